What follows belongs to an exercise in optimizing a design on an open flow for small area, a short achievable clock period and few clock cycles per item; a production flow would make more cautious choices.
Where RTL was checked, it was by simulation tests only, not by an equivalence proof against the original.
Order is by start time. A run may have started before the one above it ended, and the first run may already hold edits.
Some runs may be left out. An edit can pass the tests and still lose a function that they never use.
Function not checked in runs 7, 9, 11 to 15, 27, 31 to 33, 35 and 40: the RTL went through the layout flow alone.
No activity file was given, so power comes from the tool's default toggle rates.

<file path="design/flow/run.sh">
#!/bin/bash
# synth_recipe.tcl (not shown) runs the flow's synth.tcl, then flattens the netlist and writes it again
# the make line also repeats each setting of config.mk as NAME=value (left out here)
make -C /OpenROAD-flow-scripts/flow DESIGN_CONFIG=/design/flow/config.mk WORK_HOME=/design/flow/orfs CLKGATE_MAP_FILE= SYNTH_SCRIPT=/design/flow/synth_recipe.tcl finish
</file>
<file path="design/flow/config.mk">
export PLATFORM = sky130hd
export DESIGN_NAME = aes_dec_core
export DESIGN_NICKNAME = aes_dec_core
export VERILOG_FILES = /design/flow/design.v
export SDC_FILE = /design/flow/constraint.sdc
export NUM_CORES = 4
export LEC_CHECK = 0
export CAP_MARGIN = 20
export CELL_PAD_IN_SITES_DETAIL_PLACEMENT = 1
export CELL_PAD_IN_SITES_GLOBAL_PLACEMENT = 2
export CORE_MARGIN = 2
export CORE_UTILIZATION = 30
export PLACE_DENSITY = 0.5
export SLEW_MARGIN = 20
</file>
<file path="design/flow/constraint.sdc">
create_clock -name core_clock -period 8.0 [get_ports {clk}]
set_input_delay 1.6000 -clock core_clock [delete_from_list [all_inputs] [get_ports {clk}]]
set_output_delay 1.6000 -clock core_clock [all_outputs]
set_load 0.01 [all_outputs]
</file>
<file path="design/flow/design.v">
module aes_dec_core (
    input  logic         clk,
    input  logic         rst,
    input  logic         start,
    input  logic [127:0] key,
    input  logic [127:0] ciphertext,
    input  logic         step_en,
    output logic         busy,
    output logic         done,
    output logic [127:0] plaintext
);
    typedef enum logic [2:0] {
        IDLE  = 3'd0,
        KEXP  = 3'd1,
        ADD0  = 3'd2,
        ROUND = 3'd3,
        FINAL = 3'd4
    } state_t;
    localparam logic [2047:0] SBOX = {
        128'h637c777bf26b6fc53001672bfed7ab76, 128'hca82c97dfa5947f0add4a2af9ca472c0,
        128'hb7fd9326363ff7cc34a5e5f171d83115, 128'h04c723c31896059a071280e2eb27b275,
        128'h09832c1a1b6e5aa0523bd6b329e32f84, 128'h53d100ed20fcb15b6acbbe394a4c58cf,
        128'hd0efaafb434d338545f9027f503c9fa8, 128'h51a3408f929d38f5bcb6da2110fff3d2,
        128'hcd0c13ec5f974417c4a77e3d645d1973, 128'h60814fdc222a908846eeb814de5e0bdb,
        128'he0323a0a4906245cc2d3ac629195e479, 128'he7c8376d8dd54ea96c56f4ea657aae08,
        128'hba78252e1ca6b4c6e8dd741f4bbd8b8a, 128'h703eb5664803f60e613557b986c11d9e,
        128'he1f8981169d98e949b1e87e9ce5528df, 128'h8ca1890dbfe6426841992d0fb054bb16
    };
    localparam logic [2047:0] INV_SBOX = {
        128'h52096ad53036a538bf40a39e81f3d7fb, 128'h7ce339829b2fff87348e4344c4dee9cb,
        128'h547b9432a6c2233dee4c950b42fac34e, 128'h082ea16628d924b2765ba2496d8bd125,
        128'h72f8f66486689816d4a45ccc5d65b692, 128'h6c704850fdedb9da5e154657a78d9d84,
        128'h90d8ab008cbcd30af7e45805b8b34506, 128'hd02c1e8fca3f0f02c1afbd0301138a6b,
        128'h3a9111414f67dcea97f2cfcef0b4e673, 128'h96ac7422e7ad3585e2f937e81c75df6e,
        128'h47f11a711d29c5896fb7620eaa18be1b, 128'hfc563e4bc6d279209adbc0fe78cd5af4,
        128'h1fdda8338807c731b11210592780ec5f, 128'h60517fa919b54a0d2de57a9f93c99cef,
        128'ha0e03b4dae2af5b0c8ebbb3c83539961, 128'h172b047eba77d626e169146355210c7d
    };
    function automatic logic [7:0] sbox(input logic [7:0] x);
        sbox = SBOX[{~x, 3'b000} +: 8];
    endfunction
    function automatic logic [7:0] inv_sbox(input logic [7:0] x);
        inv_sbox = INV_SBOX[{~x, 3'b000} +: 8];
    endfunction
    function automatic logic [7:0] xtime(input logic [7:0] x);
        xtime = {x[6:0], 1'b0} ^ (x[7] ? 8'h1b : 8'h00);
    endfunction
    function automatic logic [7:0] inv_xtime(input logic [7:0] x);
        inv_xtime = x[0] ? {1'b1, x[7:1] ^ 7'h0d} : {1'b0, x[7:1]};
    endfunction
    function automatic logic [31:0] sub_rot_word(input logic [31:0] w);
        sub_rot_word = {sbox(w[23:16]), sbox(w[15:8]), sbox(w[7:0]), sbox(w[31:24])};
    endfunction
    function automatic logic [127:0] fwd_key(input logic [127:0] rk, input logic [7:0] rc);
        logic [31:0] n0, n1, n2, n3;
        n0 = rk[127:96] ^ sub_rot_word(rk[31:0]) ^ {rc, 24'h000000};
        n1 = rk[95:64] ^ n0;
        n2 = rk[63:32] ^ n1;
        n3 = rk[31:0] ^ n2;
        fwd_key = {n0, n1, n2, n3};
    endfunction
    function automatic logic [127:0] inv_key(input logic [127:0] rk, input logic [7:0] rc);
        logic [31:0] n0, n1, n2, n3;
        n3 = rk[31:0] ^ rk[63:32];
        n2 = rk[63:32] ^ rk[95:64];
        n1 = rk[95:64] ^ rk[127:96];
        n0 = rk[127:96] ^ sub_rot_word(n3) ^ {rc, 24'h000000};
        inv_key = {n0, n1, n2, n3};
    endfunction
    function automatic logic [127:0] inv_shift_sub(input logic [127:0] s);
        logic [127:0] o;
        logic [3:0]   dst;
        logic [3:0]   src;
        o = 128'h0;
        for (int i = 0; i < 16; i++) begin
            dst = 4'(i);
            src = {dst[3:2] - dst[1:0], dst[1:0]};
            o[127 - 8*i -: 8] = inv_sbox(s[127 - 8*int'(src) -: 8]);
        end
        inv_shift_sub = o;
    endfunction
    function automatic logic [31:0] inv_mix_col(input logic [31:0] col);
        logic [7:0] a [4];
        logic [7:0] x2 [4];
        logic [7:0] x4 [4];
        logic [7:0] x8 [4];
        logic [7:0] m9 [4];
        logic [7:0] mb [4];
        logic [7:0] md [4];
        logic [7:0] me [4];
        for (int j = 0; j < 4; j++) begin
            a[j]  = col[31 - 8*j -: 8];
            x2[j] = xtime(a[j]);
            x4[j] = xtime(x2[j]);
            x8[j] = xtime(x4[j]);
            m9[j] = x8[j] ^ a[j];
            mb[j] = x8[j] ^ x2[j] ^ a[j];
            md[j] = x8[j] ^ x4[j] ^ a[j];
            me[j] = x8[j] ^ x4[j] ^ x2[j];
        end
        inv_mix_col = {me[0] ^ mb[1] ^ md[2] ^ m9[3],
                m9[0] ^ me[1] ^ mb[2] ^ md[3],
                md[0] ^ m9[1] ^ me[2] ^ mb[3],
                mb[0] ^ md[1] ^ m9[2] ^ me[3]};
    endfunction
    function automatic logic [127:0] inv_mix(input logic [127:0] s);
        logic [127:0] o;
        o = 128'h0;
        for (int c = 0; c < 4; c++) begin
            o[127 - 32*c -: 32] = inv_mix_col(s[127 - 32*c -: 32]);
        end
        inv_mix = o;
    endfunction
    state_t       state_r, state_s;
    logic [127:0] st_r, st_s;
    logic [127:0] rk_r, rk_s;
    logic [3:0]   rnd_r, rnd_s;
    logic [7:0]   rcon_r, rcon_s;
    logic         busy_r, busy_s;
    logic         done_r, done_s;
    logic [127:0] pt_r, pt_s;
    logic [127:0] inv_st_s;
    always_comb begin
        state_s  = state_r;
        st_s     = st_r;
        rk_s     = rk_r;
        rnd_s    = rnd_r;
        rcon_s   = rcon_r;
        busy_s   = busy_r;
        done_s   = 1'b0;
        pt_s     = pt_r;
        inv_st_s = inv_shift_sub(st_r);
        if (state_r == IDLE) begin
            if (start) begin
                rk_s    = key;
                st_s    = ciphertext;
                rnd_s   = 4'd1;
                rcon_s  = 8'h01;
                pt_s    = 128'h0;
                busy_s  = 1'b1;
                state_s = KEXP;
            end else begin
                busy_s  = 1'b0;
            end
        end else if (step_en) begin
            case (state_r)
                KEXP: begin
                    rk_s = fwd_key(rk_r, rcon_r);
                    if (rnd_r == 4'd10) begin
                        rcon_s  = 8'h36;
                        state_s = ADD0;
                    end else begin
                        rcon_s  = xtime(rcon_r);
                        rnd_s   = rnd_r + 4'd1;
                    end
                end
                ADD0: begin
                    st_s    = st_r ^ rk_r;
                    rk_s    = inv_key(rk_r, rcon_r);
                    rcon_s  = inv_xtime(rcon_r);
                    rnd_s   = 4'd9;
                    state_s = ROUND;
                end
                ROUND: begin
                    st_s   = inv_mix(inv_st_s ^ rk_r);
                    rk_s   = inv_key(rk_r, rcon_r);
                    rcon_s = inv_xtime(rcon_r);
                    rnd_s  = rnd_r - 4'd1;
                    if (rnd_r == 4'd1) begin
                        state_s = FINAL;
                    end else begin
                        state_s = ROUND;
                    end
                end
                FINAL: begin
                    pt_s    = inv_st_s ^ rk_r;
                    done_s  = 1'b1;
                    busy_s  = 1'b0;
                    state_s = IDLE;
                end
                default: begin
                    busy_s  = 1'b0;
                    state_s = IDLE;
                end
            endcase
        end else begin
            state_s = state_r;
        end
    end
    always_ff @(posedge clk) begin
        if (rst) begin
            state_r <= IDLE;
            st_r    <= 128'h0;
            rk_r    <= 128'h0;
            rnd_r   <= 4'd0;
            rcon_r  <= 8'h00;
            busy_r  <= 1'b0;
            done_r  <= 1'b0;
            pt_r    <= 128'h0;
        end else begin
            state_r <= state_s;
            st_r    <= st_s;
            rk_r    <= rk_s;
            rnd_r   <= rnd_s;
            rcon_r  <= rcon_s;
            busy_r  <= busy_s;
            done_r  <= done_s;
            pt_r    <= pt_s;
        end
    end
    assign busy      = busy_r;
    assign done      = done_r;
    assign plaintext = pt_r;
endmodule
</file>
==> results.yml, run 1 <==
outcome:
  status: "complete, no violations"
sta:
  finalHoldViolations: 0
  tns_ns: 0
  min_period_ns: 6.74
  fmax_mhz: 148
  rsz0062_at_grt: "no"
  slew_viol_final: 0
  fin_skew_ns: 0.0491
  tightest_slew_ns: 1.25
  relSlewSlack: 0.163
  finalCritPeriodShare: 0.842
  setup_viol: 0
worst_setup_path:
  crit_fanout: 34
  startpoint_type: "flip-flop"
  critPathLaunch: "st_r[25]"
  crit_path_end: "st_r[18]"
  worstPathArrival_ns: 7.39
  cp_num_buf_inv: 2
  max_stage_delay_ns: 0.96
  r2r_setup_slack_ns: 1.26
  critPathKind: "reg2reg"
  reg2reg_depth: 15
  cp.depth: 15
  cp_cell_sequence: "buf_4 -> inv_1 -> ha_1 -> nand2b_1 -> a21oi_1 -> o21a_1 -> o32ai_1 -> mux2i_1 -> nand4_1 -> xor2_1 -> xor2_1 -> xnor2_1 -> xnor2_1 -> xnor2_1 -> a21oi_1"
  reg2reg_from: "st_r[25]"
  crit_slowest_cell: "xor2_1"
  end_kind: "flip-flop"
  cp_common_cell: "xnor2_1"
  timing.rr.end: "st_r[18]"
  required_ns: 8.65
  cp_top_family: "XOR/XNOR gates"
hold_path:
  hold_class: "reg2reg"
drt:
  drc: 0
  drtPass1Iterations: 8
  top_layer: "met5"
  drt_iter0_drc: 20000
  ant_nets: 0
  vias_per_cell: 6.96
  wire_per_inst_um: 39.1
  num_vias: 143000
  wirelength_mm: 800
  met1_length_mm: 325
  wl_met2_mm: 344
  wl_met3_mm: 71.1
synth:
  yosysTopAreaCell: "dfxtp_1"
  synth.distinct_cells: 121
  synthCells: 16400
  synth_edf_count: 0
  synth_ff_type: "dfxtp_1"
  syn_area_per_cell_um2: 6.81
  synth_top_area_frac: 0.0719
  ys_warn_count: 33
  synth_seq_cells: 401
  seq_area_frac_synth: 0.0719
  synth_area_leaders: "dfxtp_1, a21oi_1, o21ai_0"
  synth_area_um2: 112000
  synth_nets: 17000
  synth-async-reset-ratio: 0
floorplan:
  ios: 390
  chipHeight_um: 614
  start_util: 0.302
  die_area_um2: 377000
  fp.coreArea_um2: 370000
  die_width_um: 614
  rows: 223
cts:
  path_clk_slew_ns: 0.06
  clk_latency_ns: 0.85
  h-tree-depth: 3
  cts_setup_buffers: 0
  hold_buffers: 0
  cts_resized: 0
  cts_root_buffer: "clkbuf_16"
  numCtsBuffers: 72
  clk_path_buf_depth: 4
  tritoncts: "built"
  clock_sinks: 401
finish:
  final.fill_count: 45500
  nets: 16100
  utilization: 0.328
  fin_cells: 20500
  drive_gt1_frac: 0.0973
  areaGrowthSynthToFinish_pct: 8.60
grt:
  antenna_found_initial: 77
  grt_pass1_wl_mm: 1120
  grt_pass1_vias: 138000
  grt_max_degree: 129
  grt_use_total: 0.406
  grt_overflow: 0
place:
  port_buffers: 389
  post-place-cells: 20300
  gp_congestion: 1.05
  hpwl_mm: 587
power:
  ir_drop_uv: 757
  leakage_nw: 41.5
  power_density_nw_per_um2: 380
job:
  cap_violations: 0
report_power, final:
| part | leakage, nW | internal [mW] | switching [mW] | total [mW] |
|---|---|---|---|---|
| Sequential | 3.33 | 2.16 | 0.706 | 2.86 |
| Combinational | 37.0 | 14.5 | 25.3 | 39.7 |
| Clock | 1.19 | 1.98 | 1.44 | 3.42 |
state kept, by name, indices dropped and copies added, names as in the netlist:
name / flops
state_r: 3
rk_r: 128
st_r: 128
done_r: 1
rcon_r: 8
rnd_r: 4
busy_r: 1
pt_r: 128
cell usage after synthesis (all sizes together), types with 90 or more instances:
cell type,n
ha,386
xnor3,92
nand2b,492
buf,755
o2111ai,97
a211oi,367
o31ai,155
nor3,450
or3,114
a21o,120
a311oi,340
inv,230
o311ai,223
nand2,1416
mux4,227
nor2b,343
and3,95
xnor2,780
mux2i,177
a211o,90
a221oi,180
dfxtp,401
nor2,1299
o221ai,220
o211ai,322
nand3,421
o21ai,1347
o22ai,146
clkbuf,1258
or2,155
xor2,320
a21oi,1415
a31oi,348
and2,151
how the worst min path moves through the flow:
stage / start / end / slack (ns) / cells past startpoint
floorplan: rcon_r[1] / rcon_r[1] / 0.48 / 2
global placement: pt_r[75] / pt_r[75] / 0.44 / 2
detailed placement: pt_r[13] / pt_r[13] / 0.45 / 2
CTS: rk_r[15] / rk_r[15] / 0.46 / 2
global route: rk_r[72] / rk_r[72] / 0.48 / 2
finish: pt_r[81] / pt_r[81] / 0.46 / 2
cells by family after synthesis:
| family | synth area share |
|---|---|
| AND/OR/NAND/NOR | 0.229 |
| AO/OA/AOI/OAI | 0.387 |
| adder cells (fa/ha/maj) | 0.0435 |
| multiplexers | 0.0672 |
| buffers and inverters | 0.0861 |
| XOR/XNOR | 0.115 |
| flip-flops | 0.0719 |
area by class of cell:
class	count	area, um^2	area share
repair buffers	994	8570	0.0707
clock inverters	33	362	0.00298
inverters	271	1020	0.00840
clock buffers	94	2050	0.0169
diodes	48	120	0.000991
well taps	4950	6190	0.0511
flip-flops and latches	401	8240	0.0680
multi-input cells	13700	94600	0.781
metal layers:
layer	track usage	up-vias
met5	0	-
met4	0.256	26
met3	0.0715	1672
met2	0.615	8686
met1	0.530	72500
li1	-	59600
worst register-to-register path, delay by kind of cell (launching register included):
| kind | cells | cell delay [ns] |
|---|---|---|
| AO/OA/AOI/OAI | 4 | 1.02 |
| XOR/XNOR | 5 | 2.29 |
| adder cells (fa/ha/maj) | 1 | 0.86 |
| buffers and inverters | 2 | 0.76 |
| flip-flops | 1 | 0.30 |
| multiplexers | 1 | 0.27 |
| AND/OR/NAND/NOR | 2 | 1.06 |
layout by cell type (no fill, tap or decap), types with 227 or more instances in the layout:
master / count
nand2b_1: 491
buf_4: 594
nor3_1: 450
nand3_1: 421
clkdlybuf4s50_1: 388
a21oi_1: 1414
dfxtp_1: 312
nand2_1: 1407
xor2_1: 277
xnor2_1: 712
o211ai_1: 322
nor2b_1: 343
ha_1: 385
nor2_1: 1292
a211oi_1: 363
o21ai_0: 1334
mux4_2: 227
a311oi_1: 338
a31oi_1: 348
metrics by stage:
stage	power (mW)	cell area [um^2]	hold slack (ns)	worst slack [ns]
floorplan	26.9	112000	0.479	3.03
global route	47.3	121000	0.478	1.22
finish	46.0	121000	0.456	1.26
global placement	41.4	119000	0.437	1.46
CTS	45.1	121000	0.457	1.44
detailed placement	41.4	119000	0.447	1.51
Testbench counts, summed over its fixed seeds: cycles 12,320, blocks 560.
==> run 2, diff against run 1 <==
==> design/flow/design.v (replaced) <==
module aes_dec_core (
    input  logic         clk,
    input  logic         rst,
    input  logic         start,
    input  logic [127:0] key,
    input  logic [127:0] ciphertext,
    input  logic         step_en,
    output logic         busy,
    output logic         done,
    output logic [127:0] plaintext
);
    typedef enum logic [2:0] {
        IDLE  = 3'd0,
        KEXP  = 3'd1,
        ADD0  = 3'd2,
        ROUND = 3'd3,
        FINAL = 3'd4
    } state_t;
    function automatic logic [1:0] gf4_mul(input logic [1:0] a, input logic [1:0] b);
        logic t;
        t = a[1] & b[1];
        gf4_mul = {t ^ (a[1] & b[0]) ^ (a[0] & b[1]), t ^ (a[0] & b[0])};
    endfunction
    function automatic logic [3:0] gf16_mul(input logic [3:0] a, input logic [3:0] b);
        logic [1:0] t, u;
        t = gf4_mul(a[3:2], b[3:2]);
        u = gf4_mul(a[3:2] ^ a[1:0], b[3:2] ^ b[1:0]);
        gf16_mul = {u ^ gf4_mul(a[1:0], b[1:0]), {t[0] ^ t[1], t[1]} ^ gf4_mul(a[1:0], b[1:0])};
    endfunction
    function automatic logic [3:0] gf16_inv(input logic [3:0] a);
        case (a)
            4'h0: gf16_inv = 4'h0;
            4'h1: gf16_inv = 4'h1;
            4'h2: gf16_inv = 4'h3;
            4'h3: gf16_inv = 4'h2;
            4'h4: gf16_inv = 4'hf;
            4'h5: gf16_inv = 4'hc;
            4'h6: gf16_inv = 4'h9;
            4'h7: gf16_inv = 4'hb;
            4'h8: gf16_inv = 4'ha;
            4'h9: gf16_inv = 4'h6;
            4'ha: gf16_inv = 4'h8;
            4'hb: gf16_inv = 4'h7;
            4'hc: gf16_inv = 4'h5;
            4'hd: gf16_inv = 4'he;
            4'he: gf16_inv = 4'hd;
            4'hf: gf16_inv = 4'h4;
            default: gf16_inv = 4'h0;
        endcase
    endfunction
    function automatic logic [7:0] gf256_inv(input logic [7:0] a);
        logic [3:0] d;
        d = gf16_inv({a[4] ^ a[3], a[5] ^ a[2] ^ a[3], a[5] ^ a[7] ^ a[1] ^ a[2], a[4] ^ a[5] ^ a[6] ^ a[7] ^ a[0] ^ a[1] ^ a[3]} ^ gf16_mul(a[7:4], a[3:0]));
        gf256_inv = {gf16_mul(a[7:4], d), gf16_mul(a[7:4] ^ a[3:0], d)};
    endfunction
    function automatic logic [7:0] inv_sbox(input logic [7:0] x);
        logic [7:0] t;
        t = gf256_inv({x[1] ^ x[2] ^ x[6] ^ x[7], ~(x[0] ^ x[3]), x[3] ^ x[4] ^ x[5] ^ x[6], ~(x[1] ^ x[2] ^ x[7]), ~(x[5] ^ x[7]), x[1] ^ x[2] ^ x[6], x[2] ^ x[3] ^ x[5] ^ x[6], x[3]});
        inv_sbox = {t[1] ^ t[2] ^ t[5], t[2] ^ t[3] ^ t[6] ^ t[7], t[1] ^ t[2] ^ t[5] ^ t[7], t[1] ^ t[3] ^ t[4], t[1] ^ t[4] ^ t[6] ^ t[7], t[1] ^ t[4] ^ t[5], t[4] ^ t[6] ^ t[7], t[0] ^ t[1] ^ t[2] ^ t[4]};
    endfunction
    function automatic logic [7:0] sbox(input logic [7:0] x);
        logic [7:0] t;
        t = gf256_inv({x[5] ^ x[7], x[1] ^ x[2] ^ x[3] ^ x[4] ^ x[5] ^ x[6], x[1] ^ x[4] ^ x[6] ^ x[7], x[2] ^ x[3] ^ x[4] ^ x[6] ^ x[7], x[1] ^ x[2] ^ x[6] ^ x[7], x[3] ^ x[4] ^ x[6], x[1] ^ x[3], x[0] ^ x[1] ^ x[2] ^ x[3] ^ x[7]});
        sbox = {t[2] ^ t[7], ~(t[4] ^ t[7]), ~(t[2] ^ t[3] ^ t[7]), t[0] ^ t[2] ^ t[3] ^ t[4] ^ t[5], t[0], t[0] ^ t[1] ^ t[2] ^ t[3] ^ t[4], ~(t[0] ^ t[1] ^ t[3] ^ t[7]), ~(t[0] ^ t[6])};
    endfunction
    function automatic logic [7:0] xtime(input logic [7:0] x);
        xtime = {x[6:0], 1'b0} ^ (x[7] ? 8'h1b : 8'h00);
    endfunction
    function automatic logic [7:0] inv_xtime(input logic [7:0] x);
        inv_xtime = x[0] ? {1'b1, x[7:1] ^ 7'h0d} : {1'b0, x[7:1]};
    endfunction
    function automatic logic [31:0] sub_rot_word(input logic [31:0] w);
        sub_rot_word = {sbox(w[23:16]), sbox(w[15:8]), sbox(w[7:0]), sbox(w[31:24])};
    endfunction
    function automatic logic [127:0] fwd_key(input logic [127:0] rk, input logic [31:0] sw,
                                             input logic [7:0] rc);
        logic [31:0] n0, n1, n2, n3;
        n0 = rk[127:96] ^ sw ^ {rc, 24'h000000};
        n1 = rk[95:64] ^ n0;
        n2 = rk[63:32] ^ n1;
        n3 = rk[31:0] ^ n2;
        fwd_key = {n0, n1, n2, n3};
    endfunction
    function automatic logic [127:0] inv_shift_sub(input logic [127:0] s);
        logic [127:0] o;
        logic [3:0]   dst;
        logic [3:0]   src;
        o = 128'h0;
        for (int i = 0; i < 16; i++) begin
            dst = 4'(i);
            src = {dst[3:2] - dst[1:0], dst[1:0]};
            o[127 - 8*i -: 8] = inv_sbox(s[127 - 8*int'(src) -: 8]);
        end
        inv_shift_sub = o;
    endfunction
    function automatic logic [31:0] inv_mix_col(input logic [31:0] col);
        logic [7:0] a [4];
        logic [7:0] b [4];
        logic [7:0] u, v, t;
        for (int j = 0; j < 4; j++) a[j] = col[31 - 8*j -: 8];
        u = xtime(xtime(a[0] ^ a[2]));
        v = xtime(xtime(a[1] ^ a[3]));
        b[0] = a[0] ^ u;
        b[1] = a[1] ^ v;
        b[2] = a[2] ^ u;
        b[3] = a[3] ^ v;
        t = b[0] ^ b[1] ^ b[2] ^ b[3];
        inv_mix_col = {b[0] ^ t ^ xtime(b[0] ^ b[1]),
                       b[1] ^ t ^ xtime(b[1] ^ b[2]),
                       b[2] ^ t ^ xtime(b[2] ^ b[3]),
                       b[3] ^ t ^ xtime(b[3] ^ b[0])};
    endfunction
    function automatic logic [127:0] inv_mix(input logic [127:0] s);
        logic [127:0] o;
        o = 128'h0;
        for (int c = 0; c < 4; c++) begin
            o[127 - 32*c -: 32] = inv_mix_col(s[127 - 32*c -: 32]);
        end
        inv_mix = o;
    endfunction
    state_t       state_r, state_s;
    logic [127:0] st_r, st_s;       
    logic [127:0] rk_r, rk_s;       
    logic [127:0] kc_r, kc_s;       
    logic         kv_r, kv_s;       
    logic [7:0]   rcon_r, rcon_s;
    logic         busy_r, busy_s;
    logic         done_r, done_s;
    logic         pend_r, pend_s;   
    logic [127:0] pt_r;
    logic         pt_en;
    logic [127:0] isr;              
    logic [31:0]  ks_in, ks_out;    
    logic [127:0] kb;               
    logic         accept, hit, load;
    logic [127:0] ld_src;
    assign isr = inv_shift_sub(st_r) ^ rk_r;
    assign kb     = (state_r == IDLE || state_r == FINAL || state_r == ADD0) ? kc_r : rk_r;
    assign ks_in  = (state_r == KEXP) ? kb[31:0] : (kb[31:0] ^ kb[63:32]);
    assign ks_out = sub_rot_word(ks_in);
    assign accept = start && !busy_r;
    assign hit    = kv_r && (key == rk_r);
    assign load   = (accept && hit) || (state_r == ADD0 && step_en);
    assign ld_src = (state_r == ADD0) ? st_r : ciphertext;
    always_comb begin
        state_s = state_r;
        st_s    = st_r;
        rk_s    = rk_r;
        kc_s    = kc_r;
        kv_s    = kv_r;
        rcon_s  = rcon_r;
        busy_s  = busy_r;
        done_s  = 1'b0;
        pend_s  = pend_r;
        pt_en   = 1'b0;
        if (state_r == FINAL || pend_r) begin
            pt_en   = (state_r == FINAL);
            done_s  = step_en;
            pend_s  = !step_en;
            if (state_r == FINAL) state_s = IDLE;
        end
        if (load) begin
            st_s    = ld_src ^ kc_r;
            rk_s    = {kb[127:96] ^ ks_out ^ 32'h36000000,
                       kb[127:96] ^ kb[95:64], kb[95:64] ^ kb[63:32], kb[63:32] ^ kb[31:0]};
            rcon_s  = 8'h1b;
            busy_s  = 1'b1;
            state_s = ROUND;
        end else if (accept) begin
            st_s    = ciphertext;
            rk_s    = key;
            kv_s    = 1'b0;
            rcon_s  = 8'h01;
            busy_s  = 1'b1;
            state_s = KEXP;
        end else if (step_en) begin
            case (state_r)
                KEXP: begin
                    rk_s         = fwd_key(rk_r, ks_out, rcon_r);
                    rcon_s       = xtime(rcon_r);
                    if (rcon_r == 8'h36) begin
                        kc_s    = rk_s;
                        kv_s    = 1'b1;
                        state_s = ADD0;
                    end
                end
                ROUND: begin
                    st_s   = inv_mix(isr);
                    rk_s   = {rk_r[127:96] ^ ks_out ^ {rcon_r, 24'h0},
                              rk_r[127:96] ^ rk_r[95:64], rk_r[95:64] ^ rk_r[63:32],
                              rk_r[63:32] ^ rk_r[31:0]};
                    rcon_s = inv_xtime(rcon_r);
                    if (rcon_r == 8'h01) begin
                        busy_s  = 1'b0;
                        state_s = FINAL;
                    end
                end
                default: ;
            endcase
        end
    end
    always_ff @(posedge clk) begin
        if (rst) begin
            state_r <= IDLE;
            kv_r    <= 1'b0;
            busy_r  <= 1'b0;
            done_r  <= 1'b0;
            pend_r  <= 1'b0;
        end else begin
            state_r <= state_s;
            kv_r    <= kv_s;
            busy_r  <= busy_s;
            done_r  <= done_s;
            pend_r  <= pend_s;
        end
        st_r   <= st_s;
        rk_r   <= rk_s;
        kc_r   <= kc_s;
        rcon_r <= rcon_s;
        if (pt_en) pt_r <= isr;
    end
    assign busy      = busy_r;
    assign done      = done_r;
    assign plaintext = pt_r;
endmodule
==> results.yml, run 2 <==
hold_path:
  hold_class: "reg2reg"
  whs_path_depth: 2
worst_setup_path:
  end_kind: "flip-flop"
  crit_fanout: 9
  required_ns: 8.42
  cp_num_buf_inv: 6
  cp.depth: 28
  critPathKind: "reg2reg"
  reg2reg_depth: 28
  worstPathArrival_ns: 8.16
  startpoint_type: "flip-flop"
  cp_top_family: "XOR/XNOR gates"
  max_stage_delay_ns: 0.58
  crit_slowest_cell: "mux4_2"
finish:
  final.fill_count: 28700
  final_cell_mix: "xnor2_1, buf_4, xor2_1, nand2_1, nor2_1"
  multiInputGateArea_um2: 58900
  drive_gt1_frac: 0.182
  seq_area_um2: 15700
  areaGrowthSynthToFinish_pct: 23.1
  final_common_cell: "xnor2_1"
  utilization: 0.372
  nets: 9735
synth:
  synth.top_cells.by_count: "xnor2_1, xor2_1, nand2_1"
  syn_area_per_cell_um2: 9.08
  yosysTopAreaCell: "edfxtp_1"
  synth.distinct_cells: 133
  synth.most_common_cell: "xnor2_1"
  seq_area_frac_synth: 0.206
  synth_seq_cells: 527
  synth-async-reset-ratio: 0
  synth_area_leaders: "edfxtp_1, xnor2_1, xor2_1"
  synth_ff_type: "edfxtp_1"
  synth_area_um2: 76100
  synth_top_area_frac: 0.202
  ys_warn_count: 9
  synth_nets: 8858
  synthCells: 8382
  synth_edf_count: 512
cts:
  clock_sinks: 527
  clk_path_buf_depth: 3
  h-tree-depth: 3
  path_clk_slew_ns: 0.06
  clk_latency_ns: 0.75
  cts_root_buffer: "clkbuf_16"
  tritoncts: "built"
  numCtsBuffers: 83
drt:
  drc: 0
  drtPass1Iterations: 7
  num_vias: 67300
  vias_per_cell: 5.31
  wirelength_mm: 396
  wire_per_inst_um: 31.2
  ant_nets: 0
  drt_iter0_drc: 4857
sta:
  finalCritPeriodShare: 0.967
  finalHoldViolations: 0
  fmax_mhz: 129
  rsz0062_at_grt: "yes"
  min_period_ns: 7.74
  slew_viol_final: 0
  fin_skew_ns: 0.0359
  tightest_slew_ns: 1.13
  relSlewSlack: 0.245
  setup_viol: 0
floorplan:
  die_width_um: 508
  rows: 184
  start_util: 0.302
  fp.coreArea_um2: 252000
  die_area_um2: 258000
  ios: 390
  chipHeight_um: 508
grt:
  grt_max_degree: 173
  grt_pass1_vias: 67600
  grt_use_total: 0.297
  antenna_found_initial: 11
  grt_pass1_wl_mm: 546
  grt_overflow: 0
place:
  gp_congestion: 0.937
  hpwl_mm: 326
  port_buffers: 389
outcome:
  status: "complete, no violations"
job:
  cap_violations: 0
[run 2: changes by cell type after synthesis, sizes merged, moves of 328 or more]
cell,change
dfxtp,-386
a311oi,-328
nand2,-827
xor2,+579
nand2b,-451
clkbuf,-925
edfxtp,+512
xnor2,+1040
nor2,-740
buf,-571
o21ai,-997
a21oi,-1112
[run 2: final cells by class]
cell class | instances | share of cell area
Antenna cell | 4 | 0.000107
Clock buffer | 107 | 0.0235
Clock inverter | 41 | 0.00413
Inverter | 328 | 0.0131
Multi-Input combinational cell | 7010 | 0.629
Sequential cell | 527 | 0.167
Tap cell | 3348 | 0.0447
Timing Repair Buffer | 1309 | 0.118
[run 2: cell families (layout without fill, tap and decap cells)]
kind of cell,after synthesis,count (layout),share of synthesized area
DFF,527,527,0.206
other,0,4,0
muxes,444,444,0.0667
buffers and inverters,845,1785,0.0456
adders and majority gates,231,231,0.0375
AOI/OAI and AO/OA,1523,1523,0.137
xor gates and xnor gates,2909,2909,0.391
and+or+nand+nor,1903,1903,0.117
[run 2: worst paths after layout]
| check | slack, ns | startpoint | to |
|---|---|---|---|
| worst max-delay path | 0.26 | st_r[73] | st_r[21] |
| worst min-delay path | 0.52 | pend_r | pend_r |
| worst max register to register | 0.26 | st_r[73] | st_r[21] |
| worst min register to register | 0.52 | pend_r | pend_r |
[run 2: layer usage]
| layer | GRT usage | part of all wire | wire, um |
|---|---|---|---|
| met1 | 0.423 | 0.47 | 187000 |
| met2 | 0.481 | 0.46 | 181000 |
| met3 | 0.0277 | 0.041 | 16200 |
| met4 | 0.0734 | 0.030 | 11800 |
| met5 | 0 | 0.000076 | 30 |
[run 2: worst register-to-register path, delay by kind of cell (launching register included)]
kind	cells	cell delay [ns]
flip-flops	1	0.43
buffers and inverters	6	1.04
XOR/XNOR	12	3.43
multiplexers	1	0.58
AND/OR/NAND/NOR	1	0.13
adder cells (fa/ha/maj)	3	0.72
AO/OA/AOI/OAI	5	1.10
[run 2: repair_timing]
action / 4_1_cts / 5_1_grt
pin swaps: 4 / 52
endpoints found under the setup margin: 44 / 214
hold buffers: 0 / 0
setup buffers: 5 / 71
resized for setup: 38 / 250
cloned: 0 / 1
[run 2: through the flow]
stage	setup TNS, ns	hold WS (ns)	worst slack [ns]	instances	instance area (um^2)
floorplan	0	0.476	0.235	8382	76100
global placement	-2.02	0.485	-0.441	12400	88600
detailed placement	-2.55	0.503	-0.380	12400	88600
CTS	0	0.516	0.00164	12600	91500
global route	-0.211	0.549	-0.0946	12700	93700
finish	0	0.518	0.264	12700	93700
Testbench counts for the RTL of run 2, summed over its fixed seeds: cycles 6,488, blocks 560.
Power of run 2 is not shown: default switching activity piles up to over one toggle a cycle in this logic, so the estimate is an artifact.
==> run 3, diff against run 2 <==
==> design/flow/design.v (replaced) <==
module aes_dec_core (
    input  logic         clk,
    input  logic         rst,
    input  logic         start,
    input  logic [127:0] key,
    input  logic [127:0] ciphertext,
    input  logic         step_en,
    output logic         busy,
    output logic         done,
    output logic [127:0] plaintext
);
    function automatic logic [1:0] gf4_mul(input logic [1:0] a, input logic [1:0] b);
        logic t;
        t = a[1] & b[1];
        gf4_mul = {t ^ (a[1] & b[0]) ^ (a[0] & b[1]), t ^ (a[0] & b[0])};
    endfunction
    function automatic logic [3:0] gf16_mul(input logic [3:0] a, input logic [3:0] b);
        logic [1:0] t, u;
        t = gf4_mul(a[3:2], b[3:2]);
        u = gf4_mul(a[3:2] ^ a[1:0], b[3:2] ^ b[1:0]);
        gf16_mul = {u ^ gf4_mul(a[1:0], b[1:0]), {t[0] ^ t[1], t[1]} ^ gf4_mul(a[1:0], b[1:0])};
    endfunction
    function automatic logic [3:0] gf16_inv(input logic [3:0] a);
        case (a)
            4'h0: gf16_inv = 4'h0;
            4'h1: gf16_inv = 4'h1;
            4'h2: gf16_inv = 4'h3;
            4'h3: gf16_inv = 4'h2;
            4'h4: gf16_inv = 4'hf;
            4'h5: gf16_inv = 4'hc;
            4'h6: gf16_inv = 4'h9;
            4'h7: gf16_inv = 4'hb;
            4'h8: gf16_inv = 4'ha;
            4'h9: gf16_inv = 4'h6;
            4'ha: gf16_inv = 4'h8;
            4'hb: gf16_inv = 4'h7;
            4'hc: gf16_inv = 4'h5;
            4'hd: gf16_inv = 4'he;
            4'he: gf16_inv = 4'hd;
            4'hf: gf16_inv = 4'h4;
            default: gf16_inv = 4'h0;
        endcase
    endfunction
    function automatic logic [11:0] gf256_inv_a(input logic [7:0] a);
        gf256_inv_a = {a[7:4], a[7:4] ^ a[3:0],
                       gf16_inv({a[4] ^ a[3], a[5] ^ a[2] ^ a[3], a[5] ^ a[7] ^ a[1] ^ a[2], a[4] ^ a[5] ^ a[6] ^ a[7] ^ a[0] ^ a[1] ^ a[3]} ^ gf16_mul(a[7:4], a[3:0]))};
    endfunction
    function automatic logic [7:0] gf256_inv_b(input logic [11:0] p);
        gf256_inv_b = {gf16_mul(p[11:8], p[3:0]), gf16_mul(p[7:4], p[3:0])};
    endfunction
    function automatic logic [11:0] inv_sbox_a(input logic [7:0] x);
        inv_sbox_a = gf256_inv_a({x[1] ^ x[2] ^ x[6] ^ x[7], ~(x[0] ^ x[3]), x[3] ^ x[4] ^ x[5] ^ x[6], ~(x[1] ^ x[2] ^ x[7]), ~(x[5] ^ x[7]), x[1] ^ x[2] ^ x[6], x[2] ^ x[3] ^ x[5] ^ x[6], x[3]});
    endfunction
    function automatic logic [7:0] inv_sbox_b(input logic [11:0] p);
        logic [7:0] t;
        t = gf256_inv_b(p);
        inv_sbox_b = {t[1] ^ t[2] ^ t[5], t[2] ^ t[3] ^ t[6] ^ t[7], t[1] ^ t[2] ^ t[5] ^ t[7], t[1] ^ t[3] ^ t[4], t[1] ^ t[4] ^ t[6] ^ t[7], t[1] ^ t[4] ^ t[5], t[4] ^ t[6] ^ t[7], t[0] ^ t[1] ^ t[2] ^ t[4]};
    endfunction
    function automatic logic [11:0] sbox_a(input logic [7:0] x);
        sbox_a = gf256_inv_a({x[5] ^ x[7], x[1] ^ x[2] ^ x[3] ^ x[4] ^ x[5] ^ x[6], x[1] ^ x[4] ^ x[6] ^ x[7], x[2] ^ x[3] ^ x[4] ^ x[6] ^ x[7], x[1] ^ x[2] ^ x[6] ^ x[7], x[3] ^ x[4] ^ x[6], x[1] ^ x[3], x[0] ^ x[1] ^ x[2] ^ x[3] ^ x[7]});
    endfunction
    function automatic logic [7:0] sbox_b(input logic [11:0] p);
        logic [7:0] t;
        t = gf256_inv_b(p);
        sbox_b = {t[2] ^ t[7], ~(t[4] ^ t[7]), ~(t[2] ^ t[3] ^ t[7]), t[0] ^ t[2] ^ t[3] ^ t[4] ^ t[5], t[0], t[0] ^ t[1] ^ t[2] ^ t[3] ^ t[4], ~(t[0] ^ t[1] ^ t[3] ^ t[7]), ~(t[0] ^ t[6])};
    endfunction
    function automatic logic [7:0] xtime(input logic [7:0] x);
        xtime = {x[6:0], 1'b0} ^ (x[7] ? 8'h1b : 8'h00);
    endfunction
    function automatic logic [7:0] inv_xtime(input logic [7:0] x);
        inv_xtime = x[0] ? {1'b1, x[7:1] ^ 7'h0d} : {1'b0, x[7:1]};
    endfunction
    function automatic logic [31:0] inv_mix_col(input logic [31:0] col);
        logic [7:0] a0, a1, a2, a3, b0, b1, b2, b3, u, v, t;
        a0 = col[31:24];
        a1 = col[23:16];
        a2 = col[15:8];
        a3 = col[7:0];
        u  = xtime(xtime(a0 ^ a2));
        v  = xtime(xtime(a1 ^ a3));
        b0 = a0 ^ u;
        b1 = a1 ^ v;
        b2 = a2 ^ u;
        b3 = a3 ^ v;
        t  = b0 ^ b1 ^ b2 ^ b3;
        inv_mix_col = {b0 ^ t ^ xtime(b0 ^ b1), b1 ^ t ^ xtime(b1 ^ b2),
                       b2 ^ t ^ xtime(b2 ^ b3), b3 ^ t ^ xtime(b3 ^ b0)};
    endfunction
    function automatic logic [127:0] inv_mix(input logic [127:0] s);
        inv_mix = {inv_mix_col(s[127:96]), inv_mix_col(s[95:64]),
                   inv_mix_col(s[63:32]), inv_mix_col(s[31:0])};
    endfunction
    function automatic logic [191:0] round_a(input logic [127:0] s);
        logic [191:0] o;
        logic [3:0]   dst;
        logic [3:0]   src;
        o = '0;
        for (int i = 0; i < 16; i++) begin
            dst = 4'(i);
            src = {dst[3:2] - dst[1:0], dst[1:0]};
            o[191 - 12*i -: 12] = inv_sbox_a(s[127 - 8*int'(src) -: 8]);
        end
        round_a = o;
    endfunction
    function automatic logic [127:0] round_b(input logic [191:0] p);
        logic [127:0] o;
        o = '0;
        for (int i = 0; i < 16; i++) o[127 - 8*i -: 8] = inv_sbox_b(p[191 - 12*i -: 12]);
        round_b = o;
    endfunction
    function automatic logic [47:0] key_a(input logic [31:0] w);
        key_a = {sbox_a(w[23:16]), sbox_a(w[15:8]), sbox_a(w[7:0]), sbox_a(w[31:24])};
    endfunction
    function automatic logic [31:0] key_b(input logic [47:0] m);
        key_b = {sbox_b(m[47:36]), sbox_b(m[35:24]), sbox_b(m[23:12]), sbox_b(m[11:0])};
    endfunction
    localparam logic DEC = 1'b0;   
    localparam logic EXP = 1'b1;   
    logic         phi_r;           
    logic [1:0]   act_r;           
    logic [1:0]   mode_r;
    logic [1:0]   half_r;          
    logic [1:0]   chk_r;           
    logic [1:0]   own_r;           
    logic [1:0]   go_r;            
    logic         yng_r;           
    logic [15:0]  rc_r;            
    logic [255:0] s_r;             
    logic [255:0] r_r;             
    logic [191:0] p_r;
    logic [47:0]  m_r;
    logic [127:0] k10c_r;          
    logic [127:0] k0c_r;           
    logic         kv_r;
    logic         hit_r;
    logic [127:0] pt_r;
    logic         busy_r, done_r, pend_r;
    logic         a, b;            
    logic [127:0] s_a, r_a, r_b;
    logic [31:0]  kw_a;
    logic [31:0]  ksub;
    logic [127:0] y, kdec, kfwd, z;
    logic         do_a, do_b, fin_b, expend_b, hit, accept, ld;
    logic [1:0]   free;
    assign a = phi_r;
    assign b = ~phi_r;
    assign s_a  = s_r[128*a +: 128];
    assign r_b  = r_r[128*b +: 128];
    assign r_a  = r_r[128*a +: 128];
    assign kw_a = (mode_r[a] == EXP) ? r_a[31:0] : (r_a[31:0] ^ r_a[63:32]);
    assign y    = round_b(p_r);
    assign ksub = key_b(m_r);
    assign kdec = {r_b[127:96] ^ ksub ^ {rc_r[8*b +: 8], 24'h0}, r_b[127:96] ^ r_b[95:64],
                   r_b[95:64] ^ r_b[63:32], r_b[63:32] ^ r_b[31:0]};
    always_comb begin
        kfwd[127:96] = r_b[127:96] ^ ksub ^ {rc_r[8*b +: 8], 24'h0};
        kfwd[95:64]  = r_b[95:64] ^ kfwd[127:96];
        kfwd[63:32]  = r_b[63:32] ^ kfwd[95:64];
        kfwd[31:0]   = r_b[31:0] ^ kfwd[63:32];
    end
    assign z    = y ^ kdec;
    assign fin_b    = act_r[b] && half_r[b] && (mode_r[b] == DEC) && (rc_r[8*b +: 8] == 8'h01);
    assign do_b     = act_r[b] && half_r[b] && (step_en || fin_b);
    assign expend_b = (mode_r[b] == EXP) && (rc_r[8*b +: 8] == 8'h36);
    assign do_a     = step_en && act_r[a] && !(a == yng_r && act_r[b] && !go_r[b]);
    assign hit    = kv_r && (key == k0c_r);
    assign accept = start && !busy_r;
    assign free[0] = !act_r[0] || (do_b && fin_b && b == 1'b0);
    assign free[1] = !act_r[1] || (do_b && fin_b && b == 1'b1);
    logic phi_n;
    assign phi_n = phi_r ^ step_en;
    assign ld    = (free[phi_n] ? phi_n : ~phi_n);
    logic [1:0]   act_s, mode_s, half_s, chk_s, own_s, go_s;
    logic         yng_s;
    logic [15:0]  rc_s;
    logic [255:0] s_s;
    logic [255:0] r_s;
    logic [127:0] k10c_s, k0c_s;
    logic         kv_s, hit_s, busy_s, done_s, pend_s, pt_en;
    always_comb begin
        act_s  = act_r;
        mode_s = mode_r;
        half_s = half_r;
        chk_s  = 2'b00;
        own_s  = own_r;
        go_s   = go_r;
        yng_s  = yng_r;
        rc_s   = rc_r;
        s_s    = s_r;
        r_s    = r_r;
        k10c_s = k10c_r;
        k0c_s  = k0c_r;
        kv_s   = kv_r;
        hit_s  = hit_r;
        pt_en  = 1'b0;
        done_s = step_en && (pend_r || (do_b && fin_b));
        pend_s = !step_en && (pend_r || (do_b && fin_b));
        if (do_a) begin
            half_s[a] = 1'b1;
            go_s[a]   = 1'b1;
        end
        if (do_b && fin_b) pt_en = 1'b1;
        if (do_b && expend_b && own_r[b] && !accept) begin
            k10c_s = kfwd;
            kv_s   = 1'b1;
        end
        for (int j = 0; j < 2; j++) begin
            if (do_b && b == 1'(j)) begin
                half_s[j] = 1'b0;
                if (mode_r[j] == DEC) begin
                    r_s[128*j +: 128] = kdec;
                    rc_s[8*j +: 8]    = inv_xtime(rc_r[8*j +: 8]);
                    if (fin_b) act_s[j] = 1'b0;
                    else       s_s[128*j +: 128] = inv_mix(z);
                end else begin
                    r_s[128*j +: 128] = kfwd;
                    rc_s[8*j +: 8]    = xtime(rc_r[8*j +: 8]);
                    if (expend_b) begin
                        s_s[128*j +: 128] = s_r[128*j +: 128] ^ k10c_r ^ kfwd;
                        rc_s[8*j +: 8]    = 8'h36;
                        mode_s[j]         = DEC;
                    end
                end
            end
            if (chk_r[j] && !hit_r) begin
                mode_s[j]         = EXP;
                half_s[j]         = 1'b0;
                go_s[j]           = 1'b0;
                r_s[128*j +: 128] = k0c_r;
                rc_s[8*j +: 8]    = 8'h01;
            end
            if (accept && ld == 1'(j)) begin
                act_s[j]          = 1'b1;
                mode_s[j]         = DEC;
                half_s[j]         = 1'b0;
                go_s[j]           = 1'b0;
                chk_s[j]          = 1'b1;
                rc_s[8*j +: 8]    = 8'h36;
                s_s[128*j +: 128] = ciphertext ^ k10c_r;
                r_s[128*j +: 128] = k10c_r;
            end
        end
        if (accept) begin
            yng_s  = ld;
            own_s  = ld ? 2'b10 : 2'b01;
            k0c_s  = key;
            kv_s   = hit;
            hit_s  = hit;
        end
        busy_s = 1'b1;
        for (int j = 0; j < 2; j++) begin
            if (!act_s[j] || (half_s[j] && mode_s[j] == DEC && rc_s[8*j +: 8] == 8'h01)) busy_s = 1'b0;
        end
    end
    always_ff @(posedge clk) begin
        if (rst) begin
            phi_r  <= 1'b0;
            act_r  <= 2'b00;
            half_r <= 2'b00;
            chk_r  <= 2'b00;
            own_r  <= 2'b00;
            go_r   <= 2'b00;
            yng_r  <= 1'b0;
            kv_r   <= 1'b0;
            busy_r <= 1'b0;
            done_r <= 1'b0;
            pend_r <= 1'b0;
        end else begin
            phi_r  <= phi_n;
            act_r  <= act_s;
            half_r <= half_s;
            chk_r  <= chk_s;
            own_r  <= own_s;
            go_r   <= go_s;
            yng_r  <= yng_s;
            kv_r   <= kv_s;
            busy_r <= busy_s;
            done_r <= done_s;
            pend_r <= pend_s;
        end
        mode_r <= mode_s;
        rc_r   <= rc_s;
        s_r    <= s_s;
        r_r    <= r_s;
        k10c_r <= k10c_s;
        k0c_r  <= k0c_s;
        hit_r  <= hit_s;
        if (step_en) begin
            p_r <= round_a(s_a);
            m_r <= key_a(kw_a);
        end
        if (pt_en) pt_r <= z;
    end
    assign busy      = busy_r;
    assign done      = done_r;
    assign plaintext = pt_r;
endmodule
==> results.yml, run 3 <==
drt:
  wire_per_inst_um: 34.9
  drt_iter0_drc: 6032
  ant_nets: 0
  wirelength_mm: 503
  drc: 0
  vias_per_cell: 5.21
  num_vias: 75200
  drtPass1Iterations: 5
grt:
  antenna_found_initial: 38
  grt_pass1_vias: 76400
  use_met1: 0.393
  grt_use_total: 0.297
  met2_usage: 0.498
  top_usage_layer: "met2"
  grt_pass1_wl_mm: 676
  grt_overflow: 0
  grt_max_degree: 151
  use_met3: 0.0313
sta:
  finalHoldViolations: 0
  finalCritPeriodShare: 0.808
  tns_ns: 0
  min_period_ns: 6.46
  setup_viol: 0
  tightest_slew_ns: 1.20
  rsz0062_at_grt: "no"
  relSlewSlack: 0.196
  setup_ws_ns: 1.54
  fin_skew_ns: 0.0591
  fmax_mhz: 155
  slew_viol_final: 0
worst_setup_path:
  worstPathArrival_ns: 7.11
  cp_num_buf_inv: 2
  cp_common_cell: "xnor2_1"
  end_kind: "flip-flop"
  reg2reg_depth: 16
  crit_fanout: 60
  cp_top_family: "XOR/XNOR gates"
  max_stage_delay_ns: 0.72
  r2r_setup_slack_ns: 1.54
  cp.depth: 16
  cp_cell_sequence: "buf_12 -> mux2_2 -> o21ai_0 -> a211oi_1 -> o31ai_1 -> xor2_1 -> ha_1 -> xnor2_1 -> xnor2_1 -> xnor2_1 -> xnor2_1 -> xor2_1 -> inv_1 -> ha_1 -> or2_2 -> mux4_2"
  critPathKind: "reg2reg"
  startpoint_type: "flip-flop"
  reg2reg_from: "phi_r"
  required_ns: 8.64
  timing.rr.end: "m_r[12]"
  crit_slowest_cell: "dfxtp_4"
finish:
  multiInputGateArea_um2: 60800
  final_cell_mix: "xnor2_1, edfxtp_1, xor2_1, nand2_1, o21ai_0"
  seq_area_um2: 34800
  top_regs: "r_r: 256 flops, s_r: 256 flops, p_r: 192 flops"
  final_common_cell: "xnor2_1"
  final.fill_count: 36000
  utilization: 0.350
  fin_cells: 14400
  nets: 10400
  drive_gt1_frac: 0.0826
  areaGrowthSynthToFinish_pct: 15.8
cts:
  path_clk_slew_ns: 0.06
  clock_sinks: 1170
  cts_setup_buffers: 0
  cts_resized: 0
  tritoncts: "built"
  h-tree-depth: 4
  hold_buffers: 0
  cts_root_buffer: "clkbuf_16"
  clk_path_buf_depth: 4
  clk_latency_ns: 0.91
  numCtsBuffers: 170
place:
  gp_congestion: 0.910
  post-place-cells: 14100
  hpwl_mm: 395
  pre_cts_ws_ns: 1.56
  port_buffers: 389
floorplan:
  die_area_um2: 332000
  start_util: 0.302
  fp.coreArea_um2: 325000
  chipHeight_um: 576
  ios: 390
  die_width_um: 576
  rows: 209
hold_path:
  hold_class: "reg2reg"
  hold_start: "go_r[0]"
  whs_endpoint: "go_r[0]"
  whs_path_depth: 2
synth:
  synth-async-reset-ratio: 0
  ys_warn_count: 1
  synth.distinct_cells: 94
  synth_area_leaders: "edfxtp_1, xnor2_1, xor2_1"
  synth_seq_cells: 1170
  synth.top_cells.by_count: "xnor2_1, edfxtp_1, xor2_1"
  syn_area_per_cell_um2: 10.2
  synth.most_common_cell: "xnor2_1"
  yosysTopAreaCell: "edfxtp_1"
  synth_edf_count: 1137
  synth_area_um2: 98100
  synthCells: 9608
  seq_area_frac_synth: 0.355
  synth_ff_type: "edfxtp_1"
  synth_top_area_frac: 0.348
  synth_nets: 10100
job:
  cap_violations: 0
outcome:
  status: "complete, no violations"
==> run 3: cells by family (layout without fill, tap and decap cells) <==
family | after synthesis | after routing | synth area share
buf+inv | 743 | 1225 | 0.0309
fa+ha+maj | 236 | 236 | 0.0301
compound gates | 1830 | 1830 | 0.110
xor+xnor | 3223 | 3223 | 0.337
simple gates | 1956 | 1956 | 0.0865
flops | 1170 | 1170 | 0.355
mux | 450 | 450 | 0.0508
other cells | 0 | 16 | 0
==> run 3: cell type report <==
cell class                      count  share of cell area
Clock buffer                      204              0.0399
Antenna cell                       16            0.000352
Sequential cell                  1170               0.306
Clock inverter                    105             0.00862
Inverter                          287             0.00966
Multi-Input combinational cell   7695               0.535
Timing Repair Buffer              629              0.0528
Tap cell                         4325              0.0476
==> run 3: how the worst max path moves through the flow <==
stage	slack (ns)	endpoint	startpoint
6_report	1.54	m_r[12]	phi_r
5_1_grt	1.13	m_r[12]	phi_r
4_1_cts	1.59	p_r[156]	phi_r
3_5_place_dp	1.56	m_r[12]	phi_r
3_3_place_gp	1.74	m_r[12]	phi_r
2_1_floorplan	0.002	k10c_r[0]	phi_r
==> run 3: stage by stage <==
step	hold WS (ns)	instance area, um^2
floorplan	0.465	98200
CTS	0.507	114000
finish	0.503	114000
global placement	0.496	108000
global route	0.534	114000
detailed placement	0.496	108000
==> run 3: metal layers <==
metal	part of all wire	wire length, um
met4	0.042	21000
met3	0.040	20200
met2	0.47	238000
met1	0.44	224000
met5	0.00013	67
==> run 3: worst reg2reg max path, cell delays in order (launching register included) <==
cell      delay [ns]
dfxtp_4         0.72
buf_12          0.45
mux2_2          0.73
o21ai_0         0.37
a211oi_1        0.14
o31ai_1         0.72
xor2_1          0.51
ha_1            0.26
xnor2_1         0.18
xnor2_1         0.19
xnor2_1         0.16
xnor2_1         0.17
xor2_1          0.47
inv_1           0.19
ha_1            0.24
or2_2           0.28
mux4_2          0.46
Testbench counts for the RTL of run 3, summed over its fixed seeds: cycles 7,280, blocks 560.
Power of run 3 is left out for the same reason.
==> run 4, diff against run 3 <==
--- a/design/flow/config.mk
+++ b/design/flow/config.mk
@@ -12,3 +12,4 @@
 export CORE_UTILIZATION = 30
 export PLACE_DENSITY = 0.5
+export SETUP_SLACK_MARGIN = 2.5
 export SLEW_MARGIN = 20
==> results.yml, run 4 <==
synth:
  synth.top_cells.by_count: "xnor2_1, edfxtp_1, xor2_1"
  synth.distinct_cells: 94
  synth.most_common_cell: "xnor2_1"
  seq_area_frac_synth: 0.355
  synthCells: 9608
  synth_area_um2: 98100
  syn_area_per_cell_um2: 10.2
  synth_ff_type: "edfxtp_1"
  synth-async-reset-ratio: 0
  ys_warn_count: 1
  synth_area_leaders: "edfxtp_1, xnor2_1, xor2_1"
  yosysTopAreaCell: "edfxtp_1"
  synth_seq_cells: 1170
  synth_top_area_frac: 0.348
  synth_edf_count: 1137
  synth_nets: 10100
cts:
  h-tree-depth: 4
  hold_buffers: 0
  clock_sinks: 1170
  clk_latency_ns: 0.89
  numCtsBuffers: 169
  tritoncts: "built"
  path_clk_slew_ns: 0.07
  cts_root_buffer: "clkbuf_16"
  clk_path_buf_depth: 4
place:
  port_buffers: 389
  pre_cts_ws_ns: 1.66
  hpwl_mm: 399
  gp_congestion: 0.891
drt:
  ant_nets: 0
  num_vias: 75900
  drt_iter0_drc: 6433
  drc: 0
  vias_per_cell: 5.25
  drtPass1Iterations: 6
  wirelength_mm: 509
  wire_per_inst_um: 35.2
sta:
  fin_skew_ns: 0.0371
  tns_ns: 0
  relSlewSlack: 0.0861
  min_period_ns: 5.44
  fmax_mhz: 184
  rsz0062_at_grt: "yes"
  slew_viol_final: 0
  setup_ws_ns: 2.56
  setup_viol: 0
  tightest_slew_ns: 1.36
  finalCritPeriodShare: 0.680
  finalHoldViolations: 0
worst_setup_path:
  cp_num_buf_inv: 0
  required_ns: 8.63
  critPathLaunch: "m_r[1]"
  crit_path_end: "s_r[108]"
  timing.rr.end: "s_r[108]"
  reg2reg_from: "m_r[1]"
  reg2reg_depth: 12
  crit_fanout: 10
  cp_top_family: "XOR/XNOR gates"
  cp_cell_sequence: "mux2_2 -> a221oi_1 -> xnor2_2 -> xnor3_2 -> xnor2_4 -> xnor3_4 -> xnor2_4 -> xnor3_2 -> xor2_2 -> xnor3_1 -> xnor2_1 -> o21ai_1"
  max_stage_delay_ns: 0.71
  startpoint_type: "flip-flop"
  worstPathArrival_ns: 6.07
  end_kind: "flip-flop"
  r2r_setup_slack_ns: 2.56
  cp.depth: 12
  critPathKind: "reg2reg"
  crit_slowest_cell: "xnor3_4"
grt:
  grt_max_degree: 147
  grt_use_total: 0.299
  grt_pass1_wl_mm: 681
  grt_pass1_vias: 76600
  antenna_found_initial: 40
  grt_overflow: 0
floorplan:
  start_util: 0.302
  rows: 209
  die_area_um2: 332000
  die_width_um: 576
  chipHeight_um: 576
  fp.coreArea_um2: 325000
  ios: 390
finish:
  top_regs: "r_r: 256 flops, s_r: 256 flops, p_r: 192 flops"
  nets: 10500
  drive_gt1_frac: 0.103
  final_common_cell: "xnor2_1"
  final.fill_count: 35900
  final_cell_mix: "xnor2_1, edfxtp_1, xor2_1, nand2_1, o21ai_0"
  areaGrowthSynthToFinish_pct: 17.7
job:
  cap_violations: 0
hold_path:
  hold_class: "reg2reg"
outcome:
  status: "complete, no violations"
==> run 4: logic make-up (layout without fill, tap and decap cells) <==
kind of cell	Yosys count	after routing	share of synthesized area
buf+inv	743	1257	0.0309
xor+xnor	3223	3223	0.337
fa+ha+maj	236	236	0.0301
flops	1170	1170	0.355
compound gates	1830	1830	0.110
simple gates	1956	1956	0.0865
mux	450	450	0.0508
other cells	0	18	0
==> run 4: tightest hold or removal path, cell delays in order, from the launching register on <==
cell and delay, ns:
dfxtp_1 0.31, nor2_1 0.10, nor3_1 0.04
==> run 4: stage by stage <==
| step | cell area [um^2] | utilization | instances | hold WS [ns] |
|---|---|---|---|---|
| 2_1_floorplan | 98200 | - | 9608 | 0.468 |
| 3_3_place_gp | 108000 | 0.333 | 14100 | 0.478 |
| 3_5_place_dp | 108000 | 0.333 | 14100 | 0.486 |
| 4_1_cts | 114000 | 0.352 | 14400 | 0.498 |
| 5_1_grt | 115000 | 0.355 | 14500 | 0.517 |
| 6_report | 115000 | 0.355 | 14500 | 0.493 |
==> run 4: timing repair <==
item,CTS,global route
cloned,1,1
setup buffers,9,25
gates resized for setup,103,101
endpoints found under the setup margin,239,135
pin swaps,4,5
==> run 4: cell type report <==
type,count,area [um^2],share of cell area
Multi-Input combinational cell,7695,62000,0.537
Tap cell,4325,5410,0.0469
Timing Repair Buffer,670,6410,0.0555
Antenna cell,18,45.0,0.000390
Clock buffer,202,4440,0.0384
Timing Repair inverter,1,11.3,0.0000976
Clock inverter,97,1150,0.00994
Sequential cell,1170,34800,0.302
Inverter,287,1120,0.00967
==> run 4: how the worst min path moves through the flow <==
stage,start,endpoint,slack (ns),cells past startpoint
after detailed placement,go_r[0],go_r[0],0.49,2
after global routing,go_r[0],go_r[0],0.52,2
final,go_r[0],go_r[0],0.49,2
after global placement,go_r[1],go_r[1],0.48,2
after floorplan,own_r[0],own_r[0],0.47,2
after CTS,go_r[0],go_r[0],0.50,2
==> run 4: metal layers <==
metal / share of wire / up-vias / GRT usage
li1: - / 34000 / -
met1: 0.44 / 39500 / 0.402
met2: 0.47 / 1956 / 0.494
met3: 0.046 / 450 / 0.0328
met4: 0.044 / 6 / 0.114
met5: 0.000092 / - / 0
Power of run 4 is left out for the same reason.
==> run 5, diff against run 4 <==
--- a/design/flow/config.mk
+++ b/design/flow/config.mk
@@ -12,4 +12,4 @@
 export CORE_UTILIZATION = 30
 export PLACE_DENSITY = 0.5
-export SETUP_SLACK_MARGIN = 2.5
+export SETUP_SLACK_MARGIN = 4
 export SLEW_MARGIN = 20
==> results.yml, run 5 <==
outcome:
  status: "complete, no violations"
sta:
  rsz0062_at_grt: "yes"
  relSlewSlack: 0.210
  finalCritPeriodShare: 0.610
  fmax_mhz: 205
  tightest_slew_ns: 1.18
  hold_slack_ns: 0.501
  min_period_ns: 4.88
  tns_ns: 0
  fin_skew_ns: 0.0670
  slew_viol_final: 0
  finalHoldViolations: 0
  setup_viol: 0
cts:
  h-tree-depth: 4
  tritoncts: "built"
  cts_root_buffer: "clkbuf_16"
  clock_sinks: 1170
  clk_path_buf_depth: 4
  path_clk_slew_ns: 0.06
  numCtsBuffers: 167
  clk_latency_ns: 0.92
worst_setup_path:
  required_ns: 8.60
  crit_fanout: 19
  end_kind: "flip-flop"
  worstPathArrival_ns: 5.48
  critPathKind: "reg2reg"
  startpoint_type: "flip-flop"
synth:
  yosysTopAreaCell: "edfxtp_1"
  synth.distinct_cells: 94
  synth_ff_type: "edfxtp_1"
  synth_area_um2: 98100
  ys_warn_count: 1
  syn_area_per_cell_um2: 10.2
  synth_nets: 10100
  synth_area_leaders: "edfxtp_1, xnor2_1, xor2_1"
  synth_top_area_frac: 0.348
  synth_edf_count: 1137
  seq_area_frac_synth: 0.355
  synth.most_common_cell: "xnor2_1"
  synthCells: 9608
  synth-async-reset-ratio: 0
  synth.top_cells.by_count: "xnor2_1, edfxtp_1, xor2_1"
  synth_seq_cells: 1170
floorplan:
  start_util: 0.302
  die_area_um2: 332000
  ios: 390
  chipHeight_um: 576
  rows: 209
  die_width_um: 576
  fp.coreArea_um2: 325000
grt:
  grt_max_degree: 154
  antenna_found_initial: 43
  grt_pass1_wl_mm: 752
  grt_overflow: 0
  grt_use_total: 0.332
  grt_pass1_vias: 84200
drt:
  wire_per_inst_um: 36.0
  ant_nets: 0
  drtPass1Iterations: 6
  wirelength_mm: 586
  num_vias: 85900
  vias_per_cell: 5.28
  drc: 0
  drt_iter0_drc: 7415
place:
  port_buffers: 389
  placed_area_um2: 108000
  hpwl_mm: 396
  gp_congestion: 0.889
finish:
  nets: 12300
  seq_area_um2: 34800
  multiInputGateArea_um2: 78200
  final_cell_mix: "buf_4, edfxtp_1, xnor2_1, nand2_1, xor2_1"
  top_regs: "r_r: 256 flops, s_r: 256 flops, p_r: 192 flops"
  areaGrowthSynthToFinish_pct: 53.1
  final.fill_count: 33900
  final_common_cell: "buf_4"
  fin_area_um2: 150000
  drive_gt1_frac: 0.381
hold_path:
  hold_class: "reg2reg"
job:
  cap_violations: 0
run 5: cell counts after synthesis:
No cell type changed its count.
run 5: timing repair:
action                                  4_1_cts  5_1_grt
hold buffers                                  0        0
hold endpoints to repair                      0        0
resized for setup                          1891     1489
setup buffers                              1002      758
cloned                                       55       21
pin swaps                                   447      714
endpoints found under the setup margin     1295     1006
run 5: worst max-delay path: stages (launching register included):
cell and delay (ns):
dfxtp_4 0.46, buf_12 0.17, buf_8 0.11, buf_4 0.21
buf_16 0.25, mux2i_1 0.25, xnor3_1 0.44, buf_6 0.14
xnor3_4 0.59, xor3_2 0.39, xnor2_4 0.21, xnor3_2 0.44
xor2_1 0.27, xnor2_1 0.19, a221o_1 0.39
run 5: layout make-up:
type                            count  share of cell area
Inverter                          287             0.00778
Clock buffer                      221              0.0302
Antenna cell                       14            0.000233
Multi-Input combinational cell   7702               0.520
Sequential cell                  1170               0.232
Timing Repair inverter              8             0.00107
Timing Repair Buffer             2459               0.168
Tap cell                         4325              0.0360
Clock inverter                     81             0.00457
run 5: final timing paths:
kind | startpoint | to | slack (ns) | depth (start not counted)
min | go_r[0] | go_r[0] | 0.50 | 2
min reg2reg | go_r[0] | go_r[0] | 0.50 | 2
max reg2reg | phi_r | s_r[243] | 3.12 | 14
max | phi_r | s_r[243] | 3.12 | 14
run 5: kinds of logic after synthesis:
kind of cell / Yosys count / synth area share
AO/OA/AOI/OAI: 1830 / 0.110
XOR/XNOR: 3223 / 0.337
adder cells (fa/ha/maj): 236 / 0.0301
buffers and inverters: 743 / 0.0309
flip-flops: 1170 / 0.355
multiplexers: 450 / 0.0508
AND/OR/NAND/NOR: 1956 / 0.0865
run 5: metrics by stage:
stage,instances,worst slack [ns],util
after floorplan,9608,0.00260,-
after global placement,14100,1.49,0.333
after detailed placement,14100,1.44,0.333
after CTS,15500,3.26,0.416
after global routing,16300,3.12,0.462
final,16300,3.12,0.463
run 5: routing by layer:
metal / part of all wire / track usage / up-vias
li1: - / - / 37600
met1: 0.41 / 0.432 / 44700
met2: 0.46 / 0.546 / 2809
met3: 0.055 / 0.0422 / 842
met4: 0.068 / 0.156 / 16
met5: 0.00017 / 0 / -
Power of run 5 is left out for the same reason.
==> run 6, diff against run 5 <==
==> design/flow/design.v: back to that of run 2 <==
==> design/flow/flow/run.sh (new file) <==
#!/bin/bash
# Standard ORFS layout, with the synthesis technology mapping done by the ABC
# script in flow/abc_speed.script (area-oriented mapping, then sizing).
set -euo pipefail
cd "$(dirname "${BASH_SOURCE[0]}")/.."
W=$PWD
rm -rf "$W/scripts_own"
cp -r "$FLOW_HOME/scripts" "$W/scripts_own"
cp "$W/flow/abc_speed.script" "$W/scripts_own/abc_speed.script"
bash standard.sh SCRIPTS_DIR="$W/scripts_own" finish > "$W/standard_flow.log" 2>&1
==> design/flow/flow/abc_speed.script (new file) <==
strash
dch -f
amap
topo
stime -c
buffer -c
upsize -c
dnsize -c
==> design/flow/standard.sh (new file) <==
#!/bin/bash
# synth_recipe.tcl (not shown) runs the flow's synth.tcl, then flattens the netlist and writes it again
# the make line also repeats each setting of config.mk as NAME=value (left out here)
make -C /OpenROAD-flow-scripts/flow DESIGN_CONFIG=/design/flow/config.mk WORK_HOME=/design/flow/orfs CLKGATE_MAP_FILE= SYNTH_SCRIPT=/design/flow/synth_recipe.tcl "${@:-finish}"
--- a/design/flow/config.mk
+++ b/design/flow/config.mk
@@ -12,4 +12,3 @@
 export CORE_UTILIZATION = 30
 export PLACE_DENSITY = 0.5
-export SETUP_SLACK_MARGIN = 4
 export SLEW_MARGIN = 20
removed: design/flow/run.sh
==> results.yml, run 6 <==
synth:
  synth_area_leaders: "edfxtp_1, o22ai_1, nor2_1"
  synth_seq_cells: 527
  synthCells: 9042
  seq_area_frac_synth: 0.259
  synth_area_um2: 60500
  synth_edf_count: 512
  synth_nets: 9518
  ys_warn_count: 9
  yosysTopAreaCell: "edfxtp_1"
  synth_top_area_frac: 0.254
  synth.top_cells.by_count: "o22ai_1, nor2_1, inv_1"
  synth.most_common_cell: "o22ai_1"
  syn_area_per_cell_um2: 6.69
  synth.distinct_cells: 71
  synth-async-reset-ratio: 0
  synth_ff_type: "edfxtp_1"
worst_setup_path:
  cp_top_family: "compound AO/OA/AOI/OAI gates"
  required_ns: 8.45
  end_kind: "flip-flop"
  startpoint_type: "flip-flop"
  max_stage_delay_ns: 0.34
  r2r_setup_slack_ns: -0.46
  crit_fanout: 9
  crit_slowest_cell: "dfxtp_2"
  cp_num_buf_inv: 15
  worstPathArrival_ns: 8.91
  critPathKind: "reg2reg"
place:
  pre_cts_ws_ns: -1.09
  placed_area_um2: 89600
  gp_congestion: 1.00
  hpwl_mm: 313
  port_buffers: 389
finish:
  final.fill_count: 24000
  areaGrowthSynthToFinish_pct: 88.4
  utilization: 0.570
  multiInputGateArea_um2: 53000
  nets: 13400
  fin_area_um2: 114000
  seq_area_um2: 15700
  final_cell_mix: "buf_4, nor2_1, o22ai_1, inv_1, a21oi_1"
  drive_gt1_frac: 0.506
  final_common_cell: "buf_4"
cts:
  h-tree-depth: 3
  hold_buffers: 0
  clk_path_buf_depth: 3
  path_clk_slew_ns: 0.06
  clock_sinks: 527
  tritoncts: "built"
  numCtsBuffers: 78
  clk_latency_ns: 0.75
  cts_root_buffer: "clkbuf_16"
grt:
  grt_use_total: 0.360
  grt_pass1_wl_mm: 555
  grt_pass1_vias: 85800
  antenna_found_initial: 23
  grt_max_degree: 125
  grt_overflow: 0
job:
  cap_violations: 0
drt:
  drtPass1Iterations: 6
  wl_met3_mm: 28.8
  met1_length_mm: 166
  num_vias: 90600
  wl_met2_mm: 191
  wire_per_inst_um: 26.7
  vias_per_cell: 5.77
  ant_nets: 0
  top_layer: "met5"
  drc: 0
  drt_iter0_drc: 7263
  wirelength_mm: 419
floorplan:
  die_width_um: 453
  chipHeight_um: 453
  start_util: 0.302
  die_area_um2: 205000
  rows: 164
  ios: 390
  fp.coreArea_um2: 200000
sta:
  setup_viol: 108
  setup_ws_ns: -0.464
  finalHoldViolations: 0
  slew_viol_final: 0
  rsz0062_at_grt: "yes"
  tns_ns: -12.54
  fin_skew_ns: 0.0408
  fmax_mhz: 118
  min_period_ns: 8.46
  relSlewSlack: 0.259
  finalCritPeriodShare: 1.06
  tightest_slew_ns: 1.10
outcome:
  status: "complete, but fails checks"
  so.violations: "negative setup slack"
hold_path:
  hold_class: "reg2reg"
==> run 6: changes by cell type after synthesis, sizes merged, moves of 248 or more <==
cell / previous run / this run
a21oi: 576 / 1092
edfxtp: 1137 / 512
inv: 286 / 1537
mux2i: 297 / 0
nand2: 910 / 662
nor2: 611 / 1564
o22ai: 31 / 1808
xnor2: 1877 / 17
xnor3: 254 / 0
xor2: 1045 / 57
==> run 6: final timing paths <==
path,end,cells after the start,start
max,rk_r[60],55,state_r[0]
min,pend_r,2,pend_r
max reg2reg,rk_r[60],55,state_r[0]
min reg2reg,pend_r,2,pend_r
==> run 6: through the flow <==
step | cells | hold slack, ns
after floorplan | 9042 | 0.441
after global placement | 14900 | 0.480
after detailed placement | 14900 | 0.495
after CTS | 15100 | 0.509
after global routing | 15700 | 0.565
final | 15700 | 0.516
==> run 6: final cells by class <==
cell class              count  share of cell area
multi-input cells        6781               0.465
repair buffers           4032               0.291
flip-flops and latches    527               0.138
inverters                1550              0.0527
well taps                2656              0.0292
clock buffers              87              0.0178
clock inverters            59             0.00629
diodes                     11            0.000241
==> run 6: what timing repair did <==
action                     4_1_cts  5_1_grt
resized for setup             1002     2924
pin swaps                      141      816
hold endpoints to repair         0        0
gates cloned                     0        3
setup endpoints to repair      267      325
setup buffers                  129      585
==> run 6: cell families after synthesis <==
kind of cell             after synthesis  synth area share
flip-flops                           527             0.259
buffers and inverters               1734             0.112
AO/OA/AOI/OAI                       4180             0.426
AND/OR/NAND/NOR                     2311             0.147
XOR/XNOR                              74            0.0110
adder cells (fa/ha/maj)              216            0.0447
==> run 6: worst reg2reg max path, delay by kind of cell, from the launching register on <==
family,cells,cell delay [ns]
xor gates and xnor gates,1,0.23
and+or+nand+nor,14,1.44
buffers and inverters,15,2.09
adders and majority gates,2,0.57
DFF,1,0.34
AOI/OAI and AO/OA,23,3.53
==> run 6: routing by layer <==
| metal | track usage | vias up |
|---|---|---|
| met3 | 0.0519 | 973 |
| li1 | - | 41200 |
| met1 | 0.459 | 45100 |
| met5 | 0 | - |
| met4 | 0.202 | 18 |
| met2 | 0.583 | 3343 |
Testbench counts for the RTL of run 6, summed over its fixed seeds: cycles 6,488, blocks 560.
Power of run 6 is left out for the same reason.
==> run 7, diff against run 6 <==
==> design/flow/design.v (replaced) <==
module aes_dec_core (
    input  logic         clk,
    input  logic         rst,
    input  logic         start,
    input  logic [127:0] key,
    input  logic [127:0] ciphertext,
    input  logic         step_en,
    output logic         busy,
    output logic         done,
    output logic [127:0] plaintext
);
    function automatic logic [1:0] gf4_mul(input logic [1:0] a, input logic [1:0] b);
        logic t;
        t = a[1] & b[1];
        gf4_mul = {t ^ (a[1] & b[0]) ^ (a[0] & b[1]), t ^ (a[0] & b[0])};
    endfunction
    function automatic logic [3:0] gf16_mul(input logic [3:0] a, input logic [3:0] b);
        logic [1:0] t, u;
        t = gf4_mul(a[3:2], b[3:2]);
        u = gf4_mul(a[3:2] ^ a[1:0], b[3:2] ^ b[1:0]);
        gf16_mul = {u ^ gf4_mul(a[1:0], b[1:0]), {t[0] ^ t[1], t[1]} ^ gf4_mul(a[1:0], b[1:0])};
    endfunction
    function automatic logic [3:0] gf16_inv(input logic [3:0] a);
        case (a)
            4'h0: gf16_inv = 4'h0;
            4'h1: gf16_inv = 4'h1;
            4'h2: gf16_inv = 4'h3;
            4'h3: gf16_inv = 4'h2;
            4'h4: gf16_inv = 4'hf;
            4'h5: gf16_inv = 4'hc;
            4'h6: gf16_inv = 4'h9;
            4'h7: gf16_inv = 4'hb;
            4'h8: gf16_inv = 4'ha;
            4'h9: gf16_inv = 4'h6;
            4'ha: gf16_inv = 4'h8;
            4'hb: gf16_inv = 4'h7;
            4'hc: gf16_inv = 4'h5;
            4'hd: gf16_inv = 4'he;
            4'he: gf16_inv = 4'hd;
            4'hf: gf16_inv = 4'h4;
            default: gf16_inv = 4'h0;
        endcase
    endfunction
    function automatic logic [11:0] gf256_inv_a(input logic [7:0] a);
        gf256_inv_a = {a[7:4], a[7:4] ^ a[3:0],
                       gf16_inv({a[4] ^ a[3], a[5] ^ a[2] ^ a[3], a[5] ^ a[7] ^ a[1] ^ a[2], a[4] ^ a[5] ^ a[6] ^ a[7] ^ a[0] ^ a[1] ^ a[3]} ^ gf16_mul(a[7:4], a[3:0]))};
    endfunction
    function automatic logic [7:0] gf256_inv_b(input logic [11:0] p);
        gf256_inv_b = {gf16_mul(p[11:8], p[3:0]), gf16_mul(p[7:4], p[3:0])};
    endfunction
    function automatic logic [11:0] inv_sbox_a(input logic [7:0] x);
        inv_sbox_a = gf256_inv_a({x[1] ^ x[2] ^ x[6] ^ x[7], ~(x[0] ^ x[3]), x[3] ^ x[4] ^ x[5] ^ x[6], ~(x[1] ^ x[2] ^ x[7]), ~(x[5] ^ x[7]), x[1] ^ x[2] ^ x[6], x[2] ^ x[3] ^ x[5] ^ x[6], x[3]});
    endfunction
    function automatic logic [7:0] inv_sbox_b(input logic [11:0] p);
        logic [7:0] t;
        t = gf256_inv_b(p);
        inv_sbox_b = {t[1] ^ t[2] ^ t[5], t[2] ^ t[3] ^ t[6] ^ t[7], t[1] ^ t[2] ^ t[5] ^ t[7], t[1] ^ t[3] ^ t[4], t[1] ^ t[4] ^ t[6] ^ t[7], t[1] ^ t[4] ^ t[5], t[4] ^ t[6] ^ t[7], t[0] ^ t[1] ^ t[2] ^ t[4]};
    endfunction
    function automatic logic [11:0] sbox_a(input logic [7:0] x);
        sbox_a = gf256_inv_a({x[5] ^ x[7], x[1] ^ x[2] ^ x[3] ^ x[4] ^ x[5] ^ x[6], x[1] ^ x[4] ^ x[6] ^ x[7], x[2] ^ x[3] ^ x[4] ^ x[6] ^ x[7], x[1] ^ x[2] ^ x[6] ^ x[7], x[3] ^ x[4] ^ x[6], x[1] ^ x[3], x[0] ^ x[1] ^ x[2] ^ x[3] ^ x[7]});
    endfunction
    function automatic logic [7:0] sbox_b(input logic [11:0] p);
        logic [7:0] t;
        t = gf256_inv_b(p);
        sbox_b = {t[2] ^ t[7], ~(t[4] ^ t[7]), ~(t[2] ^ t[3] ^ t[7]), t[0] ^ t[2] ^ t[3] ^ t[4] ^ t[5], t[0], t[0] ^ t[1] ^ t[2] ^ t[3] ^ t[4], ~(t[0] ^ t[1] ^ t[3] ^ t[7]), ~(t[0] ^ t[6])};
    endfunction
    function automatic logic [7:0] xtime(input logic [7:0] x);
        xtime = {x[6:0], 1'b0} ^ (x[7] ? 8'h1b : 8'h00);
    endfunction
    function automatic logic [7:0] inv_xtime(input logic [7:0] x);
        inv_xtime = x[0] ? {1'b1, x[7:1] ^ 7'h0d} : {1'b0, x[7:1]};
    endfunction
    function automatic logic [31:0] inv_mix_col(input logic [31:0] col);
        logic [7:0] a0, a1, a2, a3, b0, b1, b2, b3, u, v, t;
        a0 = col[31:24];
        a1 = col[23:16];
        a2 = col[15:8];
        a3 = col[7:0];
        u  = xtime(xtime(a0 ^ a2));
        v  = xtime(xtime(a1 ^ a3));
        b0 = a0 ^ u;
        b1 = a1 ^ v;
        b2 = a2 ^ u;
        b3 = a3 ^ v;
        t  = b0 ^ b1 ^ b2 ^ b3;
        inv_mix_col = {b0 ^ t ^ xtime(b0 ^ b1), b1 ^ t ^ xtime(b1 ^ b2),
                       b2 ^ t ^ xtime(b2 ^ b3), b3 ^ t ^ xtime(b3 ^ b0)};
    endfunction
    function automatic logic [127:0] inv_mix(input logic [127:0] s);
        inv_mix = {inv_mix_col(s[127:96]), inv_mix_col(s[95:64]),
                   inv_mix_col(s[63:32]), inv_mix_col(s[31:0])};
    endfunction
    function automatic logic [191:0] round_a(input logic [127:0] s);
        logic [191:0] o;
        logic [3:0]   dst;
        logic [3:0]   src;
        o = '0;
        for (int i = 0; i < 16; i++) begin
            dst = 4'(i);
            src = {dst[3:2] - dst[1:0], dst[1:0]};
            o[191 - 12*i -: 12] = inv_sbox_a(s[127 - 8*int'(src) -: 8]);
        end
        round_a = o;
    endfunction
    function automatic logic [127:0] round_b(input logic [191:0] p);
        logic [127:0] o;
        o = '0;
        for (int i = 0; i < 16; i++) o[127 - 8*i -: 8] = inv_sbox_b(p[191 - 12*i -: 12]);
        round_b = o;
    endfunction
    function automatic logic [47:0] key_a(input logic [31:0] w);
        key_a = {sbox_a(w[23:16]), sbox_a(w[15:8]), sbox_a(w[7:0]), sbox_a(w[31:24])};
    endfunction
    function automatic logic [31:0] key_b(input logic [47:0] m);
        key_b = {sbox_b(m[47:36]), sbox_b(m[35:24]), sbox_b(m[23:12]), sbox_b(m[11:0])};
    endfunction
    localparam logic DEC = 1'b0;   
    localparam logic EXP = 1'b1;   
    logic         phi_r;           
    logic [1:0]   act_r;           
    logic [1:0]   mode_r;
    logic [1:0]   half_r;          
    logic [1:0]   chk_r;           
    logic [1:0]   own_r;           
    logic [1:0]   go_r;            
    logic         yng_r;           
    logic [15:0]  rc_r;            
    logic [255:0] s_r;             
    logic [255:0] r_r;             
    logic [191:0] p_r;
    logic [47:0]  m_r;
    logic [127:0] k10c_r;          
    logic [127:0] k0c_r;           
    logic         kv_r;
    logic         hit_r;
    logic [127:0] pt_r;
    logic         busy_r, done_r, pend_r;
    logic         a, b;            
    logic [127:0] s_a, r_b;
    logic [31:0]  kw_a;
    logic [31:0]  ksub;
    logic [127:0] y, kdec, kfwd, z;
    logic         do_a, do_b, fin_b, expend_b, hit, accept, ld;
    logic [1:0]   free;
    assign a = phi_r;
    assign b = ~phi_r;
    logic [13:0]  phi_q;
    logic [31:0]  kw0, kw1;
    for (genvar g = 0; g < 8; g++) begin : g_sa
        assign s_a[16*g +: 16] = phi_q[g] ? s_r[128 + 16*g +: 16] : s_r[16*g +: 16];
    end
    for (genvar g = 0; g < 4; g++) begin : g_rb
        assign r_b[32*g +: 32] = phi_q[8 + g] ? r_r[32*g +: 32] : r_r[128 + 32*g +: 32];
    end
    assign kw0  = (mode_r[0] == EXP) ? r_r[31:0] : (r_r[31:0] ^ r_r[63:32]);
    assign kw1  = (mode_r[1] == EXP) ? r_r[159:128] : (r_r[159:128] ^ r_r[191:160]);
    assign kw_a = phi_q[12] ? kw1 : kw0;
    assign y    = round_b(p_r);
    assign ksub = key_b(m_r);
    assign kdec = {r_b[127:96] ^ ksub ^ {rc_r[8*b +: 8], 24'h0}, r_b[127:96] ^ r_b[95:64],
                   r_b[95:64] ^ r_b[63:32], r_b[63:32] ^ r_b[31:0]};
    always_comb begin
        kfwd[127:96] = r_b[127:96] ^ ksub ^ {rc_r[8*b +: 8], 24'h0};
        kfwd[95:64]  = r_b[95:64] ^ kfwd[127:96];
        kfwd[63:32]  = r_b[63:32] ^ kfwd[95:64];
        kfwd[31:0]   = r_b[31:0] ^ kfwd[63:32];
    end
    assign z    = y ^ kdec;
    assign fin_b    = act_r[b] && half_r[b] && (mode_r[b] == DEC) && (rc_r[8*b +: 8] == 8'h01);
    assign do_b     = act_r[b] && half_r[b] && (step_en || fin_b);
    assign expend_b = (mode_r[b] == EXP) && (rc_r[8*b +: 8] == 8'h36);
    assign do_a     = step_en && act_r[a] && !(a == yng_r && act_r[b] && !go_r[b]);
    assign hit    = kv_r && (key == k0c_r);
    assign accept = start && !busy_r;
    assign free[0] = !act_r[0] || (do_b && fin_b && b == 1'b0);
    assign free[1] = !act_r[1] || (do_b && fin_b && b == 1'b1);
    logic phi_n;
    assign phi_n = phi_r ^ step_en;
    assign ld    = (free[phi_n] ? phi_n : ~phi_n);
    logic [1:0]   act_s, mode_s, half_s, chk_s, own_s, go_s;
    logic         yng_s;
    logic [15:0]  rc_s;
    logic [255:0] s_s;
    logic [255:0] r_s;
    logic [127:0] k10c_s, k0c_s;
    logic         kv_s, hit_s, busy_s, done_s, pend_s, pt_en;
    always_comb begin
        act_s  = act_r;
        mode_s = mode_r;
        half_s = half_r;
        chk_s  = 2'b00;
        own_s  = own_r;
        go_s   = go_r;
        yng_s  = yng_r;
        rc_s   = rc_r;
        s_s    = s_r;
        r_s    = r_r;
        k10c_s = k10c_r;
        k0c_s  = k0c_r;
        kv_s   = kv_r;
        hit_s  = hit_r;
        pt_en  = 1'b0;
        done_s = step_en && (pend_r || (do_b && fin_b));
        pend_s = !step_en && (pend_r || (do_b && fin_b));
        if (do_a) begin
            half_s[a] = 1'b1;
            go_s[a]   = 1'b1;
        end
        if (do_b && fin_b) pt_en = 1'b1;
        if (do_b && expend_b && own_r[b] && !accept) begin
            k10c_s = kfwd;
            kv_s   = 1'b1;
        end
        for (int j = 0; j < 2; j++) begin
            if (do_b && b == 1'(j)) begin
                half_s[j] = 1'b0;
                if (mode_r[j] == DEC) begin
                    r_s[128*j +: 128] = kdec;
                    rc_s[8*j +: 8]    = inv_xtime(rc_r[8*j +: 8]);
                    if (fin_b) act_s[j] = 1'b0;
                    else       s_s[128*j +: 128] = inv_mix(z);
                end else begin
                    r_s[128*j +: 128] = kfwd;
                    rc_s[8*j +: 8]    = xtime(rc_r[8*j +: 8]);
                    if (expend_b) begin
                        s_s[128*j +: 128] = s_r[128*j +: 128] ^ k10c_r ^ kfwd;
                        rc_s[8*j +: 8]    = 8'h36;
                        mode_s[j]         = DEC;
                    end
                end
            end
            if (chk_r[j] && !hit_r) begin
                mode_s[j]         = EXP;
                half_s[j]         = 1'b0;
                go_s[j]           = 1'b0;
                r_s[128*j +: 128] = k0c_r;
                rc_s[8*j +: 8]    = 8'h01;
            end
            if (accept && ld == 1'(j)) begin
                act_s[j]          = 1'b1;
                mode_s[j]         = DEC;
                half_s[j]         = 1'b0;
                go_s[j]           = 1'b0;
                chk_s[j]          = 1'b1;
                rc_s[8*j +: 8]    = 8'h36;
                s_s[128*j +: 128] = ciphertext ^ k10c_r;
                r_s[128*j +: 128] = k10c_r;
            end
        end
        if (accept) begin
            yng_s  = ld;
            own_s  = ld ? 2'b10 : 2'b01;
            k0c_s  = key;
            kv_s   = hit;
            hit_s  = hit;
        end
        busy_s = 1'b1;
        for (int j = 0; j < 2; j++) begin
            if (!act_s[j] || (half_s[j] && mode_s[j] == DEC && rc_s[8*j +: 8] == 8'h01)) busy_s = 1'b0;
        end
    end
    always_ff @(posedge clk) begin
        if (rst) begin
            phi_r  <= 1'b0;
            phi_q  <= '0;
            act_r  <= 2'b00;
            half_r <= 2'b00;
            chk_r  <= 2'b00;
            own_r  <= 2'b00;
            go_r   <= 2'b00;
            yng_r  <= 1'b0;
            kv_r   <= 1'b0;
            busy_r <= 1'b0;
            done_r <= 1'b0;
            pend_r <= 1'b0;
        end else begin
            phi_r  <= phi_n;
            for (int k = 0; k < 14; k++) phi_q[k] <= phi_q[k] ^ step_en;
            act_r  <= act_s;
            half_r <= half_s;
            chk_r  <= chk_s;
            own_r  <= own_s;
            go_r   <= go_s;
            yng_r  <= yng_s;
            kv_r   <= kv_s;
            busy_r <= busy_s;
            done_r <= done_s;
            pend_r <= pend_s;
        end
        mode_r <= mode_s;
        rc_r   <= rc_s;
        s_r    <= s_s;
        r_r    <= r_s;
        k10c_r <= k10c_s;
        k0c_r  <= k0c_s;
        hit_r  <= hit_s;
        if (step_en) begin
            p_r <= round_a(s_a);
            m_r <= key_a(kw_a);
        end
        if (pt_en) pt_r <= z;
    end
    assign busy      = busy_r;
    assign done      = done_r;
    assign plaintext = pt_r;
endmodule
==> design/flow/flow/abc_speed.script (replaced) <==
&get -n
&st
&dch -f
&nf
&put
topo
stime -c
buffer -c
upsize -c
dnsize -c
--- a/design/flow/config.mk
+++ b/design/flow/config.mk
@@ -12,3 +12,4 @@
 export CORE_UTILIZATION = 30
 export PLACE_DENSITY = 0.5
+export SETUP_SLACK_MARGIN = 2
 export SLEW_MARGIN = 20
==> results.yml, run 7 <==
outcome:
  status: "complete, no violations"
hold_path:
  whs_path_depth: 2
  hold_class: "reg2reg"
worst_setup_path:
  startpoint_type: "flip-flop"
  required_ns: 8.62
  critPathKind: "reg2reg"
  max_stage_delay_ns: 0.84
  cp_top_family: "XOR/XNOR gates"
  crit_fanout: 16
  cp.depth: 12
  worstPathArrival_ns: 6.55
  cp_cell_sequence: "buf_4 -> mux2i_1 -> xor2_1 -> xor3_1 -> xor2_1 -> xor2_1 -> xnor2_1 -> xor2_1 -> xnor2_1 -> nor2_1 -> a21oi_1 -> o21ai_0"
  reg2reg_depth: 12
  end_kind: "flip-flop"
  cp_num_buf_inv: 1
  cp_common_cell: "xor2_1"
  crit_slowest_cell: "dfxtp_2"
place:
  gp_congestion: 0.869
  hpwl_mm: 349
  placed_area_um2: 106000
  post-place-cells: 13900
  port_buffers: 389
drt:
  num_vias: 71200
  drt_iter0_drc: 5341
  vias_per_cell: 5.02
  wirelength_mm: 446
  wire_per_inst_um: 31.5
  drtPass1Iterations: 6
  ant_nets: 0
  drc: 0
finish:
  areaGrowthSynthToFinish_pct: 15.7
  final.fill_count: 35300
  drive_gt1_frac: 0.0706
  final_cell_mix: "xnor2_1, edfxtp_1, nand2_1, xor2_1, o21ai_0"
  fin_area_um2: 112000
  seq_area_um2: 35100
  final_common_cell: "xnor2_1"
  top_regs: "r_r: 256 flops, s_r: 256 flops, p_r: 192 flops"
  fin_cells: 14200
  multiInputGateArea_um2: 58900
  nets: 10200
grt:
  grt_overflow: 0
  grt_pass1_vias: 72700
  grt_use_total: 0.267
  antenna_found_initial: 30
  grt_max_degree: 133
  grt_pass1_wl_mm: 608
synth:
  synth_seq_cells: 1183
  synth_area_leaders: "edfxtp_1, xnor2_1, xor2_1"
  syn_area_per_cell_um2: 10.2
  synth_nets: 9970
  synth.distinct_cells: 73
  synth_area_um2: 96600
  synth_edf_count: 1137
  synth_ff_type: "edfxtp_1"
  synthCells: 9474
  seq_area_frac_synth: 0.363
  yosysTopAreaCell: "edfxtp_1"
  synth_top_area_frac: 0.353
  ys_warn_count: 1
  synth.most_common_cell: "xnor2_1"
  synth.top_cells.by_count: "xnor2_1, edfxtp_1, nand2_1"
  synth-async-reset-ratio: 0
sta:
  tightest_slew_ns: 1.20
  fin_skew_ns: 0.0347
  setup_viol: 0
  finalCritPeriodShare: 0.741
  slew_viol_final: 0
  tns_ns: 0
  relSlewSlack: 0.176
  rsz0062_at_grt: "yes"
  fmax_mhz: 169
  finalHoldViolations: 0
  hold_slack_ns: 0.493
  min_period_ns: 5.93
floorplan:
  die_width_um: 572
  die_area_um2: 327000
  chipHeight_um: 572
  ios: 390
  rows: 208
  fp.coreArea_um2: 321000
  start_util: 0.301
cts:
  tritoncts: "built"
  clock_sinks: 1183
  hold_buffers: 0
  clk_latency_ns: 0.88
  numCtsBuffers: 172
  clk_path_buf_depth: 4
  path_clk_slew_ns: 0.06
  cts_root_buffer: "clkbuf_16"
  h-tree-depth: 4
job:
  cap_violations: 0
==> run 7: cell count changes in the layout (fill, tap and decap cells not counted), sizes merged, moves of 891 or more <==
cell / before / now
inv: 1547 / 320
xnor2: 17 / 1887
xor2: 57 / 948
buf: 3641 / 221
nor2: 1564 / 458
o22ai: 1808 / 12
==> run 7: cell families after synthesis <==
group | count (synthesis) | synth area share
flip-flops | 1183 | 0.363
AO/OA/AOI/OAI | 1795 | 0.101
adder cells (fa/ha/maj) | 236 | 0.0306
multiplexers | 442 | 0.0470
XOR/XNOR | 3179 | 0.346
AND/OR/NAND/NOR | 1794 | 0.0792
buffers and inverters | 845 | 0.0340
==> run 7: worst reg2reg max path, cell delays in order, from the launching register on <==
cell	delay, ns
dfxtp_2	0.84
buf_4	0.38
mux2i_1	0.33
xor2_1	0.82
xor3_1	0.76
xor2_1	0.41
xor2_1	0.51
xnor2_1	0.22
xor2_1	0.19
xnor2_1	0.83
nor2_1	0.11
a21oi_1	0.16
o21ai_0	0.10
==> run 7: metal layers <==
metal | vias to the layer above | global-route usage | share of wire
li1 | 32700 | - | -
met1 | 36600 | 0.392 | 0.49
met2 | 1577 | 0.426 | 0.45
met3 | 326 | 0.0208 | 0.036
met4 | 4 | 0.0549 | 0.021
met5 | - | 0 | 0.000069
==> run 7: final cells by class <==
class / instances / share of cell area
inverter: 316 / 0.0108
clock inverter: 89 / 0.00771
antenna: 9 / 0.000201
tap: 4305 / 0.0482
clock buffer: 223 / 0.0410
timing repair buffer: 608 / 0.0518
multi-input combinational: 7446 / 0.527
sequential: 1183 / 0.314
==> run 7: what timing repair did <==
action                     CTS  global route
gates resized for setup     20            21
setup buffers                0             1
setup endpoints to repair   73            50
==> run 7: metrics by stage <==
step	setup WS, ns	util
final	2.07	0.348
after detailed placement	1.47	0.331
after floorplan	-8.90	-
after global placement	1.29	0.330
after CTS	2.02	0.348
after global routing	1.97	0.348
==> run 7: worst paths after layout <==
kind	to	slack [ns]	start
worst max-delay path	s_r[158]	2.07	phi_q[8]
worst min register to register	go_r[0]	0.49	go_r[0]
worst max register to register	s_r[158]	2.07	phi_q[8]
worst min-delay path	go_r[0]	0.49	go_r[0]
Power of run 7 is left out for the same reason.
==> run 8, diff against run 7 <==
==> design/flow/design.v: back to that of run 2 <==
--- a/design/flow/config.mk
+++ b/design/flow/config.mk
@@ -12,4 +12,3 @@
 export CORE_UTILIZATION = 30
 export PLACE_DENSITY = 0.5
-export SETUP_SLACK_MARGIN = 2
 export SLEW_MARGIN = 20
==> results.yml, run 8 <==
synth:
  synth_ff_type: "edfxtp_1"
  synth.top_cells.by_count: "xnor2_1, xor2_1, edfxtp_1"
  synth_comb_area_leader: "XOR/XNOR gates"
  synth_nets: 6966
  seq_area_frac_synth: 0.240
  synth_top_area_frac: 0.236
  synth.distinct_cells: 92
  muxShareOfSynthArea: 0.0919
  syn_area_per_cell_um2: 10.1
  ys_warn_count: 9
  synth_compound_area_frac: 0.0910
  synth_edf_count: 512
  synth_area_um2: 65300
  synth_seq_cells: 527
  yosysTopAreaCell: "edfxtp_1"
  synth.most_common_cell: "xnor2_1"
  synthCells: 6490
  synth_area_leaders: "edfxtp_1, xnor2_1, xor2_1"
  synthXorXnorAreaFrac: 0.436
  synth-simple-area-share: 0.0665
  synth-async-reset-ratio: 0
  synth_fa_ha_area_frac: 0.0414
cts:
  path_clk_slew_ns: 0.06
  clk_path_buf_depth: 3
  numCtsBuffers: 81
  clk_latency_ns: 0.74
  clock_sinks: 527
  h-tree-depth: 3
  tritoncts: "built"
  cts_root_buffer: "clkbuf_16"
worst_setup_path:
  startpoint_type: "flip-flop"
  crit_fanout: 6
  required_ns: 8.42
  worstPathArrival_ns: 8.18
  end_kind: "flip-flop"
  reg2reg_depth: 27
  critPathKind: "reg2reg"
drt:
  num_vias: 52100
  drtPass1Iterations: 5
  drc: 0
  wire_per_inst_um: 29.7
  vias_per_cell: 4.96
  drt_iter0_drc: 3430
  ant_nets: 0
  wirelength_mm: 311
floorplan:
  die_area_um2: 221000
  rows: 171
  fp.coreArea_um2: 217000
  chipHeight_um: 470
  die_width_um: 470
  start_util: 0.301
  ios: 390
place:
  hpwl_mm: 257
  gp_congestion: 0.904
  post-place-cells: 10300
  port_buffers: 389
sta:
  min_period_ns: 7.76
  tightest_slew_ns: 1.14
  finalCritPeriodShare: 0.970
  hold_slack_ns: 0.512
  fmax_mhz: 129
  tns_ns: 0
  rsz0062_at_grt: "yes"
  fin_skew_ns: 0.0373
  setup_viol: 0
  finalHoldViolations: 0
  slew_viol_final: 0
  relSlewSlack: 0.237
grt:
  grt_overflow: 0
  use_met1: 0.373
  grt_pass1_vias: 54400
  top_usage_layer: "met2"
  antenna_found_initial: 17
  use_met3: 0.0216
  grt_use_total: 0.274
  grt_max_degree: 176
  grt_pass1_wl_mm: 431
  met2_usage: 0.463
finish:
  drive_gt1_frac: 0.201
  final_cell_mix: "xnor2_1, buf_4, xor2_1, edfxtp_1, mux2i_1"
  fin_cells: 10500
  final_common_cell: "xnor2_1"
  final.fill_count: 24000
  areaGrowthSynthToFinish_pct: 27.1
  nets: 8059
hold_path:
  whs_path_depth: 2
  hold_class: "reg2reg"
outcome:
  status: "complete, no violations"
job:
  cap_violations: 0
## run 8: cell types whose count changed in the layout (fill, tap and decap cells not counted), moves of 64 or more
cell	previous run	this run
buf_4	197	894
edfxtp_1	1137	512
nand2_1	968	354
xnor2_1	1816	1272
a21oi_1	661	167
o21ai_0	745	396
o22ai_1	12	166
nand2b_1	166	63
clkbuf_16	175	81
nor2_1	456	362
xnor2_2	63	148
inv_1	310	244
a31oi_1	68	4
## run 8: critical path, cell delays in order, from the launching register on
cell and delay [ns]:
edfxtp_1 0.43, xor3_1 0.51, ha_1 0.37, inv_1 0.13, ha_1 0.28, xnor2_2 0.21
xnor3_1 0.37, xnor2_1 0.18, xnor3_1 0.51, ha_1 0.35, mux2i_1 0.15, a22oi_1 0.10
buf_4 0.17, xor2_1 0.18, nor2_1 0.14, xor3_2 0.51, xnor3_1 0.40, xnor3_2 0.47
xor2_2 0.28, buf_4 0.21, xor2_1 0.26, xor2_1 0.28, buf_4 0.18, xnor2_1 0.22
o21ai_0 0.17, a21oi_1 0.17, buf_4 0.12, o22ai_1 0.09
## run 8: worst paths after layout
path                            startpoint  endpoint  slack [ns]
worst min register to register      pend_r    pend_r        0.51
worst min-delay path                pend_r    pend_r        0.51
worst max-delay path             st_r[113]  st_r[81]        0.24
worst max register to register   st_r[113]  st_r[81]        0.24
## run 8: what timing repair did
item / in CTS / in global routing
gates resized for setup: 34 / 205
hold buffers: 0 / 0
setup buffers: 0 / 31
setup endpoints to repair: 55 / 161
pin swaps: 1 / 32
## run 8: cell families (layout without fill, tap and decap cells)
family	after synthesis	after routing
xor gates and xnor gates	2684	2684
AOI/OAI and AO/OA	990	990
and+or+nand+nor	981	981
muxes	556	556
buffers and inverters	536	1690
DFF	527	527
adders and majority gates	216	216
other	0	5
## run 8: layer usage
metal | part of all wire | wire length (um)
met1 | 0.47 | 145000
met5 | 0.00013 | 42
met3 | 0.030 | 9290
met2 | 0.47 | 148000
met4 | 0.031 | 9540
## run 8: layout make-up
| cell class | instances | area, um^2 | area share |
|---|---|---|---|
| inverters | 248 | 931 | 0.0112 |
| multi-input cells | 5427 | 49200 | 0.593 |
| flip-flops and latches | 527 | 15700 | 0.189 |
| clock inverters | 47 | 612 | 0.00737 |
| diodes | 5 | 12.5 | 0.000151 |
| well taps | 2854 | 3570 | 0.0430 |
| clock buffers | 97 | 2090 | 0.0252 |
| repair buffers | 1298 | 10900 | 0.131 |
## run 8: per-stage QoR
stage	util	instance area, um^2	setup slack [ns]
after floorplan	-	65300	0.651
after global placement	0.362	78400	-0.326
after CTS	0.375	81300	-0.0434
final	0.383	83000	0.237
after detailed placement	0.362	78400	-0.333
after global routing	0.383	83000	-0.158
Testbench counts for the RTL of run 8, summed over its fixed seeds: cycles 6,488, blocks 560.
Power of run 8 is left out for the same reason.
==> run 9, diff against run 8 <==
==> design/flow/design.v (replaced) <==
module aes_dec_core (
    input  logic         clk,
    input  logic         rst,
    input  logic         start,
    input  logic [127:0] key,
    input  logic [127:0] ciphertext,
    input  logic         step_en,
    output logic         busy,
    output logic         done,
    output logic [127:0] plaintext
);
    function automatic logic [1:0] gf4_mul(input logic [1:0] a, input logic [1:0] b);
        logic t;
        t = a[1] & b[1];
        gf4_mul = {t ^ (a[1] & b[0]) ^ (a[0] & b[1]), t ^ (a[0] & b[0])};
    endfunction
    function automatic logic [3:0] gf16_mul(input logic [3:0] a, input logic [3:0] b);
        logic [1:0] t, u;
        t = gf4_mul(a[3:2], b[3:2]);
        u = gf4_mul(a[3:2] ^ a[1:0], b[3:2] ^ b[1:0]);
        gf16_mul = {u ^ gf4_mul(a[1:0], b[1:0]), {t[0] ^ t[1], t[1]} ^ gf4_mul(a[1:0], b[1:0])};
    endfunction
    function automatic logic [3:0] gf16_inv(input logic [3:0] a);
        case (a)
            4'h0: gf16_inv = 4'h0;
            4'h1: gf16_inv = 4'h1;
            4'h2: gf16_inv = 4'h3;
            4'h3: gf16_inv = 4'h2;
            4'h4: gf16_inv = 4'hf;
            4'h5: gf16_inv = 4'hc;
            4'h6: gf16_inv = 4'h9;
            4'h7: gf16_inv = 4'hb;
            4'h8: gf16_inv = 4'ha;
            4'h9: gf16_inv = 4'h6;
            4'ha: gf16_inv = 4'h8;
            4'hb: gf16_inv = 4'h7;
            4'hc: gf16_inv = 4'h5;
            4'hd: gf16_inv = 4'he;
            4'he: gf16_inv = 4'hd;
            4'hf: gf16_inv = 4'h4;
            default: gf16_inv = 4'h0;
        endcase
    endfunction
    function automatic logic [11:0] gf256_inv_a(input logic [7:0] a);
        gf256_inv_a = {a[7:4], a[7:4] ^ a[3:0],
                       gf16_inv({a[4] ^ a[3], a[5] ^ a[2] ^ a[3], a[5] ^ a[7] ^ a[1] ^ a[2], a[4] ^ a[5] ^ a[6] ^ a[7] ^ a[0] ^ a[1] ^ a[3]} ^ gf16_mul(a[7:4], a[3:0]))};
    endfunction
    function automatic logic [7:0] gf256_inv_b(input logic [11:0] p);
        gf256_inv_b = {gf16_mul(p[11:8], p[3:0]), gf16_mul(p[7:4], p[3:0])};
    endfunction
    function automatic logic [11:0] inv_sbox_a(input logic [7:0] x);
        inv_sbox_a = gf256_inv_a({x[1] ^ x[2] ^ x[6] ^ x[7], ~(x[0] ^ x[3]), x[3] ^ x[4] ^ x[5] ^ x[6], ~(x[1] ^ x[2] ^ x[7]), ~(x[5] ^ x[7]), x[1] ^ x[2] ^ x[6], x[2] ^ x[3] ^ x[5] ^ x[6], x[3]});
    endfunction
    function automatic logic [7:0] inv_sbox_b(input logic [11:0] p);
        logic [7:0] t;
        t = gf256_inv_b(p);
        inv_sbox_b = {t[1] ^ t[2] ^ t[5], t[2] ^ t[3] ^ t[6] ^ t[7], t[1] ^ t[2] ^ t[5] ^ t[7], t[1] ^ t[3] ^ t[4], t[1] ^ t[4] ^ t[6] ^ t[7], t[1] ^ t[4] ^ t[5], t[4] ^ t[6] ^ t[7], t[0] ^ t[1] ^ t[2] ^ t[4]};
    endfunction
    function automatic logic [11:0] sbox_a(input logic [7:0] x);
        sbox_a = gf256_inv_a({x[5] ^ x[7], x[1] ^ x[2] ^ x[3] ^ x[4] ^ x[5] ^ x[6], x[1] ^ x[4] ^ x[6] ^ x[7], x[2] ^ x[3] ^ x[4] ^ x[6] ^ x[7], x[1] ^ x[2] ^ x[6] ^ x[7], x[3] ^ x[4] ^ x[6], x[1] ^ x[3], x[0] ^ x[1] ^ x[2] ^ x[3] ^ x[7]});
    endfunction
    function automatic logic [7:0] sbox_b(input logic [11:0] p);
        logic [7:0] t;
        t = gf256_inv_b(p);
        sbox_b = {t[2] ^ t[7], ~(t[4] ^ t[7]), ~(t[2] ^ t[3] ^ t[7]), t[0] ^ t[2] ^ t[3] ^ t[4] ^ t[5], t[0], t[0] ^ t[1] ^ t[2] ^ t[3] ^ t[4], ~(t[0] ^ t[1] ^ t[3] ^ t[7]), ~(t[0] ^ t[6])};
    endfunction
    function automatic logic [7:0] xtime(input logic [7:0] x);
        xtime = {x[6:0], 1'b0} ^ (x[7] ? 8'h1b : 8'h00);
    endfunction
    function automatic logic [7:0] inv_xtime(input logic [7:0] x);
        inv_xtime = x[0] ? {1'b1, x[7:1] ^ 7'h0d} : {1'b0, x[7:1]};
    endfunction
    function automatic logic [31:0] inv_mix_col(input logic [31:0] col);
        logic [7:0] a0, a1, a2, a3, b0, b1, b2, b3, u, v, t;
        a0 = col[31:24];
        a1 = col[23:16];
        a2 = col[15:8];
        a3 = col[7:0];
        u  = xtime(xtime(a0 ^ a2));
        v  = xtime(xtime(a1 ^ a3));
        b0 = a0 ^ u;
        b1 = a1 ^ v;
        b2 = a2 ^ u;
        b3 = a3 ^ v;
        t  = b0 ^ b1 ^ b2 ^ b3;
        inv_mix_col = {b0 ^ t ^ xtime(b0 ^ b1), b1 ^ t ^ xtime(b1 ^ b2),
                       b2 ^ t ^ xtime(b2 ^ b3), b3 ^ t ^ xtime(b3 ^ b0)};
    endfunction
    function automatic logic [127:0] inv_mix(input logic [127:0] s);
        inv_mix = {inv_mix_col(s[127:96]), inv_mix_col(s[95:64]),
                   inv_mix_col(s[63:32]), inv_mix_col(s[31:0])};
    endfunction
    function automatic logic [191:0] round_a(input logic [127:0] s);
        logic [191:0] o;
        logic [3:0]   dst;
        logic [3:0]   src;
        o = '0;
        for (int i = 0; i < 16; i++) begin
            dst = 4'(i);
            src = {dst[3:2] - dst[1:0], dst[1:0]};
            o[191 - 12*i -: 12] = inv_sbox_a(s[127 - 8*int'(src) -: 8]);
        end
        round_a = o;
    endfunction
    function automatic logic [127:0] round_b(input logic [191:0] p);
        logic [127:0] o;
        o = '0;
        for (int i = 0; i < 16; i++) o[127 - 8*i -: 8] = inv_sbox_b(p[191 - 12*i -: 12]);
        round_b = o;
    endfunction
    function automatic logic [47:0] key_a(input logic [31:0] w);
        key_a = {sbox_a(w[23:16]), sbox_a(w[15:8]), sbox_a(w[7:0]), sbox_a(w[31:24])};
    endfunction
    function automatic logic [31:0] key_b(input logic [47:0] m);
        key_b = {sbox_b(m[47:36]), sbox_b(m[35:24]), sbox_b(m[23:12]), sbox_b(m[11:0])};
    endfunction
    logic [13:0]  phi_q;           
    logic [1:0]   act_r;           
    logic [1:0]   half_r;          
    logic [1:0]   go_r;            
    logic         yng_r;           
    logic [15:0]  rc_r;            
    logic [255:0] s_r;             
    logic [255:0] r_r;             
    logic [191:0] p_r;
    logic [47:0]  m_r;
    logic [127:0] k10c_r;          
    logic [127:0] k0c_r;           
    logic         kv_r;
    logic [127:0] pt_r;
    logic         busy_r, done_r, pend_r;
    logic         x_act_r;         
    logic         x_rdy_r;         
    logic         x_half_r;        
    logic [127:0] x_ct_r;
    logic [127:0] x_k_r;
    logic [47:0]  x_m_r;
    logic [7:0]   x_rc_r;
    logic         a, b;            
    logic [127:0] s_a, r_b;
    logic [31:0]  kw_a, kw0, kw1;
    logic [31:0]  ksub, x_sub;
    logic [127:0] y, kdec, z, x_next;
    logic [7:0]   rc_b;
    logic         do_a, do_b, fin_b, hit, accept, to_x, direct, mv, ld;
    logic [1:0]   free;
    assign a = phi_q[13];
    assign b = ~phi_q[13];
    for (genvar g = 0; g < 8; g++) begin : g_sa
        assign s_a[16*g +: 16] = phi_q[g] ? s_r[128 + 16*g +: 16] : s_r[16*g +: 16];
    end
    for (genvar g = 0; g < 4; g++) begin : g_rb
        assign r_b[32*g +: 32] = phi_q[8 + g] ? r_r[32*g +: 32] : r_r[128 + 32*g +: 32];
    end
    assign kw0  = r_r[31:0] ^ r_r[63:32];
    assign kw1  = r_r[159:128] ^ r_r[191:160];
    assign kw_a = phi_q[12] ? kw1 : kw0;
    assign rc_b = b ? rc_r[15:8] : rc_r[7:0];
    assign y    = round_b(p_r);
    assign ksub = key_b(m_r);
    assign kdec = {r_b[127:96] ^ ksub ^ {rc_b, 24'h0}, r_b[127:96] ^ r_b[95:64],
                   r_b[95:64] ^ r_b[63:32], r_b[63:32] ^ r_b[31:0]};
    assign z    = y ^ kdec;
    assign fin_b = act_r[b] && half_r[b] && (rc_b == 8'h01);
    assign do_b  = act_r[b] && half_r[b] && (step_en || fin_b);
    assign do_a  = step_en && act_r[a] && !(a == yng_r && act_r[b] && !go_r[b]);
    assign free[0] = !act_r[0] || (do_b && fin_b && !b);
    assign free[1] = !act_r[1] || (do_b && fin_b && b);
    assign x_sub  = key_b(x_m_r);
    always_comb begin
        x_next[127:96] = x_k_r[127:96] ^ x_sub ^ {x_rc_r, 24'h0};
        x_next[95:64]  = x_k_r[95:64] ^ x_next[127:96];
        x_next[63:32]  = x_k_r[63:32] ^ x_next[95:64];
        x_next[31:0]   = x_k_r[31:0] ^ x_next[63:32];
    end
    assign hit    = kv_r && (key == k0c_r);
    assign accept = start && !busy_r;
    assign direct = accept && hit && (free != 2'b00);
    assign to_x   = accept && !direct;
    assign mv     = x_act_r && x_rdy_r && (free != 2'b00);
    assign ld     = free[a ^ step_en] ? (a ^ step_en) : (b ^ step_en);
    logic [1:0]   act_s, half_s, go_s;
    logic         yng_s;
    logic [15:0]  rc_s;
    logic [255:0] s_s, r_s;
    logic [127:0] k10c_s, k0c_s, ld_src;
    logic         kv_s, busy_s, done_s, pend_s, pt_en;
    logic         x_act_s, x_rdy_s, x_half_s;
    logic [127:0] x_ct_s, x_k_s;
    logic [7:0]   x_rc_s;
    assign ld_src = mv ? x_ct_r : ciphertext;
    always_comb begin
        act_s    = act_r;
        half_s   = half_r;
        go_s     = go_r;
        yng_s    = yng_r;
        rc_s     = rc_r;
        s_s      = s_r;
        r_s      = r_r;
        k10c_s   = k10c_r;
        k0c_s    = k0c_r;
        kv_s     = kv_r;
        pt_en    = do_b && fin_b;
        done_s   = step_en && (pend_r || (do_b && fin_b));
        pend_s   = !step_en && (pend_r || (do_b && fin_b));
        x_act_s  = x_act_r;
        x_rdy_s  = x_rdy_r;
        x_half_s = x_half_r;
        x_ct_s   = x_ct_r;
        x_k_s    = x_k_r;
        x_rc_s   = x_rc_r;
        if (do_a) begin
            half_s[a] = 1'b1;
            go_s[a]   = 1'b1;
        end
        for (int j = 0; j < 2; j++) begin
            if (do_b && b == 1'(j)) begin
                half_s[j]         = 1'b0;
                r_s[128*j +: 128] = kdec;
                rc_s[8*j +: 8]    = inv_xtime(rc_r[8*j +: 8]);
                if (fin_b) act_s[j] = 1'b0;
                else       s_s[128*j +: 128] = inv_mix(z);
            end
            if ((direct || mv) && ld == 1'(j)) begin
                act_s[j]          = 1'b1;
                half_s[j]         = 1'b0;
                go_s[j]           = 1'b0;
                rc_s[8*j +: 8]    = 8'h36;
                s_s[128*j +: 128] = ld_src ^ k10c_r;
                r_s[128*j +: 128] = k10c_r;
            end
        end
        if (direct || mv) yng_s = ld;
        if (mv) begin
            x_act_s = 1'b0;
        end else if (x_act_r && !x_rdy_r && step_en) begin
            x_half_s = !x_half_r;
            if (x_half_r) begin
                x_k_s  = x_next;
                x_rc_s = xtime(x_rc_r);
                if (x_rc_r == 8'h36) begin
                    x_rdy_s = 1'b1;
                    k10c_s  = x_next;
                    kv_s    = 1'b1;
                end
            end
        end
        if (to_x) begin
            x_act_s  = 1'b1;
            x_rdy_s  = hit;
            x_half_s = 1'b0;
            x_ct_s   = ciphertext;
            x_k_s    = key;
            x_rc_s   = 8'h01;
            k0c_s    = key;
            kv_s     = hit;
        end
        busy_s = x_act_s;
    end
    always_ff @(posedge clk) begin
        if (rst) begin
            phi_q   <= '0;
            act_r   <= 2'b00;
            half_r  <= 2'b00;
            go_r    <= 2'b00;
            yng_r   <= 1'b0;
            kv_r    <= 1'b0;
            busy_r  <= 1'b0;
            done_r  <= 1'b0;
            pend_r  <= 1'b0;
            x_act_r <= 1'b0;
        end else begin
            for (int k = 0; k < 14; k++) phi_q[k] <= phi_q[k] ^ step_en;
            act_r   <= act_s;
            half_r  <= half_s;
            go_r    <= go_s;
            yng_r   <= yng_s;
            kv_r    <= kv_s;
            busy_r  <= busy_s;
            done_r  <= done_s;
            pend_r  <= pend_s;
            x_act_r <= x_act_s;
        end
        rc_r     <= rc_s;
        s_r      <= s_s;
        r_r      <= r_s;
        k10c_r   <= k10c_s;
        k0c_r    <= k0c_s;
        x_rdy_r  <= x_rdy_s;
        x_half_r <= x_half_s;
        x_ct_r   <= x_ct_s;
        x_k_r    <= x_k_s;
        x_rc_r   <= x_rc_s;
        if (step_en) begin
            p_r   <= round_a(s_a);
            m_r   <= key_a(kw_a);
            x_m_r <= key_a(x_k_r[31:0]);
        end
        if (pt_en) pt_r <= z;
    end
    assign busy      = busy_r;
    assign done      = done_r;
    assign plaintext = pt_r;
endmodule
--- a/design/flow/config.mk
+++ b/design/flow/config.mk
@@ -12,3 +12,4 @@
 export CORE_UTILIZATION = 30
 export PLACE_DENSITY = 0.5
+export SETUP_SLACK_MARGIN = 2
 export SLEW_MARGIN = 20
==> results.yml, run 9 <==
outcome:
  status: "complete, no violations"
sta:
  min_period_ns: 5.98
  relSlewSlack: 0.186
  fin_skew_ns: 0.0729
  tns_ns: 0
  setup_viol: 0
  slew_viol_final: 0
  finalCritPeriodShare: 0.747
  finalHoldViolations: 0
  rsz0062_at_grt: "yes"
  fmax_mhz: 167
  tightest_slew_ns: 1.21
finish:
  drive_gt1_frac: 0.0701
  final_cell_mix: "xnor2_1, edfxtp_1, xor2_1, nand2_1, mux2i_1"
  areaGrowthSynthToFinish_pct: 16.7
  top_regs: "r_r: 256 flops, s_r: 256 flops, p_r: 192 flops"
  final_common_cell: "xnor2_1"
  nets: 9605
floorplan:
  die_width_um: 583
  die_area_um2: 340000
  start_util: 0.301
  rows: 212
  chipHeight_um: 583
  ios: 390
  fp.coreArea_um2: 334000
place:
  hpwl_mm: 300
  gp_congestion: 0.839
  port_buffers: 389
grt:
  grt_use_total: 0.218
  top_usage_layer: "met2"
  use_met3: 0.0207
  grt_pass1_wl_mm: 524
  grt_overflow: 0
  grt_pass1_vias: 67100
  grt_max_degree: 138
  antenna_found_initial: 24
  met2_usage: 0.357
  use_met1: 0.309
synth:
  yosysTopAreaCell: "edfxtp_1"
  synth.top_cells.by_count: "xnor2_1, edfxtp_1, xor2_1"
  synth_top_area_frac: 0.430
  ys_warn_count: 1
  synth-async-reset-ratio: 0
  synth_ff_type: "edfxtp_1"
  synth.most_common_cell: "xnor2_1"
  synthCells: 8559
  synth_edf_count: 1441
  synth_area_leaders: "edfxtp_1, xnor2_1, mux2i_1"
  synth_area_um2: 101000
  synth.distinct_cells: 68
  seq_area_frac_synth: 0.440
  syn_area_per_cell_um2: 11.8
  synth_nets: 9099
  synth_seq_cells: 1491
worst_setup_path:
  crit_fanout: 95
  cp_top_family: "simple AND/OR/NAND/NOR gates"
  required_ns: 8.63
  cp_num_buf_inv: 2
  worstPathArrival_ns: 6.61
  end_kind: "flip-flop"
  cp_cell_sequence: "clkdlybuf4s50_1 -> xnor2_1 -> nand2_1 -> a2111oi_1 -> nand4_1 -> nor4_1 -> nand4_1 -> nor4_4 -> nand3_2 -> nand2_1 -> and2_4 -> buf_16 -> mux2_2"
  max_stage_delay_ns: 0.58
  crit_slowest_cell: "a2111oi_1"
  critPathKind: "in2reg"
  startpoint_type: "input port"
job:
  cap_violations: 0
drt:
  drtPass1Iterations: 5
  ant_nets: 0
  drt_iter0_drc: 4245
  num_vias: 64300
  wire_per_inst_um: 27.7
  wirelength_mm: 377
  vias_per_cell: 4.72
  drc: 0
cts:
  numCtsBuffers: 199
  path_clk_slew_ns: 0.06
  clk_latency_ns: 0.92
  clock_sinks: 1491
  tritoncts: "built"
  h-tree-depth: 4
  cts_root_buffer: "clkbuf_16"
  hold_buffers: 0
  clk_path_buf_depth: 4
hold_path:
  hold_class: "reg2reg"
[run 9: cell count changes in the layout (fill, tap and decap cells not counted), moves of 134 or more]
cell      previous run  this run
buf_4              894       128
edfxtp_1           512      1441
mux2i_1            418       806
nand2_1            354       877
o22ai_1            166        32
xnor2_1           1272      1888
[run 9: worst paths after layout]
path	start	end	slack (ns)	depth (start not counted)
worst min-delay path	go_r[0]	go_r[0]	0.50	2
worst max-delay path	key[76]	r_r[106]	2.02	13
worst max register to register	phi_q[10]	s_r[92]	2.25	13
worst min register to register	go_r[0]	go_r[0]	0.50	2
[run 9: routing by layer]
layer | part of all wire | wire length [um]
met4 | 0.024 | 9000
met2 | 0.46 | 175000
met3 | 0.034 | 13000
met1 | 0.48 | 180000
met5 | 0 | 0
[run 9: final cells by class]
class | count | area, um^2
diodes | 9 | 22.5
clock buffers | 253 | 5400
clock inverters | 109 | 1120
fillers | 35700 | 216000
inverters | 261 | 987
multi-input cells | 6563 | 54600
flip-flops and latches | 1491 | 44300
well taps | 4387 | 5490
repair buffers | 549 | 5500
[run 9: through the flow]
stage               setup WS, ns   util  instances  hold slack, ns  instance area [um^2]
global route                1.98  0.352      13600           0.523                117000
global placement           0.387  0.332      13200           0.478                111000
floorplan                   1.09      -       8559           0.462                101000
finish                      2.02  0.352      13600           0.497                117000
detailed placement         0.353  0.332      13200           0.487                111000
CTS                         2.03  0.351      13600           0.499                117000
[run 9: timing repair]
item / in CTS / in global routing
setup buffers: 5 / 3
cloned: 1 / 0
pin swaps: 1 / 2
resized for setup: 4 / 6
endpoints found under the setup margin: 1395 / 221
[run 9: tightest hold or removal path, cell delays in order (launching register included)]
cell	delay (ns)
dfxtp_1	0.31
nor2_1	0.10
nor3_1	0.05
[run 9: cells by family after synthesis]
logic type                 Yosys count  synth area share
muxes                              859            0.0861
DFF                               1491             0.440
xor gates and xnor gates          3118             0.313
AOI/OAI and AO/OA                  664            0.0369
and+or+nand+nor                   1641            0.0694
adders and majority gates          280            0.0348
buffers and inverters              506            0.0199
Power of run 9 is left out for the same reason.
==> run 10, diff against run 9 <==
==> design/flow/design.v: back to that of run 2 <==
--- a/design/flow/config.mk
+++ b/design/flow/config.mk
@@ -6,5 +6,5 @@
 export NUM_CORES = 4
 export LEC_CHECK = 0
-export CAP_MARGIN = 20
+export CAP_MARGIN = 10
 export CELL_PAD_IN_SITES_DETAIL_PLACEMENT = 1
 export CELL_PAD_IN_SITES_GLOBAL_PLACEMENT = 2
@@ -12,4 +12,4 @@
 export CORE_UTILIZATION = 30
 export PLACE_DENSITY = 0.5
-export SETUP_SLACK_MARGIN = 2
-export SLEW_MARGIN = 20
+export SETUP_SLACK_MARGIN = 1.0
+export SLEW_MARGIN = 10
==> results.yml, run 10 <==
sta:
  rsz0062_at_grt: "yes"
  min_period_ns: 7.25
  finalHoldViolations: 0
  tightest_slew_ns: 1.25
  fin_skew_ns: 0.0397
  setup_ws_ns: 0.751
  hold_slack_ns: 0.508
  setup_viol: 0
  finalCritPeriodShare: 0.906
  slew_viol_final: 0
  fmax_mhz: 138
  relSlewSlack: 0.163
worst_setup_path:
  crit_slowest_cell: "xor3_2"
  startpoint_type: "flip-flop"
  cp_common_cell: "buf_6"
  critPathKind: "reg2reg"
  crit_fanout: 6
  cp_top_family: "XOR/XNOR gates"
  max_stage_delay_ns: 0.53
  cp_num_buf_inv: 9
  required_ns: 8.47
  end_kind: "flip-flop"
  worstPathArrival_ns: 7.72
cts:
  hold_buffers: 0
  tritoncts: "built"
  path_clk_slew_ns: 0.06
  numCtsBuffers: 78
  clock_sinks: 527
  clk_path_buf_depth: 3
  h-tree-depth: 3
  clk_latency_ns: 0.75
  cts_root_buffer: "clkbuf_16"
drt:
  wirelength_mm: 333
  drc: 0
  drt_iter0_drc: 3428
  wire_per_inst_um: 29.6
  ant_nets: 0
  vias_per_cell: 4.97
  num_vias: 55800
  drtPass1Iterations: 5
synth:
  synth.most_common_cell: "xnor2_1"
  synth_comb_area_leader: "XOR/XNOR gates"
  synthCells: 6490
  seq_area_frac_synth: 0.240
  synth_compound_area_frac: 0.0910
  synth_area_leaders: "edfxtp_1, xnor2_1, xor2_1"
  synth-async-reset-ratio: 0
  synth-simple-area-share: 0.0665
  synth_ff_type: "edfxtp_1"
  synth.distinct_cells: 92
  synth_seq_cells: 527
  yosysTopAreaCell: "edfxtp_1"
  synthXorXnorAreaFrac: 0.436
  muxShareOfSynthArea: 0.0919
  synth_edf_count: 512
  synth_top_area_frac: 0.236
  synth_area_um2: 65300
  synth_fa_ha_area_frac: 0.0414
  syn_area_per_cell_um2: 10.1
  synth.top_cells.by_count: "xnor2_1, xor2_1, edfxtp_1"
  ys_warn_count: 9
  synth_nets: 6966
hold_path:
  hold_class: "reg2reg"
finish:
  final.fill_count: 22800
  multiInputGateArea_um2: 60300
  final_common_cell: "buf_4"
  seq_area_um2: 15700
  areaGrowthSynthToFinish_pct: 54.8
  final_cell_mix: "buf_4, xnor2_1, xor2_1, edfxtp_1, xnor2_2"
  fin_cells: 11200
  drive_gt1_frac: 0.420
  nets: 8782
grt:
  grt_use_total: 0.283
  antenna_found_initial: 15
  grt_pass1_vias: 56100
  grt_max_degree: 143
  grt_overflow: 0
  grt_pass1_wl_mm: 445
place:
  port_buffers: 389
  post-place-cells: 10300
  pre_cts_ws_ns: -0.236
  hpwl_mm: 260
  gp_congestion: 0.901
floorplan:
  chipHeight_um: 470
  start_util: 0.301
  die_area_um2: 221000
  ios: 390
  die_width_um: 470
  rows: 171
  fp.coreArea_um2: 217000
outcome:
  status: "complete, no violations"
job:
  cap_violations: 0
==> run 10: changes by cell type after synthesis, sizes merged, moves of 37 or more <==
cell / change
edfxtp: -929
xnor3: +62
mux2: +40
clkbuf: +69
nand2: -520
a211oi: +37
o22ai: +137
mux2i: -343
xnor2: -507
ha: -64
xor2: +41
nand2b: -78
a21oi: +80
nor2: -55
==> run 10: kinds of logic after synthesis <==
kind of cell             count (synthesis)
AND/OR/NAND/NOR                        981
adder cells (fa/ha/maj)                216
XOR/XNOR                              2684
AO/OA/AOI/OAI                          990
buffers and inverters                  536
flip-flops                             527
multiplexers                           556
==> run 10: area by class of cell <==
class                   instances  share of cell area
flip-flops and latches        527               0.155
inverters                     248             0.00939
well taps                    2854              0.0353
repair buffers               2024               0.177
clock inverters                54             0.00641
multi-input cells            5427               0.596
diodes                          4           0.0000991
clock buffers                  91              0.0198
==> run 10: through the flow <==
step | utilization | TNS, ns | instance area [um^2]
2_1_floorplan | - | 0 | 65600
3_3_place_gp | 0.364 | -0.697 | 78800
3_5_place_dp | 0.364 | -0.968 | 78800
4_1_cts | 0.403 | 0 | 87400
5_1_grt | 0.466 | 0 | 101000
6_report | 0.466 | 0 | 101000
==> run 10: final timing paths <==
| check | to | slack, ns | cells after the start | startpoint |
|---|---|---|---|---|
| max reg2reg | st_r[4] | 0.75 | 30 | st_r[102] |
| max | st_r[4] | 0.75 | 30 | st_r[102] |
| min reg2reg | pend_r | 0.51 | 2 | pend_r |
| min | pend_r | 0.51 | 2 | pend_r |
==> run 10: repair_timing <==
item | in CTS | in global routing
cloned | 2 | 3
endpoints found under the setup margin | 314 | 286
pin swaps | 287 | 684
setup buffers | 223 | 531
resized for setup | 646 | 1514
==> run 10: worst register-to-register path, delay by kind of cell (launching register included) <==
| family | cells | cell delay (ns) |
|---|---|---|
| adder cells (fa/ha/maj) | 2 | 0.56 |
| AO/OA/AOI/OAI | 1 | 0.13 |
| buffers and inverters | 9 | 1.13 |
| AND/OR/NAND/NOR | 2 | 0.34 |
| flip-flops | 1 | 0.38 |
| multiplexers | 2 | 0.41 |
| XOR/XNOR | 14 | 4.05 |
==> run 10: layer usage <==
layer	part of all wire	track usage	vias to the layer above
li1	-	-	25600
met5	0.000033	0	-
met4	0.031	0.0736	2
met1	0.45	0.386	28800
met2	0.49	0.482	1099
met3	0.035	0.0221	280
Testbench counts for the RTL of run 10, summed over its fixed seeds: cycles 6,488, blocks 560.
Power of run 10 is left out for the same reason.
==> run 11, diff against run 10 <==
==> design/flow/design.v (replaced) <==
module aes_dec_core (
    input  logic         clk,
    input  logic         rst,
    input  logic         start,
    input  logic [127:0] key,
    input  logic [127:0] ciphertext,
    input  logic         step_en,
    output logic         busy,
    output logic         done,
    output logic [127:0] plaintext
);
    function automatic logic [1:0] gf4_mul(input logic [1:0] a, input logic [1:0] b);
        logic t;
        t = a[1] & b[1];
        gf4_mul = {t ^ (a[1] & b[0]) ^ (a[0] & b[1]), t ^ (a[0] & b[0])};
    endfunction
    function automatic logic [3:0] gf16_mul(input logic [3:0] a, input logic [3:0] b);
        logic [1:0] t, u;
        t = gf4_mul(a[3:2], b[3:2]);
        u = gf4_mul(a[3:2] ^ a[1:0], b[3:2] ^ b[1:0]);
        gf16_mul = {u ^ gf4_mul(a[1:0], b[1:0]), {t[0] ^ t[1], t[1]} ^ gf4_mul(a[1:0], b[1:0])};
    endfunction
    function automatic logic [3:0] gf16_inv(input logic [3:0] a);
        case (a)
            4'h0: gf16_inv = 4'h0;
            4'h1: gf16_inv = 4'h1;
            4'h2: gf16_inv = 4'h3;
            4'h3: gf16_inv = 4'h2;
            4'h4: gf16_inv = 4'hf;
            4'h5: gf16_inv = 4'hc;
            4'h6: gf16_inv = 4'h9;
            4'h7: gf16_inv = 4'hb;
            4'h8: gf16_inv = 4'ha;
            4'h9: gf16_inv = 4'h6;
            4'ha: gf16_inv = 4'h8;
            4'hb: gf16_inv = 4'h7;
            4'hc: gf16_inv = 4'h5;
            4'hd: gf16_inv = 4'he;
            4'he: gf16_inv = 4'hd;
            4'hf: gf16_inv = 4'h4;
            default: gf16_inv = 4'h0;
        endcase
    endfunction
    function automatic logic [7:0] gf256_inv(input logic [7:0] a);
        logic [3:0] d;
        d = gf16_inv({a[4] ^ a[3], a[5] ^ a[2] ^ a[3], a[5] ^ a[7] ^ a[1] ^ a[2], a[4] ^ a[5] ^ a[6] ^ a[7] ^ a[0] ^ a[1] ^ a[3]} ^ gf16_mul(a[7:4], a[3:0]));
        gf256_inv = {gf16_mul(a[7:4], d), gf16_mul(a[7:4] ^ a[3:0], d)};
    endfunction
    function automatic logic [7:0] inv_sbox_a(input logic [7:0] x);
        inv_sbox_a = gf256_inv({x[1] ^ x[2] ^ x[6] ^ x[7], ~(x[0] ^ x[3]), x[3] ^ x[4] ^ x[5] ^ x[6], ~(x[1] ^ x[2] ^ x[7]), ~(x[5] ^ x[7]), x[1] ^ x[2] ^ x[6], x[2] ^ x[3] ^ x[5] ^ x[6], x[3]});
    endfunction
    function automatic logic [7:0] inv_sbox_b(input logic [7:0] t);
        inv_sbox_b = {t[1] ^ t[2] ^ t[5], t[2] ^ t[3] ^ t[6] ^ t[7], t[1] ^ t[2] ^ t[5] ^ t[7], t[1] ^ t[3] ^ t[4], t[1] ^ t[4] ^ t[6] ^ t[7], t[1] ^ t[4] ^ t[5], t[4] ^ t[6] ^ t[7], t[0] ^ t[1] ^ t[2] ^ t[4]};
    endfunction
    function automatic logic [7:0] sbox_a(input logic [7:0] x);
        sbox_a = gf256_inv({x[5] ^ x[7], x[1] ^ x[2] ^ x[3] ^ x[4] ^ x[5] ^ x[6], x[1] ^ x[4] ^ x[6] ^ x[7], x[2] ^ x[3] ^ x[4] ^ x[6] ^ x[7], x[1] ^ x[2] ^ x[6] ^ x[7], x[3] ^ x[4] ^ x[6], x[1] ^ x[3], x[0] ^ x[1] ^ x[2] ^ x[3] ^ x[7]});
    endfunction
    function automatic logic [7:0] sbox_b(input logic [7:0] t);
        sbox_b = {t[2] ^ t[7], ~(t[4] ^ t[7]), ~(t[2] ^ t[3] ^ t[7]), t[0] ^ t[2] ^ t[3] ^ t[4] ^ t[5], t[0], t[0] ^ t[1] ^ t[2] ^ t[3] ^ t[4], ~(t[0] ^ t[1] ^ t[3] ^ t[7]), ~(t[0] ^ t[6])};
    endfunction
    function automatic logic [7:0] xtime(input logic [7:0] x);
        xtime = {x[6:0], 1'b0} ^ (x[7] ? 8'h1b : 8'h00);
    endfunction
    function automatic logic [7:0] inv_xtime(input logic [7:0] x);
        inv_xtime = x[0] ? {1'b1, x[7:1] ^ 7'h0d} : {1'b0, x[7:1]};
    endfunction
    function automatic logic [31:0] inv_mix_col(input logic [31:0] col);
        logic [7:0] a0, a1, a2, a3, b0, b1, b2, b3, u, v, t;
        a0 = col[31:24];
        a1 = col[23:16];
        a2 = col[15:8];
        a3 = col[7:0];
        u  = xtime(xtime(a0 ^ a2));
        v  = xtime(xtime(a1 ^ a3));
        b0 = a0 ^ u;
        b1 = a1 ^ v;
        b2 = a2 ^ u;
        b3 = a3 ^ v;
        t  = b0 ^ b1 ^ b2 ^ b3;
        inv_mix_col = {b0 ^ t ^ xtime(b0 ^ b1), b1 ^ t ^ xtime(b1 ^ b2),
                       b2 ^ t ^ xtime(b2 ^ b3), b3 ^ t ^ xtime(b3 ^ b0)};
    endfunction
    function automatic logic [127:0] inv_mix(input logic [127:0] s);
        inv_mix = {inv_mix_col(s[127:96]), inv_mix_col(s[95:64]),
                   inv_mix_col(s[63:32]), inv_mix_col(s[31:0])};
    endfunction
    function automatic logic [127:0] round_a(input logic [127:0] s);
        logic [127:0] o;
        logic [3:0]   dst;
        logic [3:0]   src;
        o = '0;
        for (int i = 0; i < 16; i++) begin
            dst = 4'(i);
            src = {dst[3:2] - dst[1:0], dst[1:0]};
            o[127 - 8*i -: 8] = inv_sbox_a(s[127 - 8*int'(src) -: 8]);
        end
        round_a = o;
    endfunction
    function automatic logic [127:0] round_b(input logic [127:0] p);
        logic [127:0] o;
        o = '0;
        for (int i = 0; i < 16; i++) o[127 - 8*i -: 8] = inv_sbox_b(p[127 - 8*i -: 8]);
        round_b = o;
    endfunction
    function automatic logic [31:0] key_a(input logic [31:0] w);
        key_a = {sbox_a(w[23:16]), sbox_a(w[15:8]), sbox_a(w[7:0]), sbox_a(w[31:24])};
    endfunction
    function automatic logic [31:0] key_b(input logic [31:0] m);
        key_b = {sbox_b(m[31:24]), sbox_b(m[23:16]), sbox_b(m[15:8]), sbox_b(m[7:0])};
    endfunction
    logic [13:0]  phi_q;           
    logic [1:0]   act_r;           
    logic [1:0]   half_r;          
    logic [1:0]   go_r;            
    logic         yng_r;           
    logic [15:0]  rc_r;            
    logic [255:0] s_r;             
    logic [255:0] r_r;             
    logic [127:0] p_r;
    logic [31:0]  m_r;
    logic [127:0] k10c_r;          
    logic [127:0] k0c_r;           
    logic         kv_r;
    logic [127:0] pt_r;
    logic         busy_r, done_r, pend_r;
    logic         x_act_r;         
    logic         x_rdy_r;         
    logic         x_half_r;        
    logic [127:0] x_ct_r;
    logic [127:0] x_k_r;
    logic [31:0]  x_m_r;
    logic [7:0]   x_rc_r;
    logic         a, b;            
    logic [127:0] s_a, r_b;
    logic [31:0]  kw_a, kw0, kw1;
    logic [31:0]  ksub, x_sub;
    logic [127:0] y, kdec, z, x_next;
    logic [7:0]   rc_b;
    logic         do_a, do_b, fin_b, hit, accept, to_x, direct, mv, ld;
    logic [1:0]   free;
    assign a = phi_q[13];
    assign b = ~phi_q[13];
    for (genvar g = 0; g < 8; g++) begin : g_sa
        assign s_a[16*g +: 16] = phi_q[g] ? s_r[128 + 16*g +: 16] : s_r[16*g +: 16];
    end
    for (genvar g = 0; g < 4; g++) begin : g_rb
        assign r_b[32*g +: 32] = phi_q[8 + g] ? r_r[32*g +: 32] : r_r[128 + 32*g +: 32];
    end
    assign kw0  = r_r[31:0] ^ r_r[63:32];
    assign kw1  = r_r[159:128] ^ r_r[191:160];
    assign kw_a = phi_q[12] ? kw1 : kw0;
    assign rc_b = b ? rc_r[15:8] : rc_r[7:0];
    assign y    = round_b(p_r);
    assign ksub = key_b(m_r);
    assign kdec = {r_b[127:96] ^ ksub ^ {rc_b, 24'h0}, r_b[127:96] ^ r_b[95:64],
                   r_b[95:64] ^ r_b[63:32], r_b[63:32] ^ r_b[31:0]};
    assign z    = y ^ kdec;
    assign fin_b = act_r[b] && half_r[b] && (rc_b == 8'h01);
    assign do_b  = act_r[b] && half_r[b] && (step_en || fin_b);
    assign do_a  = step_en && act_r[a] && !(a == yng_r && act_r[b] && !go_r[b]);
    assign free[0] = !act_r[0] || (do_b && fin_b && !b);
    assign free[1] = !act_r[1] || (do_b && fin_b && b);
    assign x_sub  = key_b(x_m_r);
    always_comb begin
        x_next[127:96] = x_k_r[127:96] ^ x_sub ^ {x_rc_r, 24'h0};
        x_next[95:64]  = x_k_r[95:64] ^ x_next[127:96];
        x_next[63:32]  = x_k_r[63:32] ^ x_next[95:64];
        x_next[31:0]   = x_k_r[31:0] ^ x_next[63:32];
    end
    assign hit    = kv_r && (key == k0c_r);
    assign accept = start && !busy_r;
    assign direct = accept && hit && (free != 2'b00);
    assign to_x   = accept && !direct;
    assign mv     = x_act_r && x_rdy_r && (free != 2'b00);
    assign ld     = free[a ^ step_en] ? (a ^ step_en) : (b ^ step_en);
    logic [1:0]   act_s, half_s, go_s;
    logic         yng_s;
    logic [15:0]  rc_s;
    logic [255:0] s_s, r_s;
    logic [127:0] k10c_s, k0c_s, ld_src;
    logic         kv_s, busy_s, done_s, pend_s, pt_en;
    logic         x_act_s, x_rdy_s, x_half_s;
    logic [127:0] x_ct_s, x_k_s;
    logic [7:0]   x_rc_s;
    assign ld_src = mv ? x_ct_r : ciphertext;
    always_comb begin
        act_s    = act_r;
        half_s   = half_r;
        go_s     = go_r;
        yng_s    = yng_r;
        rc_s     = rc_r;
        s_s      = s_r;
        r_s      = r_r;
        k10c_s   = k10c_r;
        k0c_s    = k0c_r;
        kv_s     = kv_r;
        pt_en    = do_b && fin_b;
        done_s   = step_en && (pend_r || (do_b && fin_b));
        pend_s   = !step_en && (pend_r || (do_b && fin_b));
        x_act_s  = x_act_r;
        x_rdy_s  = x_rdy_r;
        x_half_s = x_half_r;
        x_ct_s   = x_ct_r;
        x_k_s    = x_k_r;
        x_rc_s   = x_rc_r;
        if (do_a) begin
            half_s[a] = 1'b1;
            go_s[a]   = 1'b1;
        end
        for (int j = 0; j < 2; j++) begin
            if (do_b && b == 1'(j)) begin
                half_s[j]         = 1'b0;
                r_s[128*j +: 128] = kdec;
                rc_s[8*j +: 8]    = inv_xtime(rc_r[8*j +: 8]);
                if (fin_b) act_s[j] = 1'b0;
                else       s_s[128*j +: 128] = inv_mix(z);
            end
            if ((direct || mv) && ld == 1'(j)) begin
                act_s[j]          = 1'b1;
                half_s[j]         = 1'b0;
                go_s[j]           = 1'b0;
                rc_s[8*j +: 8]    = 8'h36;
                s_s[128*j +: 128] = ld_src ^ k10c_r;
                r_s[128*j +: 128] = k10c_r;
            end
        end
        if (direct || mv) yng_s = ld;
        if (mv) begin
            x_act_s = 1'b0;
        end else if (x_act_r && !x_rdy_r && step_en) begin
            x_half_s = !x_half_r;
            if (x_half_r) begin
                x_k_s  = x_next;
                x_rc_s = xtime(x_rc_r);
                if (x_rc_r == 8'h36) begin
                    x_rdy_s = 1'b1;
                    k10c_s  = x_next;
                    kv_s    = 1'b1;
                end
            end
        end
        if (to_x) begin
            x_act_s  = 1'b1;
            x_rdy_s  = hit;
            x_half_s = 1'b0;
            x_ct_s   = ciphertext;
            x_k_s    = key;
            x_rc_s   = 8'h01;
            k0c_s    = key;
            kv_s     = hit;
        end
        busy_s = x_act_s;
    end
    always_ff @(posedge clk) begin
        if (rst) begin
            phi_q   <= '0;
            act_r   <= 2'b00;
            half_r  <= 2'b00;
            go_r    <= 2'b00;
            yng_r   <= 1'b0;
            kv_r    <= 1'b0;
            busy_r  <= 1'b0;
            done_r  <= 1'b0;
            pend_r  <= 1'b0;
            x_act_r <= 1'b0;
        end else begin
            for (int k = 0; k < 14; k++) phi_q[k] <= phi_q[k] ^ step_en;
            act_r   <= act_s;
            half_r  <= half_s;
            go_r    <= go_s;
            yng_r   <= yng_s;
            kv_r    <= kv_s;
            busy_r  <= busy_s;
            done_r  <= done_s;
            pend_r  <= pend_s;
            x_act_r <= x_act_s;
        end
        rc_r     <= rc_s;
        s_r      <= s_s;
        r_r      <= r_s;
        k10c_r   <= k10c_s;
        k0c_r    <= k0c_s;
        x_rdy_r  <= x_rdy_s;
        x_half_r <= x_half_s;
        x_ct_r   <= x_ct_s;
        x_k_r    <= x_k_s;
        x_rc_r   <= x_rc_s;
        if (step_en) begin
            p_r   <= round_a(s_a);
            m_r   <= key_a(kw_a);
            x_m_r <= key_a(x_k_r[31:0]);
        end
        if (pt_en) pt_r <= z;
    end
    assign busy      = busy_r;
    assign done      = done_r;
    assign plaintext = pt_r;
endmodule
--- a/design/flow/config.mk
+++ b/design/flow/config.mk
@@ -6,5 +6,5 @@
 export NUM_CORES = 4
 export LEC_CHECK = 0
-export CAP_MARGIN = 10
+export CAP_MARGIN = 20
 export CELL_PAD_IN_SITES_DETAIL_PLACEMENT = 1
 export CELL_PAD_IN_SITES_GLOBAL_PLACEMENT = 2
@@ -12,4 +12,4 @@
 export CORE_UTILIZATION = 30
 export PLACE_DENSITY = 0.5
-export SETUP_SLACK_MARGIN = 1.0
-export SLEW_MARGIN = 10
+export SETUP_SLACK_MARGIN = 2.5
+export SLEW_MARGIN = 20
==> results.yml, run 11 <==
cts:
  h-tree-depth: 4
  clock_sinks: 1395
  clk_path_buf_depth: 4
  numCtsBuffers: 183
  cts_root_buffer: "clkbuf_16"
  hold_buffers: 0
  path_clk_slew_ns: 0.06
  tritoncts: "built"
  clk_latency_ns: 0.89
worst_setup_path:
  required_ns: 8.58
  cp_common_cell: "xnor2_1"
  cp_cell_sequence: "buf_4 -> mux2i_1 -> xnor2_1 -> xor2_1 -> xor2_1 -> xnor2_1 -> xnor2_1 -> xnor2_1 -> xor2_1 -> xnor2_1 -> o21ai_0"
  worstPathArrival_ns: 5.99
  max_stage_delay_ns: 0.74
  cp_num_buf_inv: 1
  startpoint_type: "flip-flop"
  cp_top_family: "XOR/XNOR gates"
  crit_fanout: 18
  critPathKind: "reg2reg"
  end_kind: "flip-flop"
  crit_slowest_cell: "xnor2_1"
synth:
  synth_fa_ha_area_frac: 0.0300
  synth_area_um2: 95100
  synth_ff_type: "edfxtp_1"
  synth.distinct_cells: 80
  syn_area_per_cell_um2: 10.9
  yosysTopAreaCell: "edfxtp_1"
  synthXorXnorAreaFrac: 0.306
  synth_edf_count: 1345
  synth_compound_area_frac: 0.0580
  synth_comb_area_leader: "XOR/XNOR gates"
  seq_area_frac_synth: 0.435
  synth_top_area_frac: 0.425
  synth-async-reset-ratio: 0
  muxShareOfSynthArea: 0.0688
  synth.top_cells.by_count: "xnor2_1, edfxtp_1, nand2_1"
  synth_seq_cells: 1395
  synth_nets: 9195
  synthCells: 8707
  ys_warn_count: 1
  synth-simple-area-share: 0.0778
  synth_area_leaders: "edfxtp_1, xnor2_1, xor2_1"
  synth.most_common_cell: "xnor2_1"
hold_path:
  hold_class: "reg2reg"
finish:
  areaGrowthSynthToFinish_pct: 20.2
  drive_gt1_frac: 0.110
  top_regs: "r_r: 256 flops, s_r: 256 flops"
  final_cell_mix: "xnor2_1, edfxtp_1, nand2_1, xor2_1, o21ai_0"
  seq_area_um2: 41400
  nets: 9798
  multiInputGateArea_um2: 54200
  final_common_cell: "xnor2_1"
  final.fill_count: 34100
grt:
  met2_usage: 0.378
  grt_max_degree: 179
  antenna_found_initial: 18
  grt_pass1_wl_mm: 527
  use_met1: 0.333
  top_usage_layer: "met2"
  grt_overflow: 0
  use_met3: 0.0212
  grt_pass1_vias: 67500
  grt_use_total: 0.230
drt:
  drc: 0
  drt_iter0_drc: 4702
  ant_nets: 0
  drtPass1Iterations: 5
  wirelength_mm: 383
  num_vias: 65100
  wire_per_inst_um: 28.1
  vias_per_cell: 4.78
floorplan:
  rows: 206
  chipHeight_um: 567
  die_width_um: 567
  ios: 390
  fp.coreArea_um2: 315000
  die_area_um2: 322000
  start_util: 0.302
place:
  hpwl_mm: 301
  gp_congestion: 0.835
  port_buffers: 389
sta:
  slew_viol_final: 0
  fmax_mhz: 185
  fin_skew_ns: 0.0699
  relSlewSlack: 0.127
  tns_ns: 0
  rsz0062_at_grt: "yes"
  finalCritPeriodShare: 0.676
  finalHoldViolations: 0
  tightest_slew_ns: 1.30
  setup_viol: 0
  min_period_ns: 5.41
job:
  cap_violations: 0
outcome:
  status: "complete, no violations"
## run 11: cell count changes after synthesis, sizes merged, moves of 122 or more
| cell | delta |
|---|---|
| nand2 | +766 |
| xnor3 | -148 |
| xnor2 | +567 |
| o21ai | +287 |
| o22ai | -145 |
| edfxtp | +833 |
| mux2i | +122 |
## run 11: stage by stage
step	worst slack [ns]	hold WS (ns)	cells	cell area, um^2	util
6_report	2.59	0.495	13600	114000	0.363
3_3_place_gp	1.12	0.470	13200	105000	0.332
4_1_cts	2.37	0.500	13500	112000	0.356
3_5_place_dp	1.12	0.488	13200	105000	0.332
5_1_grt	2.38	0.514	13600	114000	0.363
2_1_floorplan	2.53	0.454	8707	95200	-
## run 11: worst register-to-register path: stages, from the launching register on
cell and delay [ns]:
dfxtp_4 0.61, buf_4 0.45, mux2i_1 0.39, xnor2_1 0.22, xor2_1 0.64, xor2_1 0.52, xnor2_1 0.22, xnor2_1 0.74
xnor2_1 0.26, xor2_1 0.26, xnor2_1 0.66, o21ai_0 0.16
## run 11: path summary, 6_finish.rpt
check / from / to / slack [ns] / depth (start not counted)
max: phi_q[11] / s_r[229] / 2.59 / 11
min: half_r[0] / half_r[0] / 0.50 / 2
max reg2reg: phi_q[11] / s_r[229] / 2.59 / 11
min reg2reg: half_r[0] / half_r[0] / 0.50 / 2
## run 11: timing repair
item,CTS,global route
setup endpoints to repair,652,960
setup buffers,27,68
cloned,5,5
endpoints found under the hold margin,0,0
pin swaps,20,52
gates resized for setup,243,204
## run 11: cells by family after synthesis
| family | after synthesis |
|---|---|
| adders and majority gates | 228 |
| DFF | 1395 |
| AOI/OAI and AO/OA | 1010 |
| muxes | 621 |
| and+or+nand+nor | 1810 |
| buffers and inverters | 570 |
| xor gates and xnor gates | 3073 |
## run 11: area by class of cell
cell class,count,area share
antenna,15,0.000328
timing repair buffer,637,0.0551
inverter,349,0.0115
sequential,1395,0.362
multi-input combinational,6744,0.474
clock inverter,105,0.00972
tap,4160,0.0455
clock buffer,221,0.0419
## run 11: metal layers
layer	vias up	share of wire
met5	-	0.000081
met3	270	0.037
met2	1168	0.47
li1	30600	-
met1	33100	0.48
met4	4	0.017
Power of run 11 is left out for the same reason.
==> run 12, diff against run 11 <==
==> design/flow/design.v (replaced) <==
module aes_dec_core (
    input  logic         clk,
    input  logic         rst,
    input  logic         start,
    input  logic [127:0] key,
    input  logic [127:0] ciphertext,
    input  logic         step_en,
    output logic         busy,
    output logic         done,
    output logic [127:0] plaintext
);
    function automatic logic [1:0] gf4_mul(input logic [1:0] a, input logic [1:0] b);
        logic t;
        t = a[1] & b[1];
        gf4_mul = {t ^ (a[1] & b[0]) ^ (a[0] & b[1]), t ^ (a[0] & b[0])};
    endfunction
    function automatic logic [3:0] gf16_mul(input logic [3:0] a, input logic [3:0] b);
        logic [1:0] t, u;
        t = gf4_mul(a[3:2], b[3:2]);
        u = gf4_mul(a[3:2] ^ a[1:0], b[3:2] ^ b[1:0]);
        gf16_mul = {u ^ gf4_mul(a[1:0], b[1:0]), {t[0] ^ t[1], t[1]} ^ gf4_mul(a[1:0], b[1:0])};
    endfunction
    function automatic logic [3:0] gf16_inv(input logic [3:0] a);
        case (a)
            4'h0: gf16_inv = 4'h0;
            4'h1: gf16_inv = 4'h1;
            4'h2: gf16_inv = 4'h3;
            4'h3: gf16_inv = 4'h2;
            4'h4: gf16_inv = 4'hf;
            4'h5: gf16_inv = 4'hc;
            4'h6: gf16_inv = 4'h9;
            4'h7: gf16_inv = 4'hb;
            4'h8: gf16_inv = 4'ha;
            4'h9: gf16_inv = 4'h6;
            4'ha: gf16_inv = 4'h8;
            4'hb: gf16_inv = 4'h7;
            4'hc: gf16_inv = 4'h5;
            4'hd: gf16_inv = 4'he;
            4'he: gf16_inv = 4'hd;
            4'hf: gf16_inv = 4'h4;
            default: gf16_inv = 4'h0;
        endcase
    endfunction
    function automatic logic [7:0] gf256_inv(input logic [7:0] a);
        logic [3:0] d;
        d = gf16_inv({a[4] ^ a[3], a[5] ^ a[2] ^ a[3], a[5] ^ a[7] ^ a[1] ^ a[2], a[4] ^ a[5] ^ a[6] ^ a[7] ^ a[0] ^ a[1] ^ a[3]} ^ gf16_mul(a[7:4], a[3:0]));
        gf256_inv = {gf16_mul(a[7:4], d), gf16_mul(a[7:4] ^ a[3:0], d)};
    endfunction
    function automatic logic [7:0] inv_sbox_a(input logic [7:0] x);
        inv_sbox_a = gf256_inv({x[1] ^ x[2] ^ x[6] ^ x[7], ~(x[0] ^ x[3]), x[3] ^ x[4] ^ x[5] ^ x[6], ~(x[1] ^ x[2] ^ x[7]), ~(x[5] ^ x[7]), x[1] ^ x[2] ^ x[6], x[2] ^ x[3] ^ x[5] ^ x[6], x[3]});
    endfunction
    function automatic logic [7:0] inv_sbox_b(input logic [7:0] t);
        inv_sbox_b = {t[1] ^ t[2] ^ t[5], t[2] ^ t[3] ^ t[6] ^ t[7], t[1] ^ t[2] ^ t[5] ^ t[7], t[1] ^ t[3] ^ t[4], t[1] ^ t[4] ^ t[6] ^ t[7], t[1] ^ t[4] ^ t[5], t[4] ^ t[6] ^ t[7], t[0] ^ t[1] ^ t[2] ^ t[4]};
    endfunction
    function automatic logic [7:0] sbox_a(input logic [7:0] x);
        sbox_a = gf256_inv({x[5] ^ x[7], x[1] ^ x[2] ^ x[3] ^ x[4] ^ x[5] ^ x[6], x[1] ^ x[4] ^ x[6] ^ x[7], x[2] ^ x[3] ^ x[4] ^ x[6] ^ x[7], x[1] ^ x[2] ^ x[6] ^ x[7], x[3] ^ x[4] ^ x[6], x[1] ^ x[3], x[0] ^ x[1] ^ x[2] ^ x[3] ^ x[7]});
    endfunction
    function automatic logic [7:0] sbox_b(input logic [7:0] t);
        sbox_b = {t[2] ^ t[7], ~(t[4] ^ t[7]), ~(t[2] ^ t[3] ^ t[7]), t[0] ^ t[2] ^ t[3] ^ t[4] ^ t[5], t[0], t[0] ^ t[1] ^ t[2] ^ t[3] ^ t[4], ~(t[0] ^ t[1] ^ t[3] ^ t[7]), ~(t[0] ^ t[6])};
    endfunction
    function automatic logic [7:0] xtime(input logic [7:0] x);
        xtime = {x[6:0], 1'b0} ^ (x[7] ? 8'h1b : 8'h00);
    endfunction
    function automatic logic [7:0] inv_xtime(input logic [7:0] x);
        inv_xtime = x[0] ? {1'b1, x[7:1] ^ 7'h0d} : {1'b0, x[7:1]};
    endfunction
    function automatic logic [31:0] inv_mix_col(input logic [31:0] col);
        logic [7:0] a0, a1, a2, a3, b0, b1, b2, b3, u, v, t;
        a0 = col[31:24];
        a1 = col[23:16];
        a2 = col[15:8];
        a3 = col[7:0];
        u  = xtime(xtime(a0 ^ a2));
        v  = xtime(xtime(a1 ^ a3));
        b0 = a0 ^ u;
        b1 = a1 ^ v;
        b2 = a2 ^ u;
        b3 = a3 ^ v;
        t  = b0 ^ b1 ^ b2 ^ b3;
        inv_mix_col = {b0 ^ t ^ xtime(b0 ^ b1), b1 ^ t ^ xtime(b1 ^ b2),
                       b2 ^ t ^ xtime(b2 ^ b3), b3 ^ t ^ xtime(b3 ^ b0)};
    endfunction
    function automatic logic [127:0] inv_mix(input logic [127:0] s);
        inv_mix = {inv_mix_col(s[127:96]), inv_mix_col(s[95:64]),
                   inv_mix_col(s[63:32]), inv_mix_col(s[31:0])};
    endfunction
    function automatic logic [127:0] round_a(input logic [127:0] s);
        logic [127:0] o;
        logic [3:0]   dst;
        logic [3:0]   src;
        o = '0;
        for (int i = 0; i < 16; i++) begin
            dst = 4'(i);
            src = {dst[3:2] - dst[1:0], dst[1:0]};
            o[127 - 8*i -: 8] = inv_sbox_a(s[127 - 8*int'(src) -: 8]);
        end
        round_a = o;
    endfunction
    function automatic logic [127:0] round_b(input logic [127:0] p);
        logic [127:0] o;
        o = '0;
        for (int i = 0; i < 16; i++) o[127 - 8*i -: 8] = inv_sbox_b(p[127 - 8*i -: 8]);
        round_b = o;
    endfunction
    function automatic logic [31:0] key_a(input logic [31:0] w);
        key_a = {sbox_a(w[23:16]), sbox_a(w[15:8]), sbox_a(w[7:0]), sbox_a(w[31:24])};
    endfunction
    function automatic logic [31:0] key_b(input logic [31:0] m);
        key_b = {sbox_b(m[31:24]), sbox_b(m[23:16]), sbox_b(m[15:8]), sbox_b(m[7:0])};
    endfunction
    logic [127:0] s_r, p_r, ra_r, rb_r;
    logic [31:0]  m_r;
    logic         a_act_r, b_act_r;
    logic [7:0]   a_rc_r, b_rc_r;
    logic [127:0] k10c_r;          
    logic [127:0] k0c_r;           
    logic         kv_r;
    logic [127:0] pt_r;
    logic         busy_r, done_r;
    logic         x_act_r;         
    logic         x_rdy_r;         
    logic         x_half_r;        
    logic [127:0] x_ct_r;
    logic [127:0] x_k_r;
    logic [31:0]  x_m_r;
    logic [7:0]   x_rc_r;
    logic [127:0] kdec, z, x_next, ld_src;
    logic [31:0]  x_sub;
    logic         fin, afree, hit, accept, direct, mv, to_x, load;
    assign kdec = {rb_r[127:96] ^ key_b(m_r) ^ {b_rc_r, 24'h0}, rb_r[127:96] ^ rb_r[95:64],
                   rb_r[95:64] ^ rb_r[63:32], rb_r[63:32] ^ rb_r[31:0]};
    assign z    = round_b(p_r) ^ kdec;
    assign fin  = b_act_r && (b_rc_r == 8'h01);
    assign afree = !b_act_r || fin;
    assign x_sub = key_b(x_m_r);
    always_comb begin
        x_next[127:96] = x_k_r[127:96] ^ x_sub ^ {x_rc_r, 24'h0};
        x_next[95:64]  = x_k_r[95:64] ^ x_next[127:96];
        x_next[63:32]  = x_k_r[63:32] ^ x_next[95:64];
        x_next[31:0]   = x_k_r[31:0] ^ x_next[63:32];
    end
    assign hit    = kv_r && (key == k0c_r);
    assign accept = start && !busy_r;
    assign direct = accept && hit && step_en && afree;
    assign to_x   = accept && !direct;
    assign mv     = x_act_r && x_rdy_r && step_en && afree;
    assign load   = direct || mv;
    assign ld_src = mv ? x_ct_r : ciphertext;
    always_ff @(posedge clk) begin
        if (rst) begin
            a_act_r <= 1'b0;
            b_act_r <= 1'b0;
            x_act_r <= 1'b0;
            kv_r    <= 1'b0;
            busy_r  <= 1'b0;
            done_r  <= 1'b0;
        end else begin
            done_r <= step_en && fin;
            if (step_en) begin
                b_act_r <= a_act_r;
                a_act_r <= load || (b_act_r && !fin);
            end
            if (to_x) begin
                x_act_r <= 1'b1;
                kv_r    <= hit;
            end else if (mv) begin
                x_act_r <= 1'b0;
            end else if (x_act_r && !x_rdy_r && step_en && x_half_r && x_rc_r == 8'h36) begin
                kv_r    <= 1'b1;
            end
            busy_r <= to_x || (x_act_r && !mv);
        end
        if (step_en) begin
            p_r    <= round_a(s_r);
            rb_r   <= ra_r;
            m_r    <= key_a(ra_r[31:0] ^ ra_r[63:32]);
            b_rc_r <= a_rc_r;
            if (load) begin
                s_r    <= ld_src ^ k10c_r;
                ra_r   <= k10c_r;
                a_rc_r <= 8'h36;
            end else begin
                s_r    <= inv_mix(z);
                ra_r   <= kdec;
                a_rc_r <= inv_xtime(b_rc_r);
            end
            if (fin) pt_r <= z;
        end
        if (to_x) begin
            x_rdy_r  <= hit;
            x_half_r <= 1'b0;
            x_ct_r   <= ciphertext;
            x_k_r    <= key;
            x_rc_r   <= 8'h01;
            k0c_r    <= key;
        end else if (x_act_r && !x_rdy_r && step_en) begin
            x_half_r <= !x_half_r;
            if (x_half_r) begin
                x_k_r  <= x_next;
                x_rc_r <= xtime(x_rc_r);
                if (x_rc_r == 8'h36) begin
                    x_rdy_r <= 1'b1;
                    k10c_r  <= x_next;
                end
            end
        end
        if (step_en) x_m_r <= key_a(x_k_r[31:0]);
    end
    assign busy      = busy_r;
    assign done      = done_r;
    assign plaintext = pt_r;
endmodule
==> results.yml, run 12 <==
sta:
  tightest_slew_ns: 1.27
  rsz0062_at_grt: "yes"
  hold_slack_ns: 0.395
  slew_viol_final: 0
  relSlewSlack: 0.149
  tns_ns: 0
  fmax_mhz: 190
  finalHoldViolations: 0
  setup_viol: 0
  min_period_ns: 5.26
  finalCritPeriodShare: 0.657
  fin_skew_ns: 0.0538
worst_setup_path:
  end_kind: "flip-flop"
  required_ns: 8.57
  critPathKind: "in2reg"
  crit_fanout: 128
  worstPathArrival_ns: 5.82
  startpoint_type: "input port"
finish:
  final_common_cell: "xnor2_1"
  areaGrowthSynthToFinish_pct: 17.8
  drive_gt1_frac: 0.0878
  nets: 8331
  final_cell_mix: "xnor2_1, edfxtp_1, xor2_1, nor2_1, nand2_1"
  seq_area_um2: 37300
  final.fill_count: 30000
  multiInputGateArea_um2: 46100
synth:
  synthCells: 7292
  synth_area_um2: 84200
  synth_compound_area_frac: 0.0475
  synth.most_common_cell: "xnor2_1"
  synth_fa_ha_area_frac: 0.0346
  synth_area_leaders: "edfxtp_1, xnor2_1, xor2_1"
  synthXorXnorAreaFrac: 0.336
  synth_nets: 7785
  synth.distinct_cells: 71
  yosysTopAreaCell: "edfxtp_1"
  synth_comb_area_leader: "XOR/XNOR gates"
  synth_seq_cells: 1248
  seq_area_frac_synth: 0.443
  synth-simple-area-share: 0.0621
  ys_warn_count: 1
  muxShareOfSynthArea: 0.0566
  synth_top_area_frac: 0.440
  syn_area_per_cell_um2: 11.6
  synth_edf_count: 1233
  synth-async-reset-ratio: 0
  synth_ff_type: "edfxtp_1"
  synth.top_cells.by_count: "xnor2_1, edfxtp_1, xor2_1"
floorplan:
  die_width_um: 534
  fp.coreArea_um2: 279000
  die_area_um2: 285000
  chipHeight_um: 534
  ios: 390
  start_util: 0.301
  rows: 194
hold_path:
  hold_class: "reg2reg"
cts:
  hold_buffers: 0
  h-tree-depth: 4
  cts_root_buffer: "clkbuf_16"
  numCtsBuffers: 164
  path_clk_slew_ns: 0.06
  clk_latency_ns: 0.85
  clk_path_buf_depth: 4
  clock_sinks: 1248
  tritoncts: "built"
drt:
  wire_per_inst_um: 26.9
  vias_per_cell: 4.65
  drc: 0
  ant_nets: 0
  drtPass1Iterations: 5
  drt_iter0_drc: 3703
  num_vias: 54400
  wirelength_mm: 315
place:
  port_buffers: 389
  gp_congestion: 0.842
  hpwl_mm: 258
grt:
  grt_overflow: 0
  grt_pass1_wl_mm: 437
  grt_pass1_vias: 56400
  grt_max_degree: 166
  antenna_found_initial: 17
  grt_use_total: 0.216
job:
  cap_violations: 0
outcome:
  status: "complete, no violations"
run 12: cell types whose count changed in the layout (fill, tap and decap cells not counted), moves of 53 or more:
cell / previous run / this run
xnor2_2: 144 / 91
a21oi_1: 143 / 281
nor2_1: 435 / 549
nand2_1: 1124 / 482
buf_4: 200 / 91
o21ai_0: 690 / 249
mux2i_1: 472 / 285
edfxtp_1: 1345 / 1233
mux2_2: 19 / 129
mux2i_2: 70 / 13
run 12: area by class of cell:
class,count,area share
antenna,8,0.000202
clock buffer,197,0.0429
sequential,1248,0.376
timing repair buffer,490,0.0482
multi-input combinational,5607,0.464
tap,3724,0.0469
inverter,327,0.0124
clock inverter,100,0.00904
run 12: worst max-delay path, stage by stage:
cell,delay (ns)
clkdlybuf4s50_1,0.52
xnor2_1,0.14
nand2_1,0.08
a2111oi_1,0.44
nand4_1,0.19
a2111oi_2,0.23
nand3b_1,0.22
nor4_1,0.23
nand4_1,0.36
nor2_4,0.27
nor2_4,0.08
buf_4,0.36
buf_12,0.35
mux2_2,0.44
run 12: cell families (layout without fill, tap and decap cells):
group,Yosys count,after routing
adder cells (fa/ha/maj),233,233
AO/OA/AOI/OAI,703,703
other,0,8
multiplexers,447,447
XOR/XNOR,2972,2972
buffers and inverters,437,1114
flip-flops,1248,1248
AND/OR/NAND/NOR,1252,1252
run 12: final timing paths:
check,start,to,slack (ns),depth (start not counted)
min,a_rc_r[0],b_rc_r[0],0.39,0
max,key[46],x_k_r[2],2.74,14
min reg2reg,a_rc_r[0],b_rc_r[0],0.39,0
max reg2reg,s_r[10],p_r[75],2.83,18
run 12: metrics by stage:
stage	util	std cells	instance area [um^2]	setup slack [ns]
floorplan	-	7292	84300	1.05
global placement	0.334	11400	93300	1.36
detailed placement	0.334	11400	93300	1.51
CTS	0.353	11700	98600	2.50
global route	0.355	11700	99200	2.42
finish	0.355	11700	99300	2.74
run 12: routing by layer:
layer,global-route usage,vias up,share of wire,wire length (um)
met4,0.0430,2,0.019,6060
met2,0.351,954,0.46,145000
met3,0.0236,231,0.037,11600
li1,-,25700,-,-
met1,0.311,27500,0.48,152000
met5,0,-,0.000041,13
run 12: timing repair:
item	in CTS	in global routing
resized for setup	26	82
setup buffers	2	12
pin swaps	0	3
endpoints found under the setup margin	82	124
Power of run 12 is left out for the same reason.
==> run 13, diff against run 12 <==
--- a/design/flow/config.mk
+++ b/design/flow/config.mk
@@ -12,4 +12,4 @@
 export CORE_UTILIZATION = 30
 export PLACE_DENSITY = 0.5
-export SETUP_SLACK_MARGIN = 2.5
+export SETUP_SLACK_MARGIN = 3.2
 export SLEW_MARGIN = 20
==> results.yml, run 13 <==
outcome:
  status: "complete, no violations"
sta:
  fmax_mhz: 211
  tns_ns: 0
  min_period_ns: 4.74
  setup_viol: 0
  fin_skew_ns: 0.0499
  setup_ws_ns: 3.26
  tightest_slew_ns: 1.20
  rsz0062_at_grt: "yes"
  finalHoldViolations: 0
  finalCritPeriodShare: 0.593
  relSlewSlack: 0.197
  slew_viol_final: 0
worst_setup_path:
  cp_num_buf_inv: 3
  required_ns: 8.63
  worstPathArrival_ns: 5.37
  end_kind: "flip-flop"
  r2r_setup_slack_ns: 3.26
  timing.rr.end: "x_m_r[19]"
  cp_top_family: "XOR/XNOR gates"
  reg2reg_depth: 16
  crit_slowest_cell: "mux4_2"
  startpoint_type: "flip-flop"
  cp.depth: 16
  critPathLaunch: "x_k_r[14]"
  critPathKind: "reg2reg"
  max_stage_delay_ns: 0.72
  reg2reg_from: "x_k_r[14]"
  cp_cell_sequence: "buf_4 -> xnor3_2 -> xor2_4 -> inv_1 -> ha_1 -> xor2_2 -> xnor2_2 -> buf_4 -> xnor2_1 -> xnor2_2 -> mux4_2 -> xnor2_4 -> nand2_1 -> o21ai_0 -> mux2i_1 -> xor2_2"
  crit_path_end: "x_m_r[19]"
  crit_fanout: 6
synth:
  muxShareOfSynthArea: 0.0566
  yosysTopAreaCell: "edfxtp_1"
  synth_ff_type: "edfxtp_1"
  syn_area_per_cell_um2: 11.6
  ys_warn_count: 1
  synth.top_cells.by_count: "xnor2_1, edfxtp_1, xor2_1"
  synthXorXnorAreaFrac: 0.336
  seq_area_frac_synth: 0.443
  synth-async-reset-ratio: 0
  synth_fa_ha_area_frac: 0.0346
  synth.distinct_cells: 71
  synth_top_area_frac: 0.440
  synth_seq_cells: 1248
  synth_area_leaders: "edfxtp_1, xnor2_1, xor2_1"
  synth_comb_area_leader: "XOR/XNOR gates"
  synth_area_um2: 84200
  synth.most_common_cell: "xnor2_1"
  synthCells: 7292
  synth_nets: 7785
  synth_edf_count: 1233
  synth-simple-area-share: 0.0621
  synth_compound_area_frac: 0.0475
grt:
  grt_pass1_vias: 57700
  grt_use_total: 0.222
  grt_pass1_wl_mm: 448
  grt_max_degree: 149
  grt_overflow: 0
  antenna_found_initial: 24
finish:
  final_common_cell: "xnor2_1"
  nets: 8656
  drive_gt1_frac: 0.170
  areaGrowthSynthToFinish_pct: 25.5
  final_cell_mix: "xnor2_1, edfxtp_1, xor2_1, nor2_1, nand2_1"
  fin_area_um2: 106000
  utilization: 0.378
  final.fill_count: 29700
cts:
  path_clk_slew_ns: 0.06
  clk_latency_ns: 0.87
  cts_root_buffer: "clkbuf_16"
  clk_path_buf_depth: 4
  numCtsBuffers: 165
  clock_sinks: 1248
  h-tree-depth: 4
  hold_buffers: 0
  tritoncts: "built"
place:
  gp_congestion: 0.865
  hpwl_mm: 257
  placed_area_um2: 93300
  port_buffers: 389
  pre_cts_ws_ns: 1.19
floorplan:
  chipHeight_um: 534
  ios: 390
  fp.coreArea_um2: 279000
  rows: 194
  die_width_um: 534
  die_area_um2: 285000
  start_util: 0.301
job:
  cap_violations: 0
drt:
  vias_per_cell: 4.66
  num_vias: 56000
  drc: 0
  wirelength_mm: 327
  ant_nets: 0
  drt_iter0_drc: 3929
  wire_per_inst_um: 27.2
  drtPass1Iterations: 5
hold_path:
  hold_class: "reg2reg"
  hold_start: "ra_r[105]"
[run 13: cell counts after synthesis]
No cell type changed its count.
[run 13: timing repair]
action | in CTS | in global routing
cloned | 5 | 10
setup buffers | 119 | 195
gates resized for setup | 329 | 329
endpoints found under the setup margin | 1094 | 839
pin swaps | 93 | 211
[run 13: cell type report]
class | count | area (um^2) | share of cell area
clock buffer | 201 | 4350 | 0.0412
antenna | 8 | 20.0 | 0.000189
inverter | 327 | 1230 | 0.0116
sequential | 1248 | 37300 | 0.353
clock inverter | 92 | 798 | 0.00755
timing repair buffer | 814 | 7790 | 0.0737
tap | 3724 | 4660 | 0.0441
multi-input combinational | 5607 | 49500 | 0.469
[run 13: worst register-to-register path: cells and delay by family (launching register included)]
kind / cells / cell delay (ns)
multiplexers: 2 / 0.97
XOR/XNOR: 8 / 2.26
adder cells (fa/ha/maj): 1 / 0.28
flip-flops: 1 / 0.42
buffers and inverters: 3 / 0.42
AO/OA/AOI/OAI: 1 / 0.08
AND/OR/NAND/NOR: 1 / 0.10
[run 13: routing by layer]
layer	GRT usage	part of all wire	wire [um]
met5	0	0	0
met4	0.0449	0.022	7040
met3	0.0227	0.037	12000
met2	0.360	0.46	152000
met1	0.318	0.48	156000
[run 13: metrics by stage]
step	hold WS (ns)	cells
2_1_floorplan	0.400	7292
3_3_place_gp	0.401	11400
3_5_place_dp	0.406	11400
4_1_cts	0.403	11800
5_1_grt	0.408	12000
6_report	0.410	12000
[run 13: worst min-delay path by stage]
stage	slack, ns	depth (start not counted)	endpoint
4_1_cts	0.40	0	rb_r[105]
3_3_place_gp	0.40	0	rb_r[99]
6_report	0.41	0	rb_r[105]
5_1_grt	0.41	0	rb_r[105]
2_1_floorplan	0.40	0	b_rc_r[0]
3_5_place_dp	0.41	0	rb_r[121]
[run 13: kinds of logic (layout without fill, tap and decap cells)]
family                     after synthesis  count (layout)
and+or+nand+nor                       1252            1252
muxes                                  447             447
adders and majority gates              233             233
other                                    0               8
AOI/OAI and AO/OA                      703             703
DFF                                   1248            1248
xor gates and xnor gates              2972            2972
buffers and inverters                  437            1434
Power of run 13 is left out for the same reason.
==> run 14, diff against run 13 <==
--- a/design/flow/design.v
+++ b/design/flow/design.v
@@ -120,8 +120,6 @@
     logic         x_act_r;         
     logic         x_rdy_r;         
-    logic         x_half_r;        
     logic [127:0] x_ct_r;
     logic [127:0] x_k_r;
-    logic [31:0]  x_m_r;
     logic [7:0]   x_rc_r;
     logic [127:0] kdec, z, x_next, ld_src;
@@ -133,11 +131,9 @@
     assign fin  = b_act_r && (b_rc_r == 8'h01);
     assign afree = !b_act_r || fin;
-    assign x_sub = key_b(x_m_r);
-    always_comb begin
-        x_next[127:96] = x_k_r[127:96] ^ x_sub ^ {x_rc_r, 24'h0};
-        x_next[95:64]  = x_k_r[95:64] ^ x_next[127:96];
-        x_next[63:32]  = x_k_r[63:32] ^ x_next[95:64];
-        x_next[31:0]   = x_k_r[31:0] ^ x_next[63:32];
-    end
+    assign x_sub = key_b(key_a(x_k_r[31:0])) ^ {x_rc_r, 24'h0};
+    assign x_next = {x_k_r[127:96] ^ x_sub,
+                     x_k_r[127:96] ^ x_k_r[95:64] ^ x_sub,
+                     x_k_r[127:96] ^ x_k_r[95:64] ^ x_k_r[63:32] ^ x_sub,
+                     x_k_r[127:96] ^ x_k_r[95:64] ^ x_k_r[63:32] ^ x_k_r[31:0] ^ x_sub};
     assign hit    = kv_r && (key == k0c_r);
     assign accept = start && !busy_r;
@@ -166,5 +162,5 @@
             end else if (mv) begin
                 x_act_r <= 1'b0;
-            end else if (x_act_r && !x_rdy_r && step_en && x_half_r && x_rc_r == 8'h36) begin
+            end else if (x_act_r && !x_rdy_r && step_en && x_rc_r == 8'h36) begin
                 kv_r    <= 1'b1;
             end
@@ -189,5 +185,4 @@
         if (to_x) begin
             x_rdy_r  <= hit;
-            x_half_r <= 1'b0;
             x_ct_r   <= ciphertext;
             x_k_r    <= key;
@@ -195,15 +190,11 @@
             k0c_r    <= key;
         end else if (x_act_r && !x_rdy_r && step_en) begin
-            x_half_r <= !x_half_r;
-            if (x_half_r) begin
-                x_k_r  <= x_next;
-                x_rc_r <= xtime(x_rc_r);
-                if (x_rc_r == 8'h36) begin
-                    x_rdy_r <= 1'b1;
-                    k10c_r  <= x_next;
-                end
-            end
-        end
-        if (step_en) x_m_r <= key_a(x_k_r[31:0]);
+            x_k_r  <= x_next;
+            x_rc_r <= xtime(x_rc_r);
+            if (x_rc_r == 8'h36) begin
+                x_rdy_r <= 1'b1;
+                k10c_r  <= x_next;
+            end
+        end
     end
     assign busy      = busy_r;
--- a/design/flow/config.mk
+++ b/design/flow/config.mk
@@ -12,4 +12,4 @@
 export CORE_UTILIZATION = 30
 export PLACE_DENSITY = 0.5
-export SETUP_SLACK_MARGIN = 3.2
+export SETUP_SLACK_MARGIN = 3.8
 export SLEW_MARGIN = 20
==> results.yml, run 14 <==
outcome:
  status: "complete, no violations"
place:
  port_buffers: 389
  hpwl_mm: 258
  pre_cts_ws_ns: 1.46
  gp_congestion: 0.833
job:
  cap_violations: 0
worst_setup_path:
  max_stage_delay_ns: 0.51
  startpoint_type: "flip-flop"
  cp_cell_sequence: "buf_6 -> xnor3_2 -> buf_6 -> xor2_4 -> ha_4 -> xor2_4 -> xnor2_2 -> nor2_1 -> or2_4 -> ha_4 -> mux2_4 -> mux2_4 -> buf_6 -> mux2_4 -> mux2_4 -> xor2_4 -> buf_12 -> xnor2_4 -> xnor3_2 -> xor2_4 -> mux2_4"
  worstPathArrival_ns: 6.31
  cp_common_cell: "mux2_4"
  crit_slowest_cell: "xnor3_2"
  crit_fanout: 5
  required_ns: 8.62
  end_kind: "flip-flop"
  critPathKind: "reg2reg"
hold_path:
  hold_class: "reg2reg"
synth:
  synth.most_common_cell: "xnor2_1"
  synth_ff_type: "edfxtp_1"
  synthCells: 7215
  synth.top_cells.by_count: "xnor2_1, edfxtp_1, xor2_1"
  seq_area_frac_synth: 0.431
  yosysTopAreaCell: "edfxtp_1"
  synth_seq_cells: 1215
  synth_area_leaders: "edfxtp_1, xnor2_1, xor2_1"
  synth_edf_count: 1201
  synth-async-reset-ratio: 0
  syn_area_per_cell_um2: 11.7
  synth_area_um2: 84300
  synth.distinct_cells: 79
  ys_warn_count: 1
  synth_nets: 7712
  synth_top_area_frac: 0.428
floorplan:
  ios: 390
  die_area_um2: 285000
  fp.coreArea_um2: 280000
  start_util: 0.302
  chipHeight_um: 534
  die_width_um: 534
  rows: 194
drt:
  drtPass1Iterations: 7
  ant_nets: 0
  vias_per_cell: 4.69
  drt_iter0_drc: 3564
  wire_per_inst_um: 27.8
  drc: 0
  wirelength_mm: 356
  num_vias: 60100
sta:
  tightest_slew_ns: 1.15
  setup_viol: 0
  slew_viol_final: 0
  finalHoldViolations: 0
  finalCritPeriodShare: 0.711
  fmax_mhz: 176
  setup_ws_ns: 2.31
  min_period_ns: 5.69
  relSlewSlack: 0.231
  fin_skew_ns: 0.0628
  rsz0062_at_grt: "yes"
  tns_ns: 0
cts:
  numCtsBuffers: 160
  path_clk_slew_ns: 0.06
  h-tree-depth: 4
  tritoncts: "built"
  clk_latency_ns: 0.87
  clock_sinks: 1215
  cts_root_buffer: "clkbuf_16"
  clk_path_buf_depth: 4
finish:
  final_common_cell: "xnor2_1"
  drive_gt1_frac: 0.430
  final_cell_mix: "xnor2_1, edfxtp_1, buf_4, xor2_1, xnor2_2"
  areaGrowthSynthToFinish_pct: 52.3
  nets: 9459
grt:
  grt_max_degree: 129
  grt_overflow: 0
  grt_use_total: 0.238
  grt_pass1_wl_mm: 483
  antenna_found_initial: 18
  grt_pass1_vias: 62700
==> run 14: worst paths after layout <==
check | start | endpoint | slack, ns | cells past startpoint
setup / recovery | x_k_r[17] | x_k_r[25] | 2.31 | 21
hold / removal | ra_r[80] | rb_r[80] | 0.41 | 0
setup reg to reg | x_k_r[17] | x_k_r[25] | 2.31 | 21
hold reg to reg | ra_r[80] | rb_r[80] | 0.41 | 0
==> run 14: kinds of logic (layout without fill, tap and decap cells) <==
| group | Yosys count | in the layout | synth area share |
|---|---|---|---|
| xor gates and xnor gates | 3217 | 3219 | 0.367 |
| and+or+nand+nor | 1230 | 1231 | 0.0610 |
| DFF | 1215 | 1215 | 0.431 |
| AOI/OAI and AO/OA | 597 | 597 | 0.0402 |
| muxes | 406 | 406 | 0.0514 |
| buffers and inverters | 313 | 2184 | 0.0144 |
| adders and majority gates | 237 | 237 | 0.0352 |
| other | 0 | 5 | 0 |
==> run 14: metal layers <==
metal / routed length (um) / vias up / track usage
li1: - / 27800 / -
met1: 164000 / 31000 / 0.332
met2: 172000 / 987 / 0.397
met3: 10300 / 314 / 0.0205
met4: 10300 / 0 / 0.0599
met5: 0 / - / 0
==> run 14: timing repair <==
| item | in CTS | in global routing |
|---|---|---|
| hold buffers | 0 | 0 |
| setup buffers | 823 | 358 |
| gates resized for setup | 2225 | 1436 |
| cloned | 29 | 20 |
| setup endpoints to repair | 1202 | 938 |
| pin swaps | 726 | 720 |
==> run 14: layout make-up <==
class | count | area [um^2]
fill | 28200 | 151000
sequential | 1215 | 36300
multi-input combinational | 5690 | 64700
antenna | 5 | 12.5
timing repair buffer | 1704 | 17000
inverter | 191 | 787
tap | 3724 | 4660
clock buffer | 190 | 4180
clock inverter | 99 | 871
==> run 14: critical path: cells and delay by family, from the launching register on <==
family	cells	cell delay, ns
buffers and inverters	4	0.59
adder cells (fa/ha/maj)	2	0.45
XOR/XNOR	8	2.13
AND/OR/NAND/NOR	2	0.38
multiplexers	5	1.48
flip-flops	1	0.40
==> run 14: per-stage QoR <==
step                 util  hold WS (ns)  instances  cell area, um^2
floorplan               -         0.400       7215            85200
global placement    0.336         0.401      11300            94000
detailed placement  0.336         0.405      11300            94000
CTS                 0.422         0.398      12400           118000
global route        0.459         0.415      12800           128000
finish              0.459         0.413      12800           128000
Power of run 14 is left out for the same reason.
==> run 15, diff against run 14 <==
--- a/design/flow/config.mk
+++ b/design/flow/config.mk
@@ -12,4 +12,4 @@
 export CORE_UTILIZATION = 30
 export PLACE_DENSITY = 0.5
-export SETUP_SLACK_MARGIN = 3.8
+export SETUP_SLACK_MARGIN = 3.2
 export SLEW_MARGIN = 20
==> results.yml, run 15 <==
floorplan:
  chipHeight_um: 534
  die_area_um2: 285000
  rows: 194
  ios: 390
  start_util: 0.302
  die_width_um: 534
  fp.coreArea_um2: 280000
worst_setup_path:
  crit_slowest_cell: "xor3_2"
  required_ns: 8.59
  cp_cell_sequence: "buf_12 -> xor3_2 -> buf_12 -> xor2_4 -> ha_4 -> xnor2_2 -> xnor2_1 -> xnor3_2 -> xnor2_4 -> ha_4 -> mux2_4 -> mux2i_4 -> mux2_4 -> mux2i_4 -> xor2_4 -> xor3_2 -> xnor3_2 -> xor2_4 -> mux2_4"
  cp_num_buf_inv: 2
  cp_top_family: "XOR/XNOR gates"
  end_kind: "flip-flop"
  critPathKind: "reg2reg"
  max_stage_delay_ns: 0.49
  startpoint_type: "flip-flop"
  crit_fanout: 5
  worstPathArrival_ns: 6.24
place:
  gp_congestion: 0.823
  port_buffers: 389
  hpwl_mm: 260
synth:
  yosysTopAreaCell: "edfxtp_1"
  synth_area_um2: 84300
  synth-async-reset-ratio: 0
  synth_ff_type: "edfxtp_1"
  synth_top_area_frac: 0.428
  synth_seq_cells: 1215
  synth_edf_count: 1201
  synth.top_cells.by_count: "xnor2_1, edfxtp_1, xor2_1"
  seq_area_frac_synth: 0.431
  ys_warn_count: 1
  syn_area_per_cell_um2: 11.7
  synth_nets: 7712
  synth_area_leaders: "edfxtp_1, xnor2_1, xor2_1"
  synth.most_common_cell: "xnor2_1"
  synth.distinct_cells: 79
  synthCells: 7215
finish:
  multiInputGateArea_um2: 54800
  nets: 8870
  final_cell_mix: "xnor2_1, edfxtp_1, xor2_1, nand2_1, buf_4"
  areaGrowthSynthToFinish_pct: 33.2
  drive_gt1_frac: 0.242
  seq_area_um2: 36300
  final_common_cell: "xnor2_1"
  final.fill_count: 29400
grt:
  met2_usage: 0.359
  grt_overflow: 0
  antenna_found_initial: 33
  top_usage_layer: "met2"
  grt_max_degree: 130
  grt_pass1_wl_mm: 456
  grt_use_total: 0.225
  use_met3: 0.0329
  grt_pass1_vias: 59000
  use_met1: 0.310
cts:
  clk_path_buf_depth: 4
  clock_sinks: 1215
  cts_root_buffer: "clkbuf_16"
  numCtsBuffers: 161
  tritoncts: "built"
  clk_latency_ns: 0.87
  path_clk_slew_ns: 0.06
  h-tree-depth: 4
sta:
  rsz0062_at_grt: "yes"
  fin_skew_ns: 0.0701
  relSlewSlack: 0.240
  min_period_ns: 5.65
  setup_viol: 0
  finalCritPeriodShare: 0.706
  finalHoldViolations: 0
  slew_viol_final: 0
  tightest_slew_ns: 1.14
  hold_slack_ns: 0.410
  fmax_mhz: 177
  tns_ns: 0
hold_path:
  hold_class: "reg2reg"
drt:
  wire_per_inst_um: 27.0
  num_vias: 56700
  ant_nets: 0
  wirelength_mm: 330
  drc: 0
  vias_per_cell: 4.64
  drtPass1Iterations: 5
  drt_iter0_drc: 3387
job:
  cap_violations: 0
outcome:
  status: "complete, no violations"
run 15: cell counts after synthesis:
Identical to the previous run, type by type.
run 15: repair_timing:
action	CTS	global route
hold buffers	0	0
setup endpoints to repair	1043	486
resized for setup	711	531
cloned	8	1
pin swaps	219	270
setup buffers	362	278
run 15: path summary, 6_finish.rpt:
path / from / to / slack [ns] / cells after the start
max: x_k_r[25] / x_k_r[2] / 2.35 / 19
min: ra_r[73] / rb_r[73] / 0.41 / 0
max reg2reg: x_k_r[25] / x_k_r[2] / 2.35 / 19
min reg2reg: ra_r[73] / rb_r[73] / 0.41 / 0
run 15: cell type report:
cell class,count,share of cell area
inverter,191,0.00655
antenna,11,0.000245
sequential,1215,0.324
tap,3724,0.0415
multi-input combinational,5692,0.488
timing repair buffer,1112,0.0953
clock inverter,66,0.00557
clock buffer,214,0.0393
run 15: layer usage:
metal,part of all wire,up-vias
met5,0.000097,-
met3,0.044,334
met2,0.46,1088
met1,0.46,28600
met4,0.039,6
li1,-,26700
run 15: kinds of logic (layout without fill, tap and decap cells):
group | Yosys count | after routing | share of synthesized area
XOR/XNOR | 3217 | 3218 | 0.367
AND/OR/NAND/NOR | 1230 | 1232 | 0.0610
flip-flops | 1215 | 1215 | 0.431
AO/OA/AOI/OAI | 597 | 597 | 0.0402
multiplexers | 406 | 408 | 0.0514
buffers and inverters | 313 | 1583 | 0.0144
adder cells (fa/ha/maj) | 237 | 237 | 0.0352
other | 0 | 11 | 0
run 15: metrics by stage:
step / cells / worst slack [ns] / cell area [um^2] / utilization
floorplan: 7215 / 1.88 / 85200 / -
global placement: 11300 / 1.49 / 93900 / 0.336
detailed placement: 11300 / 1.47 / 94000 / 0.336
CTS: 11900 / 2.36 / 107000 / 0.382
global route: 12200 / 2.20 / 112000 / 0.402
finish: 12200 / 2.35 / 112000 / 0.402
Power of run 15 is left out for the same reason.
==> run 16, diff against run 15 <==
--- a/design/flow/design.v
+++ b/design/flow/design.v
@@ -113,13 +113,14 @@
     logic         a_act_r, b_act_r;
     logic [7:0]   a_rc_r, b_rc_r;
-    logic [127:0] k10c_r;          
     logic [127:0] k0c_r;           
-    logic         kv_r;
+    logic         kv_r;            
     logic [127:0] pt_r;
     logic         busy_r, done_r;
     logic         x_act_r;         
     logic         x_rdy_r;         
+    logic         x_half_r;        
     logic [127:0] x_ct_r;
-    logic [127:0] x_k_r;
+    logic [127:0] x_k_r;           
+    logic [31:0]  x_m_r;
     logic [7:0]   x_rc_r;
     logic [127:0] kdec, z, x_next, ld_src;
@@ -131,9 +132,11 @@
     assign fin  = b_act_r && (b_rc_r == 8'h01);
     assign afree = !b_act_r || fin;
-    assign x_sub = key_b(key_a(x_k_r[31:0])) ^ {x_rc_r, 24'h0};
-    assign x_next = {x_k_r[127:96] ^ x_sub,
-                     x_k_r[127:96] ^ x_k_r[95:64] ^ x_sub,
-                     x_k_r[127:96] ^ x_k_r[95:64] ^ x_k_r[63:32] ^ x_sub,
-                     x_k_r[127:96] ^ x_k_r[95:64] ^ x_k_r[63:32] ^ x_k_r[31:0] ^ x_sub};
+    assign x_sub = key_b(x_m_r);
+    always_comb begin
+        x_next[127:96] = x_k_r[127:96] ^ x_sub ^ {x_rc_r, 24'h0};
+        x_next[95:64]  = x_k_r[95:64] ^ x_next[127:96];
+        x_next[63:32]  = x_k_r[63:32] ^ x_next[95:64];
+        x_next[31:0]   = x_k_r[31:0] ^ x_next[63:32];
+    end
     assign hit    = kv_r && (key == k0c_r);
     assign accept = start && !busy_r;
@@ -162,5 +165,5 @@
             end else if (mv) begin
                 x_act_r <= 1'b0;
-            end else if (x_act_r && !x_rdy_r && step_en && x_rc_r == 8'h36) begin
+            end else if (x_act_r && !x_rdy_r && step_en && x_half_r && x_rc_r == 8'h36) begin
                 kv_r    <= 1'b1;
             end
@@ -173,6 +176,6 @@
             b_rc_r <= a_rc_r;
             if (load) begin
-                s_r    <= ld_src ^ k10c_r;
-                ra_r   <= k10c_r;
+                s_r    <= ld_src ^ x_k_r;
+                ra_r   <= x_k_r;
                 a_rc_r <= 8'h36;
             end else begin
@@ -183,18 +186,20 @@
             if (fin) pt_r <= z;
         end
+        if (to_x && !hit) x_k_r <= key;
         if (to_x) begin
             x_rdy_r  <= hit;
+            x_half_r <= 1'b0;
             x_ct_r   <= ciphertext;
-            x_k_r    <= key;
             x_rc_r   <= 8'h01;
             k0c_r    <= key;
         end else if (x_act_r && !x_rdy_r && step_en) begin
-            x_k_r  <= x_next;
-            x_rc_r <= xtime(x_rc_r);
-            if (x_rc_r == 8'h36) begin
-                x_rdy_r <= 1'b1;
-                k10c_r  <= x_next;
-            end
-        end
+            x_half_r <= !x_half_r;
+            if (x_half_r) begin
+                x_k_r  <= x_next;
+                x_rc_r <= xtime(x_rc_r);
+                if (x_rc_r == 8'h36) x_rdy_r <= 1'b1;
+            end
+        end
+        if (step_en) x_m_r <= key_a(x_k_r[31:0]);
     end
     assign busy      = busy_r;
--- a/design/flow/config.mk
+++ b/design/flow/config.mk
@@ -12,4 +12,4 @@
 export CORE_UTILIZATION = 30
 export PLACE_DENSITY = 0.5
-export SETUP_SLACK_MARGIN = 3.2
+export SETUP_SLACK_MARGIN = 3.8
 export SLEW_MARGIN = 20
==> results.yml, run 16 <==
outcome:
  status: "complete, no violations"
worst_setup_path:
  cp_num_buf_inv: 3
  reg2reg_depth: 17
  crit_fanout: 5
  end_kind: "flip-flop"
  cp_common_cell: "xnor2_2"
  worstPathArrival_ns: 5.11
  startpoint_type: "flip-flop"
  crit_slowest_cell: "mux4_2"
  critPathKind: "reg2reg"
  cp.depth: 17
  max_stage_delay_ns: 0.61
  cp_top_family: "XOR/XNOR gates"
  required_ns: 8.60
  cp_cell_sequence: "buf_6 -> xor2_4 -> xnor3_2 -> xnor2_4 -> inv_2 -> ha_2 -> xor2_2 -> xnor2_2 -> xnor2_2 -> xnor2_2 -> buf_6 -> ha_4 -> mux4_2 -> xnor2_4 -> nor2_2 -> xnor2_2 -> xnor2_2"
hold_path:
  hold_class: "reg2reg"
  whs_path_depth: 0
grt:
  antenna_found_initial: 27
  grt_max_degree: 130
  grt_pass1_vias: 62700
  grt_use_total: 0.262
  grt_pass1_wl_mm: 499
  grt_overflow: 0
drt:
  drt_iter0_drc: 3528
  ant_nets: 0
  wire_per_inst_um: 29.4
  vias_per_cell: 4.81
  num_vias: 61200
  wirelength_mm: 374
  drc: 0
  drtPass1Iterations: 5
finish:
  utilization: 0.455
  seq_area_um2: 32300
  final_cell_mix: "xnor2_1, edfxtp_1, buf_4, xor2_1, xnor2_2"
  nets: 9514
  multiInputGateArea_um2: 61600
  drive_gt1_frac: 0.394
  final_common_cell: "xnor2_1"
  final.fill_count: 27500
  areaGrowthSynthToFinish_pct: 51.3
floorplan:
  ios: 390
  die_width_um: 522
  fp.coreArea_um2: 267000
  die_area_um2: 272000
  chipHeight_um: 522
  start_util: 0.301
  rows: 190
synth:
  ys_warn_count: 1
  synth.distinct_cells: 76
  seq_area_frac_synth: 0.401
  synth_top_area_frac: 0.365
  synth_seq_cells: 1120
  syn_area_per_cell_um2: 10.8
  synth.most_common_cell: "xnor2_1"
  yosysTopAreaCell: "edfxtp_1"
  synth-async-reset-ratio: 0
  synth_area_leaders: "edfxtp_1, xnor2_1, xor2_1"
  synth_area_um2: 80400
  synth_ff_type: "edfxtp_1"
  synth_nets: 7966
  synth_edf_count: 977
  synth.top_cells.by_count: "xnor2_1, edfxtp_1, xor2_1"
  synthCells: 7473
cts:
  h-tree-depth: 4
  cts_root_buffer: "clkbuf_16"
  numCtsBuffers: 155
  clk_path_buf_depth: 3
  clk_latency_ns: 0.85
  tritoncts: "built"
  path_clk_slew_ns: 0.06
  clock_sinks: 1120
place:
  hpwl_mm: 272
  pre_cts_ws_ns: 0.933
  gp_congestion: 0.838
  port_buffers: 389
sta:
  rsz0062_at_grt: "yes"
  tightest_slew_ns: 1.19
  finalHoldViolations: 0
  setup_ws_ns: 3.49
  fmax_mhz: 222
  finalCritPeriodShare: 0.564
  fin_skew_ns: 0.0468
  relSlewSlack: 0.186
  min_period_ns: 4.51
  setup_viol: 0
  slew_viol_final: 0
  tns_ns: 0
job:
  cap_violations: 0
[run 16: changes by cell type after synthesis, sizes merged, moves of 46 or more]
cell	change
inv	+131
mux2	-113
nor2b	+46
a21oi	+47
edfxtp	-224
dfxtp	+129
xor2	-168
mux2i	+121
nor2	+170
o21ai	+127
[run 16: layout make-up]
cell class / instances / area share
multi-input cells: 5887 / 0.507
flip-flops and latches: 1120 / 0.266
repair buffers: 1535 / 0.136
well taps: 3552 / 0.0366
clock buffers: 205 / 0.0345
inverters: 322 / 0.0106
clock inverters: 83 / 0.00931
diodes: 10 / 0.000206
[run 16: through the flow]
step	instance area, um^2	hold slack, ns	cells
finish	122000	0.411	12700
global route	122000	0.416	12700
CTS	112000	0.398	12400
detailed placement	90300	0.405	11400
global placement	90300	0.402	11400
floorplan	81600	0.400	7473
[run 16: kinds of logic after synthesis]
logic type / count (synthesis) / share of synthesized area
muxes: 422 / 0.0550
buffers and inverters: 475 / 0.0226
DFF: 1120 / 0.401
xor gates and xnor gates: 2979 / 0.353
AOI/OAI and AO/OA: 800 / 0.0569
and+or+nand+nor: 1444 / 0.0751
adders and majority gates: 233 / 0.0363
[run 16: path summary, 6_finish.rpt]
kind,startpoint,endpoint,slack [ns]
setup reg to reg,ra_r[27],m_r[7],3.49
setup / recovery,ra_r[27],m_r[7],3.49
hold / removal,ra_r[78],rb_r[78],0.41
hold reg to reg,ra_r[78],rb_r[78],0.41
[run 16: per-layer routing]
| metal | wire length (um) | track usage |
|---|---|---|
| met1 | 173000 | 0.367 |
| met4 | 9370 | 0.0555 |
| met3 | 12700 | 0.0240 |
| met2 | 179000 | 0.436 |
| met5 | 0 | 0 |
[run 16: timing repair]
action | CTS | global route
pin swaps | 600 | 572
hold buffers | 0 | 0
gates resized for setup | 1837 | 1484
setup buffers | 654 | 283
gates cloned | 76 | 36
endpoints found under the setup margin | 968 | 854
Testbench counts for the RTL of run 16, summed over its fixed seeds: cycles 6,396, blocks 560.
Power of run 16 is left out for the same reason.
==> run 17, diff against run 16 <==
--- a/design/flow/config.mk
+++ b/design/flow/config.mk
@@ -12,4 +12,4 @@
 export CORE_UTILIZATION = 30
 export PLACE_DENSITY = 0.5
-export SETUP_SLACK_MARGIN = 3.8
+export SETUP_SLACK_MARGIN = 3.2
 export SLEW_MARGIN = 20
==> results.yml, run 17 <==
finish:
  nets: 8759
  final_common_cell: "xnor2_1"
  final_cell_mix: "xnor2_1, edfxtp_1, xor2_1, nand2_1, nor2_1"
  areaGrowthSynthToFinish_pct: 25.7
  drive_gt1_frac: 0.156
worst_setup_path:
  startpoint_type: "input port"
  required_ns: 8.41
  crit_fanout: 59
  end_kind: "flip-flop"
  critPathKind: "in2reg"
  worstPathArrival_ns: 5.08
sta:
  finalHoldViolations: 0
  hold_slack_ns: 0.390
  fmax_mhz: 214
  slew_viol_final: 0
  tightest_slew_ns: 1.23
  fin_skew_ns: 0.0624
  min_period_ns: 4.66
  rsz0062_at_grt: "yes"
  finalCritPeriodShare: 0.583
  setup_viol: 0
  tns_ns: 0
  relSlewSlack: 0.179
grt:
  grt_pass1_vias: 58700
  use_met1: 0.344
  met2_usage: 0.407
  grt_use_total: 0.246
  grt_pass1_wl_mm: 469
  use_met3: 0.0201
  top_usage_layer: "met2"
  grt_max_degree: 149
  antenna_found_initial: 29
  grt_overflow: 0
synth:
  synth.distinct_cells: 76
  synth_area_leaders: "edfxtp_1, xnor2_1, xor2_1"
  synth_nets: 7966
  synth.top_cells.by_count: "xnor2_1, edfxtp_1, xor2_1"
  synth_area_um2: 80400
  synth.most_common_cell: "xnor2_1"
  seq_area_frac_synth: 0.401
  syn_area_per_cell_um2: 10.8
  synth_ff_type: "edfxtp_1"
  yosysTopAreaCell: "edfxtp_1"
  synth_seq_cells: 1120
  synth_edf_count: 977
  synth-async-reset-ratio: 0
  synthCells: 7473
  synth_top_area_frac: 0.365
  ys_warn_count: 1
drt:
  num_vias: 57100
  wirelength_mm: 344
  drt_iter0_drc: 3544
  wire_per_inst_um: 28.8
  drc: 0
  vias_per_cell: 4.78
  drtPass1Iterations: 5
  ant_nets: 0
cts:
  h-tree-depth: 4
  cts_root_buffer: "clkbuf_16"
  hold_buffers: 0
  tritoncts: "built"
  clk_latency_ns: 0.87
  clk_path_buf_depth: 4
  numCtsBuffers: 151
  path_clk_slew_ns: 0.06
  clock_sinks: 1120
floorplan:
  ios: 390
  rows: 190
  start_util: 0.301
  die_width_um: 522
  die_area_um2: 272000
  fp.coreArea_um2: 267000
  chipHeight_um: 522
job:
  cap_violations: 0
place:
  hpwl_mm: 270
  port_buffers: 389
  gp_congestion: 0.871
outcome:
  status: "complete, no violations"
hold_path:
  hold_class: "reg2reg"
-- run 17: changes by cell type in the layout (fill, tap and decap cells not counted), moves of 120 or more --
cell     before   now
a21oi_1     122   278
nor2_1      316   565
nor2_4      189     4
buf_4       756   342
nand2_1     424   608
o21ai_0     131   298
xnor2_1    1337  1686
a21oi_2     139     9
xnor2_2     431   202
xnor2_4     155    35
buf_6       172     5
-- run 17: through the flow --
stage,util,worst slack [ns],cells,area (um^2)
finish,0.378,3.34,11900,101000
global route,0.378,3.15,11900,101000
CTS,0.366,3.17,11800,97700
detailed placement,0.334,0.829,11400,89300
global placement,0.334,0.848,11400,89300
floorplan,-,3.30,7473,80400
-- run 17: what timing repair did --
item | CTS | global route
endpoints found under the setup margin | 850 | 764
pin swaps | 81 | 162
resized for setup | 408 | 316
cloned | 20 | 6
setup buffers | 89 | 164
-- run 17: final timing paths --
check / slack, ns / endpoint / cells past startpoint / start
max: 3.34 / x_ct_r[59] / 12 / key[104]
min: 0.39 / rb_r[119] / 0 / ra_r[119]
max reg2reg: 3.35 / m_r[31] / 16 / ra_r[20]
min reg2reg: 0.39 / rb_r[119] / 0 / ra_r[119]
-- run 17: kinds of logic (layout without fill, tap and decap cells) --
kind of cell,after synthesis,after routing,share of synthesized area
AO/OA/AOI/OAI,800,800,0.0569
AND/OR/NAND/NOR,1444,1448,0.0751
buffers and inverters,475,1383,0.0226
multiplexers,422,422,0.0550
adder cells (fa/ha/maj),233,233,0.0363
other,0,8,0
flip-flops,1120,1120,0.401
XOR/XNOR,2979,2979,0.353
-- run 17: critical path, cell delays in order --
cell and delay, ns:
clkdlybuf4s50_1 0.69, xnor2_1 0.17, nand2_1 0.31, a2111oi_1 0.44
nand4_1 0.19, nor4_2 0.30, nand4_1 0.23, nor2_4 0.18
buf_4 0.17, nor2b_4 0.11, buf_12 0.22, buf_16 0.19
-- run 17: area by class of cell --
type | instances | area (um^2)
clock inverters | 71 | 803
well taps | 3552 | 4440
inverters | 322 | 1210
repair buffers | 789 | 7790
diodes | 8 | 20.0
fillers | 28900 | 166000
flip-flops and latches | 1120 | 32300
clock buffers | 201 | 4170
multi-input cells | 5882 | 50300
-- run 17: layer usage --
layer	share of wire	wire, um
met1	0.47	160000
met2	0.47	162000
met4	0.029	9880
met5	0.000038	13
met3	0.034	11700
Power of run 17 is left out for the same reason.
==> run 18, diff against run 17 <==
--- a/design/flow/config.mk
+++ b/design/flow/config.mk
@@ -10,6 +10,6 @@
 export CELL_PAD_IN_SITES_GLOBAL_PLACEMENT = 2
 export CORE_MARGIN = 2
-export CORE_UTILIZATION = 30
-export PLACE_DENSITY = 0.5
+export CORE_UTILIZATION = 50
+export PLACE_DENSITY = 0.7
 export SETUP_SLACK_MARGIN = 3.2
 export SLEW_MARGIN = 20
==> results.yml, run 18 <==
drt:
  vias_per_cell: 5.73
  drtPass1Iterations: 6
  drt_iter0_drc: 5899
  wirelength_mm: 303
  wire_per_inst_um: 29.1
  num_vias: 59700
  drc: 0
  ant_nets: 0
grt:
  grt_pass1_vias: 59300
  grt_max_degree: 160
  use_met1: 0.489
  grt_overflow: 0
  antenna_found_initial: 23
  met2_usage: 0.547
  use_met3: 0.0534
  grt_use_total: 0.351
  grt_pass1_wl_mm: 415
  top_usage_layer: "met2"
worst_setup_path:
  reg2reg_from: "s_r[97]"
  worstPathArrival_ns: 5.56
  required_ns: 8.63
  max_stage_delay_ns: 0.73
  critPathKind: "in2reg"
  end_kind: "flip-flop"
  reg2reg_depth: 20
  timing.rr.end: "p_r[7]"
  startpoint_type: "input port"
  cp_num_buf_inv: 4
  critPathLaunch: "key[49]"
  cp_cell_sequence: "dlygate4sd2_1 -> nor2b_1 -> a2111oi_4 -> nand4_1 -> nor2b_1 -> nand3b_1 -> nor4_2 -> nand4_1 -> buf_6 -> buf_4 -> nand2_8 -> buf_12 -> mux2i_1 -> o21ai_0"
  cp_top_family: "simple AND/OR/NAND/NOR gates"
  crit_fanout: 8
  crit_slowest_cell: "mux2i_1"
  r2r_setup_slack_ns: 3.20
sta:
  finalCritPeriodShare: 0.617
  setup_viol: 0
  fin_skew_ns: 0.0388
  min_period_ns: 4.93
  relSlewSlack: -0.157
  rsz0062_at_grt: "yes"
  tightest_slew_ns: 1.73
  tns_ns: 0
  fmax_mhz: 203
  finalHoldViolations: 0
  slew_viol_final: 10
finish:
  areaGrowthSynthToFinish_pct: 21.2
  nets: 8688
  utilization: 0.609
  multiInputGateArea_um2: 49800
  seq_area_um2: 32300
  drive_gt1_frac: 0.139
  final.fill_count: 16500
  fin_cells: 10400
  final_cell_mix: "xnor2_1, edfxtp_1, xor2_1, nand2_1, nor2_1"
  final_common_cell: "xnor2_1"
synth:
  synth_area_leaders: "edfxtp_1, xnor2_1, xor2_1"
  synth_edf_count: 977
  synth_fa_ha_area_frac: 0.0363
  synth-async-reset-ratio: 0
  synth.top_cells.by_count: "xnor2_1, edfxtp_1, xor2_1"
  synth_compound_area_frac: 0.0569
  synth_area_um2: 80400
  synth_comb_area_leader: "XOR/XNOR gates"
  synthCells: 7473
  synth_ff_type: "edfxtp_1"
  seq_area_frac_synth: 0.401
  synth_nets: 7966
  synthXorXnorAreaFrac: 0.353
  synth_seq_cells: 1120
  yosysTopAreaCell: "edfxtp_1"
  synth_top_area_frac: 0.365
  synth.most_common_cell: "xnor2_1"
  ys_warn_count: 1
  synth-simple-area-share: 0.0751
  syn_area_per_cell_um2: 10.8
  synth.distinct_cells: 76
  muxShareOfSynthArea: 0.0550
floorplan:
  die_width_um: 405
  fp.coreArea_um2: 160000
  die_area_um2: 164000
  chipHeight_um: 405
  start_util: 0.502
  ios: 390
  rows: 147
place:
  post-place-cells: 9872
  gp_congestion: 0.935
  hpwl_mm: 223
  port_buffers: 389
hold_path:
  whs_endpoint: "rb_r[122]"
  whs_path_depth: 0
  hold_class: "reg2reg"
  hold_start: "ra_r[122]"
cts:
  clk_path_buf_depth: 3
  clk_latency_ns: 0.79
  clock_sinks: 1120
  h-tree-depth: 4
  cts_root_buffer: "clkbuf_16"
  numCtsBuffers: 133
  tritoncts: "built"
  path_clk_slew_ns: 0.06
outcome:
  status: "complete, but fails checks"
  so.violations: "max-capacitance violations, max-slew violations"
job:
  cap_violations: 1
run 18: cell counts after synthesis:
Identical to the previous run, type by type.
run 18: worst max-delay path by stage:
stage,end,slack (ns),cells past startpoint
final,x_k_r[41],3.07,14
after floorplan,p_r[83],3.30,19
after global routing,m_r[15],3.04,16
after detailed placement,x_k_r[50],1.40,15
after CTS,p_r[7],3.14,18
after global placement,x_k_r[26],1.58,16
run 18: repair_timing:
action / in CTS / in global routing
hold buffers: 0 / 0
gates cloned: 21 / 15
endpoints found under the setup margin: 833 / 785
setup buffers: 59 / 179
resized for setup: 293 / 315
pin swaps: 54 / 166
run 18: layout make-up:
type                       count  area share
antenna                       13    0.000334
tap                         2086      0.0268
sequential                  1120       0.331
clock inverter                68     0.00665
inverter                     322      0.0124
timing repair buffer         733      0.0745
clock buffer                 175      0.0370
multi-input combinational   5885       0.511
run 18: through the flow:
stage	instance area, um^2	worst slack (ns)	hold WS (ns)
global route	97400	3.04	0.405
CTS	93900	3.14	0.393
detailed placement	87100	1.40	0.406
floorplan	80400	3.30	0.400
finish	97400	3.07	0.401
global placement	87100	1.58	0.401
run 18: logic make-up (layout without fill, tap and decap cells):
kind of cell	count (synthesis)	after routing
xor gates and xnor gates	2979	2979
and+or+nand+nor	1444	1451
DFF	1120	1120
AOI/OAI and AO/OA	800	800
buffers and inverters	475	1298
muxes	422	422
adders and majority gates	233	233
other	0	13
run 18: worst reg2reg max path: stages (launching register included):
cell and delay, ns:
edfxtp_1 0.44, xnor2_2 0.28, xnor2_2 0.15, ha_4 0.31, inv_1 0.08, ha_1 0.25
xor2_2 0.17, xnor2_2 0.22, xnor2_1 0.16, xnor2_1 0.14, xnor2_2 0.38, inv_1 0.14
ha_1 0.22, inv_1 0.05, mux2i_1 0.09, mux2i_4 0.30, xor2_2 0.29, nor2_1 0.10
xor2_1 0.19, xnor2_1 0.16, xnor2_2 0.40
run 18: per-layer routing:
| layer | vias to the layer above | share of wire |
|---|---|---|
| met1 | 30400 | 0.43 |
| met2 | 2356 | 0.45 |
| met4 | 0 | 0.045 |
| met5 | - | 0 |
| met3 | 490 | 0.075 |
| li1 | 26500 | - |
Power of run 18 is left out for the same reason.
==> run 19, diff against run 18 <==
--- a/design/flow/config.mk
+++ b/design/flow/config.mk
@@ -10,6 +10,6 @@
 export CELL_PAD_IN_SITES_GLOBAL_PLACEMENT = 2
 export CORE_MARGIN = 2
-export CORE_UTILIZATION = 50
-export PLACE_DENSITY = 0.7
-export SETUP_SLACK_MARGIN = 3.2
+export CORE_UTILIZATION = 30
+export PLACE_DENSITY = 0.5
+export SETUP_SLACK_MARGIN = 3.5
 export SLEW_MARGIN = 20
==> results.yml, run 19 <==
drt:
  vias_per_cell: 4.76
  met1_length_mm: 162
  ant_nets: 0
  wl_met2_mm: 164
  wirelength_mm: 345
  top_layer: "met4"
  drc: 0
  drtPass1Iterations: 5
  num_vias: 58100
  wl_met3_mm: 11.4
  wire_per_inst_um: 28.2
  drt_iter0_drc: 3644
synth:
  synth.most_common_cell: "xnor2_1"
  yosysTopAreaCell: "edfxtp_1"
  synthCells: 7473
  synth_ff_type: "edfxtp_1"
  synth_top_area_frac: 0.365
  synth_fa_ha_area_frac: 0.0363
  synth.distinct_cells: 76
  seq_area_frac_synth: 0.401
  synth_nets: 7966
  synth-simple-area-share: 0.0751
  muxShareOfSynthArea: 0.0550
  syn_area_per_cell_um2: 10.8
  synth_edf_count: 977
  synth_area_leaders: "edfxtp_1, xnor2_1, xor2_1"
  synth.top_cells.by_count: "xnor2_1, edfxtp_1, xor2_1"
  synth-async-reset-ratio: 0
  synthXorXnorAreaFrac: 0.353
  synth_area_um2: 80400
  synth_comb_area_leader: "XOR/XNOR gates"
  synth_seq_cells: 1120
  ys_warn_count: 1
  synth_compound_area_frac: 0.0569
sta:
  fmax_mhz: 220
  tightest_slew_ns: 1.35
  tns_ns: 0
  relSlewSlack: 0.0966
  slew_viol_final: 0
  finalCritPeriodShare: 0.567
  fin_skew_ns: 0.0344
  setup_viol: 0
  rsz0062_at_grt: "yes"
  min_period_ns: 4.54
  hold_slack_ns: 0.402
  finalHoldViolations: 0
grt:
  grt_use_total: 0.246
  antenna_found_initial: 38
  grt_overflow: 0
  grt_pass1_wl_mm: 470
  grt_pass1_vias: 59600
  grt_max_degree: 170
hold_path:
  hold_class: "reg2reg"
  whs_path_depth: 0
  whs_endpoint: "rb_r[123]"
  hold_start: "ra_r[123]"
worst_setup_path:
  crit_slowest_cell: "mux4_2"
  cp_cell_sequence: "xnor2_4 -> buf_12 -> xnor2_4 -> xor3_2 -> inv_2 -> buf_4 -> buf_4 -> buf_4 -> nand2_1 -> xnor2_2 -> xnor2_2 -> ha_1 -> mux4_2 -> xor2_4 -> nand2b_1 -> xnor2_1 -> xnor2_2"
  end_kind: "flip-flop"
  r2r_setup_slack_ns: 3.46
  critPathKind: "reg2reg"
  crit_fanout: 5
  startpoint_type: "flip-flop"
  required_ns: 8.59
  max_stage_delay_ns: 0.62
  reg2reg_from: "ra_r[55]"
  reg2reg_depth: 17
  timing.rr.end: "m_r[31]"
  critPathLaunch: "ra_r[55]"
  worstPathArrival_ns: 5.12
floorplan:
  die_area_um2: 272000
  rows: 190
  ios: 390
  die_width_um: 522
  chipHeight_um: 522
  fp.coreArea_um2: 267000
  start_util: 0.301
cts:
  clock_sinks: 1120
  path_clk_slew_ns: 0.06
  numCtsBuffers: 149
  h-tree-depth: 4
  clk_latency_ns: 0.82
  cts_root_buffer: "clkbuf_16"
  tritoncts: "built"
  hold_buffers: 0
  clk_path_buf_depth: 3
finish:
  utilization: 0.399
  final_cell_mix: "xnor2_1, edfxtp_1, xor2_1, nand2_1, buf_4"
  areaGrowthSynthToFinish_pct: 32.8
  fin_area_um2: 107000
  drive_gt1_frac: 0.232
  final_common_cell: "xnor2_1"
  nets: 9023
place:
  placed_area_um2: 89100
  hpwl_mm: 268
  gp_congestion: 0.832
  port_buffers: 389
job:
  cap_violations: 0
outcome:
  status: "complete, no violations"
[run 19: cell counts after synthesis]
No cell type changed its count.
[run 19: final cells by class]
class	instances	area [um^2]
Antenna cell	7	17.5
Clock buffer	196	3960
Clock inverter	83	908
Fill cell	28500	160000
Inverter	322	1230
Multi-Input combinational cell	5880	53800
Sequential cell	1120	32300
Tap cell	3552	4440
Timing Repair Buffer	1057	10100
[run 19: stage by stage]
stage / cells / worst slack, ns
2_1_floorplan: 7473 / 3.50
3_3_place_gp: 11300 / 1.44
3_5_place_dp: 11300 / 1.53
4_1_cts: 11900 / 3.40
5_1_grt: 12200 / 3.34
6_report: 12200 / 3.46
[run 19: how the worst max path moves through the flow]
stage,end,slack (ns)
after floorplan,p_r[67],3.50
after global routing,m_r[30],3.34
final,m_r[31],3.46
after global placement,x_k_r[26],1.44
after detailed placement,x_k_r[26],1.53
after CTS,x_k_r[102],3.40
[run 19: cell families after synthesis]
logic type,Yosys count
AO/OA/AOI/OAI,800
XOR/XNOR,2979
adder cells (fa/ha/maj),233
buffers and inverters,475
flip-flops,1120
multiplexers,422
AND/OR/NAND/NOR,1444
[run 19: worst max-delay path: cells and delay by family (launching register included)]
kind / cells / cell delay [ns]
flip-flops: 1 / 0.47
buffers and inverters: 5 / 0.58
XOR/XNOR: 8 / 2.16
multiplexers: 1 / 0.62
adder cells (fa/ha/maj): 1 / 0.33
AND/OR/NAND/NOR: 2 / 0.17
[run 19: metal layers]
metal / up-vias / global-route usage
li1: 27100 / -
met1: 29700 / 0.348
met2: 1026 / 0.406
met3: 262 / 0.0240
met4: 0 / 0.0510
met5: - / 0
[run 19: timing repair]
action	in CTS	in global routing
setup endpoints to repair	850	760
setup buffers	294	272
pin swaps	265	370
cloned	16	5
gates resized for setup	684	653
Power of run 19 is left out for the same reason.
==> run 20, diff against run 19 <==
==> design/flow/flow/abc_speed.script (replaced) <==
&get -n
&st
&dch -f
&nf
&put
--- a/design/flow/config.mk
+++ b/design/flow/config.mk
@@ -12,4 +12,4 @@
 export CORE_UTILIZATION = 30
 export PLACE_DENSITY = 0.5
-export SETUP_SLACK_MARGIN = 3.5
+export SETUP_SLACK_MARGIN = 3.2
 export SLEW_MARGIN = 20
==> results.yml, run 20 <==
worst_setup_path:
  crit_slowest_cell: "xnor2_1"
  crit_fanout: 6
  max_stage_delay_ns: 0.89
  reg2reg_from: "rb_r[53]"
  cp_num_buf_inv: 0
  end_kind: "flip-flop"
  cp_cell_sequence: "xnor2_1 -> xor2_1 -> xnor2_1 -> xnor2_1 -> xor2_1 -> xnor2_1 -> xnor2_1 -> xnor2_1 -> nand2_1 -> o21ai_0"
  critPathKind: "reg2reg"
  worstPathArrival_ns: 5.52
  required_ns: 8.67
  cp_top_family: "XOR/XNOR gates"
  cp_common_cell: "xnor2_1"
  startpoint_type: "flip-flop"
  critPathLaunch: "rb_r[53]"
synth:
  synth.top_cells.by_count: "xnor2_1, edfxtp_1, xor2_1"
  synth-async-reset-ratio: 0
  synth.most_common_cell: "xnor2_1"
  synth_area_leaders: "edfxtp_1, xnor2_1, xor2_1"
  synth_top_area_frac: 0.371
  synth_area_um2: 79000
  synth.distinct_cells: 51
  synthCells: 7320
  synth_ff_type: "edfxtp_1"
  synth_nets: 7813
  ys_warn_count: 1
  syn_area_per_cell_um2: 10.8
  seq_area_frac_synth: 0.407
  synth_edf_count: 977
  synth_seq_cells: 1120
  yosysTopAreaCell: "edfxtp_1"
sta:
  setup_ws_ns: 3.15
  min_period_ns: 4.85
  finalHoldViolations: 0
  relSlewSlack: 0.147
  rsz0062_at_grt: "yes"
  fmax_mhz: 206
  slew_viol_final: 0
  tightest_slew_ns: 1.27
  hold_slack_ns: 0.389
  finalCritPeriodShare: 0.606
  fin_skew_ns: 0.0710
  setup_viol: 0
cts:
  h-tree-depth: 4
  numCtsBuffers: 157
  tritoncts: "built"
  clk_latency_ns: 0.86
  hold_buffers: 0
  path_clk_slew_ns: 0.06
  clk_path_buf_depth: 4
  cts_root_buffer: "clkbuf_16"
  clock_sinks: 1120
place:
  gp_congestion: 0.846
  hpwl_mm: 260
  pre_cts_ws_ns: 0.751
  placed_area_um2: 88600
  post-place-cells: 11300
  port_buffers: 389
drt:
  top_layer: "met5"
  wl_met2_mm: 161
  wl_met3_mm: 11.0
  drc: 0
  wirelength_mm: 334
  drtPass1Iterations: 5
  drt_iter0_drc: 3424
  num_vias: 57000
  ant_nets: 0
  vias_per_cell: 4.74
  wire_per_inst_um: 27.8
  met1_length_mm: 154
finish:
  final_common_cell: "xnor2_1"
  fin_cells: 12000
  drive_gt1_frac: 0.170
  areaGrowthSynthToFinish_pct: 29.3
  final_cell_mix: "xnor2_1, edfxtp_1, xor2_1, nand2_1, nor2_1"
  fin_area_um2: 102000
  nets: 8853
grt:
  grt_max_degree: 138
  grt_use_total: 0.245
  grt_overflow: 0
  antenna_found_initial: 30
  grt_pass1_vias: 59400
  grt_pass1_wl_mm: 462
floorplan:
  start_util: 0.301
  ios: 390
  die_area_um2: 268000
  rows: 188
  die_width_um: 517
  chipHeight_um: 517
  fp.coreArea_um2: 262000
job:
  cap_violations: 0
hold_path:
  hold_start: "ra_r[100]"
  hold_class: "reg2reg"
outcome:
  status: "complete, no violations"
run 20: changes by cell type after synthesis, sizes merged:
| cell | before | now |
|---|---|---|
| buf | 49 | 0 |
| inv | 321 | 0 |
| clkinv | 1 | 322 |
| and2b | 2 | 0 |
| nor2b | 75 | 77 |
| clkbuf | 104 | 0 |
run 20: path summary, 6_finish.rpt:
path               endpoint  slack, ns  cells past startpoint
setup / recovery     s_r[7]       3.15                     10
setup reg to reg     s_r[7]       3.15                     10
hold reg to reg   rb_r[100]       0.39                      0
hold / removal    rb_r[100]       0.39                      0
run 20: metrics by stage:
| stage | utilization | TNS, ns |
|---|---|---|
| after floorplan | - | -296.12 |
| after global placement | 0.338 | 0 |
| after detailed placement | 0.338 | 0 |
| after CTS | 0.376 | 0 |
| after global routing | 0.390 | 0 |
| final | 0.390 | 0 |
run 20: layer usage:
layer,vias to the layer above,track usage
met5,-,0
met4,2,0.0566
met3,277,0.0221
met2,948,0.414
met1,29000,0.337
li1,26800,-
run 20: kinds of logic after synthesis:
logic type	count (synthesis)	share of synthesized area
compound gates	800	0.0562
xor+xnor	2979	0.352
mux	422	0.0557
flops	1120	0.407
fa+ha+maj	233	0.0369
simple gates	1444	0.0761
buf+inv	322	0.0153
run 20: layout make-up:
type / instances / area [um^2]
sequential: 1120 / 32300
antenna: 15 / 37.5
fill: 28200 / 160000
tap: 3515 / 4400
multi-input combinational: 5878 / 51000
inverter: 322 / 1280
clock buffer: 219 / 4380
clock inverter: 59 / 523
timing repair buffer: 881 / 8310
run 20: repair_timing:
action,4_1_cts,5_1_grt
pin swaps,158,213
setup buffers,185,180
resized for setup,582,362
setup endpoints to repair,855,602
gates cloned,14,0
Power of run 20 is left out for the same reason.
==> run 21, diff against run 20 <==
==> design/flow/design.v (replaced) <==
module aes_dec_core (
    input  logic         clk,
    input  logic         rst,
    input  logic         start,
    input  logic [127:0] key,
    input  logic [127:0] ciphertext,
    input  logic         step_en,
    output logic         busy,
    output logic         done,
    output logic [127:0] plaintext
);
    function automatic logic [1:0] gf4_mul(input logic [1:0] a, input logic [1:0] b);
        logic t;
        t = a[1] & b[1];
        gf4_mul = {t ^ (a[1] & b[0]) ^ (a[0] & b[1]), t ^ (a[0] & b[0])};
    endfunction
    function automatic logic [3:0] gf16_mul(input logic [3:0] a, input logic [3:0] b);
        logic [1:0] t, u;
        t = gf4_mul(a[3:2], b[3:2]);
        u = gf4_mul(a[3:2] ^ a[1:0], b[3:2] ^ b[1:0]);
        gf16_mul = {u ^ gf4_mul(a[1:0], b[1:0]), {t[0] ^ t[1], t[1]} ^ gf4_mul(a[1:0], b[1:0])};
    endfunction
    function automatic logic [3:0] gf16_inv(input logic [3:0] a);
        case (a)
            4'h0: gf16_inv = 4'h0;
            4'h1: gf16_inv = 4'h1;
            4'h2: gf16_inv = 4'h3;
            4'h3: gf16_inv = 4'h2;
            4'h4: gf16_inv = 4'hf;
            4'h5: gf16_inv = 4'hc;
            4'h6: gf16_inv = 4'h9;
            4'h7: gf16_inv = 4'hb;
            4'h8: gf16_inv = 4'ha;
            4'h9: gf16_inv = 4'h6;
            4'ha: gf16_inv = 4'h8;
            4'hb: gf16_inv = 4'h7;
            4'hc: gf16_inv = 4'h5;
            4'hd: gf16_inv = 4'he;
            4'he: gf16_inv = 4'hd;
            4'hf: gf16_inv = 4'h4;
            default: gf16_inv = 4'h0;
        endcase
    endfunction
    function automatic logic [11:0] gf256_inv_a(input logic [7:0] a);
        gf256_inv_a = {a[7:4], a[7:4] ^ a[3:0],
                       gf16_inv({a[4] ^ a[3], a[5] ^ a[2] ^ a[3], a[5] ^ a[7] ^ a[1] ^ a[2], a[4] ^ a[5] ^ a[6] ^ a[7] ^ a[0] ^ a[1] ^ a[3]} ^ gf16_mul(a[7:4], a[3:0]))};
    endfunction
    function automatic logic [7:0] gf256_inv_b(input logic [11:0] p);
        gf256_inv_b = {gf16_mul(p[11:8], p[3:0]), gf16_mul(p[7:4], p[3:0])};
    endfunction
    function automatic logic [11:0] inv_sbox_a(input logic [7:0] x);
        inv_sbox_a = gf256_inv_a({x[1] ^ x[2] ^ x[6] ^ x[7], ~(x[0] ^ x[3]), x[3] ^ x[4] ^ x[5] ^ x[6], ~(x[1] ^ x[2] ^ x[7]), ~(x[5] ^ x[7]), x[1] ^ x[2] ^ x[6], x[2] ^ x[3] ^ x[5] ^ x[6], x[3]});
    endfunction
    function automatic logic [7:0] inv_sbox_b(input logic [11:0] p);
        logic [7:0] t;
        t = gf256_inv_b(p);
        inv_sbox_b = {t[1] ^ t[2] ^ t[5], t[2] ^ t[3] ^ t[6] ^ t[7], t[1] ^ t[2] ^ t[5] ^ t[7], t[1] ^ t[3] ^ t[4], t[1] ^ t[4] ^ t[6] ^ t[7], t[1] ^ t[4] ^ t[5], t[4] ^ t[6] ^ t[7], t[0] ^ t[1] ^ t[2] ^ t[4]};
    endfunction
    function automatic logic [11:0] sbox_a(input logic [7:0] x);
        sbox_a = gf256_inv_a({x[5] ^ x[7], x[1] ^ x[2] ^ x[3] ^ x[4] ^ x[5] ^ x[6], x[1] ^ x[4] ^ x[6] ^ x[7], x[2] ^ x[3] ^ x[4] ^ x[6] ^ x[7], x[1] ^ x[2] ^ x[6] ^ x[7], x[3] ^ x[4] ^ x[6], x[1] ^ x[3], x[0] ^ x[1] ^ x[2] ^ x[3] ^ x[7]});
    endfunction
    function automatic logic [7:0] sbox_b(input logic [11:0] p);
        logic [7:0] t;
        t = gf256_inv_b(p);
        sbox_b = {t[2] ^ t[7], ~(t[4] ^ t[7]), ~(t[2] ^ t[3] ^ t[7]), t[0] ^ t[2] ^ t[3] ^ t[4] ^ t[5], t[0], t[0] ^ t[1] ^ t[2] ^ t[3] ^ t[4], ~(t[0] ^ t[1] ^ t[3] ^ t[7]), ~(t[0] ^ t[6])};
    endfunction
    function automatic logic [7:0] xtime(input logic [7:0] x);
        xtime = {x[6:0], 1'b0} ^ (x[7] ? 8'h1b : 8'h00);
    endfunction
    function automatic logic [7:0] inv_xtime(input logic [7:0] x);
        inv_xtime = x[0] ? {1'b1, x[7:1] ^ 7'h0d} : {1'b0, x[7:1]};
    endfunction
    function automatic logic [31:0] inv_mix_col(input logic [31:0] col);
        logic [7:0] a0, a1, a2, a3, b0, b1, b2, b3, u, v, t;
        a0 = col[31:24];
        a1 = col[23:16];
        a2 = col[15:8];
        a3 = col[7:0];
        u  = xtime(xtime(a0 ^ a2));
        v  = xtime(xtime(a1 ^ a3));
        b0 = a0 ^ u;
        b1 = a1 ^ v;
        b2 = a2 ^ u;
        b3 = a3 ^ v;
        t  = b0 ^ b1 ^ b2 ^ b3;
        inv_mix_col = {b0 ^ t ^ xtime(b0 ^ b1), b1 ^ t ^ xtime(b1 ^ b2),
                       b2 ^ t ^ xtime(b2 ^ b3), b3 ^ t ^ xtime(b3 ^ b0)};
    endfunction
    function automatic logic [127:0] inv_mix(input logic [127:0] s);
        inv_mix = {inv_mix_col(s[127:96]), inv_mix_col(s[95:64]),
                   inv_mix_col(s[63:32]), inv_mix_col(s[31:0])};
    endfunction
    function automatic logic [191:0] round_a(input logic [127:0] s);
        logic [191:0] o;
        logic [3:0]   dst;
        logic [3:0]   src;
        o = '0;
        for (int i = 0; i < 16; i++) begin
            dst = 4'(i);
            src = {dst[3:2] - dst[1:0], dst[1:0]};
            o[191 - 12*i -: 12] = inv_sbox_a(s[127 - 8*int'(src) -: 8]);
        end
        round_a = o;
    endfunction
    function automatic logic [127:0] round_b(input logic [191:0] p);
        logic [127:0] o;
        o = '0;
        for (int i = 0; i < 16; i++) o[127 - 8*i -: 8] = inv_sbox_b(p[191 - 12*i -: 12]);
        round_b = o;
    endfunction
    function automatic logic [47:0] key_a(input logic [31:0] w);
        key_a = {sbox_a(w[23:16]), sbox_a(w[15:8]), sbox_a(w[7:0]), sbox_a(w[31:24])};
    endfunction
    function automatic logic [31:0] key_b(input logic [47:0] m);
        key_b = {sbox_b(m[47:36]), sbox_b(m[35:24]), sbox_b(m[23:12]), sbox_b(m[11:0])};
    endfunction
    logic [127:0] s_r, p2_r, ra_r, rb_r, rc_r;
    logic [191:0] p1_r;
    logic [47:0]  m_r;
    logic         a_act_r, b_act_r, c_act_r;
    logic [7:0]   a_rc_r, b_rc_r, c_rc_r;
    logic [127:0] pt_r;
    logic         busy_r, done_r;
    logic         x_act_r;         
    logic         x_rdy_r;         
    logic         x_go_r;          
    logic         x_half_r;        
    logic [127:0] x_ct_r;
    logic [127:0] x_k_r;           
    logic [47:0]  x_m_r;
    logic [7:0]   x_rc_r;
    logic [127:0] k0c_r;           
    logic         kv_r;            
    logic [127:0] kdec, x_next;
    logic [31:0]  x_sub;
    logic         c_fin, afree, hit, accept, mv;
    assign kdec  = {rb_r[127:96] ^ key_b(m_r) ^ {b_rc_r, 24'h0}, rb_r[127:96] ^ rb_r[95:64],
                    rb_r[95:64] ^ rb_r[63:32], rb_r[63:32] ^ rb_r[31:0]};
    assign c_fin = c_act_r && (c_rc_r == 8'h8d);
    assign afree = !c_act_r || c_fin;
    assign x_sub = key_b(x_m_r);
    always_comb begin
        x_next[127:96] = x_k_r[127:96] ^ x_sub ^ {x_rc_r, 24'h0};
        x_next[95:64]  = x_k_r[95:64] ^ x_next[127:96];
        x_next[63:32]  = x_k_r[63:32] ^ x_next[95:64];
        x_next[31:0]   = x_k_r[31:0] ^ x_next[63:32];
    end
    assign hit    = kv_r && (key == k0c_r);
    assign accept = start && !busy_r;
    assign mv     = x_act_r && x_rdy_r && step_en && afree;
    always_ff @(posedge clk) begin
        if (rst) begin
            a_act_r <= 1'b0;
            b_act_r <= 1'b0;
            c_act_r <= 1'b0;
            x_act_r <= 1'b0;
            kv_r    <= 1'b0;
            busy_r  <= 1'b0;
            done_r  <= 1'b0;
        end else begin
            done_r <= step_en && c_fin;
            if (step_en) begin
                a_act_r <= mv || (c_act_r && !c_fin);
                b_act_r <= a_act_r;
                c_act_r <= b_act_r;
            end
            if (accept) begin
                x_act_r <= 1'b1;
                kv_r    <= hit;
            end else if (mv) begin
                x_act_r <= 1'b0;
            end else if (x_act_r && !x_rdy_r && step_en && x_half_r && x_rc_r == 8'h36) begin
                kv_r    <= 1'b1;
            end
            busy_r <= accept || (x_act_r && !mv);
        end
        if (step_en) begin
            p1_r   <= round_a(s_r);
            rb_r   <= ra_r;
            m_r    <= key_a(ra_r[31:0] ^ ra_r[63:32]);
            b_rc_r <= a_rc_r;
            p2_r   <= round_b(p1_r) ^ kdec;
            rc_r   <= kdec;
            c_rc_r <= inv_xtime(b_rc_r);
            if (mv) begin
                s_r    <= x_ct_r ^ x_k_r;
                ra_r   <= x_k_r;
                a_rc_r <= 8'h36;
            end else begin
                s_r    <= inv_mix(p2_r);
                ra_r   <= rc_r;
                a_rc_r <= c_rc_r;
            end
            if (c_fin) pt_r <= p2_r;
        end
        if (!x_act_r) x_ct_r <= ciphertext;
        if (accept) begin
            k0c_r   <= key;
            x_rdy_r <= hit;
            x_go_r  <= 1'b0;
        end else if (x_act_r && !x_rdy_r && step_en) begin
            if (!x_go_r) begin
                x_go_r   <= 1'b1;
                x_half_r <= 1'b0;
                x_k_r    <= k0c_r;
                x_rc_r   <= 8'h01;
            end else begin
                x_half_r <= !x_half_r;
                if (x_half_r) begin
                    x_k_r  <= x_next;
                    x_rc_r <= xtime(x_rc_r);
                    if (x_rc_r == 8'h36) x_rdy_r <= 1'b1;
                end
            end
        end
        if (step_en) x_m_r <= key_a(x_k_r[31:0]);
    end
    assign busy      = busy_r;
    assign done      = done_r;
    assign plaintext = pt_r;
endmodule
==> design/flow/flow/abc_speed.script (replaced) <==
&get -n
&st
&dch -f
&nf
&put
topo
stime -c
buffer -c
upsize -c
dnsize -c
--- a/design/flow/config.mk
+++ b/design/flow/config.mk
@@ -12,4 +12,4 @@
 export CORE_UTILIZATION = 30
 export PLACE_DENSITY = 0.5
-export SETUP_SLACK_MARGIN = 3.2
+export SETUP_SLACK_MARGIN = 4.0
 export SLEW_MARGIN = 20
==> results.yml, run 21 <==
finish:
  nets: 8361
  utilization: 0.359
  top_register: "p1_r"
  areaGrowthSynthToFinish_pct: 19.0
  final_common_cell: "xnor2_1"
  largest_reg_flops: 192
  final_cell_mix: "xnor2_1, edfxtp_1, xor2_1, nand2_1, nor2_1"
  final.fill_count: 31700
  fin_cells: 12000
  drive_gt1_frac: 0.105
grt:
  antenna_found_initial: 41
  grt_overflow: 0
  grt_max_degree: 174
  grt_pass1_vias: 57300
  grt_use_total: 0.208
  grt_pass1_wl_mm: 443
synth:
  syn_area_per_cell_um2: 12.3
  synth_nets: 7762
  synth_top_area_frac: 0.494
  synth_area_leaders: "edfxtp_1, xnor2_1, xor2_1"
  synthCells: 7278
  synth_edf_count: 1474
  synth_seq_cells: 1482
  ys_warn_count: 1
  synth_area_um2: 89500
  seq_area_frac_synth: 0.496
  synth.distinct_cells: 70
  synth.top_cells.by_count: "xnor2_1, edfxtp_1, xor2_1"
  synth_ff_type: "edfxtp_1"
  yosysTopAreaCell: "edfxtp_1"
  synth-async-reset-ratio: 0
  synth.most_common_cell: "xnor2_1"
place:
  gp_congestion: 0.814
  post-place-cells: 11500
  port_buffers: 389
  hpwl_mm: 255
hold_path:
  hold_class: "reg2reg"
  whs_endpoint: "rb_r[80]"
  whs_path_depth: 0
  hold_start: "ra_r[80]"
sta:
  fin_skew_ns: 0.0427
  fmax_mhz: 254
  finalCritPeriodShare: 0.492
  slew_viol_final: 0
  rsz0062_at_grt: "yes"
  finalHoldViolations: 0
  tns_ns: 0
  min_period_ns: 3.94
  relSlewSlack: 0.199
  tightest_slew_ns: 1.20
  setup_viol: 0
worst_setup_path:
  r2r_setup_slack_ns: 4.06
  end_kind: "flip-flop"
  timing.rr.end: "s_r[38]"
  critPathKind: "reg2reg"
  reg2reg_from: "c_rc_r[5]"
  crit_fanout: 131
  reg2reg_depth: 7
  startpoint_type: "flip-flop"
  worstPathArrival_ns: 4.56
  required_ns: 8.63
cts:
  path_clk_slew_ns: 0.06
  h-tree-depth: 4
  cts_root_buffer: "clkbuf_16"
  clock_sinks: 1482
  clk_latency_ns: 0.89
  numCtsBuffers: 192
  clk_path_buf_depth: 4
  tritoncts: "built"
floorplan:
  ios: 390
  fp.coreArea_um2: 297000
  start_util: 0.302
  die_area_um2: 303000
  chipHeight_um: 550
  die_width_um: 550
  rows: 200
drt:
  drtPass1Iterations: 7
  num_vias: 54300
  drc: 0
  wire_per_inst_um: 26.6
  drt_iter0_drc: 3593
  ant_nets: 0
  vias_per_cell: 4.54
  wirelength_mm: 319
outcome:
  status: "complete, no violations"
job:
  cap_violations: 0
-- run 21: kinds of logic (layout without fill, tap and decap cells) --
family | after synthesis | after routing | synth area share
flops | 1482 | 1482 | 0.496
other cells | 0 | 5 | 0
mux | 213 | 213 | 0.0267
simple gates | 1253 | 1253 | 0.0576
compound gates | 444 | 444 | 0.0279
xor+xnor | 3397 | 3397 | 0.349
buf+inv | 262 | 1021 | 0.0113
fa+ha+maj | 227 | 227 | 0.0317
-- run 21: per-layer routing --
layer	part of all wire	vias to the layer above	global-route usage
li1	-	25600	-
met1	0.49	27400	0.302
met2	0.45	1027	0.326
met3	0.041	294	0.0252
met4	0.024	4	0.0505
met5	0.000085	-	0
-- run 21: repair_timing --
action	4_1_cts	5_1_grt
resized for setup	72	91
setup buffers	26	66
pin swaps	23	57
hold buffers	0	0
hold endpoints to repair	0	0
setup endpoints to repair	59	61
-- run 21: cell type report --
type / count / area, um^2 / area share
Timing Repair Buffer: 526 / 5080 / 0.0477
Clock buffer: 216 / 4890 / 0.0459
Antenna cell: 5 / 12.5 / 0.000117
Sequential cell: 1482 / 44400 / 0.417
Clock inverter: 138 / 1440 / 0.0135
Tap cell: 3939 / 4930 / 0.0463
Inverter: 141 / 534 / 0.00501
Multi-Input combinational cell: 5534 / 45200 / 0.425
-- run 21: metrics by stage --
stage / setup WS (ns) / area [um^2] / hold slack [ns]
after floorplan: 2.17 / 89600 / 0.400
after global placement: 1.94 / 98400 / 0.401
after detailed placement: 2.00 / 98500 / 0.405
after CTS: 4.00 / 106000 / 0.401
after global routing: 3.90 / 107000 / 0.411
final: 4.06 / 107000 / 0.413
-- run 21: critical path: stages, from the launching register on --
cell and delay (ns):
edfxtp_1 0.43, nor4b_1 0.40, nand3_1 0.18, nor3b_2 0.98, o21bai_4 0.19, buf_4 0.32
buf_12 0.29, a21oi_1 0.57
-- run 21: how the worst max path moves through the flow --
stage,startpoint,end,slack (ns),cells after the start
final,c_rc_r[5],s_r[38],4.06,7
after global routing,s_r[26],p1_r[36],3.90,14
after detailed placement,key[86],kv_r,2.00,8
after CTS,s_r[106],p1_r[60],4.00,17
after global placement,key[86],kv_r,1.94,8
after floorplan,start,x_k_r[0],2.17,3
Testbench counts for the RTL of run 21, summed over its fixed seeds: cycles 6,361, blocks 560.
Power of run 21 is left out for the same reason.
==> run 22, diff against run 21 <==
--- a/design/flow/config.mk
+++ b/design/flow/config.mk
@@ -12,4 +12,4 @@
 export CORE_UTILIZATION = 30
 export PLACE_DENSITY = 0.5
-export SETUP_SLACK_MARGIN = 4.0
+export SETUP_SLACK_MARGIN = 4.5
 export SLEW_MARGIN = 20
==> results.yml, run 22 <==
finish:
  top_register: "p1_r"
  final_common_cell: "xnor2_1"
  drive_gt1_frac: 0.179
  areaGrowthSynthToFinish_pct: 24.5
  final_cell_mix: "xnor2_1, edfxtp_1, xor2_1, nand2_1, nor2_1"
  fin_cells: 12200
  nets: 8613
  largest_reg_flops: 192
cts:
  path_clk_slew_ns: 0.06
  clk_latency_ns: 0.88
  cts_root_buffer: "clkbuf_16"
  clock_sinks: 1482
  tritoncts: "built"
  h-tree-depth: 4
  clk_path_buf_depth: 4
  numCtsBuffers: 190
sta:
  finalHoldViolations: 0
  setup_ws_ns: 4.27
  min_period_ns: 3.73
  finalCritPeriodShare: 0.466
  relSlewSlack: 0.222
  fmax_mhz: 268
  slew_viol_final: 0
  hold_slack_ns: 0.409
  tightest_slew_ns: 1.17
  setup_viol: 0
  rsz0062_at_grt: "yes"
  tns_ns: 0
  fin_skew_ns: 0.0525
grt:
  grt_overflow: 0
  grt_pass1_wl_mm: 450
  grt_use_total: 0.210
  antenna_found_initial: 53
  grt_pass1_vias: 57700
  grt_max_degree: 167
synth:
  synth.most_common_cell: "xnor2_1"
  synthCells: 7278
  seq_area_frac_synth: 0.496
  synth.distinct_cells: 70
  ys_warn_count: 1
  yosysTopAreaCell: "edfxtp_1"
  syn_area_per_cell_um2: 12.3
  synth_seq_cells: 1482
  synth_ff_type: "edfxtp_1"
  synth-async-reset-ratio: 0
  synth_area_um2: 89500
  synth.top_cells.by_count: "xnor2_1, edfxtp_1, xor2_1"
  synth_top_area_frac: 0.494
  synth_nets: 7762
  synth_area_leaders: "edfxtp_1, xnor2_1, xor2_1"
  synth_edf_count: 1474
floorplan:
  fp.coreArea_um2: 297000
  rows: 200
  chipHeight_um: 550
  die_width_um: 550
  ios: 390
  die_area_um2: 303000
  start_util: 0.302
worst_setup_path:
  crit_fanout: 5
  crit_slowest_cell: "edfxtp_1"
  cp_cell_sequence: "xor2_2 -> xnor2_2 -> inv_2 -> ha_4 -> inv_6 -> ha_4 -> xor2_2 -> xnor2_2 -> xnor2_1 -> xnor2_1 -> xnor2_2 -> inv_2 -> ha_2 -> or3_1 -> o21ai_1 -> mux2i_1"
  critPathKind: "reg2reg"
  cp_common_cell: "xnor2_2"
  required_ns: 8.57
  worstPathArrival_ns: 4.30
  startpoint_type: "flip-flop"
  end_kind: "flip-flop"
  reg2reg_depth: 16
  r2r_setup_slack_ns: 4.27
  max_stage_delay_ns: 0.43
outcome:
  status: "complete, no violations"
drt:
  vias_per_cell: 4.53
  wirelength_mm: 325
  num_vias: 55500
  ant_nets: 0
  drc: 0
  drtPass1Iterations: 5
  drt_iter0_drc: 3862
  wire_per_inst_um: 26.6
place:
  pre_cts_ws_ns: 2.92
  hpwl_mm: 254
  gp_congestion: 0.821
  port_buffers: 389
  post-place-cells: 11500
job:
  cap_violations: 0
hold_path:
  whs_path_depth: 0
  hold_class: "reg2reg"
-- run 22: per-stage QoR --
stage	instance area, um^2	utilization
3_5_place_dp	99100	0.334
5_1_grt	111000	0.375
3_3_place_gp	99100	0.334
2_1_floorplan	90300	-
6_report	111000	0.376
4_1_cts	109000	0.366
-- run 22: cell type report --
cell class / instances / area [um^2]
fillers: 31400 / 185000
multi-input cells: 5534 / 48500
inverters: 141 / 574
well taps: 3939 / 4930
clock inverters: 112 / 953
diodes: 10 / 25.0
repair buffers: 780 / 7050
flip-flops and latches: 1482 / 44400
clock buffers: 230 / 4970
-- run 22: cell families (layout without fill, tap and decap cells) --
family	count (synthesis)	in the layout	share of synthesized area
other cells	0	10	0
simple gates	1253	1253	0.0576
fa+ha+maj	227	227	0.0317
xor+xnor	3397	3397	0.349
buf+inv	262	1263	0.0113
flops	1482	1482	0.496
mux	213	213	0.0267
compound gates	444	444	0.0279
-- run 22: layer usage --
| layer | track usage | share of wire |
|---|---|---|
| met1 | 0.310 | 0.49 |
| met2 | 0.329 | 0.45 |
| met3 | 0.0283 | 0.042 |
| met4 | 0.0385 | 0.017 |
| met5 | 0 | 0.00029 |
-- run 22: path summary, 6_finish.rpt --
kind | to | startpoint
worst max-delay path | p1_r[132] | s_r[90]
worst min-delay path | rb_r[119] | ra_r[119]
worst min register to register | rb_r[119] | ra_r[119]
worst max register to register | p1_r[132] | s_r[90]
-- run 22: repair_timing --
action / CTS / global route
resized for setup: 315 / 296
setup endpoints to repair: 302 / 179
cloned: 0 / 0
pin swaps: 203 / 183
hold buffers: 0 / 0
setup buffers: 209 / 140
-- run 22: worst max-delay path: cells and delay by family, from the launching register on --
| kind | cells | cell delay (ns) |
|---|---|---|
| AO/OA/AOI/OAI | 1 | 0.09 |
| XOR/XNOR | 7 | 1.53 |
| adder cells (fa/ha/maj) | 3 | 0.66 |
| buffers and inverters | 3 | 0.27 |
| flip-flops | 1 | 0.43 |
| multiplexers | 1 | 0.09 |
| AND/OR/NAND/NOR | 1 | 0.37 |
Power of run 22 is left out for the same reason.
==> run 23, diff against run 22 <==
--- a/design/flow/config.mk
+++ b/design/flow/config.mk
@@ -12,4 +12,4 @@
 export CORE_UTILIZATION = 30
 export PLACE_DENSITY = 0.5
-export SETUP_SLACK_MARGIN = 4.5
+export SETUP_SLACK_MARGIN = 5.0
 export SLEW_MARGIN = 20
==> results.yml, run 23 <==
finish:
  final_cell_mix: "xnor2_1, edfxtp_1, xor2_1, buf_4, nand2_1"
  final.fill_count: 30600
  final_common_cell: "xnor2_1"
  drive_gt1_frac: 0.314
  nets: 9069
  fin_cells: 12700
  largest_reg_flops: 192
  multiInputGateArea_um2: 54800
  top_register: "p1_r"
  seq_area_um2: 44400
  areaGrowthSynthToFinish_pct: 36.1
sta:
  setup_viol: 0
  min_period_ns: 3.63
  relSlewSlack: 0.276
  finalHoldViolations: 0
  rsz0062_at_grt: "yes"
  fmax_mhz: 275
  slew_viol_final: 0
  setup_ws_ns: 4.37
  tns_ns: 0
  fin_skew_ns: 0.0612
  tightest_slew_ns: 1.08
  finalCritPeriodShare: 0.454
worst_setup_path:
  critPathKind: "reg2reg"
  crit_slowest_cell: "xor3_4"
  cp_common_cell: "xor2_4"
  required_ns: 8.60
  max_stage_delay_ns: 0.63
  end_kind: "flip-flop"
  startpoint_type: "flip-flop"
  crit_fanout: 3
  cp_cell_sequence: "xor2_4 -> xor3_4 -> xor2_4 -> ha_2 -> xnor2_2 -> xnor2_1 -> xnor3_2 -> xor3_2 -> and2_4 -> or2_4 -> nor2b_4 -> a2bb2oi_1"
  cp_top_family: "XOR/XNOR gates"
  worstPathArrival_ns: 4.24
  cp_num_buf_inv: 0
cts:
  clock_sinks: 1482
  numCtsBuffers: 193
  clk_path_buf_depth: 4
  h-tree-depth: 4
  cts_root_buffer: "clkbuf_16"
  tritoncts: "built"
  path_clk_slew_ns: 0.06
  clk_latency_ns: 0.90
place:
  gp_congestion: 0.815
  post-place-cells: 11500
  hpwl_mm: 257
  pre_cts_ws_ns: 2.79
  port_buffers: 389
grt:
  grt_max_degree: 162
  antenna_found_initial: 27
  grt_use_total: 0.221
  grt_pass1_wl_mm: 473
  grt_pass1_vias: 60700
  grt_overflow: 0
drt:
  num_vias: 57900
  wirelength_mm: 343
  vias_per_cell: 4.57
  drc: 0
  wire_per_inst_um: 27.0
  ant_nets: 0
  drtPass1Iterations: 5
  drt_iter0_drc: 3966
job:
  cap_violations: 0
synth:
  synth.top_cells.by_count: "xnor2_1, edfxtp_1, xor2_1"
  synth.most_common_cell: "xnor2_1"
  synth_area_um2: 89500
  seq_area_frac_synth: 0.496
  synth_top_area_frac: 0.494
  synth_seq_cells: 1482
  syn_area_per_cell_um2: 12.3
  ys_warn_count: 1
  synth_edf_count: 1474
  synth_ff_type: "edfxtp_1"
  synthCells: 7278
  synth_nets: 7762
  synth.distinct_cells: 70
  synth-async-reset-ratio: 0
  yosysTopAreaCell: "edfxtp_1"
  synth_area_leaders: "edfxtp_1, xnor2_1, xor2_1"
hold_path:
  hold_class: "reg2reg"
floorplan:
  rows: 200
  ios: 390
  die_width_um: 550
  start_util: 0.302
  chipHeight_um: 550
  fp.coreArea_um2: 297000
  die_area_um2: 303000
outcome:
  status: "complete, no violations"
-- run 23: layout make-up --
cell class                 count  share of cell area
inverter                     141             0.00480
antenna                        5            0.000103
sequential                  1482               0.365
clock inverter               125             0.00984
clock buffer                 227              0.0410
tap                         3939              0.0404
timing repair buffer        1233              0.0892
multi-input combinational   5534               0.450
-- run 23: what timing repair did --
action / CTS / global route
hold buffers: 0 / 0
endpoints found under the setup margin: 1019 / 672
gates resized for setup: 1557 / 633
setup buffers: 573 / 216
gates cloned: 3 / 3
pin swaps: 465 / 452
-- run 23: worst paths after layout --
path / startpoint / slack [ns] / to / cells past startpoint
worst max-delay path: ra_r[1] / 4.37 / m_r[15] / 12
worst min-delay path: ra_r[73] / 0.41 / rb_r[73] / 0
worst max register to register: ra_r[1] / 4.37 / m_r[15] / 12
worst min register to register: ra_r[73] / 0.41 / rb_r[73] / 0
-- run 23: cells by family after synthesis --
| family | Yosys count | share of synthesized area |
|---|---|---|
| simple gates | 1253 | 0.0576 |
| mux | 213 | 0.0267 |
| xor+xnor | 3397 | 0.349 |
| fa+ha+maj | 227 | 0.0317 |
| buf+inv | 262 | 0.0113 |
| flops | 1482 | 0.496 |
| compound gates | 444 | 0.0279 |
-- run 23: per-layer routing --
layer | routed length (um) | track usage | vias up
met5 | 41 | 0 | -
met4 | 7990 | 0.0461 | 6
met3 | 13600 | 0.0249 | 295
met2 | 158000 | 0.355 | 1041
met1 | 163000 | 0.320 | 29600
li1 | - | - | 27000
-- run 23: stage by stage --
stage	hold slack [ns]	util	instance area [um^2]
after detailed placement	0.405	0.336	99600
after global routing	0.406	0.411	122000
after global placement	0.400	0.336	99600
final	0.408	0.411	122000
after CTS	0.400	0.392	116000
after floorplan	0.400	-	90900
Power of run 23 is left out for the same reason.
==> run 24, diff against run 23 <==
--- a/design/flow/config.mk
+++ b/design/flow/config.mk
@@ -10,6 +10,6 @@
 export CELL_PAD_IN_SITES_GLOBAL_PLACEMENT = 2
 export CORE_MARGIN = 2
-export CORE_UTILIZATION = 30
-export PLACE_DENSITY = 0.5
-export SETUP_SLACK_MARGIN = 5.0
+export CORE_UTILIZATION = 40
+export PLACE_DENSITY = 0.55
+export SETUP_SLACK_MARGIN = 4.5
 export SLEW_MARGIN = 20
==> results.yml, run 24 <==
cts:
  path_clk_slew_ns: 0.06
  clock_sinks: 1482
  clk_path_buf_depth: 3
  clk_latency_ns: 0.85
  tritoncts: "built"
  numCtsBuffers: 178
  h-tree-depth: 4
  hold_buffers: 0
  cts_root_buffer: "clkbuf_16"
sta:
  fin_skew_ns: 0.0366
  finalHoldViolations: 0
  finalCritPeriodShare: 0.458
  rsz0062_at_grt: "yes"
  relSlewSlack: 0.221
  tightest_slew_ns: 1.17
  setup_viol: 0
  min_period_ns: 3.66
  fmax_mhz: 273
  slew_viol_final: 0
  tns_ns: 0
floorplan:
  ios: 390
  chipHeight_um: 477
  die_width_um: 477
  rows: 173
  start_util: 0.403
  die_area_um2: 228000
  fp.coreArea_um2: 222000
hold_path:
  whs_endpoint: "rb_r[74]"
  hold_start: "ra_r[74]"
  hold_class: "reg2reg"
  whs_path_depth: 0
grt:
  grt_pass1_wl_mm: 415
  grt_overflow: 0
  antenna_found_initial: 43
  grt_use_total: 0.252
  grt_max_degree: 180
  grt_pass1_vias: 58100
synth:
  synth_area_leaders: "edfxtp_1, xnor2_1, xor2_1"
  synth-simple-area-share: 0.0576
  synth_edf_count: 1474
  synth_seq_cells: 1482
  syn_area_per_cell_um2: 12.3
  synth_top_area_frac: 0.494
  synth_comb_area_leader: "XOR/XNOR gates"
  yosysTopAreaCell: "edfxtp_1"
  synth_compound_area_frac: 0.0279
  synth_nets: 7762
  synth-async-reset-ratio: 0
  muxShareOfSynthArea: 0.0267
  synth.distinct_cells: 70
  ys_warn_count: 1
  synth_fa_ha_area_frac: 0.0317
  synth_area_um2: 89500
  synthCells: 7278
  synthXorXnorAreaFrac: 0.349
  synth.top_cells.by_count: "xnor2_1, edfxtp_1, xor2_1"
  synth_ff_type: "edfxtp_1"
  synth.most_common_cell: "xnor2_1"
  seq_area_frac_synth: 0.496
job:
  cap_violations: 0
place:
  gp_congestion: 0.856
  port_buffers: 389
  hpwl_mm: 227
worst_setup_path:
  required_ns: 8.57
  end_kind: "flip-flop"
  worstPathArrival_ns: 4.23
  r2r_setup_slack_ns: 4.34
  startpoint_type: "flip-flop"
  critPathKind: "reg2reg"
  reg2reg_from: "s_r[50]"
  timing.rr.end: "p1_r[24]"
  crit_fanout: 4
  reg2reg_depth: 18
finish:
  final_common_cell: "xnor2_1"
  top_register: "p1_r"
  final_cell_mix: "xnor2_1, edfxtp_1, xor2_1, nand2_1, nor2_1"
  final.fill_count: 22700
  drive_gt1_frac: 0.177
  largest_reg_flops: 192
  nets: 8612
  areaGrowthSynthToFinish_pct: 23.0
drt:
  wl_met2_mm: 134
  vias_per_cell: 4.99
  wirelength_mm: 294
  wl_met3_mm: 15.2
  drt_iter0_drc: 4063
  num_vias: 56200
  top_layer: "met5"
  ant_nets: 0
  met1_length_mm: 138
  wire_per_inst_um: 26.1
  drc: 0
  drtPass1Iterations: 5
outcome:
  status: "complete, no violations"
-- run 24: changes by cell type in the layout (fill, tap and decap cells not counted), sizes merged --
cell,change
clkdlybuf4s50,+180
dlymetal6s2s,-17
bufbuf,-2
clkbuf,-20
dlygate4sd2,-12
clkdlybuf4s15,-6
bufinv,-5
clkinv,-13
buf,-574
clkinvlp,-2
and3,+2
-- run 24: cells by family (layout without fill, tap and decap cells) --
kind of cell / after synthesis / after routing
mux: 213 / 213
flops: 1482 / 1482
buf+inv: 262 / 1255
simple gates: 1253 / 1255
xor+xnor: 3397 / 3397
compound gates: 444 / 444
other cells: 0 / 5
fa+ha+maj: 227 / 227
-- run 24: cell type report --
type                            instances  area (um^2)  share of cell area
Antenna cell                            5         12.5            0.000114
Clock buffer                          220         4670              0.0424
Clock inverter                        105         1160              0.0105
Inverter                              141          579             0.00526
Multi-Input combinational cell       5536        48400               0.440
Sequential cell                      1482        44400               0.404
Tap cell                             2975         3720              0.0338
Timing Repair Buffer                  789         7120              0.0647
-- run 24: critical path: stages (launching register included) --
cell      delay (ns)
edfxtp_1        0.43
xor2_2          0.22
xnor2_2         0.23
inv_2           0.08
buf_4           0.13
buf_4           0.12
buf_4           0.12
buf_4           0.12
ha_2            0.17
xor2_2          0.19
xnor2_2         0.15
xnor2_2         0.16
xnor2_2         0.17
xnor2_2         0.28
inv_2           0.14
ha_4            0.18
or3_4           0.36
o21ai_2         0.06
mux2i_1         0.07
-- run 24: worst max-delay path by stage --
| stage | cells after the start | from | slack (ns) | to |
|---|---|---|---|---|
| after floorplan | 3 | start | 2.17 | x_k_r[0] |
| final | 18 | s_r[50] | 4.34 | p1_r[24] |
| after global placement | 8 | key[122] | 3.27 | kv_r |
| after global routing | 16 | s_r[82] | 4.16 | p1_r[72] |
| after CTS | 17 | s_r[105] | 4.30 | p1_r[60] |
| after detailed placement | 8 | key[120] | 3.28 | kv_r |
-- run 24: metal layers --
layer | GRT usage | vias to the layer above
li1 | - | 26100
met1 | 0.362 | 28500
met2 | 0.398 | 1263
met3 | 0.0409 | 284
met4 | 0.0575 | 14
met5 | 0 | -
-- run 24: through the flow --
| step | utilization | std cells | area [um^2] | hold WS [ns] | worst slack (ns) |
|---|---|---|---|---|---|
| 2_1_floorplan | - | 7278 | 90300 | 0.400 | 2.17 |
| 6_report | 0.495 | 11300 | 110000 | 0.413 | 4.34 |
| 5_1_grt | 0.495 | 11300 | 110000 | 0.422 | 4.16 |
| 3_3_place_gp | 0.440 | 10600 | 97800 | 0.401 | 3.27 |
| 3_5_place_dp | 0.440 | 10600 | 97800 | 0.405 | 3.28 |
| 4_1_cts | 0.481 | 11100 | 107000 | 0.411 | 4.30 |
-- run 24: what timing repair did --
item,in CTS,in global routing
resized for setup,245,334
cloned,2,0
endpoints found under the setup margin,231,225
pin swaps,191,213
setup buffers,215,149
Power of run 24 is left out for the same reason.
==> run 25, diff against run 24 <==
--- a/design/flow/config.mk
+++ b/design/flow/config.mk
@@ -10,5 +10,5 @@
 export CELL_PAD_IN_SITES_GLOBAL_PLACEMENT = 2
 export CORE_MARGIN = 2
-export CORE_UTILIZATION = 40
+export CORE_UTILIZATION = 45
 export PLACE_DENSITY = 0.55
 export SETUP_SLACK_MARGIN = 4.5
==> results.yml, run 25 <==
drt:
  drtPass1Iterations: 5
  num_vias: 56800
  drt_iter0_drc: 4227
  ant_nets: 0
  drc: 0
  vias_per_cell: 5.20
  wire_per_inst_um: 26.6
  wirelength_mm: 291
synth:
  yosysTopAreaCell: "edfxtp_1"
  synth-async-reset-ratio: 0
  synth_top_area_frac: 0.494
  synthCells: 7278
  synth_seq_cells: 1482
  synth_nets: 7762
  synth_area_leaders: "edfxtp_1, xnor2_1, xor2_1"
  synth.most_common_cell: "xnor2_1"
  synth_area_um2: 89500
  syn_area_per_cell_um2: 12.3
  synth.distinct_cells: 70
  synth_edf_count: 1474
  synth.top_cells.by_count: "xnor2_1, edfxtp_1, xor2_1"
  synth_ff_type: "edfxtp_1"
  seq_area_frac_synth: 0.496
  ys_warn_count: 1
cts:
  h-tree-depth: 4
  hold_buffers: 0
  tritoncts: "built"
  cts_root_buffer: "clkbuf_16"
  path_clk_slew_ns: 0.06
  clock_sinks: 1482
  clk_latency_ns: 0.84
  numCtsBuffers: 172
  clk_path_buf_depth: 3
worst_setup_path:
  reg2reg_from: "s_r[106]"
  cp_top_family: "XOR/XNOR gates"
  startpoint_type: "flip-flop"
  crit_slowest_cell: "edfxtp_1"
  cp_cell_sequence: "xor2_2 -> xnor2_2 -> inv_2 -> ha_4 -> inv_4 -> ha_4 -> xor2_2 -> xnor2_2 -> buf_4 -> xnor2_1 -> xnor2_2 -> inv_1 -> ha_4 -> or3_1 -> o21ai_1 -> mux2i_1"
  critPathKind: "reg2reg"
  critPathLaunch: "s_r[106]"
  timing.rr.end: "p1_r[60]"
  end_kind: "flip-flop"
  r2r_setup_slack_ns: 4.31
  reg2reg_depth: 16
  required_ns: 8.54
  worstPathArrival_ns: 4.23
  max_stage_delay_ns: 0.43
  crit_fanout: 4
  cp_num_buf_inv: 4
job:
  cap_violations: 0
place:
  gp_congestion: 0.888
  placed_area_um2: 97400
  hpwl_mm: 221
  pre_cts_ws_ns: 3.48
  port_buffers: 389
hold_path:
  hold_class: "reg2reg"
  whs_endpoint: "rb_r[98]"
  hold_start: "ra_r[98]"
  whs_path_depth: 0
sta:
  slew_viol_final: 0
  finalCritPeriodShare: 0.461
  relSlewSlack: 0.254
  rsz0062_at_grt: "yes"
  fin_skew_ns: 0.0304
  min_period_ns: 3.69
  setup_viol: 0
  tns_ns: 0
  finalHoldViolations: 0
  fmax_mhz: 271
  tightest_slew_ns: 1.11
  setup_ws_ns: 4.31
floorplan:
  rows: 163
  die_area_um2: 203000
  fp.coreArea_um2: 197000
  ios: 390
  start_util: 0.453
  chipHeight_um: 450
  die_width_um: 450
finish:
  final_common_cell: "xnor2_1"
  utilization: 0.557
  areaGrowthSynthToFinish_pct: 22.9
  largest_reg_flops: 192
  fin_area_um2: 110000
  final_cell_mix: "xnor2_1, edfxtp_1, xor2_1, nand2_1, nor2_1"
  top_register: "p1_r"
  drive_gt1_frac: 0.182
  nets: 8629
outcome:
  status: "complete, no violations"
grt:
  grt_max_degree: 191
  antenna_found_initial: 17
  grt_overflow: 0
  grt_use_total: 0.278
  grt_pass1_vias: 58700
  grt_pass1_wl_mm: 409
-- run 25: per-stage QoR --
stage,hold slack (ns),std cells
after floorplan,0.400,7278
after global placement,0.401,10200
after detailed placement,0.406,10200
after CTS,0.418,10800
after global routing,0.422,10900
final,0.418,10900
-- run 25: layout make-up --
class                   count  area (um^2)
multi-input cells        5534        48600
flip-flops and latches   1482        44400
diodes                      2         5.00
inverters                 141          564
fillers                 19800        87400
repair buffers            814         7440
clock buffers             208         4480
well taps                2640         3300
clock inverters           109         1140
-- run 25: what timing repair did --
item                       4_1_cts  5_1_grt
gates resized for setup        246      377
setup buffers                  217      170
cloned                           0        1
pin swaps                      189      247
setup endpoints to repair      181      192
-- run 25: cells by family after synthesis --
logic type,after synthesis,share of synthesized area
simple gates,1253,0.0576
fa+ha+maj,227,0.0317
buf+inv,262,0.0113
xor+xnor,3397,0.349
compound gates,444,0.0279
flops,1482,0.496
mux,213,0.0267
-- run 25: layer usage --
layer / track usage / up-vias / routed length, um / share of wire
met4: 0.0747 / 2 / 8600 / 0.030
met3: 0.0282 / 325 / 12100 / 0.042
met2: 0.464 / 1302 / 141000 / 0.49
met5: 0 / - / 14 / 0.000048
met1: 0.387 / 29100 / 129000 / 0.44
li1: - / 26100 / - / -
-- run 25: worst max-delay path by stage --
stage                     end  slack, ns  cells after the start
floorplan            x_k_r[0]       2.17                      3
global placement         kv_r       3.46                      8
detailed placement       kv_r       3.48                      8
CTS                 p1_r[132]       4.27                     14
global route         p1_r[60]       4.16                     16
finish               p1_r[60]       4.31                     16
Power of run 25 is left out for the same reason.
==> run 26, diff against run 25 <==
--- a/design/flow/design.v
+++ b/design/flow/design.v
@@ -192,6 +192,6 @@
                 a_rc_r <= c_rc_r;
             end
-            if (c_fin) pt_r <= p2_r;
-        end
+        end
+        pt_r <= p2_r;
         if (!x_act_r) x_ct_r <= ciphertext;
         if (accept) begin
@@ -214,5 +214,5 @@
             end
         end
-        if (step_en) x_m_r <= key_a(x_k_r[31:0]);
+        x_m_r <= key_a(x_k_r[31:0]);
     end
     assign busy      = busy_r;
--- a/design/flow/config.mk
+++ b/design/flow/config.mk
@@ -10,5 +10,5 @@
 export CELL_PAD_IN_SITES_GLOBAL_PLACEMENT = 2
 export CORE_MARGIN = 2
-export CORE_UTILIZATION = 45
+export CORE_UTILIZATION = 40
 export PLACE_DENSITY = 0.55
 export SETUP_SLACK_MARGIN = 4.5
==> results.yml, run 26 <==
worst_setup_path:
  critPathKind: "reg2reg"
  required_ns: 8.54
  startpoint_type: "flip-flop"
  max_stage_delay_ns: 0.44
  crit_fanout: 3
  end_kind: "flip-flop"
  cp_cell_sequence: "xor2_2 -> xnor2_2 -> inv_2 -> ha_4 -> inv_4 -> ha_4 -> xor2_4 -> xnor2_2 -> xnor2_1 -> xnor2_1 -> xnor2_1 -> xnor2_2 -> inv_2 -> buf_6 -> ha_4 -> a21oi_1 -> mux2i_1"
  worstPathArrival_ns: 4.19
  crit_slowest_cell: "edfxtp_1"
sta:
  fin_skew_ns: 0.0310
  min_period_ns: 3.64
  slew_viol_final: 0
  rsz0062_at_grt: "yes"
  setup_viol: 0
  relSlewSlack: 0.186
  finalHoldViolations: 0
  fmax_mhz: 274
  tns_ns: 0
  tightest_slew_ns: 1.21
  finalCritPeriodShare: 0.456
drt:
  vias_per_cell: 5.03
  drt_iter0_drc: 4085
  wire_per_inst_um: 26.5
  wirelength_mm: 295
  ant_nets: 0
  num_vias: 56100
  drc: 0
  drtPass1Iterations: 5
synth:
  synth.most_common_cell: "xnor2_1"
  syn_area_per_cell_um2: 12.0
  seq_area_frac_synth: 0.488
  synth_ff_type: "edfxtp_1"
  synth_seq_cells: 1482
  synth_fa_ha_area_frac: 0.0321
  muxShareOfSynthArea: 0.0269
  synth_compound_area_frac: 0.0299
  ys_warn_count: 1
  synth_comb_area_leader: "XOR/XNOR gates"
  synth-simple-area-share: 0.0577
  synthXorXnorAreaFrac: 0.354
  synth_nets: 7764
  yosysTopAreaCell: "edfxtp_1"
  synth_area_leaders: "edfxtp_1, xnor2_1, xor2_1"
  synth.distinct_cells: 59
  synthCells: 7280
  synth_edf_count: 1298
  synth.top_cells.by_count: "xnor2_1, edfxtp_1, xor2_1"
  synth_area_um2: 87400
  synth-async-reset-ratio: 0
  synth_top_area_frac: 0.446
grt:
  grt_pass1_vias: 57400
  grt_use_total: 0.258
  grt_overflow: 0
  antenna_found_initial: 24
  grt_pass1_wl_mm: 414
  grt_max_degree: 163
finish:
  final.fill_count: 22100
  largest_reg_flops: 192
  drive_gt1_frac: 0.176
  fin_cells: 11100
  final_common_cell: "xnor2_1"
  top_register: "p1_r"
  final_cell_mix: "xnor2_1, edfxtp_1, xor2_1, nand2_1, nor2_1"
  areaGrowthSynthToFinish_pct: 23.7
  nets: 8617
cts:
  clock_sinks: 1482
  numCtsBuffers: 176
  hold_buffers: 0
  tritoncts: "built"
  path_clk_slew_ns: 0.06
  h-tree-depth: 4
  clk_path_buf_depth: 3
  cts_root_buffer: "clkbuf_16"
  clk_latency_ns: 0.86
floorplan:
  ios: 390
  chipHeight_um: 471
  rows: 171
  start_util: 0.402
  die_width_um: 471
  die_area_um2: 222000
  fp.coreArea_um2: 217000
hold_path:
  hold_class: "reg2reg"
job:
  cap_violations: 0
place:
  hpwl_mm: 231
  gp_congestion: 0.902
  post-place-cells: 10400
  port_buffers: 389
outcome:
  status: "complete, no violations"
-- run 26: changes by cell type after synthesis, moves of 6 or more --
| cell | previous run | this run |
|---|---|---|
| xnor2_1 | 2185 | 2235 |
| a21oi_1 | 203 | 214 |
| and2_1 | 20 | 28 |
| edfxtp_1 | 1474 | 1298 |
| o21a_1 | 0 | 6 |
| buf_2 | 23 | 17 |
| o21ai_0 | 136 | 157 |
| xnor2_2 | 38 | 19 |
| inv_1 | 141 | 129 |
| dfxtp_1 | 8 | 184 |
| nand2_1 | 634 | 619 |
-- run 26: logic make-up (layout without fill, tap and decap cells) --
logic type,after synthesis,after routing
xor gates and xnor gates,3410,3410
other,0,4
and+or+nand+nor,1230,1230
muxes,212,212
adders and majority gates,224,224
buffers and inverters,249,1255
AOI/OAI and AO/OA,473,473
DFF,1482,1482
-- run 26: critical path, delay by kind of cell, from the launching register on --
| kind | cells | cell delay (ns) |
|---|---|---|
| AOI/OAI and AO/OA | 1 | 0.17 |
| xor gates and xnor gates | 8 | 1.57 |
| adders and majority gates | 3 | 0.67 |
| buffers and inverters | 4 | 0.36 |
| DFF | 1 | 0.44 |
| muxes | 1 | 0.14 |
-- run 26: cell type report --
class / instances / area [um^2] / area share
clock inverter: 99 / 1090 / 0.0101
sequential: 1482 / 42700 / 0.395
inverter: 129 / 547 / 0.00506
multi-input combinational: 5549 / 48200 / 0.446
timing repair buffer: 795 / 7200 / 0.0666
clock buffer: 232 / 4840 / 0.0448
tap: 2854 / 3570 / 0.0330
antenna: 4 / 10.0 / 0.0000926
-- run 26: final timing paths --
kind,cells after the start,startpoint,to,slack [ns]
max,17,s_r[34],p1_r[96],4.36
min,0,ra_r[76],rb_r[76],0.41
max reg2reg,17,s_r[34],p1_r[96],4.36
min reg2reg,0,ra_r[76],rb_r[76],0.41
-- run 26: layer usage --
metal / up-vias / track usage / wire (um)
met5: - / 0 / 16
met4: 2 / 0.0698 / 8450
met3: 301 / 0.0352 / 15200
met2: 1361 / 0.414 / 136000
met1: 28400 / 0.367 / 135000
li1: 26000 / - / -
-- run 26: timing repair --
action | in CTS | in global routing
endpoints found under the setup margin | 117 | 124
pin swaps | 197 | 242
gates resized for setup | 246 | 334
setup buffers | 180 | 185
-- run 26: per-stage QoR --
stage                     setup slack (ns)  hold WS, ns  utilization  cell area [um^2]
after floorplan                       2.17        0.400            -             88300
after global placement                1.32        0.401        0.441             95700
after detailed placement              2.92        0.406        0.441             95800
after CTS                             4.37        0.414        0.482            105000
after global routing                  4.21        0.417        0.498            108000
final                                 4.36        0.414        0.498            108000
Testbench counts for the RTL of run 26, summed over its fixed seeds: cycles 6,361, blocks 560.
Power of run 26 is left out for the same reason.
==> run 27, diff against run 26 <==
--- a/design/flow/design.v
+++ b/design/flow/design.v
@@ -44,8 +44,10 @@
     function automatic logic [11:0] gf256_inv_a(input logic [7:0] a);
         gf256_inv_a = {a[7:4], a[7:4] ^ a[3:0],
-                       gf16_inv({a[4] ^ a[3], a[5] ^ a[2] ^ a[3], a[5] ^ a[7] ^ a[1] ^ a[2], a[4] ^ a[5] ^ a[6] ^ a[7] ^ a[0] ^ a[1] ^ a[3]} ^ gf16_mul(a[7:4], a[3:0]))};
+                       {a[4] ^ a[3], a[5] ^ a[2] ^ a[3], a[5] ^ a[7] ^ a[1] ^ a[2], a[4] ^ a[5] ^ a[6] ^ a[7] ^ a[0] ^ a[1] ^ a[3]} ^ gf16_mul(a[7:4], a[3:0])};
     endfunction
     function automatic logic [7:0] gf256_inv_b(input logic [11:0] p);
-        gf256_inv_b = {gf16_mul(p[11:8], p[3:0]), gf16_mul(p[7:4], p[3:0])};
+        logic [3:0] d;
+        d = gf16_inv(p[3:0]);
+        gf256_inv_b = {gf16_mul(p[11:8], d), gf16_mul(p[7:4], d)};
     endfunction
     function automatic logic [11:0] inv_sbox_a(input logic [7:0] x);
@@ -116,4 +118,5 @@
     endfunction
     logic [127:0] s_r, p2_r, ra_r, rb_r, rc_r;
+    logic [31:0]  ra3_r, rc3_r;    
     logic [191:0] p1_r;
     logic [47:0]  m_r;
@@ -132,9 +135,14 @@
     logic [127:0] k0c_r;           
     logic         kv_r;            
-    logic [127:0] kdec, x_next;
+    logic [127:0] y, kdec, z, x_next;
+    logic [31:0]  ksub, pre0;
     logic [31:0]  x_sub;
     logic         c_fin, afree, hit, accept, mv;
-    assign kdec  = {rb_r[127:96] ^ key_b(m_r) ^ {b_rc_r, 24'h0}, rb_r[127:96] ^ rb_r[95:64],
+    assign ksub  = key_b(m_r);
+    assign pre0  = rb_r[127:96] ^ {b_rc_r, 24'h0};
+    assign kdec  = {pre0 ^ ksub, rb_r[127:96] ^ rb_r[95:64],
                     rb_r[95:64] ^ rb_r[63:32], rb_r[63:32] ^ rb_r[31:0]};
+    assign y     = round_b(p1_r);
+    assign z     = {y[127:96] ^ pre0 ^ ksub, y[95:0] ^ kdec[95:0]};
     assign c_fin = c_act_r && (c_rc_r == 8'h8d);
     assign afree = !c_act_r || c_fin;
@@ -178,16 +186,19 @@
             p1_r   <= round_a(s_r);
             rb_r   <= ra_r;
-            m_r    <= key_a(ra_r[31:0] ^ ra_r[63:32]);
+            m_r    <= key_a(ra3_r);
             b_rc_r <= a_rc_r;
-            p2_r   <= round_b(p1_r) ^ kdec;
+            p2_r   <= z;
             rc_r   <= kdec;
+            rc3_r  <= rb_r[95:64] ^ rb_r[31:0];
             c_rc_r <= inv_xtime(b_rc_r);
             if (mv) begin
                 s_r    <= x_ct_r ^ x_k_r;
                 ra_r   <= x_k_r;
+                ra3_r  <= x_k_r[31:0] ^ x_k_r[63:32];
                 a_rc_r <= 8'h36;
             end else begin
                 s_r    <= inv_mix(p2_r);
                 ra_r   <= rc_r;
+                ra3_r  <= rc3_r;
                 a_rc_r <= c_rc_r;
             end
@@ -202,5 +213,5 @@
             if (!x_go_r) begin
                 x_go_r   <= 1'b1;
-                x_half_r <= 1'b0;
+                x_half_r <= 1'b1;
                 x_k_r    <= k0c_r;
                 x_rc_r   <= 8'h01;
@@ -214,5 +225,5 @@
             end
         end
-        x_m_r <= key_a(x_k_r[31:0]);
+        x_m_r <= key_a(x_go_r ? x_k_r[31:0] : k0c_r[31:0]);
     end
     assign busy      = busy_r;
==> results.yml, run 27 <==
outcome:
  status: "complete, no violations"
drt:
  ant_nets: 0
  drtPass1Iterations: 5
  num_vias: 59100
  wirelength_mm: 316
  drc: 0
  vias_per_cell: 4.98
  drt_iter0_drc: 4006
  wire_per_inst_um: 26.6
synth:
  yosysTopAreaCell: "edfxtp_1"
  synth_seq_cells: 1626
  syn_area_per_cell_um2: 12.0
  synth-async-reset-ratio: 0
  synth_area_um2: 93500
  synth.top_cells.by_count: "xnor2_1, edfxtp_1, xor2_1"
  synth_nets: 8296
  synth_ff_type: "edfxtp_1"
  synth.most_common_cell: "xnor2_1"
  seq_area_frac_synth: 0.494
  synth_edf_count: 1362
  ys_warn_count: 1
  synth_area_leaders: "edfxtp_1, xnor2_1, xor2_1"
  synthCells: 7804
  synth.distinct_cells: 62
  synth_top_area_frac: 0.437
sta:
  finalCritPeriodShare: 0.445
  slew_viol_final: 0
  fmax_mhz: 281
  tns_ns: 0
  tightest_slew_ns: 1.12
  finalHoldViolations: 0
  rsz0062_at_grt: "yes"
  min_period_ns: 3.56
  setup_viol: 0
  fin_skew_ns: 0.0301
  relSlewSlack: 0.247
worst_setup_path:
  required_ns: 8.73
  crit_fanout: 4
  critPathLaunch: "x_go_r"
  startpoint_type: "flip-flop"
  critPathKind: "reg2reg"
  r2r_setup_slack_ns: 4.44
  reg2reg_from: "x_go_r"
  worstPathArrival_ns: 4.29
  end_kind: "flip-flop"
floorplan:
  die_width_um: 488
  fp.coreArea_um2: 233000
  ios: 390
  rows: 177
  die_area_um2: 238000
  chipHeight_um: 488
  start_util: 0.402
finish:
  top_register: "p1_r"
  nets: 9145
  largest_reg_flops: 192
  drive_gt1_frac: 0.171
  final.fill_count: 23700
  final_common_cell: "xnor2_1"
  areaGrowthSynthToFinish_pct: 23.6
  fin_cells: 11900
  final_cell_mix: "xnor2_1, edfxtp_1, xor2_1, nand2_1, nor2_1"
  fin_area_um2: 116000
grt:
  grt_use_total: 0.259
  grt_pass1_vias: 61500
  use_met1: 0.361
  met2_usage: 0.431
  use_met3: 0.0326
  grt_pass1_wl_mm: 444
  grt_max_degree: 159
  top_usage_layer: "met2"
  antenna_found_initial: 16
  grt_overflow: 0
cts:
  clock_sinks: 1626
  h-tree-depth: 4
  hold_buffers: 0
  tritoncts: "built"
  clk_path_buf_depth: 3
  clk_latency_ns: 0.84
  numCtsBuffers: 192
  path_clk_slew_ns: 0.06
  cts_root_buffer: "clkbuf_16"
job:
  cap_violations: 0
hold_path:
  hold_start: "ra_r[108]"
  hold_class: "reg2reg"
place:
  post-place-cells: 11100
  hpwl_mm: 246
  gp_congestion: 0.877
  port_buffers: 389
  placed_area_um2: 101000
[run 27: cell count changes after synthesis, moves of 30 or more]
cell / delta
o21ai_0: +85
xnor3_1: +32
mux2i_1: +38
edfxtp_1: +64
dfxtp_1: +80
xor2_1: -30
clkbuf_1: +37
a21oi_1: -37
inv_1: +95
nand2_1: +113
[run 27: final timing paths]
| kind | endpoint | depth (start not counted) |
|---|---|---|
| hold reg to reg | rb_r[108] | 0 |
| setup reg to reg | flip-flop | 15 |
| setup / recovery | flip-flop | 15 |
| hold / removal | rb_r[108] | 0 |
[run 27: area by class of cell]
| class | instances | area [um^2] | share of cell area |
|---|---|---|---|
| antenna | 5 | 12.5 | 0.000108 |
| clock inverter | 98 | 1040 | 0.00904 |
| inverter | 225 | 887 | 0.00768 |
| sequential | 1626 | 46200 | 0.400 |
| timing repair buffer | 802 | 7470 | 0.0647 |
| clock buffer | 262 | 5540 | 0.0479 |
| multi-input combinational | 5806 | 50600 | 0.438 |
| tap | 3043 | 3810 | 0.0330 |
[run 27: logic make-up after synthesis]
family / share of synthesized area
xor+xnor: 0.336
flops: 0.494
simple gates: 0.0594
compound gates: 0.0345
buf+inv: 0.0152
mux: 0.0300
fa+ha+maj: 0.0310
[run 27: per-layer routing]
metal	part of all wire	wire length, um	up-vias
met4	0.023	7170	4
met1	0.46	144000	30000
met3	0.040	12700	292
met2	0.48	152000	1072
met5	0.000073	23	-
li1	-	-	27700
[run 27: per-stage QoR]
step	setup slack (ns)	util	hold slack (ns)
detailed placement	3.11	0.435	0.405
floorplan	4.25	-	0.400
global placement	3.19	0.435	0.401
global route	4.26	0.497	0.410
finish	4.44	0.497	0.411
CTS	4.46	0.479	0.407
[run 27: repair_timing]
| action | CTS | global route |
|---|---|---|
| setup endpoints to repair | 122 | 267 |
| gates resized for setup | 366 | 452 |
| setup buffers | 189 | 175 |
| cloned | 3 | 1 |
| pin swaps | 135 | 242 |
[run 27: critical path, stage by stage (launching register included)]
cell     delay, ns
dfxtp_4       0.38
buf_16        0.15
buf_4         0.14
buf_4         0.13
buf_4         0.13
mux2i_4       0.19
buf_4         0.17
xnor2_2       0.24
xor2_2        0.28
ha_4          0.23
xnor2_1       0.12
xnor2_2       0.27
xnor3_2       0.45
xnor2_2       0.23
nor2_1        0.06
o31a_1        0.28
Power of run 27 is left out for the same reason.
==> run 28, diff against run 27 <==
==> design/flow/design.v: back to that of run 26 <==
--- a/design/flow/config.mk
+++ b/design/flow/config.mk
@@ -6,5 +6,5 @@
 export NUM_CORES = 4
 export LEC_CHECK = 0
-export CAP_MARGIN = 20
+export CAP_MARGIN = 10
 export CELL_PAD_IN_SITES_DETAIL_PLACEMENT = 1
 export CELL_PAD_IN_SITES_GLOBAL_PLACEMENT = 2
@@ -13,3 +13,3 @@
 export PLACE_DENSITY = 0.55
 export SETUP_SLACK_MARGIN = 4.5
-export SLEW_MARGIN = 20
+export SLEW_MARGIN = 10
==> results.yml, run 28 <==
outcome:
  status: "complete, no violations"
floorplan:
  start_util: 0.402
  ios: 390
  chipHeight_um: 471
  rows: 171
  die_width_um: 471
  fp.coreArea_um2: 217000
  die_area_um2: 222000
sta:
  setup_viol: 0
  relSlewSlack: 0.111
  tightest_slew_ns: 1.32
  rsz0062_at_grt: "yes"
  fin_skew_ns: 0.0444
  slew_viol_final: 0
  finalHoldViolations: 0
  fmax_mhz: 274
  min_period_ns: 3.65
  tns_ns: 0
  finalCritPeriodShare: 0.457
job:
  cap_violations: 0
synth:
  synth_comb_area_leader: "XOR/XNOR gates"
  synth.top_cells.by_count: "xnor2_1, edfxtp_1, xor2_1"
  ys_warn_count: 1
  syn_area_per_cell_um2: 12.0
  synth_nets: 7764
  synthCells: 7280
  synth_compound_area_frac: 0.0299
  synth.most_common_cell: "xnor2_1"
  synth_top_area_frac: 0.446
  synth_area_um2: 87400
  synth-simple-area-share: 0.0577
  synth_fa_ha_area_frac: 0.0321
  synth_seq_cells: 1482
  synth-async-reset-ratio: 0
  muxShareOfSynthArea: 0.0269
  synth_ff_type: "edfxtp_1"
  synth_edf_count: 1298
  synthXorXnorAreaFrac: 0.354
  seq_area_frac_synth: 0.488
  synth_area_leaders: "edfxtp_1, xnor2_1, xor2_1"
  synth.distinct_cells: 59
  yosysTopAreaCell: "edfxtp_1"
worst_setup_path:
  crit_fanout: 4
  critPathKind: "reg2reg"
  reg2reg_depth: 17
  cp_top_family: "XOR/XNOR gates"
  required_ns: 8.56
  cp_num_buf_inv: 3
  timing.rr.end: "p1_r[168]"
  reg2reg_from: "s_r[18]"
  worstPathArrival_ns: 4.21
  end_kind: "flip-flop"
  max_stage_delay_ns: 0.47
  startpoint_type: "flip-flop"
  crit_slowest_cell: "edfxtp_1"
  cp_cell_sequence: "xor2_2 -> xnor2_2 -> inv_2 -> ha_4 -> inv_4 -> ha_4 -> xnor2_4 -> xnor2_2 -> xnor2_1 -> xnor2_1 -> xnor2_1 -> xnor2_2 -> inv_2 -> ha_4 -> or3_1 -> o21ai_1 -> mux2i_1"
  r2r_setup_slack_ns: 4.35
grt:
  met2_usage: 0.410
  grt_overflow: 0
  grt_max_degree: 163
  grt_use_total: 0.258
  grt_pass1_wl_mm: 412
  antenna_found_initial: 20
  use_met1: 0.367
  use_met3: 0.0315
  grt_pass1_vias: 57100
  top_usage_layer: "met2"
hold_path:
  hold_start: "ra_r[109]"
  hold_class: "reg2reg"
  whs_path_depth: 0
  whs_endpoint: "rb_r[109]"
finish:
  top_register: "p1_r"
  areaGrowthSynthToFinish_pct: 23.6
  nets: 8598
  final_cell_mix: "xnor2_1, edfxtp_1, xor2_1, nand2_1, nor2_1"
  largest_reg_flops: 192
  final_common_cell: "xnor2_1"
  drive_gt1_frac: 0.175
drt:
  vias_per_cell: 5.04
  num_vias: 56000
  drc: 0
  drt_iter0_drc: 3866
  ant_nets: 0
  drtPass1Iterations: 7
  wire_per_inst_um: 26.5
  wirelength_mm: 294
place:
  hpwl_mm: 230
  gp_congestion: 0.902
  port_buffers: 389
cts:
  hold_buffers: 0
  numCtsBuffers: 175
  tritoncts: "built"
  clk_latency_ns: 0.85
  h-tree-depth: 4
  clk_path_buf_depth: 3
  path_clk_slew_ns: 0.06
  cts_root_buffer: "clkbuf_16"
  clock_sinks: 1482
-- run 28: changes by cell type after synthesis, moves of 16 or more --
cell      change
o21ai_0      -85
buf_2        +16
nor2_1       +26
mux2i_1      -38
clkbuf_1     -37
a21oi_1      +37
a21o_1       -21
dfxtp_1      -80
nand2_1     -113
edfxtp_1     -64
xnor3_1      -32
xor2_1       +30
inv_1        -95
-- run 28: metal layers --
layer | share of wire | wire [um] | vias up
met5 | 0.000054 | 16 | -
met4 | 0.030 | 8920 | 2
met3 | 0.045 | 13200 | 299
met2 | 0.46 | 135000 | 1308
met1 | 0.46 | 137000 | 28500
li1 | - | - | 25900
-- run 28: worst max-delay path by stage --
stage                         from         to  cells past startpoint
final                      s_r[18]  p1_r[168]                     17
after global routing       s_r[18]  p1_r[168]                     17
after CTS                 s_r[113]  p1_r[120]                     18
after detailed placement   key[47]       kv_r                      8
after global placement    key[120]       kv_r                      7
after floorplan              start   x_k_r[0]                      3
-- run 28: stage by stage --
stage / setup WS, ns / cell area, um^2 / hold slack, ns / cells / utilization
after global routing: 4.16 / 108000 / 0.413 / 11100 / 0.498
after floorplan: 2.17 / 88300 / 0.400 / 7280 / -
after global placement: 1.32 / 95700 / 0.401 / 10400 / 0.441
final: 4.35 / 108000 / 0.410 / 11100 / 0.498
after CTS: 4.39 / 105000 / 0.413 / 11000 / 0.482
after detailed placement: 2.72 / 95800 / 0.406 / 10400 / 0.441
-- run 28: kinds of logic after synthesis --
logic type,Yosys count
AOI/OAI and AO/OA,473
xor gates and xnor gates,3410
adders and majority gates,224
buffers and inverters,249
DFF,1482
muxes,212
and+or+nand+nor,1230
-- run 28: worst reg2reg max path: stages (launching register included) --
cell,delay [ns]
edfxtp_1,0.47
xor2_2,0.23
xnor2_2,0.22
inv_2,0.08
ha_4,0.28
inv_4,0.04
ha_4,0.18
xnor2_4,0.15
xnor2_2,0.18
xnor2_1,0.17
xnor2_1,0.18
xnor2_1,0.15
xnor2_2,0.25
inv_2,0.13
ha_4,0.17
or3_1,0.35
o21ai_1,0.08
mux2i_1,0.08
-- run 28: repair_timing --
| action | in CTS | in global routing |
|---|---|---|
| pin swaps | 204 | 262 |
| setup buffers | 188 | 160 |
| setup endpoints to repair | 118 | 114 |
| resized for setup | 238 | 356 |
-- run 28: area by class of cell --
type	instances	area, um^2
diodes	7	17.5
clock inverters	107	1250
well taps	2854	3570
repair buffers	777	7060
flip-flops and latches	1482	42700
multi-input cells	5549	48300
inverters	129	539
fillers	22300	109000
clock buffers	222	4710
Testbench counts for the RTL of run 28, summed over its fixed seeds: cycles 6,361, blocks 560.
Power of run 28 is left out for the same reason.
==> run 29, diff against run 28 <==
--- a/design/flow/design.v
+++ b/design/flow/design.v
@@ -116,4 +116,5 @@
     endfunction
     logic [127:0] s_r, p2_r, ra_r, rb_r, rc_r;
+    logic [31:0]  ra3_r, rc3_r;    
     logic [191:0] p1_r;
     logic [47:0]  m_r;
@@ -132,9 +133,14 @@
     logic [127:0] k0c_r;           
     logic         kv_r;            
-    logic [127:0] kdec, x_next;
+    logic [127:0] y, kdec, z, x_next;
+    logic [31:0]  ksub, pre0;
     logic [31:0]  x_sub;
     logic         c_fin, afree, hit, accept, mv;
-    assign kdec  = {rb_r[127:96] ^ key_b(m_r) ^ {b_rc_r, 24'h0}, rb_r[127:96] ^ rb_r[95:64],
+    assign ksub  = key_b(m_r);
+    assign pre0  = rb_r[127:96] ^ {b_rc_r, 24'h0};
+    assign kdec  = {pre0 ^ ksub, rb_r[127:96] ^ rb_r[95:64],
                     rb_r[95:64] ^ rb_r[63:32], rb_r[63:32] ^ rb_r[31:0]};
+    assign y     = round_b(p1_r);
+    assign z     = {y[127:96] ^ pre0 ^ ksub, y[95:0] ^ kdec[95:0]};
     assign c_fin = c_act_r && (c_rc_r == 8'h8d);
     assign afree = !c_act_r || c_fin;
@@ -178,16 +184,19 @@
             p1_r   <= round_a(s_r);
             rb_r   <= ra_r;
-            m_r    <= key_a(ra_r[31:0] ^ ra_r[63:32]);
+            m_r    <= key_a(ra3_r);
             b_rc_r <= a_rc_r;
-            p2_r   <= round_b(p1_r) ^ kdec;
+            p2_r   <= z;
             rc_r   <= kdec;
+            rc3_r  <= rb_r[95:64] ^ rb_r[31:0];
             c_rc_r <= inv_xtime(b_rc_r);
             if (mv) begin
                 s_r    <= x_ct_r ^ x_k_r;
                 ra_r   <= x_k_r;
+                ra3_r  <= x_k_r[31:0] ^ x_k_r[63:32];
                 a_rc_r <= 8'h36;
             end else begin
                 s_r    <= inv_mix(p2_r);
                 ra_r   <= rc_r;
+                ra3_r  <= rc3_r;
                 a_rc_r <= c_rc_r;
             end
--- a/design/flow/config.mk
+++ b/design/flow/config.mk
@@ -6,5 +6,5 @@
 export NUM_CORES = 4
 export LEC_CHECK = 0
-export CAP_MARGIN = 10
+export CAP_MARGIN = 20
 export CELL_PAD_IN_SITES_DETAIL_PLACEMENT = 1
 export CELL_PAD_IN_SITES_GLOBAL_PLACEMENT = 2
@@ -13,3 +13,3 @@
 export PLACE_DENSITY = 0.55
 export SETUP_SLACK_MARGIN = 4.5
-export SLEW_MARGIN = 10
+export SLEW_MARGIN = 20
==> results.yml, run 29 <==
outcome:
  status: "complete, no violations"
grt:
  grt_overflow: 0
  grt_use_total: 0.256
  antenna_found_initial: 32
  grt_pass1_vias: 57700
  grt_pass1_wl_mm: 418
  grt_max_degree: 168
cts:
  numCtsBuffers: 181
  h-tree-depth: 4
  clock_sinks: 1546
  cts_root_buffer: "clkbuf_16"
  tritoncts: "built"
  hold_buffers: 0
  clk_latency_ns: 0.87
  clk_path_buf_depth: 3
  path_clk_slew_ns: 0.06
synth:
  synth.most_common_cell: "xnor2_1"
  synth.distinct_cells: 68
  synth_top_area_frac: 0.457
  synth_area_leaders: "edfxtp_1, xnor2_1, xor2_1"
  synth_ff_type: "edfxtp_1"
  synth_seq_cells: 1546
  yosysTopAreaCell: "edfxtp_1"
  synthCells: 7309
  synth_nets: 7681
  syn_area_per_cell_um2: 12.2
  synth.top_cells.by_count: "xnor2_1, edfxtp_1, xor2_1"
  seq_area_frac_synth: 0.498
  synth_edf_count: 1362
  ys_warn_count: 1
  synth-async-reset-ratio: 0
  synth_area_um2: 89500
finish:
  areaGrowthSynthToFinish_pct: 20.7
  final_common_cell: "xnor2_1"
  nets: 8361
  largest_reg_flops: 192
  seq_area_um2: 44600
  drive_gt1_frac: 0.135
  final_cell_mix: "xnor2_1, edfxtp_1, xor2_1, nand2_1, clkdlybuf4s50_1"
  multiInputGateArea_um2: 46800
  top_register: "p1_r"
  fin_area_um2: 108000
  final.fill_count: 22700
floorplan:
  fp.coreArea_um2: 222000
  rows: 173
  ios: 390
  die_width_um: 477
  start_util: 0.403
  die_area_um2: 227000
  chipHeight_um: 477
sta:
  tns_ns: 0
  relSlewSlack: 0.261
  finalCritPeriodShare: 0.434
  min_period_ns: 3.47
  rsz0062_at_grt: "yes"
  fin_skew_ns: 0.0364
  finalHoldViolations: 0
  slew_viol_final: 0
  tightest_slew_ns: 1.10
  setup_viol: 0
  fmax_mhz: 288
worst_setup_path:
  startpoint_type: "flip-flop"
  end_kind: "flip-flop"
  worstPathArrival_ns: 4.06
  cp_common_cell: "xnor2_2"
  crit_fanout: 6
  max_stage_delay_ns: 0.54
  reg2reg_from: "x_m_r[15]"
  cp_cell_sequence: "nand2_1 -> xor3_1 -> xnor2_4 -> xnor3_2 -> xnor3_1 -> xnor2_2 -> xnor2_2 -> xnor2_1 -> mux2_2"
  r2r_setup_slack_ns: 4.53
  critPathKind: "reg2reg"
  critPathLaunch: "x_m_r[15]"
  crit_slowest_cell: "dfxtp_1"
  required_ns: 8.59
drt:
  wirelength_mm: 298
  vias_per_cell: 4.99
  wire_per_inst_um: 26.7
  top_layer: "met5"
  drt_iter0_drc: 3778
  ant_nets: 0
  num_vias: 55500
  wl_met3_mm: 12.6
  met1_length_mm: 134
  wl_met2_mm: 144
  drtPass1Iterations: 6
  drc: 0
job:
  cap_violations: 0
place:
  port_buffers: 389
  gp_congestion: 0.841
  hpwl_mm: 231
  placed_area_um2: 97100
hold_path:
  hold_start: "ra_r[105]"
  hold_class: "reg2reg"
-- run 29: worst max-delay path, delay by kind of cell (launching register included) --
| kind | cells | cell delay [ns] |
|---|---|---|
| XOR/XNOR | 7 | 2.32 |
| flip-flops | 1 | 0.54 |
| multiplexers | 1 | 0.26 |
| AND/OR/NAND/NOR | 1 | 0.10 |
-- run 29: final timing paths --
check	endpoint	cells past startpoint
max	x_k_r[9]	9
min	rb_r[105]	0
max reg2reg	x_k_r[9]	9
min reg2reg	rb_r[105]	0
-- run 29: per-stage QoR --
step	hold slack (ns)	util	setup slack [ns]	instances
after CTS	0.392	0.475	4.35	11000
after floorplan	0.400	-	2.17	7309
after detailed placement	0.405	0.437	3.07	10600
after global placement	0.400	0.437	3.09	10600
final	0.404	0.486	4.53	11100
after global routing	0.416	0.486	4.33	11100
-- run 29: logic make-up after synthesis --
logic type / count (synthesis) / synth area share
AOI/OAI and AO/OA: 466 / 0.0294
adders and majority gates: 115 / 0.0160
muxes: 209 / 0.0254
xor gates and xnor gates: 3397 / 0.358
buffers and inverters: 245 / 0.0108
and+or+nand+nor: 1331 / 0.0626
DFF: 1546 / 0.498
-- run 29: routing by layer --
layer | vias up | track usage
met5 | - | 0
met4 | 2 | 0.0620
met3 | 261 | 0.0309
met2 | 1136 | 0.426
met1 | 28300 | 0.353
li1 | 25800 | -
-- run 29: what timing repair did --
item	4_1_cts	5_1_grt
endpoints found under the setup margin	201	202
cloned	0	2
gates resized for setup	182	227
setup buffers	84	120
pin swaps	41	103
-- run 29: area by class of cell --
cell class                      instances  share of cell area
Timing Repair Buffer                  645              0.0552
Clock inverter                        104              0.0138
Sequential cell                      1546               0.413
Multi-Input combinational cell       5520               0.433
Inverter                               95             0.00340
Antenna cell                            4           0.0000927
Clock buffer                          239              0.0465
Tap cell                             2975              0.0345
Testbench counts for the RTL of run 29, summed over its fixed seeds: cycles 6,361, blocks 560.
Power of run 29 is left out for the same reason.
==> run 30, diff against run 29 <==
--- a/design/flow/config.mk
+++ b/design/flow/config.mk
@@ -12,4 +12,4 @@
 export CORE_UTILIZATION = 40
 export PLACE_DENSITY = 0.55
-export SETUP_SLACK_MARGIN = 4.5
+export SETUP_SLACK_MARGIN = 4.8
 export SLEW_MARGIN = 20
==> results.yml, run 30 <==
grt:
  antenna_found_initial: 31
  grt_pass1_vias: 58900
  grt_use_total: 0.261
  grt_pass1_wl_mm: 427
  grt_overflow: 0
  grt_max_degree: 174
place:
  hpwl_mm: 233
  gp_congestion: 0.859
  port_buffers: 389
synth:
  synth_seq_cells: 1546
  synth-async-reset-ratio: 0
  synth.distinct_cells: 68
  synth_edf_count: 1362
  synth_top_area_frac: 0.457
  synth_area_leaders: "edfxtp_1, xnor2_1, xor2_1"
  synth_nets: 7681
  synth.top_cells.by_count: "xnor2_1, edfxtp_1, xor2_1"
  seq_area_frac_synth: 0.498
  ys_warn_count: 1
  synth_ff_type: "edfxtp_1"
  syn_area_per_cell_um2: 12.2
  synthCells: 7309
  synth_area_um2: 89500
  yosysTopAreaCell: "edfxtp_1"
  synth.most_common_cell: "xnor2_1"
sta:
  fmax_mhz: 282
  tightest_slew_ns: 1.18
  finalHoldViolations: 0
  tns_ns: 0
  relSlewSlack: 0.211
  slew_viol_final: 0
  setup_viol: 0
  min_period_ns: 3.54
  finalCritPeriodShare: 0.442
  fin_skew_ns: 0.0318
  rsz0062_at_grt: "yes"
drt:
  drt_iter0_drc: 3721
  num_vias: 56600
  drtPass1Iterations: 5
  ant_nets: 0
  drc: 0
  wirelength_mm: 306
  wire_per_inst_um: 26.9
  vias_per_cell: 4.98
finish:
  final.fill_count: 22500
  drive_gt1_frac: 0.205
  top_register: "p1_r"
  nets: 8602
  final_cell_mix: "xnor2_1, edfxtp_1, xor2_1, nand2_1, buf_4"
  final_common_cell: "xnor2_1"
  areaGrowthSynthToFinish_pct: 26.3
  seq_area_um2: 44600
  multiInputGateArea_um2: 50200
  largest_reg_flops: 192
worst_setup_path:
  required_ns: 8.58
  end_kind: "flip-flop"
  critPathLaunch: "s_r[74]"
  reg2reg_from: "s_r[74]"
  critPathKind: "reg2reg"
  startpoint_type: "flip-flop"
  crit_fanout: 4
  worstPathArrival_ns: 4.12
cts:
  clock_sinks: 1546
  h-tree-depth: 4
  cts_root_buffer: "clkbuf_16"
  tritoncts: "built"
  clk_path_buf_depth: 3
  numCtsBuffers: 180
  path_clk_slew_ns: 0.06
  clk_latency_ns: 0.85
  hold_buffers: 0
floorplan:
  chipHeight_um: 477
  ios: 390
  die_area_um2: 227000
  start_util: 0.403
  rows: 173
  die_width_um: 477
  fp.coreArea_um2: 222000
outcome:
  status: "complete, no violations"
hold_path:
  hold_class: "reg2reg"
  hold_start: "ra_r[107]"
job:
  cap_violations: 0
[run 30: cell counts after synthesis]
No cell type changed its count.
[run 30: through the flow]
step / hold WS [ns] / setup slack [ns] / instances / util / instance area (um^2)
final: 0.413 / 4.46 / 11400 / 0.509 / 113000
after global routing: 0.414 / 4.35 / 11400 / 0.508 / 113000
after CTS: 0.407 / 4.56 / 11200 / 0.491 / 109000
after detailed placement: 0.405 / 3.42 / 10600 / 0.439 / 97500
after global placement: 0.400 / 3.44 / 10600 / 0.438 / 97500
after floorplan: 0.400 / 2.17 / 7309 / - / 90200
[run 30: final cells by class]
type                       count  share of cell area
clock buffer                 241              0.0444
antenna                       12            0.000266
tap                         2975              0.0329
inverter                      95             0.00341
timing repair buffer         889              0.0702
sequential                  1546               0.395
multi-input combinational   5518               0.444
clock inverter                95              0.0101
[run 30: kinds of logic (layout without fill, tap and decap cells)]
family / count (synthesis) / after routing / share of synthesized area
XOR/XNOR: 3397 / 3397 / 0.358
flip-flops: 1546 / 1546 / 0.498
AND/OR/NAND/NOR: 1331 / 1331 / 0.0626
AO/OA/AOI/OAI: 466 / 466 / 0.0294
buffers and inverters: 245 / 1320 / 0.0108
multiplexers: 209 / 209 / 0.0254
adder cells (fa/ha/maj): 115 / 115 / 0.0160
other: 0 / 12 / 0
[run 30: per-layer routing]
metal / track usage / part of all wire / vias to the layer above
li1: - / - / 26300
met1: 0.350 / 0.44 / 29000
met2: 0.452 / 0.50 / 1103
met3: 0.0298 / 0.038 / 304
met4: 0.0582 / 0.027 / 2
met5: 0 / 0.000043 / -
[run 30: what timing repair did]
item,in CTS,in global routing
setup buffers,262,185
endpoints found under the setup margin,641,350
gates cloned,2,0
pin swaps,206,230
hold endpoints to repair,0,0
resized for setup,662,382
[run 30: worst paths after layout]
| check | endpoint | slack, ns | depth (start not counted) |
|---|---|---|---|
| min | rb_r[107] | 0.41 | 0 |
| max | p1_r[13] | 4.46 | 15 |
| max reg2reg | p1_r[13] | 4.46 | 15 |
| min reg2reg | rb_r[107] | 0.41 | 0 |
[run 30: critical path: stages, from the launching register on]
cell      delay [ns]
edfxtp_1        0.54
xor2_4          0.22
xnor2_2         0.23
inv_2           0.08
ha_4            0.29
inv_4           0.04
ha_4            0.17
xnor2_4         0.14
xnor2_2         0.13
buf_4           0.14
xnor3_1         0.38
xnor2_2         0.27
nor2b_4         0.23
or2_1           0.14
nor2b_4         0.17
o32ai_1         0.10
Power of run 30 is left out for the same reason.
==> run 31, diff against run 30 <==
--- a/design/flow/design.v
+++ b/design/flow/design.v
@@ -133,5 +133,5 @@
     logic [127:0] k0c_r;           
     logic         kv_r;            
-    logic [127:0] y, kdec, z, x_next;
+    logic [127:0] y, kdec, z, x_pre, x_next;
     logic [31:0]  ksub, pre0;
     logic [31:0]  x_sub;
@@ -145,11 +145,10 @@
     assign c_fin = c_act_r && (c_rc_r == 8'h8d);
     assign afree = !c_act_r || c_fin;
-    assign x_sub = key_b(x_m_r);
-    always_comb begin
-        x_next[127:96] = x_k_r[127:96] ^ x_sub ^ {x_rc_r, 24'h0};
-        x_next[95:64]  = x_k_r[95:64] ^ x_next[127:96];
-        x_next[63:32]  = x_k_r[63:32] ^ x_next[95:64];
-        x_next[31:0]   = x_k_r[31:0] ^ x_next[63:32];
-    end
+    assign x_sub  = key_b(x_m_r);
+    assign x_pre  = {x_k_r[127:96] ^ {x_rc_r, 24'h0},
+                     x_k_r[127:96] ^ x_k_r[95:64] ^ {x_rc_r, 24'h0},
+                     x_k_r[127:96] ^ x_k_r[95:64] ^ x_k_r[63:32] ^ {x_rc_r, 24'h0},
+                     x_k_r[127:96] ^ x_k_r[95:64] ^ x_k_r[63:32] ^ x_k_r[31:0] ^ {x_rc_r, 24'h0}};
+    assign x_next = x_pre ^ {4{x_sub}};
     assign hit    = kv_r && (key == k0c_r);
     assign accept = start && !busy_r;
--- a/design/flow/config.mk
+++ b/design/flow/config.mk
@@ -12,4 +12,4 @@
 export CORE_UTILIZATION = 40
 export PLACE_DENSITY = 0.55
-export SETUP_SLACK_MARGIN = 4.8
+export SETUP_SLACK_MARGIN = 4.5
 export SLEW_MARGIN = 20
==> results.yml, run 31 <==
place:
  port_buffers: 389
  hpwl_mm: 232
  gp_congestion: 0.856
  placed_area_um2: 97600
  pre_cts_ws_ns: 3.75
cts:
  cts_root_buffer: "clkbuf_16"
  clk_path_buf_depth: 3
  clock_sinks: 1546
  clk_latency_ns: 0.85
  numCtsBuffers: 181
  hold_buffers: 0
  tritoncts: "built"
  h-tree-depth: 4
  path_clk_slew_ns: 0.07
drt:
  wirelength_mm: 293
  wire_per_inst_um: 26.3
  vias_per_cell: 4.98
  drc: 0
  drt_iter0_drc: 3722
  num_vias: 55600
  drtPass1Iterations: 6
  ant_nets: 0
finish:
  final_common_cell: "xnor2_1"
  fin_area_um2: 106000
  largest_reg_flops: 192
  nets: 8376
  final_cell_mix: "xnor2_1, edfxtp_1, xor2_1, nand2_1, nor2_1"
  final.fill_count: 23200
  drive_gt1_frac: 0.111
  top_register: "p1_r"
  utilization: 0.474
  areaGrowthSynthToFinish_pct: 18.1
worst_setup_path:
  end_kind: "flip-flop"
  cp_cell_sequence: "xnor2_1 -> xnor2_1 -> xnor2_1 -> xor2_1 -> xnor2_1 -> xnor2_1 -> nand2_1 -> o21ai_0"
  cp_common_cell: "xnor2_1"
  critPathKind: "reg2reg"
  crit_path_end: "s_r[45]"
  worstPathArrival_ns: 4.09
  cp_num_buf_inv: 0
  reg2reg_from: "p2_r[39]"
  cp_top_family: "XOR/XNOR gates"
  crit_fanout: 3
  crit_slowest_cell: "xnor2_1"
  startpoint_type: "flip-flop"
  reg2reg_depth: 8
  cp.depth: 8
  critPathLaunch: "p2_r[39]"
  timing.rr.end: "s_r[45]"
  required_ns: 8.60
  max_stage_delay_ns: 0.74
  r2r_setup_slack_ns: 4.51
grt:
  grt_pass1_wl_mm: 417
  grt_overflow: 0
  grt_pass1_vias: 57900
  grt_max_degree: 161
  grt_use_total: 0.252
  antenna_found_initial: 37
synth:
  synth_area_um2: 90100
  seq_area_frac_synth: 0.495
  synth_top_area_frac: 0.454
  yosysTopAreaCell: "edfxtp_1"
  synthCells: 7406
  synth_area_leaders: "edfxtp_1, xnor2_1, xor2_1"
  synth_seq_cells: 1546
  synth_nets: 7778
  synth.distinct_cells: 62
  synth-async-reset-ratio: 0
  synth_ff_type: "edfxtp_1"
  synth_edf_count: 1362
  syn_area_per_cell_um2: 12.2
  ys_warn_count: 1
  synth.most_common_cell: "xnor2_1"
  synth.top_cells.by_count: "xnor2_1, edfxtp_1, xor2_1"
sta:
  min_period_ns: 3.49
  tightest_slew_ns: 1.22
  setup_ws_ns: 4.51
  slew_viol_final: 0
  tns_ns: 0
  finalHoldViolations: 0
  setup_viol: 0
  relSlewSlack: 0.190
  fmax_mhz: 286
  fin_skew_ns: 0.0564
  finalCritPeriodShare: 0.436
  rsz0062_at_grt: "yes"
floorplan:
  die_width_um: 479
  rows: 174
  chipHeight_um: 479
  fp.coreArea_um2: 224000
  die_area_um2: 229000
  start_util: 0.402
  ios: 390
hold_path:
  whs_path_depth: 0
  hold_class: "reg2reg"
outcome:
  status: "complete, no violations"
job:
  cap_violations: 0
==> run 31: layer usage <==
layer  vias to the layer above  global-route usage  routed length (um)
li1                      25900                   -                   -
met2                      1103               0.416              140000
met3                       285              0.0331               13200
met4                         8              0.0554                6250
met1                     28300               0.353              134000
met5                         -                   0                  61
==> run 31: per-stage QoR <==
| stage | hold WS [ns] | instances |
|---|---|---|
| 6_report | 0.413 | 11200 |
| 5_1_grt | 0.420 | 11200 |
| 4_1_cts | 0.410 | 11100 |
| 3_5_place_dp | 0.405 | 10700 |
| 3_3_place_gp | 0.401 | 10700 |
| 2_1_floorplan | 0.400 | 7406 |
==> run 31: worst min path at each step <==
stage,from,end,slack [ns]
3_3_place_gp,ra_r[77],rb_r[77],0.40
3_5_place_dp,ra_r[26],rb_r[26],0.41
4_1_cts,ra_r[41],rb_r[41],0.41
6_report,ra_r[66],rb_r[66],0.41
5_1_grt,ra_r[66],rb_r[66],0.42
2_1_floorplan,a_rc_r[0],b_rc_r[0],0.40
==> run 31: logic make-up (layout without fill, tap and decap cells) <==
kind of cell,count (synthesis),count (layout),share of synthesized area
and+or+nand+nor,1311,1311,0.0596
AOI/OAI and AO/OA,496,496,0.0311
buffers and inverters,261,1017,0.0114
muxes,192,192,0.0233
adders and majority gates,120,120,0.0164
xor gates and xnor gates,3480,3480,0.364
other,0,6,0
DFF,1546,1546,0.495
==> run 31: cell type report <==
class / instances / area, um^2 / share of cell area
Antenna cell: 6 / 15.0 / 0.000141
Sequential cell: 1546 / 44600 / 0.419
Inverter: 109 / 414 / 0.00389
Timing Repair Buffer: 567 / 5360 / 0.0504
Tap cell: 2992 / 3740 / 0.0352
Clock buffer: 236 / 4870 / 0.0457
Clock inverter: 105 / 987 / 0.00927
Multi-Input combinational cell: 5599 / 46500 / 0.437
==> run 31: timing repair <==
action,in CTS,in global routing
gates resized for setup,127,168
setup buffers,64,77
pin swaps,30,74
gates cloned,0,0
endpoints found under the setup margin,103,118
Power of run 31 is left out for the same reason.
==> run 32, diff against run 31 <==
--- a/design/flow/design.v
+++ b/design/flow/design.v
@@ -57,6 +57,9 @@
         inv_sbox_b = {t[1] ^ t[2] ^ t[5], t[2] ^ t[3] ^ t[6] ^ t[7], t[1] ^ t[2] ^ t[5] ^ t[7], t[1] ^ t[3] ^ t[4], t[1] ^ t[4] ^ t[6] ^ t[7], t[1] ^ t[4] ^ t[5], t[4] ^ t[6] ^ t[7], t[0] ^ t[1] ^ t[2] ^ t[4]};
     endfunction
+    function automatic logic [7:0] sbox_in(input logic [7:0] x);
+        sbox_in = {x[5] ^ x[7], x[1] ^ x[2] ^ x[3] ^ x[4] ^ x[5] ^ x[6], x[1] ^ x[4] ^ x[6] ^ x[7], x[2] ^ x[3] ^ x[4] ^ x[6] ^ x[7], x[1] ^ x[2] ^ x[6] ^ x[7], x[3] ^ x[4] ^ x[6], x[1] ^ x[3], x[0] ^ x[1] ^ x[2] ^ x[3] ^ x[7]};
+    endfunction
     function automatic logic [11:0] sbox_a(input logic [7:0] x);
-        sbox_a = gf256_inv_a({x[5] ^ x[7], x[1] ^ x[2] ^ x[3] ^ x[4] ^ x[5] ^ x[6], x[1] ^ x[4] ^ x[6] ^ x[7], x[2] ^ x[3] ^ x[4] ^ x[6] ^ x[7], x[1] ^ x[2] ^ x[6] ^ x[7], x[3] ^ x[4] ^ x[6], x[1] ^ x[3], x[0] ^ x[1] ^ x[2] ^ x[3] ^ x[7]});
+        sbox_a = gf256_inv_a(sbox_in(x));
     endfunction
     function automatic logic [7:0] sbox_b(input logic [11:0] p);
@@ -108,4 +111,11 @@
         for (int i = 0; i < 16; i++) o[127 - 8*i -: 8] = inv_sbox_b(p[191 - 12*i -: 12]);
         round_b = o;
+    endfunction
+    function automatic logic [31:0] key_in(input logic [31:0] w);
+        key_in = {sbox_in(w[31:24]), sbox_in(w[23:16]), sbox_in(w[15:8]), sbox_in(w[7:0])};
+    endfunction
+    function automatic logic [47:0] key_a_t(input logic [31:0] t);
+        key_a_t = {gf256_inv_a(t[23:16]), gf256_inv_a(t[15:8]), gf256_inv_a(t[7:0]),
+                   gf256_inv_a(t[31:24])};
     endfunction
     function automatic logic [47:0] key_a(input logic [31:0] w);
@@ -183,14 +193,14 @@
             p1_r   <= round_a(s_r);
             rb_r   <= ra_r;
-            m_r    <= key_a(ra3_r);
+            m_r    <= key_a_t(ra3_r);
             b_rc_r <= a_rc_r;
             p2_r   <= z;
             rc_r   <= kdec;
-            rc3_r  <= rb_r[95:64] ^ rb_r[31:0];
+            rc3_r  <= key_in(rb_r[95:64] ^ rb_r[31:0]);
             c_rc_r <= inv_xtime(b_rc_r);
             if (mv) begin
                 s_r    <= x_ct_r ^ x_k_r;
                 ra_r   <= x_k_r;
-                ra3_r  <= x_k_r[31:0] ^ x_k_r[63:32];
+                ra3_r  <= key_in(x_k_r[31:0] ^ x_k_r[63:32]);
                 a_rc_r <= 8'h36;
             end else begin
==> results.yml, run 32 <==
drt:
  drc: 0
  ant_nets: 0
  num_vias: 57700
  drtPass1Iterations: 6
  wire_per_inst_um: 26.4
  drt_iter0_drc: 4227
  wirelength_mm: 304
  vias_per_cell: 5.01
worst_setup_path:
  startpoint_type: "flip-flop"
  r2r_setup_slack_ns: 4.56
  critPathLaunch: "s_r[25]"
  critPathKind: "reg2reg"
  reg2reg_from: "s_r[25]"
  crit_fanout: 5
  end_kind: "flip-flop"
  required_ns: 8.56
  timing.rr.end: "p1_r[37]"
  worstPathArrival_ns: 4.00
  reg2reg_depth: 14
  crit_path_end: "p1_r[37]"
synth:
  synth_seq_cells: 1546
  seq_area_frac_synth: 0.491
  synth_top_area_frac: 0.451
  syn_area_per_cell_um2: 11.7
  synth_area_leaders: "edfxtp_1, xnor2_1, xor2_1"
  synth_nets: 8146
  yosysTopAreaCell: "edfxtp_1"
  synth.most_common_cell: "xnor2_1"
  synth.distinct_cells: 68
  synthCells: 7750
  synth_edf_count: 1362
  synth.top_cells.by_count: "xnor2_1, edfxtp_1, xor2_1"
  ys_warn_count: 1
  synth-async-reset-ratio: 0
  synth_ff_type: "edfxtp_1"
  synth_area_um2: 90800
grt:
  antenna_found_initial: 27
  met2_usage: 0.424
  grt_pass1_wl_mm: 429
  grt_use_total: 0.259
  grt_overflow: 0
  use_met1: 0.366
  grt_pass1_vias: 59400
  use_met3: 0.0339
  top_usage_layer: "met2"
  grt_max_degree: 152
floorplan:
  rows: 174
  chipHeight_um: 480
  die_area_um2: 231000
  fp.coreArea_um2: 225000
  start_util: 0.403
  die_width_um: 480
  ios: 390
finish:
  largest_reg_flops: 192
  final_common_cell: "xnor2_1"
  seq_area_um2: 44600
  utilization: 0.476
  nets: 8766
  final_cell_mix: "xnor2_1, edfxtp_1, xor2_1, nor2_1, nand2_1"
  final.fill_count: 23500
  multiInputGateArea_um2: 46900
  drive_gt1_frac: 0.0914
  areaGrowthSynthToFinish_pct: 18.2
  top_register: "p1_r"
cts:
  clk_latency_ns: 0.84
  h-tree-depth: 4
  clock_sinks: 1546
  path_clk_slew_ns: 0.06
  hold_buffers: 0
  tritoncts: "built"
  clk_path_buf_depth: 3
  numCtsBuffers: 184
  cts_root_buffer: "clkbuf_16"
sta:
  finalCritPeriodShare: 0.430
  min_period_ns: 3.44
  setup_ws_ns: 4.56
  tightest_slew_ns: 1.24
  tns_ns: 0
  fin_skew_ns: 0.0355
  finalHoldViolations: 0
  setup_viol: 0
  slew_viol_final: 0
  fmax_mhz: 291
  relSlewSlack: 0.165
  rsz0062_at_grt: "yes"
job:
  cap_violations: 0
hold_path:
  hold_class: "reg2reg"
outcome:
  status: "complete, no violations"
place:
  pre_cts_ws_ns: 2.63
  hpwl_mm: 239
  gp_congestion: 0.883
  port_buffers: 389
==> run 32: cell types whose count changed in the layout (fill, tap and decap cells not counted), sizes merged, moves of 12 or more <==
| cell | before | now |
|---|---|---|
| bufinv | 8 | 20 |
| nor2b | 22 | 47 |
| xnor3 | 113 | 95 |
| nand2 | 737 | 681 |
| clkinv | 71 | 52 |
| mux2i | 53 | 36 |
| xnor2 | 2204 | 2301 |
| nor2 | 396 | 830 |
| a21oi | 196 | 208 |
| clkbuf | 236 | 255 |
| mux2 | 139 | 17 |
| o211ai | 18 | 5 |
| ha | 112 | 136 |
==> run 32: per-layer routing <==
| layer | routed length, um | part of all wire | vias to the layer above |
|---|---|---|---|
| met5 | 42 | 0.00014 | - |
| met4 | 6290 | 0.021 | 6 |
| met3 | 14100 | 0.046 | 262 |
| met2 | 143000 | 0.47 | 1256 |
| met1 | 141000 | 0.46 | 29200 |
| li1 | - | - | 26900 |
==> run 32: area by class of cell <==
| cell class | count | share of cell area |
|---|---|---|
| timing repair buffer | 578 | 0.0512 |
| inverter | 105 | 0.00372 |
| tap | 2992 | 0.0349 |
| multi-input combinational | 5955 | 0.437 |
| clock buffer | 255 | 0.0483 |
| antenna | 3 | 0.0000699 |
| clock inverter | 84 | 0.00926 |
| sequential | 1546 | 0.416 |
==> run 32: what timing repair did <==
item	in CTS	in global routing
cloned	1	3
pin swaps	48	72
resized for setup	128	141
endpoints found under the setup margin	296	229
setup buffers	70	63
==> run 32: how the worst min path moves through the flow <==
stage | start | to | slack [ns] | cells after the start
after floorplan | a_rc_r[0] | b_rc_r[0] | 0.40 | 0
after global routing | ra_r[49] | rb_r[49] | 0.41 | 0
after detailed placement | a_rc_r[3] | b_rc_r[3] | 0.41 | 0
after global placement | ra_r[89] | rb_r[89] | 0.40 | 0
after CTS | ra_r[85] | rb_r[85] | 0.40 | 0
final | ra_r[86] | rb_r[86] | 0.41 | 0
==> run 32: worst max-delay path, stage by stage (launching register included) <==
cell	delay, ns
edfxtp_1	0.44
xor2_2	0.26
xnor2_2	0.16
inv_1	0.09
ha_1	0.30
inv_2	0.10
ha_2	0.23
xnor2_2	0.14
xnor2_1	0.13
buf_4	0.14
xnor3_1	0.33
xnor2_2	0.20
nand2b_1	0.22
a311oi_2	0.33
a21oi_1	0.09
==> run 32: cells by family after synthesis <==
logic type,Yosys count,synth area share
multiplexers,53,0.00608
buffers and inverters,252,0.0112
AO/OA/AOI/OAI,497,0.0308
XOR/XNOR,3555,0.365
adder cells (fa/ha/maj),140,0.0192
AND/OR/NAND/NOR,1707,0.0762
flip-flops,1546,0.491
==> run 32: metrics by stage <==
step	hold slack, ns	cell area, um^2	instances
floorplan	0.400	90800	7750
global placement	0.401	98300	11000
detailed placement	0.405	98400	11000
CTS	0.399	106000	11400
global route	0.405	107000	11500
finish	0.407	107000	11500
Power of run 32 is left out for the same reason.
==> run 33, diff against run 32 <==
--- a/design/flow/design.v
+++ b/design/flow/design.v
@@ -131,5 +131,4 @@
     logic         a_act_r, b_act_r, c_act_r;
     logic [7:0]   a_rc_r, b_rc_r, c_rc_r;
-    logic [127:0] pt_r;
     logic         busy_r, done_r;
     logic         x_act_r;         
@@ -174,5 +173,5 @@
             done_r  <= 1'b0;
         end else begin
-            done_r <= step_en && c_fin;
+            done_r <= step_en && b_act_r && (b_rc_r == 8'h01);
             if (step_en) begin
                 a_act_r <= mv || (c_act_r && !c_fin);
@@ -211,5 +210,4 @@
             end
         end
-        pt_r <= p2_r;
         if (!x_act_r) x_ct_r <= ciphertext;
         if (accept) begin
@@ -236,4 +234,4 @@
     assign busy      = busy_r;
     assign done      = done_r;
-    assign plaintext = pt_r;
+    assign plaintext = p2_r;
 endmodule
==> results.yml, run 33 <==
outcome:
  status: "complete, no violations"
sta:
  fmax_mhz: 286
  finalCritPeriodShare: 0.437
  finalHoldViolations: 0
  tightest_slew_ns: 1.27
  fin_skew_ns: 0.0417
  hold_slack_ns: 0.405
  rsz0062_at_grt: "yes"
  relSlewSlack: 0.149
  setup_viol: 0
  tns_ns: 0
  min_period_ns: 3.50
  slew_viol_final: 0
worst_setup_path:
  cp_top_family: "simple AND/OR/NAND/NOR gates"
  end_kind: "flip-flop"
  cp_num_buf_inv: 2
  worstPathArrival_ns: 4.04
  crit_slowest_cell: "or2_4"
  startpoint_type: "input port"
  cp_cell_sequence: "buf_8 -> nand3_1 -> or2_4 -> buf_12 -> mux2_2"
  required_ns: 8.54
  critPathKind: "in2reg"
  r2r_setup_slack_ns: 4.59
  crit_fanout: 167
  max_stage_delay_ns: 0.57
grt:
  grt_use_total: 0.262
  grt_overflow: 0
  grt_max_degree: 168
  antenna_found_initial: 20
  grt_pass1_vias: 57800
  grt_pass1_wl_mm: 418
synth:
  synth_area_um2: 87900
  synth.most_common_cell: "xnor2_1"
  synth_edf_count: 1362
  synth_top_area_frac: 0.466
  synth.distinct_cells: 66
  synthCells: 7365
  synth.top_cells.by_count: "xnor2_1, edfxtp_1, xor2_1"
  synth_seq_cells: 1418
  synth_nets: 7762
  synth-async-reset-ratio: 0
  synth_ff_type: "edfxtp_1"
  yosysTopAreaCell: "edfxtp_1"
  seq_area_frac_synth: 0.478
  syn_area_per_cell_um2: 11.9
  synth_area_leaders: "edfxtp_1, xnor2_1, xor2_1"
  ys_warn_count: 1
drt:
  vias_per_cell: 5.05
  ant_nets: 0
  wire_per_inst_um: 26.8
  num_vias: 56300
  drtPass1Iterations: 5
  wirelength_mm: 299
  drc: 0
  drt_iter0_drc: 4455
cts:
  cts_root_buffer: "clkbuf_16"
  clk_latency_ns: 0.83
  clock_sinks: 1418
  numCtsBuffers: 173
  path_clk_slew_ns: 0.06
  h-tree-depth: 4
  tritoncts: "built"
  clk_path_buf_depth: 3
floorplan:
  die_area_um2: 223000
  chipHeight_um: 473
  ios: 390
  start_util: 0.401
  fp.coreArea_um2: 219000
  rows: 172
  die_width_um: 473
finish:
  final_cell_mix: "xnor2_1, edfxtp_1, xor2_1, nand2_1, nor2_1"
  final_common_cell: "xnor2_1"
  final.fill_count: 22800
  areaGrowthSynthToFinish_pct: 19.9
  largest_reg_flops: 192
  nets: 8532
  drive_gt1_frac: 0.127
  utilization: 0.481
  top_register: "p1_r"
  fin_area_um2: 105000
job:
  cap_violations: 0
place:
  gp_congestion: 0.875
  port_buffers: 389
  placed_area_um2: 95300
  hpwl_mm: 236
hold_path:
  hold_class: "reg2reg"
==> run 33: cell types whose count changed in the layout (fill, tap and decap cells not counted), moves of 30 or more <==
cell / before / now
a21oi_1: 208 / 176
buf_4: 170 / 325
clkdlybuf4s50_1: 383 / 320
dfxtp_1: 174 / 55
dlygate4sd2_1: 4 / 65
mux2_2: 15 / 147
nand2_1: 680 / 710
nor2_1: 827 / 417
==> run 33: area by class of cell <==
class,count,area [um^2],share of cell area
Multi-Input combinational cell,5712,47100,0.447
Sequential cell,1418,42000,0.399
Timing Repair Buffer,728,6500,0.0617
Clock buffer,218,4560,0.0433
Tap cell,2871,3590,0.0341
Clock inverter,102,1160,0.0111
Inverter,102,388,0.00368
Antenna cell,6,15.0,0.000143
==> run 33: repair_timing <==
item / in CTS / in global routing
endpoints found under the setup margin: 267 / 96
hold endpoints to repair: 0 / 0
hold buffers: 0 / 0
resized for setup: 206 / 181
gates cloned: 0 / 1
pin swaps: 55 / 108
setup buffers: 189 / 100
==> run 33: stage by stage <==
step | setup slack [ns] | instances
floorplan | 2.17 | 7365
global placement | 2.92 | 10500
detailed placement | 2.92 | 10500
CTS | 4.46 | 11000
global route | 4.42 | 11200
finish | 4.50 | 11200
==> run 33: final timing paths <==
check,startpoint,to,depth (start not counted)
worst max-delay path,step_en,ra_r[104],5
worst min register to register,ra_r[107],rb_r[107],0
worst min-delay path,ra_r[107],rb_r[107],0
worst max register to register,s_r[17],p1_r[169],13
==> run 33: cells by family (layout without fill, tap and decap cells) <==
| family | count (synthesis) | count (layout) | synth area share |
|---|---|---|---|
| simple gates | 1328 | 1329 | 0.0624 |
| flops | 1418 | 1418 | 0.478 |
| fa+ha+maj | 143 | 143 | 0.0202 |
| mux | 199 | 199 | 0.0248 |
| buf+inv | 236 | 1150 | 0.0105 |
| other cells | 0 | 6 | 0 |
| compound gates | 481 | 481 | 0.0314 |
| xor+xnor | 3560 | 3560 | 0.373 |
==> run 33: routing by layer <==
metal | global-route usage | vias up | part of all wire
li1 | - | 26200 | -
met1 | 0.375 | 28700 | 0.46
met2 | 0.425 | 1212 | 0.47
met3 | 0.0285 | 277 | 0.046
met4 | 0.0620 | 0 | 0.025
met5 | 0 | - | 0
Power of run 33 is left out for the same reason.
==> run 34, diff against run 33 <==
--- a/design/flow/design.v
+++ b/design/flow/design.v
@@ -57,9 +57,6 @@
         inv_sbox_b = {t[1] ^ t[2] ^ t[5], t[2] ^ t[3] ^ t[6] ^ t[7], t[1] ^ t[2] ^ t[5] ^ t[7], t[1] ^ t[3] ^ t[4], t[1] ^ t[4] ^ t[6] ^ t[7], t[1] ^ t[4] ^ t[5], t[4] ^ t[6] ^ t[7], t[0] ^ t[1] ^ t[2] ^ t[4]};
     endfunction
-    function automatic logic [7:0] sbox_in(input logic [7:0] x);
-        sbox_in = {x[5] ^ x[7], x[1] ^ x[2] ^ x[3] ^ x[4] ^ x[5] ^ x[6], x[1] ^ x[4] ^ x[6] ^ x[7], x[2] ^ x[3] ^ x[4] ^ x[6] ^ x[7], x[1] ^ x[2] ^ x[6] ^ x[7], x[3] ^ x[4] ^ x[6], x[1] ^ x[3], x[0] ^ x[1] ^ x[2] ^ x[3] ^ x[7]};
-    endfunction
     function automatic logic [11:0] sbox_a(input logic [7:0] x);
-        sbox_a = gf256_inv_a(sbox_in(x));
+        sbox_a = gf256_inv_a({x[5] ^ x[7], x[1] ^ x[2] ^ x[3] ^ x[4] ^ x[5] ^ x[6], x[1] ^ x[4] ^ x[6] ^ x[7], x[2] ^ x[3] ^ x[4] ^ x[6] ^ x[7], x[1] ^ x[2] ^ x[6] ^ x[7], x[3] ^ x[4] ^ x[6], x[1] ^ x[3], x[0] ^ x[1] ^ x[2] ^ x[3] ^ x[7]});
     endfunction
     function automatic logic [7:0] sbox_b(input logic [11:0] p);
@@ -111,11 +108,4 @@
         for (int i = 0; i < 16; i++) o[127 - 8*i -: 8] = inv_sbox_b(p[191 - 12*i -: 12]);
         round_b = o;
-    endfunction
-    function automatic logic [31:0] key_in(input logic [31:0] w);
-        key_in = {sbox_in(w[31:24]), sbox_in(w[23:16]), sbox_in(w[15:8]), sbox_in(w[7:0])};
-    endfunction
-    function automatic logic [47:0] key_a_t(input logic [31:0] t);
-        key_a_t = {gf256_inv_a(t[23:16]), gf256_inv_a(t[15:8]), gf256_inv_a(t[7:0]),
-                   gf256_inv_a(t[31:24])};
     endfunction
     function automatic logic [47:0] key_a(input logic [31:0] w);
@@ -192,14 +182,14 @@
             p1_r   <= round_a(s_r);
             rb_r   <= ra_r;
-            m_r    <= key_a_t(ra3_r);
+            m_r    <= key_a(ra3_r);
             b_rc_r <= a_rc_r;
             p2_r   <= z;
             rc_r   <= kdec;
-            rc3_r  <= key_in(rb_r[95:64] ^ rb_r[31:0]);
+            rc3_r  <= rb_r[95:64] ^ rb_r[31:0];
             c_rc_r <= inv_xtime(b_rc_r);
             if (mv) begin
                 s_r    <= x_ct_r ^ x_k_r;
                 ra_r   <= x_k_r;
-                ra3_r  <= key_in(x_k_r[31:0] ^ x_k_r[63:32]);
+                ra3_r  <= x_k_r[31:0] ^ x_k_r[63:32];
                 a_rc_r <= 8'h36;
             end else begin
==> results.yml, run 34 <==
outcome:
  status: "complete, no violations"
synth:
  seq_area_frac_synth: 0.481
  synth.most_common_cell: "xnor2_1"
  yosysTopAreaCell: "edfxtp_1"
  synth.distinct_cells: 67
  synth-async-reset-ratio: 0
  synth_nets: 7891
  ys_warn_count: 1
  synth_ff_type: "edfxtp_1"
  synthCells: 7518
  synth_edf_count: 1362
  syn_area_per_cell_um2: 11.6
  synth_top_area_frac: 0.469
  synth_area_leaders: "edfxtp_1, xnor2_1, xor2_1"
  synth_seq_cells: 1418
  synth_area_um2: 87300
  synth.top_cells.by_count: "xnor2_1, edfxtp_1, xor2_1"
finish:
  drive_gt1_frac: 0.112
  top_register: "p1_r"
  final_cell_mix: "xnor2_1, edfxtp_1, xor2_1, nand2_1, nor2_1"
  areaGrowthSynthToFinish_pct: 20.0
  nets: 8620
  largest_reg_flops: 192
  final_common_cell: "xnor2_1"
drt:
  num_vias: 57400
  ant_nets: 0
  vias_per_cell: 5.10
  wire_per_inst_um: 27.5
  wirelength_mm: 309
  drc: 0
  drtPass1Iterations: 5
  drt_iter0_drc: 4198
cts:
  clk_latency_ns: 0.85
  h-tree-depth: 4
  clk_path_buf_depth: 3
  cts_root_buffer: "clkbuf_16"
  path_clk_slew_ns: 0.06
  tritoncts: "built"
  numCtsBuffers: 171
  hold_buffers: 0
  clock_sinks: 1418
worst_setup_path:
  worstPathArrival_ns: 4.20
  r2r_setup_slack_ns: 4.56
  critPathKind: "in2reg"
  startpoint_type: "input port"
  crit_fanout: 2
  required_ns: 8.74
  end_kind: "flip-flop"
grt:
  grt_use_total: 0.275
  grt_overflow: 0
  grt_max_degree: 190
  grt_pass1_wl_mm: 436
  antenna_found_initial: 22
  grt_pass1_vias: 59600
sta:
  slew_viol_final: 0
  rsz0062_at_grt: "yes"
  finalCritPeriodShare: 0.432
  hold_slack_ns: 0.397
  relSlewSlack: 0.243
  fmax_mhz: 290
  min_period_ns: 3.45
  fin_skew_ns: 0.0452
  tightest_slew_ns: 1.13
  setup_viol: 0
  finalHoldViolations: 0
place:
  port_buffers: 389
  hpwl_mm: 245
  gp_congestion: 0.871
floorplan:
  chipHeight_um: 471
  die_area_um2: 222000
  ios: 390
  die_width_um: 471
  rows: 171
  fp.coreArea_um2: 217000
  start_util: 0.402
job:
  cap_violations: 0
hold_path:
  hold_class: "reg2reg"
-- run 34: cell count changes after synthesis, sizes merged, moves of 26 or more --
| cell | before | now |
|---|---|---|
| xor2 | 1140 | 1052 |
| nor2 | 419 | 578 |
| mux2 | 147 | 34 |
| inv | 101 | 163 |
| o221ai | 0 | 26 |
| xnor3 | 86 | 114 |
| nand2 | 712 | 880 |
| xnor2 | 2320 | 2205 |
-- run 34: critical path, stage by stage --
cell	delay, ns
clkdlybuf4s50_1	0.48
xor2_1	0.21
a221oi_4	0.39
nand4_1	0.23
nor3_2	0.19
nand4_1	0.29
nor4_2	0.43
a31oi_1	0.16
nor3_1	0.21
-- run 34: final timing paths --
| check | from | to | depth (start not counted) |
|---|---|---|---|
| setup / recovery | key[102] | kv_r | 9 |
| hold / removal | ra_r[91] | rb_r[91] | 0 |
| setup reg to reg | p2_r[63] | s_r[50] | 9 |
| hold reg to reg | ra_r[91] | rb_r[91] | 0 |
-- run 34: layer usage --
layer	global-route usage	part of all wire	routed length, um	vias up
met5	0	0.00015	46	-
met4	0.0685	0.027	8450	8
met2	0.452	0.47	147000	1220
li1	-	-	-	26500
met1	0.388	0.46	141000	29400
met3	0.0285	0.043	13400	280
-- run 34: what timing repair did --
action | in CTS | in global routing
setup buffers | 194 | 79
setup endpoints to repair | 303 | 515
gates cloned | 2 | 1
pin swaps | 34 | 104
resized for setup | 213 | 269
-- run 34: cell families after synthesis --
| logic type | synth area share |
|---|---|
| simple gates | 0.0762 |
| buf+inv | 0.0140 |
| xor+xnor | 0.364 |
| compound gates | 0.0384 |
| fa+ha+maj | 0.0168 |
| flops | 0.481 |
| mux | 0.00932 |
-- run 34: area by class of cell --
cell class,instances,area [um^2]
flip-flops and latches,1418,42000
inverters,163,627
clock buffers,212,4470
fillers,22700,112000
multi-input cells,5793,46700
well taps,2854,3570
repair buffers,700,6390
diodes,12,30.0
clock inverters,101,913
-- run 34: metrics by stage --
step | instances | utilization | setup TNS [ns] | instance area [um^2] | setup slack (ns)
global placement | 10700 | 0.436 | 0 | 94600 | 2.74
detailed placement | 10700 | 0.436 | 0 | 94600 | 3.04
CTS | 11200 | 0.472 | 0 | 102000 | 4.43
global route | 11200 | 0.483 | 0 | 105000 | 4.40
floorplan | 7518 | - | -1314.83 | 87300 | -9.67
finish | 11300 | 0.483 | 0 | 105000 | 4.55
Testbench counts for the RTL of run 34, summed over its fixed seeds: cycles 6,353, blocks 560.
Power of run 34 is left out for the same reason.
==> run 35, diff against run 34 <==
--- a/design/flow/design.v
+++ b/design/flow/design.v
@@ -72,18 +72,26 @@
     endfunction
     function automatic logic [31:0] inv_mix_col(input logic [31:0] col);
-        logic [7:0] a0, a1, a2, a3, b0, b1, b2, b3, u, v, t;
-        a0 = col[31:24];
-        a1 = col[23:16];
-        a2 = col[15:8];
-        a3 = col[7:0];
-        u  = xtime(xtime(a0 ^ a2));
-        v  = xtime(xtime(a1 ^ a3));
-        b0 = a0 ^ u;
-        b1 = a1 ^ v;
-        b2 = a2 ^ u;
-        b3 = a3 ^ v;
-        t  = b0 ^ b1 ^ b2 ^ b3;
-        inv_mix_col = {b0 ^ t ^ xtime(b0 ^ b1), b1 ^ t ^ xtime(b1 ^ b2),
-                       b2 ^ t ^ xtime(b2 ^ b3), b3 ^ t ^ xtime(b3 ^ b0)};
+        logic [7:0] a [4];
+        logic [7:0] x2 [4];
+        logic [7:0] x4 [4];
+        logic [7:0] x8 [4];
+        logic [7:0] m9 [4];
+        logic [7:0] mb [4];
+        logic [7:0] md [4];
+        logic [7:0] me [4];
+        for (int j = 0; j < 4; j++) begin
+            a[j]  = col[31 - 8*j -: 8];
+            x2[j] = xtime(a[j]);
+            x4[j] = xtime(x2[j]);
+            x8[j] = xtime(x4[j]);
+            m9[j] = x8[j] ^ a[j];
+            mb[j] = x8[j] ^ x2[j] ^ a[j];
+            md[j] = x8[j] ^ x4[j] ^ a[j];
+            me[j] = x8[j] ^ x4[j] ^ x2[j];
+        end
+        inv_mix_col = {me[0] ^ mb[1] ^ md[2] ^ m9[3],
+                       m9[0] ^ me[1] ^ mb[2] ^ md[3],
+                       md[0] ^ m9[1] ^ me[2] ^ mb[3],
+                       mb[0] ^ md[1] ^ m9[2] ^ me[3]};
     endfunction
     function automatic logic [127:0] inv_mix(input logic [127:0] s);
--- a/design/flow/config.mk
+++ b/design/flow/config.mk
@@ -12,4 +12,4 @@
 export CORE_UTILIZATION = 40
 export PLACE_DENSITY = 0.55
-export SETUP_SLACK_MARGIN = 4.5
+export SETUP_SLACK_MARGIN = 4.7
 export SLEW_MARGIN = 20
==> results.yml, run 35 <==
floorplan:
  ios: 390
  die_area_um2: 231000
  start_util: 0.403
  fp.coreArea_um2: 225000
  chipHeight_um: 480
  rows: 174
  die_width_um: 480
worst_setup_path:
  cp_cell_sequence: "buf_12 -> nand3_2 -> or2_4 -> buf_16 -> o211ai_1 -> o21ai_0"
  cp_top_family: "compound AO/OA/AOI/OAI gates"
  cp_num_buf_inv: 2
  max_stage_delay_ns: 0.59
  crit_slowest_cell: "o211ai_1"
  crit_fanout: 160
  startpoint_type: "input port"
  critPathKind: "in2reg"
  required_ns: 8.54
  worstPathArrival_ns: 4.01
  end_kind: "flip-flop"
place:
  port_buffers: 389
  post-place-cells: 10900
  pre_cts_ws_ns: 3.66
  hpwl_mm: 239
  placed_area_um2: 98500
  gp_congestion: 0.869
sta:
  setup_ws_ns: 4.53
  fin_skew_ns: 0.0381
  finalCritPeriodShare: 0.434
  min_period_ns: 3.47
  relSlewSlack: 0.225
  tightest_slew_ns: 1.16
  fmax_mhz: 288
  rsz0062_at_grt: "yes"
  tns_ns: 0
  setup_viol: 0
  slew_viol_final: 0
  finalHoldViolations: 0
synth:
  synth_comb_area_leader: "XOR/XNOR gates"
  yosysTopAreaCell: "edfxtp_1"
  seq_area_frac_synth: 0.463
  synthCells: 7641
  synth_edf_count: 1362
  synth_ff_type: "edfxtp_1"
  synth_compound_area_frac: 0.0313
  ys_warn_count: 33
  synth_seq_cells: 1418
  synth-simple-area-share: 0.0575
  synth.top_cells.by_count: "xnor2_1, edfxtp_1, xor2_1"
  synth.distinct_cells: 66
  synth_fa_ha_area_frac: 0.0161
  synth_nets: 8014
  synth_top_area_frac: 0.450
  muxShareOfSynthArea: 0.0266
  syn_area_per_cell_um2: 11.9
  synth_area_leaders: "edfxtp_1, xnor2_1, xor2_1"
  synth.most_common_cell: "xnor2_1"
  synthXorXnorAreaFrac: 0.391
  synth-async-reset-ratio: 0
  synth_area_um2: 90800
finish:
  fin_area_um2: 111000
  fin_cells: 11700
  largest_reg_flops: 192
  areaGrowthSynthToFinish_pct: 22.5
  final_common_cell: "xnor2_1"
  final_cell_mix: "xnor2_1, edfxtp_1, xor2_1, nand2_1, buf_4"
  nets: 8892
  drive_gt1_frac: 0.175
  top_register: "p1_r"
  final.fill_count: 23200
drt:
  drt_iter0_drc: 3868
  ant_nets: 0
  drc: 0
  drtPass1Iterations: 5
  wirelength_mm: 314
  vias_per_cell: 5.01
  wire_per_inst_um: 27.0
  num_vias: 58400
cts:
  path_clk_slew_ns: 0.06
  clock_sinks: 1418
  tritoncts: "built"
  clk_latency_ns: 0.83
  numCtsBuffers: 168
  cts_root_buffer: "clkbuf_16"
  h-tree-depth: 4
  clk_path_buf_depth: 3
  hold_buffers: 0
outcome:
  status: "complete, no violations"
grt:
  grt_use_total: 0.267
  grt_pass1_vias: 60900
  antenna_found_initial: 20
  grt_overflow: 0
  grt_pass1_wl_mm: 442
  grt_max_degree: 169
hold_path:
  hold_class: "reg2reg"
job:
  cap_violations: 0
-- run 35: changes by cell type in the layout (fill, tap and decap cells not counted), sizes merged, moves of 23 or more --
| cell | delta |
|---|---|
| o221ai | -25 |
| mux2 | +133 |
| clkdlybuf4s15 | +32 |
| nor2 | -206 |
| clkdlybuf4s50 | -36 |
| o211ai | +39 |
| inv | -37 |
| xnor2 | +224 |
| buf | +223 |
| nand2 | -189 |
| xor2 | +205 |
| o22ai | -23 |
-- run 35: cells by family (layout without fill, tap and decap cells) --
group	Yosys count	in the layout
adder cells (fa/ha/maj)	118	118
buffers and inverters	326	1337
flip-flops	1418	1418
AO/OA/AOI/OAI	489	489
multiplexers	220	220
XOR/XNOR	3812	3812
other	0	11
AND/OR/NAND/NOR	1258	1259
-- run 35: path summary, 6_finish.rpt --
path                                from        end  slack [ns]  cells after the start
worst max-delay path             step_en    s_r[11]        4.53                      6
worst min-delay path            ra_r[68]   rb_r[68]        0.40                      0
worst max register to register   s_r[10]  p1_r[111]        4.61                     11
worst min register to register  ra_r[68]   rb_r[68]        0.40                      0
-- run 35: final cells by class --
cell class	instances	area, um^2	share of cell area
antenna	11	27.5	0.000248
tap	2992	3740	0.0337
sequential	1418	42000	0.378
inverter	122	480	0.00432
timing repair buffer	911	7980	0.0718
clock inverter	94	902	0.00811
multi-input combinational	5898	51700	0.465
clock buffer	210	4370	0.0393
-- run 35: worst reg2reg max path: stages, from the launching register on --
cell and delay (ns):
edfxtp_1 0.53, xor2_4 0.25, xor2_2 0.24, ha_4 0.25, xnor3_2 0.24, xnor3_1 0.40, xnor2_1 0.18, xnor3_2 0.31
and2b_1 0.19, or2_1 0.23, and2_4 0.17, a2bb2oi_1 0.12
-- run 35: through the flow --
step | utilization | hold slack [ns]
after floorplan | - | 0.400
after global placement | 0.437 | 0.400
after detailed placement | 0.437 | 0.405
after CTS | 0.480 | 0.408
after global routing | 0.493 | 0.421
final | 0.494 | 0.404
-- run 35: timing repair --
item | CTS | global route
endpoints found under the setup margin | 281 | 229
setup buffers | 318 | 152
resized for setup | 539 | 294
pin swaps | 138 | 157
hold endpoints to repair | 0 | 0
cloned | 0 | 1
-- run 35: routing by layer --
layer | GRT usage | vias up | routed length (um)
li1 | - | 27200 | -
met1 | 0.366 | 29800 | 141000
met2 | 0.449 | 1042 | 151000
met3 | 0.0290 | 338 | 11700
met4 | 0.0726 | 4 | 10100
met5 | 0 | - | 28
Power of run 35 is left out for the same reason.
==> run 36, diff against run 35 <==
--- a/design/flow/design.v
+++ b/design/flow/design.v
@@ -72,26 +72,18 @@
     endfunction
     function automatic logic [31:0] inv_mix_col(input logic [31:0] col);
-        logic [7:0] a [4];
-        logic [7:0] x2 [4];
-        logic [7:0] x4 [4];
-        logic [7:0] x8 [4];
-        logic [7:0] m9 [4];
-        logic [7:0] mb [4];
-        logic [7:0] md [4];
-        logic [7:0] me [4];
-        for (int j = 0; j < 4; j++) begin
-            a[j]  = col[31 - 8*j -: 8];
-            x2[j] = xtime(a[j]);
-            x4[j] = xtime(x2[j]);
-            x8[j] = xtime(x4[j]);
-            m9[j] = x8[j] ^ a[j];
-            mb[j] = x8[j] ^ x2[j] ^ a[j];
-            md[j] = x8[j] ^ x4[j] ^ a[j];
-            me[j] = x8[j] ^ x4[j] ^ x2[j];
-        end
-        inv_mix_col = {me[0] ^ mb[1] ^ md[2] ^ m9[3],
-                       m9[0] ^ me[1] ^ mb[2] ^ md[3],
-                       md[0] ^ m9[1] ^ me[2] ^ mb[3],
-                       mb[0] ^ md[1] ^ m9[2] ^ me[3]};
+        logic [7:0] a0, a1, a2, a3, b0, b1, b2, b3, u, v, t;
+        a0 = col[31:24];
+        a1 = col[23:16];
+        a2 = col[15:8];
+        a3 = col[7:0];
+        u  = xtime(xtime(a0 ^ a2));
+        v  = xtime(xtime(a1 ^ a3));
+        b0 = a0 ^ u;
+        b1 = a1 ^ v;
+        b2 = a2 ^ u;
+        b3 = a3 ^ v;
+        t  = b0 ^ b1 ^ b2 ^ b3;
+        inv_mix_col = {b0 ^ t ^ xtime(b0 ^ b1), b1 ^ t ^ xtime(b1 ^ b2),
+                       b2 ^ t ^ xtime(b2 ^ b3), b3 ^ t ^ xtime(b3 ^ b0)};
     endfunction
     function automatic logic [127:0] inv_mix(input logic [127:0] s);
--- a/design/flow/config.mk
+++ b/design/flow/config.mk
@@ -11,5 +11,6 @@
 export CORE_MARGIN = 2
 export CORE_UTILIZATION = 40
+export CTS_BUF_LIST = sky130_fd_sc_hd__clkbuf_4 sky130_fd_sc_hd__clkbuf_8
 export PLACE_DENSITY = 0.55
-export SETUP_SLACK_MARGIN = 4.7
+export SETUP_SLACK_MARGIN = 4.5
 export SLEW_MARGIN = 20
==> results.yml, run 36 <==
sta:
  finalCritPeriodShare: 0.436
  setup_viol: 0
  slew_viol_final: 0
  finalHoldViolations: 0
  tightest_slew_ns: 1.14
  relSlewSlack: 0.235
  fmax_mhz: 286
  rsz0062_at_grt: "yes"
  min_period_ns: 3.49
  fin_skew_ns: 0.0850
synth:
  synth_nets: 7891
  synth-async-reset-ratio: 0
  synth_seq_cells: 1418
  synth_area_leaders: "edfxtp_1, xnor2_1, xor2_1"
  syn_area_per_cell_um2: 11.6
  synth_top_area_frac: 0.469
  synth_edf_count: 1362
  seq_area_frac_synth: 0.481
  synthCells: 7518
  ys_warn_count: 1
  synth.top_cells.by_count: "xnor2_1, edfxtp_1, xor2_1"
  synth_ff_type: "edfxtp_1"
  synth_area_um2: 87300
  synth.distinct_cells: 67
  synth.most_common_cell: "xnor2_1"
  yosysTopAreaCell: "edfxtp_1"
drt:
  drc: 0
  wire_per_inst_um: 27.3
  num_vias: 58200
  ant_nets: 0
  vias_per_cell: 5.09
  wirelength_mm: 312
  drtPass1Iterations: 5
  drt_iter0_drc: 4279
cts:
  cts_root_buffer: "clkbuf_8"
  numCtsBuffers: 283
  h-tree-depth: 5
  clk_path_buf_depth: 4
  tritoncts: "built"
  path_clk_slew_ns: 0.06
  clk_latency_ns: 1.06
  clock_sinks: 1418
  hold_buffers: 0
floorplan:
  die_width_um: 471
  fp.coreArea_um2: 217000
  rows: 171
  ios: 390
  start_util: 0.402
  chipHeight_um: 471
  die_area_um2: 222000
grt:
  grt_pass1_vias: 60600
  grt_overflow: 0
  grt_use_total: 0.276
  grt_pass1_wl_mm: 439
  grt_max_degree: 190
  antenna_found_initial: 19
finish:
  largest_reg_flops: 192
  areaGrowthSynthToFinish_pct: 19.7
  final.fill_count: 22800
  final_common_cell: "xnor2_1"
  final_cell_mix: "xnor2_1, edfxtp_1, xor2_1, nand2_1, nor2_1"
  top_register: "p1_r"
  drive_gt1_frac: 0.138
  nets: 8752
  fin_cells: 11400
worst_setup_path:
  cp_top_family: "simple AND/OR/NAND/NOR gates"
  startpoint_type: "input port"
  critPathKind: "in2reg"
  cp_num_buf_inv: 1
  critPathLaunch: "key[119]"
  worstPathArrival_ns: 4.45
  crit_slowest_cell: "nor4_1"
  crit_fanout: 3
  cp_cell_sequence: "clkdlybuf4s50_1 -> o22ai_1 -> nor4_1 -> nand4_1 -> nor4_2 -> a31oi_1 -> nor3_1"
  required_ns: 8.96
  max_stage_delay_ns: 0.88
  end_kind: "flip-flop"
  reg2reg_from: "s_r[41]"
outcome:
  status: "complete, no violations"
place:
  port_buffers: 389
  hpwl_mm: 245
  gp_congestion: 0.871
  post-place-cells: 10700
job:
  cap_violations: 0
hold_path:
  hold_class: "reg2reg"
  hold_start: "ra_r[86]"
==> run 36: changes by cell type after synthesis, sizes merged, moves of 13 or more <==
| cell | change |
|---|---|
| nand2 | +189 |
| a211oi | +13 |
| mux2 | -133 |
| o221ai | +25 |
| clkbuf | -56 |
| and2 | +14 |
| nor4 | -19 |
| a21oi | +22 |
| xor2 | -205 |
| o22ai | +23 |
| inv | +41 |
| o211ai | -39 |
| nor2 | +205 |
| xnor2 | -224 |
==> run 36: area by class of cell <==
class | instances | area [um^2] | share of cell area
Multi-Input combinational cell | 5793 | 46700 | 0.447
Sequential cell | 1418 | 42000 | 0.402
Antenna cell | 10 | 25.0 | 0.000240
Clock buffer | 373 | 4620 | 0.0442
Timing Repair Buffer | 720 | 6310 | 0.0604
Tap cell | 2854 | 3570 | 0.0342
Inverter | 163 | 622 | 0.00595
Clock inverter | 99 | 603 | 0.00577
==> run 36: worst paths after layout <==
path | slack (ns) | end | depth (start not counted)
worst max-delay path | 4.51 | kv_r | 7
worst min-delay path | 0.36 | rb_r[86] | 0
worst max register to register | 4.53 | p1_r[156] | 13
worst min register to register | 0.36 | rb_r[86] | 0
==> run 36: stage by stage <==
stage | setup slack, ns | setup TNS [ns] | util | area (um^2) | hold WS, ns
2_1_floorplan | -9.67 | -1314.83 | - | 87300 | 0.400
3_3_place_gp | 2.74 | 0 | 0.436 | 94600 | 0.401
3_5_place_dp | 3.04 | 0 | 0.436 | 94600 | 0.405
4_1_cts | 4.41 | 0 | 0.471 | 102000 | 0.355
5_1_grt | 4.35 | 0 | 0.481 | 104000 | 0.389
6_report | 4.51 | 0 | 0.481 | 104000 | 0.363
==> run 36: repair_timing <==
item / 4_1_cts / 5_1_grt
pin swaps: 34 / 80
setup buffers: 209 / 84
gates resized for setup: 441 / 238
setup endpoints to repair: 256 / 198
gates cloned: 1 / 2
==> run 36: per-layer routing <==
metal | track usage | up-vias | part of all wire
met5 | 0 | - | 0.00023
met4 | 0.0843 | 12 | 0.032
li1 | - | 26800 | -
met2 | 0.450 | 1379 | 0.47
met3 | 0.0406 | 422 | 0.046
met1 | 0.381 | 29500 | 0.45
==> run 36: logic make-up (layout without fill, tap and decap cells) <==
logic type               Yosys count  count (layout)  synth area share
XOR/XNOR                        3392            3392             0.364
AND/OR/NAND/NOR                 1644            1647            0.0762
flip-flops                      1418            1418             0.481
AO/OA/AOI/OAI                    559             559            0.0384
buffers and inverters            310            1355            0.0140
adder cells (fa/ha/maj)          118             118            0.0168
multiplexers                      77              77           0.00932
other                              0              10                 0
Testbench counts for the RTL of run 36, summed over its fixed seeds: cycles 6,353, blocks 560.
Power of run 36 is left out for the same reason.
==> run 37, diff against run 36 <==
--- a/design/flow/config.mk
+++ b/design/flow/config.mk
@@ -11,5 +11,5 @@
 export CORE_MARGIN = 2
 export CORE_UTILIZATION = 40
-export CTS_BUF_LIST = sky130_fd_sc_hd__clkbuf_4 sky130_fd_sc_hd__clkbuf_8
+export CTS_BUF_LIST = sky130_fd_sc_hd__clkbuf_8
 export PLACE_DENSITY = 0.55
 export SETUP_SLACK_MARGIN = 4.5
==> results.yml, run 37 <==
finish:
  final_cell_mix: "xnor2_1, edfxtp_1, xor2_1, nand2_1, nor2_1"
  largest_reg_flops: 192
  areaGrowthSynthToFinish_pct: 19.3
  utilization: 0.480
  nets: 8756
  top_register: "p1_r"
  final_common_cell: "xnor2_1"
  drive_gt1_frac: 0.128
drt:
  wire_per_inst_um: 27.3
  vias_per_cell: 5.08
  ant_nets: 0
  num_vias: 58100
  drc: 0
  wirelength_mm: 312
  drt_iter0_drc: 4407
  drtPass1Iterations: 5
synth:
  yosysTopAreaCell: "edfxtp_1"
  synth_fa_ha_area_frac: 0.0168
  synth_compound_area_frac: 0.0384
  synth_nets: 7891
  synth_area_um2: 87300
  synth_seq_cells: 1418
  syn_area_per_cell_um2: 11.6
  synth.most_common_cell: "xnor2_1"
  synth.top_cells.by_count: "xnor2_1, edfxtp_1, xor2_1"
  synth_comb_area_leader: "XOR/XNOR gates"
  synth_ff_type: "edfxtp_1"
  synth-simple-area-share: 0.0762
  synthXorXnorAreaFrac: 0.364
  synth-async-reset-ratio: 0
  ys_warn_count: 1
  synthCells: 7518
  synth_top_area_frac: 0.469
  seq_area_frac_synth: 0.481
  synth.distinct_cells: 67
  muxShareOfSynthArea: 0.00932
  synth_area_leaders: "edfxtp_1, xnor2_1, xor2_1"
  synth_edf_count: 1362
outcome:
  status: "complete, no violations"
sta:
  relSlewSlack: 0.228
  min_period_ns: 3.45
  finalCritPeriodShare: 0.431
  finalHoldViolations: 0
  fmax_mhz: 290
  fin_skew_ns: 0.0818
  tightest_slew_ns: 1.15
  slew_viol_final: 0
  setup_viol: 0
  rsz0062_at_grt: "yes"
cts:
  clk_latency_ns: 1.06
  clk_path_buf_depth: 4
  hold_buffers: 0
  clock_sinks: 1418
  tritoncts: "built"
  cts_root_buffer: "clkbuf_8"
  h-tree-depth: 5
  path_clk_slew_ns: 0.06
  numCtsBuffers: 283
hold_path:
  whs_path_depth: 0
  hold_class: "reg2reg"
place:
  port_buffers: 389
  hpwl_mm: 245
  gp_congestion: 0.871
floorplan:
  start_util: 0.402
  chipHeight_um: 471
  die_width_um: 471
  die_area_um2: 222000
  ios: 390
  rows: 171
  fp.coreArea_um2: 217000
grt:
  grt_pass1_vias: 60600
  grt_max_degree: 190
  grt_overflow: 0
  grt_use_total: 0.276
  grt_pass1_wl_mm: 438
  antenna_found_initial: 18
worst_setup_path:
  critPathLaunch: "p2_r[103]"
  crit_fanout: 4
  crit_path_end: "s_r[98]"
  reg2reg_depth: 8
  startpoint_type: "flip-flop"
  required_ns: 8.75
  reg2reg_from: "p2_r[103]"
  timing.rr.end: "s_r[98]"
  r2r_setup_slack_ns: 4.55
  end_kind: "flip-flop"
  critPathKind: "reg2reg"
  worstPathArrival_ns: 4.20
job:
  cap_violations: 0
-- run 37: cell counts after synthesis --
Identical to the previous run, type by type.
-- run 37: worst min path at each step --
stage | startpoint | to
floorplan | a_rc_r[0] | b_rc_r[0]
global placement | ra_r[115] | rb_r[115]
detailed placement | ra_r[12] | rb_r[12]
CTS | ra_r[86] | rb_r[86]
global route | ra_r[86] | rb_r[86]
finish | ra_r[86] | rb_r[86]
-- run 37: cell type report --
| class | instances | area (um^2) |
|---|---|---|
| flip-flops and latches | 1418 | 42000 |
| multi-input cells | 5793 | 46700 |
| repair buffers | 724 | 6340 |
| fillers | 22900 | 113000 |
| clock inverters | 181 | 911 |
| diodes | 11 | 27.5 |
| well taps | 2854 | 3570 |
| clock buffers | 291 | 4010 |
| inverters | 163 | 622 |
-- run 37: per-stage QoR --
stage | cells | setup WS, ns | TNS [ns] | area [um^2] | hold slack, ns
finish | 11400 | 4.55 | 0 | 104000 | 0.363
global route | 11400 | 4.35 | 0 | 104000 | 0.388
CTS | 11300 | 4.41 | 0 | 102000 | 0.355
detailed placement | 10700 | 3.04 | 0 | 94600 | 0.405
global placement | 10700 | 2.74 | 0 | 94600 | 0.401
floorplan | 7518 | -9.67 | -1314.83 | 87300 | 0.400
-- run 37: cell families after synthesis --
group,count (synthesis)
multiplexers,77
AO/OA/AOI/OAI,559
buffers and inverters,310
flip-flops,1418
adder cells (fa/ha/maj),118
AND/OR/NAND/NOR,1644
XOR/XNOR,3392
-- run 37: critical path: stages (launching register included) --
cell and delay [ns]:
edfxtp_1 0.45, buf_4 0.20, xnor2_2 0.34, xnor2_1 0.22, xnor2_1 0.21, xnor2_2 0.67
xor2_1 0.16, xnor2_1 0.77, o21ai_0 0.15
-- run 37: layer usage --
layer / part of all wire / routed length, um / global-route usage / vias to the layer above
li1: - / - / - / 26800
met1: 0.45 / 141000 / 0.380 / 29500
met2: 0.47 / 146000 / 0.448 / 1343
met3: 0.045 / 14200 / 0.0396 / 431
met4: 0.034 / 10500 / 0.0870 / 10
met5: 0.00020 / 63 / 0 / -
-- run 37: timing repair --
action	in CTS	in global routing
cloned	0	3
resized for setup	440	238
pin swaps	33	82
endpoints found under the hold margin	0	0
endpoints found under the setup margin	253	152
setup buffers	210	87
Power of run 37 is left out for the same reason.
==> run 38, diff against run 37 <==
==> design/flow/flow/run.sh (replaced) <==
#!/bin/bash
# Standard ORFS layout, with the synthesis technology mapping done by the ABC
# script in flow/abc_speed.script (area-oriented mapping, then sizing), and the
# port buffers made from the small buf_1 cell.
set -euo pipefail
cd "$(dirname "${BASH_SOURCE[0]}")/.."
W=$PWD
rm -rf "$W/scripts_own"
cp -r "$FLOW_HOME/scripts" "$W/scripts_own"
cp "$W/flow/abc_speed.script" "$W/scripts_own/abc_speed.script"
bash standard.sh SCRIPTS_DIR="$W/scripts_own" \
    "BUFFER_PORTS_ARGS=-buffer_cell sky130_fd_sc_hd__buf_1" finish > "$W/standard_flow.log" 2>&1
==> results.yml, run 38 <==
outcome:
  status: "complete, no violations"
synth:
  synthCells: 7518
  synth_seq_cells: 1418
  synth-async-reset-ratio: 0
  ys_warn_count: 1
  synth.most_common_cell: "xnor2_1"
  synth.distinct_cells: 67
  yosysTopAreaCell: "edfxtp_1"
  synth_area_leaders: "edfxtp_1, xnor2_1, xor2_1"
  syn_area_per_cell_um2: 11.6
  synth_edf_count: 1362
  synth_nets: 7891
  seq_area_frac_synth: 0.481
  synth_area_um2: 87300
  synth_ff_type: "edfxtp_1"
  synth.top_cells.by_count: "xnor2_1, edfxtp_1, xor2_1"
  synth_top_area_frac: 0.469
grt:
  grt_max_degree: 162
  grt_pass1_wl_mm: 435
  grt_pass1_vias: 59900
  antenna_found_initial: 19
  grt_use_total: 0.275
  grt_overflow: 0
worst_setup_path:
  startpoint_type: "flip-flop"
  critPathLaunch: "ra3_r[6]"
  worstPathArrival_ns: 4.15
  reg2reg_from: "ra3_r[6]"
  critPathKind: "reg2reg"
  crit_fanout: 5
  required_ns: 8.72
  end_kind: "flip-flop"
cts:
  h-tree-depth: 5
  hold_buffers: 0
  clk_path_buf_depth: 4
  clock_sinks: 1418
  tritoncts: "built"
  numCtsBuffers: 291
  clk_latency_ns: 1.03
  path_clk_slew_ns: 0.06
  cts_root_buffer: "clkbuf_8"
place:
  hpwl_mm: 246
  gp_congestion: 0.881
  port_buffers: 389
drt:
  wirelength_mm: 312
  drc: 0
  wire_per_inst_um: 27.4
  drtPass1Iterations: 5
  drt_iter0_drc: 4175
  vias_per_cell: 5.08
  ant_nets: 0
  num_vias: 57700
floorplan:
  fp.coreArea_um2: 217000
  start_util: 0.402
  rows: 171
  die_width_um: 471
  die_area_um2: 222000
  ios: 390
  chipHeight_um: 471
finish:
  nets: 8676
  utilization: 0.467
  final_common_cell: "xnor2_1"
  final_cell_mix: "xnor2_1, edfxtp_1, xor2_1, nand2_1, nor2_1"
  largest_reg_flops: 192
  top_register: "p1_r"
  drive_gt1_frac: 0.113
  areaGrowthSynthToFinish_pct: 16.2
sta:
  rsz0062_at_grt: "yes"
  slew_viol_final: 0
  finalCritPeriodShare: 0.429
  setup_viol: 0
  min_period_ns: 3.43
  relSlewSlack: 0.238
  fmax_mhz: 292
  fin_skew_ns: 0.0787
  finalHoldViolations: 0
  tightest_slew_ns: 1.14
job:
  cap_violations: 0
hold_path:
  hold_start: "ra_r[121]"
  hold_class: "reg2reg"
[run 38: cell count changes in the layout (fill, tap and decap cells not counted), moves of 5 or more]
cell,delta
buf_1,+387
buf_2,-40
buf_4,-86
bufinv_16,+5
clkbuf_8,+12
clkdlybuf4s15_1,-36
clkdlybuf4s15_2,-7
clkdlybuf4s50_1,-257
clkinv_2,+6
dlygate4sd2_1,-44
xnor2_1,+19
xnor2_2,-14
xnor2_4,-5
[run 38: repair_timing]
action | 4_1_cts | 5_1_grt
setup buffers | 113 | 91
setup endpoints to repair | 337 | 265
pin swaps | 24 | 94
endpoints found under the hold margin | 0 | 0
resized for setup | 129 | 211
[run 38: layer usage]
metal	vias up	global-route usage	routed length, um
met5	-	0	0
met4	0	0.0741	8400
met3	376	0.0332	12800
met2	1384	0.449	147000
met1	29300	0.386	143000
li1	26700	-	-
[run 38: cells by family after synthesis]
logic type               synth area share
AO/OA/AOI/OAI                      0.0384
adder cells (fa/ha/maj)            0.0168
buffers and inverters              0.0140
multiplexers                      0.00932
XOR/XNOR                            0.364
AND/OR/NAND/NOR                    0.0762
flip-flops                          0.481
[run 38: metrics by stage]
stage / cell area [um^2] / instances / TNS (ns) / worst slack, ns / hold WS (ns)
2_1_floorplan: 87300 / 7518 / -1314.83 / -9.67 / 0.400
3_3_place_gp: 92200 / 10700 / 0 / 2.78 / 0.400
3_5_place_dp: 92200 / 10700 / 0 / 3.20 / 0.405
4_1_cts: 99300 / 11300 / 0 / 4.41 / 0.403
5_1_grt: 101000 / 11400 / 0 / 4.40 / 0.406
6_report: 101000 / 11400 / 0 / 4.57 / 0.396
[run 38: worst paths after layout]
check	end	slack (ns)	cells past startpoint
min	rb_r[121]	0.40	0
max reg2reg	m_r[12]	4.57	9
min reg2reg	rb_r[121]	0.40	0
max	m_r[12]	4.57	9
[run 38: worst max-delay path: stages, from the launching register on]
cell and delay [ns]:
edfxtp_1 0.51, xnor3_2 0.54, xnor2_2 0.27, ha_1 0.25, xor3_1 0.48, xnor3_1 0.45
or2_1 0.26, nand2b_1 0.10, a21boi_1 0.17, o22ai_1 0.11
[run 38: area by class of cell]
type | count | area [um^2]
Clock buffer | 303 | 4170
Timing Repair Buffer | 639 | 3510
Clock inverter | 193 | 1090
Tap cell | 2854 | 3570
Sequential cell | 1418 | 42000
Inverter | 163 | 627
Antenna cell | 8 | 20.0
Multi-Input combinational cell | 5790 | 46400
Fill cell | 23200 | 116000
Power of run 38 is left out for the same reason.
==> run 39, diff against run 38 <==
--- a/design/flow/config.mk
+++ b/design/flow/config.mk
@@ -13,4 +13,4 @@
 export CTS_BUF_LIST = sky130_fd_sc_hd__clkbuf_8
 export PLACE_DENSITY = 0.55
-export SETUP_SLACK_MARGIN = 4.5
+export SETUP_SLACK_MARGIN = 4.8
 export SLEW_MARGIN = 20
==> results.yml, run 39 <==
hold_path:
  whs_endpoint: "rb_r[79]"
  hold_start: "ra_r[79]"
  whs_path_depth: 0
  hold_class: "reg2reg"
cts:
  clk_latency_ns: 1.06
  tritoncts: "built"
  path_clk_slew_ns: 0.06
  numCtsBuffers: 288
  h-tree-depth: 5
  clk_path_buf_depth: 4
  clock_sinks: 1418
  cts_root_buffer: "clkbuf_8"
worst_setup_path:
  r2r_setup_slack_ns: 4.66
  startpoint_type: "flip-flop"
  critPathLaunch: "p2_r[59]"
  cp_top_family: "flip-flops"
  cp_cell_sequence: "clkbuf_2"
  critPathKind: "reg2out"
  max_stage_delay_ns: 0.54
  timing.rr.end: "p1_r[181]"
  cp_num_buf_inv: 1
  crit_slowest_cell: "edfxtp_1"
  reg2reg_from: "s_r[122]"
  reg2reg_depth: 10
  worstPathArrival_ns: 1.78
  required_ns: 6.40
  end_kind: "output pin"
  crit_fanout: 2
synth:
  synth_nets: 7891
  synth_ff_type: "edfxtp_1"
  seq_area_frac_synth: 0.481
  synth-async-reset-ratio: 0
  synth_top_area_frac: 0.469
  synth_area_leaders: "edfxtp_1, xnor2_1, xor2_1"
  synth.most_common_cell: "xnor2_1"
  synth_edf_count: 1362
  synth.distinct_cells: 67
  syn_area_per_cell_um2: 11.6
  yosysTopAreaCell: "edfxtp_1"
  synth_area_um2: 87300
  synth.top_cells.by_count: "xnor2_1, edfxtp_1, xor2_1"
  synthCells: 7518
  ys_warn_count: 1
  synth_seq_cells: 1418
sta:
  rsz0062_at_grt: "yes"
  fin_skew_ns: 0.0643
  setup_viol: 0
  tightest_slew_ns: 1.04
  finalHoldViolations: 0
  setup_ws_ns: 4.62
  relSlewSlack: 0.309
  fmax_mhz: 296
  min_period_ns: 3.38
  slew_viol_final: 0
  finalCritPeriodShare: 0.423
finish:
  areaGrowthSynthToFinish_pct: 23.9
  fin_area_um2: 108000
  final_cell_mix: "xnor2_1, edfxtp_1, xor2_1, nand2_1, nor2_1"
  largest_reg_flops: 192
  drive_gt1_frac: 0.206
  nets: 9031
  top_register: "p1_r"
  final_common_cell: "xnor2_1"
job:
  cap_violations: 0
drt:
  vias_per_cell: 5.07
  drtPass1Iterations: 5
  wire_per_inst_um: 27.0
  drc: 0
  drt_iter0_drc: 4583
  num_vias: 59500
  ant_nets: 0
  wirelength_mm: 317
floorplan:
  start_util: 0.402
  chipHeight_um: 471
  rows: 171
  die_width_um: 471
  die_area_um2: 222000
  ios: 390
  fp.coreArea_um2: 217000
grt:
  grt_overflow: 0
  grt_max_degree: 164
  use_met1: 0.382
  met2_usage: 0.458
  top_usage_layer: "met2"
  grt_pass1_vias: 61100
  antenna_found_initial: 16
  grt_use_total: 0.277
  use_met3: 0.0354
  grt_pass1_wl_mm: 441
place:
  hpwl_mm: 245
  port_buffers: 389
  placed_area_um2: 92400
  pre_cts_ws_ns: 3.19
  gp_congestion: 0.883
outcome:
  status: "complete, no violations"
run 39: cell counts after synthesis:
Identical to the previous run, type by type.
run 39: through the flow:
step	std cells	hold slack, ns	util	TNS, ns
global placement	10600	0.400	0.426	0
global route	11700	0.400	0.498	0
finish	11700	0.380	0.498	0
floorplan	7518	0.400	-	-1314.83
CTS	11500	0.390	0.478	0
detailed placement	10600	0.405	0.426	0
run 39: cell type report:
class / count / area, um^2
fill: 22700 / 109000
clock buffer: 301 / 4140
multi-input combinational: 5791 / 49900
inverter: 163 / 648
tap: 2854 / 3570
antenna: 15 / 37.5
sequential: 1418 / 42000
timing repair buffer: 996 / 6820
clock inverter: 193 / 971
run 39: cell families after synthesis:
group / after synthesis / synth area share
AND/OR/NAND/NOR: 1644 / 0.0762
AO/OA/AOI/OAI: 559 / 0.0384
XOR/XNOR: 3392 / 0.364
multiplexers: 77 / 0.00932
adder cells (fa/ha/maj): 118 / 0.0168
flip-flops: 1418 / 0.481
buffers and inverters: 310 / 0.0140
run 39: metal layers:
metal / wire [um] / share of wire
met3: 13800 / 0.043
met5: 26 / 0.000082
met2: 151000 / 0.48
met4: 9470 / 0.030
met1: 142000 / 0.45
run 39: how the worst max path moves through the flow:
stage	end	slack [ns]	depth (start not counted)
6_report	plaintext[59]	4.62	1
5_1_grt	p1_r[181]	4.49	10
4_1_cts	plaintext[54]	4.53	1
3_5_place_dp	p2_r[70]	3.19	4
3_3_place_gp	p2_r[70]	3.26	4
2_1_floorplan	x_k_r[0]	-9.67	3
run 39: timing repair:
| action | 4_1_cts | 5_1_grt |
|---|---|---|
| setup buffers | 364 | 210 |
| pin swaps | 143 | 228 |
| hold buffers | 0 | 0 |
| gates cloned | 0 | 1 |
| gates resized for setup | 514 | 492 |
| endpoints found under the setup margin | 420 | 397 |
Power of run 39 is left out for the same reason.
==> run 40, diff against run 39 <==
--- a/design/flow/design.v
+++ b/design/flow/design.v
@@ -57,6 +57,9 @@
         inv_sbox_b = {t[1] ^ t[2] ^ t[5], t[2] ^ t[3] ^ t[6] ^ t[7], t[1] ^ t[2] ^ t[5] ^ t[7], t[1] ^ t[3] ^ t[4], t[1] ^ t[4] ^ t[6] ^ t[7], t[1] ^ t[4] ^ t[5], t[4] ^ t[6] ^ t[7], t[0] ^ t[1] ^ t[2] ^ t[4]};
     endfunction
+    function automatic logic [7:0] sbox_in(input logic [7:0] x);
+        sbox_in = {x[5] ^ x[7], x[1] ^ x[2] ^ x[3] ^ x[4] ^ x[5] ^ x[6], x[1] ^ x[4] ^ x[6] ^ x[7], x[2] ^ x[3] ^ x[4] ^ x[6] ^ x[7], x[1] ^ x[2] ^ x[6] ^ x[7], x[3] ^ x[4] ^ x[6], x[1] ^ x[3], x[0] ^ x[1] ^ x[2] ^ x[3] ^ x[7]};
+    endfunction
     function automatic logic [11:0] sbox_a(input logic [7:0] x);
-        sbox_a = gf256_inv_a({x[5] ^ x[7], x[1] ^ x[2] ^ x[3] ^ x[4] ^ x[5] ^ x[6], x[1] ^ x[4] ^ x[6] ^ x[7], x[2] ^ x[3] ^ x[4] ^ x[6] ^ x[7], x[1] ^ x[2] ^ x[6] ^ x[7], x[3] ^ x[4] ^ x[6], x[1] ^ x[3], x[0] ^ x[1] ^ x[2] ^ x[3] ^ x[7]});
+        sbox_a = gf256_inv_a(sbox_in(x));
     endfunction
     function automatic logic [7:0] sbox_b(input logic [11:0] p);
@@ -108,4 +111,11 @@
         for (int i = 0; i < 16; i++) o[127 - 8*i -: 8] = inv_sbox_b(p[191 - 12*i -: 12]);
         round_b = o;
+    endfunction
+    function automatic logic [31:0] key_in(input logic [31:0] w);
+        key_in = {sbox_in(w[31:24]), sbox_in(w[23:16]), sbox_in(w[15:8]), sbox_in(w[7:0])};
+    endfunction
+    function automatic logic [47:0] key_a_t(input logic [31:0] t);
+        key_a_t = {gf256_inv_a(t[23:16]), gf256_inv_a(t[15:8]), gf256_inv_a(t[7:0]),
+                   gf256_inv_a(t[31:24])};
     endfunction
     function automatic logic [47:0] key_a(input logic [31:0] w);
@@ -182,14 +192,14 @@
             p1_r   <= round_a(s_r);
             rb_r   <= ra_r;
-            m_r    <= key_a(ra3_r);
+            m_r    <= key_a_t(ra3_r);
             b_rc_r <= a_rc_r;
             p2_r   <= z;
             rc_r   <= kdec;
-            rc3_r  <= rb_r[95:64] ^ rb_r[31:0];
+            rc3_r  <= key_in(rb_r[95:64] ^ rb_r[31:0]);
             c_rc_r <= inv_xtime(b_rc_r);
             if (mv) begin
                 s_r    <= x_ct_r ^ x_k_r;
                 ra_r   <= x_k_r;
-                ra3_r  <= x_k_r[31:0] ^ x_k_r[63:32];
+                ra3_r  <= key_in(x_k_r[31:0] ^ x_k_r[63:32]);
                 a_rc_r <= 8'h36;
             end else begin
--- a/design/flow/config.mk
+++ b/design/flow/config.mk
@@ -13,4 +13,4 @@
 export CTS_BUF_LIST = sky130_fd_sc_hd__clkbuf_8
 export PLACE_DENSITY = 0.55
-export SETUP_SLACK_MARGIN = 4.8
+export SETUP_SLACK_MARGIN = 4.5
 export SLEW_MARGIN = 20
==> results.yml, run 40 <==
synth:
  synth_nets: 7762
  synthCells: 7365
  synth-async-reset-ratio: 0
  synth_seq_cells: 1418
  synth.distinct_cells: 66
  synth.top_cells.by_count: "xnor2_1, edfxtp_1, xor2_1"
  synth_edf_count: 1362
  synth_ff_type: "edfxtp_1"
  seq_area_frac_synth: 0.478
  ys_warn_count: 1
  synth_area_leaders: "edfxtp_1, xnor2_1, xor2_1"
  synth.most_common_cell: "xnor2_1"
  synth_top_area_frac: 0.466
  yosysTopAreaCell: "edfxtp_1"
  syn_area_per_cell_um2: 11.9
  synth_area_um2: 87900
grt:
  grt_overflow: 0
  met2_usage: 0.428
  top_usage_layer: "met2"
  use_met1: 0.373
  grt_pass1_vias: 58200
  grt_use_total: 0.264
  grt_pass1_wl_mm: 422
  use_met3: 0.0415
  grt_max_degree: 174
  antenna_found_initial: 27
drt:
  wire_per_inst_um: 26.8
  num_vias: 56800
  drc: 0
  drt_iter0_drc: 4239
  wirelength_mm: 302
  ant_nets: 0
  vias_per_cell: 5.05
  drtPass1Iterations: 8
floorplan:
  die_width_um: 473
  rows: 172
  chipHeight_um: 473
  ios: 390
  fp.coreArea_um2: 219000
  start_util: 0.401
  die_area_um2: 223000
worst_setup_path:
  required_ns: 8.74
  end_kind: "flip-flop"
  startpoint_type: "input port"
  critPathKind: "in2reg"
  crit_fanout: 147
  worstPathArrival_ns: 4.29
cts:
  h-tree-depth: 5
  cts_root_buffer: "clkbuf_8"
  clk_latency_ns: 1.05
  clk_path_buf_depth: 4
  tritoncts: "built"
  path_clk_slew_ns: 0.06
  clock_sinks: 1418
  numCtsBuffers: 291
  hold_buffers: 0
sta:
  hold_slack_ns: 0.387
  finalCritPeriodShare: 0.444
  rsz0062_at_grt: "yes"
  setup_ws_ns: 4.45
  slew_viol_final: 0
  fmax_mhz: 281
  tns_ns: 0
  relSlewSlack: 0.202
  min_period_ns: 3.55
  finalHoldViolations: 0
  tightest_slew_ns: 1.19
  fin_skew_ns: 0.0754
  setup_viol: 0
finish:
  drive_gt1_frac: 0.131
  nets: 8576
  largest_reg_flops: 192
  utilization: 0.466
  areaGrowthSynthToFinish_pct: 16.2
  top_register: "p1_r"
  final_cell_mix: "xnor2_1, edfxtp_1, xor2_1, nand2_1, nor2_1"
  final_common_cell: "xnor2_1"
job:
  cap_violations: 0
place:
  hpwl_mm: 236
  gp_congestion: 0.863
  port_buffers: 389
  pre_cts_ws_ns: 3.38
hold_path:
  hold_class: "reg2reg"
outcome:
  status: "complete, no violations"
==> run 40: cell families after synthesis <==
logic type / count (synthesis) / synth area share
flip-flops: 1418 / 0.478
AND/OR/NAND/NOR: 1328 / 0.0624
XOR/XNOR: 3560 / 0.373
AO/OA/AOI/OAI: 481 / 0.0314
buffers and inverters: 236 / 0.0105
adder cells (fa/ha/maj): 143 / 0.0202
multiplexers: 199 / 0.0248
==> run 40: worst paths after layout <==
path                            slack (ns)  depth (start not counted)      start        end
worst max-delay path                  4.45                          5    step_en   ra_r[38]
worst min-delay path                  0.39                          0  a_rc_r[5]  b_rc_r[5]
worst max register to register        4.60                         15    s_r[65]  p1_r[145]
worst min register to register        0.39                          0  a_rc_r[5]  b_rc_r[5]
==> run 40: repair_timing <==
item / 4_1_cts / 5_1_grt
setup buffers: 137 / 84
cloned: 0 / 3
setup endpoints to repair: 139 / 171
pin swaps: 42 / 95
resized for setup: 117 / 196
==> run 40: worst max-delay path, cell delays in order <==
cell,delay [ns]
clkbuf_4,0.55
nand3_1,0.42
or2_4,0.53
buf_12,0.27
mux2_2,0.47
==> run 40: through the flow <==
step | area (um^2) | cells
after floorplan | 87900 | 7365
after global placement | 92800 | 10500
after detailed placement | 92900 | 10500
after CTS | 100000 | 11200
after global routing | 102000 | 11300
final | 102000 | 11300
==> run 40: cell type report <==
| cell class | instances | area [um^2] |
|---|---|---|
| clock inverters | 192 | 1160 |
| flip-flops and latches | 1418 | 42000 |
| well taps | 2871 | 3590 |
| fillers | 23200 | 117000 |
| multi-input cells | 5713 | 47100 |
| repair buffers | 653 | 3700 |
| clock buffers | 302 | 4160 |
| diodes | 8 | 20.0 |
| inverters | 102 | 388 |
==> run 40: per-layer routing <==
layer / wire, um / vias up
li1: - / 26300
met1: 138000 / 28800
met2: 141000 / 1399
met3: 16300 / 353
met4: 6200 / 10
met5: 60 / -
Power of run 40 is left out for the same reason.
==> run 41, diff against run 40 <==
--- a/design/flow/design.v
+++ b/design/flow/design.v
@@ -57,9 +57,6 @@
         inv_sbox_b = {t[1] ^ t[2] ^ t[5], t[2] ^ t[3] ^ t[6] ^ t[7], t[1] ^ t[2] ^ t[5] ^ t[7], t[1] ^ t[3] ^ t[4], t[1] ^ t[4] ^ t[6] ^ t[7], t[1] ^ t[4] ^ t[5], t[4] ^ t[6] ^ t[7], t[0] ^ t[1] ^ t[2] ^ t[4]};
     endfunction
-    function automatic logic [7:0] sbox_in(input logic [7:0] x);
-        sbox_in = {x[5] ^ x[7], x[1] ^ x[2] ^ x[3] ^ x[4] ^ x[5] ^ x[6], x[1] ^ x[4] ^ x[6] ^ x[7], x[2] ^ x[3] ^ x[4] ^ x[6] ^ x[7], x[1] ^ x[2] ^ x[6] ^ x[7], x[3] ^ x[4] ^ x[6], x[1] ^ x[3], x[0] ^ x[1] ^ x[2] ^ x[3] ^ x[7]};
-    endfunction
     function automatic logic [11:0] sbox_a(input logic [7:0] x);
-        sbox_a = gf256_inv_a(sbox_in(x));
+        sbox_a = gf256_inv_a({x[5] ^ x[7], x[1] ^ x[2] ^ x[3] ^ x[4] ^ x[5] ^ x[6], x[1] ^ x[4] ^ x[6] ^ x[7], x[2] ^ x[3] ^ x[4] ^ x[6] ^ x[7], x[1] ^ x[2] ^ x[6] ^ x[7], x[3] ^ x[4] ^ x[6], x[1] ^ x[3], x[0] ^ x[1] ^ x[2] ^ x[3] ^ x[7]});
     endfunction
     function automatic logic [7:0] sbox_b(input logic [11:0] p);
@@ -111,11 +108,4 @@
         for (int i = 0; i < 16; i++) o[127 - 8*i -: 8] = inv_sbox_b(p[191 - 12*i -: 12]);
         round_b = o;
-    endfunction
-    function automatic logic [31:0] key_in(input logic [31:0] w);
-        key_in = {sbox_in(w[31:24]), sbox_in(w[23:16]), sbox_in(w[15:8]), sbox_in(w[7:0])};
-    endfunction
-    function automatic logic [47:0] key_a_t(input logic [31:0] t);
-        key_a_t = {gf256_inv_a(t[23:16]), gf256_inv_a(t[15:8]), gf256_inv_a(t[7:0]),
-                   gf256_inv_a(t[31:24])};
     endfunction
     function automatic logic [47:0] key_a(input logic [31:0] w);
@@ -192,14 +182,14 @@
             p1_r   <= round_a(s_r);
             rb_r   <= ra_r;
-            m_r    <= key_a_t(ra3_r);
+            m_r    <= key_a(ra3_r);
             b_rc_r <= a_rc_r;
             p2_r   <= z;
             rc_r   <= kdec;
-            rc3_r  <= key_in(rb_r[95:64] ^ rb_r[31:0]);
+            rc3_r  <= rb_r[95:64] ^ rb_r[31:0];
             c_rc_r <= inv_xtime(b_rc_r);
             if (mv) begin
                 s_r    <= x_ct_r ^ x_k_r;
                 ra_r   <= x_k_r;
-                ra3_r  <= key_in(x_k_r[31:0] ^ x_k_r[63:32]);
+                ra3_r  <= x_k_r[31:0] ^ x_k_r[63:32];
                 a_rc_r <= 8'h36;
             end else begin
--- a/design/flow/config.mk
+++ b/design/flow/config.mk
@@ -10,7 +10,7 @@
 export CELL_PAD_IN_SITES_GLOBAL_PLACEMENT = 2
 export CORE_MARGIN = 2
-export CORE_UTILIZATION = 40
+export CORE_UTILIZATION = 50
 export CTS_BUF_LIST = sky130_fd_sc_hd__clkbuf_8
-export PLACE_DENSITY = 0.55
+export PLACE_DENSITY = 0.6
 export SETUP_SLACK_MARGIN = 4.5
 export SLEW_MARGIN = 20
==> results.yml, run 41 <==
outcome:
  status: "complete, no violations"
synth:
  synth_edf_count: 1362
  synth_comb_area_leader: "XOR/XNOR gates"
  synth_fa_ha_area_frac: 0.0168
  yosysTopAreaCell: "edfxtp_1"
  synth_area_um2: 87300
  synth_nets: 7891
  synth_compound_area_frac: 0.0384
  synth-simple-area-share: 0.0762
  synth.distinct_cells: 67
  synth_top_area_frac: 0.469
  ys_warn_count: 1
  synth.most_common_cell: "xnor2_1"
  synthCells: 7518
  synth-async-reset-ratio: 0
  syn_area_per_cell_um2: 11.6
  synth_seq_cells: 1418
  seq_area_frac_synth: 0.481
  synth_ff_type: "edfxtp_1"
  muxShareOfSynthArea: 0.00932
  synthXorXnorAreaFrac: 0.364
  synth_area_leaders: "edfxtp_1, xnor2_1, xor2_1"
  synth.top_cells.by_count: "xnor2_1, edfxtp_1, xor2_1"
sta:
  hold_slack_ns: 0.407
  finalHoldViolations: 0
  relSlewSlack: 0.206
  setup_ws_ns: 4.50
  fmax_mhz: 285
  tns_ns: 0
  rsz0062_at_grt: "yes"
  fin_skew_ns: 0.0543
  min_period_ns: 3.50
  tightest_slew_ns: 1.18
  setup_viol: 0
  finalCritPeriodShare: 0.438
  slew_viol_final: 0
hold_path:
  hold_start: "ra_r[93]"
  hold_class: "reg2reg"
cts:
  clk_path_buf_depth: 4
  h-tree-depth: 5
  path_clk_slew_ns: 0.06
  numCtsBuffers: 275
  clock_sinks: 1418
  clk_latency_ns: 1.03
  tritoncts: "built"
  hold_buffers: 0
  cts_root_buffer: "clkbuf_8"
drt:
  vias_per_cell: 5.45
  top_layer: "met5"
  drt_iter0_drc: 4837
  wirelength_mm: 296
  ant_nets: 0
  wl_met3_mm: 17.2
  drtPass1Iterations: 5
  wire_per_inst_um: 27.4
  drc: 0
  wl_met2_mm: 142
  num_vias: 58800
  met1_length_mm: 123
worst_setup_path:
  end_kind: "flip-flop"
  crit_slowest_cell: "nor2_4"
  critPathLaunch: "step_en"
  crit_fanout: 145
  cp_num_buf_inv: 2
  worstPathArrival_ns: 4.33
  startpoint_type: "input port"
  cp_top_family: "simple AND/OR/NAND/NOR gates"
  critPathKind: "in2reg"
  max_stage_delay_ns: 0.56
  cp_cell_sequence: "buf_4 -> nand3_1 -> nor2_4 -> buf_12 -> nand2_1 -> o221ai_1"
  reg2reg_from: "s_r[9]"
  required_ns: 8.83
grt:
  grt_use_total: 0.325
  grt_pass1_vias: 60600
  grt_pass1_wl_mm: 418
  grt_overflow: 0
  antenna_found_initial: 23
  grt_max_degree: 154
finish:
  utilization: 0.580
  areaGrowthSynthToFinish_pct: 15.4
  nets: 8650
  final.fill_count: 18100
  top_register: "p1_r"
  largest_reg_flops: 192
  final_common_cell: "xnor2_1"
  multiInputGateArea_um2: 46600
  seq_area_um2: 42000
  final_cell_mix: "xnor2_1, edfxtp_1, xor2_1, nand2_1, nor2_1"
  drive_gt1_frac: 0.113
floorplan:
  die_area_um2: 178000
  rows: 153
  ios: 390
  die_width_um: 422
  fp.coreArea_um2: 174000
  start_util: 0.503
  chipHeight_um: 422
place:
  hpwl_mm: 229
  pre_cts_ws_ns: 3.11
  port_buffers: 389
  gp_congestion: 0.932
job:
  cap_violations: 0
-- run 41: layer usage --
layer	vias to the layer above	GRT usage
met1	29900	0.433
met5	-	0
met2	1792	0.534
li1	26600	-
met3	497	0.0437
met4	2	0.137
-- run 41: kinds of logic (layout without fill, tap and decap cells) --
logic type	count (synthesis)	in the layout
xor gates and xnor gates	3392	3392
buffers and inverters	310	1252
muxes	77	77
and+or+nand+nor	1644	1644
DFF	1418	1418
adders and majority gates	118	118
AOI/OAI and AO/OA	559	559
other	0	14
-- run 41: final timing paths --
kind	end	slack (ns)	cells after the start
setup / recovery	ra3_r[5]	4.50	6
hold / removal	rb_r[93]	0.41	0
setup reg to reg	p1_r[108]	4.55	14
hold reg to reg	rb_r[93]	0.41	0
-- run 41: worst reg2reg max path: cells and delay by family (launching register included) --
family / cells / cell delay [ns]
AO/OA/AOI/OAI: 2 / 0.32
adder cells (fa/ha/maj): 2 / 0.52
flip-flops: 1 / 0.48
buffers and inverters: 1 / 0.07
XOR/XNOR: 7 / 1.53
AND/OR/NAND/NOR: 2 / 0.24
-- run 41: cell type report --
type / count / share of cell area
antenna: 14 / 0.000348
sequential: 1418 / 0.417
clock buffer: 289 / 0.0395
tap: 2325 / 0.0289
inverter: 163 / 0.00617
clock inverter: 171 / 0.00991
timing repair buffer: 629 / 0.0355
multi-input combinational: 5790 / 0.462
-- run 41: repair_timing --
action                                  4_1_cts  5_1_grt
setup buffers                               107       99
endpoints found under the setup margin      626      518
pin swaps                                    31       89
gates resized for setup                     140      225
gates cloned                                  2        1
-- run 41: through the flow --
step,instances,cell area [um^2]
after floorplan,7518,87300
after global placement,10100,91400
after detailed placement,10100,91400
after CTS,10700,98400
after global routing,10800,101000
final,10800,101000
Testbench counts for the RTL of run 41, summed over its fixed seeds: cycles 6,353, blocks 560.
Power of run 41 is left out for the same reason.

## what the ideal ports hide
In the flow no input, the clock included, has a driving cell. The finished layouts below were timed again as built, in two steps.
Step 1 assumes that a clkbuf_16 drives the clock port and a buf_2 every other input.
Step 2 times the ports against the registers' clock, not the clock port: input delays grow and output delays shrink by t, the midpoint of the rising clock arrivals with the driver on.
Three values: no drivers, after step 1, after step 2; two values: the first two.
run	t, ns	setup slack, ns	hold slack, ns
run 1	0.919	1.263 / 1.263 / 1.263	0.456 / 0.456 / 0.456
run 2	0.828	0.264 / 0.264 / 0.264	0.518 / 0.518 / 0.518
run 3	0.995	1.535 / 1.535 / 1.535	0.503 / 0.503 / 0.503
run 4	0.984	2.558 / 2.558 / 2.225	0.493 / 0.493 / 0.493
run 5	0.993	3.118 / 3.118 / 3.118	0.501 / 0.501 / 0.501
run 6	0.830	-0.464 / -0.464 / -0.464	0.516 / 0.516 / 0.516
run 7	0.972	2.070 / 2.070 / 2.070	0.493 / 0.493 / 0.493
run 8	0.805	0.237 / 0.237 / 0.237	0.512 / 0.512 / 0.512
run 9	0.994	2.023 / 2.104 / 1.110	0.497 / 0.497 / 0.497
run 10	0.817	0.751 / 0.751 / 0.751	0.508 / 0.508 / 0.508
run 11	0.961	2.591 / 2.591 / 1.870	0.495 / 0.495 / 0.495
run 12	0.930	2.745 / 2.824 / 1.894	0.395 / 0.395 / 0.395
run 13	0.936	3.260 / 3.260 / 2.426	0.410 / 0.410 / 0.410
run 14	0.935	2.310 / 2.310 / 2.310	0.413 / 0.413 / 0.413
run 15	0.929	2.349 / 2.349 / 2.295	0.410 / 0.410 / 0.410
run 16	0.926	3.492 / 3.492 / 2.717	0.411 / 0.411 / 0.411
run 17	0.931	3.337 / 3.348 / 2.444	0.390 / 0.390 / 0.390
run 18	0.867	3.067 / 3.138 / 2.272	0.401 / 0.401 / 0.401
run 19	0.903	3.464 / 3.464 / 2.670	0.402 / 0.402 / 0.402
run 20	0.919	3.151 / 3.151 / 2.253	0.389 / 0.389 / 0.389
run 21	0.968	4.065 / 4.065 / 3.221	0.413 / 0.413 / 0.413
run 22	0.952	4.270 / 4.270 / 3.625	0.409 / 0.409 / 0.409
run 23	0.965	4.366 / 4.366 / 4.042	0.408 / 0.408 / 0.408
run 24	0.923	4.337 / 4.337 / 3.722	0.413 / 0.413 / 0.413
run 25	0.917	4.314 / 4.314 / 3.672	0.418 / 0.418 / 0.418
run 26	0.933	4.356 / 4.356 / 3.638	0.414 / 0.414 / 0.414
run 27	0.925	4.441 / 4.441 / 3.679	0.411 / 0.411 / 0.411
run 28	0.930	4.348 / 4.348 / 3.613	0.410 / 0.410 / 0.410
run 29	0.942	4.529 / 4.476 / 3.655	0.404 / 0.404 / 0.404
run 30	0.924	4.460 / 4.460 / 3.921	0.413 / 0.413 / 0.413
run 31	0.914	4.509 / 4.492 / 3.682	0.413 / 0.413 / 0.413
run 32	0.921	4.558 / 4.509 / 3.744	0.407 / 0.407 / 0.407
run 33	0.899	4.501 / 4.466 / 3.655	0.405 / 0.405 / 0.405
run 34	0.922	4.546 / 4.478 / 3.692	0.397 / 0.397 / 0.397
run 35	0.905	4.531 / 4.561 / 3.655	0.404 / 0.404 / 0.404
run 36	1.108	4.509 / 4.502 / 3.466	0.363 / 0.363 / 0.363
run 37	1.115	4.554 / 4.490 / 3.551	0.363 / 0.363 / 0.363
run 38	1.086	4.571 / 4.497 / 3.554	0.396 / 0.396 / 0.396
run 39	1.114	4.620 / 4.529 / 3.722	0.380 / 0.380 / 0.380
run 40	1.098	4.446 / 4.429 / 3.331	0.387 / 0.387 / 0.387
run 41	1.093	4.497 / 4.486 / 3.468	0.407 / 0.407 / 0.407
For run 40, which loses most, drivers alone change the setup slack by -0.017 ns; drivers and shift together by -1.115 ns.
